Background: an optimization exercise with open tools, aiming at small area. Do not read the settings as production practice.
RTL that was checked went through simulation tests only; none was proved equivalent to the original.
Runs are listed by start time; runs that overlapped did not see each other's results, and the first one shown may already differ from the original design.
Not every run is shown, and edits may drop behaviour that the tests do not exercise.
The RTL of runs 5, 6, 10, 12 to 16, 21 and 22 was laid out without a check of its function.
No activity file was given, so power comes from the tool's default toggle rates. The flow treats the clock pin as an ideal source, which a real chip does not have.

==> design.v <==
`timescale 1ns/100ps
`default_nettype none
package mips_pkg;
    typedef enum logic [3:0] {
        st_fetch         = 4'd0,
        st_decode        = 4'd1,
        st_mem_addr      = 4'd2,
        st_mem_read      = 4'd3,
        st_mem_writeback = 4'd4,
        st_mem_write     = 4'd5,
        st_r_execute     = 4'd6,
        st_r_writeback   = 4'd7,
        st_branch        = 4'd8,
        st_imm_execute   = 4'd9,
        st_imm_writeback = 4'd10,
        st_jump          = 4'd11
    } state_t;
    typedef enum logic [2:0] {
        alu_add = 3'd0,
        alu_sub = 3'd1,
        alu_and = 3'd2,
        alu_or  = 3'd3,
        alu_slt = 3'd4
    } alu_op_t;
    typedef enum logic [5:0] {
        op_rtype = 6'h00,
        op_j     = 6'h02,
        op_beq   = 6'h04,
        op_bne   = 6'h05,
        op_addi  = 6'h08,
        op_lw    = 6'h23,
        op_sw    = 6'h2b
    } opcode_t;
    typedef enum logic [5:0] {
        fn_add = 6'h20,
        fn_sub = 6'h22,
        fn_and = 6'h24,
        fn_or  = 6'h25,
        fn_slt = 6'h2a
    } funct_t;
    typedef enum logic [1:0] {
        pc_alu_result  = 2'd0,  
        pc_alu_out     = 2'd1,  
        pc_jump_target = 2'd2
    } pc_src_t;
    typedef enum logic [1:0] {
        src_b_reg_b       = 2'd0,
        src_b_four        = 2'd1,
        src_b_imm         = 2'd2,
        src_b_imm_shifted = 2'd3
    } src_b_t;
endpackage
`default_nettype wire
`timescale 1ns/100ps
`default_nettype none
module alu (
    input  wire logic [32-1:0] x,
    input  wire logic [32-1:0] y,
    input  wire mips_pkg::alu_op_t           op,
    output logic [32-1:0]      z,
    output logic                             zero
);
    logic less;  
    assign less = $signed(x) < $signed(y);
    always_comb begin
        case (op)
            mips_pkg::alu_sub: z = x - y;
            mips_pkg::alu_and: z = x & y;
            mips_pkg::alu_or:  z = x | y;
            mips_pkg::alu_slt: z = {{(32-1){1'b0}}, less};
            default:           z = x + y;  
        endcase
    end
    assign zero = (z == '0);
endmodule
`default_nettype wire
`timescale 1ns/100ps
`default_nettype none
module reg_file (
    input  wire logic                            clk,
    input  wire logic                            clk_en,
    input  wire logic                            reg_write,
    input  wire logic [5-1:0] w_addr,
    input  wire logic [32-1:0]     w_data,
    input  wire logic [5-1:0] r0_addr,
    input  wire logic [5-1:0] r1_addr,
    output logic [32-1:0]          r0_data,
    output logic [32-1:0]          r1_data
);
    logic [32-1:0] regs [32];
    always_ff @(posedge clk) begin
        if (clk_en && reg_write && (w_addr != '0)) begin
            regs[w_addr] <= w_data;
        end
    end
    assign r0_data = (r0_addr == '0) ? '0 : regs[r0_addr];
    assign r1_data = (r1_addr == '0) ? '0 : regs[r1_addr];
endmodule
`default_nettype wire
`timescale 1ns/100ps
`default_nettype none
module control_fsm (
    input  wire logic              clk,
    input  wire logic              clk_en,
    input  wire logic              reset,
    input  wire mips_pkg::opcode_t opcode,
    input  wire mips_pkg::funct_t  funct,
    output logic                   pc_write,
    output logic                   branch_eq,
    output logic                   branch_ne,
    output logic                   iord,
    output logic                   ir_write,
    output logic                   mdr_write,
    output logic                   alu_out_write,
    output logic                   reg_write,
    output logic                   reg_dst,
    output logic                   mem_to_reg,
    output logic                   alu_src_a,
    output mips_pkg::src_b_t       alu_src_b,
    output mips_pkg::pc_src_t      pc_src,
    output mips_pkg::alu_op_t      alu_op,
    output logic                   wr_en
);
    mips_pkg::state_t  state;
    mips_pkg::state_t  next_state;
    mips_pkg::alu_op_t r_alu_op;  
    always_ff @(posedge clk) begin
        if (reset) begin
            state <= mips_pkg::st_fetch;
        end else if (clk_en) begin
            state <= next_state;
        end
    end
    always_comb begin
        case (funct)
            mips_pkg::fn_sub: r_alu_op = mips_pkg::alu_sub;
            mips_pkg::fn_and: r_alu_op = mips_pkg::alu_and;
            mips_pkg::fn_or:  r_alu_op = mips_pkg::alu_or;
            mips_pkg::fn_slt: r_alu_op = mips_pkg::alu_slt;
            default:          r_alu_op = mips_pkg::alu_add;  
        endcase
    end
    assign wr_en = (state == mips_pkg::st_mem_write) && clk_en;
    always_comb begin
        next_state    = mips_pkg::st_fetch;
        pc_write      = 1'b0;
        branch_eq     = 1'b0;
        branch_ne     = 1'b0;
        iord          = 1'b0;  
        ir_write      = 1'b0;
        mdr_write     = 1'b0;
        alu_out_write = 1'b0;
        reg_write     = 1'b0;
        reg_dst       = 1'b0;
        mem_to_reg    = 1'b0;
        alu_src_a     = 1'b0;
        alu_src_b     = mips_pkg::src_b_reg_b;
        pc_src        = mips_pkg::pc_alu_result;
        alu_op        = mips_pkg::alu_add;
        case (state)
            mips_pkg::st_fetch: begin
                ir_write   = 1'b1;
                alu_src_b  = mips_pkg::src_b_four;
                pc_write   = 1'b1;
                next_state = mips_pkg::st_decode;
            end
            mips_pkg::st_decode: begin
                alu_src_b     = mips_pkg::src_b_imm_shifted;
                alu_out_write = 1'b1;
                case (opcode)
                    mips_pkg::op_lw,
                    mips_pkg::op_sw:    next_state = mips_pkg::st_mem_addr;
                    mips_pkg::op_rtype: next_state = mips_pkg::st_r_execute;
                    mips_pkg::op_beq,
                    mips_pkg::op_bne:   next_state = mips_pkg::st_branch;
                    mips_pkg::op_addi:  next_state = mips_pkg::st_imm_execute;
                    mips_pkg::op_j:     next_state = mips_pkg::st_jump;
                    default:            next_state = mips_pkg::st_fetch;
                endcase
            end
            mips_pkg::st_mem_addr: begin
                alu_src_a     = 1'b1;
                alu_src_b     = mips_pkg::src_b_imm;
                alu_out_write = 1'b1;  
                next_state    = (opcode == mips_pkg::op_lw) ? mips_pkg::st_mem_read
                                                            : mips_pkg::st_mem_write;
            end
            mips_pkg::st_mem_read: begin
                iord       = 1'b1;
                mdr_write  = 1'b1;
                next_state = mips_pkg::st_mem_writeback;
            end
            mips_pkg::st_mem_writeback: begin
                mem_to_reg = 1'b1;  
                reg_write  = 1'b1;
            end
            mips_pkg::st_mem_write: begin
                iord = 1'b1;  
            end
            mips_pkg::st_r_execute: begin
                alu_src_a     = 1'b1;
                alu_op        = r_alu_op;
                alu_out_write = 1'b1;
                next_state    = mips_pkg::st_r_writeback;
            end
            mips_pkg::st_r_writeback: begin
                reg_dst   = 1'b1;  
                reg_write = 1'b1;
            end
            mips_pkg::st_branch: begin
                alu_src_a = 1'b1;
                alu_op    = mips_pkg::alu_sub;
                pc_src    = mips_pkg::pc_alu_out;
                branch_eq = (opcode == mips_pkg::op_beq);
                branch_ne = (opcode == mips_pkg::op_bne);
            end
            mips_pkg::st_imm_execute: begin
                alu_src_a     = 1'b1;
                alu_src_b     = mips_pkg::src_b_imm;
                alu_out_write = 1'b1;
                next_state    = mips_pkg::st_imm_writeback;
            end
            mips_pkg::st_imm_writeback: begin
                reg_write = 1'b1;  
            end
            mips_pkg::st_jump: begin
                pc_src   = mips_pkg::pc_jump_target;
                pc_write = 1'b1;
            end
            default: begin
                next_state = mips_pkg::st_fetch;
            end
        endcase
    end
endmodule
`default_nettype wire
`timescale 1ns/100ps
`default_nettype none
module datapath (
    input  wire logic                            clk,
    input  wire logic                            clk_en,
    input  wire logic                            reset,
    input  wire logic                            pc_write,
    input  wire logic                            branch_eq,
    input  wire logic                            branch_ne,
    input  wire logic                            iord,
    input  wire logic                            ir_write,
    input  wire logic                            mdr_write,
    input  wire logic                            alu_out_write,
    input  wire logic                            reg_dst,
    input  wire logic                            mem_to_reg,
    input  wire logic                            alu_src_a,
    input  wire mips_pkg::src_b_t                alu_src_b,
    input  wire mips_pkg::pc_src_t               pc_src,
    input  wire logic [32-1:0]     r_data,
    input  wire logic [32-1:0]     rf_r0_data,
    input  wire logic [32-1:0]     rf_r1_data,
    input  wire logic [32-1:0]     alu_result,
    input  wire logic                            alu_zero,
    output mips_pkg::opcode_t                    opcode,
    output mips_pkg::funct_t                     funct,
    output logic [32-1:0]          mem_addr,
    output logic [32-1:0]          w_data,
    output logic [5-1:0]      rf_r0_addr,
    output logic [5-1:0]      rf_r1_addr,
    output logic [5-1:0]      rf_w_addr,
    output logic [32-1:0]          rf_w_data,
    output logic [32-1:0]          alu_x,
    output logic [32-1:0]          alu_y
);
    logic [32-1:0] pc;
    logic [32-1:0] ir;           
    logic [32-1:0] mdr;          
    logic [32-1:0] a_reg;        
    logic [32-1:0] b_reg;        
    logic [32-1:0] alu_out;
    logic [32-1:0] sign_imm;
    logic [32-1:0] imm_shifted;
    logic [32-1:0] jump_target;
    logic [32-1:0] pc_next;
    logic                        take_branch;
    logic                        pc_en;
    assign opcode     = mips_pkg::opcode_t'(ir[31:26]);
    assign funct      = mips_pkg::funct_t'(ir[5:0]);
    assign rf_r0_addr = ir[25:21];
    assign rf_r1_addr = ir[20:16];
    assign rf_w_addr  = reg_dst ? ir[15:11] : ir[20:16];  
    assign sign_imm    = {{(32-16){ir[15]}}, ir[15:0]};
    assign imm_shifted = {sign_imm[32-3:0], 2'b00};  
    assign jump_target = {pc[32-1 -: 4], ir[25:0], 2'b00};
    assign mem_addr  = iord ? alu_out : pc;
    assign w_data    = b_reg;
    assign rf_w_data = mem_to_reg ? mdr : alu_out;
    assign alu_x = alu_src_a ? a_reg : pc;
    always_comb begin
        case (alu_src_b)
            mips_pkg::src_b_four:        alu_y = 32'd4;
            mips_pkg::src_b_imm:         alu_y = sign_imm;
            mips_pkg::src_b_imm_shifted: alu_y = imm_shifted;
            default:                     alu_y = b_reg;
        endcase
    end
    always_comb begin
        case (pc_src)
            mips_pkg::pc_alu_out:     pc_next = alu_out;
            mips_pkg::pc_jump_target: pc_next = jump_target;
            default:                  pc_next = alu_result;  
        endcase
    end
    assign take_branch = (branch_eq && alu_zero) || (branch_ne && !alu_zero);
    assign pc_en       = pc_write || take_branch;
    always_ff @(posedge clk) begin
        if (reset) begin
            pc <= 32'h0000_0000;
        end else if (clk_en && pc_en) begin
            pc <= pc_next;
        end
    end
    always_ff @(posedge clk) begin
        if (clk_en) begin
            if (ir_write) begin
                ir <= r_data;
            end
            if (mdr_write) begin
                mdr <= r_data;
            end
            if (alu_out_write) begin
                alu_out <= alu_result;
            end
            a_reg <= rf_r0_data;  
            b_reg <= rf_r1_data;
        end
    end
endmodule
`default_nettype wire
`timescale 1ns/100ps
`default_nettype none
module mips_cpu (
    input  wire logic                        clk,
    input  wire logic                        clk_en,
    input  wire logic                        reset,
    input  wire logic [32-1:0] r_data,    
    output logic                             wr_en,
    output logic [32-1:0]      mem_addr,
    output logic [32-1:0]      w_data
);
    logic pc_write;
    logic branch_eq;
    logic branch_ne;
    logic iord;
    logic ir_write;
    logic mdr_write;
    logic alu_out_write;
    logic reg_write;
    logic reg_dst;
    logic mem_to_reg;
    logic alu_src_a;
    mips_pkg::src_b_t  alu_src_b;
    mips_pkg::pc_src_t pc_src;
    mips_pkg::alu_op_t alu_op;
    mips_pkg::opcode_t opcode;  
    mips_pkg::funct_t  funct;
    logic [5-1:0] rf_r0_addr;
    logic [5-1:0] rf_r1_addr;
    logic [5-1:0] rf_w_addr;
    logic [32-1:0]     rf_r0_data;
    logic [32-1:0]     rf_r1_data;
    logic [32-1:0]     rf_w_data;
    logic [32-1:0] alu_x;
    logic [32-1:0] alu_y;
    logic [32-1:0] alu_result;
    logic                        alu_zero;
    control_fsm ctrl_inst (
        .clk(clk), .clk_en(clk_en), .reset(reset),
        .opcode(opcode), .funct(funct),
        .pc_write(pc_write), .branch_eq(branch_eq), .branch_ne(branch_ne),
        .iord(iord), .ir_write(ir_write), .mdr_write(mdr_write),
        .alu_out_write(alu_out_write), .reg_write(reg_write),
        .reg_dst(reg_dst), .mem_to_reg(mem_to_reg),
        .alu_src_a(alu_src_a), .alu_src_b(alu_src_b),
        .pc_src(pc_src), .alu_op(alu_op), .wr_en(wr_en)
    );
    datapath datapath_inst (
        .clk(clk), .clk_en(clk_en), .reset(reset),
        .pc_write(pc_write), .branch_eq(branch_eq), .branch_ne(branch_ne),
        .iord(iord), .ir_write(ir_write), .mdr_write(mdr_write),
        .alu_out_write(alu_out_write), .reg_dst(reg_dst), .mem_to_reg(mem_to_reg),
        .alu_src_a(alu_src_a), .alu_src_b(alu_src_b), .pc_src(pc_src),
        .r_data(r_data), .rf_r0_data(rf_r0_data), .rf_r1_data(rf_r1_data),
        .alu_result(alu_result), .alu_zero(alu_zero),
        .opcode(opcode), .funct(funct), .mem_addr(mem_addr), .w_data(w_data),
        .rf_r0_addr(rf_r0_addr), .rf_r1_addr(rf_r1_addr),
        .rf_w_addr(rf_w_addr), .rf_w_data(rf_w_data),
        .alu_x(alu_x), .alu_y(alu_y)
    );
    reg_file reg_file_inst (
        .clk(clk), .clk_en(clk_en), .reg_write(reg_write),
        .w_addr(rf_w_addr), .w_data(rf_w_data),
        .r0_addr(rf_r0_addr), .r1_addr(rf_r1_addr),
        .r0_data(rf_r0_data), .r1_data(rf_r1_data)
    );
    alu alu_inst (
        .x(alu_x), .y(alu_y), .op(alu_op),
        .z(alu_result), .zero(alu_zero)
    );
endmodule
`default_nettype wire
==> run.sh <==
#!/bin/bash
# synth_recipe.tcl (not shown) runs the flow's synth.tcl, then flattens the netlist and writes it again
# the make line also repeats each setting of config.mk as NAME=value (left out here)
make -C /OpenROAD-flow-scripts/flow DESIGN_CONFIG=/design/flow/config.mk WORK_HOME=/design/flow/orfs CLKGATE_MAP_FILE= SYNTH_SCRIPT=/design/flow/synth_recipe.tcl finish
==> config.mk <==
export PLATFORM = sky130hd
export DESIGN_NAME = mips_cpu
export DESIGN_NICKNAME = mips_cpu
export VERILOG_FILES = /design/flow/design.v
export SDC_FILE = /design/flow/constraint.sdc
export NUM_CORES = 4
export LEC_CHECK = 0
export CAP_MARGIN = 20
export CORE_MARGIN = 2
export CORE_UTILIZATION = 40
export SLEW_MARGIN = 20
==> constraint.sdc <==
create_clock -name core_clock -period 10.0 [get_ports {clk}]
set_input_delay 2.0000 -clock core_clock [delete_from_list [all_inputs] [get_ports {clk}]]
set_output_delay 2.0000 -clock core_clock [all_outputs]
set_load 0.01 [all_outputs]
==> summary.md, run 1 <==
| Metric | Value |
|---|---|
| Outcome | complete, no violations |
| Count of antenna-violating nets left after detailed routing | 0 |
| Number of global-route vias before repair | 38400 |
| Maximum frequency from static timing analysis | approximately 120 MHz |
| Nets | 4223 |
| Startpoint Class | flip-flop |
| Final-report hold violation count | 0 |
| Clock transition at path regs | 0.07 ns |
| Number of library cell types mapped by synthesis | 86 |
| Die outline width | 398 um |
| Total Negative Setup Slacks | 0 ns |
| Pin count of the biggest net entering global routing | 110 |
| Setup Skew | 0.0445 ns |
| GRT Overall Usage | approximately 25% |
| Synth cell count leaders | 1184 x sky130_fd_sc_hd__edfxtp_1, 448 x sky130_fd_sc_hd__mux4_2, 261 x sky130_fd_sc_hd__a21oi_1 |
| Share of post-route cells with drive strength above 1 | between 20% and 30% |
| Post-cts resize count | 0 |
| Proportion of synthesized chip area in sequential cells | 58.5% |
| Cell accounting for the most synthesized area | sky130_fd_sc_hd__edfxtp_1 |
| Hold buffers post-CTS | 0 |
| Source-to-sink clock delay at the later pin of the worst-skew pair | 0.75 ns |
| Number of optimization iterations in the first detailed-route pass | 5 |
| Fin crit period | 8.02 ns |
| Num CTS Buffers | 119 |
| Final weighted congestion in routability-driven placement | ~0.97 |
| Switch Pwr | approximately 0.0031 W |
| Site row count | between 100 and 150 |
| DIE AREA | 158000 sq um |
| Fraction of the mapped netlist area in simple logic gates | 4.73% |
| Transition time at the pin with the least slew margin | about 1.2 ns |
| DRC violation total after the first TritonRoute iteration | slightly above 5000 |
| IO buf count | 99 |
| DP Cell Count | 6010 |
| Met1 GRT Util | 35.6% |
| Cell with the most instances after synthesis | sky130_fd_sc_hd__edfxtp_1 |
| Warning count from the yosys run | 4 |
| Required time reported for the critical path endpoint | 10.60 ns |
| Buffers inserted by post-CTS timing repair | 0 |
| Register with the highest flop count | reg_file_inst.regs |
| Met2 capacity usage during global routing | approximately 40% |
| Post-synthesis adder-cell area fraction | 2.04% |
| DRC errors left | 0 |
| Number of max-cap violations | 0 |
| CTS H-tree lvls | 3 |
| Sequential share of power | 48.4% |
| Synth area leaders | sky130_fd_sc_hd__edfxtp_1 57%, sky130_fd_sc_hd__mux4_2 16%, sky130_fd_sc_hd__mux2i_1 3.9%, sky130_fd_sc_hd__mux2_2 3.0%, sky130_fd_sc_hd__a21oi_1 2.1% |
| Area delta synth->final | 12.0% |
| Wire length of the first global-routing pass | about 290000 um |
| Fraction of the mapped netlist area in compound gates | 8.41% |
| Share of the cycle needed by the critical path after routing | 80.2% |
| Cell area after synthesis | 62000 sq um |
| Average size of a mapped cell | 15.4 sq um |
| Kind of end point of the critical path | flip-flop |
| Clock Root Buffer | sky130_fd_sc_hd__clkbuf_16 |
| Crit path DAT | 8.62 ns |
| Leakage power total | 22.8 nW |
| Synthesized-area fraction occupied by xor and xnor cells | less than 1% |
| Slew Limit Headroom | 19.9% |
| Layout Cells excl Fill | 6228 |
| Ports | 100 |
| Number of flip-flops and latches in the synthesized netlist | 1220 |
| Starting utilization of the core area | about two fifths |
| Maximum fanout count along the critical path | 29 |
| Busiest layer in global routing | met2 |
| Clock tree from TritonCTS | built |
| Portion of total power attributed to the clock network | 36.9% |
| Core area | between 150000 and 200000 sq um |
| Number of enable-type register cells in the synthesized netlist | 1184 |
| Routed length per placed instance | 32.7 um |
| Buffer levels on the longest clock path | 3 |
| Ys flop type | sky130_fd_sc_hd__edfxtp_1 |
| Combinational family with the most area after synthesis | multiplexers |
| HPWL after DPL | approximately 120000 um |
| Area share of the largest cell type after synthesis | between 50% and 60% |
| Count of endpoints failing setup in the final report | 0 |
| Worst vdd ir | 0.155 mV |
| Count of mapped cells out of synthesis | 4036 |
| Via Count | 40100 |
| Multiplexer fraction of the synthesized cell area | 23.6% |
| Congestion Overflow GR | 0 |
| Relative contribution of combinational cells to total power | 14.8% |
| Die height | 398 um |
| Asr flop ratio synth | 0% |
| Largest register FFs | 1024 |
| PwrDens | 173 nW/um^2 |
| Wirelength, routed | ~200000 um |
| Internal Pwr Total | between 0.008 and 0.009 W |
| Sink count of the clock tree | 1220 |
| Type of the most critical hold path | reg2reg |
| Antenna violations before repair | 4 |
| Met3 track utilization from global routing | 3.35% |
| Pins Over Slew Limit | 0 |
| Worst Path Class, Setup | reg2reg |
| Routed vias/inst | 6.44 |
| Switching part of the total | between 20% and 30% |
| Unrepaired setup endpoints after global routing | no |
-- kinds of logic after synthesis --
kind of cell / Yosys count
AOI/OAI and AO/OA: 803
xor gates and xnor gates: 15
adders and majority gates: 100
buffers and inverters: 399
DFF: 1220
muxes: 871
other: 1
and+or+nand+nor: 627
-- cells in the final DEF, fill, tap and decap left out, types with 19 or more instances in the layout --
cell type                         Yosys  final
sky130_fd_sc_hd__nand2b_1            22     21
sky130_fd_sc_hd__mux4_2             448    448
sky130_fd_sc_hd__o22ai_1             69     69
sky130_fd_sc_hd__nand2_1            127    127
sky130_fd_sc_hd__inv_1              110    110
sky130_fd_sc_hd__conb_1               1     32
sky130_fd_sc_hd__clkbuf_1           203     31
sky130_fd_sc_hd__nor2_1             259    225
sky130_fd_sc_hd__mux2_4              19     19
sky130_fd_sc_hd__mux2_2             163    163
sky130_fd_sc_hd__nor2b_1             33     33
sky130_fd_sc_hd__o21ai_0            135    135
sky130_fd_sc_hd__a31oi_1             25     21
sky130_fd_sc_hd__ha_1                98     97
sky130_fd_sc_hd__nand3_1             25     25
sky130_fd_sc_hd__a21oi_1            261    258
sky130_fd_sc_hd__edfxtp_1          1184   1184
sky130_fd_sc_hd__nor3_1              67     66
sky130_fd_sc_hd__dfxtp_1             36     36
sky130_fd_sc_hd__clkinv_1             0     25
sky130_fd_sc_hd__a22oi_1             23     23
sky130_fd_sc_hd__nor2_4               0     34
sky130_fd_sc_hd__clkdlybuf4s50_1      0     97
sky130_fd_sc_hd__buf_4                0     83
sky130_fd_sc_hd__o21a_1              40     40
sky130_fd_sc_hd__o221ai_1            74     74
sky130_fd_sc_hd__clkbuf_16            0    119
sky130_fd_sc_hd__mux2i_1            241    241
-- critical path, stage by stage (launching register included) --
cell,delay (ns)
sky130_fd_sc_hd__dfxtp_1,0.77
sky130_fd_sc_hd__nand2b_1,0.22
sky130_fd_sc_hd__or2_2,0.34
sky130_fd_sc_hd__a21o_1,0.34
sky130_fd_sc_hd__nand2_1,0.14
sky130_fd_sc_hd__buf_4,0.37
sky130_fd_sc_hd__o21a_1,0.19
sky130_fd_sc_hd__ha_1,0.35
sky130_fd_sc_hd__a21o_1,0.22
sky130_fd_sc_hd__a31oi_1,0.39
sky130_fd_sc_hd__a21oi_1,0.21
sky130_fd_sc_hd__a311oi_1,0.86
sky130_fd_sc_hd__o211ai_1,0.38
sky130_fd_sc_hd__a41oi_1,0.32
sky130_fd_sc_hd__xnor2_1,0.14
sky130_fd_sc_hd__o221ai_1,0.27
sky130_fd_sc_hd__nor4_1,0.57
sky130_fd_sc_hd__a31oi_1,0.24
sky130_fd_sc_hd__nor3_4,0.60
sky130_fd_sc_hd__buf_4,0.53
sky130_fd_sc_hd__mux2_2,0.38
-- layout make-up --
class	count	area [sq um]
Multi-Input combinational cell	2448	24600
Inverter	110	413
Clock inverter	62	644
Sequential cell	1220	36300
Tap cell	2044	2560
Fill cell	13400	84600
Antenna cell	4	10.0
Clock buffer	151	3110
Timing Repair Buffer	189	1750
-- power groups by stage --
stage | clock (W) | combinational [W] | sequential [W]
finish | 0.00442 | 0.00177 | 0.00579
global route | 0.00465 | 0.00189 | 0.00579
CTS | 0.00448 | 0.00174 | 0.00579
detailed placement | 0 | 0.00174 | 0.00590
global placement | 0 | 0.00173 | 0.00590
floorplan | 0 | 0.00117 | 0.00584
-- path summary, 6_finish.rpt --
path	from	end	slack (ns)	cells past startpoint
setup / recovery	ctrl_inst.state[1]$_SDFFE_PP0P_	datapath_inst.pc[0]$_SDFFE_PP0P_	1.98	20
hold / removal	datapath_inst.pc[17]$_SDFFE_PP0P_	datapath_inst.pc[17]$_SDFFE_PP0P_	0.49	2
setup reg to reg	ctrl_inst.state[1]$_SDFFE_PP0P_	datapath_inst.pc[0]$_SDFFE_PP0P_	1.98	20
hold reg to reg	datapath_inst.pc[17]$_SDFFE_PP0P_	datapath_inst.pc[17]$_SDFFE_PP0P_	0.49	2
-- routing by layer --
| metal | part of all wire, % | wire [um] |
|---|---|---|
| met1 | 41 | 82600 |
| met2 | 47 | 96000 |
| met3 | 8.8 | 17800 |
| met4 | 3.7 | 7440 |
| met5 | 0 | 0 |
-- through the flow --
step	instance area, sq um	hold slack, ns	util, %	power (W)	worst slack (ns)
global placement	65600	0.461	42.6	0.00763	2.23
floorplan	62100	0.445	-	0.00701	3.93
CTS	69400	0.479	45.0	0.0120	2.07
global route	69400	0.516	45.0	0.0123	1.55
finish	69400	0.489	45.0	0.0120	1.98
detailed placement	65600	0.470	42.6	0.00764	2.11
==> run 2: changes to the inputs <==
==> design.v (replaced) <==
`timescale 1ns/100ps
`default_nettype none
package mips_pkg;
    typedef enum logic [3:0] {
        st_boot = 4'd0,   
        st_ex   = 4'd1,   
        st_slt  = 4'd2,   
        st_br   = 4'd3,   
        st_swl  = 4'd4,   
        st_sws  = 4'd5,   
        st_lw   = 4'd6,   
        st_pc   = 4'd7,   
        st_pcs  = 4'd8    
    } state_t;
    localparam logic [5:0] OP_R    = 6'h00;
    localparam logic [5:0] OP_J    = 6'h02;
    localparam logic [5:0] OP_BEQ  = 6'h04;
    localparam logic [5:0] OP_BNE  = 6'h05;
    localparam logic [5:0] OP_ADDI = 6'h08;
    localparam logic [5:0] OP_LW   = 6'h23;
    localparam logic [5:0] OP_SW   = 6'h2b;
endpackage
`default_nettype wire
`timescale 1ns/100ps
`default_nettype none
module mips_cpu (
    input  wire logic                        clk,
    input  wire logic                        clk_en,
    input  wire logic                        reset,
    input  wire logic [32-1:0] r_data,    
    output logic                             wr_en,
    output logic [32-1:0]      mem_addr,
    output logic [32-1:0]      w_data
);
    mips_pkg::state_t      st;
    logic [4:0]  ph;
    logic        pol;
    logic [31:1] rf_q;        
    logic        pc_q;        
    logic [29:0] mar;         
    logic [31:0] wd;          
    logic [4:0]  ld_rt;       
    logic        c;           
    logic        cp;          
    logic        flag;        
    logic        x1, x2;      
    logic [5:0] op;
    logic [4:0] rs, rt, rd;
    assign op = r_data[31:26];
    assign rs = r_data[25:21];
    assign rt = r_data[20:16];
    assign rd = r_data[15:11];
    logic is_r, is_j, is_beq, is_bne, is_addi, is_lw, is_sw;
    assign is_r    = (op == mips_pkg::OP_R);
    assign is_j    = (op == mips_pkg::OP_J);
    assign is_beq  = (op == mips_pkg::OP_BEQ);
    assign is_bne  = (op == mips_pkg::OP_BNE);
    assign is_addi = (op == mips_pkg::OP_ADDI);
    assign is_lw   = (op == mips_pkg::OP_LW);
    assign is_sw   = (op == mips_pkg::OP_SW);
    logic s_boot, s_ex, s_slt, s_br, s_swl, s_sws, s_lw, s_pc, s_pcs;
    assign s_boot = (st == mips_pkg::st_boot);
    assign s_ex   = (st == mips_pkg::st_ex);
    assign s_slt  = (st == mips_pkg::st_slt);
    assign s_br   = (st == mips_pkg::st_br);
    assign s_swl  = (st == mips_pkg::st_swl);
    assign s_sws  = (st == mips_pkg::st_sws);
    assign s_lw   = (st == mips_pkg::st_lw);
    assign s_pc   = (st == mips_pkg::st_pc);
    assign s_pcs  = (st == mips_pkg::st_pcs);
    logic ph0, ph2, last, hi;
    assign ph0  = (ph == 5'd0);
    assign ph2  = (ph == 5'd2);
    assign last = (ph == 5'd31);
    assign hi   = (ph[4:1] != 4'd0);   
    logic sx, xb;
    assign sx = !(s_lw || is_j);
    assign xb = (sx && ph[4]) ? r_data[15] : r_data[ph];
    logic a, b;
    logic [31:0] tails;
    always_comb begin
        tails[0] = pol;
        for (int i = 1; i < 32; i++) tails[i] = rf_q[i];
    end
    assign a = tails[rs] ^ pol;
    assign b = tails[rt] ^ pol;
    logic pc0;
    assign pc0 = pc_q ^ pol;
    logic sub, bo, cin, sum, cout, res, less, eqb;
    assign sub  = is_r && r_data[1];
    assign bo   = (is_r ? b : xb) ^ sub;
    assign cin  = ph0 ? sub : c;
    assign sum  = a ^ bo ^ cin;
    assign cout = (a & bo) | (a & cin) | (bo & cin);
    assign res  = (is_r && r_data[2]) ? (r_data[0] ? (a | b) : (a & b)) : sum;
    assign less = (a ^ b) ? a : sum;
    assign eqb  = !(a ^ b) && (ph0 || flag);
    logic pa, pb, pcin, psum, pcout, pc_in;
    assign pa    = (s_swl || s_sws) ? mar[0] : pc0;
    assign pb    = s_br && x2;
    assign pcin  = ph2 ? !s_br : cp;
    assign psum  = pa ^ pb ^ pcin;
    assign pcout = (pa & pb) | (pa & pcin) | (pb & pcin);
    always_comb begin
        if (s_boot) pc_in = 1'b0;
        else if (s_ex && (is_lw || is_sw)) pc_in = sum;            
        else if (s_ex && is_j && (ph < 5'd28)) pc_in = x2;         
        else if (s_ex || s_br || s_swl || s_sws) pc_in = psum;
        else pc_in = pc0;
    end
    logic       we, wb;
    logic [4:0] wa;
    assign we = (s_ex && ((is_r && !r_data[3]) || is_addi)) || s_slt || s_lw;
    assign wa = s_lw ? ld_rt : (is_r ? rd : rt);
    assign wb = s_lw ? xb : (s_slt ? (ph0 && flag) : res);
    mips_pkg::state_t nx;
    always_comb begin
        nx = mips_pkg::st_pc;
        case (st)
            mips_pkg::st_boot: nx = mips_pkg::st_ex;
            mips_pkg::st_ex: begin
                if (is_r && r_data[3]) nx = mips_pkg::st_slt;
                else if (is_lw) nx = mips_pkg::st_swl;
                else if (is_sw) nx = mips_pkg::st_sws;
                else if ((is_beq && eqb) || (is_bne && !eqb)) nx = mips_pkg::st_br;
                else nx = mips_pkg::st_pc;
            end
            mips_pkg::st_swl: nx = mips_pkg::st_lw;
            mips_pkg::st_sws: nx = mips_pkg::st_pcs;
            mips_pkg::st_pc, mips_pkg::st_pcs: nx = mips_pkg::st_ex;
            default: nx = mips_pkg::st_pc;
        endcase
    end
    always_ff @(posedge clk) begin
        if (reset) begin
            st <= mips_pkg::st_boot;
            ph <= 5'd0;
        end else if (clk_en) begin
            ph <= ph + 5'd1;
            if (last) st <= nx;
        end
    end
    always_ff @(posedge clk) begin
        pol <= reset ? 1'b0 : !pol;
    end
    logic [31:1] rf_in;
    always_comb begin
        for (int i = 1; i < 32; i++) rf_in[i] = (we && (wa == 5'(i))) ? (wb ^ pol) : rf_q[i];
    end
    logic pc_sh;
    assign pc_sh = clk_en && hi;
    pol_shift #(.N(32), .W(31)) rf_inst (
        .clk(clk), .sh(clk_en), .sh_n(!clk_en), .d(rf_in), .q(rf_q)
    );
    pol_shift #(.N(30), .W(1)) pc_inst (
        .clk(clk), .sh(pc_sh), .sh_n(!pc_sh), .d(pc_in ^ pol), .q(pc_q)
    );
    always_ff @(posedge clk) begin
        if (clk_en) begin
            if (hi) begin
                if (s_boot || s_swl || s_sws || s_pc || s_pcs)
                    mar <= {s_boot ? 1'b0 : pc0, mar[29:1]};
            end
            if (s_ex) begin
                wd    <= {b, wd[31:1]};
                ld_rt <= rt;
                c     <= cout;
                flag  <= (is_r && r_data[3]) ? less : eqb;
            end
            cp <= pcout;
            x1 <= xb;
            x2 <= x1;
        end
    end
    assign mem_addr = {mar, 2'b00};
    assign w_data   = wd;
    assign wr_en    = clk_en && s_pcs && ph0;
endmodule
module pol_shift #(
    parameter int N = 32,
    parameter int W = 1
) (
    input  wire logic         clk,
    input  wire logic         sh,
    input  wire logic         sh_n,
    input  wire logic [W-1:0] d,
    output logic [W-1:0]      q
);
    logic [N-1:0] r [W];
    always_ff @(posedge clk) begin
        for (int w = 0; w < W; w++) begin
            r[w] <= ~(({N{sh_n}} | {d[w], r[w][N-1:1]}) & ({N{sh}} | r[w]));
        end
    end
    always_comb begin
        for (int w = 0; w < W; w++) q[w] = r[w][0];
    end
endmodule
`default_nettype wire
--- a/config.mk
+++ b/config.mk
@@ -9,3 +9,4 @@
 export CORE_MARGIN = 2
 export CORE_UTILIZATION = 40
 export SLEW_MARGIN = 20
+export SYNTH_HIERARCHICAL = 1
==> run 2 against run 1 <==
Still clean on timing, DRC and antenna. Sequential share of layout area up 7.6 points. Die area down 45%. Worst setup slack better by 1.1 ns. First-iteration DRC count down 73%. Design area down 45%. Clock power down 7.9%. Sequential cell count down 116. Synthesized cell count down 31%. Power down 13%. Critical path type is now in2reg. Highest routed layer unchanged.
==> summary.md, run 2 <==
| Metric | Value |
|---|---|
| Outcome | complete, no violations |
| Final cell area excluding filler cells | 38100 sq um |
| DP Cell Count | 3752 |
| Number of library cell types mapped by synthesis | between 50 and 60 |
| Register with the highest flop count | rf_inst.r |
| Antenna violations before repair | 2 |
| Final-report hold violation count | 0 |
| Site row count | 106 |
| ANT cells | 0 |
| Number of optimization iterations in the first detailed-route pass | 5 |
| Required time reported for the critical path endpoint | between 10 and 15 ns |
| Share of post-route cells with drive strength above 1 | under 10% |
| Nets | 2770 |
| Post-cts resize count | 0 |
| Crit path DAT | 7.37 ns |
| Hold buffers post-CTS | 0 |
| Count of endpoints failing setup in the final report | 0 |
| DRC violation total after the first TritonRoute iteration | 1390 |
| Average size of a mapped cell | 12.1 sq um |
| Cell accounting for the most synthesized area | sky130_fd_sc_hd__dfxtp_1 |
| HPWL after DPL | 36000 um |
| Area delta synth->final | 12.4% |
| Via Count | 21000 |
| Congestion Overflow GR | 0 |
| Post-route worst setup slack | 3.12 ns |
| Starting utilization of the core area | 40.4% |
| Multi-input logic area | around 8900 sq um |
| Leakage power total | 13.9 nW |
| Maximum frequency from static timing analysis | 145 MHz |
| Final Core Density | 45.5% |
| Proportion of synthesized chip area in sequential cells | 67.3% |
| Number of enable-type register cells in the synthesized netlist | 72 |
| Setup Skew | ~0.024 ns |
| Number of cells on the worst hold path | 1 |
| Fin crit period | 6.88 ns |
| IO buf count | between 90 and 100 |
| Post-Place Setup Slack | between 2 and 2.5 ns |
| Ports | 100 |
| Wire length of the first global-routing pass | 105000 um |
| Buffers inserted by post-CTS timing repair | 0 |
| PwrDens | 273 nW/um^2 |
| Number of global-route vias before repair | 20200 |
| Unrepaired setup endpoints after global routing | no |
| Asr flop ratio synth | 0% |
| Most common library cell in the layout ignoring fill and taps | sky130_fd_sc_hd__dfxtp_1 |
| Sink count of the clock tree | 1104 |
| Ys flop type | sky130_fd_sc_hd__dfxtp_1 |
| Maximum fanout count along the critical path | 25 |
| Startpoint Class | input port |
| Most frequent cells in the layout | 1032 x sky130_fd_sc_hd__dfxtp_1, 1024 x sky130_fd_sc_hd__o22ai_1, 109 x sky130_fd_sc_hd__clkbuf_16, 96 x sky130_fd_sc_hd__clkdlybuf4s50_1, 72 x sky130_fd_sc_hd__edfxtp_1 |
| R2R cell count | 16 |
| Core area | 83800 sq um |
| Layout Cells excl Fill | 3947 |
| Pin count of the biggest net entering global routing | 272 |
| Area share of the largest cell type after synthesis | 60.9% |
| Synth cell count leaders | 1032 x sky130_fd_sc_hd__dfxtp_1, 1024 x sky130_fd_sc_hd__o22ai_1, 129 x sky130_fd_sc_hd__buf_2 |
| Buffer levels on the longest clock path | 3 |
| Fillers | 7522 |
| Die outline width | about 300 um |
| Largest regs | rf_inst.r (992), wd (32) |
| Num CTS Buffers | roughly 100 |
| Routed vias/inst | 5.33 |
| Worst Path Class, Setup | in2reg |
| Synth area leaders | sky130_fd_sc_hd__dfxtp_1 61%, sky130_fd_sc_hd__o22ai_1 19%, sky130_fd_sc_hd__edfxtp_1 6.4%, sky130_fd_sc_hd__buf_6 3.2%, sky130_fd_sc_hd__buf_2 1.9% |
| Routed length per placed instance | approximately 16 um |
| Kind of end point of the critical path | flip-flop |
| Source-to-sink clock delay at the later pin of the worst-skew pair | 0.66 ns |
| Die height | between 200 and 300 um |
| Count of mapped cells out of synthesis | about 2800 |
| Pins Over Slew Limit | 0 |
| Clock Root Buffer | sky130_fd_sc_hd__clkbuf_16 |
| Total placed instance area | 34400 sq um |
| Total Negative Setup Slacks | 0 ns |
| Clock transition at path regs | 0.06 ns |
| Cell area after synthesis | 33900 sq um |
| GRT Overall Usage | 14.2% |
| Sequential cell area in the final layout | 22800 sq um |
| Wirelength, routed | approximately 64000 um |
| Number of flip-flops and latches in the synthesized netlist | about 1100 |
| CTS H-tree lvls | 3 |
| Number of max-cap violations | 0 |
| Worst vdd ir | roughly 0.14 mV |
| DIE AREA | 87100 sq um |
| Warning count from the yosys run | 11 |
| Transition time at the pin with the least slew margin | 1.15 ns |
| Count of antenna-violating nets left after detailed routing | 0 |
| Share of the cycle needed by the critical path after routing | 68.8% |
| Type of the most critical hold path | reg2reg |
| DRC errors left | 0 |
| Slew Limit Headroom | 23.6% |
| Final weighted congestion in routability-driven placement | 0.850 |
| Cell with the most instances after synthesis | sky130_fd_sc_hd__dfxtp_1 |
| Largest register FFs | 992 |
| Clock tree from TritonCTS | built |
-- run 2: changes by cell type after synthesis, sizes merged, moves of 228 or more --
| cell | change |
|---|---|
| dfxtp | +996 |
| o22ai | +955 |
| a21oi | -248 |
| nor2 | -228 |
| mux4 | -444 |
| edfxtp | -1112 |
-- run 2: worst max-delay path: stages --
cell and delay [ns]:
sky130_fd_sc_hd__clkdlybuf4s50_1 1.16, sky130_fd_sc_hd__mux2i_1 0.20, sky130_fd_sc_hd__a22oi_1 0.24, sky130_fd_sc_hd__nand4_1 0.12
sky130_fd_sc_hd__o21ai_0 0.38, sky130_fd_sc_hd__nor2_1 0.16, sky130_fd_sc_hd__xnor2_1 0.32, sky130_fd_sc_hd__inv_1 0.10
sky130_fd_sc_hd__fa_1 0.52, sky130_fd_sc_hd__mux2i_1 0.17, sky130_fd_sc_hd__a2bb2oi_1 0.25, sky130_fd_sc_hd__nor2_1 0.08
sky130_fd_sc_hd__a21oi_2 0.29, sky130_fd_sc_hd__nand2_1 0.65, sky130_fd_sc_hd__o41ai_1 0.57, sky130_fd_sc_hd__o22ai_1 0.14
-- run 2: layout make-up --
type                    instances  area share [%]
clock buffers                 150            8.17
flip-flops and latches       1104            59.9
well taps                    1134            3.72
inverters                      15           0.167
multi-input cells            1387            23.4
clock inverters                41            1.40
repair buffers                116            3.27
-- run 2: power by group --
group / internal (W) / total, W / switching (W) / leakage [nW]
Combinational: 0.000392 / 0.000773 / 0.000380 / 2.77
Sequential: 0.00515 / 0.00556 / 0.000405 / 9.36
Clock: 0.00243 / 0.00407 / 0.00165 / 1.80
-- run 2: cells by family after synthesis --
kind of cell | after synthesis | synth area share, %
AO/OA/AOI/OAI | 1132 | 21.2
XOR/XNOR | 9 | 0.233
adder cells (fa/ha/maj) | 7 | 0.303
buffers and inverters | 304 | 6.46
flip-flops | 1104 | 67.3
multiplexers | 53 | 1.73
other | 1 | 0.0111
AND/OR/NAND/NOR | 184 | 2.75
-- run 2: path summary, 6_finish.rpt --
kind,start,end,slack [ns]
setup reg to reg,ph[0]$_SDFFE_PP0P_,rf_inst.r[29][31]$_DFF_P_,4.76
hold reg to reg,rf_inst.r[6][8]$_DFF_P_,rf_inst.r[6][7]$_DFF_P_,0.43
hold / removal,rf_inst.r[6][8]$_DFF_P_,rf_inst.r[6][7]$_DFF_P_,0.43
setup / recovery,r_data[22],rf_inst.r[29][31]$_DFF_P_,3.12
-- run 2: through the flow --
step,total power [W],hold slack (ns)
floorplan,0.00622,0.400
global placement,0.00636,0.413
detailed placement,0.00641,0.409
CTS,0.0105,0.427
global route,0.0109,0.438
finish,0.0104,0.431
-- run 2: layer usage --
metal,track usage [%],wire (um)
met3,2.50,2390
met4,4.72,1160
met5,0,0
met2,21.1,27200
met1,20.8,32800
==> run 3: changes to the inputs <==
--- a/config.mk
+++ b/config.mk
@@ -8,5 +8,6 @@
 export CAP_MARGIN = 20
 export CORE_MARGIN = 2
 export CORE_UTILIZATION = 40
+export CTS_BUF_LIST = sky130_fd_sc_hd__clkbuf_4
 export SLEW_MARGIN = 20
 export SYNTH_HIERARCHICAL = 1
==> run 3 against run 2 <==
Still clean on timing, DRC and antenna. Sequential power about the same. Non-clock buffer count decreased by 2. Sequential share of layout area increased by 0.66 points. Largest cell class unchanged.
==> summary.md, run 3 <==
| Metric | Value |
|---|---|
| Core area | 83800 sq um |
| Setup Skew | 0.0985 ns |
| Required time reported for the critical path endpoint | 10.89 ns |
| Number of global-route vias before repair | ~22000 |
| Worst vdd ir | 0.0944 mV |
| Largest regs | rf_inst.r (992), wd (32) |
| Die height | approximately 300 um |
| Share of the cycle needed by the critical path after routing | 65.5% |
| Kind of end point of the critical path | flip-flop |
| Combinational family with the most area after synthesis | compound AO/OA/AOI/OAI gates |
| Share of post-route cells with drive strength above 1 | 15.2% |
| Leakage power total | around 14 nW |
| Cell area after synthesis | about 34000 sq um |
| Wirelength, routed | roughly 66000 um |
| GRT Overall Usage | around 15% |
| Sequential share of power | about 56% |
| Synth cell count leaders | 1032 x sky130_fd_sc_hd__dfxtp_1, 1024 x sky130_fd_sc_hd__o22ai_1, 129 x sky130_fd_sc_hd__buf_2 |
| Multi-input logic area | between 8000 and 9000 sq um |
| Source of the worst register-to-register timing path | ph[0]$_SDFFE_PP0P_ |
| Worst Path Class, Setup | in2reg |
| Ports | 100 |
| Fin crit period | 6.55 ns |
| Total placed instance area | about 34000 sq um |
| Hold Path Origin | rf_inst.r[22][1]$_DFF_P_ |
| Site row count | 106 |
| Final cell area excluding filler cells | 37700 sq um |
| Fraction of the mapped netlist area in compound gates | around a fifth |
| Number of enable-type register cells in the synthesized netlist | 72 |
| Proportion of synthesized chip area in sequential cells | 67.3% |
| Relative contribution of combinational cells to total power | 7.8% |
| Number of library cell types mapped by synthesis | 56 |
| Number of optimization iterations in the first detailed-route pass | 5 |
| Origin of the worst setup path | r_data[22] |
| Synthesized-area fraction occupied by xor and xnor cells | 0.233% |
| Sequential cell area in the final layout | 22800 sq um |
| Hold buffers post-CTS | 0 |
| Count of mapped cells out of synthesis | 2794 |
| Portion of total power attributed to the clock network | 35.8% |
| Antenna violations before repair | 4 |
| Source-to-sink clock delay at the later pin of the worst-skew pair | 1.12 ns |
| Warning count from the yosys run | 11 |
| Asr flop ratio synth | 0% |
| Type of the most critical hold path | reg2reg |
| Post-synthesis adder-cell area fraction | 0.303% |
| Maximum frequency from static timing analysis | 153 MHz |
| DP Cell Count | 3752 |
| Buffer levels on the longest clock path | 4 |
| Sink count of the clock tree | 1104 |
| CTS H-tree lvls | 5 |
| Startpoint Class | input port |
| Pin count of the biggest net entering global routing | 272 |
| Layout Cells excl Fill | approximately 4200 |
| Slew Limit Headroom | 28.0% |
| Number of max-cap violations | 0 |
| Post-cts resize count | 0 |
| Multiplexer fraction of the synthesized cell area | 1.73% |
| DRC violation total after the first TritonRoute iteration | 1308 |
| Total Negative Setup Slacks | 0 ns |
| Buffers inserted by post-CTS timing repair | 0 |
| CP max stage delay | roughly 1.2 ns |
| Cell accounting for the most synthesized area | sky130_fd_sc_hd__dfxtp_1 |
| Most frequent cells in the layout | 1032 x sky130_fd_sc_hd__dfxtp_1, 1024 x sky130_fd_sc_hd__o22ai_1, 393 x sky130_fd_sc_hd__clkbuf_4, 95 x sky130_fd_sc_hd__clkdlybuf4s50_1, 72 x sky130_fd_sc_hd__edfxtp_1 |
| Register with the highest flop count | rf_inst.r |
| Final-report hold violation count | 0 |
| Pins Over Slew Limit | 0 |
| Largest register FFs | roughly 1000 |
| Starting utilization of the core area | 40.4% |
| Synth area leaders | sky130_fd_sc_hd__dfxtp_1 61%, sky130_fd_sc_hd__o22ai_1 19%, sky130_fd_sc_hd__edfxtp_1 6.4%, sky130_fd_sc_hd__buf_6 3.2%, sky130_fd_sc_hd__buf_2 1.9% |
| Clock Root Buffer | sky130_fd_sc_hd__clkbuf_4 |
| Cell chain of the critical path | clkdlybuf4s50_1 -> mux2i_1 -> a22oi_1 -> nand4_1 -> o21ai_0 -> nor2_1 -> xnor2_1 -> inv_1 -> fa_1 -> a21oi_1 -> a41oi_1 -> a211oi_1 -> a21oi_2 -> nand2_1 -> o41ai_1 -> o22ai_1 |
| Count of endpoints failing setup in the final report | 0 |
| Internal Pwr Total | roughly 0.0074 W |
| Number of flip-flops and latches in the synthesized netlist | 1104 |
| Slowest CP cell | sky130_fd_sc_hd__clkdlybuf4s50_1 |
| Fraction of the mapped netlist area in simple logic gates | 2.75% |
| IO buf count | 97 |
| Congestion Overflow GR | 0 |
| Die outline width | a little under 300 um |
| Fillers | 7731 |
| Clock transition at path regs | around 0.07 ns |
| Outcome | complete, no violations |
| Wire length of the first global-routing pass | 109000 um |
| HPWL after DPL | 36000 um |
| PwrDens | ~260 nW/um^2 |
| Crit path DAT | 7.43 ns |
| DIE AREA | 87100 sq um |
| Num CTS Buffers | 289 |
| Most common library cell in the layout ignoring fill and taps | sky130_fd_sc_hd__dfxtp_1 |
| Count of antenna-violating nets left after detailed routing | 0 |
| Unrepaired setup endpoints after global routing | no |
| Cell with the most instances after synthesis | sky130_fd_sc_hd__dfxtp_1 |
| Ys flop type | sky130_fd_sc_hd__dfxtp_1 |
| Final weighted congestion in routability-driven placement | 0.850 |
| Switch Pwr | 0.00246 W |
| Via Count | between 20000 and 25000 |
| Switching part of the total | 24.9% |
| Routed vias/inst | ~5.3 |
| Clock tree from TritonCTS | built |
| Area share of the largest cell type after synthesis | 60.9% |
| Area delta synth->final | 11.2% |
| Routed length per placed instance | 15.5 um |
| Nets | 2953 |
| DRC errors left | 0 |
| Average size of a mapped cell | approximately 12 sq um |
| Maximum fanout count along the critical path | 25 |
| Transition time at the pin with the least slew margin | about 1.1 ns |
run 3: power groups by stage:
stage / clock, W / sequential, W / combinational (W)
final: 0.00352 / 0.00556 / 0.000773
after global placement: 0 / 0.00563 / 0.000732
after CTS: 0.00368 / 0.00555 / 0.000776
after detailed placement: 0 / 0.00564 / 0.000772
after floorplan: 0 / 0.00551 / 0.000708
after global routing: 0.00392 / 0.00564 / 0.000870
run 3: per-stage QoR:
step	utilization, %	hold slack, ns	total power (W)	setup WS, ns
floorplan	-	0.400	0.00622	4.55
global placement	41.0	0.413	0.00636	2.55
detailed placement	41.0	0.409	0.00641	2.42
CTS	44.9	0.390	0.0100	3.63
global route	45.0	0.405	0.0104	3.14
finish	45.0	0.384	0.00985	3.45
run 3: final cells by class:
cell class              count  share of cell area (%)
inverters                  15                   0.169
diodes                      4                  0.0265
clock buffers             393                    7.82
multi-input cells        1387                    23.7
repair buffers            114                    3.20
well taps                1134                    3.76
clock inverters            68                   0.826
flip-flops and latches   1104                    60.5
run 3: kinds of logic after synthesis:
group           count (synthesis)
compound gates               1132
xor+xnor                        9
fa+ha+maj                       7
buf+inv                       304
flops                        1104
mux                            53
other cells                     1
simple gates                  184
run 3: path summary, 6_finish.rpt:
kind         slack, ns  cells past startpoint                        end
min               0.38                      1   rf_inst.r[22][0]$_DFF_P_
max reg2reg       4.71                     16  rf_inst.r[29][31]$_DFF_P_
min reg2reg       0.38                      1   rf_inst.r[22][0]$_DFF_P_
max               3.45                     16  rf_inst.r[29][31]$_DFF_P_
run 3: metal layers:
layer | track usage (%) | routed length (um) | vias up
met1 | 20.6 | 33000 | 10500
li1 | - | - | 11200
met4 | 6.30 | 1130 | 0
met2 | 21.5 | 28400 | 442
met3 | 4.42 | 2940 | 92
met5 | 0 | 0 | -
run 3: critical path, delay by kind of cell:
| family | cells | cell delay (ns) |
|---|---|---|
| mux | 1 | 0.22 |
| simple gates | 3 | 0.98 |
| fa+ha+maj | 1 | 0.58 |
| compound gates | 8 | 2.02 |
| xor+xnor | 1 | 0.33 |
| buf+inv | 2 | 1.26 |
==> run 4: changes to the inputs <==
--- a/config.mk
+++ b/config.mk
@@ -7,7 +7,8 @@
 export LEC_CHECK = 0
 export CAP_MARGIN = 20
 export CORE_MARGIN = 2
-export CORE_UTILIZATION = 40
-export CTS_BUF_LIST = sky130_fd_sc_hd__clkbuf_4
+export CORE_UTILIZATION = 60
+export CTS_BUF_LIST = sky130_fd_sc_hd__clkbuf_8
+export CTS_CLUSTER_SIZE = 30
 export SLEW_MARGIN = 20
 export SYNTH_HIERARCHICAL = 1
==> run 4 against run 3 <==
Sequential share of layout area is 0.83 points higher. Sequential cell count stayed put. Critical endpoint unchanged. Wire length is 4.7% lower. Still clean on timing, DRC and antenna.
==> summary.md, run 4 <==
| Metric | Value |
|---|---|
| Worst Path Class, Setup | in2reg |
| Wirelength, routed | 62500 um |
| Wire length of the first global-routing pass | 104000 um |
| Total Negative Setup Slacks | 0 ns |
| Crit path DAT | 6.85 ns |
| Number of global-route vias before repair | 20600 |
| Setup Skew | 0.0279 ns |
| Slew Limit Headroom | 26.4% |
| Type of the most critical hold path | reg2reg |
| Synthesized-area fraction occupied by xor and xnor cells | 0.233% |
| Unrepaired setup endpoints after global routing | no |
| PwrDens | 264 nW/um^2 |
| Nets | 2829 |
| Critical R2R Capture | rf_inst.r[29][31]$_DFF_P_ |
| Number of cells on the worst hold path | 1 |
| Proportion of synthesized chip area in sequential cells | 67.3% |
| Outcome | complete, no violations |
| IO buf count | 97 |
| Maximum frequency from static timing analysis | 160 MHz |
| Count of mapped cells out of synthesis | approximately 2800 |
| Fraction of the mapped netlist area in simple logic gates | 2.75% |
| Largest regs | rf_inst.r (992), wd (32) |
| Synth area leaders | sky130_fd_sc_hd__dfxtp_1 61%, sky130_fd_sc_hd__o22ai_1 19%, sky130_fd_sc_hd__edfxtp_1 6.4%, sky130_fd_sc_hd__buf_6 3.2%, sky130_fd_sc_hd__buf_2 1.9% |
| Pins Over Slew Limit | 0 |
| Post-route worst setup slack | 3.76 ns |
| Layout Cells excl Fill | 3661 |
| DIE AREA | 58400 sq um |
| Register with the highest flop count | rf_inst.r |
| Via Count | 21600 |
| Asr flop ratio synth | 0% |
| Congestion Overflow GR | 0 |
| Required time reported for the critical path endpoint | 10.62 ns |
| Sink of the worst hold path | rf_inst.r[4][8]$_DFF_P_ |
| Kind of end point of the critical path | flip-flop |
| Number of enable-type register cells in the synthesized netlist | roughly 70 |
| Die outline width | 242 um |
| Clock tree from TritonCTS | built |
| Number of max-cap violations | 0 |
| Hold buffers post-CTS | 0 |
| Antenna violations before repair | 1 |
| Warning count from the yosys run | 11 |
| Most common library cell in the layout ignoring fill and taps | sky130_fd_sc_hd__dfxtp_1 |
| Count of antenna-violating nets left after detailed routing | 0 |
| Ports | 100 |
| HPWL after DPL | 35100 um |
| Final weighted congestion in routability-driven placement | between 0.8 and 0.9 |
| Clock Root Buffer | sky130_fd_sc_hd__clkbuf_8 |
| Fin crit period | 6.24 ns |
| Cell with the most instances after synthesis | sky130_fd_sc_hd__dfxtp_1 |
| Count of endpoints failing setup in the final report | 0 |
| Largest register FFs | 992 |
| Post-cts resize count | 0 |
| DRC violation total after the first TritonRoute iteration | ~1300 |
| Clock transition at path regs | 0.07 ns |
| R2R cell count | 16 |
| Routed vias/inst | 5.90 |
| DRC errors left | 0 |
| Post-synthesis adder-cell area fraction | 0.303% |
| Source-to-sink clock delay at the later pin of the worst-skew pair | 0.80 ns |
| Average size of a mapped cell | about 12 sq um |
| Post-Place Setup Slack | around 3.0 ns |
| GRT Overall Usage | a little over a fifth |
| Cell accounting for the most synthesized area | sky130_fd_sc_hd__dfxtp_1 |
| Area share of the largest cell type after synthesis | 60.9% |
| Core area | 56200 sq um |
| Worst vdd ir | 0.173 mV |
| Share of the cycle needed by the critical path after routing | 62.4% |
| Area delta synth->final | 9.72% |
| FF-to-FF setup slack | around 4.7 ns |
| Site row count | 87 |
| Pin count of the biggest net entering global routing | 290 |
| Fraction of the mapped netlist area in compound gates | 21.2% |
| Combinational family with the most area after synthesis | compound AO/OA/AOI/OAI gates |
| Source of the worst register-to-register timing path | ph[1]$_SDFFE_PP0P_ |
| Final-report hold violation count | 0 |
| Routed length per placed instance | 17.1 um |
| Leakage power total | ~14 nW |
| Min Hold Slack | about 0.43 ns |
| Number of library cell types mapped by synthesis | 56 |
| Transition time at the pin with the least slew margin | around 1.1 ns |
| Fillers | 4366 |
| Origin of the worst setup path | r_data[18] |
| Hold Path Origin | rf_inst.r[4][9]$_DFF_P_ |
| Synth cell count leaders | 1032 x sky130_fd_sc_hd__dfxtp_1, 1024 x sky130_fd_sc_hd__o22ai_1, 129 x sky130_fd_sc_hd__buf_2 |
| CTS H-tree lvls | 4 |
| DP Cell Count | 3377 |
| Cell area after synthesis | 33900 sq um |
| Number of optimization iterations in the first detailed-route pass | 5 |
| Number of flip-flops and latches in the synthesized netlist | 1104 |
| Die height | 242 um |
| Share of post-route cells with drive strength above 1 | 10.1% |
| Starting utilization of the core area | approximately 60% |
| Maximum fanout count along the critical path | 25 |
| Sink count of the clock tree | about 1100 |
| Ys flop type | sky130_fd_sc_hd__dfxtp_1 |
| Most frequent cells in the layout | 1032 x sky130_fd_sc_hd__dfxtp_1, 1024 x sky130_fd_sc_hd__o22ai_1, 202 x sky130_fd_sc_hd__clkbuf_8, 96 x sky130_fd_sc_hd__clkdlybuf4s50_1, 72 x sky130_fd_sc_hd__edfxtp_1 |
| Multiplexer fraction of the synthesized cell area | 1.73% |
| Buffers inserted by post-CTS timing repair | 0 |
| Num CTS Buffers | roughly 160 |
| Buffer levels on the longest clock path | 3 |
| Startpoint Class | input port |
-- run 4: cell counts after synthesis --
No cell type changed its count.
-- run 4: routing by layer --
metal | track usage (%) | up-vias | share of wire, %
met4 | 8.26 | 0 | 1.7
met5 | 0 | - | 0
met3 | 4.45 | 82 | 4.1
met1 | 31.3 | 10300 | 51
met2 | 29.9 | 412 | 43
li1 | - | 10800 | -
-- run 4: area by class of cell --
type	count	area (sq um)	share of cell area, %
inverters	15	63.8	0.172
repair buffers	117	1210	3.25
multi-input cells	1387	8920	24.0
well taps	756	946	2.54
flip-flops and latches	1104	22800	61.4
diodes	2	5.00	0.0135
clock inverters	78	448	1.20
clock buffers	202	2780	7.47
-- run 4: through the flow --
step / utilization (%) / power [W] / area (sq um)
global route: 66.2 / 0.0103 / 37200
finish: 66.2 / 0.00983 / 37200
floorplan: - / 0.00622 / 33900
detailed placement: 60.4 / 0.00641 / 33900
global placement: 60.4 / 0.00636 / 33900
CTS: 66.1 / 0.00993 / 37100
-- run 4: logic make-up after synthesis --
| family | Yosys count |
|---|---|
| buf+inv | 304 |
| other cells | 1 |
| mux | 53 |
| simple gates | 184 |
| fa+ha+maj | 7 |
| compound gates | 1132 |
| flops | 1104 |
| xor+xnor | 9 |
-- run 4: power by group --
| group | switching [W] | internal, W | leakage (nW) |
|---|---|---|---|
| clock | 0.00162 | 0.00187 | 1.84 |
| sequential | 0.000414 | 0.00515 | 9.36 |
| combinational | 0.000376 | 0.000390 | 2.76 |
| total | 0.00241 | 0.00742 | 14.0 |
-- run 4: worst max-delay path: stages --
cell                              delay (ns)
sky130_fd_sc_hd__clkdlybuf4s50_1        0.75
sky130_fd_sc_hd__nor2b_1                0.34
sky130_fd_sc_hd__a22oi_1                0.15
sky130_fd_sc_hd__nand3_1                0.11
sky130_fd_sc_hd__nand2_1                0.07
sky130_fd_sc_hd__nor2_1                 0.15
sky130_fd_sc_hd__xnor2_1                0.23
sky130_fd_sc_hd__xnor2_1                0.12
sky130_fd_sc_hd__o21ai_0                0.24
sky130_fd_sc_hd__fa_1                   0.53
sky130_fd_sc_hd__mux2i_1                0.18
sky130_fd_sc_hd__a2bb2oi_1              0.23
sky130_fd_sc_hd__nor2_1                 0.08
sky130_fd_sc_hd__a21oi_2                0.29
sky130_fd_sc_hd__nand2_1                0.66
sky130_fd_sc_hd__o41ai_1                0.55
sky130_fd_sc_hd__o22ai_1                0.15
-- run 4: how the worst max path moves through the flow --
stage | endpoint | slack [ns] | depth (start not counted)
2_1_floorplan | rf_inst.r[12][31]$_DFF_P_ | 4.55 | 19
3_3_place_gp | rf_inst.r[29][31]$_DFF_P_ | 3.09 | 16
3_5_place_dp | rf_inst.r[29][31]$_DFF_P_ | 2.95 | 16
4_1_cts | rf_inst.r[29][31]$_DFF_P_ | 3.81 | 16
5_1_grt | rf_inst.r[29][31]$_DFF_P_ | 3.35 | 17
6_report | rf_inst.r[29][31]$_DFF_P_ | 3.76 | 17
==> run 5: changes to the inputs <==
--- a/design.v
+++ b/design.v
@@ -39,7 +39,6 @@
     logic        pc_q;        
     logic [29:0] mar;         
     logic [31:0] wd;          
-    logic [4:0]  ld_rt;       
     logic        c;           
     logic        cp;          
     logic        flag;        
@@ -73,9 +72,10 @@
     assign ph2  = (ph == 5'd2);
     assign last = (ph == 5'd31);
     assign hi   = (ph[4:1] != 4'd0);   
-    logic sx, xb;
-    assign sx = !(s_lw || is_j);
-    assign xb = (sx && ph[4]) ? r_data[15] : r_data[ph];
+    logic sx, raw, xb;
+    assign sx  = !(s_lw || is_j);
+    assign raw = r_data[ph];
+    assign xb  = (sx && ph[4]) ? r_data[15] : raw;
     logic a, b;
     logic [31:0] tails;
     always_comb begin
@@ -111,7 +111,7 @@
     logic       we, wb;
     logic [4:0] wa;
     assign we = (s_ex && ((is_r && !r_data[3]) || is_addi)) || s_slt || s_lw;
-    assign wa = s_lw ? ld_rt : (is_r ? rd : rt);
+    assign wa = s_lw ? wd[20:16] : (is_r ? rd : rt);
     assign wb = s_lw ? xb : (s_slt ? (ph0 && flag) : res);
     mips_pkg::state_t nx;
     always_comb begin
@@ -155,15 +155,18 @@
     pol_shift #(.N(30), .W(1)) pc_inst (
         .clk(clk), .sh(pc_sh), .sh_n(!pc_sh), .d(pc_in ^ pol), .q(pc_q)
     );
+    logic mar_sh, wd_sh;
+    assign mar_sh = clk_en && hi && (s_boot || s_swl || s_sws || s_pc || s_pcs);
+    assign wd_sh  = clk_en && s_ex;
+    hold_shift #(.N(30)) mar_inst (
+        .clk(clk), .sh(mar_sh), .sh_n(!mar_sh), .d(s_boot ? 1'b0 : pc0), .q(mar)
+    );
+    hold_shift #(.N(32)) wd_inst (
+        .clk(clk), .sh(wd_sh), .sh_n(!wd_sh), .d(is_lw ? raw : b), .q(wd)
+    );
     always_ff @(posedge clk) begin
         if (clk_en) begin
-            if (hi) begin
-                if (s_boot || s_swl || s_sws || s_pc || s_pcs)
-                    mar <= {s_boot ? 1'b0 : pc0, mar[29:1]};
-            end
             if (s_ex) begin
-                wd    <= {b, wd[31:1]};
-                ld_rt <= rt;
                 c     <= cout;
                 flag  <= (is_r && r_data[3]) ? less : eqb;
             end
@@ -197,3 +200,17 @@
     end
 endmodule
 `default_nettype wire
+module hold_shift #(
+    parameter int N = 32
+) (
+    input  wire logic         clk,
+    input  wire logic         sh,
+    input  wire logic         sh_n,
+    input  wire logic         d,
+    output logic [N-1:0]      q
+);
+    always_ff @(posedge clk) begin
+        q <= ({N{sh_n}} | {d, q[N-1:1]}) & ({N{sh}} | q);
+    end
+endmodule
+`default_nettype wire
==> flow/run.sh (new file) <==
#!/bin/bash
# The standard layout, with buf_1 port buffers and a clock tree of
# clkbuf_8 leaf clusters without dummy loads. standard.sh's output goes to
# standard.log; ORFS keeps each tool's log under orfs/logs.
export BUFFER_PORTS_ARGS="-buffer_cell sky130_fd_sc_hd__buf_1"
export CTS_ARGS="-sink_clustering_enable -repair_clock_nets -dont_use_dummy_load -buf_list sky130_fd_sc_hd__clkbuf_8 -sink_clustering_size 18 -sink_clustering_max_diameter 200"
bash standard.sh > standard.log 2>&1
==> standard.sh (new file) <==
#!/bin/bash
# synth_recipe.tcl (not shown) runs the flow's synth.tcl, then flattens the netlist and writes it again
# the make line also repeats each setting of config.mk as NAME=value (left out here)
make -C /OpenROAD-flow-scripts/flow DESIGN_CONFIG=/design/flow/config.mk WORK_HOME=/design/flow/orfs CLKGATE_MAP_FILE= SYNTH_SCRIPT=/design/flow/synth_recipe.tcl "${@:-finish}"
--- a/config.mk
+++ b/config.mk
@@ -7,8 +7,6 @@
 export LEC_CHECK = 0
 export CAP_MARGIN = 20
 export CORE_MARGIN = 2
-export CORE_UTILIZATION = 60
-export CTS_BUF_LIST = sky130_fd_sc_hd__clkbuf_8
-export CTS_CLUSTER_SIZE = 30
+export CORE_UTILIZATION = 70
 export SLEW_MARGIN = 20
 export SYNTH_HIERARCHICAL = 1
removed: run.sh
==> run 5 against run 4 <==
Clock power fell by 47%. Largest power group unchanged. Combinational power increased by 14%. Clock skew is 0.043 ns higher. Largest cell class unchanged. Design area shrank 9.2%. Highest routed layer is now met5. Still clean.
==> summary.md, run 5 <==
| Metric | Value |
|---|---|
| Outcome | complete, no violations |
| Crit path DAT | 6.21 ns |
| Slew Limit Headroom | around a fifth |
| Ports | 100 |
| Total Negative Setup Slacks | 0 ns |
| Clock Root Buffer | sky130_fd_sc_hd__clkbuf_8 |
| Type of the most critical hold path | reg2reg |
| Pin count of the biggest net entering global routing | 280 |
| Number of global-route vias before repair | 19600 |
| Transition time at the pin with the least slew margin | roughly 1.2 ns |
| Hold buffers post-CTS | 0 |
| Setup Skew | 0.0708 ns |
| Routed vias/inst | 6.25 |
| Core area | 47600 sq um |
| Count of antenna-violating nets left after detailed routing | 0 |
| CTS H-tree lvls | 3 |
| Area delta synth->final | 0.193% |
| Cell area after synthesis | 33700 sq um |
| Area share of the largest cell type after synthesis | about two thirds |
| Register with the highest flop count | rf_inst.r |
| Share of post-route cells with drive strength above 1 | 5.54% |
| Asr flop ratio synth | 0% |
| Clock transition at path regs | 0.10 ns |
| Antenna violations before repair | 6 |
| Most common library cell in the layout ignoring fill and taps | sky130_fd_sc_hd__dfxtp_1 |
| Final cell area excluding filler cells | ~34000 sq um |
| PwrDens | 246 nW/um^2 |
| Number of enable-type register cells in the synthesized netlist | 5 |
| Synth area leaders | sky130_fd_sc_hd__dfxtp_1 65%, sky130_fd_sc_hd__o22ai_1 19%, sky130_fd_sc_hd__buf_6 3.6%, sky130_fd_sc_hd__buf_2 2.0%, sky130_fd_sc_hd__mux2i_1 1.4% |
| Number of library cell types mapped by synthesis | 59 |
| Clock tree from TritonCTS | built |
| Post-cts resize count | 0 |
| Cell chain of the critical path | clkbuf_4 -> inv_8 -> a21o_1 -> inv_1 -> nand3_2 -> inv_1 -> o22a_1 |
| Wire length of the first global-routing pass | 97400 um |
| Largest regs | rf_inst.r (992), wd_inst.q (32) |
| Ys flop type | sky130_fd_sc_hd__dfxtp_1 |
| Cell with the most instances after synthesis | sky130_fd_sc_hd__dfxtp_1 |
| Site row count | 80 |
| HPWL after DPL | 34200 um |
| Synth cell count leaders | 1094 x sky130_fd_sc_hd__dfxtp_1, 1027 x sky130_fd_sc_hd__o22ai_1, 133 x sky130_fd_sc_hd__buf_2 |
| Maximum fanout count along the critical path | 138 |
| Congestion Overflow GR | 0 |
| Fin crit period | about 5.7 ns |
| Cell accounting for the most synthesized area | sky130_fd_sc_hd__dfxtp_1 |
| Warning count from the yosys run | 13 |
| Number of optimization iterations in the first detailed-route pass | 5 |
| CP max stage delay | roughly 0.86 ns |
| Buffer levels on the longest clock path | 3 |
| DIE AREA | 49900 sq um |
| Via Count | roughly 21000 |
| Fillers | 3434 |
| Die outline width | roughly 220 um |
| Die height | 223 um |
| Worst Path Class, Setup | in2reg |
| DRC errors left | 0 |
| Average size of a mapped cell | 11.8 sq um |
| Combined buffer and inverter count along the critical path | 4 |
| Most frequent cells in the layout | 1094 x sky130_fd_sc_hd__dfxtp_1, 1027 x sky130_fd_sc_hd__o22ai_1, 95 x sky130_fd_sc_hd__buf_1, 91 x sky130_fd_sc_hd__nor2_1, 71 x sky130_fd_sc_hd__clkbuf_8 |
| Number of max-cap violations | 0 |
| DRC violation total after the first TritonRoute iteration | 1369 |
| Largest register FFs | 992 |
| GRT Overall Usage | 22.9% |
| Wirelength, routed | 58200 um |
| Proportion of synthesized chip area in sequential cells | around two thirds |
| Count of mapped cells out of synthesis | 2858 |
| Maximum frequency from static timing analysis | 175 MHz |
| Pins Over Slew Limit | 0 |
| Cell repeated most along the worst path | sky130_fd_sc_hd__inv_1 |
| Kind of end point of the critical path | flip-flop |
| Num CTS Buffers | 71 |
| Nets | ~2800 |
| Family with the most delay on the worst path | buffers and inverters |
| Startpoint Class | input port |
| IO buf count | 97 |
| Leakage power total | approximately 12 nW |
| Required time reported for the critical path endpoint | approximately 11 ns |
| Sink count of the clock tree | 1099 |
| Final Core Density | 70.9% |
| Buffers inserted by post-CTS timing repair | 0 |
| Final weighted congestion in routability-driven placement | 0.869 |
| Starting utilization of the core area | 70.8% |
| Total placed instance area | 32800 sq um |
| Routed length per placed instance | 17.3 um |
| Source-to-sink clock delay at the later pin of the worst-skew pair | 0.69 ns |
| Unrepaired setup endpoints after global routing | no |
| Final-report hold violation count | 0 |
| Number of flip-flops and latches in the synthesized netlist | 1099 |
| Worst vdd ir | 0.238 mV |
| Slowest CP cell | sky130_fd_sc_hd__inv_1 |
| Count of endpoints failing setup in the final report | 0 |
| Share of the cycle needed by the critical path after routing | 57.0% |
run 5: changes by cell type in the layout (fill, tap and decap cells not counted), sizes merged, moves of 61 or more:
| cell | before | now |
|---|---|---|
| buf | 21 | 110 |
| clkbuf | 202 | 73 |
| clkdlybuf4s50 | 96 | 0 |
| dfxtp | 1032 | 1094 |
| edfxtp | 72 | 5 |
| inv | 71 | 10 |
| nor2 | 32 | 93 |
| o22a | 0 | 63 |
run 5: power breakdown:
group	internal (W)	switching [W]
clock network	0.000642	0.00120
logic	0.000441	0.000434
registers	0.00514	0.000454
total	0.00623	0.00209
run 5: worst paths after layout:
kind | from | slack [ns] | depth (start not counted) | endpoint
setup reg to reg | ph[2]$_SDFFE_PP0P_ | 5.82 | 6 | mar_inst.q[26]$_DFF_P_
hold / removal | rf_inst.r[19][7]$_DFF_P_ | 0.40 | 1 | rf_inst.r[19][6]$_DFF_P_
hold reg to reg | rf_inst.r[19][7]$_DFF_P_ | 0.40 | 1 | rf_inst.r[19][6]$_DFF_P_
setup / recovery | clk_en | 4.30 | 7 | mar_inst.q[26]$_DFF_P_
run 5: final cells by class:
type | count | area [sq um] | share of cell area [%]
Multi-Input combinational cell | 1453 | 9380 | 27.8
Timing Repair Buffer | 112 | 548 | 1.62
Sequential cell | 1099 | 22100 | 65.3
Antenna cell | 4 | 10.0 | 0.0296
Inverter | 10 | 45.0 | 0.133
Tap cell | 615 | 769 | 2.28
Clock buffer | 71 | 977 | 2.89
run 5: kinds of logic (layout without fill, tap and decap cells):
kind of cell	Yosys count	in the layout	share of synthesized area [%]
AND/OR/NAND/NOR	197	197	2.80
multiplexers	55	55	1.67
other	1	6	0.0111
adder cells (fa/ha/maj)	7	7	0.304
buffers and inverters	307	193	6.81
XOR/XNOR	8	8	0.208
AO/OA/AOI/OAI	1184	1184	22.8
flip-flops	1099	1099	65.4
run 5: layer usage:
metal | part of all wire [%] | GRT usage [%] | wire length (um)
met5 | 0.036 | 0 | 21
met4 | 1.8 | 6.41 | 1020
met3 | 4.4 | 5.10 | 2570
met2 | 44 | 33.7 | 25500
met1 | 50 | 34.1 | 29100
run 5: through the flow:
stage,std cells,worst slack (ns),total power (W),hold WS [ns]
6_report,3364,4.30,0.00831,0.395
5_1_grt,3364,3.97,0.00872,0.397
4_1_cts,3360,4.04,0.00838,0.400
3_5_place_dp,3289,3.33,0.00656,0.432
3_3_place_gp,3289,3.75,0.00649,0.426
2_1_floorplan,2859,4.84,0.00633,0.400
run 5: worst register-to-register path: cells and delay by family, from the launching register on:
family / cells / cell delay [ns]
AOI/OAI and AO/OA: 2 / 1.12
DFF: 1 / 0.41
and+or+nand+nor: 2 / 1.27
buffers and inverters: 2 / 1.20
==> run 6: changes to the inputs <==
==> flow/run.sh (replaced) <==
#!/bin/bash
# The standard layout, with buf_1 port buffers and a clock tree of
# clkbuf_8 leaf clusters without dummy loads. standard.sh's output goes to
# standard.log; ORFS keeps each tool's log under orfs/logs.
export BUFFER_PORTS_ARGS="-buffer_cell sky130_fd_sc_hd__buf_1"
export CTS_ARGS="-sink_clustering_enable -repair_clock_nets -dont_use_dummy_load -buf_list sky130_fd_sc_hd__clkbuf_8 -sink_clustering_size 16 -sink_clustering_max_diameter 200"
bash standard.sh > standard.log 2>&1
--- a/config.mk
+++ b/config.mk
@@ -7,6 +7,6 @@
 export LEC_CHECK = 0
 export CAP_MARGIN = 20
 export CORE_MARGIN = 2
-export CORE_UTILIZATION = 70
+export CORE_UTILIZATION = 60
 export SLEW_MARGIN = 20
 export SYNTH_HIERARCHICAL = 1
==> run 6 against run 5 <==
Still clean on timing, DRC and antenna. Critical path depth did not move. Core utilization is 9.3 points lower. Count of clock-buffer cells in the layout increased by 7. Global-route usage is 2.8 points lower. Wire length increased by 0.96%. Sequential power about the same. Register-to-register slack worse by 0.03 ns. Worst hold slack better by 0.0060 ns. Final cell count increased by 4.2%. Largest cell class unchanged.
==> summary.md, run 6 <==
| Metric | Value |
|---|---|
| Count of antenna-violating nets left after detailed routing | 0 |
| Worst vdd ir | 0.192 mV |
| CTS H-tree lvls | 3 |
| Worst Path Class, Setup | in2reg |
| Area delta synth->final | 1.02% |
| Kind of end point of the critical path | flip-flop |
| Hold buffers post-CTS | 0 |
| DRC errors left | 0 |
| Fraction of the mapped netlist area in simple logic gates | ~2.8% |
| Leakage power total | 12.4 nW |
| Slowest CP cell | sky130_fd_sc_hd__inv_1 |
| GRT Overall Usage | 20.1% |
| Routed length per placed instance | between 15 and 20 um |
| Met1 GRT Util | 30.4% |
| Cell chain of the critical path | clkbuf_4 -> inv_8 -> a21o_1 -> inv_1 -> nand3_2 -> inv_1 -> o22a_1 |
| Required time reported for the critical path endpoint | 10.58 ns |
| Wire length of the first global-routing pass | 98600 um |
| PwrDens | ~250 nW/um^2 |
| Unrepaired setup endpoints after global routing | no |
| Count of mapped cells out of synthesis | 2858 |
| Starting utilization of the core area | 61.0% |
| Most common library cell in the layout ignoring fill and taps | sky130_fd_sc_hd__dfxtp_1 |
| Wirelength, routed | 58800 um |
| Total Negative Setup Slacks | 0 ns |
| Largest register FFs | 992 |
| Slew Limit Headroom | 23.5% |
| Most frequent cells in the layout | 1094 x sky130_fd_sc_hd__dfxtp_1, 1027 x sky130_fd_sc_hd__o22ai_1, 95 x sky130_fd_sc_hd__buf_1, 91 x sky130_fd_sc_hd__nor2_1, 78 x sky130_fd_sc_hd__clkbuf_8 |
| Warning count from the yosys run | 13 |
| Setup Skew | between 0.05 and 0.06 ns |
| Met2 capacity usage during global routing | between 20 and 30% |
| Core area | 55300 sq um |
| Source-to-sink clock delay at the later pin of the worst-skew pair | 0.68 ns |
| Cell with the most instances after synthesis | sky130_fd_sc_hd__dfxtp_1 |
| DIE AREA | about 58000 sq um |
| Synthesized-area fraction occupied by xor and xnor cells | 0.208% |
| Share of post-route cells with drive strength above 1 | 5.85% |
| Combinational family with the most area after synthesis | compound AO/OA/AOI/OAI gates |
| Clock Root Buffer | sky130_fd_sc_hd__clkbuf_8 |
| Synth area leaders | sky130_fd_sc_hd__dfxtp_1 65%, sky130_fd_sc_hd__o22ai_1 19%, sky130_fd_sc_hd__buf_6 3.6%, sky130_fd_sc_hd__buf_2 2.0%, sky130_fd_sc_hd__mux2i_1 1.4% |
| Post-cts resize count | 0 |
| Final Core Density | 61.6% |
| Number of enable-type register cells in the synthesized netlist | 5 |
| Transition time at the pin with the least slew margin | 1.15 ns |
| Clock transition at path regs | 0.10 ns |
| Number of flip-flops and latches in the synthesized netlist | 1099 |
| Average size of a mapped cell | 11.8 sq um |
| Nets | 2798 |
| Combined buffer and inverter count along the critical path | 4 |
| CP max stage delay | slightly below 0.9 ns |
| Number of optimization iterations in the first detailed-route pass | 5 |
| Maximum fanout count along the critical path | 198 |
| Sink count of the clock tree | about 1100 |
| Startpoint Class | input port |
| Congestion Overflow GR | 0 |
| Buffers inserted by post-CTS timing repair | 0 |
| Multiplexer fraction of the synthesized cell area | 1.67% |
| Count of endpoints failing setup in the final report | 0 |
| Buffer levels on the longest clock path | 3 |
| Post-synthesis adder-cell area fraction | 0.304% |
| Largest regs | rf_inst.r (992), wd_inst.q (32) |
| Die height | around 240 um |
| Via Count | roughly 21000 |
| Final-report hold violation count | 0 |
| Die outline width | 241 um |
| Synth cell count leaders | 1094 x sky130_fd_sc_hd__dfxtp_1, 1027 x sky130_fd_sc_hd__o22ai_1, 133 x sky130_fd_sc_hd__buf_2 |
| Area share of the largest cell type after synthesis | between 60 and 70% |
| Cell area after synthesis | ~34000 sq um |
| Share of the cycle needed by the critical path after routing | 59.5% |
| Busiest layer in global routing | met1 |
| Number of global-route vias before repair | 19600 |
| Clock tree from TritonCTS | built |
| Cell accounting for the most synthesized area | sky130_fd_sc_hd__dfxtp_1 |
| Crit path DAT | between 6 and 7 ns |
| Pins Over Slew Limit | 0 |
| Maximum frequency from static timing analysis | 168 MHz |
| IO buf count | slightly below 100 |
| Met3 track utilization from global routing | 4.58% |
| Cell repeated most along the worst path | sky130_fd_sc_hd__inv_1 |
| Ports | 100 |
| Antenna violations before repair | 7 |
| Routed vias/inst | 5.95 |
| Site row count | 86 |
| HPWL after DPL | 33600 um |
| Sum of internal, switching and leakage power | between 0.008 and 0.009 W |
| DRC violation total after the first TritonRoute iteration | approximately 1400 |
| Outcome | complete, no violations |
| Fraction of the mapped netlist area in compound gates | a little under a quarter |
| Post-Place Setup Slack | between 3 and 4 ns |
| Post-route worst setup slack | ~4 ns |
| Proportion of synthesized chip area in sequential cells | about two thirds |
| Number of max-cap violations | 0 |
| Num CTS Buffers | 78 |
| Asr flop ratio synth | 0% |
| Register with the highest flop count | rf_inst.r |
| Family with the most delay on the worst path | buffers and inverters |
| Number of library cell types mapped by synthesis | a little under 60 |
| Min Hold Slack | 0.401 ns |
| Fin crit period | approximately 6.0 ns |
| Type of the most critical hold path | reg2reg |
| Ys flop type | sky130_fd_sc_hd__dfxtp_1 |
| Pin count of the biggest net entering global routing | 286 |
| Final weighted congestion in routability-driven placement | 0.844 |
## run 6: cell counts after synthesis
No cell type changed its count.
## run 6: routing by layer
layer,wire (um),up-vias
li1,-,10700
met1,30500,9768
met2,24400,263
met3,2420,108
met4,1420,8
met5,48,-
## run 6: where the power goes
group | internal, W | switching [W]
registers | 0.00514 | 0.000439
clock network | 0.000703 | 0.00124
logic | 0.000441 | 0.000431
total | 0.00629 | 0.00211
## run 6: worst paths after layout
path,depth (start not counted),end,from,slack (ns)
worst max register to register,6,mar_inst.q[28]$_DFF_P_,ph[2]$_SDFFE_PP0P_,5.79
worst max-delay path,7,mar_inst.q[26]$_DFF_P_,clk_en,4.05
worst min-delay path,1,rf_inst.r[15][7]$_DFF_P_,rf_inst.r[15][8]$_DFF_P_,0.40
worst min register to register,1,rf_inst.r[15][7]$_DFF_P_,rf_inst.r[15][8]$_DFF_P_,0.40
## run 6: cell families (layout without fill, tap and decap cells)
kind of cell | count (synthesis) | after routing
fa+ha+maj | 7 | 7
simple gates | 197 | 197
xor+xnor | 8 | 8
mux | 55 | 55
flops | 1099 | 1099
buf+inv | 307 | 202
other cells | 1 | 5
compound gates | 1184 | 1184
## run 6: layout make-up
| cell class | instances | area [sq um] |
|---|---|---|
| well taps | 748 | 936 |
| clock buffers | 78 | 1070 |
| inverters | 10 | 45.0 |
| repair buffers | 114 | 567 |
| diodes | 3 | 7.51 |
| flip-flops and latches | 1099 | 22100 |
| fillers | 4552 | 21200 |
| multi-input cells | 1453 | 9380 |
## run 6: metrics by stage
stage | cell area [sq um] | instances
after floorplan | 33700 | 2859
after global placement | 32900 | 3423
after detailed placement | 32900 | 3423
after CTS | 34000 | 3501
after global routing | 34100 | 3504
final | 34100 | 3505
## run 6: worst reg2reg max path, delay by kind of cell (launching register included)
kind / cells / cell delay, ns
buf+inv: 2 / 1.19
simple gates: 2 / 1.33
flops: 1 / 0.41
compound gates: 2 / 1.17
==> run 7: changes to the inputs <==
--- a/design.v
+++ b/design.v
@@ -3,6 +3,7 @@
 package mips_pkg;
     typedef enum logic [3:0] {
         st_boot = 4'd0,   
+        st_d    = 4'd9,   
         st_ex   = 4'd1,   
         st_slt  = 4'd2,   
         st_br   = 4'd3,   
@@ -37,7 +38,7 @@
     logic        pol;
     logic [31:1] rf_q;        
     logic        pc_q;        
-    logic [29:0] mar;         
+    logic [9:0]  mar;         
     logic [31:0] wd;          
     logic        c;           
     logic        cp;          
@@ -57,8 +58,9 @@
     assign is_addi = (op == mips_pkg::OP_ADDI);
     assign is_lw   = (op == mips_pkg::OP_LW);
     assign is_sw   = (op == mips_pkg::OP_SW);
-    logic s_boot, s_ex, s_slt, s_br, s_swl, s_sws, s_lw, s_pc, s_pcs;
+    logic s_boot, s_d, s_ex, s_slt, s_br, s_swl, s_sws, s_lw, s_pc, s_pcs;
     assign s_boot = (st == mips_pkg::st_boot);
+    assign s_d    = (st == mips_pkg::st_d);
     assign s_ex   = (st == mips_pkg::st_ex);
     assign s_slt  = (st == mips_pkg::st_slt);
     assign s_br   = (st == mips_pkg::st_br);
@@ -67,23 +69,24 @@
     assign s_lw   = (st == mips_pkg::st_lw);
     assign s_pc   = (st == mips_pkg::st_pc);
     assign s_pcs  = (st == mips_pkg::st_pcs);
-    logic ph0, ph2, last, hi;
+    logic ph0, ph2, last, av;
     assign ph0  = (ph == 5'd0);
     assign ph2  = (ph == 5'd2);
     assign last = (ph == 5'd31);
-    assign hi   = (ph[4:1] != 4'd0);   
+    assign av   = (ph >= 5'd2) && (ph <= 5'd11);   
     logic sx, raw, xb;
     assign sx  = !(s_lw || is_j);
     assign raw = r_data[ph];
     assign xb  = (sx && ph[4]) ? r_data[15] : raw;
-    logic a, b;
+    logic a, b, pv;
     logic [31:0] tails;
     always_comb begin
         tails[0] = pol;
         for (int i = 1; i < 32; i++) tails[i] = rf_q[i];
     end
-    assign a = tails[rs] ^ pol;
-    assign b = tails[rt] ^ pol;
+    assign pv = tails[s_ex ? rt : rs] ^ pol;
+    assign a  = s_ex ? wd[0] : pv;
+    assign b  = pv;
     logic pc0;
     assign pc0 = pc_q ^ pol;
     logic sub, bo, cin, sum, cout, res, less, eqb;
@@ -103,31 +106,35 @@
     assign pcout = (pa & pb) | (pa & pcin) | (pb & pcin);
     always_comb begin
         if (s_boot) pc_in = 1'b0;
-        else if (s_ex && (is_lw || is_sw)) pc_in = sum;            
-        else if (s_ex && is_j && (ph < 5'd28)) pc_in = x2;         
-        else if (s_ex || s_br || s_swl || s_sws) pc_in = psum;
+        else if (s_d && (is_lw || is_sw)) pc_in = sum;             
+        else if (s_d && is_j) pc_in = x2;                          
+        else if (s_d || s_br || s_swl || s_sws) pc_in = psum;
         else pc_in = pc0;
     end
     logic       we, wb;
     logic [4:0] wa;
-    assign we = (s_ex && ((is_r && !r_data[3]) || is_addi)) || s_slt || s_lw;
+    assign we = (s_ex && is_r && !r_data[3]) || (s_d && is_addi) || s_slt || s_lw;
     assign wa = s_lw ? wd[20:16] : (is_r ? rd : rt);
     assign wb = s_lw ? xb : (s_slt ? (ph0 && flag) : res);
     mips_pkg::state_t nx;
     always_comb begin
         nx = mips_pkg::st_pc;
         case (st)
-            mips_pkg::st_boot: nx = mips_pkg::st_ex;
+            mips_pkg::st_boot: nx = mips_pkg::st_d;
+            mips_pkg::st_d: begin
+                if (is_r || is_beq || is_bne || is_sw) nx = mips_pkg::st_ex;
+                else if (is_lw) nx = mips_pkg::st_swl;
+                else nx = mips_pkg::st_pc;
+            end
             mips_pkg::st_ex: begin
                 if (is_r && r_data[3]) nx = mips_pkg::st_slt;
-                else if (is_lw) nx = mips_pkg::st_swl;
                 else if (is_sw) nx = mips_pkg::st_sws;
                 else if ((is_beq && eqb) || (is_bne && !eqb)) nx = mips_pkg::st_br;
                 else nx = mips_pkg::st_pc;
             end
             mips_pkg::st_swl: nx = mips_pkg::st_lw;
             mips_pkg::st_sws: nx = mips_pkg::st_pcs;
-            mips_pkg::st_pc, mips_pkg::st_pcs: nx = mips_pkg::st_ex;
+            mips_pkg::st_pc, mips_pkg::st_pcs: nx = mips_pkg::st_d;
             default: nx = mips_pkg::st_pc;
         endcase
     end
@@ -148,34 +155,32 @@
         for (int i = 1; i < 32; i++) rf_in[i] = (we && (wa == 5'(i))) ? (wb ^ pol) : rf_q[i];
     end
     logic pc_sh;
-    assign pc_sh = clk_en && hi;
+    assign pc_sh = clk_en && av;
     pol_shift #(.N(32), .W(31)) rf_inst (
         .clk(clk), .sh(clk_en), .sh_n(!clk_en), .d(rf_in), .q(rf_q)
     );
-    pol_shift #(.N(30), .W(1)) pc_inst (
+    pol_shift #(.N(10), .W(1)) pc_inst (
         .clk(clk), .sh(pc_sh), .sh_n(!pc_sh), .d(pc_in ^ pol), .q(pc_q)
     );
     logic mar_sh, wd_sh;
-    assign mar_sh = clk_en && hi && (s_boot || s_swl || s_sws || s_pc || s_pcs);
-    assign wd_sh  = clk_en && s_ex;
-    hold_shift #(.N(30)) mar_inst (
+    assign mar_sh = clk_en && av && (s_boot || s_swl || s_sws || s_pc || s_pcs);
+    assign wd_sh  = clk_en && (s_d || s_ex);
+    hold_shift #(.N(10)) mar_inst (
         .clk(clk), .sh(mar_sh), .sh_n(!mar_sh), .d(s_boot ? 1'b0 : pc0), .q(mar)
     );
     hold_shift #(.N(32)) wd_inst (
-        .clk(clk), .sh(wd_sh), .sh_n(!wd_sh), .d(is_lw ? raw : b), .q(wd)
+        .clk(clk), .sh(wd_sh), .sh_n(!wd_sh), .d(s_d ? (is_lw ? raw : pv) : (is_sw ? pv : wd[0])), .q(wd)
     );
     always_ff @(posedge clk) begin
         if (clk_en) begin
-            if (s_ex) begin
-                c     <= cout;
-                flag  <= (is_r && r_data[3]) ? less : eqb;
-            end
+            c <= cout;
+            if (s_ex) flag <= (is_r && r_data[3]) ? less : eqb;
             cp <= pcout;
             x1 <= xb;
             x2 <= x1;
         end
     end
-    assign mem_addr = {mar, 2'b00};
+    assign mem_addr = {20'd0, mar, 2'b00};
     assign w_data   = wd;
     assign wr_en    = clk_en && s_pcs && ph0;
 endmodule
--- a/config.mk
+++ b/config.mk
@@ -7,6 +7,6 @@
 export LEC_CHECK = 0
 export CAP_MARGIN = 20
 export CORE_MARGIN = 2
-export CORE_UTILIZATION = 60
+export CORE_UTILIZATION = 70
 export SLEW_MARGIN = 20
 export SYNTH_HIERARCHICAL = 1
==> run 7 against run 6 <==
Still clean. Wire length fell by 3.3%. Clock skew rose by 0.00070 ns. Critical path depth rose by 7. First-iteration DRC count rose by 11%. Critical path type unchanged. Critical endpoint is now rf_inst.r[28][31]$_DFF_P_.
==> summary.md, run 7 <==
| Metric | Value |
|---|---|
| Share of post-route cells with drive strength above 1 | 5.36% |
| Largest register FFs | 992 |
| Transition time at the pin with the least slew margin | 1.07 ns |
| CP max stage delay | 0.54 ns |
| Pin count of the biggest net entering global routing | 243 |
| Num CTS Buffers | 76 |
| Worst vdd ir | 0.206 mV |
| Share of the cycle needed by the critical path after routing | between 50% and 60% |
| Cell with the most instances after synthesis | sky130_fd_sc_hd__dfxtp_1 |
| Register with the highest flop count | rf_inst.r |
| Outcome | complete, no violations |
| Cell accounting for the most synthesized area | sky130_fd_sc_hd__dfxtp_1 |
| Ys flop type | sky130_fd_sc_hd__dfxtp_1 |
| Count of endpoints failing setup in the final report | 0 |
| Total Negative Setup Slacks | 0 ns |
| Synth cell count leaders | 1054 x sky130_fd_sc_hd__dfxtp_1, 1003 x sky130_fd_sc_hd__o22ai_1, 125 x sky130_fd_sc_hd__buf_2 |
| Number of global-route vias before repair | 18400 |
| Area share of the largest cell type after synthesis | 64.9% |
| Hold buffers post-CTS | 0 |
| IO buf count | 77 |
| Type of the most critical hold path | reg2reg |
| Slew Limit Headroom | between 20% and 30% |
| Proportion of synthesized chip area in sequential cells | about two thirds |
| Sink count of the clock tree | 1059 |
| Most frequent cells in the layout | 1054 x sky130_fd_sc_hd__dfxtp_1, 1003 x sky130_fd_sc_hd__o22ai_1, 76 x sky130_fd_sc_hd__clkbuf_8, 76 x sky130_fd_sc_hd__buf_1, 43 x sky130_fd_sc_hd__o21ai_0 |
| Count of mapped cells out of synthesis | 2753 |
| Clock transition at path regs | 0.10 ns |
| Final-report hold violation count | 0 |
| ANT cells | 0 |
| HPWL after DPL | 33300 um |
| Startpoint Class | input port |
| Wire length of the first global-routing pass | 93000 um |
| Die height | 220 um |
| Clock Root Buffer | sky130_fd_sc_hd__clkbuf_8 |
| Ports | 100 |
| Kind of end point of the critical path | flip-flop |
| Crit path DAT | 5.95 ns |
| Via Count | around 20000 |
| Unrepaired setup endpoints after global routing | no |
| Routed length per placed instance | 17.6 um |
| Sink of the worst hold path | rf_inst.r[30][7]$_DFF_P_ |
| GRT Overall Usage | a little under a quarter |
| Count of antenna-violating nets left after detailed routing | 0 |
| DRC errors left | 0 |
| Buffers inserted by post-CTS timing repair | 0 |
| Nets | 2676 |
| Antenna violations before repair | 0 |
| Core area | 45600 sq um |
| Area delta synth->final | 0.169% |
| Largest regs | rf_inst.r (992), wd_inst.q (32) |
| Clock tree from TritonCTS | built |
| Wirelength, routed | between 50000 and 60000 um |
| PwrDens | between 200 and 250 nW/um^2 |
| Number of flip-flops and latches in the synthesized netlist | 1059 |
| DRC violation total after the first TritonRoute iteration | 1496 |
| Final weighted congestion in routability-driven placement | between 0.9 and 1 |
| DIE AREA | 48200 sq um |
| Asr flop ratio synth | 0% |
| Maximum fanout count along the critical path | 31 |
| R2R cell count | 14 |
| Worst Path Class, Setup | in2reg |
| Setup Skew | 0.0528 ns |
| Most common library cell in the layout ignoring fill and taps | sky130_fd_sc_hd__dfxtp_1 |
| Number of enable-type register cells in the synthesized netlist | 5 |
| Fin crit period | 5.48 ns |
| Origin of the worst setup path | r_data[19] |
| Routed vias/inst | 6.28 |
| Starting utilization of the core area | 71.4% |
| Slowest CP cell | sky130_fd_sc_hd__mux2i_4 |
| Source-to-sink clock delay at the later pin of the worst-skew pair | 0.66 ns |
| Maximum frequency from static timing analysis | 182 MHz |
| Sum of internal, switching and leakage power | 0.00791 W |
| Site row count | 78 |
| Leakage power total | 11.9 nW |
| Critical R2R Capture | rf_inst.r[28][31]$_DFF_P_ |
| Required time reported for the critical path endpoint | 10.47 ns |
| Cell area after synthesis | approximately 33000 sq um |
| Number of library cell types mapped by synthesis | 63 |
| Warning count from the yosys run | 13 |
| FF-to-FF setup slack | 4.59 ns |
| CTS H-tree lvls | 3 |
| Die outline width | between 200 and 250 um |
| Congestion Overflow GR | 0 |
| Average size of a mapped cell | around 12 sq um |
| Pins Over Slew Limit | 0 |
| Number of max-cap violations | 0 |
| Number of optimization iterations in the first detailed-route pass | 5 |
| Cell repeated most along the worst path | sky130_fd_sc_hd__o31ai_1 |
| Source of the worst register-to-register timing path | st[0]$_SDFFE_PP0P_ |
| Hold Path Origin | rf_inst.r[30][8]$_DFF_P_ |
| Number of cells on the worst hold path | 1 |
| Synth area leaders | sky130_fd_sc_hd__dfxtp_1 65%, sky130_fd_sc_hd__o22ai_1 19%, sky130_fd_sc_hd__buf_6 3.5%, sky130_fd_sc_hd__buf_2 1.9%, sky130_fd_sc_hd__buf_4 1.4% |
| Buffer levels on the longest clock path | 3 |
| Post-cts resize count | 0 |
| Cell chain of the critical path | buf_1 -> mux2i_4 -> mux2i_1 -> a221oi_1 -> nand2_1 -> and4_1 -> xor2_1 -> o21a_1 -> fa_1 -> a31oi_1 -> o31ai_1 -> o311a_4 -> o31ai_1 -> o22ai_1 |
-- run 7: routing by layer --
metal | routed length, um | vias to the layer above | GRT usage (%) | share of wire (%)
met2 | 25400 | 315 | 35.0 | 45
met3 | 1960 | 95 | 4.03 | 3.5
met4 | 1320 | 0 | 6.71 | 2.3
li1 | - | 10300 | - | -
met1 | 28200 | 9601 | 33.8 | 50
met5 | 0 | - | 0 | 0
-- run 7: worst max-delay path by stage --
stage,end,slack [ns],depth (start not counted)
2_1_floorplan,rf_inst.r[23][31]$_DFF_P_,4.77,11
3_3_place_gp,rf_inst.r[9][31]$_DFF_P_,4.19,14
5_1_grt,rf_inst.r[28][31]$_DFF_P_,4.28,14
6_report,rf_inst.r[28][31]$_DFF_P_,4.52,14
3_5_place_dp,rf_inst.r[29][31]$_DFF_P_,3.97,14
4_1_cts,rf_inst.r[28][31]$_DFF_P_,4.67,14
-- run 7: power by group --
| part | total [W] | internal, W | switching, W |
|---|---|---|---|
| logic | 0.000746 | 0.000377 | 0.000369 |
| registers | 0.00530 | 0.00490 | 0.000397 |
| clock network | 0.00187 | 0.000685 | 0.00118 |
| total | 0.00791 | 0.00596 | 0.00195 |
-- run 7: layout make-up --
| class | instances | area (sq um) |
|---|---|---|
| multi-input combinational | 1395 | 9030 |
| tap | 600 | 751 |
| sequential | 1059 | 21300 |
| fill | 3327 | 13000 |
| inverter | 11 | 48.8 |
| timing repair buffer | 91 | 464 |
| clock buffer | 76 | 1050 |
-- run 7: logic make-up after synthesis --
logic type	after synthesis	synth area share, %
muxes	46	1.63
AOI/OAI and AO/OA	1163	22.9
adders and majority gates	8	0.346
and+or+nand+nor	147	2.29
DFF	1059	65.3
xor gates and xnor gates	9	0.285
other	1	0.0115
buffers and inverters	320	7.20
-- run 7: per-stage QoR --
step	cell area (sq um)	utilization, %	worst slack (ns)	cells	hold WS (ns)
after global routing	32600	71.5	4.28	3232	0.407
final	32600	71.5	4.52	3232	0.400
after detailed placement	31500	69.2	3.97	3156	0.407
after global placement	31500	69.2	4.19	3156	0.405
after CTS	32600	71.5	4.67	3232	0.399
after floorplan	32600	-	4.77	2774	0.400
-- run 7: critical path, delay by kind of cell --
kind            cells  cell delay [ns]
buf+inv             1             0.19
xor+xnor            1             0.30
compound gates      7             1.87
fa+ha+maj           1             0.47
simple gates        2             0.36
mux                 2             0.73
==> run 8: changes to the inputs <==
==> flow/run.sh (replaced) <==
#!/bin/bash
# The standard layout, with buf_1 port buffers and a clock tree of
# clkbuf_8 leaf clusters without dummy loads. standard.sh's output goes to
# standard.log; ORFS keeps each tool's log under orfs/logs.
export BUFFER_PORTS_ARGS="-buffer_cell sky130_fd_sc_hd__buf_1"
export CTS_ARGS="-sink_clustering_enable -repair_clock_nets -dont_use_dummy_load -buf_list sky130_fd_sc_hd__clkbuf_8 -sink_clustering_size 17 -sink_clustering_max_diameter 200"
bash standard.sh > standard.log 2>&1
--- a/config.mk
+++ b/config.mk
@@ -7,6 +7,6 @@
 export LEC_CHECK = 0
 export CAP_MARGIN = 20
 export CORE_MARGIN = 2
-export CORE_UTILIZATION = 70
+export CORE_UTILIZATION = 80
 export SLEW_MARGIN = 20
 export SYNTH_HIERARCHICAL = 1
==> run 8 against run 7 <==
Sequential power about the same. Synthesized cell count unchanged. Final cell count down 2.3%. Die area down 12%. Critical endpoint is now rf_inst.r[29][31]$_DFF_P_. Core utilization up 9.9 points. Sequential cell count unchanged. Design area down 0.33%. Register-to-register slack about the same. First-iteration DRC count up 14%. Power about the same. Maximum frequency up 0.73%.
==> summary.md, run 8 <==
| Metric | Value |
|---|---|
| Asr flop ratio synth | 0% |
| Share of post-route cells with drive strength above 1 | ~5.3% |
| Clock transition at path regs | 0.10 ns |
| Maximum fanout count along the critical path | 31 |
| Required time reported for the critical path endpoint | between 10 and 15 ns |
| Worst vdd ir | a little over 0.2 mV |
| Crit path DAT | just under 6 ns |
| Setup Skew | between 0.04 and 0.05 ns |
| Hold buffers post-CTS | 0 |
| HPWL after DPL | 35600 um |
| Wirelength, routed | 60900 um |
| Pins Over Slew Limit | 0 |
| Sink of the worst hold path | rf_inst.r[29][4]$_DFF_P_ |
| DP Cell Count | approximately 3100 |
| Hold Path Origin | rf_inst.r[29][5]$_DFF_P_ |
| Nets | 2675 |
| Area delta synth->final | -0.165% |
| Area share of the largest cell type after synthesis | roughly two thirds |
| Pin count of the biggest net entering global routing | between 300 and 400 |
| Register with the highest flop count | rf_inst.r |
| Unrepaired setup endpoints after global routing | no |
| Die outline width | 206 um |
| Total Negative Setup Slacks | 0 ns |
| Number of library cell types mapped by synthesis | 63 |
| Wire length of the first global-routing pass | a little under 100000 um |
| Largest regs | rf_inst.r (992), wd_inst.q (32) |
| DRC violation total after the first TritonRoute iteration | 1707 |
| Proportion of synthesized chip area in sequential cells | 65.3% |
| Source of the worst register-to-register timing path | st[0]$_SDFFE_PP0P_ |
| Synth area leaders | sky130_fd_sc_hd__dfxtp_1 65%, sky130_fd_sc_hd__o22ai_1 19%, sky130_fd_sc_hd__buf_6 3.5%, sky130_fd_sc_hd__buf_2 1.9%, sky130_fd_sc_hd__buf_4 1.4% |
| Number of optimization iterations in the first detailed-route pass | 7 |
| Leakage power total | 11.9 nW |
| Site row count | 73 |
| Number of global-route vias before repair | 19900 |
| Count of mapped cells out of synthesis | 2753 |
| Number of max-cap violations | 0 |
| Sink count of the clock tree | 1059 |
| PwrDens | between 200 and 250 nW/um^2 |
| Buffer levels on the longest clock path | 3 |
| Final weighted congestion in routability-driven placement | ~0.86 |
| Cell with the most instances after synthesis | sky130_fd_sc_hd__dfxtp_1 |
| Cell area after synthesis | roughly 33000 sq um |
| Number of enable-type register cells in the synthesized netlist | 5 |
| Origin of the worst setup path | r_data[19] |
| Cell accounting for the most synthesized area | sky130_fd_sc_hd__dfxtp_1 |
| Count of endpoints failing setup in the final report | 0 |
| Share of the cycle needed by the critical path after routing | 54.4% |
| CTS H-tree lvls | 3 |
| Slew Limit Headroom | 26.8% |
| Synth cell count leaders | 1054 x sky130_fd_sc_hd__dfxtp_1, 1003 x sky130_fd_sc_hd__o22ai_1, 125 x sky130_fd_sc_hd__buf_2 |
| Source-to-sink clock delay at the later pin of the worst-skew pair | 0.65 ns |
| Ports | 100 |
| Routed length per placed instance | 19.3 um |
| Routed vias/inst | 6.69 |
| Congestion Overflow GR | 0 |
| Fin crit period | between 5 and 6 ns |
| Die height | 206 um |
| Count of antenna-violating nets left after detailed routing | 0 |
| Warning count from the yosys run | 13 |
| Via Count | 21100 |
| GRT Overall Usage | 28.2% |
| Final-report hold violation count | 0 |
| Largest register FFs | between 900 and 1000 |
| Kind of end point of the critical path | flip-flop |
| Startpoint Class | input port |
| Buffers inserted by post-CTS timing repair | 0 |
| Clock Root Buffer | sky130_fd_sc_hd__clkbuf_8 |
| DRC errors left | 0 |
| Type of the most critical hold path | reg2reg |
| Critical R2R Capture | rf_inst.r[29][31]$_DFF_P_ |
| DIE AREA | 42300 sq um |
| Number of cells on the worst hold path | 1 |
| Core area | ~40000 sq um |
| Starting utilization of the core area | about four fifths |
| Number of flip-flops and latches in the synthesized netlist | 1059 |
| Post-cts resize count | 0 |
| Most common library cell in the layout ignoring fill and taps | sky130_fd_sc_hd__dfxtp_1 |
| Antenna violations before repair | 1 |
| Average size of a mapped cell | approximately 12 sq um |
| R2R cell count | 14 |
| Clock tree from TritonCTS | built |
| Ys flop type | sky130_fd_sc_hd__dfxtp_1 |
| Most frequent cells in the layout | 1054 x sky130_fd_sc_hd__dfxtp_1, 1003 x sky130_fd_sc_hd__o22ai_1, 76 x sky130_fd_sc_hd__buf_1, 72 x sky130_fd_sc_hd__clkbuf_8, 43 x sky130_fd_sc_hd__o21ai_0 |
| Layout Cells excl Fill | 3157 |
| IO buf count | 77 |
| Num CTS Buffers | 72 |
| Transition time at the pin with the least slew margin | 1.10 ns |
| Worst Path Class, Setup | in2reg |
| Maximum frequency from static timing analysis | 184 MHz |
| FF-to-FF setup slack | about 4.6 ns |
| Outcome | complete, no violations |
-- run 8: routing by layer --
| metal | up-vias | share of wire [%] | GRT usage, % |
|---|---|---|---|
| met2 | 479 | 48 | 45.6 |
| met5 | - | 0 | 0 |
| met3 | 130 | 3.7 | 3.99 |
| met4 | 0 | 3.0 | 10.8 |
| met1 | 10200 | 45 | 38.8 |
| li1 | 10300 | - | - |
-- run 8: cells by family (layout without fill, tap and decap cells) --
kind of cell	Yosys count	in the layout	synth area share, %
AO/OA/AOI/OAI	1163	1163	22.9
AND/OR/NAND/NOR	147	147	2.29
multiplexers	46	46	1.63
other	1	23	0.0115
XOR/XNOR	9	9	0.285
buffers and inverters	320	177	7.20
adder cells (fa/ha/maj)	8	8	0.346
flip-flops	1059	1059	65.3
-- run 8: metrics by stage --
stage                     setup WS, ns  util (%)  hold slack (ns)  total power [W]  cell area, sq um
final                             4.56      81.4            0.402          0.00792             32500
after floorplan                   4.77         -            0.400          0.00596             32600
after global routing              4.15      81.4            0.425          0.00825             32500
after CTS                         4.57      81.2            0.397          0.00793             32400
after global placement            4.09      78.7            0.407          0.00606             31400
after detailed placement          3.90      78.7            0.411          0.00614             31400
-- run 8: final cells by class --
type	count	area (sq um)
diodes	1	2.50
clock buffers	72	991
fillers	2207	7440
inverters	11	48.8
multi-input cells	1395	9030
flip-flops and latches	1059	21300
well taps	525	657
repair buffers	94	502
-- run 8: worst max-delay path, stage by stage --
cell	delay, ns
sky130_fd_sc_hd__buf_1	0.19
sky130_fd_sc_hd__mux2i_4	0.55
sky130_fd_sc_hd__mux2i_1	0.17
sky130_fd_sc_hd__a221oi_1	0.32
sky130_fd_sc_hd__nand2_1	0.08
sky130_fd_sc_hd__and4_1	0.28
sky130_fd_sc_hd__xor2_1	0.20
sky130_fd_sc_hd__o21a_1	0.24
sky130_fd_sc_hd__fa_1	0.49
sky130_fd_sc_hd__a31oi_1	0.19
sky130_fd_sc_hd__o31ai_1	0.14
sky130_fd_sc_hd__o311a_4	0.52
sky130_fd_sc_hd__o31ai_1	0.36
sky130_fd_sc_hd__o22ai_1	0.14
-- run 8: worst max path at each step --
stage | end | slack [ns] | cells after the start
final | rf_inst.r[29][31]$_DFF_P_ | 4.56 | 14
after global routing | rf_inst.r[29][31]$_DFF_P_ | 4.15 | 14
after CTS | rf_inst.r[29][31]$_DFF_P_ | 4.57 | 14
after detailed placement | rf_inst.r[29][31]$_DFF_P_ | 3.90 | 14
after global placement | rf_inst.r[5][31]$_DFF_P_ | 4.09 | 14
after floorplan | rf_inst.r[23][31]$_DFF_P_ | 4.77 | 11
-- run 8: report_power, final --
part | internal (W) | switching (W)
Clock | 0.000651 | 0.00118
Sequential | 0.00490 | 0.000424
Combinational | 0.000379 | 0.000382
Total | 0.00593 | 0.00199
==> run 9: changes to the inputs <==
==> flow/run.sh (replaced) <==
#!/bin/bash
# The standard layout, with buf_1 port buffers and a clock tree of
# clkbuf_16 leaf clusters without dummy loads. standard.sh's output goes to
# standard.log; ORFS keeps each tool's log under orfs/logs.
export BUFFER_PORTS_ARGS="-buffer_cell sky130_fd_sc_hd__buf_1"
export CTS_ARGS="-sink_clustering_enable -repair_clock_nets -dont_use_dummy_load -buf_list sky130_fd_sc_hd__clkbuf_16 -sink_clustering_size 30 -sink_clustering_max_diameter 200"
bash standard.sh > standard.log 2>&1
==> run 9 against run 8 <==
Clock power up 4%. Worst hold slack worse by 0.0032 ns. Via count down 0.73%. Maximum frequency down 1.0%. Core utilization up 0.097 points. Synthesized cell count unchanged. Design area up 0.12%. Largest cell class unchanged. Largest power group unchanged. Area after synthesis unchanged. Combinational power up 1%. Power up 1.2%. Critical endpoint unchanged. First-iteration DRC count up 13%. Final cell count down 0.98%.
==> summary.md, run 9 <==
| Metric | Value |
|---|---|
| DIE AREA | roughly 42000 sq um |
| Post-Place Setup Slack | 3.90 ns |
| Routed vias/inst | 6.71 |
| Post-synthesis adder-cell area fraction | 0.346% |
| Number of enable-type register cells in the synthesized netlist | 5 |
| Sink count of the clock tree | roughly 1100 |
| Required time reported for the critical path endpoint | approximately 10 ns |
| Sequential share of power | 66.6% |
| Worst vdd ir | about 0.23 mV |
| DRC violation total after the first TritonRoute iteration | 1927 |
| Type of the most critical hold path | reg2reg |
| Clock tree from TritonCTS | built |
| PwrDens | 246 nW/um^2 |
| Wire length of the first global-routing pass | 101000 um |
| Hold buffers post-CTS | 0 |
| Synth cell count leaders | 1054 x sky130_fd_sc_hd__dfxtp_1, 1003 x sky130_fd_sc_hd__o22ai_1, 125 x sky130_fd_sc_hd__buf_2 |
| Maximum fanout count along the critical path | 31 |
| Synth area leaders | sky130_fd_sc_hd__dfxtp_1 65%, sky130_fd_sc_hd__o22ai_1 19%, sky130_fd_sc_hd__buf_6 3.5%, sky130_fd_sc_hd__buf_2 1.9%, sky130_fd_sc_hd__buf_4 1.4% |
| Worst Path Class, Setup | in2reg |
| Asr flop ratio synth | 0% |
| Num CTS Buffers | 41 |
| Cell area after synthesis | 32500 sq um |
| Count of antenna-violating nets left after detailed routing | 0 |
| Area share of the largest cell type after synthesis | 64.9% |
| Number of library cell types mapped by synthesis | 63 |
| Final Core Density | 81.5% |
| Largest regs | rf_inst.r (992), wd_inst.q (32) |
| Transition time at the pin with the least slew margin | 1.09 ns |
| Min Hold Slack | 0.399 ns |
| Multiplexer fraction of the synthesized cell area | 1.63% |
| Kind of end point of the critical path | flip-flop |
| Routed length per placed instance | between 20 and 25 um |
| Final weighted congestion in routability-driven placement | roughly 0.86 |
| Buffer levels on the longest clock path | 3 |
| Via Count | 21000 |
| Die outline width | 206 um |
| Most frequent cells in the layout | 1054 x sky130_fd_sc_hd__dfxtp_1, 1003 x sky130_fd_sc_hd__o22ai_1, 76 x sky130_fd_sc_hd__buf_1, 43 x sky130_fd_sc_hd__o21ai_0, 41 x sky130_fd_sc_hd__clkbuf_16 |
| Number of max-cap violations | 0 |
| Pin count of the biggest net entering global routing | 304 |
| Switch Pwr | 0.00199 W |
| CTS H-tree lvls | 2 |
| Maximum frequency from static timing analysis | about 180 MHz |
| Portion of total power attributed to the clock network | 23.8% |
| Outcome | complete, no violations |
| Clock Root Buffer | sky130_fd_sc_hd__clkbuf_16 |
| Internal Pwr Total | 0.00602 W |
| Cell with the most instances after synthesis | sky130_fd_sc_hd__dfxtp_1 |
| Antenna violations before repair | 1 |
| Slew Limit Headroom | 27.5% |
| Number of global-route vias before repair | 19900 |
| Fraction of the mapped netlist area in compound gates | 22.9% |
| Average size of a mapped cell | ~12 sq um |
| Startpoint Class | input port |
| Combinational family with the most area after synthesis | compound AO/OA/AOI/OAI gates |
| Congestion Overflow GR | 0 |
| Buffers inserted by post-CTS timing repair | 0 |
| GRT Overall Usage | 28.8% |
| DRC errors left | 0 |
| Total Negative Setup Slacks | 0 ns |
| Wirelength, routed | between 60000 and 70000 um |
| Largest register FFs | 992 |
| Starting utilization of the core area | 81.5% |
| Area delta synth->final | -0.0461% |
| Relative contribution of combinational cells to total power | 9.6% |
| Count of endpoints failing setup in the final report | 0 |
| Unrepaired setup endpoints after global routing | no |
| Clock transition at path regs | 0.11 ns |
| Setup Skew | 0.0529 ns |
| Number of optimization iterations in the first detailed-route pass | 6 |
| Cell accounting for the most synthesized area | sky130_fd_sc_hd__dfxtp_1 |
| Ys flop type | sky130_fd_sc_hd__dfxtp_1 |
| Site row count | 73 |
| Nets | 2644 |
| Sum of internal, switching and leakage power | 0.00801 W |
| Post-cts resize count | 0 |
| R2R cell count | 14 |
| Warning count from the yosys run | 13 |
| Fin crit period | 5.50 ns |
| Crit path DAT | 5.93 ns |
| Pins Over Slew Limit | 0 |
| Number of flip-flops and latches in the synthesized netlist | approximately 1100 |
| Ports | 100 |
| Share of the cycle needed by the critical path after routing | between 50% and 60% |
| IO buf count | a little under 80 |
| Core area | 39900 sq um |
| Leakage power total | 11.9 nW |
| Proportion of synthesized chip area in sequential cells | 65.3% |
| Source-to-sink clock delay at the later pin of the worst-skew pair | 0.61 ns |
| Die height | 206 um |
| Share of post-route cells with drive strength above 1 | 4.19% |
| Synthesized-area fraction occupied by xor and xnor cells | 0.285% |
| Final-report hold violation count | 0 |
| Count of mapped cells out of synthesis | roughly 2800 |
| Most common library cell in the layout ignoring fill and taps | sky130_fd_sc_hd__dfxtp_1 |
| Fraction of the mapped netlist area in simple logic gates | under 10% |
| HPWL after DPL | 35600 um |
| Number of cells on the worst hold path | 1 |
| Post-route worst setup slack | 4.50 ns |
| Register with the highest flop count | rf_inst.r |
| Switching part of the total | 24.8% |
run 9: cell types whose count changed in the layout (fill, tap and decap cells not counted):
| cell | previous run | this run |
|---|---|---|
| sky130_fd_sc_hd__clkbuf_8 | 72 | 0 |
| sky130_fd_sc_hd__clkbuf_16 | 0 | 41 |
| sky130_fd_sc_hd__buf_4 | 11 | 10 |
| sky130_fd_sc_hd__buf_6 | 1 | 2 |
run 9: cells by family after synthesis:
family                   after synthesis
AO/OA/AOI/OAI                       1163
flip-flops                          1059
buffers and inverters                320
AND/OR/NAND/NOR                      147
multiplexers                          46
XOR/XNOR                               9
adder cells (fa/ha/maj)                8
other                                  1
run 9: area by class of cell:
type | instances | area (sq um)
antenna | 1 | 2.50
clock buffer | 41 | 1030
fill | 2155 | 7400
inverter | 11 | 48.8
multi-input combinational | 1395 | 9030
sequential | 1059 | 21300
tap | 525 | 657
timing repair buffer | 94 | 505
run 9: metal layers:
metal / GRT usage [%] / vias up / share of wire [%] / wire length (um)
met3: 3.74 / 124 / 3.7 / 2300
met4: 9.99 / 0 / 2.9 / 1800
met5: 0 / - / 0 / 0
met2: 48.1 / 464 / 49 / 30600
met1: 39.0 / 10200 / 44 / 27800
li1: - / 10200 / - / -
run 9: per-stage QoR:
stage / std cells / cell area [sq um]
finish: 3126 / 32500
global route: 3126 / 32500
CTS: 3123 / 32400
detailed placement: 3082 / 31400
global placement: 3082 / 31400
floorplan: 2774 / 32600
run 9: path summary, 6_finish.rpt:
path / start / end / slack (ns)
setup / recovery: r_data[19] / rf_inst.r[29][31]$_DFF_P_ / 4.50
hold / removal: rf_inst.r[29][20]$_DFF_P_ / rf_inst.r[29][19]$_DFF_P_ / 0.40
setup reg to reg: st[0]$_SDFFE_PP0P_ / rf_inst.r[29][31]$_DFF_P_ / 4.60
hold reg to reg: rf_inst.r[29][20]$_DFF_P_ / rf_inst.r[29][19]$_DFF_P_ / 0.40
run 9: worst max-delay path: stages:
cell	delay, ns
sky130_fd_sc_hd__buf_1	0.19
sky130_fd_sc_hd__mux2i_4	0.56
sky130_fd_sc_hd__mux2i_1	0.16
sky130_fd_sc_hd__a221oi_1	0.32
sky130_fd_sc_hd__nand2_1	0.08
sky130_fd_sc_hd__and4_1	0.28
sky130_fd_sc_hd__xor2_1	0.20
sky130_fd_sc_hd__o21a_1	0.24
sky130_fd_sc_hd__fa_1	0.49
sky130_fd_sc_hd__a31oi_1	0.19
sky130_fd_sc_hd__o31ai_1	0.14
sky130_fd_sc_hd__o311a_4	0.52
sky130_fd_sc_hd__o31ai_1	0.37
sky130_fd_sc_hd__o22ai_1	0.15
run 9: power by group through the flow:
stage               sequential (W)  combinational (W)  clock (W)
floorplan                  0.00526           0.000699          0
global placement           0.00536           0.000700          0
detailed placement         0.00539           0.000750          0
CTS                        0.00532           0.000764    0.00192
global route               0.00540           0.000855    0.00207
finish                     0.00534           0.000769    0.00191
==> run 10: changes to the inputs <==
--- a/design.v
+++ b/design.v
@@ -76,15 +76,12 @@
     assign av   = (ph >= 5'd2) && (ph <= 5'd11);   
     logic sx, raw, xb;
     assign sx  = !(s_lw || is_j);
-    assign raw = r_data[ph];
+    mux32 raw_mux (.d(r_data), .s(ph), .y(raw));
     assign xb  = (sx && ph[4]) ? r_data[15] : raw;
     logic a, b, pv;
-    logic [31:0] tails;
-    always_comb begin
-        tails[0] = pol;
-        for (int i = 1; i < 32; i++) tails[i] = rf_q[i];
-    end
-    assign pv = tails[s_ex ? rt : rs] ^ pol;
+    logic pq;
+    mux32 rd_mux (.d({rf_q, pol}), .s(s_ex ? rt : rs), .y(pq));
+    assign pv = pq ^ pol;
     assign a  = s_ex ? wd[0] : pv;
     assign b  = pv;
     logic pc0;
@@ -150,14 +147,14 @@
     always_ff @(posedge clk) begin
         pol <= reset ? 1'b0 : !pol;
     end
-    logic [31:1] rf_in;
-    always_comb begin
-        for (int i = 1; i < 32; i++) rf_in[i] = (we && (wa == 5'(i))) ? (wb ^ pol) : rf_q[i];
+    logic [31:1] wsel;
+    always_comb begin
+        for (int i = 1; i < 32; i++) wsel[i] = clk_en && we && (wa == 5'(i));
     end
     logic pc_sh;
     assign pc_sh = clk_en && av;
-    pol_shift #(.N(32), .W(31)) rf_inst (
-        .clk(clk), .sh(clk_en), .sh_n(!clk_en), .d(rf_in), .q(rf_q)
+    gpr_file rf_inst (
+        .clk(clk), .sh(clk_en), .sh_n(!clk_en), .wsel(wsel), .wd(wb ^ pol), .q(rf_q)
     );
     pol_shift #(.N(10), .W(1)) pc_inst (
         .clk(clk), .sh(pc_sh), .sh_n(!pc_sh), .d(pc_in ^ pol), .q(pc_q)
@@ -219,3 +216,45 @@
     end
 endmodule
 `default_nettype wire
+module gpr_file (
+    input  wire logic        clk,
+    input  wire logic        sh,
+    input  wire logic        sh_n,
+    input  wire logic [31:1] wsel,
+    input  wire logic        wd,
+    output logic [31:1]      q
+);
+    logic [31:0] r [31:1];
+    always_ff @(posedge clk) begin
+        for (int i = 1; i < 32; i++) begin
+            r[i][31]   <= !((wsel[i] && wd) || (!(wsel[i] || sh_n) && r[i][0]) || (sh_n && r[i][31]));
+            r[i][30:0] <= ~(({31{sh_n}} | r[i][31:1]) & ({31{sh}} | r[i][30:0]));
+        end
+    end
+    always_comb begin
+        for (int i = 1; i < 32; i++) q[i] = r[i][0];
+    end
+endmodule
+module mux32 (
+    input  wire logic [31:0] d,
+    input  wire logic [4:0]  s,
+    output logic             y
+);
+    logic [7:0] l1;
+    logic [1:0] l2;
+    for (genvar i = 0; i < 8; i++) begin : g_l1
+        mux4 m (.d(d[4*i +: 4]), .s(s[1:0]), .y(l1[i]));
+    end
+    for (genvar i = 0; i < 2; i++) begin : g_l2
+        mux4 m (.d(l1[4*i +: 4]), .s(s[3:2]), .y(l2[i]));
+    end
+    assign y = s[4] ? l2[1] : l2[0];
+endmodule
+module mux4 (
+    input  wire logic [3:0] d,
+    input  wire logic [1:0] s,
+    output logic            y
+);
+    assign y = d[s];
+endmodule
+`default_nettype wire
==> flow/run.sh (replaced) <==
#!/bin/bash
# The standard layout, with buf_1 port buffers and a clock tree of
# clkbuf_8 leaf clusters without dummy loads. standard.sh's output goes to
# standard.log; ORFS keeps each tool's log under orfs/logs.
export BUFFER_PORTS_ARGS="-buffer_cell sky130_fd_sc_hd__buf_1"
export CTS_ARGS="-sink_clustering_enable -repair_clock_nets -dont_use_dummy_load -buf_list sky130_fd_sc_hd__clkbuf_8 -sink_clustering_size 16 -sink_clustering_max_diameter 200"
bash standard.sh > standard.log 2>&1
--- a/config.mk
+++ b/config.mk
@@ -7,6 +7,6 @@
 export LEC_CHECK = 0
 export CAP_MARGIN = 20
 export CORE_MARGIN = 2
-export CORE_UTILIZATION = 80
+export CORE_UTILIZATION = 70
 export SLEW_MARGIN = 20
 export SYNTH_HIERARCHICAL = 1
==> run 10 against run 9 <==
Design area rose by 0.57%. Clock skew fell by 0.0016 ns. Synthesized cell count fell by 2.3%. Largest power group unchanged. First-iteration DRC count fell by 30%. Via count fell by 3.5%. Final cell count rose by 1.7%.
==> summary.md, run 10 <==
| Metric | Value |
|---|---|
| FF-to-FF setup slack | 3.38 ns |
| Final-report hold violation count | 0 |
| Number of max-cap violations | 0 |
| Number of global-route vias before repair | ~19000 |
| Share of the cycle needed by the critical path after routing | 66.3% |
| Hold buffers post-CTS | 0 |
| Warning count from the yosys run | 13 |
| IO buf count | 77 |
| Required time reported for the critical path endpoint | approximately 10 ns |
| Ys flop type | sky130_fd_sc_hd__dfxtp_1 |
| Pins Over Slew Limit | 0 |
| Count of endpoints failing setup in the final report | 0 |
| Die height | roughly 220 um |
| Clock transition at path regs | about 0.090 ns |
| Critical R2R Capture | rf_inst.r[6][31]$_DFF_P_ |
| Number of optimization iterations in the first detailed-route pass | 5 |
| Synth area leaders | sky130_fd_sc_hd__dfxtp_1 65%, sky130_fd_sc_hd__o22ai_1 19%, sky130_fd_sc_hd__buf_6 2.4%, sky130_fd_sc_hd__buf_2 2.2%, sky130_fd_sc_hd__buf_4 1.7% |
| Area share of the largest cell type after synthesis | 65.1% |
| Pin count of the biggest net entering global routing | 293 |
| Cell repeated most along the worst path | sky130_fd_sc_hd__nand2_1 |
| Final Core Density | 71.8% |
| DRC violation total after the first TritonRoute iteration | 1356 |
| Crit path DAT | 7.12 ns |
| Maximum fanout count along the critical path | 31 |
| Clock tree from TritonCTS | built |
| Number of library cell types mapped by synthesis | 69 |
| Leakage power total | 12.0 nW |
| PwrDens | 243 nW/um^2 |
| Startpoint Class | input port |
| Wire length of the first global-routing pass | 95600 um |
| Post-synthesis adder-cell area fraction | 0.355% |
| Origin of the worst setup path | r_data[21] |
| Largest register FFs | around 990 |
| Slowest CP cell | sky130_fd_sc_hd__xor2_4 |
| Number of enable-type register cells in the synthesized netlist | 5 |
| Asr flop ratio synth | 0% |
| DP Cell Count | 3101 |
| CTS H-tree lvls | 3 |
| Layout Cells excl Fill | between 3000 and 4000 |
| DRC errors left | 0 |
| Outcome | complete, no violations |
| Count of mapped cells out of synthesis | 2690 |
| Kind of end point of the critical path | flip-flop |
| Transition time at the pin with the least slew margin | 1.09 ns |
| Routed vias/inst | 6.36 |
| Maximum frequency from static timing analysis | 151 MHz |
| Buffer levels on the longest clock path | 3 |
| Cell with the most instances after synthesis | sky130_fd_sc_hd__dfxtp_1 |
| Source of the worst register-to-register timing path | st[0]$_SDFFE_PP0P_ |
| Nets | about 2600 |
| Average size of a mapped cell | between 10 and 15 sq um |
| Setup Skew | about 0.051 ns |
| Type of the most critical hold path | reg2reg |
| Cell accounting for the most synthesized area | sky130_fd_sc_hd__dfxtp_1 |
| Core area | 45600 sq um |
| Sink count of the clock tree | around 1100 |
| Site row count | 78 |
| Share of post-route cells with drive strength above 1 | under 10% |
| Count of antenna-violating nets left after detailed routing | 0 |
| Cell area after synthesis | 32400 sq um |
| Ports | 100 |
| Worst Path Class, Setup | in2reg |
| Num CTS Buffers | 76 |
| Fraction of the mapped netlist area in compound gates | 22.2% |
| Area delta synth->final | 0.938% |
| Worst vdd ir | between 0.2 and 0.25 mV |
| Synth cell count leaders | 1054 x sky130_fd_sc_hd__dfxtp_1, 972 x sky130_fd_sc_hd__o22ai_1, 140 x sky130_fd_sc_hd__buf_2 |
| Fin crit period | 6.63 ns |
| Final weighted congestion in routability-driven placement | about 0.84 |
| Wirelength, routed | 58400 um |
| Die outline width | 219 um |
| Cell chain of the critical path | buf_1 -> nand2_1 -> nand2_1 -> mux4_2 -> mux4_2 -> mux2_4 -> xnor2_1 -> xor2_1 -> nand2_1 -> o21ai_0 -> fa_1 -> a31oi_1 -> a31oi_1 -> mux2i_1 -> xor2_4 -> a221oi_1 |
| Number of flip-flops and latches in the synthesized netlist | 1059 |
| Most common library cell in the layout ignoring fill and taps | sky130_fd_sc_hd__dfxtp_1 |
| R2R cell count | 16 |
| HPWL after DPL | 34900 um |
| Unrepaired setup endpoints after global routing | no |
| Total Negative Setup Slacks | 0 ns |
| Combinational family with the most area after synthesis | compound AO/OA/AOI/OAI gates |
| Critical Path Sink | rf_inst.r[6][31]$_DFF_P_ |
| Source-to-sink clock delay at the later pin of the worst-skew pair | around 0.68 ns |
| Slew Limit Headroom | 27.1% |
| GRT Overall Usage | about a quarter |
| Synthesized-area fraction occupied by xor and xnor cells | less than 1% |
| Routed length per placed instance | 18.4 um |
| Proportion of synthesized chip area in sequential cells | 65.6% |
| Most frequent cells in the layout | 1054 x sky130_fd_sc_hd__dfxtp_1, 972 x sky130_fd_sc_hd__o22ai_1, 76 x sky130_fd_sc_hd__clkbuf_8, 76 x sky130_fd_sc_hd__buf_1, 42 x sky130_fd_sc_hd__nor2_1 |
| Starting utilization of the core area | between 70% and 80% |
| Clock Root Buffer | sky130_fd_sc_hd__clkbuf_8 |
| Largest regs | rf_inst.r (992), wd_inst.q (32) |
| Register with the highest flop count | rf_inst.r |
| Via Count | 20200 |
| CP max stage delay | 0.87 ns |
| Fraction of the mapped netlist area in simple logic gates | around 3.3% |
| Antenna violations before repair | 2 |
| Multiplexer fraction of the synthesized cell area | 1.71% |
| Post-cts resize count | 0 |
| Buffers inserted by post-CTS timing repair | 0 |
| DIE AREA | roughly 48000 sq um |
| Congestion Overflow GR | 0 |
## run 10: changes by cell type in the layout (fill, tap and decap cells not counted), moves of 30 or more
| cell | change |
|---|---|
| sky130_fd_sc_hd__o21ai_0 | -38 |
| sky130_fd_sc_hd__clkbuf_16 | -41 |
| sky130_fd_sc_hd__o22ai_1 | -31 |
| sky130_fd_sc_hd__mux2i_1 | -31 |
| sky130_fd_sc_hd__o31ai_1 | -33 |
| sky130_fd_sc_hd__clkbuf_8 | +76 |
| sky130_fd_sc_hd__nor3b_1 | +30 |
## run 10: Yosys stat by module (local to each module, per instance), excerpt
module,cells inside,flip-flops and latches
gpr_file,2270,992
mips_cpu,284,15
mux4,1,0
mux32,1,0
## run 10: power by group
part / internal (W) / switching [W] / leakage (nW) / total [W]
combinational: 0.000392 / 0.000388 / 2.48 / 0.000780
clock: 0.000684 / 0.00119 / 0.546 / 0.00187
sequential: 0.00490 / 0.000398 / 8.92 / 0.00530
total: 0.00598 / 0.00198 / 12.0 / 0.00795
## run 10: area by class of cell
type | count | area [sq um]
tap | 600 | 751
antenna | 1 | 2.50
clock buffer | 76 | 1050
sequential | 1059 | 21300
fill | 3131 | 12900
timing repair buffer | 96 | 508
inverter | 12 | 52.6
multi-input combinational | 1336 | 9090
## run 10: how the worst min path moves through the flow
stage                             start                       end  slack, ns  cells after the start
3_3_place_gp               x1$_DFFE_PP_              x2$_DFFE_PP_       0.42                      0
6_report       rf_inst.r[3][11]$_DFF_P_  rf_inst.r[3][10]$_DFF_P_       0.39                      1
3_5_place_dp               x1$_DFFE_PP_              x2$_DFFE_PP_       0.40                      0
2_1_floorplan              x1$_DFFE_PP_              x2$_DFFE_PP_       0.40                      0
5_1_grt        rf_inst.r[3][16]$_DFF_P_  rf_inst.r[3][15]$_DFF_P_       0.41                      1
4_1_cts        rf_inst.r[3][11]$_DFF_P_  rf_inst.r[3][10]$_DFF_P_       0.40                      1
## run 10: per-stage QoR
step	total power [W]	hold WS, ns	area, sq um	setup WS [ns]
2_1_floorplan	0.00597	0.400	32500	3.94
3_3_place_gp	0.00610	0.419	31600	2.80
3_5_place_dp	0.00616	0.405	31600	2.65
4_1_cts	0.00801	0.395	32600	3.26
5_1_grt	0.00832	0.414	32700	2.86
6_report	0.00795	0.391	32700	3.37
## run 10: logic make-up after synthesis
family	count (synthesis)
buffers and inverters	316
and+or+nand+nor	178
muxes	29
other	1
adders and majority gates	8
DFF	1059
xor gates and xnor gates	8
AOI/OAI and AO/OA	1091
## run 10: worst max-delay path, delay by kind of cell
kind / cells / cell delay, ns
muxes: 4 / 1.76
xor gates and xnor gates: 3 / 1.52
AOI/OAI and AO/OA: 4 / 0.62
and+or+nand+nor: 3 / 0.56
adders and majority gates: 1 / 0.51
buffers and inverters: 1 / 0.12
## run 10: per-layer routing
| metal | GRT usage, % | share of wire, % | vias up |
|---|---|---|---|
| met2 | 36.5 | 44 | 316 |
| met5 | 0 | 0 | - |
| met3 | 4.02 | 3.6 | 81 |
| met4 | 7.00 | 2.1 | 0 |
| met1 | 35.6 | 50 | 9723 |
| li1 | - | - | 10100 |
==> run 11: changes to the inputs <==
==> design.v: back to that of run 7 <==
--- a/flow/run.sh
+++ b/flow/run.sh
@@ -4,4 +4,5 @@
 # standard.log; ORFS keeps each tool's log under orfs/logs.
 export BUFFER_PORTS_ARGS="-buffer_cell sky130_fd_sc_hd__buf_1"
 export CTS_ARGS="-sink_clustering_enable -repair_clock_nets -dont_use_dummy_load -buf_list sky130_fd_sc_hd__clkbuf_8 -sink_clustering_size 16 -sink_clustering_max_diameter 200"
+export RECOVER_POWER=100
 bash standard.sh > standard.log 2>&1
==> run 11 against run 10 <==
The layout now fails its checks (capacitance limit, slew limit). Clock power hardly changed. Core utilization is 0.35 points lower. Register-to-register slack better by 0.02 ns. Maximum frequency is 3.1% lower. Critical path depth is 11 lower. Final cell count is 1.6% higher. First-iteration DRC count is 12% higher. Power is 0.59% lower. Clock skew is 0.0016 ns higher. Critical path type unchanged. Largest power group unchanged. Highest routed layer unchanged.
==> summary.md, run 11 <==
| Metric | Value |
|---|---|
| Outcome | complete, but fails checks |
| Layout checks that failed | capacitance limit, slew limit |
| Core area | 45600 sq um |
| Site row count | 78 |
| Family with the most delay on the worst path | buffers and inverters |
| Die outline width | 220 um |
| Kind of end point of the critical path | flip-flop |
| Sink count of the clock tree | 1059 |
| Fin crit period | 6.84 ns |
| Crit path DAT | 7.22 ns |
| Count of antenna-violating nets left after detailed routing | 0 |
| Cell with the most instances after synthesis | sky130_fd_sc_hd__dfxtp_1 |
| Type of the most critical hold path | reg2reg |
| DRC violation total after the first TritonRoute iteration | 1516 |
| Nets | around 2700 |
| Maximum frequency from static timing analysis | 146 MHz |
| Final cell area excluding filler cells | between 30000 and 40000 sq um |
| Worst Path Class, Setup | in2reg |
| GRT Overall Usage | 23.0% |
| Transition time at the pin with the least slew margin | 3.50 ns |
| IO buf count | 77 |
| Proportion of synthesized chip area in sequential cells | about two thirds |
| Die height | 220 um |
| Starting utilization of the core area | 71.4% |
| Number of max-cap violations | 4 |
| Slew Limit Headroom | -133% |
| Antenna violations before repair | 0 |
| Startpoint Class | input port |
| Pin count of the biggest net entering global routing | 243 |
| DRC errors left | 0 |
| Share of post-route cells with drive strength above 1 | between 5 and 6% |
| Cell accounting for the most synthesized area | sky130_fd_sc_hd__dfxtp_1 |
| Register with the highest flop count | rf_inst.r |
| Routed vias/inst | approximately 6.3 |
| Final weighted congestion in routability-driven placement | between 0.9 and 1 |
| Hold buffers post-CTS | 0 |
| Via Count | a little over 20000 |
| Source-to-sink clock delay at the later pin of the worst-skew pair | 0.67 ns |
| Average size of a mapped cell | roughly 12 sq um |
| Asr flop ratio synth | 0% |
| Number of flip-flops and latches in the synthesized netlist | 1059 |
| Routed length per placed instance | 17.6 um |
| HPWL after DPL | 33300 um |
| Min Hold Slack | about 0.4 ns |
| Pins Over Slew Limit | between 200 and 250 |
| Largest register FFs | between 900 and 1000 |
| CP max stage delay | ~2.5 ns |
| Leakage power total | 11.9 nW |
| Combined buffer and inverter count along the critical path | 4 |
| Congestion Overflow GR | 0 |
| Area delta synth->final | 0.0384% |
| Number of enable-type register cells in the synthesized netlist | 5 |
| Total placed instance area | 31500 sq um |
| Area share of the largest cell type after synthesis | 64.9% |
| Slowest CP cell | sky130_fd_sc_hd__clkbuf_1 |
| Total Negative Setup Slacks | 0 ns |
| Setup Skew | ~0.053 ns |
| Number of optimization iterations in the first detailed-route pass | 5 |
| Wire length of the first global-routing pass | ~93000 um |
| Cell chain of the critical path | clkbuf_1 -> buf_12 -> inv_8 -> clkbuf_1 -> o22ai_1 |
| Ports | 100 |
| Unrepaired setup endpoints after global routing | no |
| ANT cells | 0 |
| Maximum fanout count along the critical path | 225 |
| Post-cts resize count | 0 |
| Most frequent cells in the layout | 1054 x sky130_fd_sc_hd__dfxtp_1, 1003 x sky130_fd_sc_hd__o22ai_1, 76 x sky130_fd_sc_hd__clkbuf_8, 74 x sky130_fd_sc_hd__buf_1, 43 x sky130_fd_sc_hd__o21ai_0 |
| Synth area leaders | sky130_fd_sc_hd__dfxtp_1 65%, sky130_fd_sc_hd__o22ai_1 19%, sky130_fd_sc_hd__buf_6 3.5%, sky130_fd_sc_hd__buf_2 1.9%, sky130_fd_sc_hd__buf_4 1.4% |
| Worst vdd ir | between 0.2 and 0.25 mV |
| Count of mapped cells out of synthesis | 2753 |
| Final-report hold violation count | 0 |
| Synth cell count leaders | 1054 x sky130_fd_sc_hd__dfxtp_1, 1003 x sky130_fd_sc_hd__o22ai_1, 125 x sky130_fd_sc_hd__buf_2 |
| Count of endpoints failing setup in the final report | 0 |
| Cell repeated most along the worst path | sky130_fd_sc_hd__clkbuf_1 |
| DIE AREA | 48200 sq um |
| Number of global-route vias before repair | 18400 |
| Num CTS Buffers | 76 |
| Clock Root Buffer | sky130_fd_sc_hd__clkbuf_8 |
| Largest regs | rf_inst.r (992), wd_inst.q (32) |
| Clock transition at path regs | 0.09 ns |
| Ys flop type | sky130_fd_sc_hd__dfxtp_1 |
| Warning count from the yosys run | 13 |
| Buffers inserted by post-CTS timing repair | 0 |
| Buffer levels on the longest clock path | 3 |
| Wirelength, routed | roughly 57000 um |
| Clock tree from TritonCTS | built |
| CTS H-tree lvls | 3 |
| Most common library cell in the layout ignoring fill and taps | sky130_fd_sc_hd__dfxtp_1 |
| Share of the cycle needed by the critical path after routing | 68.4% |
| PwrDens | between 200 and 250 nW/um^2 |
| Number of library cell types mapped by synthesis | 63 |
| Cell area after synthesis | 32500 sq um |
| Required time reported for the critical path endpoint | 10.38 ns |
[run 11: per-stage QoR]
step / utilization [%] / worst slack [ns] / power (W) / std cells
floorplan: - / 4.77 / 0.00596 / 2774
global placement: 69.2 / 4.19 / 0.00607 / 3156
detailed placement: 69.2 / 3.97 / 0.00613 / 3156
CTS: 71.5 / 4.67 / 0.00797 / 3232
global route: 71.4 / 2.57 / 0.00829 / 3232
finish: 71.4 / 3.16 / 0.00791 / 3232
[run 11: worst reg2reg max path, stage by stage, from the launching register on]
cell and delay [ns]:
sky130_fd_sc_hd__dfxtp_1 0.60, sky130_fd_sc_hd__or4b_1 0.77, sky130_fd_sc_hd__mux2i_1 1.26, sky130_fd_sc_hd__mux2i_1 0.26, sky130_fd_sc_hd__a221oi_1 0.37, sky130_fd_sc_hd__nand2_1 0.08, sky130_fd_sc_hd__and4_1 0.27, sky130_fd_sc_hd__xor2_1 0.21
sky130_fd_sc_hd__o21a_1 0.25, sky130_fd_sc_hd__fa_1 0.55, sky130_fd_sc_hd__a31oi_1 0.11, sky130_fd_sc_hd__o31ai_1 0.12, sky130_fd_sc_hd__mux2i_1 0.23, sky130_fd_sc_hd__o311a_1 1.02, sky130_fd_sc_hd__o31ai_1 0.21, sky130_fd_sc_hd__o22ai_1 0.19
[run 11: final timing paths]
path	end	slack, ns	startpoint	depth (start not counted)
worst max-delay path	rf_inst.r[9][24]$_DFF_P_	3.16	clk_en	5
worst min-delay path	rf_inst.r[30][7]$_DFF_P_	0.40	rf_inst.r[30][8]$_DFF_P_	1
worst max register to register	rf_inst.r[30][31]$_DFF_P_	3.40	st[0]$_SDFFE_PP0P_	15
worst min register to register	rf_inst.r[30][7]$_DFF_P_	0.40	rf_inst.r[30][8]$_DFF_P_	1
[run 11: where the power goes]
part | internal (W) | leakage (nW) | switching [W]
Clock | 0.000685 | 0.546 | 0.00118
Sequential | 0.00490 | 8.92 | 0.000396
Combinational | 0.000375 | 2.44 | 0.000368
[run 11: layer usage]
| layer | track usage, % | up-vias | routed length (um) |
|---|---|---|---|
| li1 | - | 10300 | - |
| met1 | 33.8 | 9601 | 28200 |
| met2 | 35.0 | 326 | 25300 |
| met3 | 4.03 | 96 | 2000 |
| met4 | 6.71 | 0 | 1350 |
| met5 | 0 | - | 0 |
[run 11: layout make-up]
type,instances,area (sq um)
sequential,1059,21300
multi-input combinational,1395,8990
timing repair buffer,91,453
inverter,11,48.8
fill,3334,13000
clock buffer,76,1050
tap,600,751
[run 11: kinds of logic after synthesis]
group	synth area share (%)
multiplexers	1.63
buffers and inverters	7.20
other	0.0115
XOR/XNOR	0.285
adder cells (fa/ha/maj)	0.346
AO/OA/AOI/OAI	22.9
AND/OR/NAND/NOR	2.29
flip-flops	65.3
==> run 12: changes to the inputs <==
==> design.v: back to that of run 10 <==
--- a/flow/run.sh
+++ b/flow/run.sh
@@ -5,4 +5,5 @@
 export BUFFER_PORTS_ARGS="-buffer_cell sky130_fd_sc_hd__buf_1"
 export CTS_ARGS="-sink_clustering_enable -repair_clock_nets -dont_use_dummy_load -buf_list sky130_fd_sc_hd__clkbuf_8 -sink_clustering_size 16 -sink_clustering_max_diameter 200"
 export RECOVER_POWER=100
+export SKIP_REPAIR_TIE_FANOUT=1
 bash standard.sh > standard.log 2>&1
==> run 12 against run 11 <==
The layout still fails its checks (capacitance limit, slew limit). Worst hold slack lost 0.012 ns. Final cell count shrank 2.3%. Combinational power grew 2%. Core utilization shrank 0.19 points. Sequential cell count is the same. Register-to-register slack gained 0.23 ns.
==> summary.md, run 12 <==
| Metric | Value |
|---|---|
| Family with the most delay on the worst path | buffers and inverters |
| Average size of a mapped cell | ~12 sq um |
| Sink count of the clock tree | 1059 |
| ANT cells | 0 |
| Total placed instance area | 31500 sq um |
| Maximum fanout count along the critical path | approximately 200 |
| Number of optimization iterations in the first detailed-route pass | 6 |
| Critical Path Sink | wr_en |
| DRC violation total after the first TritonRoute iteration | about 1400 |
| Kind of end point of the critical path | output port |
| Maximum frequency from static timing analysis | about 130 MHz |
| Congestion Overflow GR | 0 |
| Final cell area excluding filler cells | 32500 sq um |
| Final-report hold violation count | 0 |
| Largest register FFs | approximately 1000 |
| FF-to-FF setup slack | 3.63 ns |
| Switching part of the total | 24.7% |
| PwrDens | 244 nW/um^2 |
| Cell accounting for the most synthesized area | sky130_fd_sc_hd__dfxtp_1 |
| Multiplexer fraction of the synthesized cell area | 1.71% |
| Synth area leaders | sky130_fd_sc_hd__dfxtp_1 65%, sky130_fd_sc_hd__o22ai_1 19%, sky130_fd_sc_hd__buf_6 2.4%, sky130_fd_sc_hd__buf_2 2.2%, sky130_fd_sc_hd__buf_4 1.7% |
| Critical R2R Capture | rf_inst.r[24][31]$_DFF_P_ |
| Combined buffer and inverter count along the critical path | 3 |
| IO buf count | 77 |
| Sequential share of power | 66.8% |
| Proportion of synthesized chip area in sequential cells | 65.6% |
| Setup Skew | approximately 0.047 ns |
| Cell with the most instances after synthesis | sky130_fd_sc_hd__dfxtp_1 |
| Count of mapped cells out of synthesis | 2690 |
| Internal Pwr Total | 0.00597 W |
| Layout checks that failed | capacitance limit, slew limit |
| Total Negative Setup Slacks | 0 ns |
| Area share of the largest cell type after synthesis | roughly 65% |
| Routed vias/inst | 6.39 |
| Ys flop type | sky130_fd_sc_hd__dfxtp_1 |
| Switch Pwr | 0.00196 W |
| Share of post-route cells with drive strength above 1 | 6.80% |
| Post-synthesis adder-cell area fraction | 0.355% |
| Number of flip-flops and latches in the synthesized netlist | 1059 |
| Pin count of the biggest net entering global routing | ~250 |
| Final weighted congestion in routability-driven placement | 0.810 |
| Portion of total power attributed to the clock network | 23.6% |
| Number of global-route vias before repair | 18500 |
| Die height | 219 um |
| DIE AREA | 48000 sq um |
| Nets | 2602 |
| Combinational family with the most area after synthesis | compound AO/OA/AOI/OAI gates |
| Cell chain of the critical path | clkbuf_1 -> inv_8 -> nor2_1 -> and4_1 -> buf_1 |
| Pins Over Slew Limit | 598 |
| Asr flop ratio synth | 0% |
| Share of the cycle needed by the critical path after routing | 76.9% |
| Slew Limit Headroom | -93.1% |
| Relative contribution of combinational cells to total power | 9.6% |
| Number of max-cap violations | 7 |
| Wire length of the first global-routing pass | 93000 um |
| Largest regs | rf_inst.r (992), wd_inst.q (32) |
| HPWL after DPL | 34200 um |
| Number of library cell types mapped by synthesis | 69 |
| Sum of internal, switching and leakage power | 0.00793 W |
| Routed length per placed instance | between 15 and 20 um |
| Cell area after synthesis | 32400 sq um |
| Post-cts resize count | 0 |
| Required time reported for the critical path endpoint | around 8.0 ns |
| Number of gates on the worst path with buffers counted | 5 |
| Clock Root Buffer | sky130_fd_sc_hd__clkbuf_8 |
| GRT Overall Usage | 23.2% |
| Hold buffers post-CTS | 0 |
| Outcome | complete, but fails checks |
| Fin crit period | 7.69 ns |
| Antenna violations before repair | 0 |
| R2R cell count | 16 |
| Worst Path Class, Setup | in2out |
| Fraction of the mapped netlist area in compound gates | 22.2% |
| Core area | 45600 sq um |
| Site row count | 78 |
| Num CTS Buffers | 76 |
| Worst vdd ir | 0.184 mV |
| Source of the worst register-to-register timing path | st[0]$_SDFFE_PP0P_ |
| Crit path DAT | 5.69 ns |
| Slowest CP cell | sky130_fd_sc_hd__clkbuf_1 |
| Via Count | ~20000 |
| Buffer levels on the longest clock path | 3 |
| Source-to-sink clock delay at the later pin of the worst-skew pair | 0.66 ns |
| Count of endpoints failing setup in the final report | 0 |
| Die outline width | 219 um |
| Startpoint Class | input port |
| Unrepaired setup endpoints after global routing | no |
| Clock tree from TritonCTS | built |
| Leakage power total | 11.8 nW |
| Area delta synth->final | 0.174% |
| Synthesized-area fraction occupied by xor and xnor cells | 0.216% |
| Ports | 100 |
| Origin of the worst setup path | clk_en |
| DRC errors left | 0 |
| Count of antenna-violating nets left after detailed routing | 0 |
| CTS H-tree lvls | 3 |
| Fraction of the mapped netlist area in simple logic gates | 3.29% |
| CP max stage delay | ~2 ns |
| Register with the highest flop count | rf_inst.r |
| Synth cell count leaders | 1054 x sky130_fd_sc_hd__dfxtp_1, 972 x sky130_fd_sc_hd__o22ai_1, 140 x sky130_fd_sc_hd__buf_2 |
| Type of the most critical hold path | reg2reg |
| Warning count from the yosys run | 13 |
| Wirelength, routed | 57300 um |
| Number of enable-type register cells in the synthesized netlist | 5 |
| Most common library cell in the layout ignoring fill and taps | sky130_fd_sc_hd__dfxtp_1 |
| Starting utilization of the core area | 71.1% |
| Transition time at the pin with the least slew margin | 2.90 ns |
| Buffers inserted by post-CTS timing repair | 0 |
| Clock transition at path regs | 0.09 ns |
| Most frequent cells in the layout | 1054 x sky130_fd_sc_hd__dfxtp_1, 972 x sky130_fd_sc_hd__o22ai_1, 76 x sky130_fd_sc_hd__clkbuf_8, 72 x sky130_fd_sc_hd__buf_1, 42 x sky130_fd_sc_hd__nor2_1 |
| Min Hold Slack | 0.389 ns |
[run 12: changes by cell type after synthesis, sizes merged, moves of 5 or more]
cell	previous run	this run
mux2i	36	4
o22ai	1003	972
a31oi	4	11
mux4	4	20
nand3	20	8
nand2b	8	3
o31ai	34	0
nand2	36	30
a221oi	4	31
nor3	8	24
o21ai	44	9
nor3b	4	34
buf	289	284
[run 12: layout make-up]
cell class / count / area [sq um]
flip-flops and latches: 1059 / 21300
fillers: 3296 / 13100
multi-input cells: 1315 / 8910
clock buffers: 76 / 1050
well taps: 600 / 751
repair buffers: 95 / 443
inverters: 12 / 52.6
[run 12: modules after synthesis, one instance, submodules excluded, a selection]
| module | cells inside | times used |
|---|---|---|
| mux4 | 1 | 20 |
| mips_cpu | 284 | 1 |
| gpr_file | 2270 | 1 |
| mux32 | 1 | 2 |
[run 12: metrics by stage]
step	setup slack (ns)	util (%)	cells
floorplan	3.94	-	2690
global placement	2.97	69.1	3080
detailed placement	2.83	69.1	3080
CTS	3.49	71.4	3156
global route	1.87	71.2	3157
finish	2.31	71.2	3157
[run 12: per-layer routing]
| metal | track usage (%) | share of wire [%] |
|---|---|---|
| met1 | 34.1 | 50 |
| met2 | 35.5 | 45 |
| met3 | 4.24 | 4.0 |
| met4 | 6.28 | 1.9 |
| met5 | 0 | 0 |
[run 12: power groups by stage]
stage | Sequential [W] | Combinational, W | Clock (W)
finish | 0.00529 | 0.000759 | 0.00187
global route | 0.00537 | 0.000845 | 0.00208
CTS | 0.00529 | 0.000774 | 0.00194
detailed placement | 0.00538 | 0.000773 | 0
global placement | 0.00536 | 0.000732 | 0
floorplan | 0.00527 | 0.000697 | 0
[run 12: kinds of logic after synthesis]
family | Yosys count
multiplexers | 29
AO/OA/AOI/OAI | 1091
other | 1
adder cells (fa/ha/maj) | 8
AND/OR/NAND/NOR | 178
flip-flops | 1059
buffers and inverters | 316
XOR/XNOR | 8
[run 12: worst min-delay path by stage]
stage	start	endpoint	slack [ns]	cells past startpoint
finish	rf_inst.r[2][11]$_DFF_P_	rf_inst.r[2][10]$_DFF_P_	0.39	1
global route	rf_inst.r[2][11]$_DFF_P_	rf_inst.r[2][10]$_DFF_P_	0.41	1
CTS	rf_inst.r[2][11]$_DFF_P_	rf_inst.r[2][10]$_DFF_P_	0.38	1
detailed placement	x1$_DFFE_PP_	x2$_DFFE_PP_	0.41	0
global placement	x1$_DFFE_PP_	x2$_DFFE_PP_	0.40	0
floorplan	x1$_DFFE_PP_	x2$_DFFE_PP_	0.40	0
[run 12: worst register-to-register path: cells and delay by family, from the launching register on]
kind | cells | cell delay, ns
AND/OR/NAND/NOR | 4 | 1.31
multiplexers | 4 | 1.75
adder cells (fa/ha/maj) | 1 | 0.50
AO/OA/AOI/OAI | 4 | 0.55
XOR/XNOR | 3 | 1.35
flip-flops | 1 | 0.67
==> run 13: changes to the inputs <==
--- a/design.v
+++ b/design.v
@@ -147,14 +147,17 @@
     always_ff @(posedge clk) begin
         pol <= reset ? 1'b0 : !pol;
     end
-    logic [31:1] wsel;
-    always_comb begin
-        for (int i = 1; i < 32; i++) wsel[i] = clk_en && we && (wa == 5'(i));
+    logic [31:1] wsel, rot;
+    always_comb begin
+        for (int i = 1; i < 32; i++) begin
+            wsel[i] = clk_en && we && (wa == 5'(i));
+            rot[i]  = !(wsel[i] || !clk_en);
+        end
     end
     logic pc_sh;
     assign pc_sh = clk_en && av;
     gpr_file rf_inst (
-        .clk(clk), .sh(clk_en), .sh_n(!clk_en), .wsel(wsel), .wd(wb ^ pol), .q(rf_q)
+        .clk(clk), .sh(clk_en), .sh_n(!clk_en), .wsel(wsel), .rot(rot), .wd(wb ^ pol), .q(rf_q)
     );
     pol_shift #(.N(10), .W(1)) pc_inst (
         .clk(clk), .sh(pc_sh), .sh_n(!pc_sh), .d(pc_in ^ pol), .q(pc_q)
@@ -221,13 +224,14 @@
     input  wire logic        sh,
     input  wire logic        sh_n,
     input  wire logic [31:1] wsel,
+    input  wire logic [31:1] rot,
     input  wire logic        wd,
     output logic [31:1]      q
 );
     logic [31:0] r [31:1];
     always_ff @(posedge clk) begin
         for (int i = 1; i < 32; i++) begin
-            r[i][31]   <= !((wsel[i] && wd) || (!(wsel[i] || sh_n) && r[i][0]) || (sh_n && r[i][31]));
+            r[i][31]   <= !((wsel[i] && wd) || (rot[i] && r[i][0]) || (sh_n && r[i][31]));
             r[i][30:0] <= ~(({31{sh_n}} | r[i][31:1]) & ({31{sh}} | r[i][30:0]));
         end
     end
--- a/flow/run.sh
+++ b/flow/run.sh
@@ -4,6 +4,4 @@
 # standard.log; ORFS keeps each tool's log under orfs/logs.
 export BUFFER_PORTS_ARGS="-buffer_cell sky130_fd_sc_hd__buf_1"
 export CTS_ARGS="-sink_clustering_enable -repair_clock_nets -dont_use_dummy_load -buf_list sky130_fd_sc_hd__clkbuf_8 -sink_clustering_size 16 -sink_clustering_max_diameter 200"
-export RECOVER_POWER=100
-export SKIP_REPAIR_TIE_FANOUT=1
 bash standard.sh > standard.log 2>&1
==> run 13 against run 12 <==
Now clean on timing, DRC and antenna. Clock skew up 0.035 ns. Clock power about the same. Sequential share of layout area down 0.37 points. Design area up 0.57%. Area after synthesis down 0.84%. Count of clock-buffer cells in the layout unchanged. Non-clock buffer count down 1. Via count down 0.75%. First-iteration DRC count up 11%. Critical endpoint is now rf_inst.r[12][31]$_DFF_P_. Highest routed layer unchanged.
==> summary.md, run 13 <==
| Metric | Value |
|---|---|
| Wire length of the first global-routing pass | 92400 um |
| Multi-input logic area | 9030 sq um |
| Switch Pwr | 0.00196 W |
| Routed vias/inst | between 6 and 7 |
| Switching part of the total | approximately a quarter |
| Average size of a mapped cell | 12.0 sq um |
| Post-cts resize count | 0 |
| Outcome | complete, no violations |
| PwrDens | 243 nW/um^2 |
| Source-to-sink clock delay at the later pin of the worst-skew pair | between 0.6 and 0.7 ns |
| Worst Path Class, Setup | in2reg |
| Asr flop ratio synth | 0% |
| CTS H-tree lvls | 3 |
| IO buf count | 77 |
| Leakage power total | 12.0 nW |
| Crit path DAT | 6.76 ns |
| Count of endpoints failing setup in the final report | 0 |
| Number of flip-flops and latches in the synthesized netlist | 1059 |
| Portion of total power attributed to the clock network | 23.6% |
| Relative contribution of combinational cells to total power | 9.6% |
| Fillers | around 3300 |
| Final-report hold violation count | 0 |
| Largest regs | rf_inst.r (992), wd_inst.q (32) |
| Maximum fanout count along the critical path | 31 |
| Pin count of the biggest net entering global routing | 282 |
| Cell with the most instances after synthesis | sky130_fd_sc_hd__dfxtp_1 |
| DRC violation total after the first TritonRoute iteration | 1530 |
| Nets | 2612 |
| Internal Pwr Total | ~0.0060 W |
| Number of library cell types mapped by synthesis | 69 |
| Number of max-cap violations | 0 |
| Num CTS Buffers | between 70 and 80 |
| Site row count | around 80 |
| Hold buffers post-CTS | 0 |
| Total Negative Setup Slacks | 0 ns |
| Clock tree from TritonCTS | built |
| Starting utilization of the core area | 70.8% |
| Core area | ~45000 sq um |
| Fin crit period | 6.31 ns |
| Number of cells on the worst hold path | 1 |
| Register with the highest flop count | rf_inst.r |
| Congestion Overflow GR | 0 |
| Synth cell count leaders | 1054 x sky130_fd_sc_hd__dfxtp_1, 970 x sky130_fd_sc_hd__o22ai_1, 184 x sky130_fd_sc_hd__buf_2 |
| HPWL after DPL | 32300 um |
| Count of antenna-violating nets left after detailed routing | 0 |
| Share of the cycle needed by the critical path after routing | 63.1% |
| Maximum frequency from static timing analysis | 158 MHz |
| Count of mapped cells out of synthesis | 2680 |
| Die height | 218 um |
| Pins Over Slew Limit | 0 |
| Most frequent cells in the layout | 1054 x sky130_fd_sc_hd__dfxtp_1, 970 x sky130_fd_sc_hd__o22ai_1, 76 x sky130_fd_sc_hd__clkbuf_8, 76 x sky130_fd_sc_hd__buf_1, 52 x sky130_fd_sc_hd__nor2_1 |
| GRT Overall Usage | 23.0% |
| Required time reported for the critical path endpoint | 10.45 ns |
| Sequential share of power | 66.8% |
| Setup Skew | approximately 0.08 ns |
| Routed length per placed instance | 17.5 um |
| Kind of end point of the critical path | flip-flop |
| Number of optimization iterations in the first detailed-route pass | 6 |
| Area share of the largest cell type after synthesis | between 60 and 70% |
| Source of the worst register-to-register timing path | st[2]$_SDFFE_PP0P_ |
| Startpoint Class | input port |
| Synth area leaders | sky130_fd_sc_hd__dfxtp_1 66%, sky130_fd_sc_hd__o22ai_1 19%, sky130_fd_sc_hd__buf_2 2.9%, sky130_fd_sc_hd__buf_6 1.5%, sky130_fd_sc_hd__mux4_2 1.4% |
| Unrepaired setup endpoints after global routing | no |
| Warning count from the yosys run | 13 |
| Hold Path Origin | rf_inst.r[3][1]$_DFF_P_ |
| Clock transition at path regs | ~0.11 ns |
| Largest register FFs | 992 |
| DIE AREA | 47600 sq um |
| Final weighted congestion in routability-driven placement | roughly 0.84 |
| Most common library cell in the layout ignoring fill and taps | sky130_fd_sc_hd__dfxtp_1 |
| Share of post-route cells with drive strength above 1 | 6.90% |
| Die outline width | 218 um |
| Slew Limit Headroom | 29.0% |
| Clock Root Buffer | sky130_fd_sc_hd__clkbuf_8 |
| Cell accounting for the most synthesized area | sky130_fd_sc_hd__dfxtp_1 |
| Sequential cell area in the final layout | between 20000 and 25000 sq um |
| Critical R2R Capture | rf_inst.r[12][31]$_DFF_P_ |
| Buffer levels on the longest clock path | 3 |
| Cell area after synthesis | 32100 sq um |
| Sink count of the clock tree | about 1100 |
| Wirelength, routed | 55600 um |
| Worst vdd ir | about 0.17 mV |
| DRC errors left | 0 |
| Number of global-route vias before repair | about 18000 |
| Via Count | ~20000 |
| Type of the most critical hold path | reg2reg |
| R2R cell count | 15 |
| Ys flop type | sky130_fd_sc_hd__dfxtp_1 |
| Proportion of synthesized chip area in sequential cells | 66.1% |
| Buffers inserted by post-CTS timing repair | 0 |
| Ports | 100 |
| Area delta synth->final | 1.60% |
| Transition time at the pin with the least slew margin | 1.07 ns |
| Number of enable-type register cells in the synthesized netlist | 5 |
| Antenna violations before repair | 0 |
| Final Core Density | 71.9% |
| FF-to-FF setup slack | 3.86 ns |
| Sink of the worst hold path | rf_inst.r[3][0]$_DFF_P_ |
-- run 13: changes by cell type after synthesis, moves of 21 or more --
| cell | previous run | this run |
|---|---|---|
| sky130_fd_sc_hd__buf_6 | 68 | 43 |
| sky130_fd_sc_hd__o21a_1 | 2 | 25 |
| sky130_fd_sc_hd__buf_4 | 75 | 54 |
| sky130_fd_sc_hd__nor3b_1 | 34 | 1 |
| sky130_fd_sc_hd__buf_2 | 140 | 184 |
| sky130_fd_sc_hd__a222oi_1 | 0 | 31 |
-- run 13: critical path, cell delays in order --
cell	delay (ns)
sky130_fd_sc_hd__buf_1	0.11
sky130_fd_sc_hd__mux2_2	0.35
sky130_fd_sc_hd__mux4_2	0.56
sky130_fd_sc_hd__mux4_2	0.48
sky130_fd_sc_hd__mux2_4	0.28
sky130_fd_sc_hd__xnor2_1	0.39
sky130_fd_sc_hd__inv_1	0.12
sky130_fd_sc_hd__mux2i_1	0.31
sky130_fd_sc_hd__fa_1	0.52
sky130_fd_sc_hd__a31oi_1	0.18
sky130_fd_sc_hd__a311oi_1	0.08
sky130_fd_sc_hd__a31oi_1	0.39
sky130_fd_sc_hd__xor2_4	0.73
sky130_fd_sc_hd__a222oi_1	0.24
-- run 13: routing by layer --
layer  vias to the layer above  global-route usage [%]  part of all wire [%]
li1                      10100                       -                     -
met1                      9569                    34.1                    50
met2                       275                    34.4                    44
met3                        85                    3.59                   4.0
met4                         0                    7.80                   2.2
met5                         -                       0                     0
-- run 13: metrics by stage --
stage                     instances  cell area [sq um]  total power, W  worst slack [ns]  hold WS (ns)
after floorplan                2701              32200         0.00594              4.18         0.400
after global placement         3089              31500         0.00608              3.08         0.407
after detailed placement       3089              31500         0.00613              3.09         0.407
after CTS                      3165              32600         0.00798              3.80         0.400
after global routing           3167              32600         0.00830              3.44         0.426
final                          3168              32600         0.00793              3.69         0.402
-- run 13: kinds of logic (layout without fill, tap and decap cells) --
group	after synthesis	count (layout)	synth area share [%]
XOR/XNOR	9	9	0.245
buffers and inverters	315	181	6.03
other	1	23	0.0117
multiplexers	31	31	1.80
adder cells (fa/ha/maj)	8	8	0.358
AND/OR/NAND/NOR	129	129	2.36
flip-flops	1059	1059	66.1
AO/OA/AOI/OAI	1128	1128	23.0
-- run 13: layout make-up --
type,instances,share of cell area (%)
diodes,1,0.00767
clock buffers,76,3.20
inverters,11,0.165
multi-input cells,1327,27.7
flip-flops and latches,1059,65.1
well taps,600,2.30
repair buffers,94,1.54
-- run 13: modules after synthesis (local to each module, per instance), a selection --
module    flip-flops and latches  area, sq um  cells  times used
gpr_file                     992        27700   2235           1
mips_cpu                      15         2320    309           1
mux32                          0         15.0      1           2
mux4                           0         22.5      1          20
-- run 13: worst max path at each step --
stage | startpoint | end | slack [ns] | cells past startpoint
6_report | r_data[16] | rf_inst.r[12][31]$_DFF_P_ | 3.69 | 14
3_3_place_gp | r_data[16] | rf_inst.r[15][31]$_DFF_P_ | 3.08 | 15
4_1_cts | r_data[16] | rf_inst.r[3][31]$_DFF_P_ | 3.80 | 14
3_5_place_dp | r_data[16] | rf_inst.r[3][31]$_DFF_P_ | 3.09 | 14
5_1_grt | r_data[16] | rf_inst.r[12][31]$_DFF_P_ | 3.44 | 14
2_1_floorplan | r_data[16] | rf_inst.r[1][31]$_DFF_P_ | 4.18 | 14
-- run 13: power groups by stage --
stage / Clock [W] / Combinational, W / Sequential, W
3_5_place_dp: 0 / 0.000753 / 0.00538
3_3_place_gp: 0 / 0.000714 / 0.00536
5_1_grt: 0.00208 / 0.000846 / 0.00537
4_1_cts: 0.00193 / 0.000756 / 0.00529
2_1_floorplan: 0 / 0.000670 / 0.00527
6_report: 0.00187 / 0.000758 / 0.00529
==> run 14: changes to the inputs <==
--- a/flow/run.sh
+++ b/flow/run.sh
@@ -4,4 +4,5 @@
 # standard.log; ORFS keeps each tool's log under orfs/logs.
 export BUFFER_PORTS_ARGS="-buffer_cell sky130_fd_sc_hd__buf_1"
 export CTS_ARGS="-sink_clustering_enable -repair_clock_nets -dont_use_dummy_load -buf_list sky130_fd_sc_hd__clkbuf_8 -sink_clustering_size 16 -sink_clustering_max_diameter 200"
+export SKIP_REPAIR_TIE_FANOUT=1
 bash standard.sh > standard.log 2>&1
==> run 14 against run 13 <==
Still clean on timing, DRC and antenna. Final cell count fell by 0.79%. Worst hold slack got worse by 0.0058 ns. Combinational power barely moved. Maximum frequency rose by 2.1%. Global-route usage rose by 0.076 points. Via count fell by 0.65%. Highest routed layer unchanged.
==> summary.md, run 14 <==
| Metric | Value |
|---|---|
| Count of endpoints failing setup in the final report | 0 |
| Routed length per placed instance | roughly 18 um |
| Sum of internal, switching and leakage power | between 0.007 and 0.008 W |
| Number of library cell types mapped by synthesis | 69 |
| Leakage power total | 11.9 nW |
| Site row count | 78 |
| Ys flop type | sky130_fd_sc_hd__dfxtp_1 |
| Worst Path Class, Setup | in2reg |
| Cell chain of the critical path | buf_1 -> mux2_2 -> mux4_2 -> mux4_2 -> mux2_4 -> xnor2_1 -> inv_1 -> mux2i_1 -> fa_1 -> a31oi_1 -> a311oi_1 -> a31oi_1 -> xor2_4 -> a222oi_1 |
| Most frequent cells in the layout | 1054 x sky130_fd_sc_hd__dfxtp_1, 970 x sky130_fd_sc_hd__o22ai_1, 76 x sky130_fd_sc_hd__clkbuf_8, 76 x sky130_fd_sc_hd__buf_1, 52 x sky130_fd_sc_hd__nor2_1 |
| Share of the cycle needed by the critical path after routing | 61.8% |
| Cell area after synthesis | around 32000 sq um |
| Unrepaired setup endpoints after global routing | no |
| Proportion of synthesized chip area in sequential cells | 66.1% |
| Area delta synth->final | 1.16% |
| Post-route worst setup slack | 3.82 ns |
| Sink count of the clock tree | 1059 |
| Post-cts resize count | 0 |
| Routed vias/inst | 6.33 |
| Buffers inserted by post-CTS timing repair | 0 |
| Area share of the largest cell type after synthesis | approximately two thirds |
| Clock tree from TritonCTS | built |
| Number of max-cap violations | 0 |
| Min Hold Slack | roughly 0.40 ns |
| Final Core Density | around 70% |
| Synth area leaders | sky130_fd_sc_hd__dfxtp_1 66%, sky130_fd_sc_hd__o22ai_1 19%, sky130_fd_sc_hd__buf_2 2.9%, sky130_fd_sc_hd__buf_6 1.5%, sky130_fd_sc_hd__mux4_2 1.4% |
| Largest register FFs | a little under 1000 |
| Outcome | complete, no violations |
| Maximum fanout count along the critical path | 31 |
| Number of cells on the worst hold path | 1 |
| Cell accounting for the most synthesized area | sky130_fd_sc_hd__dfxtp_1 |
| Synth cell count leaders | 1054 x sky130_fd_sc_hd__dfxtp_1, 970 x sky130_fd_sc_hd__o22ai_1, 184 x sky130_fd_sc_hd__buf_2 |
| Num CTS Buffers | 76 |
| Fillers | 3229 |
| Type of the most critical hold path | reg2reg |
| Family with the most delay on the worst path | multiplexers |
| Register with the highest flop count | rf_inst.r |
| Number of optimization iterations in the first detailed-route pass | 8 |
| Warning count from the yosys run | 13 |
| GRT Overall Usage | 23.1% |
| Die height | ~220 um |
| Antenna violations before repair | 0 |
| Post-Place Setup Slack | 3.13 ns |
| Final weighted congestion in routability-driven placement | between 0.8 and 0.9 |
| Count of antenna-violating nets left after detailed routing | 0 |
| Kind of end point of the critical path | flip-flop |
| Die outline width | 218 um |
| Cell with the most instances after synthesis | sky130_fd_sc_hd__dfxtp_1 |
| Clock transition at path regs | roughly 0.09 ns |
| Via Count | 19900 |
| DRC errors left | 0 |
| Crit path DAT | 6.65 ns |
| Wire length of the first global-routing pass | 92600 um |
| Fin crit period | 6.18 ns |
| Clock Root Buffer | sky130_fd_sc_hd__clkbuf_8 |
| Multi-input logic area | 8960 sq um |
| Number of enable-type register cells in the synthesized netlist | 5 |
| Worst vdd ir | 0.199 mV |
| PwrDens | 244 nW/um^2 |
| ANT cells | 0 |
| Sequential cell area in the final layout | ~21000 sq um |
| Total Negative Setup Slacks | 0 ns |
| Startpoint Class | input port |
| Source-to-sink clock delay at the later pin of the worst-skew pair | between 0.6 and 0.7 ns |
| Required time reported for the critical path endpoint | approximately 10 ns |
| Transition time at the pin with the least slew margin | 1.23 ns |
| Setup Skew | 0.0480 ns |
| Ports | 100 |
| Core area | 45400 sq um |
| R2R cell count | 15 |
| Pin count of the biggest net entering global routing | around 280 |
| Count of mapped cells out of synthesis | 2680 |
| Slowest CP cell | sky130_fd_sc_hd__xor2_4 |
| Largest regs | rf_inst.r (992), wd_inst.q (32) |
| Wirelength, routed | 55900 um |
| Average size of a mapped cell | approximately 12 sq um |
| Nets | 2588 |
| Number of gates on the worst path with buffers counted | 14 |
| Asr flop ratio synth | 0% |
| DIE AREA | 47600 sq um |
| Hold buffers post-CTS | 0 |
| Share of post-route cells with drive strength above 1 | 6.84% |
| Congestion Overflow GR | 0 |
| Starting utilization of the core area | 70.8% |
| CTS H-tree lvls | 3 |
| Number of global-route vias before repair | 18500 |
| Slew Limit Headroom | 18.1% |
| Maximum frequency from static timing analysis | 162 MHz |
| Combined buffer and inverter count along the critical path | 2 |
| DRC violation total after the first TritonRoute iteration | 1596 |
| Pins Over Slew Limit | 0 |
| Most common library cell in the layout ignoring fill and taps | sky130_fd_sc_hd__dfxtp_1 |
| Final-report hold violation count | 0 |
| IO buf count | 77 |
| Buffer levels on the longest clock path | 3 |
| CP max stage delay | 0.71 ns |
| HPWL after DPL | 32200 um |
| Number of flip-flops and latches in the synthesized netlist | 1059 |
run 14: cell counts after synthesis:
Identical to the previous run, type by type.
run 14: stage by stage:
step / std cells / cell area (sq um)
floorplan: 2680 / 32100
global placement: 3067 / 31400
detailed placement: 3067 / 31400
CTS: 3143 / 32500
global route: 3143 / 32500
finish: 3143 / 32500
run 14: modules after synthesis (local to each module, per instance), excerpt:
| module | cells inside | area, sq um |
|---|---|---|
| mips_cpu | 309 | 2320 |
| mux32 | 1 | 15.0 |
| mux4 | 1 | 22.5 |
| gpr_file | 2235 | 27700 |
run 14: report_power, final:
| part | internal, W | switching, W |
|---|---|---|
| sequential | 0.00490 | 0.000397 |
| clock | 0.000684 | 0.00119 |
| combinational | 0.000384 | 0.000374 |
| total | 0.00597 | 0.00196 |
run 14: layout make-up:
class                   instances  area share, %
flip-flops and latches       1059           65.4
multi-input cells            1306           27.6
clock buffers                  76           3.22
well taps                     600           2.31
repair buffers                 91           1.37
inverters                      11          0.150
run 14: kinds of logic (layout without fill, tap and decap cells):
kind of cell | count (synthesis) | after routing | share of synthesized area [%]
compound gates | 1128 | 1128 | 23.0
buf+inv | 315 | 178 | 6.03
xor+xnor | 9 | 9 | 0.245
fa+ha+maj | 8 | 8 | 0.358
other cells | 1 | 1 | 0.0117
flops | 1059 | 1059 | 66.1
mux | 31 | 31 | 1.80
simple gates | 129 | 129 | 2.36
run 14: worst reg2reg max path, cell delays in order, from the launching register on:
cell and delay [ns]:
sky130_fd_sc_hd__dfxtp_1 0.71, sky130_fd_sc_hd__nor2_1 0.18, sky130_fd_sc_hd__and3_1 0.37, sky130_fd_sc_hd__mux2_2 0.47
sky130_fd_sc_hd__mux4_2 0.56, sky130_fd_sc_hd__mux4_2 0.47, sky130_fd_sc_hd__mux2_4 0.29, sky130_fd_sc_hd__xnor2_1 0.38
sky130_fd_sc_hd__inv_1 0.11, sky130_fd_sc_hd__mux2i_1 0.28, sky130_fd_sc_hd__fa_1 0.51, sky130_fd_sc_hd__a31oi_1 0.17
sky130_fd_sc_hd__a311oi_1 0.07, sky130_fd_sc_hd__a31oi_1 0.36, sky130_fd_sc_hd__xor2_4 0.71, sky130_fd_sc_hd__a222oi_1 0.25
run 14: routing by layer:
metal  vias to the layer above  GRT usage, %  share of wire, %  wire length, um
li1                      10100             -                 -                -
met1                      9495          34.5                50            28100
met2                       236          34.5                44            24800
met3                       101          3.83               2.9             1650
met4                         0          7.01               2.4             1330
met5                         -             0                 0                0
run 14: worst paths after layout:
kind / slack [ns] / endpoint / start
max reg2reg: 3.90 / rf_inst.r[16][31]$_DFF_P_ / st[2]$_SDFFE_PP0P_
min: 0.40 / rf_inst.r[10][11]$_DFF_P_ / rf_inst.r[10][12]$_DFF_P_
min reg2reg: 0.40 / rf_inst.r[10][11]$_DFF_P_ / rf_inst.r[10][12]$_DFF_P_
max: 3.82 / rf_inst.r[16][31]$_DFF_P_ / r_data[16]
==> run 15: changes to the inputs <==
==> flow/run.sh (replaced) <==
#!/bin/bash
# The standard layout, with buf_1 port buffers and a clock tree of
# clkbuf_8 leaf clusters without dummy loads. standard.sh's output goes to
# standard.log; ORFS keeps each tool's log under orfs/logs.
export BUFFER_PORTS_ARGS="-buffer_cell sky130_fd_sc_hd__buf_1"
export CTS_ARGS="-sink_clustering_enable -repair_clock_nets -dont_use_dummy_load -buf_list sky130_fd_sc_hd__clkbuf_4 -sink_clustering_size 9 -sink_clustering_max_diameter 200"
export SKIP_REPAIR_TIE_FANOUT=1
bash standard.sh > standard.log 2>&1
==> run 15 against run 14 <==
Worst setup slack improved by 0.12 ns. Sequential share of layout area is essentially flat. Via count increased by 1.8%. Count of clock-buffer cells in the layout up 59. Design area about the same. Final cell count grew 2.1%. Clock skew shrank 0.0064 ns. Combinational power hardly changed. First-iteration DRC count shrank 0.69%. Global-route usage rose by 0.71 points. Sequential power is essentially flat. Largest cell class unchanged. Largest power group unchanged. Highest routed layer unchanged.
==> summary.md, run 15 <==
| Metric | Value |
|---|---|
| Outcome | complete, no violations |
| Routed length per placed instance | 17.6 um |
| Number of flip-flops and latches in the synthesized netlist | 1059 |
| DP Cell Count | slightly above 3000 |
| Clock Root Buffer | sky130_fd_sc_hd__clkbuf_4 |
| Ports | 100 |
| Worst Path Class, Setup | reg2reg |
| Routed vias/inst | 6.31 |
| Kind of end point of the critical path | flip-flop |
| Number of optimization iterations in the first detailed-route pass | 6 |
| Slew Limit Headroom | 20.0% |
| Starting utilization of the core area | between 70 and 80% |
| GRT Overall Usage | 23.8% |
| Cell with the most instances after synthesis | sky130_fd_sc_hd__dfxtp_1 |
| DRC errors left | 0 |
| Required time reported for the critical path endpoint | between 10 and 15 ns |
| Congestion Overflow GR | 0 |
| Clock transition at path regs | 0.10 ns |
| Synth area leaders | sky130_fd_sc_hd__dfxtp_1 66%, sky130_fd_sc_hd__o22ai_1 19%, sky130_fd_sc_hd__buf_2 2.9%, sky130_fd_sc_hd__buf_6 1.5%, sky130_fd_sc_hd__mux4_2 1.4% |
| Buffer levels on the longest clock path | 3 |
| IO buf count | 77 |
| Crit path DAT | 6.83 ns |
| Area share of the largest cell type after synthesis | roughly two thirds |
| Nets | 2647 |
| Count of mapped cells out of synthesis | 2680 |
| Largest regs | rf_inst.r (992), wd_inst.q (32) |
| DRC violation total after the first TritonRoute iteration | 1585 |
| DIE AREA | 47600 sq um |
| Multi-input logic area | 8960 sq um |
| Number of library cell types mapped by synthesis | 69 |
| Num CTS Buffers | 135 |
| Most frequent cells in the layout | 1054 x sky130_fd_sc_hd__dfxtp_1, 970 x sky130_fd_sc_hd__o22ai_1, 136 x sky130_fd_sc_hd__clkbuf_4, 76 x sky130_fd_sc_hd__buf_1, 52 x sky130_fd_sc_hd__nor2_1 |
| CTS H-tree lvls | 4 |
| Type of the most critical hold path | reg2reg |
| Site row count | 78 |
| Pins Over Slew Limit | 0 |
| Die outline width | between 200 and 250 um |
| Core area | 45400 sq um |
| Wirelength, routed | 56500 um |
| Antenna violations before repair | 2 |
| HPWL after DPL | 32200 um |
| Cell area after synthesis | 32100 sq um |
| Register with the highest flop count | rf_inst.r |
| Setup Skew | 0.0415 ns |
| Leakage power total | 12.0 nW |
| Sequential cell area in the final layout | 21300 sq um |
| Post-cts resize count | 0 |
| Clock tree from TritonCTS | built |
| Startpoint Class | flip-flop |
| Cell accounting for the most synthesized area | sky130_fd_sc_hd__dfxtp_1 |
| Min Hold Slack | 0.427 ns |
| Warning count from the yosys run | 13 |
| Largest register FFs | 992 |
| Via Count | 20300 |
| Ys flop type | sky130_fd_sc_hd__dfxtp_1 |
| Sink count of the clock tree | 1059 |
| Maximum frequency from static timing analysis | 165 MHz |
| Number of enable-type register cells in the synthesized netlist | 5 |
| Source-to-sink clock delay at the later pin of the worst-skew pair | roughly 0.97 ns |
| Share of post-route cells with drive strength above 1 | 8.95% |
| Final-report hold violation count | 0 |
| Final weighted congestion in routability-driven placement | approximately 0.83 |
| Worst vdd ir | 0.171 mV |
| Layout Cells excl Fill | 3208 |
| Number of global-route vias before repair | 19200 |
| Fin crit period | 6.07 ns |
| Synth cell count leaders | 1054 x sky130_fd_sc_hd__dfxtp_1, 970 x sky130_fd_sc_hd__o22ai_1, 184 x sky130_fd_sc_hd__buf_2 |
| Maximum fanout count along the critical path | 31 |
| Count of endpoints failing setup in the final report | 0 |
| Share of the cycle needed by the critical path after routing | 60.7% |
| Wire length of the first global-routing pass | 94300 um |
| Die height | 218 um |
| Count of antenna-violating nets left after detailed routing | 0 |
| Unrepaired setup endpoints after global routing | no |
| Fillers | 3236 |
| Transition time at the pin with the least slew margin | 1.20 ns |
| Proportion of synthesized chip area in sequential cells | approximately 66% |
| Average size of a mapped cell | about 12 sq um |
| Pin count of the biggest net entering global routing | roughly 280 |
| Hold buffers post-CTS | 0 |
| Total Negative Setup Slacks | 0 ns |
| Buffers inserted by post-CTS timing repair | 0 |
| Number of max-cap violations | 0 |
| Area delta synth->final | 1.11% |
| PwrDens | about 240 nW/um^2 |
| Asr flop ratio synth | 0% |
| Most common library cell in the layout ignoring fill and taps | sky130_fd_sc_hd__dfxtp_1 |
[run 15: kinds of logic after synthesis]
kind of cell | after synthesis | synth area share, %
AOI/OAI and AO/OA | 1128 | 23.0
xor gates and xnor gates | 9 | 0.245
adders and majority gates | 8 | 0.358
buffers and inverters | 315 | 6.03
DFF | 1059 | 66.1
muxes | 31 | 1.80
other | 1 | 0.0117
and+or+nand+nor | 129 | 2.36
[run 15: layout make-up]
cell class / count / area share [%]
Timing Repair Buffer: 91 / 1.38
Inverter: 11 / 0.150
Tap cell: 600 / 2.31
Clock buffer: 135 / 3.12
Antenna cell: 6 / 0.0462
Sequential cell: 1059 / 65.4
Multi-Input combinational cell: 1306 / 27.6
[run 15: final timing paths]
| path | start | to | slack, ns | cells past startpoint |
|---|---|---|---|---|
| max | st[2]$_SDFFE_PP0P_ | rf_inst.r[12][31]$_DFF_P_ | 3.93 | 15 |
| min reg2reg | rf_inst.r[19][17]$_DFF_P_ | rf_inst.r[19][16]$_DFF_P_ | 0.43 | 1 |
| min | rf_inst.r[19][17]$_DFF_P_ | rf_inst.r[19][16]$_DFF_P_ | 0.43 | 1 |
| max reg2reg | st[2]$_SDFFE_PP0P_ | rf_inst.r[12][31]$_DFF_P_ | 3.93 | 15 |
[run 15: where the power goes]
| part | total (W) | switching [W] | leakage (nW) | internal, W |
|---|---|---|---|---|
| clock network | 0.00187 | 0.00124 | 0.621 | 0.000624 |
| registers | 0.00530 | 0.000396 | 8.92 | 0.00490 |
| logic | 0.000758 | 0.000374 | 2.43 | 0.000384 |
| total | 0.00792 | 0.00201 | 12.0 | 0.00591 |
[run 15: metal layers]
metal,part of all wire [%],global-route usage (%),vias up
met5,0,0,-
met4,2.6,10.6,0
met3,3.8,5.04,113
met2,44,34.6,285
met1,50,34.3,9626
li1,-,-,10200
[run 15: metrics by stage]
stage	instance area, sq um	power [W]	utilization [%]	worst slack (ns)
6_report	32500	0.00792	71.6	3.93
2_1_floorplan	32100	0.00594	-	4.18
3_3_place_gp	31400	0.00608	69.3	3.11
4_1_cts	32500	0.00799	71.5	3.90
5_1_grt	32500	0.00833	71.6	3.64
3_5_place_dp	31400	0.00614	69.3	3.13
[run 15: modules after synthesis, one instance, submodules excluded, excerpt]
module	flip-flops and latches	cells
mips_cpu	15	309
mux32	0	1
gpr_file	992	2235
mux4	0	1
[run 15: critical path: stages (launching register included)]
cell	delay [ns]
sky130_fd_sc_hd__dfxtp_1	0.68
sky130_fd_sc_hd__nor2_1	0.17
sky130_fd_sc_hd__and3_1	0.37
sky130_fd_sc_hd__mux2_2	0.47
sky130_fd_sc_hd__mux4_2	0.55
sky130_fd_sc_hd__mux4_2	0.47
sky130_fd_sc_hd__mux2_4	0.29
sky130_fd_sc_hd__xnor2_1	0.39
sky130_fd_sc_hd__inv_1	0.11
sky130_fd_sc_hd__mux2i_1	0.28
sky130_fd_sc_hd__fa_1	0.51
sky130_fd_sc_hd__a31oi_1	0.17
sky130_fd_sc_hd__a311oi_1	0.07
sky130_fd_sc_hd__a31oi_1	0.36
sky130_fd_sc_hd__xor2_4	0.71
sky130_fd_sc_hd__a222oi_1	0.24
==> run 16: changes to the inputs <==
==> flow/run.sh (replaced) <==
#!/bin/bash
# The standard layout, with buf_1 port buffers and a clock tree of
# clkbuf_8 leaf clusters without dummy loads. standard.sh's output goes to
# standard.log; ORFS keeps each tool's log under orfs/logs.
export BUFFER_PORTS_ARGS="-buffer_cell sky130_fd_sc_hd__buf_1"
export CTS_ARGS="-sink_clustering_enable -repair_clock_nets -dont_use_dummy_load -buf_list {sky130_fd_sc_hd__clkbuf_4 sky130_fd_sc_hd__clkbuf_8} -sink_clustering_size 16 -sink_clustering_max_diameter 200"
export SKIP_REPAIR_TIE_FANOUT=1
bash standard.sh > standard.log 2>&1
==> run 16 against run 15 <==
Final cell count down 2.0%. Wire length down 1.2%. Die area unchanged. Power up 0.17%.
==> summary.md, run 16 <==
| Metric | Value |
|---|---|
| Worst Path Class, Setup | in2reg |
| Slowest CP cell | sky130_fd_sc_hd__xor2_4 |
| GRT Overall Usage | 23.1% |
| Asr flop ratio synth | 0% |
| Via Count | roughly 20000 |
| Clock transition at path regs | 0.09 ns |
| Sequential cell area in the final layout | 21300 sq um |
| Core area | around 45000 sq um |
| Final weighted congestion in routability-driven placement | between 0.8 and 0.9 |
| Slew Limit Headroom | a little under a fifth |
| Clock Root Buffer | sky130_fd_sc_hd__clkbuf_8 |
| Type of the most critical hold path | reg2reg |
| Outcome | complete, no violations |
| Switching part of the total | approximately 25% |
| DP Cell Count | 3067 |
| Kind of end point of the critical path | flip-flop |
| Pin count of the biggest net entering global routing | around 280 |
| Die outline width | about 220 um |
| ANT cells | 0 |
| Ports | 100 |
| Ys flop type | sky130_fd_sc_hd__dfxtp_1 |
| Crit path DAT | 6.65 ns |
| Share of the cycle needed by the critical path after routing | around three fifths |
| Post-cts resize count | 0 |
| Cell area after synthesis | approximately 32000 sq um |
| Count of mapped cells out of synthesis | about 2700 |
| Relative contribution of combinational cells to total power | 9.6% |
| HPWL after DPL | 32200 um |
| Area delta synth->final | 1.16% |
| Num CTS Buffers | 76 |
| Number of max-cap violations | 0 |
| Routed length per placed instance | 17.8 um |
| DRC errors left | 0 |
| Total Negative Setup Slacks | 0 ns |
| Buffers inserted by post-CTS timing repair | 0 |
| Clock tree from TritonCTS | built |
| CP max stage delay | 0.71 ns |
| CTS H-tree lvls | 3 |
| Number of library cell types mapped by synthesis | 69 |
| Busiest layer in global routing | met2 |
| Fillers | between 3000 and 4000 |
| Hold Path Origin | rf_inst.r[10][12]$_DFF_P_ |
| Cell with the most instances after synthesis | sky130_fd_sc_hd__dfxtp_1 |
| Fin crit period | ~6 ns |
| Largest regs | rf_inst.r (992), wd_inst.q (32) |
| Synth cell count leaders | 1054 x sky130_fd_sc_hd__dfxtp_1, 970 x sky130_fd_sc_hd__o22ai_1, 184 x sky130_fd_sc_hd__buf_2 |
| Min Hold Slack | 0.396 ns |
| Site row count | a little under 80 |
| Transition time at the pin with the least slew margin | 1.23 ns |
| Switch Pwr | roughly 0.0020 W |
| Sequential share of power | 66.8% |
| Share of post-route cells with drive strength above 1 | under 10% |
| Largest register FFs | 992 |
| Synth area leaders | sky130_fd_sc_hd__dfxtp_1 66%, sky130_fd_sc_hd__o22ai_1 19%, sky130_fd_sc_hd__buf_2 2.9%, sky130_fd_sc_hd__buf_6 1.5%, sky130_fd_sc_hd__mux4_2 1.4% |
| Cell accounting for the most synthesized area | sky130_fd_sc_hd__dfxtp_1 |
| Cell chain of the critical path | buf_1 -> mux2_2 -> mux4_2 -> mux4_2 -> mux2_4 -> xnor2_1 -> inv_1 -> mux2i_1 -> fa_1 -> a31oi_1 -> a311oi_1 -> a31oi_1 -> xor2_4 -> a222oi_1 |
| Met2 capacity usage during global routing | 34.5% |
| Area share of the largest cell type after synthesis | 65.7% |
| Portion of total power attributed to the clock network | around a quarter |
| Met1 GRT Util | between 30% and 40% |
| Sink count of the clock tree | 1059 |
| Most frequent cells in the layout | 1054 x sky130_fd_sc_hd__dfxtp_1, 970 x sky130_fd_sc_hd__o22ai_1, 76 x sky130_fd_sc_hd__clkbuf_8, 76 x sky130_fd_sc_hd__buf_1, 52 x sky130_fd_sc_hd__nor2_1 |
| Antenna violations before repair | 0 |
| Number of global-route vias before repair | 18500 |
| Buffer levels on the longest clock path | 3 |
| Final-report hold violation count | 0 |
| Warning count from the yosys run | 13 |
| Internal Pwr Total | 0.00597 W |
| Leakage power total | 11.9 nW |
| Number of enable-type register cells in the synthesized netlist | 5 |
| Met3 track utilization from global routing | 3.83% |
| Nets | 2588 |
| Die height | 218 um |
| Number of optimization iterations in the first detailed-route pass | 8 |
| Wirelength, routed | ~56000 um |
| Maximum frequency from static timing analysis | between 150 and 200 MHz |
| Pins Over Slew Limit | 0 |
| Average size of a mapped cell | 12.0 sq um |
| DRC violation total after the first TritonRoute iteration | 1596 |
| Routed vias/inst | 6.33 |
| Setup Skew | approximately 0.048 ns |
| Source-to-sink clock delay at the later pin of the worst-skew pair | 0.67 ns |
| Maximum fanout count along the critical path | 31 |
| Count of antenna-violating nets left after detailed routing | 0 |
| Congestion Overflow GR | 0 |
| Register with the highest flop count | rf_inst.r |
| Worst vdd ir | 0.199 mV |
| Wire length of the first global-routing pass | about 90000 um |
| PwrDens | 244 nW/um^2 |
| Hold buffers post-CTS | 0 |
| Origin of the worst setup path | r_data[16] |
| IO buf count | 77 |
| Layout Cells excl Fill | 3143 |
| Required time reported for the critical path endpoint | between 10 and 15 ns |
| Startpoint Class | input port |
| Source of the worst register-to-register timing path | st[2]$_SDFFE_PP0P_ |
| Number of flip-flops and latches in the synthesized netlist | 1059 |
| Multi-input logic area | between 8000 and 9000 sq um |
| Proportion of synthesized chip area in sequential cells | 66.1% |
| Unrepaired setup endpoints after global routing | no |
| DIE AREA | between 40000 and 50000 sq um |
| Count of endpoints failing setup in the final report | 0 |
| Starting utilization of the core area | a little over two thirds |
| Most common library cell in the layout ignoring fill and taps | sky130_fd_sc_hd__dfxtp_1 |
run 16: final cells by class:
| type | instances | area share, % |
|---|---|---|
| Inverter | 11 | 0.150 |
| Timing Repair Buffer | 91 | 1.37 |
| Tap cell | 600 | 2.31 |
| Clock buffer | 76 | 3.22 |
| Multi-Input combinational cell | 1306 | 27.6 |
| Sequential cell | 1059 | 65.4 |
run 16: worst paths after layout:
path              slack (ns)                         to  cells past startpoint
setup reg to reg        3.90  rf_inst.r[16][31]$_DFF_P_                     15
setup / recovery        3.82  rf_inst.r[16][31]$_DFF_P_                     14
hold reg to reg         0.40  rf_inst.r[10][11]$_DFF_P_                      1
hold / removal          0.40  rf_inst.r[10][11]$_DFF_P_                      1
run 16: metal layers:
| layer | up-vias | wire, um |
|---|---|---|
| met5 | - | 0 |
| met3 | 101 | 1650 |
| li1 | 10100 | - |
| met4 | 0 | 1330 |
| met2 | 236 | 24800 |
| met1 | 9495 | 28100 |
run 16: metrics by stage:
step / power, W / instance area (sq um) / utilization, % / setup slack (ns)
5_1_grt: 0.00831 / 32500 / 71.6 / 3.63
3_3_place_gp: 0.00608 / 31400 / 69.3 / 3.11
2_1_floorplan: 0.00594 / 32100 / - / 4.18
6_report: 0.00793 / 32500 / 71.6 / 3.82
3_5_place_dp: 0.00614 / 31400 / 69.3 / 3.13
4_1_cts: 0.00799 / 32500 / 71.6 / 3.84
run 16: cells by family (layout without fill, tap and decap cells):
family / after synthesis / count (layout) / share of synthesized area [%]
DFF: 1059 / 1059 / 66.1
xor gates and xnor gates: 9 / 9 / 0.245
buffers and inverters: 315 / 178 / 6.03
other: 1 / 1 / 0.0117
muxes: 31 / 31 / 1.80
adders and majority gates: 8 / 8 / 0.358
AOI/OAI and AO/OA: 1128 / 1128 / 23.0
and+or+nand+nor: 129 / 129 / 2.36
run 16: power by group through the flow:
| stage | Combinational (W) | Clock, W | Sequential (W) |
|---|---|---|---|
| final | 0.000758 | 0.00188 | 0.00530 |
| after global routing | 0.000843 | 0.00209 | 0.00537 |
| after CTS | 0.000759 | 0.00194 | 0.00529 |
| after detailed placement | 0.000755 | 0 | 0.00538 |
| after global placement | 0.000714 | 0 | 0.00536 |
| after floorplan | 0.000670 | 0 | 0.00527 |
run 16: critical path, delay by kind of cell:
kind	cells	cell delay, ns
compound gates	4	0.84
xor+xnor	2	1.09
fa+ha+maj	1	0.51
buf+inv	2	0.23
mux	5	1.95
run 16: Yosys stat by module (local to each module, per instance), excerpt:
| module | cells | area [sq um] | times used |
|---|---|---|---|
| gpr_file | 2235 | 27700 | 1 |
| mips_cpu | 309 | 2320 | 1 |
| mux32 | 1 | 15.0 | 2 |
| mux4 | 1 | 22.5 | 20 |
==> run 17: changes to the inputs <==
--- a/design.v
+++ b/design.v
@@ -147,12 +147,18 @@
     always_ff @(posedge clk) begin
         pol <= reset ? 1'b0 : !pol;
     end
+    logic [3:0]  dl_n;
+    logic [7:0]  dh_n;
     logic [31:1] wsel, rot;
     always_comb begin
-        for (int i = 1; i < 32; i++) begin
-            wsel[i] = clk_en && we && (wa == 5'(i));
-            rot[i]  = !(wsel[i] || !clk_en);
-        end
+        for (int k = 0; k < 4; k++) dl_n[k] = (wa[1:0] != 2'(k));
+        for (int k = 0; k < 8; k++) dh_n[k] = !(clk_en && we && (wa[4:2] == 3'(k)));
+    end
+    for (genvar i = 1; i < 32; i++) begin : g_row
+        row_sel rs_i (
+            .dl_n(dl_n[i % 4]), .dh_n(dh_n[i / 4]), .sh_n(!clk_en),
+            .wsel(wsel[i]), .rot(rot[i])
+        );
     end
     logic pc_sh;
     assign pc_sh = clk_en && av;
@@ -262,3 +268,21 @@
     assign y = d[s];
 endmodule
 `default_nettype wire
+module row_sel (
+    input  wire logic dl_n,
+    input  wire logic dh_n,
+    input  wire logic sh_n,
+    output logic      wsel,
+    output logic      rot
+);
+    nor_gate g_wsel (.a(dl_n), .b(dh_n), .y(wsel));
+    nor_gate g_rot  (.a(wsel), .b(sh_n), .y(rot));
+endmodule
+module nor_gate (
+    input  wire logic a,
+    input  wire logic b,
+    output logic      y
+);
+    assign y = !(a || b);
+endmodule
+`default_nettype wire
==> flow/run.sh (replaced) <==
#!/bin/bash
# The standard layout, with buf_1 port buffers and a clock tree of
# clkbuf_8 leaf clusters without dummy loads. standard.sh's output goes to
# standard.log; ORFS keeps each tool's log under orfs/logs.
export BUFFER_PORTS_ARGS="-buffer_cell sky130_fd_sc_hd__buf_1"
export CTS_ARGS="-sink_clustering_enable -repair_clock_nets -dont_use_dummy_load -buf_list sky130_fd_sc_hd__clkbuf_8 -sink_clustering_size 20 -sink_clustering_max_diameter 70"
export SKIP_REPAIR_TIE_FANOUT=1
bash standard.sh > standard.log 2>&1
==> run 17 against run 16 <==
Count of clock-buffer cells in the layout down 17. Final cell count decreased by 0.25%. Clock skew increased by 0.021 ns. Critical endpoint is now rf_inst.r[4][31]$_DFF_P_. Still clean on timing, DRC and antenna. Synthesized cell count barely moved. Area after synthesis is 0.75% lower. Largest cell class unchanged. Sequential power about the same. Global-route usage is 0.38 points lower. Power shrank 2.7%. Clock power down 11%. Core utilization is 0.63 points lower. Maximum frequency shrank 1.2%.
==> summary.md, run 17 <==
| Metric | Value |
|---|---|
| DRC violation total after the first TritonRoute iteration | 1640 |
| Share of the cycle needed by the critical path after routing | 62.6% |
| Total Negative Setup Slacks | 0 ns |
| Pins Over Slew Limit | 0 |
| Area share of the largest cell type after synthesis | roughly two thirds |
| Worst vdd ir | 0.218 mV |
| Number of max-cap violations | 0 |
| Most common library cell in the layout ignoring fill and taps | sky130_fd_sc_hd__dfxtp_1 |
| Fraction of the mapped netlist area in compound gates | 22.2% |
| Starting utilization of the core area | 70.6% |
| DP Cell Count | 3076 |
| Fraction of the mapped netlist area in simple logic gates | 2.78% |
| Synthesized-area fraction occupied by xor and xnor cells | less than 1% |
| Worst Path Class, Setup | in2reg |
| Slowest CP cell | sky130_fd_sc_hd__xor2_4 |
| Area delta synth->final | 0.592% |
| Nets | 2580 |
| Largest register FFs | 992 |
| Asr flop ratio synth | 0% |
| Proportion of synthesized chip area in sequential cells | ~67% |
| Multiplexer fraction of the synthesized cell area | under 10% |
| Sink count of the clock tree | 1059 |
| Unrepaired setup endpoints after global routing | no |
| Buffer levels on the longest clock path | 3 |
| DRC errors left | 0 |
| Post-cts resize count | 0 |
| GRT Overall Usage | 22.7% |
| Num CTS Buffers | 59 |
| Source-to-sink clock delay at the later pin of the worst-skew pair | 0.69 ns |
| Cell chain of the critical path | buf_1 -> nand2_1 -> nand2_1 -> mux4_2 -> mux4_2 -> mux2_4 -> xor2_1 -> inv_1 -> a21oi_1 -> inv_1 -> fa_1 -> nor3b_1 -> o32a_1 -> xor2_4 -> a222oi_1 |
| Synth cell count leaders | 1054 x sky130_fd_sc_hd__dfxtp_1, 970 x sky130_fd_sc_hd__o22ai_1, 182 x sky130_fd_sc_hd__buf_2 |
| Core area | 45200 sq um |
| Type of the most critical hold path | reg2reg |
| Die height | approximately 220 um |
| Combinational family with the most area after synthesis | compound AO/OA/AOI/OAI gates |
| Number of optimization iterations in the first detailed-route pass | 6 |
| Final-report hold violation count | 0 |
| FF-to-FF setup slack | 3.78 ns |
| Buffers inserted by post-CTS timing repair | 0 |
| Family with the most delay on the worst path | multiplexers |
| Routed length per placed instance | 17.4 um |
| Wire length of the first global-routing pass | 91400 um |
| ANT cells | 0 |
| Share of post-route cells with drive strength above 1 | ~5.6% |
| Combined buffer and inverter count along the critical path | 3 |
| Kind of end point of the critical path | flip-flop |
| HPWL after DPL | 32300 um |
| Ports | 100 |
| Maximum fanout count along the critical path | 31 |
| Via Count | 19700 |
| Count of antenna-violating nets left after detailed routing | 0 |
| Slew Limit Headroom | between 20% and 30% |
| Layout Cells excl Fill | 3135 |
| Hold buffers post-CTS | 0 |
| Transition time at the pin with the least slew margin | 1.09 ns |
| Warning count from the yosys run | 13 |
| Clock Root Buffer | sky130_fd_sc_hd__clkbuf_8 |
| Fin crit period | 6.26 ns |
| Routed vias/inst | 6.28 |
| Maximum frequency from static timing analysis | ~160 MHz |
| Most frequent cells in the layout | 1054 x sky130_fd_sc_hd__dfxtp_1, 970 x sky130_fd_sc_hd__o22ai_1, 95 x sky130_fd_sc_hd__nor2_1, 76 x sky130_fd_sc_hd__buf_1, 59 x sky130_fd_sc_hd__clkbuf_8 |
| Required time reported for the critical path endpoint | around 10 ns |
| Post-synthesis adder-cell area fraction | 0.392% |
| Wirelength, routed | approximately 55000 um |
| Clock tree from TritonCTS | built |
| Cell area after synthesis | 31900 sq um |
| Number of library cell types mapped by synthesis | 68 |
| Number of enable-type register cells in the synthesized netlist | 5 |
| Antenna violations before repair | 0 |
| Startpoint Class | input port |
| Register with the highest flop count | rf_inst.r |
| DIE AREA | 47300 sq um |
| Site row count | 78 |
| Average size of a mapped cell | 11.9 sq um |
| Clock transition at path regs | 0.11 ns |
| CTS H-tree lvls | 2 |
| Largest regs | rf_inst.r (992), wd_inst.q (32) |
| Outcome | complete, no violations |
| Number of flip-flops and latches in the synthesized netlist | 1059 |
| Final weighted congestion in routability-driven placement | 0.832 |
| Pin count of the biggest net entering global routing | between 200 and 300 |
| IO buf count | 77 |
| Setup Skew | 0.0689 ns |
| Count of endpoints failing setup in the final report | 0 |
| CP max stage delay | 0.67 ns |
| Cell with the most instances after synthesis | sky130_fd_sc_hd__dfxtp_1 |
| Leakage power total | between 10 and 15 nW |
| Die outline width | around 220 um |
| Number of global-route vias before repair | between 15000 and 20000 |
| Congestion Overflow GR | 0 |
| Cell accounting for the most synthesized area | sky130_fd_sc_hd__dfxtp_1 |
| Synth area leaders | sky130_fd_sc_hd__dfxtp_1 66%, sky130_fd_sc_hd__o22ai_1 19%, sky130_fd_sc_hd__buf_2 2.9%, sky130_fd_sc_hd__buf_6 1.5%, sky130_fd_sc_hd__mux4_2 1.4% |
| PwrDens | roughly 240 nW/um^2 |
| Ys flop type | sky130_fd_sc_hd__dfxtp_1 |
| Crit path DAT | 6.72 ns |
| Count of mapped cells out of synthesis | 2679 |
-- run 17: cells by family after synthesis --
logic type      after synthesis
xor+xnor                     10
simple gates                181
flops                      1059
compound gates             1085
buf+inv                     305
other cells                   1
mux                          29
fa+ha+maj                     9
-- run 17: metal layers --
layer / vias to the layer above / GRT usage (%) / routed length (um)
li1: 9987 / - / -
met1: 9377 / 34.6 / 28000
met2: 234 / 34.1 / 23900
met3: 81 / 2.98 / 1570
met4: 0 / 6.32 / 1140
met5: - / 0 / 0
-- run 17: modules after synthesis, one instance, submodules excluded, excerpt --
module	flops+latches	cells inside	copies in the design	area [sq um]
mips_cpu	15	246	1	1850
mux4	0	1	20	22.5
gpr_file	992	2235	1	27700
nor_gate	0	1	62	3.75
mux32	0	1	2	15.0
-- run 17: layout make-up --
| type | count | area [sq um] |
|---|---|---|
| Clock buffer | 59 | 812 |
| Timing Repair Buffer | 91 | 448 |
| Multi-Input combinational cell | 1315 | 8760 |
| Inverter | 11 | 48.8 |
| Sequential cell | 1059 | 21300 |
| Tap cell | 600 | 751 |
| Fill cell | 3224 | 13100 |
-- run 17: metrics by stage --
stage                     util (%)  hold WS (ns)  setup slack (ns)  power (W)  instance area, sq um
after detailed placement      69.2         0.431              3.08    0.00612                 31300
after global placement        69.2         0.420              2.87    0.00606                 31200
after CTS                     71.0         0.425              3.81    0.00777                 32100
after global routing          71.0         0.442              3.33    0.00808                 32100
final                         71.0         0.427              3.74    0.00772                 32100
after floorplan                  -         0.400              4.00    0.00593                 31900
-- run 17: power breakdown --
part	internal, W	switching, W	leakage, nW
Sequential	0.00490	0.000397	8.92
Combinational	0.000378	0.000365	2.42
Clock	0.000531	0.00115	0.424
-- run 17: final timing paths --
path,depth (start not counted),from,endpoint
hold reg to reg,1,rf_inst.r[4][29]$_DFF_P_,rf_inst.r[4][28]$_DFF_P_
setup / recovery,15,r_data[16],rf_inst.r[4][31]$_DFF_P_
hold / removal,1,rf_inst.r[4][29]$_DFF_P_,rf_inst.r[4][28]$_DFF_P_
setup reg to reg,16,st[0]$_SDFFE_PP0P_,rf_inst.r[4][31]$_DFF_P_
==> run 18: changes to the inputs <==
==> flow/run.sh (replaced) <==
#!/bin/bash
# The standard layout, with buf_1 port buffers and a clock tree of
# clkbuf_8 leaf clusters without dummy loads. standard.sh's output goes to
# standard.log; ORFS keeps each tool's log under orfs/logs.
export BUFFER_PORTS_ARGS="-buffer_cell sky130_fd_sc_hd__buf_1"
export CTS_ARGS="-sink_clustering_enable -repair_clock_nets -dont_use_dummy_load -buf_list sky130_fd_sc_hd__clkbuf_8 -sink_clustering_size 16 -sink_clustering_max_diameter 200"
export SKIP_REPAIR_TIE_FANOUT=1
bash standard.sh > standard.log 2>&1
==> run 18 against run 17 <==
Count of clock-buffer cells in the layout is 17 higher. Sequential power about the same. Design area rose by 0.74%. First-iteration DRC count down 5.0%. Largest power group unchanged.
==> summary.md, run 18 <==
| Metric | Value |
|---|---|
| Outcome | complete, no violations |
| Share of the cycle needed by the critical path after routing | approximately 63% |
| Sum of internal, switching and leakage power | between 0.007 and 0.008 W |
| Worst vdd ir | 0.185 mV |
| Buffer levels on the longest clock path | 3 |
| Starting utilization of the core area | 70.6% |
| R2R cell count | 16 |
| Unrepaired setup endpoints after global routing | no |
| Site row count | 78 |
| Setup Skew | approximately 0.050 ns |
| Combinational family with the most area after synthesis | compound AO/OA/AOI/OAI gates |
| Clock tree from TritonCTS | built |
| GRT Overall Usage | 23.0% |
| Pins Over Slew Limit | 0 |
| Clock Root Buffer | sky130_fd_sc_hd__clkbuf_8 |
| Fraction of the mapped netlist area in simple logic gates | 2.78% |
| Total Negative Setup Slacks | 0 ns |
| Number of flip-flops and latches in the synthesized netlist | 1059 |
| Source-to-sink clock delay at the later pin of the worst-skew pair | a little under 0.7 ns |
| Number of cells on the worst hold path | 1 |
| Fin crit period | 6.29 ns |
| Hold buffers post-CTS | 0 |
| Clock transition at path regs | 0.09 ns |
| Kind of end point of the critical path | flip-flop |
| Routed length per placed instance | 17.5 um |
| Startpoint Class | input port |
| Number of max-cap violations | 0 |
| Cell area after synthesis | 31900 sq um |
| Warning count from the yosys run | 13 |
| Nets | 2597 |
| PwrDens | approximately 240 nW/um^2 |
| Number of library cell types mapped by synthesis | 68 |
| Count of endpoints failing setup in the final report | 0 |
| Ports | 100 |
| Most frequent cells in the layout | 1054 x sky130_fd_sc_hd__dfxtp_1, 970 x sky130_fd_sc_hd__o22ai_1, 95 x sky130_fd_sc_hd__nor2_1, 76 x sky130_fd_sc_hd__clkbuf_8, 76 x sky130_fd_sc_hd__buf_1 |
| Final-report hold violation count | 0 |
| Synthesized-area fraction occupied by xor and xnor cells | less than 1% |
| Count of antenna-violating nets left after detailed routing | 0 |
| Most common library cell in the layout ignoring fill and taps | sky130_fd_sc_hd__dfxtp_1 |
| Via Count | roughly 20000 |
| Die outline width | 217 um |
| Maximum fanout count along the critical path | 31 |
| Layout Cells excl Fill | 3153 |
| Average size of a mapped cell | 11.9 sq um |
| Congestion Overflow GR | 0 |
| DRC errors left | 0 |
| Final weighted congestion in routability-driven placement | 0.832 |
| Antenna violations before repair | 1 |
| Proportion of synthesized chip area in sequential cells | 66.6% |
| Post-synthesis adder-cell area fraction | 0.392% |
| Largest register FFs | roughly 990 |
| Number of optimization iterations in the first detailed-route pass | 7 |
| Die height | 217 um |
| Buffers inserted by post-CTS timing repair | 0 |
| Transition time at the pin with the least slew margin | around 1.1 ns |
| Largest regs | rf_inst.r (992), wd_inst.q (32) |
| Ys flop type | sky130_fd_sc_hd__dfxtp_1 |
| Register with the highest flop count | rf_inst.r |
| Number of enable-type register cells in the synthesized netlist | 5 |
| Worst Path Class, Setup | in2reg |
| Wirelength, routed | 55000 um |
| Fraction of the mapped netlist area in compound gates | 22.2% |
| DRC violation total after the first TritonRoute iteration | 1558 |
| Crit path DAT | 6.75 ns |
| DP Cell Count | roughly 3100 |
| Required time reported for the critical path endpoint | about 10 ns |
| Area share of the largest cell type after synthesis | 66.2% |
| Maximum frequency from static timing analysis | 159 MHz |
| Core area | 45200 sq um |
| Synth cell count leaders | 1054 x sky130_fd_sc_hd__dfxtp_1, 970 x sky130_fd_sc_hd__o22ai_1, 182 x sky130_fd_sc_hd__buf_2 |
| Asr flop ratio synth | 0% |
| Type of the most critical hold path | reg2reg |
| HPWL after DPL | 32300 um |
| Routed vias/inst | about 6.3 |
| Area delta synth->final | 1.33% |
| DIE AREA | 47300 sq um |
| Final Core Density | 71.5% |
| Cell with the most instances after synthesis | sky130_fd_sc_hd__dfxtp_1 |
| Sink count of the clock tree | 1059 |
| Leakage power total | 11.9 nW |
| Wire length of the first global-routing pass | 92000 um |
| Synth area leaders | sky130_fd_sc_hd__dfxtp_1 66%, sky130_fd_sc_hd__o22ai_1 19%, sky130_fd_sc_hd__buf_2 2.9%, sky130_fd_sc_hd__buf_6 1.5%, sky130_fd_sc_hd__mux4_2 1.4% |
| Pin count of the biggest net entering global routing | 269 |
| Number of global-route vias before repair | 18400 |
| CTS H-tree lvls | 3 |
| IO buf count | between 70 and 80 |
| Num CTS Buffers | 76 |
| Count of mapped cells out of synthesis | 2679 |
| Share of post-route cells with drive strength above 1 | between 6 and 7% |
| Cell accounting for the most synthesized area | sky130_fd_sc_hd__dfxtp_1 |
| Slew Limit Headroom | 23.9% |
| Post-cts resize count | 0 |
| Multiplexer fraction of the synthesized cell area | under 10% |
==> run 18: cell counts after synthesis <==
Identical to the previous run, type by type.
==> run 18: cell families after synthesis <==
family	after synthesis
compound gates	1085
flops	1059
buf+inv	305
simple gates	181
mux	29
xor+xnor	10
fa+ha+maj	9
other cells	1
==> run 18: power breakdown <==
group	leakage, nW	internal, W	total (W)	switching, W
sequential	8.92	0.00490	0.00530	0.000397
clock	0.546	0.000684	0.00187	0.00119
combinational	2.42	0.000378	0.000743	0.000365
total	11.9	0.00596	0.00791	0.00195
==> run 18: worst paths after layout <==
kind	start	to	slack [ns]
worst max-delay path	r_data[16]	rf_inst.r[30][31]$_DFF_P_	3.71
worst min-delay path	rf_inst.r[14][15]$_DFF_P_	rf_inst.r[14][14]$_DFF_P_	0.39
worst max register to register	st[0]$_SDFFE_PP0P_	rf_inst.r[30][31]$_DFF_P_	3.75
worst min register to register	rf_inst.r[14][15]$_DFF_P_	rf_inst.r[14][14]$_DFF_P_	0.39
==> run 18: final cells by class <==
class / instances / area (sq um)
Inverter: 11 / 48.8
Timing Repair Buffer: 91 / 448
Fill cell: 3183 / 12900
Clock buffer: 76 / 1050
Sequential cell: 1059 / 21300
Multi-Input combinational cell: 1315 / 8760
Tap cell: 600 / 751
Antenna cell: 1 / 2.50
==> run 18: worst max-delay path: stages <==
cell and delay [ns]:
sky130_fd_sc_hd__buf_1 0.13, sky130_fd_sc_hd__nand2_1 0.06, sky130_fd_sc_hd__nand2_1 0.42, sky130_fd_sc_hd__mux4_2 0.57
sky130_fd_sc_hd__mux4_2 0.47, sky130_fd_sc_hd__mux2_4 0.28, sky130_fd_sc_hd__xor2_1 0.31, sky130_fd_sc_hd__inv_1 0.14
sky130_fd_sc_hd__a21oi_1 0.25, sky130_fd_sc_hd__inv_1 0.11, sky130_fd_sc_hd__fa_1 0.57, sky130_fd_sc_hd__nor3b_1 0.07
sky130_fd_sc_hd__o32a_1 0.42, sky130_fd_sc_hd__xor2_4 0.68, sky130_fd_sc_hd__a222oi_1 0.25
==> run 18: routing by layer <==
layer,vias up,GRT usage [%],wire (um)
li1,10000,-,-
met1,9381,34.5,27900
met2,254,34.2,24200
met3,92,3.85,1620
met4,0,6.87,1280
met5,-,0,0
==> run 18: metrics by stage <==
step | instance area, sq um | hold WS [ns] | setup WS (ns)
2_1_floorplan | 31900 | 0.400 | 4.00
3_3_place_gp | 31200 | 0.420 | 2.87
3_5_place_dp | 31300 | 0.431 | 3.08
4_1_cts | 32300 | 0.391 | 3.78
5_1_grt | 32300 | 0.391 | 3.29
6_report | 32300 | 0.392 | 3.71
==> run 18: Yosys stat by module, one instance, submodules excluded, a selection <==
module | cell area [sq um] | flops+latches | cells
nor_gate | 3.75 | 0 | 1
mips_cpu | 1850 | 15 | 246
mux4 | 22.5 | 0 | 1
mux32 | 15.0 | 0 | 1
gpr_file | 27700 | 992 | 2235
==> run 19: changes to the inputs <==
==> flow/run.sh (replaced) <==
#!/bin/bash
# The standard layout, with buf_1 port buffers and a clock tree of
# clkbuf_8 leaf clusters without dummy loads. standard.sh's output goes to
# standard.log; ORFS keeps each tool's log under orfs/logs.
export BUFFER_PORTS_ARGS="-buffer_cell sky130_fd_sc_hd__buf_1"
export CTS_ARGS="-sink_clustering_enable -repair_clock_nets -dont_use_dummy_load -buf_list sky130_fd_sc_hd__clkbuf_8 -sink_clustering_size 22 -sink_clustering_max_diameter 60"
export SKIP_REPAIR_TIE_FANOUT=1
bash standard.sh > standard.log 2>&1
==> run 19 against run 18 <==
Still clean. Sequential share of layout area is 0.57 points higher. Core utilization decreased by 0.61 points. Critical path depth stayed put. Synthesized cell count unchanged. Via count down 0.38%. Clock power fell by 12%. Area after synthesis stayed put. Clock skew increased by 0.043 ns. Sequential power hardly changed. Final cell count shrank 0.67%.
==> summary.md, run 19 <==
| Metric | Value |
|---|---|
| Antenna violations before repair | 0 |
| Number of flip-flops and latches in the synthesized netlist | 1059 |
| Count of mapped cells out of synthesis | approximately 2700 |
| Synth cell count leaders | 1054 x sky130_fd_sc_hd__dfxtp_1, 970 x sky130_fd_sc_hd__o22ai_1, 182 x sky130_fd_sc_hd__buf_2 |
| Most frequent cells in the layout | 1054 x sky130_fd_sc_hd__dfxtp_1, 970 x sky130_fd_sc_hd__o22ai_1, 95 x sky130_fd_sc_hd__nor2_1, 76 x sky130_fd_sc_hd__buf_1, 56 x sky130_fd_sc_hd__clkbuf_8 |
| Final Core Density | 70.9% |
| Number of optimization iterations in the first detailed-route pass | 6 |
| Sum of internal, switching and leakage power | between 0.007 and 0.008 W |
| Leakage power total | 11.7 nW |
| Routed vias/inst | 6.28 |
| Via Count | 19700 |
| PwrDens | around 240 nW/um^2 |
| DRC violation total after the first TritonRoute iteration | 1704 |
| IO buf count | 77 |
| Total placed instance area | 31300 sq um |
| Proportion of synthesized chip area in sequential cells | 66.6% |
| DIE AREA | 47300 sq um |
| Buffer levels on the longest clock path | 3 |
| Sink count of the clock tree | about 1100 |
| Pin count of the biggest net entering global routing | 269 |
| DRC errors left | 0 |
| Maximum frequency from static timing analysis | ~160 MHz |
| Buffers inserted by post-CTS timing repair | 0 |
| Num CTS Buffers | 56 |
| Congestion Overflow GR | 0 |
| Cell chain of the critical path | buf_1 -> nand2_1 -> nand2_1 -> mux4_2 -> mux4_2 -> mux2_4 -> xor2_1 -> inv_1 -> a21oi_1 -> inv_1 -> fa_1 -> nor3b_1 -> o32a_1 -> xor2_4 -> a222oi_1 |
| Average size of a mapped cell | 11.9 sq um |
| Cell accounting for the most synthesized area | sky130_fd_sc_hd__dfxtp_1 |
| CTS H-tree lvls | 2 |
| Transition time at the pin with the least slew margin | approximately 1.2 ns |
| Hold buffers post-CTS | 0 |
| Clock Root Buffer | sky130_fd_sc_hd__clkbuf_8 |
| Slowest CP cell | sky130_fd_sc_hd__xor2_4 |
| Starting utilization of the core area | 70.6% |
| Required time reported for the critical path endpoint | roughly 10 ns |
| Maximum fanout count along the critical path | 31 |
| Most common library cell in the layout ignoring fill and taps | sky130_fd_sc_hd__dfxtp_1 |
| Die height | 217 um |
| Total Negative Setup Slacks | 0 ns |
| Largest register FFs | around 1000 |
| Routed length per placed instance | 17.4 um |
| Unrepaired setup endpoints after global routing | no |
| Number of enable-type register cells in the synthesized netlist | 5 |
| Outcome | complete, no violations |
| Ports | 100 |
| Setup Skew | roughly 0.09 ns |
| Wirelength, routed | 54500 um |
| Number of global-route vias before repair | 18100 |
| Pins Over Slew Limit | 0 |
| Area delta synth->final | 0.463% |
| Final-report hold violation count | 0 |
| Share of post-route cells with drive strength above 1 | 5.53% |
| Core area | 45200 sq um |
| Cell area after synthesis | about 32000 sq um |
| Number of max-cap violations | 0 |
| Family with the most delay on the worst path | multiplexers |
| Nets | around 2600 |
| Worst vdd ir | 0.205 mV |
| Wire length of the first global-routing pass | 91300 um |
| Final weighted congestion in routability-driven placement | just over 0.8 |
| DP Cell Count | 3076 |
| Clock transition at path regs | about 0.12 ns |
| Layout Cells excl Fill | 3132 |
| Count of endpoints failing setup in the final report | 0 |
| Fin crit period | 6.26 ns |
| Synth area leaders | sky130_fd_sc_hd__dfxtp_1 66%, sky130_fd_sc_hd__o22ai_1 19%, sky130_fd_sc_hd__buf_2 2.9%, sky130_fd_sc_hd__buf_6 1.5%, sky130_fd_sc_hd__mux4_2 1.4% |
| Register with the highest flop count | rf_inst.r |
| Clock tree from TritonCTS | built |
| Worst Path Class, Setup | in2reg |
| Cell with the most instances after synthesis | sky130_fd_sc_hd__dfxtp_1 |
| Largest regs | rf_inst.r (992), wd_inst.q (32) |
| Die outline width | 217 um |
| CP max stage delay | 0.66 ns |
| Post-cts resize count | 0 |
| Site row count | 78 |
| Final cell area excluding filler cells | 32000 sq um |
| GRT Overall Usage | 22.7% |
| Warning count from the yosys run | 13 |
| Source-to-sink clock delay at the later pin of the worst-skew pair | 0.71 ns |
| ANT cells | 0 |
| Kind of end point of the critical path | flip-flop |
| Share of the cycle needed by the critical path after routing | 62.6% |
| Ys flop type | sky130_fd_sc_hd__dfxtp_1 |
| Startpoint Class | input port |
| Crit path DAT | 6.71 ns |
| HPWL after DPL | ~32000 um |
| Number of library cell types mapped by synthesis | 68 |
| Asr flop ratio synth | 0% |
| Slew Limit Headroom | 22.4% |
| Area share of the largest cell type after synthesis | 66.2% |
| Count of antenna-violating nets left after detailed routing | 0 |
| Combined buffer and inverter count along the critical path | 3 |
| Type of the most critical hold path | reg2reg |
## run 19: worst register-to-register path: cells and delay by family (launching register included)
kind | cells | cell delay (ns)
buffers and inverters | 2 | 0.25
XOR/XNOR | 2 | 0.97
adder cells (fa/ha/maj) | 1 | 0.57
flip-flops | 1 | 0.61
multiplexers | 3 | 1.33
AO/OA/AOI/OAI | 3 | 0.91
AND/OR/NAND/NOR | 5 | 1.38
## run 19: per-stage QoR
step / setup slack (ns) / hold slack (ns)
4_1_cts: 3.81 / 0.391
5_1_grt: 3.32 / 0.420
3_3_place_gp: 2.87 / 0.420
2_1_floorplan: 4.00 / 0.400
3_5_place_dp: 3.08 / 0.431
6_report: 3.74 / 0.401
## run 19: modules after synthesis, one instance, submodules excluded, a selection
module    times used  area [sq um]  cells inside  flops+latches
gpr_file           1         27700          2235            992
mux32              2          15.0             1              0
mux4              20          22.5             1              0
mips_cpu           1          1850           246             15
nor_gate          62          3.75             1              0
## run 19: report_power, final
part	internal (W)	total, W	leakage (nW)	switching, W
combinational	0.000378	0.000742	2.42	0.000364
sequential	0.00490	0.00530	8.92	0.000397
clock	0.000506	0.00165	0.403	0.00114
## run 19: worst paths after layout
| path | start | endpoint | slack (ns) | cells after the start |
|---|---|---|---|---|
| max reg2reg | st[0]$_SDFFE_PP0P_ | rf_inst.r[16][31]$_DFF_P_ | 3.80 | 16 |
| min reg2reg | rf_inst.r[1][31]$_DFF_P_ | rf_inst.r[1][30]$_DFF_P_ | 0.40 | 1 |
| min | rf_inst.r[1][31]$_DFF_P_ | rf_inst.r[1][30]$_DFF_P_ | 0.40 | 1 |
| max | r_data[16] | rf_inst.r[16][31]$_DFF_P_ | 3.74 | 15 |
## run 19: area by class of cell
type	instances	area, sq um
sequential	1059	21300
fill	3232	13200
multi-input combinational	1315	8760
clock buffer	56	771
tap	600	751
timing repair buffer	91	448
inverter	11	48.8
## run 19: cells by family (layout without fill, tap and decap cells)
kind of cell             after synthesis  in the layout  synth area share (%)
XOR/XNOR                              10             10                 0.275
flip-flops                          1059           1059                  66.6
other                                  1              1                0.0118
AND/OR/NAND/NOR                      181            181                  2.78
AO/OA/AOI/OAI                       1085           1085                  22.2
buffers and inverters                305            158                  5.94
adder cells (fa/ha/maj)                9              9                 0.392
multiplexers                          29             29                  1.73
## run 19: metal layers
metal / global-route usage [%] / part of all wire (%) / vias to the layer above
li1: - / - / 9965
met1: 34.7 / 51 / 9375
met2: 33.9 / 44 / 248
met3: 2.72 / 2.7 / 83
met4: 6.78 / 2.4 / 0
met5: 0 / 0 / -
==> run 20: changes to the inputs <==
==> flow/run.sh (replaced) <==
#!/bin/bash
# The standard layout, with buf_1 port buffers and a clock tree of up to 20-sink
# clkbuf_8 leaf clusters without dummy loads. standard.sh's output goes to
# standard.log; ORFS keeps each tool's log under orfs/logs. Tie cells are
# not split per load (SKIP_REPAIR_TIE_FANOUT).
export BUFFER_PORTS_ARGS="-buffer_cell sky130_fd_sc_hd__buf_1"
export CTS_ARGS="-sink_clustering_enable -repair_clock_nets -dont_use_dummy_load -buf_list sky130_fd_sc_hd__clkbuf_8 -sink_clustering_size 20 -sink_clustering_max_diameter 70"
export SKIP_REPAIR_TIE_FANOUT=1
bash standard.sh > standard.log 2>&1
==> run 20 against run 19 <==
Worst hold slack better by 0.027 ns. Via count about the same. Core utilization up 0.091 points. Critical path type unchanged. Largest power group unchanged. Highest routed layer unchanged.
==> summary.md, run 20 <==
| Metric | Value |
|---|---|
| Critical R2R Capture | rf_inst.r[4][31]$_DFF_P_ |
| GRT Overall Usage | 22.7% |
| Setup Skew | 0.0689 ns |
| HPWL after DPL | 32300 um |
| Pin count of the biggest net entering global routing | ~270 |
| Count of endpoints failing setup in the final report | 0 |
| Average size of a mapped cell | 11.9 sq um |
| Ys flop type | sky130_fd_sc_hd__dfxtp_1 |
| Clock tree from TritonCTS | built |
| Cell area after synthesis | 31900 sq um |
| Cell accounting for the most synthesized area | sky130_fd_sc_hd__dfxtp_1 |
| Share of the cycle needed by the critical path after routing | roughly 63% |
| Area delta synth->final | 0.592% |
| Wirelength, routed | 54600 um |
| Crit path DAT | 6.72 ns |
| Site row count | 78 |
| Post-cts resize count | 0 |
| Fin crit period | around 6.3 ns |
| Warning count from the yosys run | 13 |
| CP max stage delay | 0.67 ns |
| Source of the worst register-to-register timing path | st[0]$_SDFFE_PP0P_ |
| Kind of end point of the critical path | flip-flop |
| Outcome | complete, no violations |
| Count of mapped cells out of synthesis | between 2000 and 3000 |
| Total Negative Setup Slacks | 0 ns |
| Number of library cell types mapped by synthesis | 68 |
| Worst Path Class, Setup | in2reg |
| Most frequent cells in the layout | 1054 x sky130_fd_sc_hd__dfxtp_1, 970 x sky130_fd_sc_hd__o22ai_1, 95 x sky130_fd_sc_hd__nor2_1, 76 x sky130_fd_sc_hd__buf_1, 59 x sky130_fd_sc_hd__clkbuf_8 |
| Clock transition at path regs | between 0.1 and 0.15 ns |
| Number of cells on the worst hold path | 1 |
| Number of enable-type register cells in the synthesized netlist | 5 |
| Number of max-cap violations | 0 |
| R2R cell count | 16 |
| Final weighted congestion in routability-driven placement | 0.832 |
| Asr flop ratio synth | 0% |
| DRC errors left | 0 |
| Register with the highest flop count | rf_inst.r |
| Pins Over Slew Limit | 0 |
| Total placed instance area | 31300 sq um |
| Number of optimization iterations in the first detailed-route pass | 6 |
| Hold buffers post-CTS | 0 |
| Antenna violations before repair | 0 |
| Starting utilization of the core area | roughly 71% |
| Transition time at the pin with the least slew margin | 1.09 ns |
| Core area | 45200 sq um |
| Num CTS Buffers | 59 |
| Wire length of the first global-routing pass | roughly 91000 um |
| Post-Place Setup Slack | 3.08 ns |
| Worst vdd ir | 0.218 mV |
| Sink of the worst hold path | rf_inst.r[4][28]$_DFF_P_ |
| Share of post-route cells with drive strength above 1 | 5.64% |
| CTS H-tree lvls | 2 |
| Routed vias/inst | 6.28 |
| Routed length per placed instance | around 17 um |
| FF-to-FF setup slack | 3.78 ns |
| Die height | 217 um |
| ANT cells | 0 |
| Most common library cell in the layout ignoring fill and taps | sky130_fd_sc_hd__dfxtp_1 |
| Number of global-route vias before repair | 18100 |
| Leakage power total | 11.8 nW |
| Synth area leaders | sky130_fd_sc_hd__dfxtp_1 66%, sky130_fd_sc_hd__o22ai_1 19%, sky130_fd_sc_hd__buf_2 2.9%, sky130_fd_sc_hd__buf_6 1.5%, sky130_fd_sc_hd__mux4_2 1.4% |
| Count of antenna-violating nets left after detailed routing | 0 |
| Final-report hold violation count | 0 |
| Via Count | 19700 |
| Hold Path Origin | rf_inst.r[4][29]$_DFF_P_ |
| Final cell area excluding filler cells | 32100 sq um |
| Fillers | about 3200 |
| IO buf count | 77 |
| Die outline width | 217 um |
| DRC violation total after the first TritonRoute iteration | 1640 |
| PwrDens | ~240 nW/um^2 |
| Startpoint Class | input port |
| Buffers inserted by post-CTS timing repair | 0 |
| DIE AREA | ~47000 sq um |
| Proportion of synthesized chip area in sequential cells | 66.6% |
| Buffer levels on the longest clock path | 3 |
| Slew Limit Headroom | ~27% |
| Cell chain of the critical path | buf_1 -> nand2_1 -> nand2_1 -> mux4_2 -> mux4_2 -> mux2_4 -> xor2_1 -> inv_1 -> a21oi_1 -> inv_1 -> fa_1 -> nor3b_1 -> o32a_1 -> xor2_4 -> a222oi_1 |
| Maximum fanout count along the critical path | 31 |
| Sink count of the clock tree | 1059 |
| Source-to-sink clock delay at the later pin of the worst-skew pair | between 0.6 and 0.7 ns |
| Type of the most critical hold path | reg2reg |
| Clock Root Buffer | sky130_fd_sc_hd__clkbuf_8 |
| Largest register FFs | approximately 990 |
| Slowest CP cell | sky130_fd_sc_hd__xor2_4 |
| Nets | 2580 |
| Ports | 100 |
| Area share of the largest cell type after synthesis | ~66% |
| Cell with the most instances after synthesis | sky130_fd_sc_hd__dfxtp_1 |
| Maximum frequency from static timing analysis | 160 MHz |
| Congestion Overflow GR | 0 |
| Unrepaired setup endpoints after global routing | no |
| Post-route worst setup slack | 3.74 ns |
| Largest regs | rf_inst.r (992), wd_inst.q (32) |
| Number of flip-flops and latches in the synthesized netlist | roughly 1100 |
| Synth cell count leaders | 1054 x sky130_fd_sc_hd__dfxtp_1, 970 x sky130_fd_sc_hd__o22ai_1, 182 x sky130_fd_sc_hd__buf_2 |
| Required time reported for the critical path endpoint | about 10 ns |
## run 20: cell counts after synthesis
Identical to the previous run, type by type.
## run 20: critical path: cells and delay by family
family / cells / cell delay [ns]
simple gates: 3 / 0.55
xor+xnor: 2 / 0.98
compound gates: 3 / 0.91
buf+inv: 3 / 0.38
mux: 3 / 1.32
fa+ha+maj: 1 / 0.57
## run 20: cell families after synthesis
kind of cell | after synthesis | share of synthesized area [%]
AND/OR/NAND/NOR | 181 | 2.78
AO/OA/AOI/OAI | 1085 | 22.2
adder cells (fa/ha/maj) | 9 | 0.392
buffers and inverters | 305 | 5.94
flip-flops | 1059 | 66.6
multiplexers | 29 | 1.73
other | 1 | 0.0118
XOR/XNOR | 10 | 0.275
## run 20: area by class of cell
class                      instances  area, sq um  share of cell area [%]
clock buffer                      59          812                    2.53
inverter                          11         48.8                   0.152
multi-input combinational       1315         8760                    27.3
sequential                      1059        21300                    66.3
tap                              600          751                    2.34
timing repair buffer              91          448                    1.40
## run 20: per-module statistics from Yosys, one instance, submodules excluded, a selection
| module | cells | cell area [sq um] | flops+latches |
|---|---|---|---|
| mux32 | 1 | 15.0 | 0 |
| nor_gate | 1 | 3.75 | 0 |
| mips_cpu | 246 | 1850 | 15 |
| gpr_file | 2235 | 27700 | 992 |
| mux4 | 1 | 22.5 | 0 |
## run 20: layer usage
| layer | track usage (%) | up-vias | part of all wire (%) | wire [um] |
|---|---|---|---|---|
| met3 | 2.98 | 81 | 2.9 | 1570 |
| li1 | - | 9987 | - | - |
| met4 | 6.32 | 0 | 2.1 | 1140 |
| met5 | 0 | - | 0 | 0 |
| met1 | 34.6 | 9377 | 51 | 28000 |
| met2 | 34.1 | 234 | 44 | 23900 |
## run 20: metrics by stage
stage	std cells	utilization, %	total power [W]	hold slack [ns]
global placement	3076	69.2	0.00606	0.420
global route	3135	71.0	0.00808	0.442
CTS	3135	71.0	0.00777	0.425
finish	3135	71.0	0.00772	0.427
floorplan	2679	-	0.00593	0.400
detailed placement	3076	69.2	0.00612	0.431
## run 20: how the worst max path moves through the flow
stage / startpoint / end / slack (ns) / cells past startpoint
floorplan: r_data[16] / rf_inst.r[1][31]$_DFF_P_ / 4.00 / 15
CTS: r_data[16] / rf_inst.r[4][31]$_DFF_P_ / 3.81 / 15
finish: r_data[16] / rf_inst.r[4][31]$_DFF_P_ / 3.74 / 15
global placement: r_data[16] / rf_inst.r[17][31]$_DFF_P_ / 2.87 / 15
detailed placement: r_data[16] / rf_inst.r[30][31]$_DFF_P_ / 3.08 / 15
global route: st[0]$_SDFFE_PP0P_ / rf_inst.r[4][31]$_DFF_P_ / 3.33 / 16
## run 20: power breakdown
part	leakage [nW]	internal (W)	switching (W)
combinational	2.42	0.000378	0.000365
sequential	8.92	0.00490	0.000397
clock	0.424	0.000531	0.00115
total	11.8	0.00581	0.00191
==> run 21: changes to the inputs <==
--- a/design.v
+++ b/design.v
@@ -43,7 +43,6 @@
     logic        c;           
     logic        cp;          
     logic        flag;        
-    logic        x1, x2;      
     logic [5:0] op;
     logic [4:0] rs, rt, rd;
     assign op = r_data[31:26];
@@ -69,15 +68,14 @@
     assign s_lw   = (st == mips_pkg::st_lw);
     assign s_pc   = (st == mips_pkg::st_pc);
     assign s_pcs  = (st == mips_pkg::st_pcs);
-    logic ph0, ph2, last, av;
+    logic ph0, last, mem_d, av;
     assign ph0  = (ph == 5'd0);
-    assign ph2  = (ph == 5'd2);
     assign last = (ph == 5'd31);
-    assign av   = (ph >= 5'd2) && (ph <= 5'd11);   
-    logic sx, raw, xb;
-    assign sx  = !(s_lw || is_j);
+    assign mem_d = s_d && (is_lw || is_sw);
+    assign av    = mem_d ? ((ph >= 5'd2) && (ph <= 5'd11)) : (ph <= 5'd9);
+    logic raw, xb;
     mux32 raw_mux (.d(r_data), .s(ph), .y(raw));
-    assign xb  = (sx && ph[4]) ? r_data[15] : raw;
+    assign xb  = ph[4] ? r_data[15] : raw;   
     logic a, b, pv;
     logic pq;
     mux32 rd_mux (.d({rf_q, pol}), .s(s_ex ? rt : rs), .y(pq));
@@ -97,14 +95,14 @@
     assign eqb  = !(a ^ b) && (ph0 || flag);
     logic pa, pb, pcin, psum, pcout, pc_in;
     assign pa    = (s_swl || s_sws) ? mar[0] : pc0;
-    assign pb    = s_br && x2;
-    assign pcin  = ph2 ? !s_br : cp;
+    assign pb    = s_br && raw;
+    assign pcin  = ph0 ? !s_br : cp;
     assign psum  = pa ^ pb ^ pcin;
     assign pcout = (pa & pb) | (pa & pcin) | (pb & pcin);
     always_comb begin
         if (s_boot) pc_in = 1'b0;
-        else if (s_d && (is_lw || is_sw)) pc_in = sum;             
-        else if (s_d && is_j) pc_in = x2;                          
+        else if (mem_d) pc_in = sum;                               
+        else if (s_d && is_j) pc_in = raw;                         
         else if (s_d || s_br || s_swl || s_sws) pc_in = psum;
         else pc_in = pc0;
     end
@@ -112,7 +110,7 @@
     logic [4:0] wa;
     assign we = (s_ex && is_r && !r_data[3]) || (s_d && is_addi) || s_slt || s_lw;
     assign wa = s_lw ? wd[20:16] : (is_r ? rd : rt);
-    assign wb = s_lw ? xb : (s_slt ? (ph0 && flag) : res);
+    assign wb = s_lw ? raw : (s_slt ? (ph0 && flag) : res);
     mips_pkg::state_t nx;
     always_comb begin
         nx = mips_pkg::st_pc;
@@ -182,8 +180,6 @@
             c <= cout;
             if (s_ex) flag <= (is_r && r_data[3]) ? less : eqb;
             cp <= pcout;
-            x1 <= xb;
-            x2 <= x1;
         end
     end
     assign mem_addr = {20'd0, mar, 2'b00};
==> flow/run.sh (replaced) <==
#!/bin/bash
# The standard layout, with buf_1 port buffers and a clock tree of up to 20-sink
# clkbuf_8 leaf clusters without dummy loads. standard.sh's output goes to
# standard.log; ORFS keeps each tool's log under orfs/logs. Tie cells are
# not split per load (SKIP_REPAIR_TIE_FANOUT).
export BUFFER_PORTS_ARGS="-buffer_cell sky130_fd_sc_hd__buf_1"
export CTS_ARGS="-sink_clustering_enable -repair_clock_nets -dont_use_dummy_load -buf_list sky130_fd_sc_hd__clkbuf_16 -sink_clustering_size 36 -sink_clustering_max_diameter 70"
export SKIP_REPAIR_TIE_FANOUT=1
bash standard.sh > standard.log 2>&1
==> run 21 against run 20 <==
Still clean. Sequential power is essentially flat. Maximum frequency grew 1.3%. Non-clock buffer count grew 3. Worst hold slack lost 0.024 ns. First-iteration DRC count shrank 7.2%. Final cell count shrank 0.80%. Wire length shrank 0.64%. Sequential share of layout area shrank 0.44 points. Core utilization grew 0.43 points. Design area grew 0.39%.
==> summary.md, run 21 <==
| Metric | Value |
|---|---|
| Outcome | complete, no violations |
| Most frequent cells in the layout | 1054 x sky130_fd_sc_hd__dfxtp_1, 969 x sky130_fd_sc_hd__o22ai_1, 91 x sky130_fd_sc_hd__nor2_1, 76 x sky130_fd_sc_hd__buf_1, 40 x sky130_fd_sc_hd__clkbuf_16 |
| Cell with the most instances after synthesis | sky130_fd_sc_hd__dfxtp_1 |
| Source-to-sink clock delay at the later pin of the worst-skew pair | 0.62 ns |
| Count of antenna-violating nets left after detailed routing | 0 |
| Number of global-route vias before repair | 17800 |
| Switch Pwr | between 0.0015 and 0.002 W |
| Antenna violations before repair | 0 |
| Congestion Overflow GR | 0 |
| Area share of the largest cell type after synthesis | 66.3% |
| Num CTS Buffers | 40 |
| Unrepaired setup endpoints after global routing | no |
| Number of cells on the worst hold path | 1 |
| Final-report hold violation count | 0 |
| Number of optimization iterations in the first detailed-route pass | 5 |
| Critical R2R Capture | rf_inst.r[1][31]$_DFF_P_ |
| Crit path DAT | 6.56 ns |
| Core area | 45100 sq um |
| Synth area leaders | sky130_fd_sc_hd__dfxtp_1 66%, sky130_fd_sc_hd__o22ai_1 19%, sky130_fd_sc_hd__buf_2 2.8%, sky130_fd_sc_hd__buf_6 1.5%, sky130_fd_sc_hd__mux4_2 1.4% |
| Number of flip-flops and latches in the synthesized netlist | 1057 |
| Switching part of the total | 24.1% |
| Cell accounting for the most synthesized area | sky130_fd_sc_hd__dfxtp_1 |
| Final cell area excluding filler cells | 32200 sq um |
| CTS H-tree lvls | 2 |
| Worst Path Class, Setup | in2reg |
| Proportion of synthesized chip area in sequential cells | 66.6% |
| Buffers inserted by post-CTS timing repair | 0 |
| Portion of total power attributed to the clock network | between 20% and 30% |
| Slowest CP cell | sky130_fd_sc_hd__xnor2_4 |
| Maximum frequency from static timing analysis | roughly 160 MHz |
| Share of the cycle needed by the critical path after routing | 61.8% |
| Type of the most critical hold path | reg2reg |
| Hold buffers post-CTS | 0 |
| Total Negative Setup Slacks | 0 ns |
| Starting utilization of the core area | 70.6% |
| ANT cells | 0 |
| Via Count | 19600 |
| Clock tree from TritonCTS | built |
| Warning count from the yosys run | 13 |
| Most common library cell in the layout ignoring fill and taps | sky130_fd_sc_hd__dfxtp_1 |
| DIE AREA | about 47000 sq um |
| Largest register FFs | roughly 1000 |
| Buffer levels on the longest clock path | 3 |
| Area delta synth->final | 1.20% |
| Transition time at the pin with the least slew margin | approximately 1.1 ns |
| CP max stage delay | 0.76 ns |
| Number of enable-type register cells in the synthesized netlist | 3 |
| Wire length of the first global-routing pass | 90400 um |
| Largest regs | rf_inst.r (992), wd_inst.q (32) |
| Die height | 217 um |
| Nets | 2556 |
| Pin count of the biggest net entering global routing | 273 |
| Kind of end point of the critical path | flip-flop |
| Sum of internal, switching and leakage power | 0.00788 W |
| Leakage power total | roughly 12 nW |
| Fillers | 3195 |
| Relative contribution of combinational cells to total power | 9.4% |
| Ys flop type | sky130_fd_sc_hd__dfxtp_1 |
| Startpoint Class | input port |
| Asr flop ratio synth | 0% |
| Clock transition at path regs | 0.12 ns |
| Number of library cell types mapped by synthesis | 67 |
| Cell area after synthesis | 31800 sq um |
| Slew Limit Headroom | approximately a quarter |
| PwrDens | ~240 nW/um^2 |
| Clock Root Buffer | sky130_fd_sc_hd__clkbuf_16 |
| Final weighted congestion in routability-driven placement | between 0.8 and 0.9 |
| Final Core Density | a little under three quarters |
| Number of max-cap violations | 0 |
| R2R cell count | 14 |
| Fin crit period | between 6 and 7 ns |
| Share of post-route cells with drive strength above 1 | 5.10% |
| Synth cell count leaders | 1054 x sky130_fd_sc_hd__dfxtp_1, 969 x sky130_fd_sc_hd__o22ai_1, 179 x sky130_fd_sc_hd__buf_2 |
| GRT Overall Usage | 22.5% |
| Average size of a mapped cell | roughly 12 sq um |
| Sequential share of power | 66.9% |
| Cell chain of the critical path | buf_1 -> mux2_2 -> mux4_2 -> mux4_2 -> mux2_4 -> xor2_1 -> inv_1 -> a21oi_1 -> inv_1 -> fa_1 -> mux2i_1 -> o21ai_0 -> xnor2_4 -> a222oi_1 |
| Pins Over Slew Limit | 0 |
| Count of endpoints failing setup in the final report | 0 |
| Setup Skew | 0.0891 ns |
| Maximum fanout count along the critical path | 31 |
| Routed length per placed instance | 17.5 um |
| DRC errors left | 0 |
| IO buf count | between 70 and 80 |
| Required time reported for the critical path endpoint | 10.38 ns |
| Wirelength, routed | 54300 um |
| Post-cts resize count | 0 |
| Count of mapped cells out of synthesis | 2670 |
| Worst vdd ir | 0.202 mV |
| Total placed instance area | 31200 sq um |
| HPWL after DPL | 31900 um |
| Register with the highest flop count | rf_inst.r |
| Internal Pwr Total | 0.00598 W |
| Source of the worst register-to-register timing path | st[3]$_SDFFE_PP0P_ |
| Die outline width | 217 um |
| Ports | 100 |
| Sink of the worst hold path | rf_inst.r[11][6]$_DFF_P_ |
| DRC violation total after the first TritonRoute iteration | 1522 |
| FF-to-FF setup slack | 4.00 ns |
| Sink count of the clock tree | 1057 |
| Hold Path Origin | rf_inst.r[11][7]$_DFF_P_ |
| Site row count | 78 |
| Routed vias/inst | 6.30 |
-- run 21: final cells by class --
| type | count | area [sq um] | share of cell area, % |
|---|---|---|---|
| repair buffers | 94 | 460 | 1.43 |
| inverters | 11 | 48.8 | 0.152 |
| multi-input cells | 1308 | 8750 | 27.2 |
| well taps | 600 | 751 | 2.33 |
| flip-flops and latches | 1057 | 21200 | 65.8 |
| clock buffers | 40 | 1000 | 3.11 |
-- run 21: how the worst max path moves through the flow --
stage / cells past startpoint / from / endpoint / slack, ns
after CTS: 14 / r_data[16] / rf_inst.r[1][31]$_DFF_P_ / 3.87
after detailed placement: 14 / r_data[16] / rf_inst.r[7][31]$_DFF_P_ / 3.28
after global placement: 14 / r_data[16] / rf_inst.r[21][31]$_DFF_P_ / 3.23
after floorplan: 14 / r_data[21] / rf_inst.r[1][31]$_DFF_P_ / 4.31
after global routing: 14 / r_data[16] / rf_inst.r[22][31]$_DFF_P_ / 3.58
final: 14 / r_data[16] / rf_inst.r[1][31]$_DFF_P_ / 3.82
-- run 21: worst max-delay path, delay by kind of cell --
kind / cells / cell delay (ns)
compound gates: 3 / 0.75
xor+xnor: 2 / 1.02
fa+ha+maj: 1 / 0.52
buf+inv: 3 / 0.40
mux: 5 / 1.84
-- run 21: modules after synthesis, one instance, submodules excluded, a selection --
module / flip-flops and latches / times used / cell area [sq um] / cells inside
mux4: 0 / 20 / 22.5 / 1
nor_gate: 0 / 62 / 3.75 / 1
mips_cpu: 13 / 1 / 1780 / 237
gpr_file: 992 / 1 / 27700 / 2235
mux32: 0 / 2 / 15.0 / 1
-- run 21: cells by family after synthesis --
kind of cell / count (synthesis) / synth area share [%]
other cells: 1 / 0.0118
mux: 35 / 1.94
flops: 1057 / 66.6
fa+ha+maj: 9 / 0.401
buf+inv: 305 / 5.97
compound gates: 1094 / 22.4
simple gates: 161 / 2.48
xor+xnor: 8 / 0.220
-- run 21: through the flow --
| step | hold slack, ns | cells | setup WS, ns |
|---|---|---|---|
| floorplan | 0.412 | 2670 | 4.31 |
| global placement | 0.427 | 3070 | 3.23 |
| detailed placement | 0.432 | 3070 | 3.28 |
| CTS | 0.410 | 3110 | 3.87 |
| global route | 0.416 | 3110 | 3.58 |
| finish | 0.403 | 3110 | 3.82 |
-- run 21: metal layers --
layer	share of wire [%]	track usage (%)	wire, um
met1	50	34.0	27300
met2	45	34.4	24400
met3	3.1	3.42	1660
met4	1.8	5.02	965
met5	0	0	0
-- run 21: power groups by stage --
stage | Combinational (W) | Clock, W | Sequential (W)
floorplan | 0.000647 | 0 | 0.00524
global placement | 0.000693 | 0 | 0.00533
detailed placement | 0.000733 | 0 | 0.00535
CTS | 0.000737 | 0.00193 | 0.00526
global route | 0.000824 | 0.00206 | 0.00534
finish | 0.000736 | 0.00187 | 0.00527
==> run 22: changes to the inputs <==
==> flow/run.sh (replaced) <==
#!/bin/bash
# The standard layout, with buf_1 port buffers and a clock tree of up to 20-sink
# clkbuf_8 leaf clusters without dummy loads. standard.sh's output goes to
# standard.log; ORFS keeps each tool's log under orfs/logs. Tie cells are
# not split per load (SKIP_REPAIR_TIE_FANOUT).
export BUFFER_PORTS_ARGS="-buffer_cell sky130_fd_sc_hd__buf_1"
export CTS_ARGS="-sink_clustering_enable -repair_clock_nets -dont_use_dummy_load -buf_list sky130_fd_sc_hd__clkbuf_8 -sink_clustering_size 20 -sink_clustering_max_diameter 70"
export SKIP_REPAIR_TIE_FANOUT=1
bash standard.sh > standard.log 2>&1
==> run 22 against run 21 <==
Count of clock-buffer cells in the layout is 19 higher. Power is 2.5% lower. Register-to-register slack worse by 0.03 ns. Global-route usage hardly changed. Non-clock buffer count is 1 higher. Maximum frequency is 1.4% higher. Clock power is 11% lower. Area after synthesis stayed put. Via count hardly changed. Largest power group unchanged. Wire length is 0.23% higher. Combinational power hardly changed.
==> summary.md, run 22 <==
| Metric | Value |
|---|---|
| Outcome | complete, no violations |
| Hold buffers post-CTS | 0 |
| Buffer levels on the longest clock path | 3 |
| Sink count of the clock tree | 1057 |
| Leakage power total | 11.7 nW |
| Slew Limit Headroom | 27.4% |
| Starting utilization of the core area | 70.6% |
| Count of endpoints failing setup in the final report | 0 |
| Routed vias/inst | between 6 and 7 |
| Buffers inserted by post-CTS timing repair | 0 |
| Count of mapped cells out of synthesis | 2670 |
| Antenna violations before repair | 1 |
| DRC violation total after the first TritonRoute iteration | 1500 |
| Cell chain of the critical path | buf_1 -> mux2_2 -> mux4_2 -> mux4_2 -> mux2_4 -> xor2_1 -> inv_1 -> a21oi_1 -> inv_1 -> fa_1 -> mux2i_1 -> o21ai_0 -> xnor2_4 -> a222oi_1 |
| Required time reported for the critical path endpoint | 10.48 ns |
| GRT Overall Usage | around 23% |
| DIE AREA | 47200 sq um |
| Largest regs | rf_inst.r (992), wd_inst.q (32) |
| Post-cts resize count | 0 |
| IO buf count | 77 |
| Post-synthesis adder-cell area fraction | 0.401% |
| Final-report hold violation count | 0 |
| Largest register FFs | 992 |
| PwrDens | between 200 and 250 nW/um^2 |
| CTS H-tree lvls | 2 |
| Worst vdd ir | 0.208 mV |
| Wire length of the first global-routing pass | 90600 um |
| Number of global-route vias before repair | 17900 |
| Clock transition at path regs | 0.12 ns |
| Area share of the largest cell type after synthesis | between 60% and 70% |
| Area delta synth->final | 0.684% |
| Clock tree from TritonCTS | built |
| CP max stage delay | 0.76 ns |
| Unrepaired setup endpoints after global routing | no |
| Synth cell count leaders | 1054 x sky130_fd_sc_hd__dfxtp_1, 969 x sky130_fd_sc_hd__o22ai_1, 179 x sky130_fd_sc_hd__buf_2 |
| Number of enable-type register cells in the synthesized netlist | 3 |
| Fraction of the mapped netlist area in compound gates | between 20% and 30% |
| Share of the cycle needed by the critical path after routing | 60.9% |
| Number of library cell types mapped by synthesis | 67 |
| Total Negative Setup Slacks | 0 ns |
| Share of post-route cells with drive strength above 1 | roughly 5.8% |
| Number of flip-flops and latches in the synthesized netlist | 1057 |
| Final weighted congestion in routability-driven placement | 0.871 |
| Kind of end point of the critical path | flip-flop |
| Number of max-cap violations | 0 |
| Combined buffer and inverter count along the critical path | 3 |
| Maximum fanout count along the critical path | 31 |
| HPWL after DPL | approximately 32000 um |
| Slowest CP cell | sky130_fd_sc_hd__xnor2_4 |
| Combinational family with the most area after synthesis | compound AO/OA/AOI/OAI gates |
| DRC errors left | 0 |
| Crit path DAT | roughly 6.6 ns |
| Startpoint Class | input port |
| Pin count of the biggest net entering global routing | about 270 |
| Die outline width | 217 um |
| Setup Skew | around 0.058 ns |
| Cell accounting for the most synthesized area | sky130_fd_sc_hd__dfxtp_1 |
| Fin crit period | 6.09 ns |
| Most frequent cells in the layout | 1054 x sky130_fd_sc_hd__dfxtp_1, 969 x sky130_fd_sc_hd__o22ai_1, 91 x sky130_fd_sc_hd__nor2_1, 76 x sky130_fd_sc_hd__buf_1, 59 x sky130_fd_sc_hd__clkbuf_8 |
| Proportion of synthesized chip area in sequential cells | 66.6% |
| Via Count | between 15000 and 20000 |
| Congestion Overflow GR | 0 |
| Cell with the most instances after synthesis | sky130_fd_sc_hd__dfxtp_1 |
| Source-to-sink clock delay at the later pin of the worst-skew pair | 0.69 ns |
| Pins Over Slew Limit | 0 |
| Most common library cell in the layout ignoring fill and taps | sky130_fd_sc_hd__dfxtp_1 |
| Nets | 2576 |
| Num CTS Buffers | about 60 |
| Maximum frequency from static timing analysis | 164 MHz |
| Site row count | 78 |
| Cell area after synthesis | between 30000 and 40000 sq um |
| Wirelength, routed | 54400 um |
| Type of the most critical hold path | reg2reg |
| Min Hold Slack | around 0.44 ns |
| Die height | 217 um |
| Family with the most delay on the worst path | multiplexers |
| Ports | 100 |
| Transition time at the pin with the least slew margin | 1.09 ns |
| Synth area leaders | sky130_fd_sc_hd__dfxtp_1 66%, sky130_fd_sc_hd__o22ai_1 19%, sky130_fd_sc_hd__buf_2 2.8%, sky130_fd_sc_hd__buf_6 1.5%, sky130_fd_sc_hd__mux4_2 1.4% |
| Fraction of the mapped netlist area in simple logic gates | under 10% |
| Multiplexer fraction of the synthesized cell area | 1.94% |
| Final cell area excluding filler cells | approximately 32000 sq um |
| Number of optimization iterations in the first detailed-route pass | 8 |
| Total placed instance area | 31200 sq um |
| Warning count from the yosys run | 13 |
| Sum of internal, switching and leakage power | ~0.0077 W |
| Ys flop type | sky130_fd_sc_hd__dfxtp_1 |
| Register with the highest flop count | rf_inst.r |
| Clock Root Buffer | sky130_fd_sc_hd__clkbuf_8 |
| Core area | approximately 45000 sq um |
| Fillers | 3218 |
| Routed length per placed instance | 17.4 um |
| Worst Path Class, Setup | in2reg |
| Synthesized-area fraction occupied by xor and xnor cells | 0.220% |
| Count of antenna-violating nets left after detailed routing | 0 |
| Asr flop ratio synth | 0% |
| Average size of a mapped cell | ~12 sq um |
-- run 22: cell counts after synthesis --
Identical to the previous run, type by type.
-- run 22: through the flow --
step / instances / utilization [%] / worst slack (ns)
floorplan: 2670 / - / 4.31
global route: 3131 / 71.1 / 3.67
CTS: 3129 / 71.0 / 3.97
finish: 3131 / 71.1 / 3.91
global placement: 3070 / 69.1 / 3.23
detailed placement: 3070 / 69.2 / 3.28
-- run 22: power breakdown --
part / internal [W] / switching, W / total (W)
registers: 0.00488 / 0.000391 / 0.00527
logic: 0.000377 / 0.000360 / 0.000737
clock network: 0.000531 / 0.00114 / 0.00167
-- run 22: worst paths after layout --
path / from / slack [ns] / cells after the start / to
worst max register to register: st[3]$_SDFFE_PP0P_ / 3.97 / 14 / rf_inst.r[30][31]$_DFF_P_
worst min-delay path: rf_inst.r[11][2]$_DFF_P_ / 0.44 / 1 / rf_inst.r[11][1]$_DFF_P_
worst min register to register: rf_inst.r[11][2]$_DFF_P_ / 0.44 / 1 / rf_inst.r[11][1]$_DFF_P_
worst max-delay path: r_data[16] / 3.91 / 14 / rf_inst.r[30][31]$_DFF_P_
-- run 22: worst register-to-register path, delay by kind of cell, from the launching register on --
| kind | cells | cell delay [ns] |
|---|---|---|
| flops | 1 | 0.45 |
| mux | 5 | 1.99 |
| xor+xnor | 2 | 1.02 |
| simple gates | 1 | 0.80 |
| buf+inv | 2 | 0.26 |
| fa+ha+maj | 1 | 0.52 |
| compound gates | 3 | 0.77 |
-- run 22: area by class of cell --
class                   count  area (sq um)  share of cell area (%)
flip-flops and latches   1057         21200                    66.1
clock buffers              59           812                    2.53
well taps                 600           751                    2.34
repair buffers             95           484                    1.51
diodes                      1          2.50                 0.00781
inverters                  11          48.8                   0.152
multi-input cells        1308          8750                    27.3
-- run 22: cells by family (layout without fill, tap and decap cells) --
group,after synthesis,count (layout)
AO/OA/AOI/OAI,1094,1094
XOR/XNOR,8,8
adder cells (fa/ha/maj),9,9
buffers and inverters,305,165
flip-flops,1057,1057
multiplexers,35,35
other,1,2
AND/OR/NAND/NOR,161,161
-- run 22: Yosys stat by module, one instance, submodules excluded, excerpt --
module | cell area, sq um | copies in the design
nor_gate | 3.75 | 62
gpr_file | 27700 | 1
mux4 | 22.5 | 20
mips_cpu | 1780 | 1
mux32 | 15.0 | 2
-- run 22: layer usage --
layer	part of all wire [%]	vias up	track usage (%)
met3	3.1	81	3.02
met1	50	9291	34.0
met4	2.1	0	6.05
met2	45	239	34.2
li1	-	9979	-
met5	0	-	0
==> run 23: changes to the inputs <==
--- a/design.v
+++ b/design.v
@@ -216,9 +216,22 @@
     input  wire logic         d,
     output logic [N-1:0]      q
 );
-    always_ff @(posedge clk) begin
-        q <= ({N{sh_n}} | {d, q[N-1:1]}) & ({N{sh}} | q);
-    end
+    logic [N-1:0] nx;
+    for (genvar i = 0; i < N; i++) begin : g_bit
+        hold_bit hb (.sh(sh), .sh_n(sh_n), .d(i == N - 1 ? d : q[(i + 1) % N]), .q(q[i]), .y(nx[i]));
+    end
+    always_ff @(posedge clk) begin
+        q <= nx;
+    end
+endmodule
+module hold_bit (
+    input  wire logic sh,
+    input  wire logic sh_n,
+    input  wire logic d,
+    input  wire logic q,
+    output logic      y
+);
+    assign y = (sh_n || d) && (sh || q);
 endmodule
 `default_nettype wire
 module gpr_file (
==> run 23 against run 22 <==
Count of clock-buffer cells in the layout is the same. Critical endpoint is now rf_inst.r[4][31]$_DFF_P_. Power is essentially flat. Sequential power is essentially flat. Sequential share of layout area is essentially flat. Final cell count shrank 0.35%. Still clean on timing, DRC and antenna. Sequential cell count is the same. Area after synthesis shrank 0.35%.
==> summary.md, run 23 <==
| Metric | Value |
|---|---|
| Outcome | complete, no violations |
| Wirelength, routed | 54100 um |
| Routed vias/inst | 6.29 |
| Count of mapped cells out of synthesis | about 2700 |
| Register with the highest flop count | rf_inst.r |
| Congestion Overflow GR | 0 |
| Number of global-route vias before repair | 18200 |
| Sink count of the clock tree | approximately 1100 |
| Hold buffers post-CTS | 0 |
| Die height | 217 um |
| Most common library cell in the layout ignoring fill and taps | sky130_fd_sc_hd__dfxtp_1 |
| Count of endpoints failing setup in the final report | 0 |
| Critical R2R Capture | rf_inst.r[4][31]$_DFF_P_ |
| Clock Root Buffer | sky130_fd_sc_hd__clkbuf_8 |
| Ports | 100 |
| Pins Over Slew Limit | 0 |
| Post-cts resize count | 0 |
| Pin count of the biggest net entering global routing | 288 |
| Type of the most critical hold path | reg2reg |
| Routed length per placed instance | 17.4 um |
| Synth cell count leaders | 1054 x sky130_fd_sc_hd__dfxtp_1, 969 x sky130_fd_sc_hd__o22ai_1, 177 x sky130_fd_sc_hd__buf_2 |
| Source-to-sink clock delay at the later pin of the worst-skew pair | 0.70 ns |
| Share of post-route cells with drive strength above 1 | 4.63% |
| Number of flip-flops and latches in the synthesized netlist | 1057 |
| Hold Path Origin | rf_inst.r[20][31]$_DFF_P_ |
| Unrepaired setup endpoints after global routing | no |
| Cell chain of the critical path | buf_1 -> mux2_2 -> mux4_2 -> mux4_2 -> mux2_4 -> xor2_1 -> inv_1 -> a21oi_1 -> inv_1 -> fa_1 -> mux2i_1 -> o21ai_0 -> xnor2_2 -> buf_4 -> a222oi_1 |
| Slew Limit Headroom | 23.7% |
| ANT cells | 0 |
| Setup Skew | roughly 0.1 ns |
| Final cell area excluding filler cells | 32000 sq um |
| HPWL after DPL | between 30000 and 40000 um |
| Maximum frequency from static timing analysis | approximately 170 MHz |
| DRC violation total after the first TritonRoute iteration | 1615 |
| Fin crit period | 5.75 ns |
| Clock transition at path regs | 0.12 ns |
| Buffers inserted by post-CTS timing repair | 0 |
| Maximum fanout count along the critical path | 31 |
| Area delta synth->final | 1.01% |
| Clock tree from TritonCTS | built |
| Via Count | 19600 |
| Asr flop ratio synth | 0% |
| GRT Overall Usage | 22.4% |
| Total placed instance area | 31100 sq um |
| Die outline width | approximately 220 um |
| FF-to-FF setup slack | 4.29 ns |
| DRC errors left | 0 |
| DIE AREA | 47000 sq um |
| Largest register FFs | 992 |
| Total Negative Setup Slacks | 0 ns |
| Number of optimization iterations in the first detailed-route pass | 6 |
| Core area | 44500 sq um |
| Origin of the worst setup path | r_data[16] |
| Site row count | 77 |
| IO buf count | 77 |
| Ys flop type | sky130_fd_sc_hd__dfxtp_1 |
| CP max stage delay | roughly 0.56 ns |
| Cell area after synthesis | roughly 32000 sq um |
| Count of antenna-violating nets left after detailed routing | 0 |
| Cell accounting for the most synthesized area | sky130_fd_sc_hd__dfxtp_1 |
| Final-report hold violation count | 0 |
| Transition time at the pin with the least slew margin | 1.14 ns |
| Largest regs | rf_inst.r (992), wd_inst.q (32) |
| Number of max-cap violations | 0 |
| Required time reported for the critical path endpoint | 10.42 ns |
| Synth area leaders | sky130_fd_sc_hd__dfxtp_1 67%, sky130_fd_sc_hd__o22ai_1 19%, sky130_fd_sc_hd__buf_2 2.8%, sky130_fd_sc_hd__mux4_2 1.4%, sky130_fd_sc_hd__buf_6 1.3% |
| Sum of internal, switching and leakage power | 0.00767 W |
| Wire length of the first global-routing pass | roughly 90000 um |
| Num CTS Buffers | 59 |
| R2R cell count | 15 |
| Worst Path Class, Setup | in2reg |
| Source of the worst register-to-register timing path | st[3]$_SDFFE_PP0P_ |
| Number of library cell types mapped by synthesis | 66 |
| Average size of a mapped cell | 11.9 sq um |
| Fillers | 3147 |
| Buffer levels on the longest clock path | 3 |
| Slowest CP cell | sky130_fd_sc_hd__fa_1 |
| Nets | 2574 |
| Warning count from the yosys run | 13 |
| Cell with the most instances after synthesis | sky130_fd_sc_hd__dfxtp_1 |
| CTS H-tree lvls | 2 |
| Worst vdd ir | between 0.15 and 0.2 mV |
| Kind of end point of the critical path | flip-flop |
| Proportion of synthesized chip area in sequential cells | about 67% |
| Share of the cycle needed by the critical path after routing | a little under three fifths |
| Crit path DAT | 6.17 ns |
| Startpoint Class | input port |
| Sink of the worst hold path | rf_inst.r[20][30]$_DFF_P_ |
| Number of enable-type register cells in the synthesized netlist | 3 |
| Leakage power total | 11.7 nW |
| Antenna violations before repair | 0 |
| Most frequent cells in the layout | 1054 x sky130_fd_sc_hd__dfxtp_1, 969 x sky130_fd_sc_hd__o22ai_1, 91 x sky130_fd_sc_hd__nor2_1, 76 x sky130_fd_sc_hd__buf_1, 59 x sky130_fd_sc_hd__clkbuf_8 |
| Number of cells on the worst hold path | 1 |
| Starting utilization of the core area | 71.2% |
| PwrDens | 239 nW/um^2 |
| Final weighted congestion in routability-driven placement | approximately 0.85 |
| Area share of the largest cell type after synthesis | roughly 67% |
[run 23: cell families (layout without fill, tap and decap cells)]
family | Yosys count | after routing | synth area share, %
flops | 1057 | 1057 | 66.8
other cells | 1 | 1 | 0.0118
compound gates | 1094 | 1094 | 22.3
xor+xnor | 8 | 8 | 0.221
mux | 35 | 35 | 1.95
simple gates | 161 | 161 | 2.49
fa+ha+maj | 9 | 9 | 0.402
buf+inv | 297 | 163 | 5.76
[run 23: per-layer routing]
layer / wire [um] / track usage (%)
met1: 27000 / 33.4
met2: 24500 / 34.3
met3: 1440 / 2.94
met4: 1140 / 6.64
met5: 0 / 0
[run 23: where the power goes]
group	leakage (nW)	internal (W)	total, W	switching, W
sequential	8.91	0.00488	0.00527	0.000393
combinational	2.34	0.000377	0.000733	0.000356
clock	0.424	0.000531	0.00167	0.00114
[run 23: metrics by stage]
| step | utilization, % | setup slack, ns | hold slack [ns] | cells |
|---|---|---|---|---|
| floorplan | - | 4.31 | 0.412 | 2662 |
| global route | 72.0 | 3.90 | 0.408 | 3120 |
| finish | 72.0 | 4.25 | 0.401 | 3120 |
| detailed placement | 69.9 | 3.58 | 0.429 | 3058 |
| global placement | 69.9 | 3.75 | 0.425 | 3058 |
| CTS | 71.8 | 4.25 | 0.405 | 3117 |
[run 23: area by class of cell]
class	count	area (sq um)	share of cell area (%)
repair buffers	93	536	1.67
well taps	592	741	2.31
clock buffers	59	812	2.54
multi-input cells	1308	8700	27.2
inverters	11	48.8	0.152
flip-flops and latches	1057	21200	66.2
[run 23: how the worst max path moves through the flow]
stage | endpoint | slack, ns | cells after the start
CTS | rf_inst.r[4][31]$_DFF_P_ | 4.25 | 15
global placement | rf_inst.r[7][31]$_DFF_P_ | 3.75 | 15
finish | rf_inst.r[4][31]$_DFF_P_ | 4.25 | 15
global route | rf_inst.r[16][31]$_DFF_P_ | 3.90 | 15
detailed placement | rf_inst.r[19][31]$_DFF_P_ | 3.58 | 15
floorplan | rf_inst.r[1][31]$_DFF_P_ | 4.31 | 14
[run 23: critical path, delay by kind of cell]
kind	cells	cell delay, ns
adder cells (fa/ha/maj)	1	0.56
XOR/XNOR	2	0.41
multiplexers	5	1.77
AO/OA/AOI/OAI	3	0.73
buffers and inverters	4	0.71
[run 23: per-module statistics from Yosys, one instance, submodules excluded, excerpt]
module,flip-flops and latches,times used,cells,cell area (sq um)
nor_gate,0,62,1,3.75
gpr_file,992,1,2235,27700
mips_cpu,13,1,237,1780
mux4,0,20,1,22.5
hold_bit,0,42,1,8.76
mux32,0,2,1,15.0
==> run 24: changes to the inputs <==
--- a/config.mk
+++ b/config.mk
@@ -8,5 +8,6 @@
 export CAP_MARGIN = 20
 export CORE_MARGIN = 2
 export CORE_UTILIZATION = 70
+export GPL_TIMING_DRIVEN = 0
 export SLEW_MARGIN = 20
 export SYNTH_HIERARCHICAL = 1
==> run 24 against run 23 <==
Still clean on timing, DRC and antenna. Core utilization increased by 3.4 points. Area after synthesis unchanged. Via count increased by 6.6%. Highest routed layer unchanged.
==> summary.md, run 24 <==
| Metric | Value |
|---|---|
| Pin count of the biggest net entering global routing | 36 |
| Setup Skew | 0.0443 ns |
| DRC errors left | 0 |
| Source of the worst register-to-register timing path | st[0]$_SDFFE_PP0P_ |
| Area share of the largest cell type after synthesis | 66.5% |
| Core area | ~45000 sq um |
| Die height | 217 um |
| Total Negative Setup Slacks | 0 ns |
| Wirelength, routed | just under 60000 um |
| ANT cells | 0 |
| Type of the most critical hold path | reg2reg |
| Number of library cell types mapped by synthesis | 66 |
| Routed vias/inst | 6.17 |
| Fillers | 3061 |
| Post-route worst setup slack | 3.52 ns |
| Routed length per placed instance | 17.5 um |
| Origin of the worst setup path | r_data[16] |
| Sink count of the clock tree | 1057 |
| FF-to-FF setup slack | 3.53 ns |
| Worst vdd ir | roughly 0.16 mV |
| Die outline width | 217 um |
| Layout Cells excl Fill | 3389 |
| Nets | 2843 |
| Unrepaired setup endpoints after global routing | no |
| Critical R2R Capture | rf_inst.r[17][31]$_DFF_P_ |
| Pins Over Slew Limit | 0 |
| Ports | 100 |
| Required time reported for the critical path endpoint | approximately 11 ns |
| Slew Limit Headroom | 36.5% |
| Largest register FFs | roughly 990 |
| Final-report hold violation count | 0 |
| Outcome | complete, no violations |
| Starting utilization of the core area | a little under three quarters |
| Register with the highest flop count | rf_inst.r |
| R2R cell count | 17 |
| Kind of end point of the critical path | flip-flop |
| Wire length of the first global-routing pass | between 90000 and 100000 um |
| Synth cell count leaders | 1054 x sky130_fd_sc_hd__dfxtp_1, 969 x sky130_fd_sc_hd__o22ai_1, 177 x sky130_fd_sc_hd__buf_2 |
| Num CTS Buffers | 59 |
| Sequential cell area in the final layout | about 21000 sq um |
| Number of max-cap violations | 0 |
| DP Cell Count | 3330 |
| PwrDens | 232 nW/um^2 |
| Proportion of synthesized chip area in sequential cells | 66.8% |
| Post-Place Setup Slack | ~2.8 ns |
| DRC violation total after the first TritonRoute iteration | ~1400 |
| Number of cells on the worst hold path | 1 |
| Startpoint Class | input port |
| Final Core Density | between 70 and 80% |
| Final weighted congestion in routability-driven placement | 0.857 |
| Cell accounting for the most synthesized area | sky130_fd_sc_hd__dfxtp_1 |
| Maximum frequency from static timing analysis | 154 MHz |
| Count of endpoints failing setup in the final report | 0 |
| Maximum fanout count along the critical path | 10 |
| Warning count from the yosys run | 13 |
| Hold Path Origin | rf_inst.r[13][14]$_DFF_P_ |
| GRT Overall Usage | 25.1% |
| Buffers inserted by post-CTS timing repair | 0 |
| Worst Path Class, Setup | in2reg |
| Most frequent cells in the layout | 1054 x sky130_fd_sc_hd__dfxtp_1, 969 x sky130_fd_sc_hd__o22ai_1, 177 x sky130_fd_sc_hd__buf_2, 91 x sky130_fd_sc_hd__nor2_1, 76 x sky130_fd_sc_hd__buf_1 |
| Area delta synth->final | 5.83% |
| Cell area after synthesis | 31700 sq um |
| Sink of the worst hold path | rf_inst.r[13][13]$_DFF_P_ |
| Cell with the most instances after synthesis | sky130_fd_sc_hd__dfxtp_1 |
| Leakage power total | 12.8 nW |
| Share of the cycle needed by the critical path after routing | 64.8% |
| IO buf count | 76 |
| Average size of a mapped cell | 11.9 sq um |
| Via Count | 20900 |
| Site row count | 77 |
| Number of enable-type register cells in the synthesized netlist | 3 |
| Fin crit period | 6.48 ns |
| Count of mapped cells out of synthesis | 2662 |
| Clock Root Buffer | sky130_fd_sc_hd__clkbuf_8 |
| Congestion Overflow GR | 0 |
| Buffer levels on the longest clock path | 3 |
| Number of flip-flops and latches in the synthesized netlist | 1057 |
| Ys flop type | sky130_fd_sc_hd__dfxtp_1 |
| Largest regs | rf_inst.r (992), wd_inst.q (32) |
| Most common library cell in the layout ignoring fill and taps | sky130_fd_sc_hd__dfxtp_1 |
| Multi-input logic area | 8700 sq um |
| Asr flop ratio synth | 0% |
| Synth area leaders | sky130_fd_sc_hd__dfxtp_1 67%, sky130_fd_sc_hd__o22ai_1 19%, sky130_fd_sc_hd__buf_2 2.8%, sky130_fd_sc_hd__mux4_2 1.4%, sky130_fd_sc_hd__buf_6 1.3% |
| Source-to-sink clock delay at the later pin of the worst-skew pair | 0.71 ns |
| Antenna violations before repair | 1 |
| Number of global-route vias before repair | 20300 |
| Count of antenna-violating nets left after detailed routing | 0 |
| Clock tree from TritonCTS | built |
| Share of post-route cells with drive strength above 1 | 13.3% |
| HPWL after DPL | 40000 um |
| Transition time at the pin with the least slew margin | 0.952 ns |
| Hold buffers post-CTS | 0 |
| Number of optimization iterations in the first detailed-route pass | 6 |
| CTS H-tree lvls | 2 |
| Clock transition at path regs | 0.11 ns |
| DIE AREA | 47000 sq um |
| Post-cts resize count | 0 |
| Crit path DAT | around 7.0 ns |
run 24: cell counts after synthesis:
Identical to the previous run, type by type.
run 24: worst max-delay path by stage:
| stage | endpoint | slack, ns | depth (start not counted) |
|---|---|---|---|
| floorplan | rf_inst.r[1][31]$_DFF_P_ | 4.31 | 14 |
| global placement | rf_inst.r[13][31]$_DFF_P_ | 2.77 | 15 |
| detailed placement | rf_inst.r[15][31]$_DFF_P_ | 2.80 | 15 |
| CTS | rf_inst.r[17][31]$_DFF_P_ | 3.55 | 17 |
| global route | rf_inst.r[19][31]$_DFF_P_ | 3.25 | 17 |
| finish | rf_inst.r[17][31]$_DFF_P_ | 3.52 | 15 |
run 24: kinds of logic (layout without fill, tap and decap cells):
| kind of cell | after synthesis | in the layout | synth area share (%) |
|---|---|---|---|
| fa+ha+maj | 9 | 9 | 0.402 |
| simple gates | 161 | 161 | 2.49 |
| flops | 1057 | 1057 | 66.8 |
| compound gates | 1094 | 1094 | 22.3 |
| buf+inv | 297 | 432 | 5.76 |
| xor+xnor | 8 | 8 | 0.221 |
| mux | 35 | 35 | 1.95 |
| other cells | 1 | 1 | 0.0118 |
run 24: area by class of cell:
type / count / share of cell area [%]
plain buffers: 286 / 5.32
clock buffers: 59 / 2.42
inverters: 11 / 0.123
multi-input cells: 1308 / 25.9
flip-flops and latches: 1057 / 63.1
well taps: 592 / 2.21
repair buffers: 76 / 0.850
run 24: where the power goes:
part | switching, W | total [W] | internal (W)
clock | 0.00116 | 0.00169 | 0.000531
combinational | 0.000400 | 0.000831 | 0.000431
sequential | 0.000392 | 0.00527 | 0.00487
total | 0.00195 | 0.00779 | 0.00584
run 24: per-module statistics from Yosys (local to each module, per instance), a selection:
module    times used  area [sq um]  flip-flops and latches  cells
gpr_file           1         27700                     992   2235
hold_bit          42          8.76                       0      1
mips_cpu           1          1780                      13    237
mux32              2          15.0                       0      1
mux4              20          22.5                       0      1
nor_gate          62          3.75                       0      1
run 24: through the flow:
stage	hold slack (ns)	power [W]	area (sq um)
2_1_floorplan	0.412	0.00588	31700
5_1_grt	0.434	0.00814	33600
6_report	0.432	0.00779	33600
3_5_place_dp	0.431	0.00617	32700
3_3_place_gp	0.423	0.00609	32700
4_1_cts	0.427	0.00783	33600
run 24: per-layer routing:
metal | vias to the layer above | global-route usage, % | routed length [um]
met5 | - | 0 | 0
met4 | 0 | 8.22 | 1530
met3 | 111 | 3.03 | 2100
met2 | 327 | 40.4 | 27300
met1 | 9986 | 35.7 | 28300
li1 | 10500 | - | -
run 24: critical path, stage by stage:
cell and delay [ns]:
sky130_fd_sc_hd__buf_1 0.12, sky130_fd_sc_hd__mux2_2 0.46, sky130_fd_sc_hd__mux4_2 0.59, sky130_fd_sc_hd__mux4_2 0.53, sky130_fd_sc_hd__mux2_4 0.28, sky130_fd_sc_hd__xor2_1 0.34
sky130_fd_sc_hd__inv_1 0.15, sky130_fd_sc_hd__a21oi_1 0.28, sky130_fd_sc_hd__inv_1 0.11, sky130_fd_sc_hd__fa_1 0.51, sky130_fd_sc_hd__mux2i_1 0.15, sky130_fd_sc_hd__o21ai_0 0.15
sky130_fd_sc_hd__xnor2_1 0.56, sky130_fd_sc_hd__clkbuf_1 0.55, sky130_fd_sc_hd__a222oi_1 0.23
==> run 25: changes to the inputs <==
--- a/config.mk
+++ b/config.mk
@@ -5,9 +5,8 @@
 export SDC_FILE = /design/flow/constraint.sdc
 export NUM_CORES = 4
 export LEC_CHECK = 0
-export CAP_MARGIN = 20
+export CAP_MARGIN = 0
 export CORE_MARGIN = 2
 export CORE_UTILIZATION = 70
-export GPL_TIMING_DRIVEN = 0
-export SLEW_MARGIN = 20
+export SLEW_MARGIN = 0
 export SYNTH_HIERARCHICAL = 1
==> run 25 against run 24 <==
Power is 1.5% lower. Maximum frequency is 12% higher. Clock skew is 0.052 ns higher. Combinational power is 12% lower. Synthesized cell count stayed put. Area after synthesis stayed put. Worst hold slack worse by 0.029 ns. Core utilization is 3.6 points lower. Critical path type unchanged. Sequential cell count stayed put. Still clean. Largest power group unchanged. Critical path depth stayed put.
==> summary.md, run 25 <==
| Metric | Value |
|---|---|
| CTS H-tree lvls | 2 |
| DRC errors left | 0 |
| Number of global-route vias before repair | 18200 |
| Post-route worst setup slack | 4.22 ns |
| Die height | between 200 and 250 um |
| DIE AREA | 47000 sq um |
| Sum of internal, switching and leakage power | 0.00767 W |
| Area delta synth->final | 0.746% |
| Ports | 100 |
| Final-report hold violation count | 0 |
| Antenna violations before repair | 0 |
| Number of max-cap violations | 0 |
| Maximum fanout count along the critical path | 31 |
| Multi-input logic area | 8700 sq um |
| Sequential cell area in the final layout | 21200 sq um |
| Unrepaired setup endpoints after global routing | no |
| Wirelength, routed | 54100 um |
| Sink count of the clock tree | 1057 |
| Clock tree from TritonCTS | built |
| Count of endpoints failing setup in the final report | 0 |
| Core area | 44500 sq um |
| DRC violation total after the first TritonRoute iteration | between 1500 and 2000 |
| Most common library cell in the layout ignoring fill and taps | sky130_fd_sc_hd__dfxtp_1 |
| Routed length per placed instance | 17.4 um |
| Count of mapped cells out of synthesis | 2662 |
| Ys flop type | sky130_fd_sc_hd__dfxtp_1 |
| Slowest CP cell | sky130_fd_sc_hd__fa_1 |
| Buffers inserted by post-CTS timing repair | 0 |
| Outcome | complete, no violations |
| Average size of a mapped cell | about 12 sq um |
| Die outline width | 217 um |
| Leakage power total | 11.6 nW |
| Number of library cell types mapped by synthesis | 66 |
| Fillers | roughly 3200 |
| PwrDens | 240 nW/um^2 |
| Cell accounting for the most synthesized area | sky130_fd_sc_hd__dfxtp_1 |
| Via Count | 19600 |
| Source-to-sink clock delay at the later pin of the worst-skew pair | 0.70 ns |
| Hold Path Origin | rf_inst.r[20][31]$_DFF_P_ |
| Number of enable-type register cells in the synthesized netlist | 3 |
| Largest register FFs | between 900 and 1000 |
| HPWL after DPL | ~31000 um |
| Origin of the worst setup path | r_data[16] |
| Required time reported for the critical path endpoint | 10.42 ns |
| Pins Over Slew Limit | 0 |
| Synth cell count leaders | 1054 x sky130_fd_sc_hd__dfxtp_1, 969 x sky130_fd_sc_hd__o22ai_1, 177 x sky130_fd_sc_hd__buf_2 |
| Number of optimization iterations in the first detailed-route pass | 5 |
| Total Negative Setup Slacks | 0 ns |
| Share of the cycle needed by the critical path after routing | between 50 and 60% |
| Share of post-route cells with drive strength above 1 | under 10% |
| Pin count of the biggest net entering global routing | 288 |
| Wire length of the first global-routing pass | 90200 um |
| Congestion Overflow GR | 0 |
| Worst Path Class, Setup | in2reg |
| Hold buffers post-CTS | 0 |
| CP max stage delay | 0.56 ns |
| Clock transition at path regs | about 0.12 ns |
| Cell with the most instances after synthesis | sky130_fd_sc_hd__dfxtp_1 |
| Post-cts resize count | 0 |
| Source of the worst register-to-register timing path | st[3]$_SDFFE_PP0P_ |
| Register with the highest flop count | rf_inst.r |
| Starting utilization of the core area | 71.2% |
| Cell chain of the critical path | buf_1 -> mux2_2 -> mux4_2 -> mux4_2 -> mux2_4 -> xor2_1 -> inv_1 -> a21oi_1 -> inv_1 -> fa_1 -> mux2i_1 -> o21ai_0 -> xnor2_2 -> buf_4 -> a222oi_1 |
| Num CTS Buffers | 59 |
| Count of antenna-violating nets left after detailed routing | 0 |
| Final weighted congestion in routability-driven placement | between 0.8 and 0.9 |
| Buffer levels on the longest clock path | 3 |
| Number of flip-flops and latches in the synthesized netlist | 1057 |
| Kind of end point of the critical path | flip-flop |
| Synth area leaders | sky130_fd_sc_hd__dfxtp_1 67%, sky130_fd_sc_hd__o22ai_1 19%, sky130_fd_sc_hd__buf_2 2.8%, sky130_fd_sc_hd__mux4_2 1.4%, sky130_fd_sc_hd__buf_6 1.3% |
| Proportion of synthesized chip area in sequential cells | about two thirds |
| Crit path DAT | about 6.2 ns |
| Type of the most critical hold path | reg2reg |
| Post-Place Setup Slack | 3.58 ns |
| Final cell area excluding filler cells | 31900 sq um |
| ANT cells | 0 |
| Clock Root Buffer | sky130_fd_sc_hd__clkbuf_8 |
| Most frequent cells in the layout | 1054 x sky130_fd_sc_hd__dfxtp_1, 969 x sky130_fd_sc_hd__o22ai_1, 91 x sky130_fd_sc_hd__nor2_1, 76 x sky130_fd_sc_hd__buf_1, 59 x sky130_fd_sc_hd__clkbuf_8 |
| Startpoint Class | input port |
| Fin crit period | 5.78 ns |
| Maximum frequency from static timing analysis | ~170 MHz |
| Slew Limit Headroom | 22.5% |
| Largest regs | rf_inst.r (992), wd_inst.q (32) |
| Area share of the largest cell type after synthesis | 66.5% |
| Routed vias/inst | 6.28 |
| Asr flop ratio synth | 0% |
| Transition time at the pin with the least slew margin | 1.16 ns |
| Family with the most delay on the worst path | multiplexers |
| Combined buffer and inverter count along the critical path | 4 |
| Total placed instance area | 31100 sq um |
| Setup Skew | 0.0962 ns |
| IO buf count | 77 |
| Warning count from the yosys run | 13 |
| GRT Overall Usage | 22.4% |
| Site row count | 77 |
| Nets | 2571 |
| Cell area after synthesis | between 30000 and 40000 sq um |
| Worst vdd ir | ~0.19 mV |
==> run 25: changes by cell type in the layout (fill, tap and decap cells not counted), sizes merged <==
cell    previous run  this run
clkbuf            76        60
buf              345        89
==> run 25: final timing paths <==
| path | to | slack (ns) | cells past startpoint |
|---|---|---|---|
| hold / removal | rf_inst.r[20][30]$_DFF_P_ | 0.40 | 1 |
| hold reg to reg | rf_inst.r[20][30]$_DFF_P_ | 0.40 | 1 |
| setup / recovery | rf_inst.r[4][31]$_DFF_P_ | 4.22 | 15 |
| setup reg to reg | rf_inst.r[4][31]$_DFF_P_ | 4.26 | 15 |
==> run 25: per-layer routing <==
metal	GRT usage, %	wire length (um)
met1	33.4	27300
met2	34.3	24300
met3	2.94	1410
met4	6.64	1140
met5	0	0
==> run 25: where the power goes <==
part           leakage (nW)  switching [W]  internal, W
clock network         0.424        0.00114     0.000531
registers              8.91       0.000392      0.00488
logic                  2.30       0.000357     0.000375
total                  11.6        0.00189      0.00578
==> run 25: layout make-up <==
| cell class | count | share of cell area, % |
|---|---|---|
| Clock buffer | 59 | 2.54 |
| Sequential cell | 1057 | 66.3 |
| Timing Repair Buffer | 90 | 1.42 |
| Inverter | 11 | 0.153 |
| Multi-Input combinational cell | 1308 | 27.2 |
| Tap cell | 592 | 2.32 |
==> run 25: cells by family (layout without fill, tap and decap cells) <==
kind of cell    after synthesis  count (layout)  synth area share (%)
xor+xnor                      8               8                 0.221
mux                          35              35                  1.95
other cells                   1               1                0.0118
flops                      1057            1057                  66.8
compound gates             1094            1094                  22.3
buf+inv                     297             160                  5.76
simple gates                161             161                  2.49
fa+ha+maj                     9               9                 0.402
==> run 25: per-module statistics from Yosys (local to each module, per instance), excerpt <==
module | flops+latches | cell area (sq um) | cells inside
nor_gate | 0 | 3.75 | 1
mips_cpu | 13 | 1780 | 237
hold_bit | 0 | 8.76 | 1
gpr_file | 992 | 27700 | 2235
mux4 | 0 | 22.5 | 1
mux32 | 0 | 15.0 | 1
==> run 25: through the flow <==
stage          cells  utilization (%)  hold slack, ns
6_report        3117             71.8           0.403
5_1_grt         3117             71.8           0.408
4_1_cts         3117             71.8           0.405
3_5_place_dp    3058             69.9           0.429
3_3_place_gp    3058             69.9           0.425
2_1_floorplan   2662                -           0.412
==> run 26: changes to the inputs <==
--- a/config.mk
+++ b/config.mk
@@ -7,6 +7,6 @@
 export LEC_CHECK = 0
 export CAP_MARGIN = 0
 export CORE_MARGIN = 2
-export CORE_UTILIZATION = 70
+export CORE_UTILIZATION = 65
 export SLEW_MARGIN = 0
 export SYNTH_HIERARCHICAL = 1
==> run 26 against run 25 <==
Critical path depth unchanged. Core utilization decreased by 5.1 points. Via count increased by 0.17%. Final cell count increased by 0.77%. Worst hold slack improved by 0.013 ns. Clock power about the same. Area after synthesis unchanged. Synthesized cell count unchanged. First-iteration DRC count decreased by 16%. Register-to-register slack improved by 0.10 ns. Wire length decreased by 0.82%. Sequential power about the same. Critical path type unchanged. Highest routed layer unchanged.
==> summary.md, run 26 <==
| Metric | Value |
|---|---|
| PwrDens | between 200 and 250 nW/um^2 |
| Asr flop ratio synth | 0% |
| DIE AREA | about 50000 sq um |
| Number of enable-type register cells in the synthesized netlist | 3 |
| Area delta synth->final | 0.821% |
| Cell chain of the critical path | buf_1 -> mux2_2 -> mux4_2 -> mux4_2 -> mux2_4 -> xor2_1 -> inv_1 -> a21oi_1 -> inv_1 -> fa_1 -> mux2i_1 -> o21ai_0 -> xnor2_2 -> buf_4 -> a222oi_1 |
| Portion of total power attributed to the clock network | a little over a fifth |
| Count of endpoints failing setup in the final report | 0 |
| CTS H-tree lvls | 2 |
| Crit path DAT | 6.15 ns |
| Synth area leaders | sky130_fd_sc_hd__dfxtp_1 67%, sky130_fd_sc_hd__o22ai_1 19%, sky130_fd_sc_hd__buf_2 2.8%, sky130_fd_sc_hd__mux4_2 1.4%, sky130_fd_sc_hd__buf_6 1.3% |
| Multiplexer fraction of the synthesized cell area | 1.95% |
| ANT cells | 0 |
| Number of optimization iterations in the first detailed-route pass | 6 |
| Number of flip-flops and latches in the synthesized netlist | roughly 1100 |
| Synth cell count leaders | 1054 x sky130_fd_sc_hd__dfxtp_1, 969 x sky130_fd_sc_hd__o22ai_1, 177 x sky130_fd_sc_hd__buf_2 |
| Die height | 225 um |
| Final cell area excluding filler cells | 32000 sq um |
| Sequential share of power | 68.5% |
| Pin count of the biggest net entering global routing | 296 |
| Type of the most critical hold path | reg2reg |
| DRC errors left | 0 |
| Cell with the most instances after synthesis | sky130_fd_sc_hd__dfxtp_1 |
| Startpoint Class | input port |
| Cell area after synthesis | roughly 32000 sq um |
| Most common library cell in the layout ignoring fill and taps | sky130_fd_sc_hd__dfxtp_1 |
| Wirelength, routed | 53700 um |
| Routed length per placed instance | ~17 um |
| Cell accounting for the most synthesized area | sky130_fd_sc_hd__dfxtp_1 |
| Ys flop type | sky130_fd_sc_hd__dfxtp_1 |
| Unrepaired setup endpoints after global routing | no |
| Most frequent cells in the layout | 1054 x sky130_fd_sc_hd__dfxtp_1, 969 x sky130_fd_sc_hd__o22ai_1, 91 x sky130_fd_sc_hd__nor2_1, 76 x sky130_fd_sc_hd__buf_1, 59 x sky130_fd_sc_hd__clkbuf_8 |
| Routed vias/inst | 6.24 |
| Slew Limit Headroom | 4.98% |
| Register with the highest flop count | rf_inst.r |
| GRT Overall Usage | between 20% and 30% |
| Congestion Overflow GR | 0 |
| DRC violation total after the first TritonRoute iteration | ~1400 |
| Outcome | complete, no violations |
| Average size of a mapped cell | 11.9 sq um |
| Layout Cells excl Fill | around 3100 |
| Combinational family with the most area after synthesis | compound AO/OA/AOI/OAI gates |
| Clock tree from TritonCTS | built |
| Nets | between 2000 and 3000 |
| Min Hold Slack | 0.416 ns |
| Worst Path Class, Setup | in2reg |
| Total placed instance area | 31200 sq um |
| Share of post-route cells with drive strength above 1 | 4.55% |
| Final-report hold violation count | 0 |
| Slowest CP cell | sky130_fd_sc_hd__fa_1 |
| Count of antenna-violating nets left after detailed routing | 0 |
| Synthesized-area fraction occupied by xor and xnor cells | less than 1% |
| Proportion of synthesized chip area in sequential cells | between 60% and 70% |
| Kind of end point of the critical path | flip-flop |
| Largest register FFs | 992 |
| Via Count | between 15000 and 20000 |
| Worst vdd ir | ~0.17 mV |
| Wire length of the first global-routing pass | 89700 um |
| Sum of internal, switching and leakage power | between 0.007 and 0.008 W |
| Clock Root Buffer | sky130_fd_sc_hd__clkbuf_8 |
| Pins Over Slew Limit | 0 |
| Internal Pwr Total | between 0.005 and 0.006 W |
| Buffer levels on the longest clock path | 3 |
| Area share of the largest cell type after synthesis | between 60 and 70% |
| Switching part of the total | roughly 25% |
| Number of global-route vias before repair | 18100 |
| Antenna violations before repair | 0 |
| Relative contribution of combinational cells to total power | 9.5% |
| Maximum frequency from static timing analysis | 176 MHz |
| Leakage power total | 11.6 nW |
| Required time reported for the critical path endpoint | around 10 ns |
| HPWL after DPL | around 30000 um |
| Post-synthesis adder-cell area fraction | 0.402% |
| Hold buffers post-CTS | 0 |
| Clock transition at path regs | 0.11 ns |
| Warning count from the yosys run | 13 |
| Number of library cell types mapped by synthesis | 66 |
| Transition time at the pin with the least slew margin | 1.43 ns |
| Fraction of the mapped netlist area in simple logic gates | between 2 and 2.5% |
| Post-cts resize count | 0 |
| DP Cell Count | ~3000 |
| Die outline width | 225 um |
| Num CTS Buffers | 59 |
| Count of mapped cells out of synthesis | approximately 2700 |
| Fin crit period | around 5.7 ns |
| Final weighted congestion in routability-driven placement | roughly 0.82 |
| CP max stage delay | 0.57 ns |
| Largest regs | rf_inst.r (992), wd_inst.q (32) |
| IO buf count | 77 |
| Starting utilization of the core area | 66.1% |
| Buffers inserted by post-CTS timing repair | 0 |
| Ports | 100 |
| Share of the cycle needed by the critical path after routing | a little under three fifths |
| Total Negative Setup Slacks | 0 ns |
| Site row count | 80 |
| Number of max-cap violations | 0 |
| Sink count of the clock tree | about 1100 |
| Switch Pwr | 0.00189 W |
| Source-to-sink clock delay at the later pin of the worst-skew pair | 0.72 ns |
| Core area | 47900 sq um |
| Fraction of the mapped netlist area in compound gates | between 20% and 30% |
| Maximum fanout count along the critical path | 31 |
| Setup Skew | 0.0849 ns |
## run 26: cell count changes in the layout (fill, tap and decap cells not counted)
cell                     before  now
sky130_fd_sc_hd__buf_4        8   10
sky130_fd_sc_hd__buf_12       5    4
## run 26: per-module statistics from Yosys, one instance, submodules excluded, excerpt
module | cells inside | cell area, sq um | times used | flops+latches
mux4 | 1 | 22.5 | 20 | 0
gpr_file | 2235 | 27700 | 1 | 992
mux32 | 1 | 15.0 | 2 | 0
nor_gate | 1 | 3.75 | 62 | 0
hold_bit | 1 | 8.76 | 42 | 0
mips_cpu | 237 | 1780 | 1 | 13
## run 26: per-stage QoR
| stage | setup slack [ns] | util (%) |
|---|---|---|
| after global routing | 3.94 | 66.7 |
| after detailed placement | 3.57 | 65.0 |
| final | 4.32 | 66.7 |
| after global placement | 3.76 | 65.0 |
| after CTS | 4.32 | 66.7 |
| after floorplan | 4.31 | - |
## run 26: cells by family after synthesis
group / Yosys count
compound gates: 1094
other cells: 1
fa+ha+maj: 9
flops: 1057
mux: 35
simple gates: 161
xor+xnor: 8
buf+inv: 297
## run 26: cell type report
type                       count  area (sq um)
inverter                      11          48.8
multi-input combinational   1308          8700
fill                        3644         16000
tap                          615           769
clock buffer                  59           812
sequential                  1057         21200
timing repair buffer          91           448
## run 26: worst max-delay path, delay by kind of cell
kind,cells,cell delay [ns]
multiplexers,5,1.76
buffers and inverters,4,0.70
AO/OA/AOI/OAI,3,0.67
adder cells (fa/ha/maj),1,0.57
XOR/XNOR,2,0.42
## run 26: power by group through the flow
stage          combinational, W  clock (W)  sequential [W]
2_1_floorplan          0.000645          0         0.00524
3_3_place_gp           0.000693          0         0.00534
3_5_place_dp           0.000729          0         0.00535
4_1_cts                0.000732    0.00175         0.00526
5_1_grt                0.000815    0.00189         0.00534
6_report               0.000727    0.00169         0.00526
## run 26: path summary, 6_finish.rpt
path,startpoint,end,slack (ns),depth (start not counted)
setup / recovery,r_data[16],rf_inst.r[5][31]$_DFF_P_,4.32,15
hold / removal,rf_inst.r[12][4]$_DFF_P_,rf_inst.r[12][3]$_DFF_P_,0.42,1
setup reg to reg,st[3]$_SDFFE_PP0P_,rf_inst.r[5][31]$_DFF_P_,4.36,15
hold reg to reg,rf_inst.r[12][4]$_DFF_P_,rf_inst.r[12][3]$_DFF_P_,0.42,1
## run 26: metal layers
metal  track usage (%)  vias to the layer above  wire length [um]  part of all wire [%]
li1                  -                     9980                 -                     -
met4              6.79                        0              1360                   2.5
met5                 0                        -                 0                     0
met2              30.7                      238             23500                    44
met1              31.3                     9304             27200                    51
met3              2.93                       92              1620                   3.0

## re-timing with driven ports
The results above use ideal ports. As a check the final layouts listed here were re-extracted and re-timed, cells and wires unchanged.
Step 1: set_driving_cell puts a clkbuf_16 on clk and a buf_2 on each other input, an assumption about the parent block.
Step 2 times the ports against the registers' clock, not the clock port: input delays grow and output delays shrink by t, the midpoint of the rising clock arrivals with the driver on.
Three values: ideal ports, drivers, drivers and shift; two values: the first two.
run | shift t [ns] | slack for setup (ns) | worst hold slack (ns)
run 1 | 0.811 | 1.978 / 1.978 / 1.978 | 0.489 / 0.489 / 0.489
run 2 | 0.712 | 3.124 / 3.042 / 2.330 | 0.431 / 0.431 / 0.431
run 3 | 1.118 | 3.455 / 3.374 / 2.256 | 0.384 / 0.384 / 0.384
run 4 | 0.841 | 3.764 / 3.791 / 2.951 | 0.435 / 0.435 / 0.435
run 5 | 0.682 | 4.297 / 4.323 / 3.640 | 0.395 / 0.395 / 0.395
run 6 | 0.705 | 4.049 / 4.084 / 3.379 | 0.401 / 0.401 / 0.401
run 7 | 0.692 | 4.520 / 4.507 / 3.816 | 0.400 / 0.400 / 0.400
run 8 | 0.685 | 4.559 / 4.581 / 3.905 | 0.402 / 0.402 / 0.402
run 9 | 0.639 | 4.503 / 4.539 / 3.899 | 0.399 / 0.399 / 0.399
run 10 | 0.708 | 3.370 / 3.381 / 2.675 | 0.391 / 0.391 / 0.391
run 11 | 0.692 | 3.160 / 3.193 / 2.502 | 0.400 / 0.400 / 0.400
run 12 | 0.692 | 2.306 / 2.237 / 1.617 | 0.389 / 0.389 / 0.389
run 13 | 0.692 | 3.686 / 3.662 / 2.970 | 0.402 / 0.402 / 0.402
run 14 | 0.707 | 3.817 / 3.794 / 3.088 | 0.396 / 0.396 / 0.396
run 15 | 1.001 | 3.933 / 3.933 / 3.091 | 0.427 / 0.427 / 0.427
run 16 | 0.707 | 3.817 / 3.794 / 3.088 | 0.396 / 0.396 / 0.396
run 17 | 0.714 | 3.742 / 3.771 / 3.057 | 0.427 / 0.427 / 0.427
run 18 | 0.704 | 3.710 / 3.738 / 3.034 | 0.392 / 0.392 / 0.392
run 19 | 0.720 | 3.744 / 3.776 / 3.057 | 0.401 / 0.401 / 0.401
run 20 | 0.714 | 3.742 / 3.771 / 3.057 | 0.427 / 0.427 / 0.427
run 21 | 0.633 | 3.823 / 3.858 / 3.226 | 0.403 / 0.403 / 0.403
run 22 | 0.712 | 3.910 / 3.937 / 3.225 | 0.436 / 0.436 / 0.436
run 23 | 0.708 | 4.248 / 4.279 / 3.572 | 0.401 / 0.401 / 0.401
run 24 | 0.740 | 3.516 / 3.532 / 2.796 | 0.432 / 0.432 / 0.432
run 25 | 0.709 | 4.219 / 4.249 / 3.540 | 0.403 / 0.403 / 0.403
run 26 | 0.726 | 4.319 / 4.344 / 3.618 | 0.416 / 0.416 / 0.416
The setup slack of run 3, which loses most, moves by -0.081 ns with the drivers and by -1.199 ns with both steps.
